What follows belongs to an exercise in optimizing a design on an open flow for small area; a production flow would make more cautious choices. At most, simulation tests tie the RTL to the original design; equivalence was not proved. The runs stand in the order in which they began. Some may have run side by side, so a run need not build on the results above it, and the first need not be the original design. Some runs may be left out. An edit can pass the tests and still lose a function that they never use. No functional check of the RTL was part of runs 5, 11 and 18 to 22. The clock port is modelled as an ideal driver; clocking choices that lean on that would not hold on a real chip. Power and IR drop assume default switching activity.

--- flow/run.sh ---
#!/bin/bash
# synth_recipe.tcl (not shown) runs the flow's synth.tcl, then flattens the netlist and writes it again
# the make line also repeats each setting of config.mk as NAME=value (left out here)
make -C /OpenROAD-flow-scripts/flow DESIGN_CONFIG=/design/flow/config.mk WORK_HOME=/design/flow/orfs CLKGATE_MAP_FILE= SYNTH_SCRIPT=/design/flow/synth_recipe.tcl finish
--- flow/config.mk ---
export PLATFORM = sky130hd
export DESIGN_NAME = conv_acc
export DESIGN_NICKNAME = conv_acc
export VERILOG_FILES = /design/flow/design.v
export SDC_FILE = /design/flow/constraint.sdc
export NUM_CORES = 4
export LEC_CHECK = 0
export CAP_MARGIN = 20
export CORE_MARGIN = 2
export CORE_UTILIZATION = 40
export SLEW_MARGIN = 20
--- flow/constraint.sdc ---
create_clock -name core_clock -period 7.0 [get_ports {clk}]
set_input_delay 1.4000 -clock core_clock [delete_from_list [all_inputs] [get_ports {clk}]]
set_output_delay 1.4000 -clock core_clock [all_outputs]
set_load 0.01 [all_outputs]
--- flow/design.v ---
package conv_pkg;
    localparam int NUM_PE     = 4;
    localparam int FIFO_DEPTH = 8;
    localparam int FIFO_AW    = 3;
    localparam logic [1:0] ADR_OPERAND = 2'd0;
    localparam logic [1:0] ADR_RESULT  = 2'd1;
    localparam logic [1:0] ADR_STATUS  = 2'd2;
    localparam logic [1:0] ADR_CLEAR   = 2'd3;
    typedef struct packed {
        logic signed [15:0] psum;
        logic signed [7:0]  fltr;
        logic signed [7:0]  ifmap;
    } operand_t;
    typedef struct packed {
        logic [15:0]        zero;
        logic signed [15:0] value;
    } result_t;
    typedef struct packed {
        logic [27:0] pad;
        logic        res_avail;
        logic        buf_empty;
        logic        underflow;
        logic        overflow;
    } status_t;
    typedef union packed {
        result_t result;
        status_t status;
    } bus_word_u;
    typedef struct packed {
        logic        cyc;
        logic        stb;
        logic        we;
        logic [1:0]  adr;
        logic [31:0] dat;
    } wb_req_t;
    typedef struct packed {
        logic      ack;
        bus_word_u dat;
    } wb_rsp_t;
    typedef struct packed {
        logic     valid;
        operand_t operand;
    } pe_op_t;
    typedef struct packed {
        logic               valid;
        logic signed [15:0] value;
    } pe_res_t;
endpackage
module async_fifo
(
    input  logic                       wr_clk,
    input  logic                       rd_clk,
    input  logic                       arst_n,
    input  logic                       wr_en,
    input  logic [31:0]                wr_data,
    output logic                       full,
    output logic [conv_pkg::FIFO_AW:0] wr_level,
    input  logic                       rd_en,
    output logic [31:0]                rd_data,
    output logic                       empty,
    output logic                       empty_sync
);
    localparam int FIFO_DEPTH = conv_pkg::FIFO_DEPTH;
    localparam int FIFO_AW    = conv_pkg::FIFO_AW;
    logic [31:0] mem [FIFO_DEPTH];
    logic [FIFO_AW:0] wbin;
    logic [FIFO_AW:0] wgray;
    logic [FIFO_AW:0] wbin_next;
    logic [FIFO_AW:0] rbin;
    logic [FIFO_AW:0] rgray;
    logic [FIFO_AW:0] rbin_next;
    logic [FIFO_AW:0] wgray_s1;
    logic [FIFO_AW:0] wgray_s2;
    logic [FIFO_AW:0] rgray_s1;
    logic [FIFO_AW:0] rgray_s2;
    logic [FIFO_AW:0] rbin_s2;
    logic             wr_ok;
    logic             rd_ok;
    assign wr_ok     = wr_en && !full;
    assign rd_ok     = rd_en && !empty;
    assign wbin_next = wbin + 1'b1;
    assign rbin_next = rbin + 1'b1;
    always_ff @(posedge wr_clk or negedge arst_n) begin
        if (!arst_n) begin
            wbin  <= '0;
            wgray <= '0;
        end else if (wr_ok) begin
            wbin  <= wbin_next;
            wgray <= wbin_next ^ (wbin_next >> 1);
        end
    end
    always_ff @(posedge wr_clk) begin
        if (wr_ok) begin
            mem[wbin[FIFO_AW-1:0]] <= wr_data;
        end
    end
    always_ff @(posedge wr_clk or negedge arst_n) begin
        if (!arst_n) begin
            rgray_s1 <= '0;
            rgray_s2 <= '0;
        end else begin
            rgray_s1 <= rgray;
            rgray_s2 <= rgray_s1;
        end
    end
    always_comb begin
        rbin_s2[FIFO_AW] = rgray_s2[FIFO_AW];
        for (int i = FIFO_AW - 1; i >= 0; i--) begin
            rbin_s2[i] = rbin_s2[i + 1] ^ rgray_s2[i];
        end
    end
    assign full = (wgray == {~rgray_s2[FIFO_AW:FIFO_AW-1], rgray_s2[FIFO_AW-2:0]});
    assign wr_level   = wbin - rbin_s2;
    assign empty_sync = (wgray == rgray_s2);
    always_ff @(posedge rd_clk or negedge arst_n) begin
        if (!arst_n) begin
            rbin  <= '0;
            rgray <= '0;
        end else if (rd_ok) begin
            rbin  <= rbin_next;
            rgray <= rbin_next ^ (rbin_next >> 1);
        end
    end
    always_ff @(posedge rd_clk) begin
        if (rd_ok) begin
            rd_data <= mem[rbin[FIFO_AW-1:0]];
        end
    end
    always_ff @(posedge rd_clk or negedge arst_n) begin
        if (!arst_n) begin
            wgray_s1 <= '0;
            wgray_s2 <= '0;
        end else begin
            wgray_s1 <= wgray;
            wgray_s2 <= wgray_s1;
        end
    end
    assign empty = (rgray == wgray_s2);
endmodule
module ccd_buffer
(
    input  logic               bus_clk,
    input  logic               pe_clk,
    input  logic               arst_n,
    input  logic               push,
    input  conv_pkg::operand_t wr_data,
    output logic               full,
    input  logic               pop,
    output conv_pkg::operand_t rd_data,
    output logic               empty,
    output logic               empty_sync
);
    logic [2:0][31:0] wr_word;
    logic [2:0][31:0] rd_word;
    logic [2:0]       full_v;
    logic [2:0]       empty_v;
    logic [2:0]       empty_sync_v;
    assign wr_word[0] = {24'd0, wr_data.ifmap};
    assign wr_word[1] = {24'd0, wr_data.fltr};
    assign wr_word[2] = {16'd0, wr_data.psum};
    for (genvar g = 0; g < 3; g++) begin : g_field
        async_fifo u_fifo (
            .wr_clk     (bus_clk),
            .rd_clk     (pe_clk),
            .arst_n     (arst_n),
            .wr_en      (push),
            .wr_data    (wr_word[g]),
            .full       (full_v[g]),
            .wr_level   (),
            .rd_en      (pop),
            .rd_data    (rd_word[g]),
            .empty      (empty_v[g]),
            .empty_sync (empty_sync_v[g])
        );
    end
    assign rd_data.ifmap = rd_word[0][7:0];
    assign rd_data.fltr  = rd_word[1][7:0];
    assign rd_data.psum  = rd_word[2][15:0];
    assign full       = |full_v;
    assign empty      = |empty_v;
    assign empty_sync = |empty_sync_v;
endmodule
module wb_host_port
(
    input  logic               bus_clk,
    input  logic               arst_n,
    input  conv_pkg::wb_req_t  wb_req,
    output conv_pkg::wb_rsp_t  wb_rsp,
    output logic               op_push,
    output conv_pkg::operand_t op_data,
    input  logic               op_full,
    input  logic               op_empty_sync,
    output logic               res_pop,
    input  conv_pkg::result_t  res_data,
    input  logic               res_empty
);
    logic              ack;
    logic              access;
    logic              wr_operand;
    logic              rd_result;
    logic              wr_clear;
    logic              rd_we;
    logic [1:0]        rd_adr;
    logic              rd_hit;
    logic              overflow;
    logic              underflow;
    conv_pkg::status_t status;
    assign access     = wb_req.cyc && wb_req.stb && !ack;
    assign wr_operand = access && wb_req.we && (wb_req.adr == conv_pkg::ADR_OPERAND);
    assign rd_result  = access && !wb_req.we && (wb_req.adr == conv_pkg::ADR_RESULT);
    assign wr_clear   = access && wb_req.we && (wb_req.adr == conv_pkg::ADR_CLEAR);
    assign op_push = wr_operand && !op_full;
    assign op_data = conv_pkg::operand_t'(wb_req.dat);
    assign res_pop = rd_result && !res_empty;
    always_ff @(posedge bus_clk or negedge arst_n) begin
        if (!arst_n) begin
            ack    <= 1'b0;
            rd_we  <= 1'b0;
            rd_adr <= '0;
            rd_hit <= 1'b0;
        end else begin
            ack <= access;
            if (access) begin
                rd_we  <= wb_req.we;
                rd_adr <= wb_req.adr;
                rd_hit <= !res_empty;
            end
        end
    end
    always_ff @(posedge bus_clk or negedge arst_n) begin
        if (!arst_n) begin
            overflow  <= 1'b0;
            underflow <= 1'b0;
        end else if (wr_clear) begin
            overflow  <= 1'b0;
            underflow <= 1'b0;
        end else begin
            if (wr_operand && op_full) begin
                overflow <= 1'b1;
            end
            if (rd_result && res_empty) begin
                underflow <= 1'b1;
            end
        end
    end
    always_comb begin
        status           = '0;
        status.overflow  = overflow;
        status.underflow = underflow;
        status.buf_empty = op_empty_sync;
        status.res_avail = !res_empty;
    end
    always_comb begin
        wb_rsp.ack = ack;
        wb_rsp.dat = '0;
        if (ack && !rd_we) begin
            case (rd_adr)
                conv_pkg::ADR_RESULT: begin
                    if (rd_hit) begin
                        wb_rsp.dat.result = res_data;
                    end
                end
                conv_pkg::ADR_STATUS: wb_rsp.dat.status = status;
                default:              wb_rsp.dat = '0;
            endcase
        end
    end
endmodule
module pe_dispatch
(
    input  logic                              pe_clk,
    input  logic                              arst_n,
    input  logic                              buf_empty,
    output logic                              buf_pop,
    input  conv_pkg::operand_t                buf_data,
    input  logic [conv_pkg::FIFO_AW:0]        ret_level,
    input  logic                              retire,
    output logic [conv_pkg::NUM_PE-1:0]       pe_valid,
    output conv_pkg::operand_t                pe_operand
);
    localparam int NUM_PE     = conv_pkg::NUM_PE;
    localparam int FIFO_DEPTH = conv_pkg::FIFO_DEPTH;
    localparam int FIFO_AW    = conv_pkg::FIFO_AW;
    logic [FIFO_AW:0]          in_flight;
    logic [FIFO_AW+1:0]        committed;
    logic                      pop_q;
    logic [$clog2(NUM_PE)-1:0] lane;
    assign committed = ret_level + in_flight;
    assign buf_pop   = !buf_empty && (committed < FIFO_DEPTH);
    always_ff @(posedge pe_clk or negedge arst_n) begin
        if (!arst_n) begin
            in_flight <= '0;
            pop_q     <= 1'b0;
            lane      <= '0;
        end else begin
            pop_q <= buf_pop;
            case ({buf_pop, retire})
                2'b10:   in_flight <= in_flight + 1'b1;
                2'b01:   in_flight <= in_flight - 1'b1;
                default: in_flight <= in_flight;
            endcase
            if (pop_q) begin
                lane <= (lane == NUM_PE - 1) ? '0 : lane + 1'b1;
            end
        end
    end
    always_comb begin
        for (int i = 0; i < NUM_PE; i++) begin
            pe_valid[i] = pop_q && (lane == i);
        end
    end
    assign pe_operand = buf_data;
endmodule
module conv_pe
(
    input  logic               pe_clk,
    input  logic               arst_n,
    input  logic               op_valid,
    input  conv_pkg::operand_t op_operand,
    output logic               res_valid,
    output logic signed [15:0] res_value
);
    logic               s1_valid;
    logic               s2_valid;
    logic signed [15:0] s1_prod;
    logic signed [15:0] s1_psum;
    logic signed [15:0] s2_sum;
    always_ff @(posedge pe_clk or negedge arst_n) begin
        if (!arst_n) begin
            s1_valid <= 1'b0;
            s2_valid <= 1'b0;
        end else begin
            s1_valid <= op_valid;
            s2_valid <= s1_valid;
        end
    end
    always_ff @(posedge pe_clk) begin
        s1_prod <= op_operand.ifmap * op_operand.fltr;
        s1_psum <= op_operand.psum;
    end
    always_ff @(posedge pe_clk) begin
        s2_sum <= s1_psum + s1_prod;
    end
    assign res_valid = s2_valid;
    assign res_value = s2_sum;
endmodule
module psum_collector
(
    input  logic                                pe_clk,
    input  logic                                arst_n,
    input  logic [conv_pkg::NUM_PE-1:0]         pe_valid,
    input  logic [conv_pkg::NUM_PE-1:0][15:0]   pe_value,
    output logic                                ret_push,
    output conv_pkg::result_t                   ret_data,
    output logic                                retire
);
    localparam int NUM_PE = conv_pkg::NUM_PE;
    logic [$clog2(NUM_PE)-1:0] lane;
    logic                      head_valid;
    logic [15:0]               head_value;
    assign head_valid = pe_valid[lane];
    assign head_value = pe_value[lane];
    always_ff @(posedge pe_clk or negedge arst_n) begin
        if (!arst_n) begin
            lane <= '0;
        end else if (head_valid) begin
            lane <= (lane == NUM_PE - 1) ? '0 : lane + 1'b1;
        end
    end
    assign ret_push = head_valid;
    always_comb begin
        ret_data       = '0;
        ret_data.value = head_value;
    end
    assign retire = ret_push;
endmodule
module conv_top
(
    input  logic              bus_clk,
    input  logic              pe_clk,
    input  logic              arst_n,
    input  conv_pkg::wb_req_t wb_req,
    output conv_pkg::wb_rsp_t wb_rsp
);
    localparam int NUM_PE  = conv_pkg::NUM_PE;
    localparam int FIFO_AW = conv_pkg::FIFO_AW;
    logic                         op_push;
    conv_pkg::operand_t           op_data;
    logic                         op_full;
    logic                         op_empty_sync;
    logic                         res_pop;
    conv_pkg::result_t            res_data;
    logic                         res_empty;
    logic                         buf_pop;
    conv_pkg::operand_t           buf_data;
    logic                         buf_empty;
    logic                         ret_push;
    conv_pkg::result_t            ret_data;
    logic [FIFO_AW:0]             ret_level;
    logic                         retire;
    logic [NUM_PE-1:0]            pe_valid;
    conv_pkg::operand_t           pe_operand;
    logic [NUM_PE-1:0]            res_valid;
    logic [NUM_PE-1:0][15:0]      res_value;
    wb_host_port u_host (
        .bus_clk       (bus_clk),
        .arst_n        (arst_n),
        .wb_req        (wb_req),
        .wb_rsp        (wb_rsp),
        .op_push       (op_push),
        .op_data       (op_data),
        .op_full       (op_full),
        .op_empty_sync (op_empty_sync),
        .res_pop       (res_pop),
        .res_data      (res_data),
        .res_empty     (res_empty)
    );
    ccd_buffer u_buffer (
        .bus_clk    (bus_clk),
        .pe_clk     (pe_clk),
        .arst_n     (arst_n),
        .push       (op_push),
        .wr_data    (op_data),
        .full       (op_full),
        .pop        (buf_pop),
        .rd_data    (buf_data),
        .empty      (buf_empty),
        .empty_sync (op_empty_sync)
    );
    pe_dispatch u_dispatch (
        .pe_clk     (pe_clk),
        .arst_n     (arst_n),
        .buf_empty  (buf_empty),
        .buf_pop    (buf_pop),
        .buf_data   (buf_data),
        .ret_level  (ret_level),
        .retire     (retire),
        .pe_valid   (pe_valid),
        .pe_operand (pe_operand)
    );
    for (genvar g = 0; g < NUM_PE; g++) begin : g_pe
        conv_pe u_pe (
            .pe_clk     (pe_clk),
            .arst_n     (arst_n),
            .op_valid   (pe_valid[g]),
            .op_operand (pe_operand),
            .res_valid  (res_valid[g]),
            .res_value  (res_value[g])
        );
    end
    psum_collector u_collector (
        .pe_clk   (pe_clk),
        .arst_n   (arst_n),
        .pe_valid (res_valid),
        .pe_value (res_value),
        .ret_push (ret_push),
        .ret_data (ret_data),
        .retire   (retire)
    );
    async_fifo u_ret_fifo (
        .wr_clk     (pe_clk),
        .rd_clk     (bus_clk),
        .arst_n     (arst_n),
        .wr_en      (ret_push),
        .wr_data    (ret_data),
        .full       (),
        .wr_level   (ret_level),
        .rd_en      (res_pop),
        .rd_data    (res_data),
        .empty      (res_empty),
        .empty_sync ()
    );
endmodule
module conv_acc
(
    input  logic        clk,
    input  logic        arst_n,
    input  logic        wb_cyc,
    input  logic        wb_stb,
    input  logic        wb_we,
    input  logic [1:0]  wb_adr,
    input  logic [31:0] wb_dat_i,
    output logic        wb_ack,
    output logic [31:0] wb_dat_o
);
    conv_pkg::wb_req_t req;
    conv_pkg::wb_rsp_t rsp;
    assign req.cyc  = wb_cyc;
    assign req.stb  = wb_stb;
    assign req.we   = wb_we;
    assign req.adr  = wb_adr;
    assign req.dat  = wb_dat_i;
    assign wb_ack   = rsp.ack;
    assign wb_dat_o = rsp.dat;
    conv_top u_top (
        .bus_clk (clk),
        .pe_clk  (clk),
        .arst_n  (arst_n),
        .wb_req  (req),
        .wb_rsp  (rsp)
    );
endmodule
==> impl_metrics.yaml, run 1 <==
setup_path:
  path_class: "register to output port"
  worstSetupEndpointType: "output port"
  reg2reg_setup_slack_ns: 2.50
  crit_path_start: "u_top.u_host.rd_adr[0]"
  cp.required_ns: 5.60
  cp.arrival_ns: 3.11
  critPathMaxFanout: 11
  reg2reg_from: "u_top.u_buffer.g_field[1].u_fifo.rd_data[1]"
  startpoint_type: "register"
drt:
  remaining_drc_errors: 0
  drt_iter0_drc: 764
  viasPerCell: 4.92
  route.antenna.remaining_nets: 0
  wl_per_cell_um: 18.6
  totalWireLength_um: 47900
  num_vias: 12671
  drt_first_pass_iters: 5
clock_tree:
  cts_tree: "done"
  cts_resized: 0
  post_cts_buffers: 0
  clk_pin_slew_worst_paths_ns: 0.06
  clock_latency_ns: 0.60
  clockBufferDepth: 3
  htreeDepth: 3
  ctsHoldBuffers: 0
  cts_made_buffers: 66
  clkSinkCount: 624
  cts_root_buf: "clkbuf_16"
sta:
  finalCritPeriodShare_pct: 64.4
  hold_viol: 0
  max_freq_ghz: 0.222
  setup_viol: 0
  fin_setup_tns_ns: 0
  finClkSkew_ns: 0.0257
  fin_crit_ns: 4.51
  maxSlewHeadroom_pct: 29.0
  final.setup.worst_slack_ns: 2.49
  rsz0062_at_grt: "no"
  maxSlewViolCount: 0
  tightest_slew_ns: 1.06
finish:
  multi_input_area_mm2: 0.00826
  fill_cells: 5588
  drive_above_1_share_pct: 18.9
  area_growth_pct: 15.1
  final_nets: 1820
  antennaDiodeCount: 0
  area.sequential_mm2: 0.0175
placement:
  place.gp.congestion: 0.837
  io_buffers: 55
  pre_cts_slack_ns: 1.96
  dpl.hpwl_um: 31000
synthesis:
  synth_flop_cell: "edfxtp_1"
  syn-cell-area_mm2: 0.0263
  synth_seq_cells: 624
  synth_seq_area_share_pct: 66.6
  yosys_warnings: 5
  synthArstFlopShare_pct: 23.1
  synth-edff-count: 432
  syn_inst: 1554
  avgSynthCellArea_um2: 16.9
  synth_cell_type_count: 54
floorplanning:
  pin_count: 72
  die_w_um: 261
  coreArea_mm2: 0.0655
  die-height_um: 261
  rows: 94
  die-area_mm2: 0.0679
  initial_core_util_pct: 40.2
run:
  maxCapViolCount: 0
grt:
  grt_pass1_vias: 13581
  grt_usage_pct: 14.8
  grt_pass1_wl_um: 76700
  grt_max_degree: 80
  antenna_found_initial: 1
  overflow: 0
outcome:
  outcome: "timing/DRC/antenna clean"
min_path:
  min_path_type: "register to register"
  holdCritStartpoint: "u_top.u_ret_fifo.wgray_s1[2]"
==> metal layers <==
metal	part of all wire [%]	wire (um)	GRT usage [%]	vias to the layer above
met5	0.027	13	0	-
met4	2.0	971	4.52	2
met3	3.8	1840	2.65	84
met2	49	23300	24.4	220
met1	46	21800	20.0	6496
li1	-	-	-	5869
==> critical path, stage by stage (launching register included) <==
cell and delay, ns:
dfrtp_1 0.35, inv_1 0.06, ha_1 0.29, or3b_2 0.51, nor2_1 0.55, and2_1 0.23
clkdlybuf4s50_1 0.53
==> sequential cells by signal, indices dropped and copies added (netlist names), 16 cells and up <==
register                               count
u_top.g_pe.u_pe.s2_sum                    16
u_top.g_pe.u_pe.s1_psum                   16
u_top.u_buffer.g_field.u_fifo.mem        256
u_top.g_pe.u_pe.s1_prod                   16
u_top.u_ret_fifo.mem                     128
u_top.u_ret_fifo.rd_data                  16
u_top.u_buffer.g_field.u_fifo.rd_data     32
==> path summary, 6_finish.rpt <==
path,endpoint,depth (start not counted)
worst min register to register,u_top.u_ret_fifo.wgray_s2[2],0
min in group asynchronous,u_top.u_ret_fifo.rgray_s2[0],1
worst max-delay path,wb_dat_o[4],6
max in group asynchronous,u_top.g_pe[1].u_pe.s2_valid,2
worst min-delay path,u_top.u_ret_fifo.wgray_s2[2],0
worst max register to register,u_top.g_pe[0].u_pe.s1_prod[14],16
==> layout by cell type, fill, tap and decap left out, types with 16 or more instances in the layout <==
cell,n
clkdlybuf4s50_1,54
inv_1,102
clkbuf_16,74
nand2_1,72
a21oi_1,20
and2_1,58
fa_1,57
ha_1,68
dfrtp_1,141
conb_1,16
buf_4,22
xor2_1,50
o21ai_0,25
edfxtp_1,432
dfxtp_1,48
nor2_1,39
mux4_2,97
mux2_2,78
xnor2_1,85
==> metrics by stage <==
step | utilization (%) | instance area, um^2 | cells | hold slack (ns)
after floorplan | - | 26400 | 1569 | 0.323
after global placement | 42.7 | 28000 | 2451 | 0.327
after detailed placement | 42.7 | 28000 | 2451 | 0.329
after CTS | 46.2 | 30300 | 2573 | 0.342
after global routing | 46.3 | 30300 | 2574 | 0.347
final | 46.3 | 30300 | 2574 | 0.340
==> cell type report <==
type	instances	share of cell area, %
sequential	624	57.9
multi-input combinational	784	27.2
clock buffer	93	6.54
tap	864	3.57
timing repair buffer	78	2.40
inverter	102	1.26
clock inverter	29	1.13
==> cells by family (layout without fill, tap and decap cells) <==
family	after synthesis	in the layout	share of synthesized area, %
adder cells (fa/ha/maj)	125	125	7.56
AO/OA/AOI/OAI	82	82	2.02
multiplexers	177	177	11.7
other	1	16	0.0142
XOR/XNOR	135	135	4.49
flip-flops	624	624	66.6
buffers and inverters	161	302	2.58
AND/OR/NAND/NOR	249	249	5.03
==> cell usage after synthesis (4+ instances only) <==
cell / n / share of area [%]
a211oi_1: 5 / 0.14
a21o_1: 10 / 0.29
a21oi_1: 20 / 0.38
and2_1: 58 / 1.4
and3_1: 4 / 0.095
and4_1: 6 / 0.20
buf_2: 11 / 0.21
buf_4: 16 / 0.46
clkbuf_1: 30 / 0.43
dfrtp_1: 144 / 14
dfxtp_1: 48 / 3.6
edfxtp_1: 432 / 49
fa_1: 57 / 4.3
ha_1: 68 / 3.2
inv_1: 102 / 1.5
mux2_2: 78 / 3.3
mux4_2: 97 / 8.3
nand2_1: 72 / 1.0
nand2b_1: 11 / 0.26
nand3_1: 4 / 0.076
nand4_1: 9 / 0.21
nor2_1: 39 / 0.56
nor2b_1: 8 / 0.19
nor3_1: 18 / 0.34
o21a_1: 5 / 0.14
o21ai_0: 25 / 0.48
xnor2_1: 85 / 2.8
xor2_1: 50 / 1.7
Power of run 1 is left out: the tool's default activity adds up to more than one toggle a clock period on the data nets, which glitch-free logic cannot reach.
==> run 2, diff against run 1 <==
==> flow/design.v (replaced) <==
module conv_acc
(
    input  logic        clk,
    input  logic        arst_n,
    input  logic        wb_cyc,
    input  logic        wb_stb,
    input  logic        wb_we,
    input  logic [1:0]  wb_adr,
    input  logic [31:0] wb_dat_i,
    output logic        wb_ack,
    output logic [31:0] wb_dat_o
);
    logic        ack;
    logic        access;
    logic        wr_operand;
    logic        rd_result;
    logic        wr_clear;
    logic        push;
    logic        pop;
    logic        res_pop;
    logic        op_full;
    logic        op_empty_bus;
    logic        op_empty_pe;
    logic        res_empty;
    logic [3:0]  bus_lvl;
    logic [3:0]  pe_lvl;
    logic [3:0]  credit;
    logic [3:0]  res_lvl;
    logic [1:0]  push_d;
    logic [4:0]  pop_d;
    logic [1:0]  rpop_d;
    logic        overflow;
    logic        underflow;
    logic        hit_q;
    logic        stat_q;
    logic [3:0]  wptr;
    logic [3:0]  rptr;
    logic [15:0] mem [16];
    logic signed [7:0]  ifmap;
    logic signed [7:0]  fltr;
    logic signed [15:0] prod;
    logic [15:0] result;
    logic [15:0] rdata;
    assign access     = wb_cyc && wb_stb && !ack;
    assign wr_operand = access && wb_we && (wb_adr == 2'd0);
    assign rd_result  = access && !wb_we && (wb_adr == 2'd1);
    assign wr_clear   = access && wb_we && (wb_adr == 2'd3);
    assign op_full      = bus_lvl[3];
    assign op_empty_bus = (bus_lvl == 4'd0);
    assign op_empty_pe  = (pe_lvl == 4'd0);
    assign res_empty    = (res_lvl == 4'd0);
    assign push    = wr_operand && !op_full;
    assign pop     = !op_empty_pe && !credit[3];
    assign res_pop = rd_result && !res_empty;
    always_ff @(posedge clk or negedge arst_n) begin
        if (!arst_n) begin
            ack     <= 1'b0;
            hit_q   <= 1'b0;
            stat_q  <= 1'b0;
            push_d  <= '0;
            pop_d   <= '0;
            rpop_d  <= '0;
            bus_lvl <= '0;
            pe_lvl  <= '0;
            credit  <= '0;
            res_lvl <= '0;
            wptr    <= '0;
            rptr    <= '0;
        end else begin
            ack     <= access;
            hit_q   <= res_pop;
            stat_q  <= access && !wb_we && (wb_adr == 2'd2);
            push_d  <= {push_d[0], push};
            pop_d   <= {pop_d[3:0], pop};
            rpop_d  <= {rpop_d[0], res_pop};
            bus_lvl <= bus_lvl + {3'd0, push} - {3'd0, pop_d[1]};
            pe_lvl  <= pe_lvl + {3'd0, push_d[1]} - {3'd0, pop};
            credit  <= credit + {3'd0, pop} - {3'd0, rpop_d[1]};
            res_lvl <= res_lvl + {3'd0, pop_d[4]} - {3'd0, res_pop};
            wptr    <= wptr + {3'd0, push};
            rptr    <= rptr + {3'd0, hit_q};
        end
    end
    always_ff @(posedge clk or negedge arst_n) begin
        if (!arst_n) begin
            overflow  <= 1'b0;
            underflow <= 1'b0;
        end else if (wr_clear) begin
            overflow  <= 1'b0;
            underflow <= 1'b0;
        end else begin
            if (wr_operand && op_full) begin
                overflow <= 1'b1;
            end
            if (rd_result && res_empty) begin
                underflow <= 1'b1;
            end
        end
    end
    assign ifmap  = wb_dat_i[7:0];
    assign fltr   = wb_dat_i[15:8];
    assign prod   = ifmap * fltr;
    assign result = wb_dat_i[31:16] + prod;
    always_ff @(posedge clk) begin
        if (push) begin
            mem[wptr] <= result;
        end
    end
    assign rdata = mem[rptr];
    assign wb_ack = ack;
    always_comb begin
        wb_dat_o = '0;
        if (hit_q) begin
            wb_dat_o[15:0] = rdata;
        end else if (stat_q) begin
            wb_dat_o[3:0] = {!res_empty, op_empty_bus, underflow, overflow};
        end
    end
endmodule
==> run 2 against run 1 <==
Effect of this change: still clean on timing, DRC and antenna; sequential share of layout area is 6.2 points lower; global-route usage is 1.2 points higher; die area is 44% lower; non-clock buffer count is 14 higher; area after synthesis is 45% lower; synthesized cell count is 45% lower; largest cell class unchanged; highest routed layer is now met4.
==> impl_metrics.yaml, run 2 <==
outcome:
  outcome: "timing/DRC/antenna clean"
clock_tree:
  cts_resized: 0
  clock_latency_ns: 0.54
  cts_root_buf: "clkbuf_16"
  clkSinkCount: 293
  htreeDepth: 1
  cts_tree: "done"
  clockBufferDepth: 3
  ctsHoldBuffers: 0
  post_cts_buffers: 0
  clk_pin_slew_worst_paths_ns: 0.06
  cts_made_buffers: 29
power_and_ir_drop:
  p_seq_share_pct: 41.6
  irDropWorstVdd_v: 0.000494
  clkPwrFrac_pct: 17.7
  p_int_w: 0.00526
  p_switching_w: 0.00274
  switching_share_pct: 34.3
  combPwrFrac_pct: 40.6
  power_density_mw_per_mm2: 480
  p_leak_nw: 6.28
synthesis:
  synth_compound_area_share_pct: 1.50
  synth_seq_area_share_pct: 59.2
  synth_cell_type_count: 39
  synth-edff-count: 256
  synth_top_area_share_pct: 52.9
  synthArstFlopShare_pct: 12.6
  synth_largest_area_cell: "edfxtp_1"
  yosys_warnings: 1
  avgSynthCellArea_um2: 16.9
  yosys.area_share.simple_pct: 4.66
  synth_most_common_cell: "edfxtp_1"
  synth_xor_area_share_pct: 2.05
  synthTopCellsByCount: "edfxtp_1 (256), inv_1 (114), mux4_2 (80)"
  syn-cell-area_mm2: 0.0145
  synth_seq_cells: 293
  synth_flop_cell: "edfxtp_1"
  synth_area_leaders: "edfxtp_1 (53%), mux4_2 (12%), fa_1 (10%), dfrtp_1 (6.4%), ha_1 (5.2%)"
  synth_adder_area_share_pct: 15.5
  syn_inst: 859
  synthMuxAreaShare_pct: 12.4
  synth_comb_area_leader: "adder cells"
drt:
  drt_first_pass_iters: 4
  num_vias: 7308
  remaining_drc_errors: 0
  drt_iter0_drc: 487
  viasPerCell: 5.07
  totalWireLength_um: 29000
  wl_per_cell_um: 20.1
  route.antenna.remaining_nets: 0
placement:
  place.gp.congestion: 0.776
  io_buffers: 55
  placed_cells: 1390
  dpl.hpwl_um: 18900
sta:
  finClkSkew_ns: 0.00670
  fin_crit_ns: 6.27
  finalCritPeriodShare_pct: 89.5
  max_freq_ghz: 0.160
  setup_viol: 0
  hold_viol: 0
  tightest_slew_ns: 0.929
  rsz0062_at_grt: "no"
  maxSlewHeadroom_pct: 38.1
  maxSlewViolCount: 0
finish:
  final_cell_mix: "edfxtp_1 (256), inv_1 (114), mux4_2 (80)"
  largest_register_ffs: 256
  fill_cells: 3059
  area.sequential_mm2: 0.00862
  layout_commonest_cell: "edfxtp_1"
  antennaDiodeCount: 0
  final_core_util_pct: 46.8
  drive_above_1_share_pct: 18.5
  multi_input_area_mm2: 0.00537
  instances_no_fill: 1441
  final_nets: 1134
  area_growth_pct: 14.7
grt:
  overflow: 0
  grt_usage_pct: 16.0
  grt_max_degree: 38
  grt_pass1_wl_um: 45700
  antenna_found_initial: 1
  grt_pass1_vias: 7871
floorplanning:
  pin_count: 72
  die-area_mm2: 0.0379
  initial_core_util_pct: 40.8
  coreArea_mm2: 0.0357
  die-height_um: 195
  rows: 69
  die_w_um: 195
setup_path:
  cp.required_ns: 7.25
  crit_buf_inv: 3
  path_cells: "clkdlybuf4s50_1, and2_1, fa_1, fa_1, fa_1, inv_1, fa_1, inv_1, ha_1, ha_1, or4_1, a41o_1, a21oi_1, xnor2_2"
  worstSetupEndpointType: "register"
  cp.arrival_ns: 6.52
  path_class: "primary input to register"
  crit_slowest_cell: "clkdlybuf4s50_1"
  path_delay_family: "adder cells"
  critPathMostFrequentCell: "fa_1"
  slowest_delay_ns: 0.64
  startpoint_type: "primary input"
  critPathMaxFanout: 16
run:
  maxCapViolCount: 0
min_path:
  min_path_type: "register to register"
## run 2: cell types whose count changed after synthesis, sizes merged, moves of 20 or more
cell    change
xnor2      -60
dfrtp     -107
o21ai      -21
nand2      -36
edfxtp    -176
dfxtp      -48
clkbuf     -20
xor2       -41
mux2       -78
## run 2: power by group through the flow
stage          registers (W)  logic [W]  clock network [W]
4_1_cts              0.00334    0.00327            0.00146
2_1_floorplan        0.00327    0.00219                  0
5_1_grt              0.00336    0.00367            0.00152
3_5_place_dp         0.00338    0.00325                  0
6_report             0.00333    0.00325            0.00142
3_3_place_gp         0.00337    0.00318                  0
## run 2: kinds of logic (layout without fill, tap and decap cells)
kind of cell / count (synthesis) / after routing
xor+xnor: 34 / 34
flops: 293 / 293
simple gates: 131 / 131
buf+inv: 151 / 257
mux: 80 / 80
fa+ha+maj: 135 / 135
other cells: 1 / 16
compound gates: 34 / 34
## run 2: worst register-to-register path: cells and delay by family, from the launching register on
kind,cells,cell delay (ns)
and+or+nand+nor,5,2.16
DFF,1,0.37
buffers and inverters,1,0.37
## run 2: final timing paths
kind,startpoint,to,slack (ns),cells past startpoint
min in group asynchronous,arst_n,res_lvl[1],0.95,1
max,wb_dat_i[9],mem[13][14],0.73,14
min reg2reg,pop_d[3],pop_d[4],0.35,0
max reg2reg,ack,mem[0][9],3.79,6
min,pop_d[3],pop_d[4],0.35,0
max in group asynchronous,arst_n,rptr[0],5.43,1
## run 2: layout make-up
type                            count  share of cell area (%)
Clock buffer                       33                    4.44
Clock inverter                     18                   0.720
Inverter                          114                    2.57
Multi-Input combinational cell    430                    32.2
Sequential cell                   293                    51.7
Tap cell                          461                    3.46
Timing Repair Buffer               92                    4.94
## run 2: through the flow
step                      hold WS, ns  TNS, ns  area, um^2  worst slack [ns]  total power [W]
final                           0.353        0       16700             0.734          0.00800
after global placement          0.332        0       15800             0.133          0.00656
after detailed placement        0.336   -0.770       15800           -0.0486          0.00663
after floorplan                 0.331        0       14600             0.938          0.00546
after CTS                       0.359        0       16700             0.522          0.00807
after global routing            0.360        0       16700             0.501          0.00854
## run 2: metal layers
metal / GRT usage, % / vias up / part of all wire, % / routed length, um
li1: - / 3283 / - / -
met1: 21.5 / 3859 / 44 / 12700
met2: 28.2 / 131 / 51 / 14800
met3: 1.91 / 35 / 3.6 / 1040
met4: 3.22 / 0 / 1.5 / 445
met5: 0 / - / 0 / 0
==> run 3, diff against run 2 <==
--- a/flow/config.mk
+++ b/flow/config.mk
@@ -6,6 +6,8 @@
 export NUM_CORES = 4
 export LEC_CHECK = 0
+export ABC_AREA = 1
 export CAP_MARGIN = 20
 export CORE_MARGIN = 2
 export CORE_UTILIZATION = 40
+export CTS_BUF_LIST = sky130_fd_sc_hd__clkbuf_4
 export SLEW_MARGIN = 20
==> run 3 against run 2 <==
Effect of this change: non-clock buffer count down 3; critical path depth up 1; final cell count up 41%; final area up 3.5%; flip-flop and latch count unchanged; clock power about the same; sequential power down 3%; combinational power up 9.8%; utilization down 0.95 points; area after synthesis up 5.0%; maximum frequency up 5.3%.
==> impl_metrics.yaml, run 3 <==
outcome:
  outcome: "timing/DRC/antenna clean"
setup_path:
  cp.arrival_ns: 6.28
  crit_path_start: "wb_dat_i[15]"
  crit_buf_inv: 3
  slowest_delay_ns: 0.76
  r2r_cells: 6
  reg2reg_setup_slack_ns: 4.14
  path_cells: "clkdlybuf4s50_1, clkinv_1, or2_2, fa_1, fa_1, inv_1, fa_1, fa_1, fa_1, ha_1, nand2_1, nand3_1, nand4_1, nand2_1, xor2_1"
  r2r_end: "mem[0][13]"
  critPathMostFrequentCell: "fa_1"
  worstSetupEndpointType: "register"
  path_delay_family: "adder cells"
  path_class: "primary input to register"
  reg2reg_from: "ack"
  cp.required_ns: 7.33
  critPathMaxFanout: 16
  crit_slowest_cell: "xor2_1"
  startpoint_type: "primary input"
min_path:
  min_to: "pop_d[4]"
  holdCritStartpoint: "pop_d[3]"
  min_path_type: "register to register"
  hold_depth: 0
synthesis:
  synth_top_area_share_pct: 50.4
  synthArstFlopShare_pct: 12.6
  synth_cell_type_count: 37
  synth_flop_cell: "edfxtp_1"
  synth_seq_cells: 293
  syn_inst: 1384
  synth_most_common_cell: "edfxtp_1"
  synth_largest_area_cell: "edfxtp_1"
  yosys_warnings: 1
  syn-cell-area_mm2: 0.0153
  synth-edff-count: 256
  avgSynthCellArea_um2: 11.0
  synth_area_leaders: "edfxtp_1 (50%), fa_1 (9.8%), dfrtp_1 (6.1%), nor2_1 (5.8%), ha_1 (4.9%)"
  synthTopCellsByCount: "edfxtp_1 (256), nor2_1 (234), inv_1 (178)"
  synth_seq_area_share_pct: 56.4
drt:
  viasPerCell: 4.93
  remaining_drc_errors: 0
  drt_iter0_drc: 641
  totalWireLength_um: 34600
  num_vias: 10023
  wl_per_cell_um: 17.0
  route.antenna.remaining_nets: 0
  drt_first_pass_iters: 5
sta:
  finClkSkew_ns: 0.0237
  finalCritPeriodShare_pct: 85.0
  rsz0062_at_grt: "no"
  maxSlewHeadroom_pct: 31.9
  hold_viol: 0
  fin_setup_tns_ns: 0
  fin_crit_ns: 5.95
  tightest_slew_ns: 1.02
  maxSlewViolCount: 0
  max_freq_ghz: 0.168
  setup_viol: 0
clock_tree:
  ctsHoldBuffers: 0
  htreeDepth: 3
  clock_latency_ns: 0.70
  clk_pin_slew_worst_paths_ns: 0.06
  cts_tree: "done"
  clockBufferDepth: 3
  post_cts_buffers: 0
  cts_resized: 0
  clkSinkCount: 293
  cts_root_buf: "clkbuf_4"
  cts_made_buffers: 71
finish:
  final_cell_mix: "edfxtp_1 (256), nor2_1 (218), inv_1 (177)"
  final_core_util_pct: 45.8
  layout_commonest_cell: "edfxtp_1"
  area.sequential_mm2: 0.00862
  largest_register_ffs: 256
  drive_above_1_share_pct: 11.3
  final_nets: 1652
  fill_cells: 3531
  area_growth_pct: 13.1
  fin_area_mm2: 0.0173
  multi_input_area_mm2: 0.00563
floorplanning:
  coreArea_mm2: 0.0377
  die-area_mm2: 0.0397
  rows: 71
  pin_count: 72
  die_w_um: 199
  die-height_um: 199
  initial_core_util_pct: 40.5
grt:
  antenna_found_initial: 2
  busiest_layer: "met2"
  grt_pass1_vias: 10148
  grt_pass1_wl_um: 54200
  grt_usage_pct: 18.0
  met2_usage_pct: 31.3
  overflow: 0
  grt_max_degree: 97
  grt.met3_usage_pct: 2.75
  grt_use_met1_pct: 22.5
placement:
  placed_area_mm2: 0.0163
  dpl.hpwl_um: 21200
  io_buffers: 55
  place.gp.congestion: 0.838
power_and_ir_drop:
  power_density_mw_per_mm2: 475
  irDropWorstVdd_v: 0.000368
  p_leak_nw: 7.06
run:
  maxCapViolCount: 0
==> run 3: changes by cell type after synthesis, sizes merged, moves of 20 or more <==
cell,previous run,this run
inv,114,179
and2,41,0
mux4,80,0
o211ai,0,50
nand2,36,143
nand3,9,57
clkbuf,10,36
buf,27,47
nor2,21,234
o21ai,4,137
==> run 3: metal layers <==
metal | part of all wire [%] | routed length, um
met1 | 43 | 14900
met2 | 49 | 17100
met3 | 4.9 | 1690
met4 | 2.7 | 925
met5 | 0 | 0
==> run 3: worst max-delay path by stage <==
stage | endpoint | cells past startpoint
after global routing | mem[6][12] | 15
final | mem[0][12] | 15
after detailed placement | mem[9][14] | 16
after floorplan | mem[0][14] | 16
after CTS | mem[4][14] | 16
after global placement | mem[8][14] | 16
==> run 3: cells by family after synthesis <==
logic type,after synthesis,synth area share (%)
AO/OA/AOI/OAI,220,8.29
XOR/XNOR,23,1.32
adder cells (fa/ha/maj),135,14.8
buffers and inverters,264,7.47
flip-flops,293,56.4
other,1,0.0246
AND/OR/NAND/NOR,448,11.7
==> run 3: cell type report <==
cell class | count | share of cell area, %
well taps | 511 | 3.70
clock inverters | 17 | 0.855
clock buffers | 99 | 4.31
flip-flops and latches | 293 | 49.9
repair buffers | 89 | 4.66
multi-input cells | 842 | 32.6
diodes | 1 | 0.0145
inverters | 181 | 3.94
==> run 3: stage by stage <==
| step | cells | total power, W | hold slack, ns | setup WS (ns) |
|---|---|---|---|---|
| finish | 2033 | 0.00821 | 0.351 | 1.05 |
| global route | 2033 | 0.00884 | 0.369 | 0.719 |
| CTS | 2030 | 0.00819 | 0.355 | 0.850 |
| detailed placement | 1914 | 0.00677 | 0.336 | 0.137 |
| global placement | 1914 | 0.00670 | 0.332 | 0.194 |
| floorplan | 1399 | 0.00570 | 0.331 | 0.923 |
==> run 3: power by group <==
part           total, W  switching, W  internal (W)
Sequential      0.00324     0.0000859       0.00315
Clock           0.00140      0.000639      0.000758
Combinational   0.00357       0.00246       0.00111
==> run 4, diff against run 3 <==
--- a/flow/config.mk
+++ b/flow/config.mk
@@ -6,8 +6,8 @@
 export NUM_CORES = 4
 export LEC_CHECK = 0
-export ABC_AREA = 1
+export ABC_AREA = 0
 export CAP_MARGIN = 20
 export CORE_MARGIN = 2
 export CORE_UTILIZATION = 40
-export CTS_BUF_LIST = sky130_fd_sc_hd__clkbuf_4
+export CTS_BUF_LIST = sky130_fd_sc_hd__clkbuf_2
 export SLEW_MARGIN = 20
==> run 4 against run 3 <==
Effect of this change: setup slack got worse by 0.099 ns; combinational power down 9.0%; still clean on timing, DRC and antenna; synthesized cell count shrank 38%; critical endpoint is now mem[8][14]; area after synthesis fell by 4.7%; global-route usage fell by 1.6 points; clock skew rose by 0.025 ns; final cell count is 25% lower.
==> impl_metrics.yaml, run 4 <==
finish:
  instances_no_fill: 1522
  layout_commonest_cell: "edfxtp_1"
  drive_above_1_share_pct: 23.8
  area_growth_pct: 13.3
  final_nets: 1178
  fill_cells: 3136
  final_cell_mix: "edfxtp_1 (256), inv_1 (114), clkbuf_2 (103)"
  final_core_util_pct: 46.2
  largest_register_ffs: 256
sta:
  tightest_slew_ns: 0.926
  setup_viol: 0
  finClkSkew_ns: 0.0489
  rsz0062_at_grt: "no"
  hold_viol: 0
  maxSlewHeadroom_pct: 38.3
  max_freq_ghz: 0.165
  finalCritPeriodShare_pct: 86.5
  fin_crit_ns: 6.05
  maxSlewViolCount: 0
setup_path:
  path_cells: "clkdlybuf4s50_1, and2_1, fa_1, fa_1, fa_1, inv_1, fa_1, inv_1, ha_1, ha_1, or4_1, a41o_1, a21oi_1, xnor2_2"
  startpoint_type: "primary input"
  worstSetupEndpointType: "register"
  cp.required_ns: 7.48
  path_class: "primary input to register"
  critPathMaxFanout: 16
  crit_slowest_cell: "clkdlybuf4s50_1"
  slowest_delay_ns: 0.64
  critPathMostFrequentCell: "fa_1"
  cp.arrival_ns: 6.53
drt:
  viasPerCell: 4.98
  drt_first_pass_iters: 5
  drt_iter0_drc: 537
  num_vias: 7581
  remaining_drc_errors: 0
  highest_layer: "met4"
  wl_met2_um: 15000
  met3_length_um: 1310
  route.antenna.remaining_nets: 0
  totalWireLength_um: 29600
  wl_per_cell_um: 19.4
  met1_length_um: 12800
clock_tree:
  post_cts_buffers: 0
  clkSinkCount: 293
  clockBufferDepth: 3
  clock_latency_ns: 0.81
  cts_made_buffers: 73
  ctsHoldBuffers: 0
  cts_resized: 0
  clk_pin_slew_worst_paths_ns: 0.09
  cts_tree: "done"
  htreeDepth: 3
  cts_root_buf: "clkbuf_2"
power_and_ir_drop:
  irDropWorstVdd_v: 0.000382
  p_total_w: 0.00768
  power_density_mw_per_mm2: 466
  p_leak_nw: 6.35
synthesis:
  synth_top_area_share_pct: 52.9
  synth_most_common_cell: "edfxtp_1"
  synthMuxAreaShare_pct: 12.4
  avgSynthCellArea_um2: 16.9
  synth-edff-count: 256
  synth_adder_area_share_pct: 15.5
  synth_cell_type_count: 39
  yosys.area_share.simple_pct: 4.66
  synth_seq_cells: 293
  synth_largest_area_cell: "edfxtp_1"
  syn_inst: 859
  yosys_warnings: 1
  synth_compound_area_share_pct: 1.50
  synth_flop_cell: "edfxtp_1"
  synth_comb_area_leader: "adder cells"
  synthArstFlopShare_pct: 12.6
  synthTopCellsByCount: "edfxtp_1 (256), inv_1 (114), mux4_2 (80)"
  synth_seq_area_share_pct: 59.2
  synth_xor_area_share_pct: 2.05
  syn-cell-area_mm2: 0.0145
  synth_area_leaders: "edfxtp_1 (53%), mux4_2 (12%), fa_1 (10%), dfrtp_1 (6.4%), ha_1 (5.2%)"
grt:
  grt_pass1_wl_um: 46800
  overflow: 0
  grt_pass1_vias: 8299
  antenna_found_initial: 2
  grt_max_degree: 38
  grt_usage_pct: 16.5
run:
  maxCapViolCount: 0
floorplanning:
  rows: 69
  coreArea_mm2: 0.0357
  die-height_um: 195
  die_w_um: 195
  pin_count: 72
  die-area_mm2: 0.0379
  initial_core_util_pct: 40.8
outcome:
  outcome: "timing/DRC/antenna clean"
placement:
  io_buffers: 55
  placed_cells: 1390
  place.gp.congestion: 0.776
  dpl.hpwl_um: 18900
min_path:
  min_path_type: "register to register"
## run 4: cell count changes in the layout (fill, tap and decap cells not counted), moves of 45 or more
cell      delta
nor2_1     -209
clkbuf_4   -100
o21ai_0    -121
nand3_1     -48
clkbuf_2   +103
nand2_1    -107
mux4_2      +80
inv_1       -63
o211ai_1    -45
## run 4: kinds of logic (layout without fill, tap and decap cells)
kind of cell / Yosys count / after routing
other: 1 / 17
AOI/OAI and AO/OA: 34 / 34
muxes: 80 / 80
buffers and inverters: 151 / 337
adders and majority gates: 135 / 135
DFF: 293 / 293
xor gates and xnor gates: 34 / 34
and+or+nand+nor: 131 / 131
## run 4: cell type report
class / count / area [um^2] / share of cell area [%]
Antenna cell: 1 / 2.50 / 0.0152
Clock buffer: 103 / 515 / 3.13
Clock inverter: 28 / 136 / 0.828
Inverter: 114 / 428 / 2.60
Multi-Input combinational cell: 430 / 5370 / 32.6
Sequential cell: 293 / 8620 / 52.3
Tap cell: 461 / 577 / 3.50
Timing Repair Buffer: 92 / 823 / 5.00
## run 4: stage by stage
stage	TNS, ns	setup slack, ns	instance area, um^2	hold slack [ns]
after floorplan	0	0.938	14600	0.331
after global placement	0	0.133	15800	0.332
after detailed placement	-0.770	-0.0486	15800	0.336
after CTS	0	0.804	16500	0.370
after global routing	0	0.792	16500	0.368
final	0	0.948	16500	0.363
## run 4: power by group
part / total (W) / internal [W] / switching [W]
clock: 0.00111 / 0.000435 / 0.000673
combinational: 0.00325 / 0.00128 / 0.00197
sequential: 0.00332 / 0.00318 / 0.000146
total: 0.00768 / 0.00490 / 0.00279
## run 4: final timing paths
kind / slack, ns / start / cells after the start / endpoint
hold / removal: 0.36 / pop_d[0] / 0 / pop_d[1]
setup reg to reg: 3.74 / ack / 6 / mem[0][15]
hold reg to reg: 0.36 / pop_d[0] / 0 / pop_d[1]
setup / recovery: 0.95 / wb_dat_i[9] / 14 / mem[8][14]
min in group asynchronous: 0.67 / arst_n / 1 / res_lvl[3]
max in group asynchronous: 5.68 / arst_n / 1 / rptr[0]
## run 4: critical path, delay by kind of cell
kind                     cells  cell delay [ns]
adder cells (fa/ha/maj)      6             2.64
AND/OR/NAND/NOR              2             0.97
buffers and inverters        3             0.73
AO/OA/AOI/OAI                2             0.50
XOR/XNOR                     1             0.30
## run 4: routing by layer
metal / up-vias / GRT usage (%)
met2: 173 / 28.3
met1: 3940 / 21.5
met3: 46 / 2.90
met5: - / 0
met4: 0 / 4.87
li1: 3422 / -
==> run 5, diff against run 4 <==
--- a/flow/design.v
+++ b/flow/design.v
@@ -24,37 +24,42 @@
     logic        res_empty;
     logic [3:0]  bus_lvl;
-    logic [3:0]  pe_lvl;
     logic [3:0]  credit;
-    logic [3:0]  res_lvl;
     logic [1:0]  push_d;
     logic [4:0]  pop_d;
     logic [1:0]  rpop_d;
+    logic [2:0]  pe_lag;
+    logic [2:0]  res_lag;
     logic        overflow;
     logic        underflow;
+    logic        stat_q;
     logic        hit_q;
-    logic        stat_q;
-    logic [3:0]  wptr;
-    logic [3:0]  rptr;
+    logic [3:0]  count;
     logic [15:0] mem [16];
+    logic [15:0] sel;
+    logic [15:0] rdata;
     logic signed [7:0]  ifmap;
     logic signed [7:0]  fltr;
     logic signed [15:0] prod;
     logic [15:0] result;
-    logic [15:0] rdata;
     assign access     = wb_cyc && wb_stb && !ack;
     assign wr_operand = access && wb_we && (wb_adr == 2'd0);
     assign rd_result  = access && !wb_we && (wb_adr == 2'd1);
     assign wr_clear   = access && wb_we && (wb_adr == 2'd3);
+    assign pe_lag  = {2'd0, push_d[0]} + {2'd0, push_d[1]}
+                   + {2'd0, pop_d[0]} + {2'd0, pop_d[1]};
+    assign res_lag = {2'd0, pop_d[0]} + {2'd0, pop_d[1]} + {2'd0, pop_d[2]}
+                   + {2'd0, pop_d[3]} + {2'd0, pop_d[4]}
+                   + {2'd0, rpop_d[0]} + {2'd0, rpop_d[1]};
     assign op_full      = bus_lvl[3];
     assign op_empty_bus = (bus_lvl == 4'd0);
-    assign op_empty_pe  = (pe_lvl == 4'd0);
-    assign res_empty    = (res_lvl == 4'd0);
+    assign op_empty_pe  = (bus_lvl == {1'b0, pe_lag});
+    assign res_empty    = (credit == {1'b0, res_lag});
     assign push    = wr_operand && !op_full;
     assign pop     = !op_empty_pe && !credit[3];
     assign res_pop = rd_result && !res_empty;
+    assign hit_q   = rpop_d[0];
     always_ff @(posedge clk or negedge arst_n) begin
         if (!arst_n) begin
             ack     <= 1'b0;
-            hit_q   <= 1'b0;
             stat_q  <= 1'b0;
             push_d  <= '0;
@@ -62,12 +67,8 @@
             rpop_d  <= '0;
             bus_lvl <= '0;
-            pe_lvl  <= '0;
             credit  <= '0;
-            res_lvl <= '0;
-            wptr    <= '0;
-            rptr    <= '0;
+            count   <= '0;
         end else begin
             ack     <= access;
-            hit_q   <= res_pop;
             stat_q  <= access && !wb_we && (wb_adr == 2'd2);
             push_d  <= {push_d[0], push};
@@ -75,9 +76,10 @@
             rpop_d  <= {rpop_d[0], res_pop};
             bus_lvl <= bus_lvl + {3'd0, push} - {3'd0, pop_d[1]};
-            pe_lvl  <= pe_lvl + {3'd0, push_d[1]} - {3'd0, pop};
             credit  <= credit + {3'd0, pop} - {3'd0, rpop_d[1]};
-            res_lvl <= res_lvl + {3'd0, pop_d[4]} - {3'd0, res_pop};
-            wptr    <= wptr + {3'd0, push};
-            rptr    <= rptr + {3'd0, hit_q};
+            if (push) begin
+                count <= count + 4'd1;
+            end else if (hit_q) begin
+                count <= count - 4'd1;
+            end
         end
     end
@@ -104,16 +106,27 @@
     always_ff @(posedge clk) begin
         if (push) begin
-            mem[wptr] <= result;
+            mem[0] <= result;
+            for (int i = 1; i < 16; i++) begin
+                mem[i] <= mem[i - 1];
+            end
         end
     end
-    assign rdata = mem[rptr];
+    always_comb begin
+        for (int i = 0; i < 16; i++) begin
+            sel[i] = hit_q && (count == 4'(i + 1));
+        end
+    end
+    always_comb begin
+        rdata = '0;
+        for (int i = 0; i < 16; i++) begin
+            rdata = rdata | (mem[i] & {16{sel[i]}});
+        end
+    end
     assign wb_ack = ack;
     always_comb begin
-        wb_dat_o = '0;
-        if (hit_q) begin
-            wb_dat_o[15:0] = rdata;
-        end else if (stat_q) begin
-            wb_dat_o[3:0] = {!res_empty, op_empty_bus, underflow, overflow};
-        end
+        wb_dat_o       = '0;
+        wb_dat_o[15:0] = rdata;
+        wb_dat_o[3:0]  = rdata[3:0]
+                       | ({4{stat_q}} & {!res_empty, op_empty_bus, underflow, overflow});
     end
 endmodule
--- a/flow/config.mk
+++ b/flow/config.mk
@@ -6,8 +6,6 @@
 export NUM_CORES = 4
 export LEC_CHECK = 0
-export ABC_AREA = 0
 export CAP_MARGIN = 20
 export CORE_MARGIN = 2
 export CORE_UTILIZATION = 40
-export CTS_BUF_LIST = sky130_fd_sc_hd__clkbuf_2
 export SLEW_MARGIN = 20
==> run 5 against run 4 <==
Effect of this change: global-route usage increased by 0.46 points; utilization increased by 0.16 points; sequential power decreased by 37%; clock skew decreased by 0.036 ns; area after synthesis decreased by 2.8%; still clean on timing, DRC and antenna; via count increased by 5.6%; first-iteration DRC count increased by 60%; total power decreased by 27%; routed wire length increased by 3.6%; maximum frequency increased by 4.5%.
==> impl_metrics.yaml, run 5 <==
grt:
  grt_pass1_wl_um: 47400
  overflow: 0
  grt_pass1_vias: 8262
  grt_max_degree: 165
  grt_usage_pct: 16.9
  antenna_found_initial: 0
setup_path:
  cp-endpoint: "mem[0][15]"
  r2r_end: "underflow"
  reg2reg_setup_slack_ns: 3.70
  crit_slowest_cell: "clkdlybuf4s50_1"
  path_cells: "clkdlybuf4s50_1, and2_1, fa_1, fa_1, fa_1, fa_1, ha_1, ha_1, or2_2, a21boi_0, o211ai_1, a311oi_1, xnor2_1"
  cp.required_ns: 7.27
  critPathMaxFanout: 8
  slowest_delay_ns: 0.61
  cp.arrival_ns: 6.06
  crit_path_start: "wb_dat_i[9]"
  worstSetupEndpointType: "register"
  critPathMostFrequentCell: "fa_1"
  startpoint_type: "primary input"
  r2r_cells: 10
  path_class: "primary input to register"
  reg2reg_from: "pop_d[1]"
synthesis:
  synth_cell_type_count: 71
  avgSynthCellArea_um2: 14.6
  yosys_warnings: 2
  synth_top_area_share_pct: 54.4
  synth_area_leaders: "edfxtp_1 (54%), fa_1 (11%), ha_1 (4.7%), dfrtp_1 (4.4%), mux2i_1 (4.4%)"
  synth_most_common_cell: "edfxtp_1"
  synthArstFlopShare_pct: 8.90
  synth_seq_cells: 281
  synth_seq_area_share_pct: 58.8
  synthTopCellsByCount: "edfxtp_1 (256), inv_1 (90), fa_1 (78)"
  synth_flop_cell: "edfxtp_1"
  synth_largest_area_cell: "edfxtp_1"
  syn-cell-area_mm2: 0.0141
  syn_inst: 970
  synth-edff-count: 256
clock_tree:
  clockBufferDepth: 3
  clock_latency_ns: 0.54
  clk_pin_slew_worst_paths_ns: 0.06
  cts_tree: "done"
  ctsHoldBuffers: 0
  cts_root_buf: "clkbuf_16"
  cts_resized: 0
  htreeDepth: 1
  clkSinkCount: 281
  post_cts_buffers: 0
  cts_made_buffers: 29
power_and_ir_drop:
  power_density_mw_per_mm2: 348
  irDropWorstVdd_v: 0.000219
  p_leak_nw: 6.06
placement:
  placed_cells: 1466
  place.gp.congestion: 0.819
  dpl.hpwl_um: 21400
  io_buffers: 55
  pre_cts_slack_ns: 0.656
finish:
  final_cell_mix: "edfxtp_1 (256), inv_1 (90), fa_1 (78)"
  instances_no_fill: 1520
  fill_cells: 3073
  area_growth_pct: 13.6
  final_nets: 1212
  layout_commonest_cell: "edfxtp_1"
  antennaDiodeCount: 0
  drive_above_1_share_pct: 6.38
  largest_register_ffs: 256
drt:
  remaining_drc_errors: 0
  totalWireLength_um: 30700
  num_vias: 8008
  drt_first_pass_iters: 9
  viasPerCell: 5.27
  drt_iter0_drc: 859
  route.antenna.remaining_nets: 0
  wl_per_cell_um: 20.2
run:
  maxCapViolCount: 0
floorplanning:
  die-area_mm2: 0.0368
  pin_count: 72
  initial_core_util_pct: 40.8
  die_w_um: 192
  die-height_um: 192
  coreArea_mm2: 0.0346
  rows: 68
sta:
  final.setup.worst_slack_ns: 1.21
  fin_setup_tns_ns: 0
  hold_viol: 0
  tightest_slew_ns: 1.18
  maxSlewViolCount: 0
  finalCritPeriodShare_pct: 82.7
  rsz0062_at_grt: "no"
  fin_crit_ns: 5.79
  setup_viol: 0
  maxSlewHeadroom_pct: 20.7
  max_freq_ghz: 0.173
  finClkSkew_ns: 0.0133
outcome:
  outcome: "timing/DRC/antenna clean"
min_path:
  min_path_type: "register to register"
==> run 5: cell types whose count changed after synthesis, moves of 9 or more <==
cell      delta
a22oi_1     +24
nor2_1      +26
nand3_1      +9
mux2i_1     +62
mux4_2      -77
inv_1       -24
o22ai_1     +22
nand2_1     +17
a221oi_1    +12
dfrtp_1     -12
==> run 5: logic make-up after synthesis <==
logic type	count (synthesis)	share of synthesized area [%]
flip-flops	281	58.8
AND/OR/NAND/NOR	197	7.23
adder cells (fa/ha/maj)	131	15.7
AO/OA/AOI/OAI	130	6.76
buffers and inverters	128	4.19
multiplexers	68	5.11
XOR/XNOR	34	2.11
other	1	0.0265
==> run 5: cell type report <==
cell class | instances | area (um^2) | share of cell area, %
clock inverter | 23 | 183 | 1.14
multi-input combinational | 576 | 5280 | 32.9
sequential | 281 | 8320 | 51.8
clock buffer | 31 | 733 | 4.57
tap | 455 | 569 | 3.55
inverter | 92 | 345 | 2.15
timing repair buffer | 62 | 628 | 3.91
==> run 5: per-layer routing <==
metal	GRT usage, %	part of all wire [%]	up-vias
li1	-	-	3662
met1	24.1	45	4036
met2	27.7	47	283
met3	2.43	6.4	27
met4	3.43	1.3	0
met5	0	0	-
==> run 5: worst max-delay path, delay by kind of cell <==
kind | cells | cell delay, ns
fa+ha+maj | 6 | 2.61
simple gates | 2 | 0.62
buf+inv | 1 | 0.61
xor+xnor | 1 | 0.12
compound gates | 3 | 0.70
==> run 5: worst min path at each step <==
stage          endpoint  startpoint  slack, ns  cells past startpoint
2_1_floorplan  pop_d[3]    pop_d[2]       0.35                      0
3_3_place_gp   pop_d[3]    pop_d[2]       0.36                      0
3_5_place_dp   pop_d[3]    pop_d[2]       0.38                      0
4_1_cts        pop_d[3]    pop_d[2]       0.40                      0
5_1_grt        pop_d[3]    pop_d[2]       0.40                      0
6_report       pop_d[3]    pop_d[2]       0.40                      0
==> run 5: per-stage QoR <==
stage          hold WS (ns)  total power, W  utilization [%]  instance area [um^2]
4_1_cts               0.398         0.00566             46.4                 16100
6_report              0.398         0.00559             46.4                 16100
3_3_place_gp          0.365         0.00414             43.7                 15100
3_5_place_dp          0.378         0.00416             43.7                 15100
2_1_floorplan         0.354         0.00370                -                 14200
5_1_grt               0.404         0.00599             46.4                 16100
==> run 5: power breakdown <==
group	switching [W]	internal, W
sequential	0.000134	0.00197
clock	0.000649	0.000836
combinational	0.00107	0.000936
total	0.00185	0.00374
==> run 6, diff against run 5 <==
--- a/flow/design.v
+++ b/flow/design.v
@@ -1,2 +1,207 @@
+module conv_mac
+(
+    input  logic [7:0]  a,
+    input  logic [7:0]  b,
+    input  logic [15:0] p,
+    output logic [15:0] result
+);
+    logic [15:0] row0;
+    logic [15:0] row1;
+    logic pp_0_0, pp_0_1, pp_0_2, pp_0_3, pp_0_4, pp_0_5, pp_0_6, pp_0_7, pp_1_0, pp_1_1, pp_1_2, pp_1_3, pp_1_4, pp_1_5, pp_1_6, pp_1_7, ppn_1_7, pp_2_0, pp_2_1, pp_2_2, pp_2_3, pp_2_4, pp_2_5, pp_2_6, pp_2_7, pp_3_0, pp_3_1, pp_3_2, pp_3_3, pp_3_4, pp_3_5, pp_3_6, pp_3_7, pp_4_0, pp_4_1, pp_4_2, pp_4_3, pp_4_4, pp_4_5, pp_4_6, pp_4_7, pp_5_0, pp_5_1, pp_5_2, pp_5_3, pp_5_4, pp_5_5, pp_5_6, pp_5_7, pp_6_0, pp_6_1, pp_6_2, pp_6_3, pp_6_4, pp_6_5, pp_6_6, pp_6_7, pp_7_0, pp_7_1, pp_7_2, pp_7_3, pp_7_4, pp_7_5, pp_7_6, pp_7_7, s1, c2, s3, c4, s5, c6, s7, c8, s9, c10, s11, c12, s13, c14, s15, c16, s17, c18, s19, c20, s21, c22, s23, c24, s25, c26, s27, c28, s29, c30, s31, c32, s33, c34, s35, c36, s37, c38, s39, c40, s41, c42, s43, c44, s45, c46, s47, c48, s49, c50, s51, c52, s53, c54, s55, c56, s57, c58, s59, c60, s61, c62, s63, c64, s65, c66, s67, c68, s69, c70, s71, c72, s73, c74, s75, c76, s77, c78, s79, c80, s81, c82, s83, c84, s85, c86, s87, c88, s89, c90, s91, c92, s93, c94, s95, c96, s97, c98, s99, c100, s101, c102, s103, c104, s105, c106, s107, c108, s109, c110, s111, c112, s113, c114, s115, c116, s117, c118, s119, c120, s121, c122, s123, c124, s125, c126;
+    assign pp_0_0     = a[0] & b[0];
+    assign pp_0_1     = a[0] & b[1];
+    assign pp_0_2     = a[0] & b[2];
+    assign pp_0_3     = a[0] & b[3];
+    assign pp_0_4     = a[0] & b[4];
+    assign pp_0_5     = a[0] & b[5];
+    assign pp_0_6     = a[0] & b[6];
+    assign pp_0_7     = ~(a[0] & b[7]);
+    assign pp_1_0     = a[1] & b[0];
+    assign pp_1_1     = a[1] & b[1];
+    assign pp_1_2     = a[1] & b[2];
+    assign pp_1_3     = a[1] & b[3];
+    assign pp_1_4     = a[1] & b[4];
+    assign pp_1_5     = a[1] & b[5];
+    assign pp_1_6     = a[1] & b[6];
+    assign pp_1_7     = a[1] & b[7];
+    assign ppn_1_7    = ~(a[1] & b[7]);
+    assign pp_2_0     = a[2] & b[0];
+    assign pp_2_1     = a[2] & b[1];
+    assign pp_2_2     = a[2] & b[2];
+    assign pp_2_3     = a[2] & b[3];
+    assign pp_2_4     = a[2] & b[4];
+    assign pp_2_5     = a[2] & b[5];
+    assign pp_2_6     = a[2] & b[6];
+    assign pp_2_7     = ~(a[2] & b[7]);
+    assign pp_3_0     = a[3] & b[0];
+    assign pp_3_1     = a[3] & b[1];
+    assign pp_3_2     = a[3] & b[2];
+    assign pp_3_3     = a[3] & b[3];
+    assign pp_3_4     = a[3] & b[4];
+    assign pp_3_5     = a[3] & b[5];
+    assign pp_3_6     = a[3] & b[6];
+    assign pp_3_7     = ~(a[3] & b[7]);
+    assign pp_4_0     = a[4] & b[0];
+    assign pp_4_1     = a[4] & b[1];
+    assign pp_4_2     = a[4] & b[2];
+    assign pp_4_3     = a[4] & b[3];
+    assign pp_4_4     = a[4] & b[4];
+    assign pp_4_5     = a[4] & b[5];
+    assign pp_4_6     = a[4] & b[6];
+    assign pp_4_7     = ~(a[4] & b[7]);
+    assign pp_5_0     = a[5] & b[0];
+    assign pp_5_1     = a[5] & b[1];
+    assign pp_5_2     = a[5] & b[2];
+    assign pp_5_3     = a[5] & b[3];
+    assign pp_5_4     = a[5] & b[4];
+    assign pp_5_5     = a[5] & b[5];
+    assign pp_5_6     = a[5] & b[6];
+    assign pp_5_7     = ~(a[5] & b[7]);
+    assign pp_6_0     = a[6] & b[0];
+    assign pp_6_1     = a[6] & b[1];
+    assign pp_6_2     = a[6] & b[2];
+    assign pp_6_3     = a[6] & b[3];
+    assign pp_6_4     = a[6] & b[4];
+    assign pp_6_5     = a[6] & b[5];
+    assign pp_6_6     = a[6] & b[6];
+    assign pp_6_7     = ~(a[6] & b[7]);
+    assign pp_7_0     = ~(a[7] & b[0]);
+    assign pp_7_1     = ~(a[7] & b[1]);
+    assign pp_7_2     = ~(a[7] & b[2]);
+    assign pp_7_3     = ~(a[7] & b[3]);
+    assign pp_7_4     = ~(a[7] & b[4]);
+    assign pp_7_5     = ~(a[7] & b[5]);
+    assign pp_7_6     = ~(a[7] & b[6]);
+    assign pp_7_7     = a[7] & b[7];
+    assign s1         = pp_0_5 ^ pp_1_4;
+    assign c2         = pp_0_5 & pp_1_4;
+    assign s3         = pp_0_6 ^ pp_1_5 ^ pp_2_4;
+    assign c4         = (pp_0_6 & pp_1_5) | (pp_0_6 & pp_2_4) | (pp_1_5 & pp_2_4);
+    assign s5         = pp_3_3 ^ pp_4_2;
+    assign c6         = pp_3_3 & pp_4_2;
+    assign s7         = pp_0_7 ^ pp_1_6 ^ pp_2_5;
+    assign c8         = (pp_0_7 & pp_1_6) | (pp_0_7 & pp_2_5) | (pp_1_6 & pp_2_5);
+    assign s9         = pp_3_4 ^ pp_4_3 ^ pp_5_2;
+    assign c10        = (pp_3_4 & pp_4_3) | (pp_3_4 & pp_5_2) | (pp_4_3 & pp_5_2);
+    assign s11        = pp_6_1 ^ pp_7_0;
+    assign c12        = pp_6_1 & pp_7_0;
+    assign s13        = pp_1_7 ^ pp_2_6 ^ pp_3_5;
+    assign c14        = (pp_1_7 & pp_2_6) | (pp_1_7 & pp_3_5) | (pp_2_6 & pp_3_5);
+    assign s15        = pp_4_4 ^ pp_5_3 ^ pp_6_2;
+    assign c16        = (pp_4_4 & pp_5_3) | (pp_4_4 & pp_6_2) | (pp_5_3 & pp_6_2);
+    assign s17        = pp_7_1 ^ p[8];
+    assign c18        = pp_7_1 & p[8];
+    assign s19        = ppn_1_7 ^ pp_2_7 ^ pp_3_6;
+    assign c20        = (ppn_1_7 & pp_2_7) | (ppn_1_7 & pp_3_6) | (pp_2_7 & pp_3_6);
+    assign s21        = pp_4_5 ^ pp_5_4 ^ pp_6_3;
+    assign c22        = (pp_4_5 & pp_5_4) | (pp_4_5 & pp_6_3) | (pp_5_4 & pp_6_3);
+    assign s23        = pp_7_2 ^ p[9];
+    assign c24        = pp_7_2 & p[9];
+    assign s25        = pp_3_7 ^ pp_4_6 ^ pp_5_5;
+    assign c26        = (pp_3_7 & pp_4_6) | (pp_3_7 & pp_5_5) | (pp_4_6 & pp_5_5);
+    assign s27        = pp_6_4 ^ pp_7_3;
+    assign c28        = pp_6_4 & pp_7_3;
+    assign s29        = pp_4_7 ^ pp_5_6;
+    assign c30        = pp_4_7 & pp_5_6;
+    assign s31        = pp_0_3 ^ pp_1_2;
+    assign c32        = pp_0_3 & pp_1_2;
+    assign s33        = pp_0_4 ^ pp_1_3 ^ pp_2_2;
+    assign c34        = (pp_0_4 & pp_1_3) | (pp_0_4 & pp_2_2) | (pp_1_3 & pp_2_2);
+    assign s35        = pp_3_1 ^ pp_4_0;
+    assign c36        = pp_3_1 & pp_4_0;
+    assign s37        = s1 ^ pp_2_3 ^ pp_3_2;
+    assign c38        = (s1 & pp_2_3) | (s1 & pp_3_2) | (pp_2_3 & pp_3_2);
+    assign s39        = pp_4_1 ^ pp_5_0 ^ p[5];
+    assign c40        = (pp_4_1 & pp_5_0) | (pp_4_1 & p[5]) | (pp_5_0 & p[5]);
+    assign s41        = c2 ^ s3 ^ s5;
+    assign c42        = (c2 & s3) | (c2 & s5) | (s3 & s5);
+    assign s43        = pp_5_1 ^ pp_6_0 ^ p[6];
+    assign c44        = (pp_5_1 & pp_6_0) | (pp_5_1 & p[6]) | (pp_6_0 & p[6]);
+    assign s45        = c4 ^ c6 ^ s7;
+    assign c46        = (c4 & c6) | (c4 & s7) | (c6 & s7);
+    assign s47        = s9 ^ s11 ^ p[7];
+    assign c48        = (s9 & s11) | (s9 & p[7]) | (s11 & p[7]);
+    assign s49        = c8 ^ c10 ^ c12;
+    assign c50        = (c8 & c10) | (c8 & c12) | (c10 & c12);
+    assign s51        = s13 ^ s15 ^ s17;
+    assign c52        = (s13 & s15) | (s13 & s17) | (s15 & s17);
+    assign s53        = c14 ^ c16 ^ c18;
+    assign c54        = (c14 & c16) | (c14 & c18) | (c16 & c18);
+    assign s55        = s19 ^ s21 ^ s23;
+    assign c56        = (s19 & s21) | (s19 & s23) | (s21 & s23);
+    assign s57        = c20 ^ c22 ^ c24;
+    assign c58        = (c20 & c22) | (c20 & c24) | (c22 & c24);
+    assign s59        = s25 ^ s27 ^ p[10];
+    assign c60        = (s25 & s27) | (s25 & p[10]) | (s27 & p[10]);
+    assign s61        = c26 ^ c28 ^ s29;
+    assign c62        = (c26 & c28) | (c26 & s29) | (c28 & s29);
+    assign s63        = pp_6_5 ^ pp_7_4 ^ p[11];
+    assign c64        = (pp_6_5 & pp_7_4) | (pp_6_5 & p[11]) | (pp_7_4 & p[11]);
+    assign s65        = c30 ^ pp_5_7 ^ pp_6_6;
+    assign c66        = (c30 & pp_5_7) | (c30 & pp_6_6) | (pp_5_7 & pp_6_6);
+    assign s67        = pp_7_5 ^ p[12];
+    assign c68        = pp_7_5 & p[12];
+    assign s69        = pp_6_7 ^ pp_7_6;
+    assign c70        = pp_6_7 & pp_7_6;
+    assign s71        = pp_0_2 ^ pp_1_1;
+    assign c72        = pp_0_2 & pp_1_1;
+    assign s73        = s31 ^ pp_2_1 ^ pp_3_0;
+    assign c74        = (s31 & pp_2_1) | (s31 & pp_3_0) | (pp_2_1 & pp_3_0);
+    assign s75        = c32 ^ s33 ^ s35;
+    assign c76        = (c32 & s33) | (c32 & s35) | (s33 & s35);
+    assign s77        = c34 ^ c36 ^ s37;
+    assign c78        = (c34 & c36) | (c34 & s37) | (c36 & s37);
+    assign s79        = c38 ^ c40 ^ s41;
+    assign c80        = (c38 & c40) | (c38 & s41) | (c40 & s41);
+    assign s81        = c42 ^ c44 ^ s45;
+    assign c82        = (c42 & c44) | (c42 & s45) | (c44 & s45);
+    assign s83        = c46 ^ c48 ^ s49;
+    assign c84        = (c46 & c48) | (c46 & s49) | (c48 & s49);
+    assign s85        = c50 ^ c52 ^ s53;
+    assign c86        = (c50 & c52) | (c50 & s53) | (c52 & s53);
+    assign s87        = c54 ^ c56 ^ s57;
+    assign c88        = (c54 & c56) | (c54 & s57) | (c56 & s57);
+    assign s89        = c58 ^ c60 ^ s61;
+    assign c90        = (c58 & c60) | (c58 & s61) | (c60 & s61);
+    assign s91        = c62 ^ c64 ^ s65;
+    assign c92        = (c62 & c64) | (c62 & s65) | (c64 & s65);
+    assign s93        = c66 ^ c68 ^ s69;
+    assign c94        = (c66 & c68) | (c66 & s69) | (c68 & s69);
+    assign s95        = c70 ^ pp_7_7;
+    assign c96        = c70 & pp_7_7;
+    assign s97        = pp_0_1 ^ pp_1_0;
+    assign c98        = pp_0_1 & pp_1_0;
+    assign s99        = s71 ^ pp_2_0 ^ p[2];
+    assign c100       = (s71 & pp_2_0) | (s71 & p[2]) | (pp_2_0 & p[2]);
+    assign s101       = c72 ^ s73 ^ p[3];
+    assign c102       = (c72 & s73) | (c72 & p[3]) | (s73 & p[3]);
+    assign s103       = c74 ^ s75 ^ p[4];
+    assign c104       = (c74 & s75) | (c74 & p[4]) | (s75 & p[4]);
+    assign s105       = c76 ^ s77 ^ s39;
+    assign c106       = (c76 & s77) | (c76 & s39) | (s77 & s39);
+    assign s107       = c78 ^ s79 ^ s43;
+    assign c108       = (c78 & s79) | (c78 & s43) | (s79 & s43);
+    assign s109       = c80 ^ s81 ^ s47;
+    assign c110       = (c80 & s81) | (c80 & s47) | (s81 & s47);
+    assign s111       = c82 ^ s83 ^ s51;
+    assign c112       = (c82 & s83) | (c82 & s51) | (s83 & s51);
+    assign s113       = c84 ^ s85 ^ s55;
+    assign c114       = (c84 & s85) | (c84 & s55) | (s85 & s55);
+    assign s115       = c86 ^ s87 ^ s59;
+    assign c116       = (c86 & s87) | (c86 & s59) | (s87 & s59);
+    assign s117       = c88 ^ s89 ^ s63;
+    assign c118       = (c88 & s89) | (c88 & s63) | (s89 & s63);
+    assign s119       = c90 ^ s91 ^ s67;
+    assign c120       = (c90 & s91) | (c90 & s67) | (s91 & s67);
+    assign s121       = c92 ^ s93 ^ p[13];
+    assign c122       = (c92 & s93) | (c92 & p[13]) | (s93 & p[13]);
+    assign s123       = c94 ^ s95 ^ p[14];
+    assign c124       = (c94 & s95) | (c94 & p[14]) | (s95 & p[14]);
+    assign s125       = c96 ^ p[15];
+    assign c126       = c96 & p[15];
+    assign row0 = {c124, c122, c120, c118, c116, c114, c112, c110, c108, c106, c104, c102, c100, c98, s97, pp_0_0};
+    assign row1 = {s125, s123, s121, s119, s117, s115, s113, s111, s109, s107, s105, s103, s101, s99, p[1], p[0]};
+    assign result = row0 + row1 + 16'h8000;
+endmodule
 module conv_acc
 (
@@ -38,7 +243,4 @@
     logic [15:0] sel;
     logic [15:0] rdata;
-    logic signed [7:0]  ifmap;
-    logic signed [7:0]  fltr;
-    logic signed [15:0] prod;
     logic [15:0] result;
     assign access     = wb_cyc && wb_stb && !ack;
@@ -100,8 +302,10 @@
         end
     end
-    assign ifmap  = wb_dat_i[7:0];
-    assign fltr   = wb_dat_i[15:8];
-    assign prod   = ifmap * fltr;
-    assign result = wb_dat_i[31:16] + prod;
+    conv_mac u_mac (
+        .a      (wb_dat_i[7:0]),
+        .b      (wb_dat_i[15:8]),
+        .p      (wb_dat_i[31:16]),
+        .result (result)
+    );
     always_ff @(posedge clk) begin
         if (push) begin
==> run 6 against run 5 <==
Effect of this change: sequential power down 2%; critical path depth down 2; non-clock buffer count up 7; area after synthesis down 2.3%; clock-buffer cell count up 2; final cell count down 0.66%; maximum frequency down 5.5%; setup slack worse by 0.34 ns.
==> impl_metrics.yaml, run 6 <==
clock_tree:
  clock_latency_ns: 0.54
  clockBufferDepth: 3
  cts_made_buffers: 29
  cts_tree: "done"
  ctsHoldBuffers: 0
  cts_resized: 0
  htreeDepth: 1
  cts_root_buf: "clkbuf_16"
  post_cts_buffers: 0
  clkSinkCount: 281
  clk_pin_slew_worst_paths_ns: 0.06
floorplanning:
  die-area_mm2: 0.0360
  die-height_um: 190
  rows: 68
  die_w_um: 190
  coreArea_mm2: 0.0343
  pin_count: 72
  initial_core_util_pct: 40.3
sta:
  rsz0062_at_grt: "no"
  final.setup.worst_slack_ns: 0.874
  hold_viol: 0
  finalCritPeriodShare_pct: 87.5
  maxSlewHeadroom_pct: 34.1
  max_freq_ghz: 0.163
  tightest_slew_ns: 0.983
  fin_crit_ns: 6.13
  finClkSkew_ns: 0.0113
  maxSlewViolCount: 0
  fin_setup_tns_ns: 0
  setup_viol: 0
synthesis:
  synth_xor_area_share_pct: 2.03
  synth_cell_type_count: 64
  synth_top_area_share_pct: 55.7
  yosys_warnings: 2
  synth_comb_area_leader: "adder cells"
  synth-edff-count: 256
  avgSynthCellArea_um2: 14.3
  yosys.area_share.simple_pct: 7.77
  synth_adder_area_share_pct: 13.4
  syn_inst: 963
  synth_seq_area_share_pct: 60.2
  synth_area_leaders: "edfxtp_1 (56%), fa_1 (8.0%), ha_1 (5.4%), dfrtp_1 (4.5%), mux2i_1 (3.3%)"
  synth_most_common_cell: "edfxtp_1"
  synthTopCellsByCount: "edfxtp_1 (256), inv_1 (82), ha_1 (60), nand2_1 (60), fa_1 (55)"
  synth_compound_area_share_pct: 7.57
  synth_seq_cells: 281
  syn-cell-area_mm2: 0.0138
  synth_flop_cell: "edfxtp_1"
  synthArstFlopShare_pct: 8.90
  synth_largest_area_cell: "edfxtp_1"
  synthMuxAreaShare_pct: 4.73
setup_path:
  worstSetupEndpointType: "output port"
  crit_buf_inv: 3
  r2r_cells: 10
  crit_path_start: "pop_d[1]"
  reg2reg_setup_slack_ns: 3.65
  r2r_end: "underflow"
  critPathMaxFanout: 4
  cp.required_ns: 5.60
  path_delay_family: "adder cells"
  slowest_delay_ns: 0.57
  startpoint_type: "register"
  path_class: "register to output port"
  cp.arrival_ns: 4.73
  reg2reg_from: "pop_d[1]"
  crit_cells: 11
  crit_slowest_cell: "or4_1"
  critPathMostFrequentCell: "fa_1"
  cp-endpoint: "wb_dat_o[3]"
  path_cells: "fa_1, inv_1, fa_1, fa_1, inv_1, fa_1, xor2_1, nor4_1, nor2b_1, or4_1, clkdlybuf4s50_1"
grt:
  busiest_layer: "met2"
  grt_use_met1_pct: 24.7
  antenna_found_initial: 0
  grt_pass1_vias: 8048
  grt.met3_usage_pct: 1.88
  grt_pass1_wl_um: 47000
  grt_max_degree: 69
  overflow: 0
  met2_usage_pct: 27.1
  grt_usage_pct: 17.0
finish:
  antennaDiodeCount: 0
  area_growth_pct: 14.7
  final_cell_mix: "edfxtp_1 (256), inv_1 (82), ha_1 (60)"
  largest_register_ffs: 256
  drive_above_1_share_pct: 7.49
  final_core_util_pct: 46.2
  final_nets: 1187
  layout_commonest_cell: "edfxtp_1"
min_path:
  min_path_type: "register to register"
  holdCritStartpoint: "pop_d[2]"
placement:
  dpl.hpwl_um: 20900
  place.gp.congestion: 0.805
  pre_cts_slack_ns: 0.843
  io_buffers: 55
drt:
  totalWireLength_um: 30300
  wl_per_cell_um: 20.1
  drt_iter0_drc: 781
  route.antenna.remaining_nets: 0
  num_vias: 7942
  remaining_drc_errors: 0
  viasPerCell: 5.26
  drt_first_pass_iters: 5
power_and_ir_drop:
  p_leak_nw: 5.92
  power_density_mw_per_mm2: 338
  p_total_w: 0.00535
  irDropWorstVdd_v: 0.000170
outcome:
  outcome: "timing/DRC/antenna clean"
run:
  maxCapViolCount: 0
-- run 6: cell count changes after synthesis, sizes merged, moves of 7 or more --
cell / before / now
and3: 3 / 10
fa: 78 / 55
ha: 53 / 60
inv: 91 / 82
mux2: 3 / 12
mux2i: 62 / 45
nand2: 53 / 60
nor2: 47 / 36
o22ai: 22 / 12
-- run 6: kinds of logic after synthesis --
| group | count (synthesis) |
|---|---|
| flops | 281 |
| simple gates | 208 |
| compound gates | 139 |
| buf+inv | 127 |
| fa+ha+maj | 115 |
| mux | 60 |
| xor+xnor | 32 |
| other cells | 1 |
-- run 6: worst min-delay path by stage --
stage	cells after the start	end
2_1_floorplan	0	pop_d[3]
3_3_place_gp	0	pop_d[3]
3_5_place_dp	0	pop_d[3]
4_1_cts	0	pop_d[3]
5_1_grt	0	pop_d[3]
6_report	0	pop_d[3]
-- run 6: cell type report --
type                       instances  area (um^2)
fill                            3025        18500
sequential                       281         8320
multi-input combinational        570         4980
clock buffer                      33          741
timing repair buffer              69          693
tap                              455          569
inverter                          82          308
clock inverter                    20          226
-- run 6: metrics by stage --
step           hold WS, ns  cell area, um^2  std cells
3_5_place_dp         0.364            14900       1456
4_1_cts              0.378            15800       1509
3_3_place_gp         0.362            14900       1456
2_1_floorplan        0.354            13900        978
5_1_grt              0.382            15800       1510
6_report             0.377            15800       1510
-- run 6: metal layers --
layer | part of all wire (%) | up-vias
met3 | 4.7 | 46
met2 | 46 | 211
met4 | 2.3 | 0
met1 | 47 | 4007
met5 | 0 | -
li1 | - | 3678
-- run 6: power breakdown --
part	internal (W)	leakage, nW	total (W)	switching (W)
logic	0.000775	2.84	0.00173	0.000955
registers	0.00195	2.60	0.00205	0.000100
clock network	0.000940	0.470	0.00157	0.000625
total	0.00367	5.92	0.00535	0.00168
==> run 7, diff against run 6 <==
==> flow/flow/run.sh (new file) <==
#!/bin/bash
set -uo pipefail
export SYNTH_OPERATIONS_ARGS="-noabc"
export BUFFER_PORTS_ARGS="-buffer_cell sky130_fd_sc_hd__buf_1"
bash standard.sh > flow.log 2>&1
==> flow/standard.sh (new file) <==
#!/bin/bash
# synth_recipe.tcl (not shown) runs the flow's synth.tcl, then flattens the netlist and writes it again
# the make line also repeats each setting of config.mk as NAME=value (left out here)
make -C /OpenROAD-flow-scripts/flow DESIGN_CONFIG=/design/flow/config.mk WORK_HOME=/design/flow/orfs CLKGATE_MAP_FILE= SYNTH_SCRIPT=/design/flow/synth_recipe.tcl "${@:-finish}"
removed: flow/run.sh
==> run 7 against run 6 <==
Effect of this change: still clean on timing, DRC and antenna; die area down 0.16%; final area is 3.9% lower; non-clock buffer count is 3 lower; flip-flop and latch count stayed put; sequential power rose by 2%; global-route usage grew 0.11 points; sequential share of layout area increased by 2.2 points; register-to-register slack worse by 0.29 ns; critical path depth down 2; maximum frequency rose by 3.6%; via count fell by 1.5%; area after synthesis is 0.16% lower; critical path type unchanged.
==> impl_metrics.yaml, run 7 <==
outcome:
  outcome: "timing/DRC/antenna clean"
finish:
  antennaDiodeCount: 0
  largest_register_ffs: 256
  area_growth_pct: 10.4
  final_nets: 1110
  fin_area_mm2: 0.0152
  layout_commonest_cell: "edfxtp_1"
  final_cell_mix: "edfxtp_1 (256), fa_1 (63), ha_1 (57)"
  drive_above_1_share_pct: 7.41
synthesis:
  syn_inst: 903
  synth_flop_cell: "edfxtp_1"
  synth_top_area_share_pct: 55.8
  avgSynthCellArea_um2: 15.3
  synth_seq_area_share_pct: 60.3
  synth-edff-count: 256
  synth_seq_cells: 281
  synth_largest_area_cell: "edfxtp_1"
  synthTopCellsByCount: "edfxtp_1 (256), fa_1 (64), ha_1 (57)"
  synth_area_leaders: "edfxtp_1 (56%), fa_1 (9.3%), ha_1 (5.2%), dfrtp_1 (4.5%), mux2i_1 (2.8%)"
  syn-cell-area_mm2: 0.0138
  synth_cell_type_count: 64
  synthArstFlopShare_pct: 8.90
  synth_most_common_cell: "edfxtp_1"
  yosys_warnings: 2
placement:
  io_buffers: 55
  placed_area_mm2: 0.0143
  dpl.hpwl_um: 19900
  place.gp.congestion: 0.861
power_and_ir_drop:
  irDropWorstVdd_v: 0.000199
  power_density_mw_per_mm2: 331
  p_leak_nw: 5.39
floorplanning:
  die_w_um: 190
  coreArea_mm2: 0.0337
  initial_core_util_pct: 40.9
  die-area_mm2: 0.0360
  rows: 67
  die-height_um: 190
  pin_count: 72
clock_tree:
  clk_pin_slew_worst_paths_ns: 0.06
  clockBufferDepth: 3
  cts_resized: 0
  cts_made_buffers: 29
  cts_tree: "done"
  clkSinkCount: 281
  post_cts_buffers: 0
  clock_latency_ns: 0.55
  ctsHoldBuffers: 0
  htreeDepth: 1
  cts_root_buf: "clkbuf_16"
drt:
  remaining_drc_errors: 0
  drt_iter0_drc: 831
  route.antenna.remaining_nets: 0
  drt_first_pass_iters: 5
  totalWireLength_um: 30100
  viasPerCell: 5.51
  num_vias: 7824
  wl_per_cell_um: 21.2
grt:
  grt_pass1_vias: 8031
  grt_usage_pct: 17.1
  antenna_found_initial: 0
  grt_max_degree: 173
  overflow: 0
  grt_pass1_wl_um: 47300
setup_path:
  critPathMaxFanout: 4
  startpoint_type: "register"
  worstSetupEndpointType: "output port"
  path_class: "register to output port"
  cp.arrival_ns: 4.51
  cp.required_ns: 5.60
sta:
  fin_hold_ws_ns: 0.412
  fin_crit_ns: 5.91
  hold_viol: 0
  rsz0062_at_grt: "no"
  max_freq_ghz: 0.169
  setup_viol: 0
  maxSlewViolCount: 0
  maxSlewHeadroom_pct: 34.4
  tightest_slew_ns: 0.984
  fin_setup_tns_ns: 0
  finalCritPeriodShare_pct: 84.4
  finClkSkew_ns: 0.0182
min_path:
  min_path_type: "register to register"
run:
  maxCapViolCount: 0
[run 7: cell count changes after synthesis, moves of 7 or more]
cell	before	now
nor3_1	3	11
fa_1	55	64
nand2_1	60	42
xnor2_1	25	10
o22ai_1	12	2
inv_1	82	33
buf_4	21	33
o2bb2ai_1	3	10
nor2_1	35	20
a22oi_1	24	15
a21oi_1	16	9
and2_1	42	52
[run 7: worst paths after layout]
check                      startpoint     endpoint  slack [ns]  cells past startpoint
hold / removal              push_d[0]    push_d[1]        0.41                      0
max in group asynchronous      arst_n     count[3]        5.89                      2
setup reg to reg             pop_d[1]    underflow        3.36                      8
hold reg to reg             push_d[0]    push_d[1]        0.41                      0
min in group asynchronous      arst_n    credit[2]        0.85                      2
setup / recovery             pop_d[1]  wb_dat_o[3]        1.09                      9
[run 7: metal layers]
| layer | vias to the layer above | part of all wire, % | wire (um) | global-route usage, % |
|---|---|---|---|---|
| met1 | 3964 | 46 | 13900 | 25.4 |
| met4 | 0 | 2.4 | 723 | 4.44 |
| met3 | 53 | 6.6 | 1990 | 2.38 |
| met2 | 321 | 45 | 13500 | 26.5 |
| li1 | 3486 | - | - | - |
| met5 | - | 0 | 0 | 0 |
[run 7: cell families (layout without fill, tap and decap cells)]
| logic type | count (synthesis) | after routing | synth area share [%] |
|---|---|---|---|
| other cells | 1 | 16 | 0.0272 |
| simple gates | 195 | 195 | 7.93 |
| xor+xnor | 21 | 21 | 1.33 |
| fa+ha+maj | 121 | 121 | 14.5 |
| compound gates | 131 | 131 | 7.32 |
| mux | 54 | 54 | 4.49 |
| buf+inv | 99 | 153 | 4.10 |
| flops | 281 | 281 | 60.3 |
[run 7: worst max-delay path, cell delays in order, from the launching register on]
cell	delay, ns
dfrtp_1	0.45
fa_1	0.55
fa_1	0.43
fa_1	0.40
fa_1	0.44
xor2_1	0.15
nor4_1	0.78
o221ai_1	0.24
or3_1	0.38
buf_1	0.14
[run 7: layout make-up]
cell class	count	area, um^2
Sequential cell	281	8320
Inverter	34	128
Fill cell	3051	18500
Tap cell	448	561
Clock buffer	43	818
Multi-Input combinational cell	538	4990
Timing Repair Buffer	66	314
Clock inverter	10	77.6
[run 7: report_power, final]
group / internal [W] / leakage (nW) / switching [W]
clock: 0.000841 / 0.437 / 0.000620
sequential: 0.00195 / 2.60 / 0.000152
combinational: 0.000645 / 2.35 / 0.000823
[run 7: stage by stage]
step                      power (W)  setup slack (ns)  std cells  utilization, %
after global routing        0.00538             0.833       1420            45.1
final                       0.00503              1.09       1420            45.1
after detailed placement    0.00362             0.869       1367            42.5
after CTS                   0.00509              1.01       1420            45.1
after floorplan             0.00325             -4.55        918               -
after global placement      0.00359             0.900       1367            42.5
==> run 8, diff against run 7 <==
--- a/flow/config.mk
+++ b/flow/config.mk
@@ -9,3 +9,6 @@
 export CORE_MARGIN = 2
 export CORE_UTILIZATION = 40
+export CTS_BUF_LIST = sky130_fd_sc_hd__clkbuf_8
+export CTS_CLUSTER_DIAMETER = 50
+export CTS_CLUSTER_SIZE = 14
 export SLEW_MARGIN = 20
==> run 8 against run 7 <==
Effect of this change: clock power is about 30% lower; highest routed layer unchanged; non-clock buffer count stayed put; maximum frequency is 0.63% lower; die area stayed put; combinational power hardly changed; critical path type unchanged.
==> impl_metrics.yaml, run 8 <==
sta:
  finalCritPeriodShare_pct: 85.0
  fin_setup_tns_ns: 0
  final.setup.worst_slack_ns: 1.05
  maxSlewViolCount: 0
  hold_viol: 0
  fin_crit_ns: 5.95
  finClkSkew_ns: 0.0161
  rsz0062_at_grt: "no"
  tightest_slew_ns: 0.990
  setup_viol: 0
  maxSlewHeadroom_pct: 34.0
  max_freq_ghz: 0.168
grt:
  grt_pass1_vias: 8019
  grt_max_degree: 173
  overflow: 0
  grt_usage_pct: 17.0
  grt_pass1_wl_um: 47100
  antenna_found_initial: 0
synthesis:
  syn-cell-area_mm2: 0.0138
  synth_largest_area_cell: "edfxtp_1"
  synth-edff-count: 256
  synth_seq_area_share_pct: 60.3
  avgSynthCellArea_um2: 15.3
  synth_flop_cell: "edfxtp_1"
  yosys_warnings: 2
  synth_adder_area_share_pct: 14.5
  synth_seq_cells: 281
  synthTopCellsByCount: "edfxtp_1 (256), fa_1 (64), ha_1 (57)"
  synth_xor_area_share_pct: 1.33
  synth_comb_area_leader: "adder cells"
  yosys.area_share.simple_pct: 7.93
  synthMuxAreaShare_pct: 4.49
  synth_top_area_share_pct: 55.8
  synth_cell_type_count: 64
  synth_compound_area_share_pct: 7.32
  synthArstFlopShare_pct: 8.90
  syn_inst: 903
  synth_area_leaders: "edfxtp_1 (56%), fa_1 (9.3%), ha_1 (5.2%), dfrtp_1 (4.5%), mux2i_1 (2.8%)"
  synth_most_common_cell: "edfxtp_1"
power_and_ir_drop:
  combPwrFrac_pct: 32.0
  irDropWorstVdd_v: 0.000163
  p_seq_share_pct: 45.7
  p_int_w: 0.00303
  clkPwrFrac_pct: 22.2
  power_density_mw_per_mm2: 309
  p_total_w: 0.00459
  p_switching_w: 0.00156
  p_leak_nw: 5.25
  switching_share_pct: 34.0
drt:
  remaining_drc_errors: 0
  route.antenna.remaining_nets: 0
  drt_iter0_drc: 784
  viasPerCell: 5.50
  totalWireLength_um: 30000
  drt_first_pass_iters: 5
  num_vias: 7779
  wl_per_cell_um: 21.2
placement:
  place.gp.congestion: 0.861
  io_buffers: 55
  pre_cts_slack_ns: 0.869
  placed_area_mm2: 0.0143
  dpl.hpwl_um: 19900
floorplanning:
  pin_count: 72
  initial_core_util_pct: 40.9
  die-height_um: 190
  die-area_mm2: 0.0360
  rows: 67
  die_w_um: 190
  coreArea_mm2: 0.0337
clock_tree:
  cts_resized: 0
  clock_latency_ns: 0.58
  cts_root_buf: "clkbuf_8"
  clockBufferDepth: 3
  htreeDepth: 1
  cts_tree: "done"
  ctsHoldBuffers: 0
  clkSinkCount: 281
  cts_made_buffers: 28
  clk_pin_slew_worst_paths_ns: 0.09
  post_cts_buffers: 0
finish:
  layout_commonest_cell: "edfxtp_1"
  fin_area_mm2: 0.0148
  final_core_util_pct: 44.1
  fill_cells: 3081
  final_cell_mix: "edfxtp_1 (256), fa_1 (63), ha_1 (57)"
  area_growth_pct: 7.74
  largest_register_ffs: 256
  antennaDiodeCount: 0
  final_nets: 1109
  drive_above_1_share_pct: 7.55
setup_path:
  cp.arrival_ns: 4.55
  crit_path_start: "pop_d[1]"
  path_class: "register to output port"
  r2r_end: "underflow"
  reg2reg_setup_slack_ns: 3.37
  startpoint_type: "register"
  critPathMaxFanout: 4
  reg2reg_from: "pop_d[1]"
  worstSetupEndpointType: "output port"
  r2r_cells: 8
  cp.required_ns: 5.60
min_path:
  hold_depth: 0
  min_to: "push_d[1]"
  holdCritStartpoint: "push_d[0]"
  min_path_type: "register to register"
run:
  maxCapViolCount: 0
outcome:
  outcome: "timing/DRC/antenna clean"
-- run 8: cell types whose count changed in the layout (fill, tap and decap cells not counted) --
| cell | delta |
|---|---|
| clkbuf_1 | -10 |
| clkbuf_16 | -29 |
| clkbuf_8 | +25 |
| clkinv_1 | -2 |
| clkinv_4 | +3 |
| clkinvlp_4 | +1 |
| inv_1 | +6 |
| inv_8 | +1 |
-- run 8: kinds of logic after synthesis --
kind of cell               count (synthesis)
and+or+nand+nor                          195
muxes                                     54
buffers and inverters                     99
DFF                                      281
adders and majority gates                121
xor gates and xnor gates                  21
other                                      1
AOI/OAI and AO/OA                        131
-- run 8: stage by stage --
| step | hold slack [ns] | std cells |
|---|---|---|
| finish | 0.418 | 1415 |
| global route | 0.442 | 1415 |
| CTS | 0.425 | 1415 |
| detailed placement | 0.404 | 1367 |
| global placement | 0.395 | 1367 |
| floorplan | 0.372 | 918 |
-- run 8: worst max path at each step --
| stage | to | slack, ns | cells after the start |
|---|---|---|---|
| 2_1_floorplan | bus_lvl[3] | -4.55 | 7 |
| 3_3_place_gp | mem[0][15] | 0.90 | 14 |
| 3_5_place_dp | mem[0][15] | 0.87 | 14 |
| 4_1_cts | wb_dat_o[3] | 0.94 | 9 |
| 5_1_grt | wb_dat_o[3] | 0.77 | 9 |
| 6_report | wb_dat_o[3] | 1.05 | 9 |
-- run 8: cell type report --
cell class	count	area [um^2]	area share [%]
multi-input combinational	538	4990	33.6
clock buffer	29	399	2.69
tap	448	561	3.78
sequential	281	8320	56.0
inverter	34	128	0.860
clock inverter	19	138	0.927
timing repair buffer	66	314	2.12
-- run 8: critical path, cell delays in order, from the launching register on --
cell and delay (ns):
dfrtp_1 0.46, fa_1 0.55, fa_1 0.43, fa_1 0.40
fa_1 0.50, xor2_1 0.15, nor4_1 0.71, o221ai_1 0.24
or3_1 0.38, buf_1 0.14
-- run 8: routing by layer --
metal  vias to the layer above  part of all wire (%)  GRT usage, %
met5                         -                     0             0
met4                         0                   2.3          4.59
met3                        41                   6.1          2.16
met2                       291                    45          26.5
met1                      3970                    46          25.3
li1                       3477                     -             -
-- run 8: power groups by stage --
stage               sequential (W)  combinational, W  clock (W)
global placement           0.00214           0.00146          0
CTS                        0.00210           0.00150    0.00105
detailed placement         0.00214           0.00149          0
finish                     0.00210           0.00147    0.00102
floorplan                  0.00204           0.00121          0
global route               0.00212           0.00169    0.00111
==> run 9, diff against run 8 <==
--- a/flow/config.mk
+++ b/flow/config.mk
@@ -11,4 +11,4 @@
 export CTS_BUF_LIST = sky130_fd_sc_hd__clkbuf_8
 export CTS_CLUSTER_DIAMETER = 50
-export CTS_CLUSTER_SIZE = 14
+export CTS_CLUSTER_SIZE = 20
 export SLEW_MARGIN = 20
==> run 9 against run 8 <==
Effect of this change: still clean on timing, DRC and antenna; clock-buffer cell count fell by 2; flip-flop and latch count did not move; routed wire length rose by 0.29%; setup slack improved by 0.0089 ns; die area did not move; sequential power barely moved; clock skew rose by 0.013 ns; critical path type unchanged.
==> impl_metrics.yaml, run 9 <==
synthesis:
  synth_largest_area_cell: "edfxtp_1"
  synthTopCellsByCount: "edfxtp_1 (256), fa_1 (64), ha_1 (57)"
  yosys_warnings: 2
  synth_area_leaders: "edfxtp_1 (56%), fa_1 (9.3%), ha_1 (5.2%), dfrtp_1 (4.5%), mux2i_1 (2.8%)"
  synth_cell_type_count: 64
  synthArstFlopShare_pct: 8.90
  synth_top_area_share_pct: 55.8
  synth_adder_area_share_pct: 14.5
  synthMuxAreaShare_pct: 4.49
  synth_seq_cells: 281
  synth_most_common_cell: "edfxtp_1"
  yosys.area_share.simple_pct: 7.93
  synth_compound_area_share_pct: 7.32
  avgSynthCellArea_um2: 15.3
  syn-cell-area_mm2: 0.0138
  synth_comb_area_leader: "adder cells"
  syn_inst: 903
  synth_xor_area_share_pct: 1.33
  synth-edff-count: 256
  synth_seq_area_share_pct: 60.3
  synth_flop_cell: "edfxtp_1"
grt:
  met2_usage_pct: 26.7
  grt_pass1_vias: 8005
  grt_use_met1_pct: 25.3
  antenna_found_initial: 0
  grt.met3_usage_pct: 2.05
  grt_max_degree: 173
  overflow: 0
  grt_usage_pct: 17.0
  grt_pass1_wl_um: 47200
  busiest_layer: "met2"
power_and_ir_drop:
  p_leak_nw: 5.27
  irDropWorstVdd_v: 0.000172
  p_total_w: 0.00471
  power_density_mw_per_mm2: 315
sta:
  hold_viol: 0
  tightest_slew_ns: 0.993
  maxSlewHeadroom_pct: 33.8
  setup_viol: 0
  finClkSkew_ns: 0.0288
  rsz0062_at_grt: "no"
  finalCritPeriodShare_pct: 84.8
  fin_crit_ns: 5.94
  maxSlewViolCount: 0
  max_freq_ghz: 0.168
  final.setup.worst_slack_ns: 1.06
min_path:
  holdCritStartpoint: "push_d[0]"
  min_to: "push_d[1]"
  hold_depth: 0
  min_path_type: "register to register"
finish:
  layout_commonest_cell: "edfxtp_1"
  final_cell_mix: "edfxtp_1 (256), fa_1 (63), ha_1 (57)"
  final_nets: 1108
  fin_area_mm2: 0.0149
  area_growth_pct: 8.32
  largest_register_ffs: 256
  antennaDiodeCount: 0
  drive_above_1_share_pct: 7.66
drt:
  totalWireLength_um: 30100
  num_vias: 7820
  remaining_drc_errors: 0
  wl_per_cell_um: 21.3
  drt_first_pass_iters: 7
  drt_iter0_drc: 775
  viasPerCell: 5.53
  route.antenna.remaining_nets: 0
setup_path:
  path_class: "register to output port"
  worstSetupEndpointType: "output port"
  r2r_end: "underflow"
  reg2reg_from: "pop_d[1]"
  reg2reg_setup_slack_ns: 3.38
  cp.arrival_ns: 4.54
  cp.required_ns: 5.60
  critPathMaxFanout: 4
  startpoint_type: "register"
  r2r_cells: 8
clock_tree:
  post_cts_buffers: 0
  htreeDepth: 1
  cts_tree: "done"
  cts_resized: 0
  cts_root_buf: "clkbuf_8"
  clock_latency_ns: 0.58
  cts_made_buffers: 27
  clkSinkCount: 281
  clk_pin_slew_worst_paths_ns: 0.09
  ctsHoldBuffers: 0
  clockBufferDepth: 3
floorplanning:
  die-area_mm2: 0.0360
  rows: 67
  pin_count: 72
  die-height_um: 190
  die_w_um: 190
  initial_core_util_pct: 40.9
  coreArea_mm2: 0.0337
placement:
  pre_cts_slack_ns: 0.869
  place.gp.congestion: 0.861
  io_buffers: 55
  placed_area_mm2: 0.0143
  dpl.hpwl_um: 19900
run:
  maxCapViolCount: 0
outcome:
  outcome: "timing/DRC/antenna clean"
[run 9: changes by cell type in the layout (fill, tap and decap cells not counted)]
cell and change:
clkinv_2 -4, inv_1 -4, bufinv_16 +3, inv_6 +3
clkbuf_8 -2, clkinv_1 +2, clkinv_4 +1, clkinv_8 +1
clkinvlp_4 -1
[run 9: stage by stage]
step | std cells | hold slack [ns] | util, % | TNS, ns
after floorplan | 918 | 0.372 | - | -871.22
after global placement | 1367 | 0.395 | 42.5 | 0
after detailed placement | 1367 | 0.404 | 42.5 | 0
after CTS | 1414 | 0.425 | 44.3 | 0
after global routing | 1414 | 0.443 | 44.3 | 0
final | 1414 | 0.418 | 44.3 | 0
[run 9: metal layers]
metal / part of all wire, % / routed length (um) / vias to the layer above
li1: - / - / 3479
met1: 46 / 13900 / 3994
met2: 45 / 13600 / 304
met3: 6.4 / 1920 / 43
met4: 2.2 / 651 / 0
met5: 0 / 0 / -
[run 9: worst max-delay path by stage]
stage                       from     endpoint  slack (ns)  depth (start not counted)
finish                  pop_d[1]  wb_dat_o[3]        1.06                          9
global route            pop_d[1]  wb_dat_o[3]        0.78                          9
CTS                     pop_d[1]  wb_dat_o[3]        0.95                          9
detailed placement  wb_dat_i[13]   mem[0][15]        0.87                         14
global placement    wb_dat_i[13]   mem[0][15]        0.90                         14
floorplan                 wb_cyc   bus_lvl[3]       -4.55                          7
[run 9: cell families (layout without fill, tap and decap cells)]
family,count (synthesis),in the layout
buffers and inverters,99,147
AOI/OAI and AO/OA,131,131
muxes,54,54
DFF,281,281
other,1,16
xor gates and xnor gates,21,21
and+or+nand+nor,195,195
adders and majority gates,121,121
[run 9: where the power goes]
group / internal, W / leakage, nW / total [W] / switching, W
combinational: 0.000645 / 2.35 / 0.00147 / 0.000824
sequential: 0.00195 / 2.60 / 0.00210 / 0.000152
clock: 0.000533 / 0.314 / 0.00114 / 0.000607
[run 9: area by class of cell]
cell class / instances / area, um^2
clock buffer: 27 / 372
sequential: 281 / 8320
fill: 3062 / 18800
inverter: 34 / 128
timing repair buffer: 66 / 314
tap: 448 / 561
multi-input combinational: 538 / 4990
clock inverter: 20 / 244
[run 9: worst max-delay path, cell delays in order (launching register included)]
cell and delay, ns:
dfrtp_1 0.46, fa_1 0.55, fa_1 0.43, fa_1 0.40, fa_1 0.50, xor2_1 0.15
nor4_1 0.71, o221ai_1 0.25, or3_1 0.38, buf_1 0.14
==> run 10, diff against run 9 <==
==> flow/flow/run.sh (replaced) <==
#!/bin/bash
# The standard layout (standard.sh) with these changes:
#  - synthesis maps adders without the Kogge-Stone carry map and skips the
#    early ABC pass inside yosys synth, so the explicit adder tree is
#    extracted into full/half adder cells as written;
#  - the final ABC mapping uses an area-oriented script (flow/area.abc);
#  - ports are buffered with the smallest buffer instead of a delay buffer.
# make's full output is in flow.log, each step's in orfs/logs.
set -uo pipefail
here=$PWD
export SYNTH_OPERATIONS_ARGS="-noabc"
export BUFFER_PORTS_ARGS="-buffer_cell sky130_fd_sc_hd__buf_1"
export FLOW_SYNTH_TCL=$here/synth_recipe.tcl
export MY_ABC_SCRIPT=$here/flow/area.abc
sed "s#SYNTH_SCRIPT=[^ ]*#SYNTH_SCRIPT=$here/flow/my_synth.tcl#" standard.sh > my_standard.sh
bash my_standard.sh > flow.log 2>&1
==> flow/flow/area.abc (new file) <==
&get -n
&st
&dch
&nf -R 1000
&put
==> flow/flow/my_synth.tcl (new file) <==
# Wraps the standard flow's synthesis script; only the final ABC mapping script changes
# (area-oriented &dch/&nf mapping of the combinational logic). Registers,
# their names and cell types are left exactly as the standard synthesis.
proc abc {args} {
  set i [lsearch -exact $args -script]
  if {$i >= 0} { lset args [expr {$i + 1}] $::env(MY_ABC_SCRIPT) }
  yosys abc {*}$args
}
source $::env(FLOW_SYNTH_TCL)
--- a/flow/config.mk
+++ b/flow/config.mk
@@ -9,6 +9,6 @@
 export CORE_MARGIN = 2
 export CORE_UTILIZATION = 40
-export CTS_BUF_LIST = sky130_fd_sc_hd__clkbuf_8
-export CTS_CLUSTER_DIAMETER = 50
-export CTS_CLUSTER_SIZE = 20
+export CTS_BUF_LIST = sky130_fd_sc_hd__clkbuf_4
+export CTS_CLUSTER_DIAMETER = 40
+export CTS_CLUSTER_SIZE = 12
 export SLEW_MARGIN = 20
==> run 10 against run 9 <==
Effect of this change: still clean on timing, DRC and antenna; total power down 15%; utilization grew 0.50 points; combinational power decreased by 33%; worst hold slack got worse by 0.0020 ns; via count fell by 13%; critical endpoint is now mem[0][15].
==> impl_metrics.yaml, run 10 <==
outcome:
  outcome: "timing/DRC/antenna clean"
clock_tree:
  cts_made_buffers: 39
  cts_resized: 0
  post_cts_buffers: 0
  ctsHoldBuffers: 0
  htreeDepth: 2
  cts_root_buf: "clkbuf_4"
  clock_latency_ns: 0.64
  clockBufferDepth: 3
  clk_pin_slew_worst_paths_ns: 0.11
  clkSinkCount: 281
  cts_tree: "done"
synthesis:
  synth_flop_cell: "edfxtp_1"
  synth-edff-count: 256
  synth_largest_area_cell: "edfxtp_1"
  syn_inst: 776
  synthArstFlopShare_pct: 8.90
  avgSynthCellArea_um2: 16.4
  synth_seq_cells: 281
  yosys_warnings: 2
  synth_cell_type_count: 35
  synth_area_leaders: "edfxtp_1 (60%), fa_1 (10%), ha_1 (5.6%), dfrtp_1 (4.9%), a221o_1 (3.0%)"
  synthTopCellsByCount: "edfxtp_1 (256), nand2_1 (71), fa_1 (64)"
  synth_top_area_share_pct: 60.4
  syn-cell-area_mm2: 0.0127
  synth_seq_area_share_pct: 65.4
  synth_most_common_cell: "edfxtp_1"
finish:
  final_nets: 1038
  layout_commonest_cell: "edfxtp_1"
  fill_cells: 2840
  final_cell_mix: "edfxtp_1 (256), nand2_1 (69), fa_1 (63)"
  area_growth_pct: 10.6
  largest_register_ffs: 256
  fin_area_mm2: 0.0141
  drive_above_1_share_pct: 10.7
power_and_ir_drop:
  p_int_w: 0.00281
  p_total_w: 0.00402
  irDropWorstVdd_v: 0.0000976
  p_switching_w: 0.00121
  switching_share_pct: 30.2
  p_leak_nw: 4.92
  clkPwrFrac_pct: 25.1
  p_seq_share_pct: 50.6
  combPwrFrac_pct: 24.4
  power_density_mw_per_mm2: 286
drt:
  wl_per_cell_um: 17.0
  drt_first_pass_iters: 5
  num_vias: 6786
  remaining_drc_errors: 0
  viasPerCell: 5.18
  drt_iter0_drc: 680
  totalWireLength_um: 22300
  route.antenna.remaining_nets: 0
grt:
  grt_max_degree: 167
  grt_pass1_wl_um: 36800
  antenna_found_initial: 1
  grt_usage_pct: 13.8
  overflow: 0
  grt_pass1_vias: 6925
floorplanning:
  coreArea_mm2: 0.0314
  initial_core_util_pct: 40.5
  rows: 65
  die-area_mm2: 0.0332
  pin_count: 72
  die_w_um: 182
  die-height_um: 182
setup_path:
  path_delay_family: "adder cells"
  crit_slowest_cell: "fa_1"
  crit_buf_inv: 1
  cp.arrival_ns: 6.28
  path_class: "primary input to register"
  path_cells: "buf_1, and2_0, ha_1, fa_1, fa_1, fa_1, ha_1, ha_1, a21oi_1, nand2_1, a21o_1, a21o_1, nand3_1, nand2_1, nand3_1, nand2_1, nand3_1, nand2_1, fa_1, xor2_1, xnor2_1, xnor2_1"
  worstSetupEndpointType: "register"
  cp.required_ns: 7.39
  slowest_delay_ns: 0.52
  critPathMaxFanout: 8
  startpoint_type: "primary input"
sta:
  fin_hold_ws_ns: 0.416
  finClkSkew_ns: 0.0263
  fin_crit_ns: 5.89
  maxSlewHeadroom_pct: 38.7
  max_freq_ghz: 0.170
  tightest_slew_ns: 0.919
  rsz0062_at_grt: "no"
  setup_viol: 0
  maxSlewViolCount: 0
  finalCritPeriodShare_pct: 84.2
  hold_viol: 0
placement:
  dpl.hpwl_um: 14800
  place.gp.congestion: 0.803
  io_buffers: 55
  placed_area_mm2: 0.0135
min_path:
  min_path_type: "register to register"
run:
  maxCapViolCount: 0
-- run 10: power by group through the flow --
| stage | clock [W] | sequential (W) | combinational (W) |
|---|---|---|---|
| 2_1_floorplan | 0 | 0.00205 | 0.000787 |
| 3_3_place_gp | 0 | 0.00207 | 0.000972 |
| 3_5_place_dp | 0 | 0.00207 | 0.00100 |
| 4_1_cts | 0.00106 | 0.00204 | 0.00101 |
| 5_1_grt | 0.00113 | 0.00205 | 0.00117 |
| 6_report | 0.00101 | 0.00203 | 0.000981 |
-- run 10: logic make-up after synthesis --
kind of cell	synth area share [%]
other cells	0.0295
compound gates	8.25
simple gates	6.91
flops	65.4
fa+ha+maj	15.7
xor+xnor	1.17
buf+inv	2.60
-- run 10: area by class of cell --
type / instances / area, um^2 / area share, %
diodes: 1 / 2.50 / 0.0178
clock buffers: 42 / 315 / 2.24
clock inverters: 28 / 236 / 1.68
inverters: 32 / 121 / 0.863
multi-input cells: 450 / 4200 / 29.9
flip-flops and latches: 281 / 8310 / 59.1
well taps: 402 / 503 / 3.58
repair buffers: 74 / 365 / 2.60
-- run 10: per-layer routing --
layer | vias to the layer above | wire length [um] | track usage, % | share of wire (%)
met5 | - | 0 | 0 | 0
met4 | 0 | 331 | 3.97 | 1.5
met3 | 28 | 1280 | 2.55 | 5.7
met2 | 184 | 9930 | 20.9 | 45
met1 | 3360 | 10700 | 20.5 | 48
li1 | 3214 | - | - | -
-- run 10: worst paths after layout --
| kind | start | end | slack [ns] | depth (start not counted) |
|---|---|---|---|---|
| setup / recovery | wb_dat_i[13] | mem[0][15] | 1.11 | 22 |
| hold / removal | push_d[0] | push_d[1] | 0.42 | 0 |
| setup reg to reg | pop_d[1] | credit[3] | 3.74 | 12 |
| hold reg to reg | push_d[0] | push_d[1] | 0.42 | 0 |
| max in group asynchronous | arst_n | count[3] | 6.00 | 2 |
| min in group asynchronous | arst_n | pop_d[3] | 0.73 | 2 |
-- run 10: stage by stage --
stage	cells	setup slack [ns]	utilization [%]	TNS, ns
2_1_floorplan	791	-4.78	-	-912.24
4_1_cts	1309	1.10	44.8	0
3_5_place_dp	1239	0.401	43.0	0
5_1_grt	1310	0.672	44.8	0
3_3_place_gp	1239	0.459	43.0	0
6_report	1310	1.11	44.8	0
==> run 11, diff against run 10 <==
--- a/flow/design.v
+++ b/flow/design.v
@@ -202,5 +202,38 @@
     assign row0 = {c124, c122, c120, c118, c116, c114, c112, c110, c108, c106, c104, c102, c100, c98, s97, pp_0_0};
     assign row1 = {s125, s123, s121, s119, s117, s115, s113, s111, s109, s107, s105, s103, s101, s99, p[1], p[0]};
-    assign result = row0 + row1 + 16'h8000;
+    logic cc0, cc1, cc10, cc11, cc12, cc13, cc14, cc15, cc2, cc3, cc4, cc5, cc6, cc7, cc8, cc9, cs0, cs1, cs10, cs11, cs12, cs13, cs14, cs15, cs2, cs3, cs4, cs5, cs6, cs7, cs8, cs9;
+    assign cs0 = pp_0_0 ^ p[0];
+    assign cc0 = pp_0_0 & p[0];
+    assign cs1 = s97 ^ p[1] ^ cc0;
+    assign cc1 = (s97 & p[1]) | (s97 & cc0) | (p[1] & cc0);
+    assign cs2 = c98 ^ s99 ^ cc1;
+    assign cc2 = (c98 & s99) | (c98 & cc1) | (s99 & cc1);
+    assign cs3 = c100 ^ s101 ^ cc2;
+    assign cc3 = (c100 & s101) | (c100 & cc2) | (s101 & cc2);
+    assign cs4 = c102 ^ s103 ^ cc3;
+    assign cc4 = (c102 & s103) | (c102 & cc3) | (s103 & cc3);
+    assign cs5 = c104 ^ s105 ^ cc4;
+    assign cc5 = (c104 & s105) | (c104 & cc4) | (s105 & cc4);
+    assign cs6 = c106 ^ s107 ^ cc5;
+    assign cc6 = (c106 & s107) | (c106 & cc5) | (s107 & cc5);
+    assign cs7 = c108 ^ s109 ^ cc6;
+    assign cc7 = (c108 & s109) | (c108 & cc6) | (s109 & cc6);
+    assign cs8 = c110 ^ s111 ^ cc7;
+    assign cc8 = (c110 & s111) | (c110 & cc7) | (s111 & cc7);
+    assign cs9 = c112 ^ s113 ^ cc8;
+    assign cc9 = (c112 & s113) | (c112 & cc8) | (s113 & cc8);
+    assign cs10 = c114 ^ s115 ^ cc9;
+    assign cc10 = (c114 & s115) | (c114 & cc9) | (s115 & cc9);
+    assign cs11 = c116 ^ s117 ^ cc10;
+    assign cc11 = (c116 & s117) | (c116 & cc10) | (s117 & cc10);
+    assign cs12 = c118 ^ s119 ^ cc11;
+    assign cc12 = (c118 & s119) | (c118 & cc11) | (s119 & cc11);
+    assign cs13 = c120 ^ s121 ^ cc12;
+    assign cc13 = (c120 & s121) | (c120 & cc12) | (s121 & cc12);
+    assign cs14 = c122 ^ s123 ^ cc13;
+    assign cc14 = (c122 & s123) | (c122 & cc13) | (s123 & cc13);
+    assign cs15 = c124 ^ s125 ^ cc14;
+    assign cc15 = (c124 & s125) | (c124 & cc14) | (s125 & cc14);
+    assign result = {~cs15, cs14, cs13, cs12, cs11, cs10, cs9, cs8, cs7, cs6, cs5, cs4, cs3, cs2, cs1, cs0};
 endmodule
 module conv_acc
==> run 11 against run 10 <==
Effect of this change: now fails the layout checks on setup timing; critical path depth shrank 3; final area shrank 1.3%; worst hold slack got worse by 0.0014 ns; synthesized cell count down 5.8%; clock skew rose by 0.019 ns; register-to-register slack better by 0.03 ns; clock-buffer cell count stayed put; critical path type unchanged.
==> impl_metrics.yaml, run 11 <==
drt:
  wl_per_cell_um: 17.9
  viasPerCell: 5.24
  route.antenna.remaining_nets: 0
  num_vias: 6644
  drt_first_pass_iters: 5
  totalWireLength_um: 22700
  drt_iter0_drc: 711
  remaining_drc_errors: 0
floorplanning:
  die-height_um: 180
  die-area_mm2: 0.0323
  initial_core_util_pct: 40.5
  rows: 64
  coreArea_mm2: 0.0305
  die_w_um: 180
  pin_count: 72
setup_path:
  path_class: "primary input to register"
  r2r_cells: 12
  startpoint_type: "primary input"
  critPathMaxFanout: 4
  cp.required_ns: 7.39
  reg2reg_setup_slack_ns: 3.77
  crit_path_start: "wb_dat_i[10]"
  reg2reg_from: "pop_d[1]"
  cp-endpoint: "mem[0][15]"
  cp.arrival_ns: 7.40
  worstSetupEndpointType: "register"
  r2r_end: "credit[3]"
synthesis:
  synth_adder_area_share_pct: 14.5
  synthMuxAreaShare_pct: 0
  synth_comb_area_leader: "adder cells"
  synth_most_common_cell: "edfxtp_1"
  syn_inst: 731
  yosys.area_share.simple_pct: 6.58
  yosys_warnings: 2
  syn-cell-area_mm2: 0.0124
  synthTopCellsByCount: "edfxtp_1 (256), fa_1 (71), nand2_1 (59)"
  synth_compound_area_share_pct: 8.19
  synth_top_area_share_pct: 62.2
  synth_seq_area_share_pct: 67.2
  synth_cell_type_count: 34
  avgSynthCellArea_um2: 16.9
  synth_largest_area_cell: "edfxtp_1"
  synthArstFlopShare_pct: 8.90
  synth_seq_cells: 281
  synth-edff-count: 256
  synth_flop_cell: "edfxtp_1"
  synth_area_leaders: "edfxtp_1 (62%), fa_1 (11%), dfrtp_1 (5.1%), a222oi_1 (3.4%), ha_1 (3.0%)"
  synth_xor_area_share_pct: 0.779
grt:
  grt_pass1_vias: 6739
  grt_max_degree: 182
  grt_pass1_wl_um: 36800
  antenna_found_initial: 1
  overflow: 0
  grt_usage_pct: 14.1
finish:
  largest_register_ffs: 256
  drive_above_1_share_pct: 15.2
  area_growth_pct: 12.2
  final_cell_mix: "edfxtp_1 (256), nand2_1 (57), fa_1 (57)"
  layout_commonest_cell: "edfxtp_1"
  final_nets: 986
  area.sequential_mm2: 0.00831
  fill_cells: 2688
  multi_input_area_mm2: 0.00391
clock_tree:
  clock_latency_ns: 0.65
  cts_made_buffers: 38
  htreeDepth: 2
  post_cts_buffers: 0
  cts_root_buf: "clkbuf_4"
  clk_pin_slew_worst_paths_ns: 0.11
  clkSinkCount: 281
  clockBufferDepth: 3
  cts_tree: "done"
power_and_ir_drop:
  power_density_mw_per_mm2: 278
  irDropWorstVdd_v: 0.000127
  switching_share_pct: 27.8
  p_int_w: 0.00278
  combPwrFrac_pct: 20.3
  p_total_w: 0.00385
  p_seq_share_pct: 52.5
  p_leak_nw: 4.76
  p_switching_w: 0.00107
  clkPwrFrac_pct: 27.3
sta:
  finalCritPeriodShare_pct: 100
  final.setup.worst_slack_ns: -0.00424
  fin_setup_tns_ns: -0.00424
  maxSlewHeadroom_pct: 31.4
  setup_viol: 1
  fin_crit_ns: 7.00
  max_freq_ghz: 0.143
  rsz0062_at_grt: "yes"
  maxSlewViolCount: 0
  finClkSkew_ns: 0.0458
  hold_viol: 0
  tightest_slew_ns: 1.03
outcome:
  failed_checks: "setup timing"
  outcome: "finished with violations"
placement:
  dpl.hpwl_um: 15200
  place.gp.congestion: 0.844
  io_buffers: 55
run:
  maxCapViolCount: 0
min_path:
  min_path_type: "register to register"
-- run 11: cell count changes after synthesis, moves of 2 or more --
cell      before  now
nand2_1       71   59
a21o_1         2    0
a222oi_1      38   42
a21oi_1       11    8
ha_1          57   30
fa_1          64   71
or2_0          4    6
a221o_1       38   26
nand3_1       11    9
a22oi_1       12   20
and3_1         4    2
xor2_1         8    2
-- run 11: cell type report --
| class | count | area share (%) |
|---|---|---|
| multi-input cells | 405 | 28.2 |
| diodes | 1 | 0.0180 |
| clock inverters | 22 | 1.75 |
| clock buffers | 42 | 2.27 |
| flip-flops and latches | 281 | 59.9 |
| well taps | 396 | 3.57 |
| repair buffers | 88 | 3.42 |
| inverters | 32 | 0.875 |
-- run 11: metal layers --
layer	track usage [%]	vias to the layer above	share of wire, %
li1	-	3071	-
met1	21.7	3342	49
met2	20.8	196	44
met3	2.33	35	5.9
met4	4.07	0	1.8
met5	0	-	0
-- run 11: cells by family (layout without fill, tap and decap cells) --
family	after synthesis	after routing
xor+xnor	11	11
other cells	1	17
flops	281	281
fa+ha+maj	101	101
simple gates	163	163
compound gates	114	114
buf+inv	60	184
-- run 11: how the worst min path moves through the flow --
stage,startpoint,end,slack [ns],cells past startpoint
6_report,pop_d[3],pop_d[4],0.41,0
5_1_grt,mem[12][4],mem[13][4],0.43,0
4_1_cts,mem[12][4],mem[13][4],0.42,0
3_5_place_dp,pop_d[3],pop_d[4],0.40,0
3_3_place_gp,pop_d[3],pop_d[4],0.40,0
2_1_floorplan,pop_d[3],pop_d[4],0.37,0
-- run 11: timing repair --
action	CTS	global route
pin swaps	1	0
gates resized for setup	5	1
hold buffers	0	0
setup endpoints to repair	1	1
-- run 11: stage by stage --
step / hold slack (ns) / utilization, % / std cells / setup slack [ns] / cell area, um^2
floorplan: 0.372 / - / 746 / -4.84 / 12500
detailed placement: 0.400 / 43.6 / 1202 / -0.800 / 13300
CTS: 0.421 / 45.5 / 1266 / 0.0154 / 13900
global placement: 0.397 / 43.6 / 1202 / -0.722 / 13300
finish: 0.415 / 45.5 / 1267 / -0.00424 / 13900
global route: 0.431 / 45.5 / 1267 / -0.0972 / 13900
-- run 11: critical path: stages --
cell     delay [ns]
buf_2          0.13
and2_4         0.16
ha_1           0.31
fa_1           0.50
fa_2           0.37
fa_2           0.40
fa_2           0.36
fa_2           0.36
fa_2           0.36
fa_2           0.35
fa_2           0.35
fa_2           0.36
fa_2           0.34
fa_2           0.34
fa_2           0.34
fa_2           0.35
fa_2           0.36
xnor2_2        0.15
xnor2_1        0.12
-- run 11: power by group through the flow --
stage	Clock (W)	Combinational [W]	Sequential, W
after floorplan	0	0.000627	0.00204
after global placement	0	0.000773	0.00206
after CTS	0.00109	0.000810	0.00202
after detailed placement	0	0.000803	0.00206
after global routing	0.00116	0.000931	0.00204
final	0.00105	0.000781	0.00202
==> run 12, diff against run 11 <==
--- a/flow/design.v
+++ b/flow/design.v
@@ -202,5 +202,5 @@
     assign row0 = {c124, c122, c120, c118, c116, c114, c112, c110, c108, c106, c104, c102, c100, c98, s97, pp_0_0};
     assign row1 = {s125, s123, s121, s119, s117, s115, s113, s111, s109, s107, s105, s103, s101, s99, p[1], p[0]};
-    logic cc0, cc1, cc10, cc11, cc12, cc13, cc14, cc15, cc2, cc3, cc4, cc5, cc6, cc7, cc8, cc9, cs0, cs1, cs10, cs11, cs12, cs13, cs14, cs15, cs2, cs3, cs4, cs5, cs6, cs7, cs8, cs9;
+    logic cc0, cc1, cc10, cc11, cc12, cc2, cc3, cc4, cc5, cc6, cc7, cc8, cc9, cs0, cs1, cs10, cs11, cs12, cs13, cs14, cs15, cs2, cs3, cs4, cs5, cs6, cs7, cs8, cs9, kc0_13, kc0_14, kc0_15, kc1_13, kc1_14, kc1_15, ks0_13, ks0_14, ks0_15, ks1_13, ks1_14, ks1_15;
     assign cs0 = pp_0_0 ^ p[0];
     assign cc0 = pp_0_0 & p[0];
@@ -229,10 +229,19 @@
     assign cs12 = c118 ^ s119 ^ cc11;
     assign cc12 = (c118 & s119) | (c118 & cc11) | (s119 & cc11);
-    assign cs13 = c120 ^ s121 ^ cc12;
-    assign cc13 = (c120 & s121) | (c120 & cc12) | (s121 & cc12);
-    assign cs14 = c122 ^ s123 ^ cc13;
-    assign cc14 = (c122 & s123) | (c122 & cc13) | (s123 & cc13);
-    assign cs15 = c124 ^ s125 ^ cc14;
-    assign cc15 = (c124 & s125) | (c124 & cc14) | (s125 & cc14);
+    assign ks0_13 = c120 ^ s121;
+    assign kc0_13 = c120 & s121;
+    assign ks0_14 = c122 ^ s123 ^ kc0_13;
+    assign kc0_14 = (c122 & s123) | (c122 & kc0_13) | (s123 & kc0_13);
+    assign ks0_15 = c124 ^ s125 ^ kc0_14;
+    assign kc0_15 = (c124 & s125) | (c124 & kc0_14) | (s125 & kc0_14);
+    assign ks1_13 = c120 ^ s121 ^ 1'b1;
+    assign kc1_13 = (c120 & s121) | (c120 & 1'b1) | (s121 & 1'b1);
+    assign ks1_14 = c122 ^ s123 ^ kc1_13;
+    assign kc1_14 = (c122 & s123) | (c122 & kc1_13) | (s123 & kc1_13);
+    assign ks1_15 = c124 ^ s125 ^ kc1_14;
+    assign kc1_15 = (c124 & s125) | (c124 & kc1_14) | (s125 & kc1_14);
+    assign cs13 = cc12 ? ks1_13 : ks0_13;
+    assign cs14 = cc12 ? ks1_14 : ks0_14;
+    assign cs15 = cc12 ? ks1_15 : ks0_15;
     assign result = {~cs15, cs14, cs13, cs12, cs11, cs10, cs9, cs8, cs7, cs6, cs5, cs4, cs3, cs2, cs1, cs0};
 endmodule
==> run 12 against run 11 <==
Effect of this change: the run now finishes clean; final cell count grew 1.1%; final area grew 0.17%; register-to-register slack is essentially flat; area after synthesis grew 0.39%; total power grew 1.2%; combinational power grew 3.6%; global-route usage shrank 0.15 points; worst hold slack lost 0.0095 ns; highest routed layer unchanged.
==> impl_metrics.yaml, run 12 <==
synthesis:
  synth-edff-count: 256
  yosys_warnings: 2
  synth_largest_area_cell: "edfxtp_1"
  synth_seq_cells: 281
  syn-cell-area_mm2: 0.0124
  synth_most_common_cell: "edfxtp_1"
  synth_flop_cell: "edfxtp_1"
  synthArstFlopShare_pct: 8.90
  synth_seq_area_share_pct: 67.0
  synthTopCellsByCount: "edfxtp_1 (256), fa_1 (69), nand2_1 (62)"
  avgSynthCellArea_um2: 16.8
  synth_cell_type_count: 34
  synth_area_leaders: "edfxtp_1 (62%), fa_1 (11%), dfrtp_1 (5.0%), ha_1 (3.3%), a222oi_1 (3.1%)"
  syn_inst: 740
  synth_top_area_share_pct: 61.9
grt:
  grt_max_degree: 192
  grt_pass1_wl_um: 36900
  overflow: 0
  grt_usage_pct: 14.0
  antenna_found_initial: 1
  grt_pass1_vias: 6885
setup_path:
  startpoint_type: "primary input"
  path_class: "primary input to register"
  critPathMostFrequentCell: "fa_2"
  worstSetupEndpointType: "register"
  cp.required_ns: 7.39
  reg2reg_setup_slack_ns: 3.76
  cp.arrival_ns: 7.05
  slowest_delay_ns: 0.51
  r2r_cells: 12
  crit_slowest_cell: "fa_1"
  r2r_end: "credit[3]"
  reg2reg_from: "pop_d[1]"
  critPathMaxFanout: 8
  path_cells: "buf_1, and2_0, ha_1, fa_1, fa_1, fa_2, fa_2, fa_2, fa_2, fa_2, fa_2, fa_2, fa_2, fa_2, fa_2, nand2_1, o21ai_2, nor2_1, nor2_1, xnor2_1"
finish:
  final_cell_mix: "edfxtp_1 (256), nand2_1 (60), fa_1 (57)"
  final_core_util_pct: 45.4
  area.sequential_mm2: 0.00831
  final_nets: 996
  largest_register_ffs: 256
  fill_cells: 2729
  area_growth_pct: 11.9
  drive_above_1_share_pct: 13.6
  layout_commonest_cell: "edfxtp_1"
  fin_area_mm2: 0.0139
  multi_input_area_mm2: 0.00391
run:
  maxCapViolCount: 0
floorplanning:
  pin_count: 72
  die_w_um: 180
  coreArea_mm2: 0.0306
  rows: 64
  die-area_mm2: 0.0325
  initial_core_util_pct: 40.6
  die-height_um: 180
clock_tree:
  clk_pin_slew_worst_paths_ns: 0.10
  clockBufferDepth: 3
  cts_root_buf: "clkbuf_4"
  clock_latency_ns: 0.64
  clkSinkCount: 281
  cts_resized: 0
  cts_tree: "done"
  htreeDepth: 2
  ctsHoldBuffers: 0
  post_cts_buffers: 0
  cts_made_buffers: 40
min_path:
  holdCritStartpoint: "pop_d[3]"
  hold_depth: 0
  min_to: "pop_d[4]"
  min_path_type: "register to register"
sta:
  finalCritPeriodShare_pct: 95.0
  finClkSkew_ns: 0.0289
  fin_setup_tns_ns: 0
  hold_viol: 0
  rsz0062_at_grt: "no"
  fin_hold_ws_ns: 0.405
  maxSlewHeadroom_pct: 20.9
  tightest_slew_ns: 1.19
  fin_crit_ns: 6.65
  max_freq_ghz: 0.150
  maxSlewViolCount: 0
  setup_viol: 0
power_and_ir_drop:
  power_density_mw_per_mm2: 281
  p_total_w: 0.00390
  irDropWorstVdd_v: 0.000101
  p_leak_nw: 4.73
drt:
  wl_per_cell_um: 17.4
  drt_iter0_drc: 621
  totalWireLength_um: 22300
  viasPerCell: 5.17
  drt_first_pass_iters: 9
  num_vias: 6621
  route.antenna.remaining_nets: 0
  remaining_drc_errors: 0
outcome:
  outcome: "timing/DRC/antenna clean"
placement:
  io_buffers: 55
  place.gp.congestion: 0.834
  placed_area_mm2: 0.0133
  dpl.hpwl_um: 14900
[run 12: through the flow]
step / worst slack (ns) / cells
6_report: 0.347 / 1281
5_1_grt: 0.110 / 1281
4_1_cts: 0.340 / 1280
3_5_place_dp: -0.384 / 1209
3_3_place_gp: -0.318 / 1209
2_1_floorplan: -4.84 / 755
[run 12: final cells by class]
class | count | share of cell area, %
Timing Repair Buffer | 86 | 3.25
Clock inverter | 27 | 1.86
Clock buffer | 44 | 2.38
Multi-Input combinational cell | 410 | 28.1
Inverter | 36 | 0.981
Antenna cell | 1 | 0.0180
Sequential cell | 281 | 59.8
Tap cell | 396 | 3.57
[run 12: critical path, delay by kind of cell]
kind / cells / cell delay [ns]
adders and majority gates: 13 / 4.88
buffers and inverters: 1 / 0.22
and+or+nand+nor: 4 / 0.39
AOI/OAI and AO/OA: 1 / 0.06
xor gates and xnor gates: 1 / 0.11
[run 12: cell families (layout without fill, tap and decap cells)]
| family | after synthesis | in the layout | share of synthesized area (%) |
|---|---|---|---|
| other cells | 1 | 17 | 0.0302 |
| buf+inv | 64 | 193 | 2.78 |
| compound gates | 114 | 114 | 8.29 |
| flops | 281 | 281 | 67.0 |
| xor+xnor | 13 | 13 | 0.917 |
| fa+ha+maj | 102 | 102 | 14.5 |
| simple gates | 165 | 165 | 6.56 |
[run 12: power by group]
part	internal, W	total [W]	switching, W
Clock	0.000449	0.00107	0.000620
Sequential	0.00194	0.00202	0.0000785
Combinational	0.000396	0.000809	0.000413
Total	0.00279	0.00390	0.00111
[run 12: worst max-delay path by stage]
stage / startpoint / end / slack, ns / depth (start not counted)
2_1_floorplan: wb_stb / bus_lvl[2] / -4.84 / 9
3_3_place_gp: wb_dat_i[1] / mem[0][15] / -0.32 / 20
3_5_place_dp: wb_dat_i[11] / mem[0][15] / -0.38 / 20
4_1_cts: wb_dat_i[11] / mem[0][15] / 0.34 / 20
5_1_grt: wb_dat_i[11] / mem[0][15] / 0.11 / 20
6_report: wb_dat_i[11] / mem[0][15] / 0.35 / 20
[run 12: per-layer routing]
metal / share of wire (%) / global-route usage (%) / vias to the layer above
li1: - / - / 3099
met3: 6.2 / 2.69 / 26
met1: 49 / 21.5 / 3269
met5: 0 / 0 / -
met2: 43 / 20.4 / 227
met4: 1.2 / 3.74 / 0
==> run 13, diff against run 12 <==
--- a/flow/config.mk
+++ b/flow/config.mk
@@ -9,5 +9,5 @@
 export CORE_MARGIN = 2
 export CORE_UTILIZATION = 40
-export CTS_BUF_LIST = sky130_fd_sc_hd__clkbuf_4
+export CTS_BUF_LIST = sky130_fd_sc_hd__clkbuf_2 sky130_fd_sc_hd__clkbuf_4
 export CTS_CLUSTER_DIAMETER = 40
 export CTS_CLUSTER_SIZE = 12
==> run 13 against run 12 <==
Effect of this change: worst hold slack unchanged; routed wire length is the same; combinational power about the same; sequential power about the same; final cell count did not move; area after synthesis unchanged; non-clock buffer count did not move; setup slack unchanged; sequential share of layout area unchanged; clock-buffer cell count unchanged; clock skew stayed put; critical path type unchanged.
==> impl_metrics.yaml, run 13 <==
synthesis:
  synth-edff-count: 256
  syn-cell-area_mm2: 0.0124
  synth_most_common_cell: "edfxtp_1"
  synthTopCellsByCount: "edfxtp_1 (256), fa_1 (69), nand2_1 (62)"
  yosys_warnings: 2
  synth_top_area_share_pct: 61.9
  synth_area_leaders: "edfxtp_1 (62%), fa_1 (11%), dfrtp_1 (5.0%), ha_1 (3.3%), a222oi_1 (3.1%)"
  syn_inst: 740
  synth_cell_type_count: 34
  synth_flop_cell: "edfxtp_1"
  synthArstFlopShare_pct: 8.90
  avgSynthCellArea_um2: 16.8
  synth_seq_cells: 281
  synth_seq_area_share_pct: 67.0
  synth_largest_area_cell: "edfxtp_1"
floorplanning:
  die_w_um: 180
  initial_core_util_pct: 40.6
  die-height_um: 180
  pin_count: 72
  coreArea_mm2: 0.0306
  rows: 64
  die-area_mm2: 0.0325
placement:
  place.gp.congestion: 0.834
  pre_cts_slack_ns: -0.384
  dpl.hpwl_um: 14900
  io_buffers: 55
  placed_cells: 1209
drt:
  drt_iter0_drc: 621
  drt_first_pass_iters: 9
  wl_per_cell_um: 17.4
  num_vias: 6621
  met3_length_um: 1390
  route.antenna.remaining_nets: 0
  remaining_drc_errors: 0
  viasPerCell: 5.17
  totalWireLength_um: 22300
  met1_length_um: 11000
  highest_layer: "met4"
  wl_met2_um: 9650
outcome:
  outcome: "timing/DRC/antenna clean"
sta:
  fin_setup_tns_ns: 0
  setup_viol: 0
  maxSlewHeadroom_pct: 20.9
  tightest_slew_ns: 1.19
  maxSlewViolCount: 0
  final.setup.worst_slack_ns: 0.347
  finalCritPeriodShare_pct: 95.0
  hold_viol: 0
  finClkSkew_ns: 0.0289
  rsz0062_at_grt: "no"
  max_freq_ghz: 0.150
  fin_crit_ns: 6.65
finish:
  final_nets: 996
  drive_above_1_share_pct: 13.6
  layout_commonest_cell: "edfxtp_1"
  area_growth_pct: 11.9
  instances_no_fill: 1281
  final_cell_mix: "edfxtp_1 (256), nand2_1 (60), fa_1 (57)"
  largest_register_ffs: 256
setup_path:
  path_class: "primary input to register"
  cp.arrival_ns: 7.05
  worstSetupEndpointType: "register"
  cp.required_ns: 7.39
  critPathMaxFanout: 8
  path_delay_family: "adder cells"
  path_cells: "buf_1, and2_0, ha_1, fa_1, fa_1, fa_2, fa_2, fa_2, fa_2, fa_2, fa_2, fa_2, fa_2, fa_2, fa_2, nand2_1, o21ai_2, nor2_1, nor2_1, xnor2_1"
  crit_buf_inv: 1
  startpoint_type: "primary input"
  crit_slowest_cell: "fa_1"
  slowest_delay_ns: 0.51
  critPathMostFrequentCell: "fa_2"
clock_tree:
  post_cts_buffers: 0
  clockBufferDepth: 3
  clock_latency_ns: 0.64
  clkSinkCount: 281
  clk_pin_slew_worst_paths_ns: 0.10
  cts_root_buf: "clkbuf_4"
  cts_resized: 0
  cts_made_buffers: 40
  cts_tree: "done"
  htreeDepth: 2
  ctsHoldBuffers: 0
grt:
  overflow: 0
  grt_pass1_vias: 6885
  grt_pass1_wl_um: 36900
  grt_max_degree: 192
  grt_usage_pct: 14.0
  antenna_found_initial: 1
min_path:
  min_path_type: "register to register"
power_and_ir_drop:
  power_density_mw_per_mm2: 281
  irDropWorstVdd_v: 0.000101
  p_leak_nw: 4.73
run:
  maxCapViolCount: 0
==> run 13: cell counts after synthesis <==
Identical to the previous run, type by type.
==> run 13: layout make-up <==
type,instances,area [um^2]
flip-flops and latches,281,8310
repair buffers,86,452
well taps,396,495
inverters,36,136
diodes,1,2.50
clock buffers,44,330
clock inverters,27,259
fillers,2729,16700
multi-input cells,410,3910
==> run 13: routing by layer <==
| layer | global-route usage, % | vias to the layer above |
|---|---|---|
| met5 | 0 | - |
| li1 | - | 3099 |
| met3 | 2.69 | 26 |
| met1 | 21.5 | 3269 |
| met2 | 20.4 | 227 |
| met4 | 3.74 | 0 |
==> run 13: per-stage QoR <==
stage | util (%) | cell area [um^2] | hold slack [ns] | power, W
4_1_cts | 45.4 | 13900 | 0.409 | 0.00397
3_3_place_gp | 43.5 | 13300 | 0.382 | 0.00288
2_1_floorplan | - | 12500 | 0.372 | 0.00269
6_report | 45.4 | 13900 | 0.405 | 0.00390
3_5_place_dp | 43.5 | 13300 | 0.386 | 0.00290
5_1_grt | 45.4 | 13900 | 0.429 | 0.00419
==> run 13: kinds of logic after synthesis <==
family                     count (synthesis)  synth area share, %
AOI/OAI and AO/OA                        114                 8.29
xor gates and xnor gates                  13                0.917
buffers and inverters                     64                 2.78
other                                      1               0.0302
DFF                                      281                 67.0
adders and majority gates                102                 14.5
and+or+nand+nor                          165                 6.56
==> run 13: final timing paths <==
check,to,cells after the start,start,slack [ns]
worst max-delay path,mem[0][15],20,wb_dat_i[11],0.35
worst min-delay path,pop_d[4],0,pop_d[3],0.41
worst max register to register,credit[3],12,pop_d[1],3.76
worst min register to register,pop_d[4],0,pop_d[3],0.41
max in group asynchronous,pop_d[2],2,arst_n,6.03
min in group asynchronous,bus_lvl[2],2,arst_n,0.72
==> run 13: report_power, final <==
part	leakage [nW]	total, W	internal (W)	switching [W]
clock	0.309	0.00107	0.000449	0.000620
sequential	2.61	0.00202	0.00194	0.0000785
combinational	1.81	0.000809	0.000396	0.000413
total	4.73	0.00390	0.00279	0.00111
==> run 14, diff against run 13 <==
--- a/flow/flow/run.sh
+++ b/flow/flow/run.sh
@@ -5,5 +5,6 @@
 #    extracted into full/half adder cells as written;
 #  - the final ABC mapping uses an area-oriented script (flow/area.abc);
-#  - ports are buffered with the smallest buffer instead of a delay buffer.
+#  - ports are buffered with the smallest buffer instead of a delay buffer;
+#  - clock tree: small clock buffers, small sink clusters, no dummy loads.
 # make's full output is in flow.log, each step's in orfs/logs.
 set -uo pipefail
@@ -13,4 +14,5 @@
 export FLOW_SYNTH_TCL=$here/synth_recipe.tcl
 export MY_ABC_SCRIPT=$here/flow/area.abc
+export CTS_ARGS="-sink_clustering_enable -repair_clock_nets -dont_use_dummy_load -buf_list {sky130_fd_sc_hd__clkbuf_2 sky130_fd_sc_hd__clkbuf_4} -sink_clustering_size 12 -sink_clustering_max_diameter 40"
 sed "s#SYNTH_SCRIPT=[^ ]*#SYNTH_SCRIPT=$here/flow/my_synth.tcl#" standard.sh > my_standard.sh
 bash my_standard.sh > flow.log 2>&1
--- a/flow/config.mk
+++ b/flow/config.mk
@@ -9,6 +9,3 @@
 export CORE_MARGIN = 2
 export CORE_UTILIZATION = 40
-export CTS_BUF_LIST = sky130_fd_sc_hd__clkbuf_2 sky130_fd_sc_hd__clkbuf_4
-export CTS_CLUSTER_DIAMETER = 40
-export CTS_CLUSTER_SIZE = 12
 export SLEW_MARGIN = 20
==> run 14 against run 13 <==
Effect of this change: first-iteration DRC count increased by 18%; largest cell class unchanged; still clean on timing, DRC and antenna; final area decreased by 2.1%; clock-buffer cell count decreased by 4; largest power group unchanged; non-clock buffer count unchanged; global-route usage about the same.
==> impl_metrics.yaml, run 14 <==
drt:
  num_vias: 6546
  wl_per_cell_um: 17.7
  remaining_drc_errors: 0
  viasPerCell: 5.24
  drt_first_pass_iters: 6
  drt_iter0_drc: 732
  route.antenna.remaining_nets: 0
  totalWireLength_um: 22200
grt:
  overflow: 0
  grt_pass1_wl_um: 36800
  antenna_found_initial: 1
  grt_pass1_vias: 6852
  grt_max_degree: 192
  grt_usage_pct: 14.0
setup_path:
  critPathMostFrequentCell: "fa_2"
  path_class: "primary input to register"
  critPathMaxFanout: 8
  crit_cells: 20
  cp.arrival_ns: 7.05
  worstSetupEndpointType: "register"
  path_delay_family: "adder cells"
  crit_buf_inv: 1
  path_cells: "buf_1, and2_0, ha_1, fa_1, fa_1, fa_2, fa_2, fa_2, fa_2, fa_2, fa_2, fa_2, fa_2, fa_2, fa_2, nand2_1, o21ai_2, nor2_1, nor2_1, xnor2_1"
  cp.required_ns: 7.38
  slowest_delay_ns: 0.51
  crit_slowest_cell: "fa_1"
  r2r_cells: 12
  startpoint_type: "primary input"
power_and_ir_drop:
  power_density_mw_per_mm2: 264
  p_leak_nw: 4.61
  irDropWorstVdd_v: 0.0000968
clock_tree:
  clkSinkCount: 281
  clock_latency_ns: 0.64
  cts_made_buffers: 40
  ctsHoldBuffers: 0
  clk_pin_slew_worst_paths_ns: 0.12
  clockBufferDepth: 3
  cts_resized: 0
  cts_root_buf: "clkbuf_4"
  post_cts_buffers: 0
  htreeDepth: 2
  cts_tree: "done"
floorplanning:
  coreArea_mm2: 0.0306
  die-height_um: 180
  die_w_um: 180
  die-area_mm2: 0.0325
  pin_count: 72
  rows: 64
  initial_core_util_pct: 40.6
synthesis:
  synth_largest_area_cell: "edfxtp_1"
  yosys_warnings: 2
  synth_area_leaders: "edfxtp_1 (62%), fa_1 (11%), dfrtp_1 (5.0%), ha_1 (3.3%), a222oi_1 (3.1%)"
  synth_seq_area_share_pct: 67.0
  synth_top_area_share_pct: 61.9
  synthArstFlopShare_pct: 8.90
  synth_seq_cells: 281
  synthTopCellsByCount: "edfxtp_1 (256), fa_1 (69), nand2_1 (62)"
  synth_most_common_cell: "edfxtp_1"
  syn_inst: 740
  synth-edff-count: 256
  synth_flop_cell: "edfxtp_1"
  avgSynthCellArea_um2: 16.8
  synth_cell_type_count: 34
  syn-cell-area_mm2: 0.0124
sta:
  finalCritPeriodShare_pct: 95.2
  finClkSkew_ns: 0.0647
  max_freq_ghz: 0.150
  fin_crit_ns: 6.66
  hold_viol: 0
  maxSlewViolCount: 0
  setup_viol: 0
  maxSlewHeadroom_pct: 25.0
  rsz0062_at_grt: "no"
  tightest_slew_ns: 1.13
  fin_setup_tns_ns: 0
finish:
  area_growth_pct: 9.60
  area.sequential_mm2: 0.00831
  instances_no_fill: 1250
  final_nets: 996
  multi_input_area_mm2: 0.00391
  fill_cells: 2748
  layout_commonest_cell: "edfxtp_1"
  largest_register_ffs: 256
  final_cell_mix: "edfxtp_1 (256), nand2_1 (60), fa_1 (57)"
  drive_above_1_share_pct: 10.9
placement:
  dpl.hpwl_um: 14900
  place.gp.congestion: 0.834
  placed_cells: 1209
  io_buffers: 55
run:
  maxCapViolCount: 0
min_path:
  min_path_type: "register to register"
  hold_depth: 0
outcome:
  outcome: "timing/DRC/antenna clean"
-- run 14: cell counts after synthesis --
Identical to the previous run, type by type.
-- run 14: cell families after synthesis --
group	count (synthesis)	share of synthesized area, %
compound gates	114	8.29
other cells	1	0.0302
simple gates	165	6.56
flops	281	67.0
fa+ha+maj	102	14.5
xor+xnor	13	0.917
buf+inv	64	2.78
-- run 14: power by group --
| part | switching [W] | internal, W |
|---|---|---|
| clock | 0.000498 | 0.000263 |
| sequential | 0.0000783 | 0.00194 |
| combinational | 0.000413 | 0.000396 |
| total | 0.000989 | 0.00260 |
-- run 14: path summary, 6_finish.rpt --
path / slack (ns) / from / to
worst max-delay path: 0.34 / wb_dat_i[11] / mem[0][15]
worst min-delay path: 0.38 / mem[0][7] / mem[1][7]
worst max register to register: 3.77 / pop_d[1] / credit[3]
worst min register to register: 0.38 / mem[0][7] / mem[1][7]
max in group asynchronous: 5.98 / arst_n / credit[1]
min in group asynchronous: 0.75 / arst_n / bus_lvl[2]
-- run 14: cell type report --
type                    count  share of cell area (%)
flip-flops and latches    281                    61.1
multi-input cells         410                    28.7
well taps                 396                    3.64
repair buffers             86                    3.32
clock buffers              40                    2.21
inverters                  36                    1.00
diodes                      1                  0.0184
-- run 14: per-stage QoR --
| stage | setup WS, ns | instance area (um^2) | hold slack, ns | total power (W) | utilization [%] |
|---|---|---|---|---|---|
| finish | 0.337 | 13600 | 0.385 | 0.00359 | 44.5 |
| CTS | 0.320 | 13600 | 0.379 | 0.00366 | 44.5 |
| detailed placement | -0.384 | 13300 | 0.386 | 0.00290 | 43.5 |
| floorplan | -4.84 | 12500 | 0.372 | 0.00269 | - |
| global route | 0.0937 | 13600 | 0.404 | 0.00388 | 44.5 |
| global placement | -0.318 | 13300 | 0.382 | 0.00288 | 43.5 |
-- run 14: per-layer routing --
metal	share of wire [%]	track usage, %	vias up
met5	0	0	-
met4	1.9	4.06	0
met3	6.5	2.55	40
met2	43	20.4	214
met1	49	21.4	3225
li1	-	-	3067
==> run 15, diff against run 14 <==
--- a/flow/flow/run.sh
+++ b/flow/flow/run.sh
@@ -14,5 +14,5 @@
 export FLOW_SYNTH_TCL=$here/synth_recipe.tcl
 export MY_ABC_SCRIPT=$here/flow/area.abc
-export CTS_ARGS="-sink_clustering_enable -repair_clock_nets -dont_use_dummy_load -buf_list {sky130_fd_sc_hd__clkbuf_2 sky130_fd_sc_hd__clkbuf_4} -sink_clustering_size 12 -sink_clustering_max_diameter 40"
+export CTS_ARGS="-sink_clustering_enable -repair_clock_nets -dont_use_dummy_load -buf_list sky130_fd_sc_hd__clkbuf_4 -sink_clustering_size 12 -sink_clustering_max_diameter 40"
 sed "s#SYNTH_SCRIPT=[^ ]*#SYNTH_SCRIPT=$here/flow/my_synth.tcl#" standard.sh > my_standard.sh
 bash my_standard.sh > flow.log 2>&1
--- a/flow/config.mk
+++ b/flow/config.mk
@@ -9,3 +9,4 @@
 export CORE_MARGIN = 2
 export CORE_UTILIZATION = 40
+export GPL_TIMING_DRIVEN = 0
 export SLEW_MARGIN = 20
==> run 15 against run 14 <==
Effect of this change: register-to-register slack worse by 0.03 ns; critical path depth down 1; final area up 2.2%; total power fell by 1.2%; die area is the same; clock power is 7.0% lower; first-iteration DRC count fell by 24%; clock skew up 0.0040 ns; combinational power is 1% higher; via count grew 1.7%; setup slack got worse by 0.13 ns; critical path type unchanged.
==> impl_metrics.yaml, run 15 <==
outcome:
  outcome: "timing/DRC/antenna clean"
synthesis:
  syn-cell-area_mm2: 0.0124
  synth_largest_area_cell: "edfxtp_1"
  avgSynthCellArea_um2: 16.8
  synth_area_leaders: "edfxtp_1 (62%), fa_1 (11%), dfrtp_1 (5.0%), ha_1 (3.3%), a222oi_1 (3.1%)"
  yosys_warnings: 2
  synth_seq_cells: 281
  synthArstFlopShare_pct: 8.90
  synth_cell_type_count: 34
  synth-edff-count: 256
  synthTopCellsByCount: "edfxtp_1 (256), fa_1 (69), nand2_1 (62)"
  synth_most_common_cell: "edfxtp_1"
  syn_inst: 740
  synth_top_area_share_pct: 61.9
  synth_seq_area_share_pct: 67.0
  synth_flop_cell: "edfxtp_1"
setup_path:
  cp.arrival_ns: 7.15
  path_class: "primary input to register"
  critPathMaxFanout: 8
  cp.required_ns: 7.36
  path_cells: "buf_1, and2_0, ha_1, fa_1, fa_1, fa_2, fa_2, fa_2, fa_2, fa_2, fa_2, fa_2, fa_2, fa_2, fa_2, o21ai_2, nor2_1, nor2_1, xnor2_1"
  worstSetupEndpointType: "register"
  startpoint_type: "primary input"
  critPathMostFrequentCell: "fa_2"
  slowest_delay_ns: 0.53
  crit_slowest_cell: "fa_1"
floorplanning:
  coreArea_mm2: 0.0306
  die-area_mm2: 0.0325
  die-height_um: 180
  rows: 64
  pin_count: 72
  die_w_um: 180
  initial_core_util_pct: 40.6
placement:
  io_buffers: 55
  dpl.hpwl_um: 16000
  pre_cts_slack_ns: -0.461
  place.gp.congestion: 0.806
  placed_area_mm2: 0.0137
  placed_cells: 1238
sta:
  maxSlewViolCount: 0
  tightest_slew_ns: 0.858
  hold_viol: 0
  rsz0062_at_grt: "no"
  fin_setup_tns_ns: 0
  finClkSkew_ns: 0.0687
  maxSlewHeadroom_pct: 42.8
  final.setup.worst_slack_ns: 0.209
  finalCritPeriodShare_pct: 97.0
  max_freq_ghz: 0.147
  fin_crit_ns: 6.79
  setup_viol: 0
  fin_hold_ws_ns: 0.387
min_path:
  min_path_type: "register to register"
clock_tree:
  clkSinkCount: 281
  htreeDepth: 2
  post_cts_buffers: 0
  cts_root_buf: "clkbuf_4"
  clk_pin_slew_worst_paths_ns: 0.10
  clockBufferDepth: 3
  clock_latency_ns: 0.63
  cts_tree: "done"
  cts_made_buffers: 34
grt:
  grt_usage_pct: 14.1
  grt_pass1_wl_um: 37500
  grt_pass1_vias: 6919
  grt_max_degree: 26
  antenna_found_initial: 1
  overflow: 0
finish:
  fill_cells: 2702
  area_growth_pct: 12.1
  largest_register_ffs: 256
  fin_area_mm2: 0.0139
  drive_above_1_share_pct: 14.8
  instances_no_fill: 1273
  layout_commonest_cell: "edfxtp_1"
  final_nets: 1019
  final_cell_mix: "edfxtp_1 (256), nand2_1 (60), fa_1 (57)"
drt:
  num_vias: 6658
  wl_per_cell_um: 17.6
  drt_iter0_drc: 559
  route.antenna.remaining_nets: 0
  remaining_drc_errors: 0
  viasPerCell: 5.23
  drt_first_pass_iters: 8
  totalWireLength_um: 22400
power_and_ir_drop:
  p_int_w: 0.00256
  switching_share_pct: 27.8
  clkPwrFrac_pct: 20.0
  p_switching_w: 0.000987
  irDropWorstVdd_v: 0.000111
  combPwrFrac_pct: 23.1
  p_leak_nw: 4.77
  p_seq_share_pct: 57.0
  power_density_mw_per_mm2: 255
run:
  maxCapViolCount: 0
## run 15: cell counts after synthesis
Identical to the previous run, type by type.
## run 15: area by class of cell
| class | instances | area (um^2) | share of cell area [%] |
|---|---|---|---|
| plain buffers | 28 | 210 | 1.51 |
| inverters | 36 | 136 | 0.980 |
| clock buffers | 34 | 255 | 1.83 |
| repair buffers | 87 | 562 | 4.04 |
| diodes | 1 | 2.50 | 0.0180 |
| multi-input cells | 410 | 3940 | 28.3 |
| well taps | 396 | 495 | 3.56 |
| flip-flops and latches | 281 | 8310 | 59.8 |
## run 15: layer usage
layer / part of all wire [%] / vias to the layer above / global-route usage, %
met5: 0 / - / 0
met4: 1.6 / 0 / 3.61
met3: 6.6 / 27 / 2.16
met2: 45 / 248 / 21.7
met1: 47 / 3269 / 21.1
li1: - / 3114 / -
## run 15: power by group through the flow
stage / Combinational, W / Clock [W] / Sequential, W
finish: 0.000818 / 0.000708 / 0.00202
global route: 0.00101 / 0.000808 / 0.00203
CTS: 0.000848 / 0.000742 / 0.00202
detailed placement: 0.000843 / 0 / 0.00206
global placement: 0.000793 / 0 / 0.00206
floorplan: 0.000649 / 0 / 0.00204
## run 15: final timing paths
kind / start / end / slack (ns) / cells after the start
worst max-delay path: wb_dat_i[11] / mem[0][15] / 0.21 / 19
worst min-delay path: pop_d[3] / pop_d[4] / 0.39 / 0
worst min register to register: pop_d[3] / pop_d[4] / 0.39 / 0
min in group asynchronous: arst_n / bus_lvl[2] / 0.78 / 1
worst max register to register: push_d[0] / credit[3] / 3.74 / 12
max in group asynchronous: arst_n / ack / 5.78 / 1
## run 15: what timing repair did
item	in CTS	in global routing
hold buffers	0	0
setup endpoints to repair	0	1
gates resized for setup	0	1
## run 15: logic make-up (layout without fill, tap and decap cells)
kind of cell / after synthesis / after routing / synth area share [%]
fa+ha+maj: 102 / 102 / 14.5
xor+xnor: 13 / 13 / 0.917
buf+inv: 64 / 185 / 2.78
simple gates: 165 / 165 / 6.56
compound gates: 114 / 114 / 8.29
flops: 281 / 281 / 67.0
other cells: 1 / 17 / 0.0302
## run 15: worst max-delay path: cells and delay by family
kind	cells	cell delay [ns]
AO/OA/AOI/OAI	1	0.16
XOR/XNOR	1	0.08
adder cells (fa/ha/maj)	13	4.89
buffers and inverters	1	0.26
AND/OR/NAND/NOR	3	0.35
## run 15: stage by stage
| step | power (W) | util [%] |
|---|---|---|
| floorplan | 0.00269 | - |
| finish | 0.00355 | 45.5 |
| global route | 0.00385 | 45.5 |
| global placement | 0.00286 | 43.3 |
| detailed placement | 0.00290 | 44.6 |
| CTS | 0.00361 | 45.5 |
==> run 16, diff against run 15 <==
--- a/flow/config.mk
+++ b/flow/config.mk
@@ -9,4 +9,3 @@
 export CORE_MARGIN = 2
 export CORE_UTILIZATION = 40
-export GPL_TIMING_DRIVEN = 0
 export SLEW_MARGIN = 20
==> run 16 against run 15 <==
Effect of this change: critical path type unchanged; largest cell class unchanged; utilization fell by 1.0 points; area after synthesis did not move; clock power rose by 7.5%; maximum frequency rose by 1.9%; critical endpoint unchanged; still clean on timing, DRC and antenna.
==> impl_metrics.yaml, run 16 <==
outcome:
  outcome: "timing/DRC/antenna clean"
synthesis:
  synth_adder_area_share_pct: 14.5
  synthArstFlopShare_pct: 8.90
  synth_seq_cells: 281
  synthTopCellsByCount: "edfxtp_1 (256), fa_1 (69), nand2_1 (62)"
  syn-cell-area_mm2: 0.0124
  syn_inst: 740
  yosys_warnings: 2
  synth_area_leaders: "edfxtp_1 (62%), fa_1 (11%), dfrtp_1 (5.0%), ha_1 (3.3%), a222oi_1 (3.1%)"
  synth_most_common_cell: "edfxtp_1"
  synth_seq_area_share_pct: 67.0
  synth_top_area_share_pct: 61.9
  yosys.area_share.simple_pct: 6.56
  synth_flop_cell: "edfxtp_1"
  synth_comb_area_leader: "adder cells"
  synthMuxAreaShare_pct: 0
  synth_xor_area_share_pct: 0.917
  avgSynthCellArea_um2: 16.8
  synth_cell_type_count: 34
  synth_largest_area_cell: "edfxtp_1"
  synth-edff-count: 256
  synth_compound_area_share_pct: 8.29
sta:
  fin_crit_ns: 6.66
  rsz0062_at_grt: "no"
  maxSlewViolCount: 0
  fin_hold_ws_ns: 0.385
  finClkSkew_ns: 0.0647
  maxSlewHeadroom_pct: 25.0
  max_freq_ghz: 0.150
  hold_viol: 0
  tightest_slew_ns: 1.13
  setup_viol: 0
  finalCritPeriodShare_pct: 95.2
setup_path:
  cp-endpoint: "mem[0][15]"
  r2r_end: "credit[3]"
  crit_cells: 20
  reg2reg_setup_slack_ns: 3.77
  startpoint_type: "primary input"
  crit_path_start: "wb_dat_i[11]"
  critPathMaxFanout: 8
  cp.arrival_ns: 7.05
  reg2reg_from: "pop_d[1]"
  path_cells: "buf_1, and2_0, ha_1, fa_1, fa_1, fa_2, fa_2, fa_2, fa_2, fa_2, fa_2, fa_2, fa_2, fa_2, fa_2, nand2_1, o21ai_2, nor2_1, nor2_1, xnor2_1"
  crit_slowest_cell: "fa_1"
  crit_buf_inv: 1
  cp.required_ns: 7.38
  r2r_cells: 12
  path_class: "primary input to register"
  worstSetupEndpointType: "register"
  critPathMostFrequentCell: "fa_2"
  slowest_delay_ns: 0.51
  path_delay_family: "adder cells"
grt:
  grt_max_degree: 192
  overflow: 0
  antenna_found_initial: 1
  grt_pass1_vias: 6852
  grt_pass1_wl_um: 36800
  grt_usage_pct: 14.0
finish:
  layout_commonest_cell: "edfxtp_1"
  final_nets: 996
  area_growth_pct: 9.60
  fill_cells: 2748
  drive_above_1_share_pct: 10.9
  largest_register_ffs: 256
  fin_area_mm2: 0.0136
  final_cell_mix: "edfxtp_1 (256), nand2_1 (60), fa_1 (57)"
  final_core_util_pct: 44.5
clock_tree:
  cts_resized: 0
  post_cts_buffers: 0
  clkSinkCount: 281
  htreeDepth: 2
  ctsHoldBuffers: 0
  clk_pin_slew_worst_paths_ns: 0.12
  cts_root_buf: "clkbuf_4"
  clock_latency_ns: 0.64
  cts_made_buffers: 40
  clockBufferDepth: 3
  cts_tree: "done"
drt:
  num_vias: 6546
  remaining_drc_errors: 0
  wl_per_cell_um: 17.7
  drt_iter0_drc: 732
  drt_first_pass_iters: 6
  route.antenna.remaining_nets: 0
  viasPerCell: 5.24
  totalWireLength_um: 22200
floorplanning:
  die-height_um: 180
  coreArea_mm2: 0.0306
  rows: 64
  die_w_um: 180
  pin_count: 72
  initial_core_util_pct: 40.6
  die-area_mm2: 0.0325
power_and_ir_drop:
  power_density_mw_per_mm2: 264
  p_total_w: 0.00359
  p_leak_nw: 4.61
  irDropWorstVdd_v: 0.0000968
placement:
  placed_area_mm2: 0.0133
  place.gp.congestion: 0.834
  dpl.hpwl_um: 14900
  io_buffers: 55
run:
  maxCapViolCount: 0
min_path:
  min_path_type: "register to register"
[run 16: cell counts after synthesis]
No cell type changed its count.
[run 16: worst reg2reg max path: cells and delay by family, from the launching register on]
kind	cells	cell delay, ns
DFF	1	0.45
adders and majority gates	6	1.94
buffers and inverters	1	0.08
AOI/OAI and AO/OA	3	0.40
xor gates and xnor gates	2	0.31
[run 16: worst min-delay path by stage]
stage               from         to  depth (start not counted)
2_1_floorplan   pop_d[3]   pop_d[4]                          0
4_1_cts        mem[0][7]  mem[1][7]                          0
6_report       mem[0][7]  mem[1][7]                          0
5_1_grt        mem[0][7]  mem[1][7]                          0
3_3_place_gp    pop_d[3]   pop_d[4]                          0
3_5_place_dp    pop_d[3]   pop_d[4]                          0
[run 16: logic make-up (layout without fill, tap and decap cells)]
logic type / Yosys count / in the layout
compound gates: 114 / 114
xor+xnor: 13 / 13
fa+ha+maj: 102 / 102
buf+inv: 64 / 162
flops: 281 / 281
other cells: 1 / 17
simple gates: 165 / 165
[run 16: report_power, final]
group	switching, W	internal [W]
Sequential	0.0000783	0.00194
Clock	0.000498	0.000263
Combinational	0.000413	0.000396
[run 16: layout make-up]
cell class / instances / area, um^2 / share of cell area, %
diodes: 1 / 2.50 / 0.0184
clock buffers: 40 / 300 / 2.21
inverters: 36 / 136 / 1.00
multi-input cells: 410 / 3910 / 28.7
flip-flops and latches: 281 / 8310 / 61.1
well taps: 396 / 495 / 3.64
repair buffers: 86 / 452 / 3.32
[run 16: metal layers]
metal / share of wire, % / GRT usage, % / up-vias
met3: 6.5 / 2.55 / 40
met5: 0 / 0 / -
met1: 49 / 21.4 / 3225
met2: 43 / 20.4 / 214
met4: 1.9 / 4.06 / 0
li1: - / - / 3067
[run 16: through the flow]
| step | cells | TNS [ns] | worst slack, ns |
|---|---|---|---|
| global route | 1250 | 0 | 0.0937 |
| floorplan | 755 | -916.80 | -4.84 |
| global placement | 1209 | -0.779 | -0.318 |
| CTS | 1249 | 0 | 0.320 |
| finish | 1250 | 0 | 0.337 |
| detailed placement | 1209 | -1.06 | -0.384 |
==> run 17, diff against run 16 <==
--- a/flow/config.mk
+++ b/flow/config.mk
@@ -8,4 +8,4 @@
 export CAP_MARGIN = 20
 export CORE_MARGIN = 2
-export CORE_UTILIZATION = 40
+export CORE_UTILIZATION = 70
 export SLEW_MARGIN = 20
==> run 17 against run 16 <==
Effect of this change: still clean on timing, DRC and antenna; final cell count shrank 14%; final area shrank 2.1%; total power shrank 0.36%; largest power group unchanged.
==> impl_metrics.yaml, run 17 <==
clock_tree:
  ctsHoldBuffers: 0
  cts_made_buffers: 31
  clock_latency_ns: 0.71
  clk_pin_slew_worst_paths_ns: 0.12
  clockBufferDepth: 3
  cts_tree: "done"
  cts_resized: 0
  cts_root_buf: "clkbuf_4"
  clkSinkCount: 281
  htreeDepth: 1
  post_cts_buffers: 0
finish:
  instances_no_fill: 1069
  area_growth_pct: 7.28
  largest_register_ffs: 256
  fin_area_mm2: 0.0133
  drive_above_1_share_pct: 9.85
  final_cell_mix: "edfxtp_1 (256), nand2_1 (60), fa_1 (57)"
  final_nets: 986
  final_core_util_pct: 77.0
  layout_commonest_cell: "edfxtp_1"
  fill_cells: 1001
power_and_ir_drop:
  p_int_w: 0.00256
  p_leak_nw: 4.56
  p_seq_share_pct: 56.6
  irDropWorstVdd_v: 0.000237
  switching_share_pct: 28.5
  combPwrFrac_pct: 24.7
  power_density_mw_per_mm2: 269
  p_switching_w: 0.00102
  clkPwrFrac_pct: 18.7
drt:
  wl_per_cell_um: 22.1
  num_vias: 6827
  drt_first_pass_iters: 5
  viasPerCell: 6.39
  drt_iter0_drc: 829
  totalWireLength_um: 23600
  route.antenna.remaining_nets: 0
  remaining_drc_errors: 0
synthesis:
  syn_inst: 740
  synthArstFlopShare_pct: 8.90
  synth_area_leaders: "edfxtp_1 (62%), fa_1 (11%), dfrtp_1 (5.0%), ha_1 (3.3%), a222oi_1 (3.1%)"
  synth_flop_cell: "edfxtp_1"
  synth_cell_type_count: 34
  yosys_warnings: 2
  synth_top_area_share_pct: 61.9
  synth_seq_area_share_pct: 67.0
  synth_largest_area_cell: "edfxtp_1"
  synthTopCellsByCount: "edfxtp_1 (256), fa_1 (69), nand2_1 (62)"
  synth_seq_cells: 281
  avgSynthCellArea_um2: 16.8
  synth_most_common_cell: "edfxtp_1"
  synth-edff-count: 256
  syn-cell-area_mm2: 0.0124
grt:
  grt_pass1_wl_um: 36900
  overflow: 0
  grt_pass1_vias: 6993
  grt_max_degree: 204
  grt_usage_pct: 25.9
  antenna_found_initial: 1
placement:
  io_buffers: 55
  placed_area_mm2: 0.0131
  placed_cells: 1037
  dpl.hpwl_um: 16700
  place.gp.congestion: 0.883
  pre_cts_slack_ns: -0.411
sta:
  max_freq_ghz: 0.148
  setup_viol: 0
  tightest_slew_ns: 1.05
  hold_viol: 0
  maxSlewViolCount: 0
  fin_crit_ns: 6.77
  rsz0062_at_grt: "no"
  final.setup.worst_slack_ns: 0.225
  finClkSkew_ns: 0.109
  fin_hold_ws_ns: 0.369
  finalCritPeriodShare_pct: 96.8
  maxSlewHeadroom_pct: 29.8
outcome:
  outcome: "timing/DRC/antenna clean"
setup_path:
  startpoint_type: "primary input"
  worstSetupEndpointType: "register"
  path_class: "primary input to register"
  cp.arrival_ns: 7.18
  critPathMaxFanout: 6
  cp.required_ns: 7.40
floorplanning:
  coreArea_mm2: 0.0173
  rows: 48
  die-height_um: 137
  initial_core_util_pct: 71.8
  die_w_um: 137
  pin_count: 72
  die-area_mm2: 0.0188
min_path:
  min_path_type: "register to register"
run:
  maxCapViolCount: 0
## run 17: changes by cell type in the layout (fill, tap and decap cells not counted), sizes merged
cell,delta
buf,-1
clkbuf,-9
## run 17: final timing paths
kind                             startpoint         end  slack [ns]  cells after the start
min in group asynchronous            arst_n  bus_lvl[2]        0.63                      2
worst max register to register     pop_d[1]   credit[3]        3.57                     12
worst max-delay path            wb_dat_i[1]  mem[0][15]        0.23                     20
worst min-delay path             mem[6][10]  mem[7][10]        0.37                      0
worst min register to register   mem[6][10]  mem[7][10]        0.37                      0
max in group asynchronous            arst_n    count[0]        6.03                      2
## run 17: final cells by class
class / instances / area [um^2] / share of cell area, %
well taps: 225 / 282 / 2.11
multi-input cells: 410 / 3910 / 29.3
flip-flops and latches: 281 / 8310 / 62.4
repair buffers: 85 / 444 / 3.34
diodes: 1 / 2.50 / 0.0188
clock buffers: 31 / 233 / 1.75
inverters: 36 / 136 / 1.02
## run 17: critical path, stage by stage
cell and delay (ns):
buf_1 0.13, and2_0 0.18, ha_1 0.33, fa_1 0.49, fa_1 0.52, fa_2 0.36
fa_2 0.36, fa_2 0.36, fa_2 0.36, fa_2 0.41, fa_2 0.36, fa_2 0.42
fa_2 0.35, fa_2 0.34, fa_2 0.37, nand2_1 0.09, o21ai_2 0.07, nor2_1 0.10
nor2_1 0.06, xnor2_1 0.11
## run 17: cell families after synthesis
family | synth area share (%)
AO/OA/AOI/OAI | 8.29
XOR/XNOR | 0.917
adder cells (fa/ha/maj) | 14.5
buffers and inverters | 2.78
flip-flops | 67.0
other | 0.0302
AND/OR/NAND/NOR | 6.56
## run 17: through the flow
step,TNS [ns],power [W]
after floorplan,-916.80,0.00269
after global placement,-0.556,0.00286
after detailed placement,-0.985,0.00296
after CTS,0,0.00361
after global routing,0,0.00379
final,0,0.00358
## run 17: layer usage
metal | wire [um] | track usage, % | vias up
met4 | 449 | 7.39 | 0
li1 | - | - | 3036
met3 | 1830 | 3.90 | 36
met1 | 9700 | 37.5 | 3434
met2 | 11700 | 41.9 | 321
met5 | 0 | 0 | -
## run 17: power groups by stage
stage | clock network [W] | logic [W] | registers, W
detailed placement | 0 | 0.000893 | 0.00206
global route | 0.000752 | 0.00100 | 0.00204
finish | 0.000669 | 0.000883 | 0.00203
global placement | 0 | 0.000802 | 0.00206
CTS | 0.000688 | 0.000899 | 0.00203
floorplan | 0 | 0.000649 | 0.00204
==> run 18, diff against run 17 <==
--- a/flow/design.v
+++ b/flow/design.v
@@ -275,4 +275,7 @@
     logic [4:0]  pop_d;
     logic [1:0]  rpop_d;
+    logic [1:0]  pop_2;
+    logic        push_2;
+    logic        rpop_2;
     logic [2:0]  pe_lag;
     logic [2:0]  res_lag;
@@ -290,9 +293,10 @@
     assign rd_result  = access && !wb_we && (wb_adr == 2'd1);
     assign wr_clear   = access && wb_we && (wb_adr == 2'd3);
-    assign pe_lag  = {2'd0, push_d[0]} + {2'd0, push_d[1]}
-                   + {2'd0, pop_d[0]} + {2'd0, pop_d[1]};
-    assign res_lag = {2'd0, pop_d[0]} + {2'd0, pop_d[1]} + {2'd0, pop_d[2]}
-                   + {2'd0, pop_d[3]} + {2'd0, pop_d[4]}
-                   + {2'd0, rpop_d[0]} + {2'd0, rpop_d[1]};
+    assign pop_2   = {1'b0, pop_d[0]} + {1'b0, pop_d[1]};
+    assign push_2  = push_d[0] | push_d[1];
+    assign rpop_2  = rpop_d[0] | rpop_d[1];
+    assign pe_lag  = {1'b0, pop_2} + {2'd0, push_2};
+    assign res_lag = {1'b0, pop_2} + {2'd0, pop_d[2]} + {2'd0, pop_d[3]}
+                   + {2'd0, pop_d[4]} + {2'd0, rpop_2};
     assign op_full      = bus_lvl[3];
     assign op_empty_bus = (bus_lvl == 4'd0);
@@ -303,8 +307,8 @@
     assign res_pop = rd_result && !res_empty;
     assign hit_q   = rpop_d[0];
+    assign count   = bus_lvl + credit - {2'd0, pop_2};
     always_ff @(posedge clk or negedge arst_n) begin
         if (!arst_n) begin
             ack     <= 1'b0;
-            stat_q  <= 1'b0;
             push_d  <= '0;
             pop_d   <= '0;
@@ -312,8 +316,6 @@
             bus_lvl <= '0;
             credit  <= '0;
-            count   <= '0;
         end else begin
             ack     <= access;
-            stat_q  <= access && !wb_we && (wb_adr == 2'd2);
             push_d  <= {push_d[0], push};
             pop_d   <= {pop_d[3:0], pop};
@@ -321,11 +323,9 @@
             bus_lvl <= bus_lvl + {3'd0, push} - {3'd0, pop_d[1]};
             credit  <= credit + {3'd0, pop} - {3'd0, rpop_d[1]};
-            if (push) begin
-                count <= count + 4'd1;
-            end else if (hit_q) begin
-                count <= count - 4'd1;
-            end
         end
     end
+    always_ff @(posedge clk) begin
+        stat_q <= access && !wb_we && (wb_adr == 2'd2);
+    end
     always_ff @(posedge clk or negedge arst_n) begin
         if (!arst_n) begin
--- a/flow/config.mk
+++ b/flow/config.mk
@@ -8,4 +8,4 @@
 export CAP_MARGIN = 20
 export CORE_MARGIN = 2
-export CORE_UTILIZATION = 70
+export CORE_UTILIZATION = 40
 export SLEW_MARGIN = 20
==> run 18 against run 17 <==
Effect of this change: still clean on timing, DRC and antenna; global-route usage decreased by 12 points; sequential share of layout area decreased by 2.1 points; clock power increased by 8.2%; setup slack improved by 0.034 ns; total power increased by 16%; worst hold slack got worse by 0.00058 ns; critical path type unchanged.
==> impl_metrics.yaml, run 18 <==
setup_path:
  cp.required_ns: 7.36
  crit_slowest_cell: "fa_1"
  slowest_delay_ns: 0.51
  reg2reg_setup_slack_ns: 3.95
  startpoint_type: "primary input"
  path_cells: "buf_1, and2_0, ha_1, fa_1, fa_1, fa_2, fa_2, fa_2, fa_2, fa_2, fa_2, fa_2, fa_2, fa_2, fa_2, nand2_1, o21ai_2, nor2_1, nor2_1, xnor2_1"
  critPathMostFrequentCell: "fa_2"
  critPathMaxFanout: 6
  path_class: "primary input to register"
  cp.arrival_ns: 7.10
  worstSetupEndpointType: "register"
synthesis:
  synth_cell_type_count: 35
  synth_seq_area_share_pct: 66.8
  synth-edff-count: 256
  synth_top_area_share_pct: 62.6
  syn_inst: 729
  avgSynthCellArea_um2: 16.8
  synth_seq_cells: 277
  synthArstFlopShare_pct: 7.22
  synth_flop_cell: "edfxtp_1"
  synthTopCellsByCount: "edfxtp_1 (256), fa_1 (71), nand2_1 (58)"
  synth_most_common_cell: "edfxtp_1"
  syn-cell-area_mm2: 0.0123
  synth_largest_area_cell: "edfxtp_1"
  yosys_warnings: 2
  synth_area_leaders: "edfxtp_1 (63%), fa_1 (12%), dfrtp_1 (4.1%), a222oi_1 (3.2%), ha_1 (3.0%)"
floorplanning:
  die-area_mm2: 0.0321
  rows: 64
  pin_count: 72
  die-height_um: 179
  die_w_um: 179
  initial_core_util_pct: 40.4
  coreArea_mm2: 0.0304
grt:
  grt_max_degree: 165
  grt_usage_pct: 14.2
  antenna_found_initial: 2
  overflow: 0
  grt_pass1_wl_um: 35700
  grt_pass1_vias: 6654
sta:
  tightest_slew_ns: 0.910
  fin_crit_ns: 6.74
  finalCritPeriodShare_pct: 96.3
  max_freq_ghz: 0.148
  hold_viol: 0
  maxSlewViolCount: 0
  fin_setup_tns_ns: 0
  setup_viol: 0
  finClkSkew_ns: 0.0879
  rsz0062_at_grt: "no"
  maxSlewHeadroom_pct: 39.1
power_and_ir_drop:
  p_switching_w: 0.00130
  switching_share_pct: 31.2
  power_density_mw_per_mm2: 306
  irDropWorstVdd_v: 0.000174
  combPwrFrac_pct: 35.5
  p_leak_nw: 4.58
  clkPwrFrac_pct: 17.4
  p_int_w: 0.00286
  p_seq_share_pct: 47.1
  p_total_w: 0.00416
finish:
  final_core_util_pct: 44.7
  largest_register_ffs: 256
  area_growth_pct: 10.8
  layout_commonest_cell: "edfxtp_1"
  drive_above_1_share_pct: 13.8
  final_cell_mix: "edfxtp_1 (256), fa_1 (57), nand2_1 (56)"
  final_nets: 995
  fin_area_mm2: 0.0136
placement:
  place.gp.congestion: 0.819
  dpl.hpwl_um: 15200
  io_buffers: 55
  placed_area_mm2: 0.0132
outcome:
  outcome: "timing/DRC/antenna clean"
clock_tree:
  clk_pin_slew_worst_paths_ns: 0.12
  ctsHoldBuffers: 0
  clkSinkCount: 277
  clock_latency_ns: 0.65
  clockBufferDepth: 3
  cts_root_buf: "clkbuf_4"
  htreeDepth: 2
  cts_made_buffers: 37
  cts_tree: "done"
drt:
  num_vias: 6572
  drt_iter0_drc: 724
  totalWireLength_um: 22000
  viasPerCell: 5.25
  route.antenna.remaining_nets: 0
  wl_per_cell_um: 17.6
  drt_first_pass_iters: 7
  remaining_drc_errors: 0
min_path:
  min_path_type: "register to register"
run:
  maxCapViolCount: 0
run 18: changes by cell type in the layout (fill, tap and decap cells not counted), sizes merged, moves of 4 or more:
cell / before / now
buf: 85 / 100
clkbuf: 31 / 38
dfrtp: 25 / 20
ha: 33 / 29
nand2: 62 / 58
nand4: 9 / 13
nor3: 5 / 1
run 18: logic make-up after synthesis:
logic type	count (synthesis)	synth area share (%)
simple gates	169	7.01
flops	277	66.8
fa+ha+maj	100	14.5
buf+inv	63	2.78
xor+xnor	13	0.927
compound gates	106	7.89
other cells	1	0.0305
run 18: stage by stage:
stage	cells	setup slack (ns)	hold WS, ns
floorplan	744	-4.67	0.347
global placement	1203	-0.306	0.358
detailed placement	1203	-0.359	0.364
CTS	1244	0.0496	0.360
global route	1251	0.0164	0.379
finish	1251	0.259	0.368
run 18: worst max-delay path: cells and delay by family:
family          cells  cell delay [ns]
fa+ha+maj          13             4.99
simple gates        4             0.41
buf+inv             1             0.13
xor+xnor            1             0.11
compound gates      1             0.06
run 18: cell type report:
class / count / area, um^2
Sequential cell: 277 / 8210
Clock buffer: 37 / 278
Fill cell: 2751 / 16800
Tap cell: 396 / 495
Antenna cell: 1 / 2.50
Multi-Input combinational cell: 404 / 3920
Inverter: 35 / 134
Timing Repair Buffer: 101 / 567
run 18: final timing paths:
path | to | cells past startpoint | startpoint
setup / recovery | mem[0][15] | 20 | wb_dat_i[1]
hold / removal | mem[12][6] | 0 | mem[11][6]
setup reg to reg | mem[0][13] | 5 | ack
hold reg to reg | mem[12][6] | 0 | mem[11][6]
max in group asynchronous | rpop_d[1] | 1 | arst_n
min in group asynchronous | bus_lvl[1] | 1 | arst_n
run 18: per-layer routing:
layer / vias to the layer above / track usage [%] / part of all wire (%)
li1: 3045 / - / -
met1: 3263 / 21.5 / 47
met2: 227 / 21.1 / 44
met3: 37 / 2.37 / 6.7
met4: 0 / 3.97 / 1.9
met5: - / 0 / 0
run 18: power groups by stage:
stage	combinational [W]	sequential [W]	clock (W)
4_1_cts	0.00143	0.00196	0.000769
3_3_place_gp	0.00124	0.00200	0
6_report	0.00148	0.00196	0.000724
3_5_place_dp	0.00127	0.00200	0
5_1_grt	0.00170	0.00197	0.000826
2_1_floorplan	0.000985	0.00199	0
run 18: timing repair:
item / 4_1_cts / 5_1_grt
pin swaps: 4 / 8
resized for setup: 13 / 7
setup buffers: 4 / 6
setup endpoints to repair: 7 / 6
==> run 19, diff against run 18 <==
--- a/flow/flow/run.sh
+++ b/flow/flow/run.sh
@@ -6,5 +6,6 @@
 #  - the final ABC mapping uses an area-oriented script (flow/area.abc);
 #  - ports are buffered with the smallest buffer instead of a delay buffer;
-#  - clock tree: small clock buffers, small sink clusters, no dummy loads.
+#  - clock tree: small clock buffers, small sink clusters, no dummy loads;
+#  - the constant-zero outputs share one tie cell (from synthesis) instead of one each.
 # make's full output is in flow.log, each step's in orfs/logs.
 set -uo pipefail
@@ -14,5 +15,6 @@
 export FLOW_SYNTH_TCL=$here/synth_recipe.tcl
 export MY_ABC_SCRIPT=$here/flow/area.abc
-export CTS_ARGS="-sink_clustering_enable -repair_clock_nets -dont_use_dummy_load -buf_list sky130_fd_sc_hd__clkbuf_4 -sink_clustering_size 12 -sink_clustering_max_diameter 40"
+export SKIP_REPAIR_TIE_FANOUT=1
+export CTS_ARGS="-sink_clustering_enable -repair_clock_nets -dont_use_dummy_load -buf_list sky130_fd_sc_hd__clkbuf_4 -sink_clustering_size 10 -sink_clustering_max_diameter 35"
 sed "s#SYNTH_SCRIPT=[^ ]*#SYNTH_SCRIPT=$here/flow/my_synth.tcl#" standard.sh > my_standard.sh
 bash my_standard.sh > flow.log 2>&1
--- a/flow/config.mk
+++ b/flow/config.mk
@@ -8,4 +8,4 @@
 export CAP_MARGIN = 20
 export CORE_MARGIN = 2
-export CORE_UTILIZATION = 40
+export CORE_UTILIZATION = 70
 export SLEW_MARGIN = 20
==> run 19 against run 18 <==
Effect of this change: still clean; final area fell by 1.4%; final cell count fell by 14%; sequential share of layout area rose by 0.87 points; clock-buffer cell count rose by 2; critical path type is now register to output port.
==> impl_metrics.yaml, run 19 <==
power_and_ir_drop:
  p_leak_nw: 4.55
  power_density_mw_per_mm2: 324
  irDropWorstVdd_v: 0.000345
placement:
  io_buffers: 55
  dpl.hpwl_um: 15900
  place.gp.congestion: 0.832
  placed_area_mm2: 0.0129
synthesis:
  synth_top_area_share_pct: 62.6
  synth-edff-count: 256
  syn_inst: 729
  synthMuxAreaShare_pct: 0
  synth_seq_cells: 277
  synth_compound_area_share_pct: 7.89
  synth_area_leaders: "edfxtp_1 (63%), fa_1 (12%), dfrtp_1 (4.1%), a222oi_1 (3.2%), ha_1 (3.0%)"
  synth_cell_type_count: 35
  synth_flop_cell: "edfxtp_1"
  synth_adder_area_share_pct: 14.5
  yosys.area_share.simple_pct: 7.01
  synth_comb_area_leader: "adder cells"
  syn-cell-area_mm2: 0.0123
  synth_most_common_cell: "edfxtp_1"
  synth_seq_area_share_pct: 66.8
  synth_xor_area_share_pct: 0.927
  avgSynthCellArea_um2: 16.8
  yosys_warnings: 2
  synth_largest_area_cell: "edfxtp_1"
  synthTopCellsByCount: "edfxtp_1 (256), fa_1 (71), nand2_1 (58)"
  synthArstFlopShare_pct: 7.22
setup_path:
  crit_slowest_cell: "fa_1"
  worstSetupEndpointType: "output port"
  critPathMaxFanout: 6
  slowest_delay_ns: 0.51
  cp.arrival_ns: 5.41
  critPathMostFrequentCell: "a221o_1"
  path_class: "register to output port"
  path_cells: "ha_4, fa_1, inv_2, fa_2, fa_2, xor2_2, xnor2_2, or2_4, nor2_4, a222oi_1, nand4_1, a221o_1, a221o_1, a221o_1, a221o_1, a221o_1, buf_2"
  cp.required_ns: 5.60
  reg2reg_from: "pop_d[1]"
  crit_path_start: "pop_d[1]"
  startpoint_type: "register"
drt:
  route.antenna.remaining_nets: 0
  remaining_drc_errors: 0
  wl_per_cell_um: 21.2
  drt_iter0_drc: 792
  viasPerCell: 6.30
  totalWireLength_um: 22700
  drt_first_pass_iters: 6
  num_vias: 6742
finish:
  final_core_util_pct: 77.8
  layout_commonest_cell: "edfxtp_1"
  final_cell_mix: "edfxtp_1 (256), fa_1 (57), nand2_1 (55)"
  fill_cells: 972
  drive_above_1_share_pct: 15.3
  fin_area_mm2: 0.0134
  largest_register_ffs: 256
  final_nets: 986
  area_growth_pct: 9.20
sta:
  setup_viol: 0
  fin_hold_ws_ns: 0.365
  finalCritPeriodShare_pct: 97.3
  hold_viol: 0
  max_freq_ghz: 0.147
  fin_crit_ns: 6.81
  maxSlewHeadroom_pct: 35.5
  tightest_slew_ns: 0.967
  finClkSkew_ns: 0.0790
  maxSlewViolCount: 0
  rsz0062_at_grt: "no"
grt:
  grt_max_degree: 189
  overflow: 0
  grt_pass1_wl_um: 35900
  grt_usage_pct: 25.3
  antenna_found_initial: 1
  grt_pass1_vias: 6985
clock_tree:
  cts_tree: "done"
  clkSinkCount: 277
  cts_root_buf: "clkbuf_4"
  clockBufferDepth: 3
  htreeDepth: 2
  clk_pin_slew_worst_paths_ns: 0.09
  clock_latency_ns: 0.65
  cts_made_buffers: 39
run:
  maxCapViolCount: 0
floorplanning:
  die-area_mm2: 0.0186
  die_w_um: 136
  pin_count: 72
  rows: 48
  initial_core_util_pct: 71.2
  coreArea_mm2: 0.0172
  die-height_um: 136
min_path:
  min_path_type: "register to register"
  holdCritStartpoint: "push_d[0]"
outcome:
  outcome: "timing/DRC/antenna clean"
[run 19: cells by family after synthesis]
| logic type | count (synthesis) |
|---|---|
| AOI/OAI and AO/OA | 106 |
| and+or+nand+nor | 169 |
| other | 1 |
| buffers and inverters | 63 |
| adders and majority gates | 100 |
| xor gates and xnor gates | 13 |
| DFF | 277 |
[run 19: worst paths after layout]
kind,endpoint,slack (ns),depth (start not counted)
max,wb_dat_o[10],0.19,17
min reg2reg,push_d[1],0.36,0
min,push_d[1],0.36,0
max reg2reg,credit[3],3.87,12
min in group asynchronous,rpop_d[0],0.77,1
max in group asynchronous,pop_d[0],5.83,1
[run 19: timing repair]
action,in CTS,in global routing
setup buffers,5,7
endpoints found under the setup margin,7,7
hold buffers,0,0
pin swaps,4,9
gates cloned,0,1
gates resized for setup,13,14
[run 19: worst max-delay path, delay by kind of cell, from the launching register on]
kind	cells	cell delay [ns]
XOR/XNOR	2	0.43
AND/OR/NAND/NOR	3	0.50
buffers and inverters	2	0.19
adder cells (fa/ha/maj)	4	1.45
AO/OA/AOI/OAI	6	1.82
flip-flops	1	0.44
[run 19: cell type report]
class	instances	area, um^2	area share [%]
tap	225	282	2.10
clock buffer	39	293	2.18
antenna	1	2.50	0.0187
timing repair buffer	104	589	4.39
inverter	35	139	1.04
multi-input combinational	390	3890	29.0
sequential	277	8210	61.2
[run 19: power breakdown]
group	internal [W]	leakage, nW	switching (W)
combinational	0.000771	1.82	0.000874
clock	0.000257	0.179	0.000479
sequential	0.00191	2.56	0.0000600
total	0.00294	4.55	0.00141
[run 19: through the flow]
step	power [W]	instances	setup WS, ns	TNS (ns)
finish	0.00435	1071	0.191	0
global route	0.00462	1071	0.00740	0
CTS	0.00423	1062	0.00783	0
detailed placement	0.00333	1018	-0.434	-1.11
global placement	0.00322	1018	-0.266	-0.650
floorplan	0.00298	729	-4.67	-859.83
[run 19: routing by layer]
layer	routed length, um	vias up	global-route usage (%)
met2	11700	282	41.2
li1	-	3037	-
met1	9130	3386	35.6
met4	410	0	7.99
met3	1510	37	4.33
met5	0	-	0
==> run 20, diff against run 19 <==
--- a/flow/design.v
+++ b/flow/design.v
@@ -307,5 +307,4 @@
     assign res_pop = rd_result && !res_empty;
     assign hit_q   = rpop_d[0];
-    assign count   = bus_lvl + credit - {2'd0, pop_2};
     always_ff @(posedge clk or negedge arst_n) begin
         if (!arst_n) begin
@@ -316,4 +315,5 @@
             bus_lvl <= '0;
             credit  <= '0;
+            count   <= '0;
         end else begin
             ack     <= access;
@@ -323,4 +323,9 @@
             bus_lvl <= bus_lvl + {3'd0, push} - {3'd0, pop_d[1]};
             credit  <= credit + {3'd0, pop} - {3'd0, rpop_d[1]};
+            if (push) begin
+                count <= count + 4'd1;
+            end else if (hit_q) begin
+                count <= count - 4'd1;
+            end
         end
     end
==> run 20 against run 19 <==
Effect of this change: still clean on timing, DRC and antenna; via count rose by 0.80%; non-clock buffer count fell by 16; sequential power rose by 3%; utilization fell by 0.52 points; highest routed layer unchanged.
==> impl_metrics.yaml, run 20 <==
synthesis:
  synth_top_area_share_pct: 61.9
  synth_most_common_cell: "edfxtp_1"
  synth_largest_area_cell: "edfxtp_1"
  synth_area_leaders: "edfxtp_1 (62%), fa_1 (11%), dfrtp_1 (4.8%), ha_1 (3.4%), a221o_1 (3.3%)"
  avgSynthCellArea_um2: 16.7
  yosys_warnings: 2
  synthTopCellsByCount: "edfxtp_1 (256), fa_1 (68), nand2_1 (64)"
  synthArstFlopShare_pct: 8.54
  synth_flop_cell: "edfxtp_1"
  syn_inst: 742
  syn-cell-area_mm2: 0.0124
  synth_cell_type_count: 34
  synth_seq_area_share_pct: 66.9
  synth-edff-count: 256
  synth_seq_cells: 281
sta:
  maxSlewHeadroom_pct: 56.0
  max_freq_ghz: 0.148
  finClkSkew_ns: 0.122
  tightest_slew_ns: 0.658
  finalCritPeriodShare_pct: 96.3
  setup_viol: 0
  fin_crit_ns: 6.74
  rsz0062_at_grt: "no"
  hold_viol: 0
  fin_hold_ws_ns: 0.335
  maxSlewViolCount: 0
outcome:
  outcome: "timing/DRC/antenna clean"
finish:
  largest_register_ffs: 256
  fill_cells: 1024
  layout_commonest_cell: "edfxtp_1"
  drive_above_1_share_pct: 11.2
  final_nets: 985
  final_cell_mix: "edfxtp_1 (256), nand2_1 (62), fa_1 (56)"
  area_growth_pct: 7.65
  antennaDiodeCount: 0
grt:
  grt_pass1_wl_um: 36600
  grt_max_degree: 219
  grt_usage_pct: 25.6
  overflow: 0
  grt_pass1_vias: 7046
  antenna_found_initial: 0
setup_path:
  path_delay_family: "adder cells"
  startpoint_type: "primary input"
  crit_buf_inv: 1
  slowest_delay_ns: 0.51
  cp.required_ns: 7.32
  cp.arrival_ns: 7.07
  r2r_cells: 12
  worstSetupEndpointType: "register"
  crit_slowest_cell: "fa_1"
  critPathMaxFanout: 6
  crit_cells: 19
  path_cells: "buf_1, and2_0, ha_1, fa_1, fa_1, fa_2, fa_2, fa_2, fa_2, fa_2, fa_2, fa_2, fa_2, fa_2, fa_2, o21ai_2, nor2_1, nor2_1, xnor2_1"
  path_class: "primary input to register"
  critPathMostFrequentCell: "fa_2"
floorplanning:
  die_w_um: 137
  coreArea_mm2: 0.0173
  rows: 48
  die-height_um: 137
  die-area_mm2: 0.0188
  pin_count: 72
  initial_core_util_pct: 71.8
clock_tree:
  cts_made_buffers: 40
  clkSinkCount: 281
  cts_tree: "done"
  post_cts_buffers: 0
  cts_root_buf: "clkbuf_4"
  htreeDepth: 2
  cts_resized: 0
  clock_latency_ns: 0.65
  ctsHoldBuffers: 0
  clockBufferDepth: 3
  clk_pin_slew_worst_paths_ns: 0.10
drt:
  drt_iter0_drc: 684
  remaining_drc_errors: 0
  route.antenna.remaining_nets: 0
  viasPerCell: 6.37
  wl_per_cell_um: 21.8
  num_vias: 6796
  drt_first_pass_iters: 9
  totalWireLength_um: 23300
min_path:
  hold_depth: 0
  min_path_type: "register to register"
placement:
  io_buffers: 55
  dpl.hpwl_um: 16200
  place.gp.congestion: 0.824
power_and_ir_drop:
  p_leak_nw: 4.58
  power_density_mw_per_mm2: 274
  irDropWorstVdd_v: 0.000347
  p_total_w: 0.00366
run:
  maxCapViolCount: 0
==> run 20: cell types whose count changed in the layout (fill, tap and decap cells not counted), sizes merged, moves of 3 or more <==
cell and delta:
a221o +8, ha +5, buf -15, a22oi -3, nand2 +6, a222oi -4, nor3 +4, dfrtp +4
fa -3, and4 -3, nand4 -3
==> run 20: stage by stage <==
stage | setup WS [ns] | instances | TNS (ns) | utilization, % | area [um^2]
after global placement | -0.266 | 1026 | -0.641 | 75.4 | 13000
after global routing | 0.0744 | 1067 | 0 | 77.3 | 13400
after detailed placement | -0.330 | 1026 | -0.867 | 75.4 | 13000
final | 0.258 | 1067 | 0 | 77.3 | 13400
after floorplan | -4.84 | 742 | -916.80 | - | 12500
after CTS | 0.273 | 1066 | 0 | 77.1 | 13300
==> run 20: logic make-up (layout without fill, tap and decap cells) <==
logic type                 after synthesis  count (layout)  synth area share [%]
adders and majority gates              102             102                  14.4
AOI/OAI and AO/OA                      114             114                  8.35
buffers and inverters                   62             162                  2.72
DFF                                    281             281                  66.9
other                                    1               1                0.0302
xor gates and xnor gates                13              13                 0.917
and+or+nand+nor                        169             169                  6.69
==> run 20: final cells by class <==
type | count | area [um^2] | share of cell area, %
Clock buffer | 40 | 300 | 2.25
Inverter | 34 | 129 | 0.964
Multi-Input combinational cell | 399 | 3860 | 28.9
Sequential cell | 281 | 8310 | 62.1
Tap cell | 225 | 282 | 2.11
Timing Repair Buffer | 88 | 487 | 3.64
==> run 20: path summary, 6_finish.rpt <==
check | from | slack (ns) | endpoint
min | mem[2][11] | 0.34 | mem[3][11]
max in group asynchronous | arst_n | 5.99 | count[3]
min reg2reg | mem[2][11] | 0.34 | mem[3][11]
min in group asynchronous | arst_n | 0.74 | rpop_d[1]
max | wb_dat_i[1] | 0.26 | mem[0][15]
max reg2reg | pop_d[0] | 3.78 | credit[3]
==> run 20: layer usage <==
layer | global-route usage (%) | wire length [um]
met1 | 36.7 | 9550
met2 | 41.5 | 11300
met4 | 6.99 | 400
met3 | 4.60 | 1980
met5 | 0 | 0
==> run 20: report_power, final <==
group,total [W],switching (W),internal (W)
Combinational,0.000893,0.000469,0.000424
Sequential,0.00202,0.0000813,0.00194
Clock,0.000750,0.000487,0.000263
Total,0.00366,0.00104,0.00263
==> run 21, diff against run 20 <==
--- a/flow/design.v
+++ b/flow/design.v
@@ -202,5 +202,5 @@
     assign row0 = {c124, c122, c120, c118, c116, c114, c112, c110, c108, c106, c104, c102, c100, c98, s97, pp_0_0};
     assign row1 = {s125, s123, s121, s119, s117, s115, s113, s111, s109, s107, s105, s103, s101, s99, p[1], p[0]};
-    logic cc0, cc1, cc10, cc11, cc12, cc2, cc3, cc4, cc5, cc6, cc7, cc8, cc9, cs0, cs1, cs10, cs11, cs12, cs13, cs14, cs15, cs2, cs3, cs4, cs5, cs6, cs7, cs8, cs9, kc0_13, kc0_14, kc0_15, kc1_13, kc1_14, kc1_15, ks0_13, ks0_14, ks0_15, ks1_13, ks1_14, ks1_15;
+    logic cc0, cc1, cc2, cc3, cc4, cc5, cc6, cc7, cc8, cc9, cs0, cs1, cs10, cs11, cs12, cs13, cs14, cs15, cs2, cs3, cs4, cs5, cs6, cs7, cs8, cs9, kc0_10, kc0_11, kc0_12, kc0_13, kc0_14, kc0_15, kc1_10, kc1_11, kc1_12, kc1_13, kc1_14, kc1_15, ks0_10, ks0_11, ks0_12, ks0_13, ks0_14, ks0_15, ks1_10, ks1_11, ks1_12, ks1_13, ks1_14, ks1_15;
     assign cs0 = pp_0_0 ^ p[0];
     assign cc0 = pp_0_0 & p[0];
@@ -223,25 +223,34 @@
     assign cs9 = c112 ^ s113 ^ cc8;
     assign cc9 = (c112 & s113) | (c112 & cc8) | (s113 & cc8);
-    assign cs10 = c114 ^ s115 ^ cc9;
-    assign cc10 = (c114 & s115) | (c114 & cc9) | (s115 & cc9);
-    assign cs11 = c116 ^ s117 ^ cc10;
-    assign cc11 = (c116 & s117) | (c116 & cc10) | (s117 & cc10);
-    assign cs12 = c118 ^ s119 ^ cc11;
-    assign cc12 = (c118 & s119) | (c118 & cc11) | (s119 & cc11);
-    assign ks0_13 = c120 ^ s121;
-    assign kc0_13 = c120 & s121;
+    assign ks0_10 = c114 ^ s115;
+    assign kc0_10 = c114 & s115;
+    assign ks0_11 = c116 ^ s117 ^ kc0_10;
+    assign kc0_11 = (c116 & s117) | (c116 & kc0_10) | (s117 & kc0_10);
+    assign ks0_12 = c118 ^ s119 ^ kc0_11;
+    assign kc0_12 = (c118 & s119) | (c118 & kc0_11) | (s119 & kc0_11);
+    assign ks0_13 = c120 ^ s121 ^ kc0_12;
+    assign kc0_13 = (c120 & s121) | (c120 & kc0_12) | (s121 & kc0_12);
     assign ks0_14 = c122 ^ s123 ^ kc0_13;
     assign kc0_14 = (c122 & s123) | (c122 & kc0_13) | (s123 & kc0_13);
     assign ks0_15 = c124 ^ s125 ^ kc0_14;
     assign kc0_15 = (c124 & s125) | (c124 & kc0_14) | (s125 & kc0_14);
-    assign ks1_13 = c120 ^ s121 ^ 1'b1;
-    assign kc1_13 = (c120 & s121) | (c120 & 1'b1) | (s121 & 1'b1);
+    assign ks1_10 = c114 ^ s115 ^ 1'b1;
+    assign kc1_10 = (c114 & s115) | (c114 & 1'b1) | (s115 & 1'b1);
+    assign ks1_11 = c116 ^ s117 ^ kc1_10;
+    assign kc1_11 = (c116 & s117) | (c116 & kc1_10) | (s117 & kc1_10);
+    assign ks1_12 = c118 ^ s119 ^ kc1_11;
+    assign kc1_12 = (c118 & s119) | (c118 & kc1_11) | (s119 & kc1_11);
+    assign ks1_13 = c120 ^ s121 ^ kc1_12;
+    assign kc1_13 = (c120 & s121) | (c120 & kc1_12) | (s121 & kc1_12);
     assign ks1_14 = c122 ^ s123 ^ kc1_13;
     assign kc1_14 = (c122 & s123) | (c122 & kc1_13) | (s123 & kc1_13);
     assign ks1_15 = c124 ^ s125 ^ kc1_14;
     assign kc1_15 = (c124 & s125) | (c124 & kc1_14) | (s125 & kc1_14);
-    assign cs13 = cc12 ? ks1_13 : ks0_13;
-    assign cs14 = cc12 ? ks1_14 : ks0_14;
-    assign cs15 = cc12 ? ks1_15 : ks0_15;
+    assign cs10 = cc9 ? ks1_10 : ks0_10;
+    assign cs11 = cc9 ? ks1_11 : ks0_11;
+    assign cs12 = cc9 ? ks1_12 : ks0_12;
+    assign cs13 = cc9 ? ks1_13 : ks0_13;
+    assign cs14 = cc9 ? ks1_14 : ks0_14;
+    assign cs15 = cc9 ? ks1_15 : ks0_15;
     assign result = {~cs15, cs14, cs13, cs12, cs11, cs10, cs9, cs8, cs7, cs6, cs5, cs4, cs3, cs2, cs1, cs0};
 endmodule
@@ -307,4 +316,5 @@
     assign res_pop = rd_result && !res_empty;
     assign hit_q   = rpop_d[0];
+    assign count   = bus_lvl + credit - {2'd0, pop_2};
     always_ff @(posedge clk or negedge arst_n) begin
         if (!arst_n) begin
@@ -315,5 +325,4 @@
             bus_lvl <= '0;
             credit  <= '0;
-            count   <= '0;
         end else begin
             ack     <= access;
@@ -323,9 +332,4 @@
             bus_lvl <= bus_lvl + {3'd0, push} - {3'd0, pop_d[1]};
             credit  <= credit + {3'd0, pop} - {3'd0, rpop_d[1]};
-            if (push) begin
-                count <= count + 4'd1;
-            end else if (hit_q) begin
-                count <= count - 4'd1;
-            end
         end
     end
==> run 21 against run 20 <==
Effect of this change: still clean; combinational power is 81% higher; flip-flop and latch count fell by 4; final area is 0.10% higher; utilization grew 0.35 points; final cell count rose by 0.84%; clock-buffer cell count is the same; maximum frequency fell by 0.41%; area after synthesis down 0.88%; setup slack got worse by 0.028 ns; sequential power down 2%; worst hold slack improved by 0.048 ns; largest cell class unchanged.
==> impl_metrics.yaml, run 21 <==
floorplanning:
  pin_count: 72
  coreArea_mm2: 0.0172
  die-area_mm2: 0.0187
  rows: 48
  die-height_um: 137
  initial_core_util_pct: 71.4
  die_w_um: 137
clock_tree:
  clkSinkCount: 277
  cts_made_buffers: 40
  clockBufferDepth: 3
  cts_root_buf: "clkbuf_4"
  ctsHoldBuffers: 0
  htreeDepth: 2
  clk_pin_slew_worst_paths_ns: 0.07
  cts_tree: "done"
  clock_latency_ns: 0.59
finish:
  layout_commonest_cell: "edfxtp_1"
  area.sequential_mm2: 0.00821
  fill_cells: 976
  largest_register_ffs: 256
  fin_area_mm2: 0.0134
  area_growth_pct: 8.71
  drive_above_1_share_pct: 13.3
  final_cell_mix: "edfxtp_1 (256), fa_1 (60), buf_1 (53)"
  multi_input_area_mm2: 0.00388
  final_nets: 991
power_and_ir_drop:
  p_switching_w: 0.00140
  irDropWorstVdd_v: 0.000368
  power_density_mw_per_mm2: 323
  p_leak_nw: 4.55
  p_int_w: 0.00292
  combPwrFrac_pct: 37.4
  p_seq_share_pct: 45.5
  switching_share_pct: 32.4
  clkPwrFrac_pct: 17.1
run:
  maxCapViolCount: 0
synthesis:
  syn_inst: 739
  avgSynthCellArea_um2: 16.7
  synthTopCellsByCount: "edfxtp_1 (256), fa_1 (68), nand2_1 (52)"
  synth_seq_cells: 277
  synth-edff-count: 256
  synth_largest_area_cell: "edfxtp_1"
  synth_top_area_share_pct: 62.5
  synth_most_common_cell: "edfxtp_1"
  synthArstFlopShare_pct: 7.22
  synth_cell_type_count: 36
  synth_seq_area_share_pct: 66.7
  synth_flop_cell: "edfxtp_1"
  synth_area_leaders: "edfxtp_1 (62%), fa_1 (11%), dfrtp_1 (4.1%), a222oi_1 (3.6%), ha_1 (3.3%)"
  yosys_warnings: 2
  syn-cell-area_mm2: 0.0123
setup_path:
  cp.required_ns: 5.60
  startpoint_type: "register"
  critPathMaxFanout: 11
  reg2reg_from: "push_d[0]"
  r2r_end: "credit[3]"
  r2r_cells: 10
  cp.arrival_ns: 5.37
  worstSetupEndpointType: "output port"
  reg2reg_setup_slack_ns: 3.98
  crit_path_start: "pop_d[0]"
  path_class: "register to output port"
placement:
  placed_area_mm2: 0.0129
  place.gp.congestion: 0.865
  io_buffers: 55
  dpl.hpwl_um: 16000
  pre_cts_slack_ns: -0.272
grt:
  grt_max_degree: 216
  antenna_found_initial: 1
  overflow: 0
  grt_pass1_wl_um: 35500
  grt_pass1_vias: 6886
  grt_usage_pct: 25.2
drt:
  remaining_drc_errors: 0
  drt_iter0_drc: 827
  highest_layer: "met4"
  viasPerCell: 6.38
  wl_per_cell_um: 21.3
  met1_length_um: 9690
  route.antenna.remaining_nets: 0
  drt_first_pass_iters: 9
  totalWireLength_um: 22900
  met3_length_um: 1680
  wl_met2_um: 11200
  num_vias: 6864
min_path:
  min_to: "push_d[1]"
  hold_depth: 0
  min_path_type: "register to register"
  holdCritStartpoint: "push_d[0]"
sta:
  max_freq_ghz: 0.148
  tightest_slew_ns: 0.980
  hold_viol: 0
  final.setup.worst_slack_ns: 0.230
  fin_crit_ns: 6.77
  finClkSkew_ns: 0.0863
  maxSlewViolCount: 0
  maxSlewHeadroom_pct: 34.4
  setup_viol: 0
  finalCritPeriodShare_pct: 96.7
outcome:
  outcome: "timing/DRC/antenna clean"
==> run 21: per-stage QoR <==
step | hold slack (ns) | power, W | std cells | utilization, % | setup TNS [ns]
after floorplan | 0.347 | 0.00302 | 739 | - | -859.83
after global placement | 0.359 | 0.00331 | 1028 | 75.1 | -0.306
after detailed placement | 0.376 | 0.00342 | 1028 | 75.1 | -0.477
after CTS | 0.385 | 0.00425 | 1069 | 77.0 | 0
after global routing | 0.392 | 0.00461 | 1076 | 77.6 | -0.0459
final | 0.383 | 0.00433 | 1076 | 77.6 | 0
==> run 21: area by class of cell <==
cell class	count	area share (%)
Multi-Input combinational cell	399	29.0
Tap cell	225	2.10
Sequential cell	277	61.4
Clock buffer	40	2.24
Timing Repair Buffer	99	4.27
Antenna cell	1	0.0187
Inverter	35	1.02
==> run 21: what timing repair did <==
item / in CTS / in global routing
resized for setup: 8 / 10
endpoints found under the setup margin: 5 / 5
pin swaps: 2 / 4
setup buffers: 1 / 5
==> run 21: cells by family after synthesis <==
logic type	share of synthesized area (%)
simple gates	7.20
compound gates	7.87
flops	66.7
fa+ha+maj	14.3
buf+inv	2.77
xor+xnor	1.14
other cells	0.0305
==> run 21: worst max-delay path by stage <==
stage | endpoint
finish | wb_dat_o[7]
global route | wb_dat_o[7]
CTS | wb_dat_o[12]
detailed placement | mem[0][15]
global placement | mem[0][15]
floorplan | bus_lvl[2]
==> run 21: power by group through the flow <==
stage                     clock, W  combinational, W  sequential [W]
after floorplan                  0           0.00103         0.00199
after global placement           0           0.00131         0.00200
after detailed placement         0           0.00142         0.00200
after CTS                 0.000763           0.00151         0.00197
after global routing      0.000825           0.00181         0.00198
final                     0.000738           0.00162         0.00197
==> run 21: critical path, stage by stage, from the launching register on <==
cell and delay, ns:
dfrtp_2 0.43, ha_4 0.26, ha_1 0.27, clkinv_1 0.06, ha_1 0.21, fa_2 0.40, fa_2 0.41, xor2_2 0.17
xnor2_2 0.24, clkinv_1 0.16, nand2_2 0.15, nor2_1 0.23, buf_4 0.25, a221o_1 0.35, a221o_1 0.26, a221o_1 0.27
a221o_1 0.27, a221o_1 0.26, clkbuf_2 0.13
==> run 21: per-layer routing <==
| metal | vias up | GRT usage, % |
|---|---|---|
| met5 | - | 0 |
| met4 | 0 | 8.10 |
| met3 | 31 | 4.33 |
| met2 | 315 | 40.2 |
| met1 | 3452 | 36.2 |
| li1 | 3066 | - |
==> run 22, diff against run 21 <==
--- a/flow/design.v
+++ b/flow/design.v
@@ -202,5 +202,5 @@
     assign row0 = {c124, c122, c120, c118, c116, c114, c112, c110, c108, c106, c104, c102, c100, c98, s97, pp_0_0};
     assign row1 = {s125, s123, s121, s119, s117, s115, s113, s111, s109, s107, s105, s103, s101, s99, p[1], p[0]};
-    logic cc0, cc1, cc2, cc3, cc4, cc5, cc6, cc7, cc8, cc9, cs0, cs1, cs10, cs11, cs12, cs13, cs14, cs15, cs2, cs3, cs4, cs5, cs6, cs7, cs8, cs9, kc0_10, kc0_11, kc0_12, kc0_13, kc0_14, kc0_15, kc1_10, kc1_11, kc1_12, kc1_13, kc1_14, kc1_15, ks0_10, ks0_11, ks0_12, ks0_13, ks0_14, ks0_15, ks1_10, ks1_11, ks1_12, ks1_13, ks1_14, ks1_15;
+    logic cc0, cc1, cc10, cc2, cc3, cc4, cc5, cc6, cc7, cc8, cc9, cs0, cs1, cs10, cs11, cs12, cs13, cs14, cs15, cs2, cs3, cs4, cs5, cs6, cs7, cs8, cs9, kc0_11, kc0_12, kc0_13, kc0_14, kc0_15, kc1_11, kc1_12, kc1_13, kc1_14, kc1_15, ks0_11, ks0_12, ks0_13, ks0_14, ks0_15, ks1_11, ks1_12, ks1_13, ks1_14, ks1_15;
     assign cs0 = pp_0_0 ^ p[0];
     assign cc0 = pp_0_0 & p[0];
@@ -223,8 +223,8 @@
     assign cs9 = c112 ^ s113 ^ cc8;
     assign cc9 = (c112 & s113) | (c112 & cc8) | (s113 & cc8);
-    assign ks0_10 = c114 ^ s115;
-    assign kc0_10 = c114 & s115;
-    assign ks0_11 = c116 ^ s117 ^ kc0_10;
-    assign kc0_11 = (c116 & s117) | (c116 & kc0_10) | (s117 & kc0_10);
+    assign cs10 = c114 ^ s115 ^ cc9;
+    assign cc10 = (c114 & s115) | (c114 & cc9) | (s115 & cc9);
+    assign ks0_11 = c116 ^ s117;
+    assign kc0_11 = c116 & s117;
     assign ks0_12 = c118 ^ s119 ^ kc0_11;
     assign kc0_12 = (c118 & s119) | (c118 & kc0_11) | (s119 & kc0_11);
@@ -235,8 +235,6 @@
     assign ks0_15 = c124 ^ s125 ^ kc0_14;
     assign kc0_15 = (c124 & s125) | (c124 & kc0_14) | (s125 & kc0_14);
-    assign ks1_10 = c114 ^ s115 ^ 1'b1;
-    assign kc1_10 = (c114 & s115) | (c114 & 1'b1) | (s115 & 1'b1);
-    assign ks1_11 = c116 ^ s117 ^ kc1_10;
-    assign kc1_11 = (c116 & s117) | (c116 & kc1_10) | (s117 & kc1_10);
+    assign ks1_11 = c116 ^ s117 ^ 1'b1;
+    assign kc1_11 = (c116 & s117) | (c116 & 1'b1) | (s117 & 1'b1);
     assign ks1_12 = c118 ^ s119 ^ kc1_11;
     assign kc1_12 = (c118 & s119) | (c118 & kc1_11) | (s119 & kc1_11);
@@ -247,10 +245,9 @@
     assign ks1_15 = c124 ^ s125 ^ kc1_14;
     assign kc1_15 = (c124 & s125) | (c124 & kc1_14) | (s125 & kc1_14);
-    assign cs10 = cc9 ? ks1_10 : ks0_10;
-    assign cs11 = cc9 ? ks1_11 : ks0_11;
-    assign cs12 = cc9 ? ks1_12 : ks0_12;
-    assign cs13 = cc9 ? ks1_13 : ks0_13;
-    assign cs14 = cc9 ? ks1_14 : ks0_14;
-    assign cs15 = cc9 ? ks1_15 : ks0_15;
+    assign cs11 = cc10 ? ks1_11 : ks0_11;
+    assign cs12 = cc10 ? ks1_12 : ks0_12;
+    assign cs13 = cc10 ? ks1_13 : ks0_13;
+    assign cs14 = cc10 ? ks1_14 : ks0_14;
+    assign cs15 = cc10 ? ks1_15 : ks0_15;
     assign result = {~cs15, cs14, cs13, cs12, cs11, cs10, cs9, cs8, cs7, cs6, cs5, cs4, cs3, cs2, cs1, cs0};
 endmodule
@@ -316,5 +313,4 @@
     assign res_pop = rd_result && !res_empty;
     assign hit_q   = rpop_d[0];
-    assign count   = bus_lvl + credit - {2'd0, pop_2};
     always_ff @(posedge clk or negedge arst_n) begin
         if (!arst_n) begin
@@ -325,4 +321,5 @@
             bus_lvl <= '0;
             credit  <= '0;
+            count   <= '0;
         end else begin
             ack     <= access;
@@ -332,4 +329,9 @@
             bus_lvl <= bus_lvl + {3'd0, push} - {3'd0, pop_d[1]};
             credit  <= credit + {3'd0, pop} - {3'd0, rpop_d[1]};
+            if (push) begin
+                count <= count + 4'd1;
+            end else if (hit_q) begin
+                count <= count - 4'd1;
+            end
         end
     end
==> run 22 against run 21 <==
Effect of this change: sequential power increased by 3%; clock power rose by 0.7%; register-to-register slack worse by 0.06 ns; setup slack gained 0.048 ns; clock skew rose by 0.031 ns; area after synthesis up 1.2%; sequential share of layout area up 0.65 points; via count is 0.42% higher; final cell count about the same; combinational power down 43%; total power fell by 15%; flip-flop and latch count is 4 higher; largest power group unchanged.
==> impl_metrics.yaml, run 22 <==
finish:
  multi_input_area_mm2: 0.00388
  fill_cells: 996
  final_core_util_pct: 77.2
  layout_commonest_cell: "edfxtp_1"
  largest_register_ffs: 256
  final_nets: 994
  area_growth_pct: 7.60
  final_cell_mix: "edfxtp_1 (256), nand2_1 (62), fa_1 (56)"
  drive_above_1_share_pct: 11.0
  area.sequential_mm2: 0.00831
grt:
  grt_usage_pct: 25.7
  antenna_found_initial: 1
  grt_pass1_wl_um: 36400
  grt_max_degree: 216
  overflow: 0
  grt_pass1_vias: 7057
clock_tree:
  cts_tree: "done"
  clock_latency_ns: 0.63
  ctsHoldBuffers: 0
  htreeDepth: 2
  post_cts_buffers: 0
  clkSinkCount: 281
  clk_pin_slew_worst_paths_ns: 0.10
  cts_root_buf: "clkbuf_4"
  cts_resized: 0
  cts_made_buffers: 40
  clockBufferDepth: 3
floorplanning:
  die_w_um: 137
  die-height_um: 137
  rows: 48
  die-area_mm2: 0.0189
  coreArea_mm2: 0.0174
  initial_core_util_pct: 71.7
  pin_count: 72
drt:
  highest_layer: "met4"
  totalWireLength_um: 23100
  drt_first_pass_iters: 10
  met3_length_um: 1800
  met1_length_um: 9720
  route.antenna.remaining_nets: 0
  remaining_drc_errors: 0
  viasPerCell: 6.40
  drt_iter0_drc: 737
  wl_per_cell_um: 21.4
  wl_met2_um: 11000
  num_vias: 6893
synthesis:
  synthArstFlopShare_pct: 8.54
  synth_flop_cell: "edfxtp_1"
  synth-edff-count: 256
  synthTopCellsByCount: "edfxtp_1 (256), fa_1 (66), nand2_1 (64)"
  avgSynthCellArea_um2: 16.6
  synth_most_common_cell: "edfxtp_1"
  syn-cell-area_mm2: 0.0125
  synth_seq_cells: 281
  syn_inst: 748
  yosys_warnings: 2
  synth_largest_area_cell: "edfxtp_1"
  synth_seq_area_share_pct: 66.7
  synth_area_leaders: "edfxtp_1 (62%), fa_1 (11%), dfrtp_1 (4.8%), ha_1 (3.6%), a221o_1 (3.1%)"
  synth_cell_type_count: 37
  synth_top_area_share_pct: 61.7
power_and_ir_drop:
  p_total_w: 0.00369
  irDropWorstVdd_v: 0.000236
  clkPwrFrac_pct: 20.2
  p_switching_w: 0.00103
  p_leak_nw: 4.61
  power_density_mw_per_mm2: 275
  combPwrFrac_pct: 25.0
  p_int_w: 0.00266
  p_seq_share_pct: 54.9
  switching_share_pct: 27.9
min_path:
  min_path_type: "register to register"
setup_path:
  critPathMaxFanout: 4
  worstSetupEndpointType: "register"
  cp.required_ns: 7.29
  path_class: "primary input to register"
  crit_buf_inv: 1
  slowest_delay_ns: 0.52
  crit_slowest_cell: "fa_1"
  critPathMostFrequentCell: "fa_2"
  path_cells: "buf_1, and2_0, ha_1, fa_1, fa_1, fa_2, fa_2, fa_2, fa_2, fa_2, fa_2, fa_2, fa_2, nand2_1, o21ai_1, o21ba_1, o21bai_1, a21oi_1, xnor2_1"
  cp.arrival_ns: 7.01
  path_delay_family: "adder cells"
  startpoint_type: "primary input"
sta:
  rsz0062_at_grt: "no"
  tightest_slew_ns: 1.09
  finalCritPeriodShare_pct: 96.0
  setup_viol: 0
  maxSlewViolCount: 0
  max_freq_ghz: 0.149
  fin_crit_ns: 6.72
  finClkSkew_ns: 0.117
  fin_setup_tns_ns: 0
  hold_viol: 0
  maxSlewHeadroom_pct: 27.6
placement:
  dpl.hpwl_um: 16000
  io_buffers: 55
  place.gp.congestion: 0.894
run:
  maxCapViolCount: 0
outcome:
  outcome: "timing/DRC/antenna clean"
-- run 22: changes by cell type after synthesis, sizes merged, moves of 4 or more --
cell and change:
a221o +17, a222oi -9, a22oi -8, dfrtp +4, ha +4, nand2 +12, nand3 -4, nor2 -11
nor3 +4
-- run 22: layout make-up --
cell class | instances | share of cell area, %
antenna | 1 | 0.0187
clock buffer | 40 | 2.24
inverter | 36 | 1.02
multi-input combinational | 403 | 29.0
sequential | 281 | 62.0
tap | 225 | 2.10
timing repair buffer | 91 | 3.65
-- run 22: path summary, 6_finish.rpt --
kind                        startpoint    endpoint  slack (ns)  cells past startpoint
setup / recovery           wb_dat_i[1]  mem[0][15]        0.28                     19
hold / removal               mem[0][8]   mem[1][8]        0.33                      0
setup reg to reg              pop_d[0]   credit[3]        3.92                     12
hold reg to reg              mem[0][8]   mem[1][8]        0.33                      0
max in group asynchronous       arst_n   credit[1]        5.97                      2
min in group asynchronous       arst_n    count[0]        0.73                      2
-- run 22: power by group through the flow --
stage	Combinational (W)	Clock [W]	Sequential [W]
2_1_floorplan	0.000685	0	0.00204
3_3_place_gp	0.000875	0	0.00205
3_5_place_dp	0.000938	0	0.00206
4_1_cts	0.000939	0.000769	0.00202
5_1_grt	0.00106	0.000825	0.00203
6_report	0.000921	0.000743	0.00202
-- run 22: routing by layer --
layer  vias up  GRT usage, %
li1       3089             -
met1      3451          36.8
met2       305          40.4
met3        48          5.22
met4         0          8.65
met5         -             0
-- run 22: logic make-up (layout without fill, tap and decap cells) --
group | after synthesis | after routing | synth area share [%]
adder cells (fa/ha/maj) | 102 | 102 | 14.2
AND/OR/NAND/NOR | 166 | 166 | 6.61
flip-flops | 281 | 281 | 66.7
other | 1 | 2 | 0.0301
buffers and inverters | 64 | 167 | 2.77
XOR/XNOR | 15 | 15 | 1.06
AO/OA/AOI/OAI | 119 | 119 | 8.58
-- run 22: stage by stage --
step	instances	hold slack, ns	cell area [um^2]	setup slack [ns]
CTS	1076	0.328	13400	0.305
finish	1077	0.333	13400	0.278
global placement	1036	0.360	13100	-0.200
global route	1077	0.352	13400	0.0809
floorplan	748	0.347	12500	-4.84
detailed placement	1036	0.359	13100	-0.304
==> run 23, diff against run 22 <==
--- a/flow/design.v
+++ b/flow/design.v
@@ -313,4 +313,5 @@
     assign res_pop = rd_result && !res_empty;
     assign hit_q   = rpop_d[0];
+    assign count   = bus_lvl + credit - {2'd0, pop_2};
     always_ff @(posedge clk or negedge arst_n) begin
         if (!arst_n) begin
@@ -321,5 +322,4 @@
             bus_lvl <= '0;
             credit  <= '0;
-            count   <= '0;
         end else begin
             ack     <= access;
@@ -329,9 +329,4 @@
             bus_lvl <= bus_lvl + {3'd0, push} - {3'd0, pop_d[1]};
             credit  <= credit + {3'd0, pop} - {3'd0, rpop_d[1]};
-            if (push) begin
-                count <= count + 4'd1;
-            end else if (hit_q) begin
-                count <= count - 4'd1;
-            end
         end
     end
==> run 23 against run 22 <==
Effect of this change: global-route usage is 0.069 points lower; flip-flop and latch count is 4 lower; combinational power is 67% higher; setup slack worse by 0.050 ns; clock skew is 0.082 ns lower; register-to-register slack worse by 0.05 ns; total power is 15% higher; utilization is 0.18 points lower; worst hold slack better by 0.052 ns; highest routed layer unchanged.
==> impl_metrics.yaml, run 23 <==
drt:
  wl_per_cell_um: 21.6
  remaining_drc_errors: 0
  drt_first_pass_iters: 9
  num_vias: 6872
  wl_met2_um: 11300
  drt_iter0_drc: 822
  route.antenna.remaining_nets: 0
  totalWireLength_um: 22900
  highest_layer: "met4"
  viasPerCell: 6.46
  met1_length_um: 9510
  met3_length_um: 1640
sta:
  fin_crit_ns: 6.77
  rsz0062_at_grt: "no"
  max_freq_ghz: 0.148
  fin_setup_tns_ns: 0
  tightest_slew_ns: 1.12
  maxSlewHeadroom_pct: 25.3
  final.setup.worst_slack_ns: 0.228
  finalCritPeriodShare_pct: 96.7
  hold_viol: 0
  setup_viol: 0
  maxSlewViolCount: 0
  finClkSkew_ns: 0.0351
placement:
  io_buffers: 55
  dpl.hpwl_um: 15900
  place.gp.congestion: 0.869
  placed_cells: 1024
  pre_cts_slack_ns: -0.323
synthesis:
  synthArstFlopShare_pct: 7.22
  syn-cell-area_mm2: 0.0123
  synth_flop_cell: "edfxtp_1"
  synth_seq_area_share_pct: 66.8
  syn_inst: 737
  synth_most_common_cell: "edfxtp_1"
  synth_largest_area_cell: "edfxtp_1"
  synth-edff-count: 256
  synth_area_leaders: "edfxtp_1 (63%), fa_1 (11%), dfrtp_1 (4.1%), a222oi_1 (3.6%), ha_1 (3.2%)"
  avgSynthCellArea_um2: 16.7
  yosys_warnings: 2
  synth_top_area_share_pct: 62.6
  synth_cell_type_count: 37
  synth_seq_cells: 277
  synthTopCellsByCount: "edfxtp_1 (256), fa_1 (69), nand2_1 (50)"
finish:
  antennaDiodeCount: 0
  instances_no_fill: 1063
  fill_cells: 976
  layout_commonest_cell: "edfxtp_1"
  area.sequential_mm2: 0.00821
  final_core_util_pct: 77.0
  largest_register_ffs: 256
  final_nets: 979
  multi_input_area_mm2: 0.00387
  area_growth_pct: 8.02
  drive_above_1_share_pct: 13.0
  final_cell_mix: "edfxtp_1 (256), fa_1 (58), buf_1 (54)"
setup_path:
  reg2reg_from: "pop_d[0]"
  r2r_cells: 12
  critPathMostFrequentCell: "a221o_1"
  crit_buf_inv: 2
  path_delay_family: "adder cells"
  critPathMaxFanout: 12
  worstSetupEndpointType: "output port"
  path_class: "register to output port"
  slowest_delay_ns: 0.49
  cp.required_ns: 5.60
  cp.arrival_ns: 5.37
  path_cells: "ha_4, ha_1, clkinv_1, ha_1, fa_1, fa_2, xor2_2, xnor2_2, or2_4, nor2_2, a222oi_1, nand4_1, a221o_1, a221o_1, a221o_1, a221o_1, buf_1"
  reg2reg_setup_slack_ns: 3.87
  r2r_end: "credit[3]"
  startpoint_type: "register"
  crit_slowest_cell: "a222oi_1"
floorplanning:
  pin_count: 72
  die-height_um: 136
  rows: 48
  die_w_um: 136
  initial_core_util_pct: 71.3
  die-area_mm2: 0.0186
  coreArea_mm2: 0.0172
min_path:
  min_path_type: "register to register"
  hold_depth: 0
  min_to: "push_d[1]"
  holdCritStartpoint: "push_d[0]"
clock_tree:
  cts_made_buffers: 38
  clock_latency_ns: 0.62
  clk_pin_slew_worst_paths_ns: 0.09
  cts_tree: "done"
  clockBufferDepth: 3
  clkSinkCount: 277
  cts_root_buf: "clkbuf_4"
  htreeDepth: 2
grt:
  overflow: 0
  grt_pass1_vias: 7197
  grt_usage_pct: 25.6
  antenna_found_initial: 0
  grt_max_degree: 215
  grt_pass1_wl_um: 36600
power_and_ir_drop:
  p_leak_nw: 4.49
  irDropWorstVdd_v: 0.000391
  power_density_mw_per_mm2: 319
  p_total_w: 0.00424
outcome:
  outcome: "timing/DRC/antenna clean"
run:
  maxCapViolCount: 0
-- run 23: changes by cell type after synthesis, moves of 3 or more --
cell / delta
a22oi_1: +18
a222oi_1: +9
nor3_1: -4
ha_1: -5
dfrtp_1: -4
nand3_1: +10
nand2_1: -14
a221oi_1: -3
fa_1: +3
and3_1: +3
a21oi_1: +5
a221o_1: -27
-- run 23: cells by family after synthesis --
kind of cell             synth area share [%]
XOR/XNOR                                 1.07
buffers and inverters                    2.78
AO/OA/AOI/OAI                            8.01
other                                  0.0305
flip-flops                               66.8
AND/OR/NAND/NOR                          6.91
adder cells (fa/ha/maj)                  14.4
-- run 23: report_power, final --
| group | internal [W] | switching (W) | total (W) | leakage, nW |
|---|---|---|---|---|
| logic | 0.000701 | 0.000839 | 0.00154 | 1.76 |
| clock network | 0.000251 | 0.000471 | 0.000722 | 0.175 |
| registers | 0.00191 | 0.0000642 | 0.00197 | 2.56 |
-- run 23: area by class of cell --
type                    count  share of cell area, %
clock buffers              38                   2.15
inverters                  35                   1.03
multi-input cells         397                   29.1
flip-flops and latches    277                   61.9
well taps                 225                   2.12
repair buffers             91                   3.69
-- run 23: layer usage --
layer	vias to the layer above	GRT usage (%)
met5	-	0
met4	0	8.33
met3	51	4.37
met2	329	41.3
met1	3452	36.4
li1	3040	-
-- run 23: repair_timing --
| action | CTS | global route |
|---|---|---|
| setup buffers | 1 | 0 |
| endpoints found under the setup margin | 3 | 3 |
| hold buffers | 0 | 0 |
| endpoints found under the hold margin | 0 | 0 |
| pin swaps | 2 | 4 |
| resized for setup | 8 | 13 |
-- run 23: worst max path at each step --
| stage | from | end | slack (ns) | cells after the start |
|---|---|---|---|---|
| global route | pop_d[0] | wb_dat_o[14] | 0.01 | 17 |
| CTS | pop_d[1] | wb_dat_o[4] | 0.07 | 19 |
| detailed placement | wb_dat_i[1] | mem[0][15] | -0.32 | 19 |
| global placement | wb_dat_i[1] | mem[0][15] | -0.18 | 19 |
| floorplan | wb_stb | bus_lvl[2] | -4.67 | 9 |
| finish | pop_d[0] | wb_dat_o[14] | 0.23 | 17 |
-- run 23: stage by stage --
step                      hold slack [ns]  instance area (um^2)
after global routing                0.397                 13300
after floorplan                     0.347                 12400
after global placement              0.360                 12900
after CTS                           0.382                 13200
final                               0.385                 13300
after detailed placement            0.365                 12900
-- run 23: worst reg2reg max path, cell delays in order, from the launching register on --
cell,delay [ns]
dfrtp_2,0.45
ha_4,0.27
ha_1,0.20
ha_1,0.21
o22ai_1,0.18
a21oi_1,0.07
a31oi_1,0.26
ha_1,0.21
clkinv_1,0.08
fa_1,0.41
fa_1,0.39
xnor2_1,0.19
xnor2_1,0.13
==> run 24, diff against run 23 <==
==> flow/flow/area.abc (replaced) <==
&get -n
&st
&dch
&nf -R 1000
&put
buffer -c
topo
stime -c
upsize -c
dnsize -c
==> run 24 against run 23 <==
Effect of this change: die area rose by 0.67%; maximum frequency rose by 0.45%; synthesized cell count grew 2.2%; highest routed layer unchanged; final area down 0.24%; register-to-register slack improved by 0.09 ns.
==> impl_metrics.yaml, run 24 <==
setup_path:
  reg2reg_from: "push_d[0]"
  reg2reg_setup_slack_ns: 3.96
  crit_path_start: "wb_dat_i[1]"
  cp-endpoint: "mem[0][15]"
  startpoint_type: "primary input"
  r2r_cells: 10
  worstSetupEndpointType: "register"
  cp.required_ns: 7.33
  cp.arrival_ns: 7.07
  critPathMaxFanout: 4
  r2r_end: "credit[3]"
  path_class: "primary input to register"
placement:
  dpl.hpwl_um: 16200
  io_buffers: 55
  place.gp.congestion: 0.861
  pre_cts_slack_ns: -0.319
finish:
  area.sequential_mm2: 0.00821
  layout_commonest_cell: "edfxtp_1"
  drive_above_1_share_pct: 12.9
  multi_input_area_mm2: 0.00387
  largest_register_ffs: 256
  final_core_util_pct: 76.6
  area_growth_pct: 7.04
  final_cell_mix: "edfxtp_1 (256), fa_1 (56), buf_1 (54)"
  fill_cells: 1002
  final_nets: 975
clock_tree:
  clockBufferDepth: 3
  clk_pin_slew_worst_paths_ns: 0.09
  ctsHoldBuffers: 0
  cts_made_buffers: 38
  cts_root_buf: "clkbuf_4"
  clock_latency_ns: 0.60
  cts_tree: "done"
  htreeDepth: 2
  clkSinkCount: 277
sta:
  maxSlewViolCount: 0
  setup_viol: 0
  fin_crit_ns: 6.74
  hold_viol: 0
  final.setup.worst_slack_ns: 0.258
  finClkSkew_ns: 0.0873
  maxSlewHeadroom_pct: 25.7
  max_freq_ghz: 0.148
  rsz0062_at_grt: "no"
  tightest_slew_ns: 1.11
  fin_hold_ws_ns: 0.378
  fin_setup_tns_ns: 0
  finalCritPeriodShare_pct: 96.3
synthesis:
  yosys_warnings: 2
  synth-edff-count: 256
  synth_seq_cells: 277
  synth_most_common_cell: "edfxtp_1"
  synth_seq_area_share_pct: 66.3
  synth_top_area_share_pct: 62.1
  synth_area_leaders: "edfxtp_1 (62%), fa_1 (11%), dfrtp_1 (4.0%), a222oi_1 (3.6%), ha_1 (3.1%)"
  synth_flop_cell: "edfxtp_1"
  synthArstFlopShare_pct: 7.22
  synth_largest_area_cell: "edfxtp_1"
  avgSynthCellArea_um2: 16.4
  syn-cell-area_mm2: 0.0124
  synth_cell_type_count: 43
  synthTopCellsByCount: "edfxtp_1 (256), fa_1 (69), and2_1 (49), nand2_1 (49), a222oi_1 (44)"
  syn_inst: 753
power_and_ir_drop:
  power_density_mw_per_mm2: 318
  irDropWorstVdd_v: 0.000401
  p_leak_nw: 4.63
grt:
  grt_usage_pct: 25.3
  grt_max_degree: 209
  grt_pass1_wl_um: 35900
  grt_pass1_vias: 6861
  overflow: 0
  antenna_found_initial: 1
drt:
  wl_per_cell_um: 21.7
  drt_iter0_drc: 867
  num_vias: 6779
  met3_length_um: 1630
  highest_layer: "met4"
  totalWireLength_um: 23000
  drt_first_pass_iters: 9
  route.antenna.remaining_nets: 0
  met1_length_um: 9560
  viasPerCell: 6.40
  wl_met2_um: 11500
  remaining_drc_errors: 0
floorplanning:
  coreArea_mm2: 0.0173
  pin_count: 72
  die_w_um: 137
  initial_core_util_pct: 71.5
  die-area_mm2: 0.0188
  die-height_um: 137
  rows: 48
run:
  maxCapViolCount: 0
min_path:
  min_path_type: "register to register"
outcome:
  outcome: "timing/DRC/antenna clean"
run 24: cell types whose count changed in the layout (fill, tap and decap cells not counted), sizes merged:
cell / delta
clkinvlp: -1
diode: +1
clkinv: -33
buf: -4
inv: +34
run 24: layer usage:
layer | up-vias | GRT usage [%]
met3 | 37 | 5.22
met1 | 3395 | 37.0
met2 | 320 | 39.4
li1 | 3027 | -
met5 | - | 0
met4 | 0 | 7.39
run 24: worst min-delay path by stage:
stage	from	endpoint	slack, ns	cells past startpoint
2_1_floorplan	push_d[0]	push_d[1]	0.35	0
3_3_place_gp	push_d[0]	push_d[1]	0.36	0
3_5_place_dp	push_d[0]	push_d[1]	0.37	0
4_1_cts	mem[3][7]	mem[4][7]	0.38	0
5_1_grt	mem[0][4]	mem[1][4]	0.39	0
6_report	push_d[0]	push_d[1]	0.38	0
run 24: worst max-delay path: stages:
cell and delay [ns]:
buf_1 0.11, and2_1 0.17, ha_1 0.30, fa_1 0.48, fa_1 0.51, fa_2 0.37, fa_2 0.42, fa_2 0.41
fa_2 0.41, fa_2 0.41, fa_2 0.41, fa_2 0.41, fa_2 0.42, nand2_1 0.08, o21ai_1 0.07, o21ba_2 0.21
o21bai_1 0.22, a21oi_1 0.13, xnor2_1 0.13
run 24: area by class of cell:
type                            instances  area share (%)
Multi-Input combinational cell        397            29.2
Antenna cell                            1          0.0189
Inverter                               35           0.992
Tap cell                              225            2.13
Sequential cell                       277            62.0
Clock buffer                           38            2.15
Timing Repair Buffer                   87            3.48
run 24: metrics by stage:
step	power [W]	cell area, um^2	std cells
finish	0.00421	13200	1060
global route	0.00446	13200	1060
CTS	0.00410	13200	1057
detailed placement	0.00339	12900	1019
global placement	0.00330	12900	1019
floorplan	0.00303	12400	753
run 24: power breakdown:
| part | switching (W) | total [W] | internal, W |
|---|---|---|---|
| registers | 0.0000617 | 0.00197 | 0.00191 |
| clock network | 0.000474 | 0.000724 | 0.000251 |
| logic | 0.000805 | 0.00151 | 0.000709 |
| total | 0.00134 | 0.00421 | 0.00287 |
run 24: kinds of logic (layout without fill, tap and decap cells):
kind of cell / after synthesis / after routing / share of synthesized area (%)
buffers and inverters: 79 / 160 / 3.25
adder cells (fa/ha/maj): 100 / 100 / 14.3
flip-flops: 277 / 277 / 66.3
other: 1 / 2 / 0.0303
AO/OA/AOI/OAI: 116 / 116 / 8.01
AND/OR/NAND/NOR: 165 / 165 / 6.95
XOR/XNOR: 15 / 15 / 1.12
run 24: repair_timing:
action	in CTS	in global routing
resized for setup	0	9
setup endpoints to repair	0	3
setup buffers	0	2
==> run 25, diff against run 24 <==
--- a/flow/config.mk
+++ b/flow/config.mk
@@ -6,6 +6,6 @@
 export NUM_CORES = 4
 export LEC_CHECK = 0
-export CAP_MARGIN = 20
+export CAP_MARGIN = 0
 export CORE_MARGIN = 2
 export CORE_UTILIZATION = 70
-export SLEW_MARGIN = 20
+export SLEW_MARGIN = 0
==> run 25 against run 24 <==
Effect of this change: area after synthesis did not move; die area did not move; setup slack got worse by 0.042 ns; maximum frequency decreased by 0.61%; largest power group unchanged; flip-flop and latch count stayed put; sequential share of layout area is 0.053 points higher.
==> impl_metrics.yaml, run 25 <==
outcome:
  outcome: "timing/DRC/antenna clean"
setup_path:
  startpoint_type: "register"
  crit_buf_inv: 2
  path_cells: "ha_4, ha_1, inv_1, ha_1, fa_1, fa_2, xor2_2, xnor2_2, or2_4, nor2_4, a222oi_1, nand4_1, a221o_1, a221o_1, a221o_1, a221o_1, buf_1"
  crit_slowest_cell: "a222oi_1"
  critPathMostFrequentCell: "a221o_1"
  path_delay_family: "compound AO/OA/AOI/OAI gates"
  critPathMaxFanout: 16
  cp.required_ns: 5.60
  path_class: "register to output port"
  cp.arrival_ns: 5.38
  slowest_delay_ns: 0.51
  worstSetupEndpointType: "output port"
synthesis:
  avgSynthCellArea_um2: 16.4
  synth_most_common_cell: "edfxtp_1"
  yosys_warnings: 2
  synth_cell_type_count: 43
  synth-edff-count: 256
  synth_top_area_share_pct: 62.1
  syn-cell-area_mm2: 0.0124
  synthTopCellsByCount: "edfxtp_1 (256), fa_1 (69), and2_1 (49), nand2_1 (49), a222oi_1 (44)"
  synth_flop_cell: "edfxtp_1"
  synthArstFlopShare_pct: 7.22
  synth_largest_area_cell: "edfxtp_1"
  synth_seq_area_share_pct: 66.3
  syn_inst: 753
  synth_area_leaders: "edfxtp_1 (62%), fa_1 (11%), dfrtp_1 (4.0%), a222oi_1 (3.6%), ha_1 (3.1%)"
  synth_seq_cells: 277
power_and_ir_drop:
  irDropWorstVdd_v: 0.000399
  p_switching_w: 0.00134
  clkPwrFrac_pct: 17.3
  p_leak_nw: 4.63
  power_density_mw_per_mm2: 316
  combPwrFrac_pct: 35.5
  p_int_w: 0.00284
  p_seq_share_pct: 47.1
  switching_share_pct: 32.0
floorplanning:
  coreArea_mm2: 0.0173
  die_w_um: 137
  pin_count: 72
  rows: 48
  die-height_um: 137
  die-area_mm2: 0.0188
  initial_core_util_pct: 71.5
clock_tree:
  clock_latency_ns: 0.61
  clockBufferDepth: 3
  clkSinkCount: 277
  cts_tree: "done"
  cts_root_buf: "clkbuf_4"
  ctsHoldBuffers: 0
  clk_pin_slew_worst_paths_ns: 0.07
  htreeDepth: 2
  cts_made_buffers: 38
placement:
  place.gp.congestion: 0.861
  pre_cts_slack_ns: -0.331
  placed_cells: 1019
  io_buffers: 55
  dpl.hpwl_um: 16300
drt:
  drt_iter0_drc: 878
  wl_per_cell_um: 21.7
  num_vias: 6812
  viasPerCell: 6.43
  route.antenna.remaining_nets: 0
  totalWireLength_um: 23000
  remaining_drc_errors: 0
  drt_first_pass_iters: 10
finish:
  drive_above_1_share_pct: 12.6
  area_growth_pct: 6.95
  largest_register_ffs: 256
  fill_cells: 993
  final_nets: 974
  instances_no_fill: 1059
  final_core_util_pct: 76.5
  layout_commonest_cell: "edfxtp_1"
  final_cell_mix: "edfxtp_1 (256), fa_1 (57), buf_1 (55)"
sta:
  rsz0062_at_grt: "no"
  setup_viol: 0
  fin_crit_ns: 6.78
  final.setup.worst_slack_ns: 0.216
  finClkSkew_ns: 0.0880
  hold_viol: 0
  finalCritPeriodShare_pct: 96.9
  maxSlewHeadroom_pct: 26.0
  max_freq_ghz: 0.147
  tightest_slew_ns: 1.11
  maxSlewViolCount: 0
grt:
  grt_usage_pct: 25.3
  grt_pass1_vias: 6954
  grt_max_degree: 209
  antenna_found_initial: 1
  overflow: 0
  grt_pass1_wl_um: 36100
run:
  maxCapViolCount: 0
min_path:
  min_path_type: "register to register"
==> run 25: cell counts after synthesis <==
Identical to the previous run, type by type.
==> run 25: timing repair <==
action | in CTS | in global routing
setup buffers | 0 | 1
resized for setup | 1 | 8
hold endpoints to repair | 0 | 0
cloned | 0 | 0
pin swaps | 1 | 4
setup endpoints to repair | 3 | 3
==> run 25: power groups by stage <==
stage	clock network (W)	registers, W	logic [W]
3_5_place_dp	0	0.00200	0.00138
6_report	0.000724	0.00197	0.00149
2_1_floorplan	0	0.00199	0.00104
4_1_cts	0.000741	0.00197	0.00139
3_3_place_gp	0	0.00200	0.00130
5_1_grt	0.000807	0.00198	0.00164
==> run 25: cell families after synthesis <==
kind of cell / Yosys count / synth area share (%)
AO/OA/AOI/OAI: 116 / 8.01
XOR/XNOR: 15 / 1.12
adder cells (fa/ha/maj): 100 / 14.3
buffers and inverters: 79 / 3.25
flip-flops: 277 / 66.3
other: 1 / 0.0303
AND/OR/NAND/NOR: 165 / 6.95
==> run 25: metal layers <==
layer | part of all wire [%] | vias to the layer above | track usage, %
met5 | 0 | - | 0
met4 | 1.5 | 0 | 7.67
met3 | 7.9 | 35 | 5.26
met2 | 49 | 352 | 39.6
met1 | 42 | 3398 | 36.8
li1 | - | 3027 | -
==> run 25: through the flow <==
step                power [W]  hold slack (ns)  area, um^2  setup TNS, ns
floorplan             0.00303            0.347       12400        -859.45
global placement      0.00330            0.358       12900         -0.393
detailed placement    0.00338            0.363       12900         -0.730
CTS                   0.00410            0.384       13200              0
global route          0.00443            0.385       13200              0
finish                0.00418            0.378       13200              0
==> run 25: final cells by class <==
class / instances / area (um^2) / share of cell area, %
inverters: 35 / 131 / 0.993
clock buffers: 38 / 285 / 2.16
well taps: 225 / 282 / 2.13
repair buffers: 86 / 452 / 3.41
flip-flops and latches: 277 / 8210 / 62.1
diodes: 1 / 2.50 / 0.0189
multi-input cells: 397 / 3870 / 29.2
==> run 25: worst register-to-register path: stages (launching register included) <==
cell	delay (ns)
dfrtp_1	0.38
or2_2	0.33
fa_1	0.46
xnor2_1	0.14
a31oi_1	0.29
ha_1	0.19
inv_1	0.05
fa_1	0.41
fa_1	0.40
xnor2_1	0.19
xnor2_1	0.14
==> run 25: worst paths after layout <==
| kind | from | to | slack [ns] | cells past startpoint |
|---|---|---|---|---|
| setup / recovery | pop_d[0] | wb_dat_o[14] | 0.22 | 17 |
| hold / removal | push_d[0] | push_d[1] | 0.38 | 0 |
| setup reg to reg | push_d[0] | credit[3] | 3.96 | 10 |
| hold reg to reg | push_d[0] | push_d[1] | 0.38 | 0 |
| max in group asynchronous | arst_n | pop_d[1] | 5.33 | 1 |
| min in group asynchronous | arst_n | credit[0] | 0.94 | 1 |
==> run 26, diff against run 25 <==
--- a/flow/config.mk
+++ b/flow/config.mk
@@ -6,6 +6,6 @@
 export NUM_CORES = 4
 export LEC_CHECK = 0
-export CAP_MARGIN = 0
+export CAP_MARGIN = 5
 export CORE_MARGIN = 2
 export CORE_UTILIZATION = 70
-export SLEW_MARGIN = 0
+export SLEW_MARGIN = 5
==> run 26 against run 25 <==
Effect of this change: synthesized cell count unchanged; clock skew unchanged; maximum frequency unchanged; clock-buffer cell count unchanged; via count unchanged; sequential share of layout area unchanged; worst hold slack unchanged; register-to-register slack about the same; final cell count unchanged; flip-flop and latch count unchanged; clock power about the same; final area unchanged; critical endpoint unchanged; largest cell class unchanged.
==> impl_metrics.yaml, run 26 <==
clock_tree:
  cts_made_buffers: 38
  cts_tree: "done"
  cts_root_buf: "clkbuf_4"
  clockBufferDepth: 3
  htreeDepth: 2
  clkSinkCount: 277
  ctsHoldBuffers: 0
  clk_pin_slew_worst_paths_ns: 0.07
  clock_latency_ns: 0.61
sta:
  maxSlewViolCount: 0
  max_freq_ghz: 0.147
  fin_crit_ns: 6.78
  setup_viol: 0
  rsz0062_at_grt: "no"
  fin_hold_ws_ns: 0.378
  finClkSkew_ns: 0.0880
  finalCritPeriodShare_pct: 96.9
  maxSlewHeadroom_pct: 26.0
  hold_viol: 0
  tightest_slew_ns: 1.11
setup_path:
  startpoint_type: "register"
  cp.required_ns: 5.60
  path_delay_family: "compound AO/OA/AOI/OAI gates"
  slowest_delay_ns: 0.51
  critPathMaxFanout: 16
  crit_slowest_cell: "a222oi_1"
  worstSetupEndpointType: "output port"
  path_class: "register to output port"
  path_cells: "ha_4, ha_1, inv_1, ha_1, fa_1, fa_2, xor2_2, xnor2_2, or2_4, nor2_4, a222oi_1, nand4_1, a221o_1, a221o_1, a221o_1, a221o_1, buf_1"
  crit_buf_inv: 2
  cp.arrival_ns: 5.38
  critPathMostFrequentCell: "a221o_1"
synthesis:
  synth_seq_cells: 277
  synth_seq_area_share_pct: 66.3
  yosys_warnings: 2
  synth-edff-count: 256
  syn_inst: 753
  synthArstFlopShare_pct: 7.22
  syn-cell-area_mm2: 0.0124
  synthTopCellsByCount: "edfxtp_1 (256), fa_1 (69), and2_1 (49), nand2_1 (49), a222oi_1 (44)"
  synth_largest_area_cell: "edfxtp_1"
  synth_flop_cell: "edfxtp_1"
  synth_cell_type_count: 43
  synth_top_area_share_pct: 62.1
  synth_most_common_cell: "edfxtp_1"
  avgSynthCellArea_um2: 16.4
  synth_area_leaders: "edfxtp_1 (62%), fa_1 (11%), dfrtp_1 (4.0%), a222oi_1 (3.6%), ha_1 (3.1%)"
drt:
  num_vias: 6812
  wl_per_cell_um: 21.7
  drt_first_pass_iters: 10
  drt_iter0_drc: 878
  viasPerCell: 6.43
  remaining_drc_errors: 0
  route.antenna.remaining_nets: 0
  totalWireLength_um: 23000
finish:
  fill_cells: 993
  layout_commonest_cell: "edfxtp_1"
  final_cell_mix: "edfxtp_1 (256), fa_1 (57), buf_1 (55)"
  largest_register_ffs: 256
  final_nets: 974
  final_core_util_pct: 76.5
  area_growth_pct: 6.95
  drive_above_1_share_pct: 12.6
power_and_ir_drop:
  clkPwrFrac_pct: 17.3
  combPwrFrac_pct: 35.5
  power_density_mw_per_mm2: 316
  p_seq_share_pct: 47.1
  p_switching_w: 0.00134
  irDropWorstVdd_v: 0.000399
  switching_share_pct: 32.0
  p_leak_nw: 4.63
  p_int_w: 0.00284
floorplanning:
  coreArea_mm2: 0.0173
  die-height_um: 137
  die_w_um: 137
  initial_core_util_pct: 71.5
  pin_count: 72
  die-area_mm2: 0.0188
  rows: 48
run:
  maxCapViolCount: 0
placement:
  dpl.hpwl_um: 16300
  io_buffers: 55
  place.gp.congestion: 0.861
grt:
  overflow: 0
  grt_usage_pct: 25.3
  grt_max_degree: 209
  grt_pass1_wl_um: 36100
  antenna_found_initial: 1
  grt_pass1_vias: 6954
outcome:
  outcome: "timing/DRC/antenna clean"
min_path:
  min_path_type: "register to register"
==> run 26: final cells by class <==
class,count,area (um^2),area share [%]
flip-flops and latches,277,8210,62.1
multi-input cells,397,3870,29.2
repair buffers,86,452,3.41
clock buffers,38,285,2.16
well taps,225,282,2.13
inverters,35,131,0.993
diodes,1,2.50,0.0189
==> run 26: layer usage <==
layer	wire, um	global-route usage [%]
met5	0	0
met4	354	7.67
met3	1820	5.26
met2	11200	39.6
met1	9580	36.8
==> run 26: worst paths after layout <==
path                            slack, ns      endpoint  cells past startpoint       from
worst max-delay path                 0.22  wb_dat_o[14]                     17   pop_d[0]
worst min-delay path                 0.38     push_d[1]                      0  push_d[0]
worst max register to register       3.96     credit[3]                     10  push_d[0]
worst min register to register       0.38     push_d[1]                      0  push_d[0]
max in group asynchronous            5.33      pop_d[1]                      1     arst_n
min in group asynchronous            0.94     credit[0]                      1     arst_n
==> run 26: power groups by stage <==
stage | Clock (W) | Combinational (W) | Sequential, W
3_3_place_gp | 0 | 0.00130 | 0.00200
6_report | 0.000724 | 0.00149 | 0.00197
5_1_grt | 0.000807 | 0.00164 | 0.00198
2_1_floorplan | 0 | 0.00104 | 0.00199
3_5_place_dp | 0 | 0.00138 | 0.00200
4_1_cts | 0.000741 | 0.00139 | 0.00197
==> run 26: timing repair <==
action / 4_1_cts / 5_1_grt
setup buffers: 0 / 1
pin swaps: 1 / 4
setup endpoints to repair: 3 / 3
gates resized for setup: 1 / 8
==> run 26: worst reg2reg max path, cell delays in order (launching register included) <==
cell,delay [ns]
dfrtp_1,0.38
or2_2,0.33
fa_1,0.46
xnor2_1,0.14
a31oi_1,0.29
ha_1,0.19
inv_1,0.05
fa_1,0.41
fa_1,0.40
xnor2_1,0.19
xnor2_1,0.14
==> run 26: kinds of logic (layout without fill, tap and decap cells) <==
logic type | after synthesis | count (layout) | synth area share, %
AOI/OAI and AO/OA | 116 | 116 | 8.01
xor gates and xnor gates | 15 | 15 | 1.12
adders and majority gates | 100 | 100 | 14.3
buffers and inverters | 79 | 159 | 3.25
DFF | 277 | 277 | 66.3
other | 1 | 2 | 0.0303
and+or+nand+nor | 165 | 165 | 6.95
==> run 26: metrics by stage <==
step                      instances  instance area [um^2]  setup slack (ns)  TNS [ns]  total power [W]
final                          1059                 13200             0.216         0          0.00418
after global routing           1059                 13200            0.0311         0          0.00443
after CTS                      1057                 13200            0.0142         0          0.00410
after detailed placement       1019                 12900            -0.331    -0.730          0.00338
after global placement         1019                 12900            -0.195    -0.393          0.00330
after floorplan                 753                 12400             -4.57   -859.45          0.00303
==> run 27, diff against run 26 <==
--- a/flow/flow/run.sh
+++ b/flow/flow/run.sh
@@ -7,5 +7,6 @@
 #  - ports are buffered with the smallest buffer instead of a delay buffer;
 #  - clock tree: small clock buffers, small sink clusters, no dummy loads;
-#  - the constant-zero outputs share one tie cell (from synthesis) instead of one each.
+#  - the constant-zero outputs share one tie cell (from synthesis) instead of one each;
+#  - no setup repair at floorplan (ideal clocks there), later stages still repair.
 # make's full output is in flow.log, each step's in orfs/logs.
 set -uo pipefail
@@ -16,4 +17,5 @@
 export MY_ABC_SCRIPT=$here/flow/area.abc
 export SKIP_REPAIR_TIE_FANOUT=1
+export REMOVE_ABC_BUFFERS=1
 export CTS_ARGS="-sink_clustering_enable -repair_clock_nets -dont_use_dummy_load -buf_list sky130_fd_sc_hd__clkbuf_4 -sink_clustering_size 10 -sink_clustering_max_diameter 35"
 sed "s#SYNTH_SCRIPT=[^ ]*#SYNTH_SCRIPT=$here/flow/my_synth.tcl#" standard.sh > my_standard.sh
==> flow/flow/area.abc (replaced) <==
&get -n
&st
&dch
&nf -R 1000
&put
--- a/flow/config.mk
+++ b/flow/config.mk
@@ -6,6 +6,6 @@
 export NUM_CORES = 4
 export LEC_CHECK = 0
-export CAP_MARGIN = 5
+export CAP_MARGIN = 20
 export CORE_MARGIN = 2
 export CORE_UTILIZATION = 70
-export SLEW_MARGIN = 5
+export SLEW_MARGIN = 20
==> run 27 against run 26 <==
Effect of this change: clock-buffer cell count decreased by 1; routed wire length shrank 2.7%; setup slack improved by 0.022 ns; final cell count rose by 0.57%; die area fell by 0.66%; largest cell class unchanged.
==> impl_metrics.yaml, run 27 <==
synthesis:
  syn-cell-area_mm2: 0.0123
  syn_inst: 737
  synth_top_area_share_pct: 62.6
  synth_cell_type_count: 37
  avgSynthCellArea_um2: 16.7
  synth_seq_area_share_pct: 66.8
  synth_seq_cells: 277
  synthTopCellsByCount: "edfxtp_1 (256), fa_1 (69), nand2_1 (50)"
  yosys_warnings: 2
  synth_most_common_cell: "edfxtp_1"
  synth-edff-count: 256
  synth_flop_cell: "edfxtp_1"
  synthArstFlopShare_pct: 7.22
  synth_area_leaders: "edfxtp_1 (63%), fa_1 (11%), dfrtp_1 (4.1%), a222oi_1 (3.6%), ha_1 (3.2%)"
  synth_largest_area_cell: "edfxtp_1"
drt:
  totalWireLength_um: 22400
  remaining_drc_errors: 0
  num_vias: 6774
  wl_per_cell_um: 21.0
  drt_iter0_drc: 874
  drt_first_pass_iters: 8
  viasPerCell: 6.36
  route.antenna.remaining_nets: 0
grt:
  grt_pass1_vias: 6920
  grt_pass1_wl_um: 35300
  grt_usage_pct: 24.7
  antenna_found_initial: 0
  overflow: 0
  grt_max_degree: 217
sta:
  tightest_slew_ns: 1.09
  finClkSkew_ns: 0.0755
  rsz0062_at_grt: "no"
  maxSlewHeadroom_pct: 27.4
  fin_setup_tns_ns: 0
  fin_hold_ws_ns: 0.394
  finalCritPeriodShare_pct: 96.6
  fin_crit_ns: 6.76
  setup_viol: 0
  hold_viol: 0
  maxSlewViolCount: 0
  max_freq_ghz: 0.148
finish:
  final_nets: 981
  drive_above_1_share_pct: 12.1
  final_core_util_pct: 76.9
  area.sequential_mm2: 0.00821
  antennaDiodeCount: 0
  final_cell_mix: "edfxtp_1 (256), fa_1 (60), buf_1 (54)"
  fill_cells: 976
  multi_input_area_mm2: 0.00383
  layout_commonest_cell: "edfxtp_1"
  fin_area_mm2: 0.0132
  largest_register_ffs: 256
  area_growth_pct: 7.82
power_and_ir_drop:
  p_int_w: 0.00286
  switching_share_pct: 31.7
  clkPwrFrac_pct: 17.0
  p_switching_w: 0.00133
  power_density_mw_per_mm2: 316
  p_total_w: 0.00419
  irDropWorstVdd_v: 0.000327
  p_leak_nw: 4.51
  p_seq_share_pct: 47.0
  combPwrFrac_pct: 36.0
placement:
  placed_area_mm2: 0.0129
  io_buffers: 55
  dpl.hpwl_um: 16000
  place.gp.congestion: 0.884
setup_path:
  r2r_cells: 10
  critPathMaxFanout: 4
  path_cells: "buf_1, and2_0, ha_1, fa_1, fa_1, fa_2, fa_2, fa_1, fa_2, fa_2, fa_2, fa_2, fa_2, nand2_1, o21ai_1, o21ba_1, o21bai_1, a21oi_1, xnor2_1"
  startpoint_type: "primary input"
  path_class: "primary input to register"
  cp.required_ns: 7.32
  cp.arrival_ns: 7.08
  worstSetupEndpointType: "register"
  slowest_delay_ns: 0.56
  crit_slowest_cell: "fa_1"
  critPathMostFrequentCell: "fa_2"
clock_tree:
  clkSinkCount: 277
  clockBufferDepth: 3
  clock_latency_ns: 0.62
  htreeDepth: 2
  cts_made_buffers: 37
  clk_pin_slew_worst_paths_ns: 0.10
  cts_root_buf: "clkbuf_4"
  cts_tree: "done"
floorplanning:
  initial_core_util_pct: 71.3
  die-height_um: 136
  pin_count: 72
  die-area_mm2: 0.0186
  rows: 48
  coreArea_mm2: 0.0172
  die_w_um: 136
min_path:
  min_path_type: "register to register"
  hold_depth: 0
outcome:
  outcome: "timing/DRC/antenna clean"
run:
  maxCapViolCount: 0
==> run 27: cell count changes in the layout (fill, tap and decap cells not counted), moves of 5 or more <==
cell	before	now
or2_2	5	0
and2_1	49	0
buf_4	30	38
or2_0	0	5
inv_1	34	0
clkinv_1	0	34
and2_0	0	49
==> run 27: cell type report <==
| type | count | area share (%) |
|---|---|---|
| tap | 225 | 2.12 |
| timing repair buffer | 94 | 3.87 |
| sequential | 277 | 62.0 |
| inverter | 35 | 0.992 |
| multi-input combinational | 397 | 28.9 |
| clock buffer | 37 | 2.10 |
==> run 27: power by group through the flow <==
stage	clock network, W	registers (W)	logic [W]
6_report	0.000713	0.00197	0.00151
5_1_grt	0.000796	0.00198	0.00167
4_1_cts	0.000738	0.00196	0.00142
3_5_place_dp	0	0.00200	0.00131
3_3_place_gp	0	0.00200	0.00124
2_1_floorplan	0	0.00201	0.000941
==> run 27: stage by stage <==
stage                     worst slack [ns]  instances
final                                0.239       1065
after global routing                0.0200       1065
after CTS                           0.0224       1064
after detailed placement            -0.852       1025
after global placement              -0.771       1025
after floorplan                     -22.95        709
==> run 27: logic make-up after synthesis <==
group / after synthesis / synth area share, %
flops: 277 / 66.8
simple gates: 165 / 6.91
compound gates: 116 / 8.01
fa+ha+maj: 100 / 14.4
buf+inv: 63 / 2.78
xor+xnor: 15 / 1.07
other cells: 1 / 0.0305
==> run 27: final timing paths <==
path | slack [ns] | to | from
hold / removal | 0.39 | mem[2][8] | mem[1][8]
max in group asynchronous | 5.89 | pop_d[0] | arst_n
min in group asynchronous | 0.71 | push_d[0] | arst_n
setup reg to reg | 3.98 | credit[3] | push_d[0]
setup / recovery | 0.24 | mem[0][15] | wb_dat_i[1]
hold reg to reg | 0.39 | mem[2][8] | mem[1][8]
==> run 27: metal layers <==
metal / GRT usage [%] / wire (um) / vias up
met5: 0 / 0 / -
met4: 6.13 / 403 / 0
met3: 4.67 / 1830 / 44
met2: 39.3 / 10900 / 349
met1: 36.2 / 9250 / 3341
li1: - / - / 3040
==> run 27: critical path: cells and delay by family <==
family / cells / cell delay [ns]
fa+ha+maj: 11 / 4.67
compound gates: 4 / 0.54
simple gates: 2 / 0.23
xor+xnor: 1 / 0.12
buf+inv: 1 / 0.11
==> run 27: repair_timing <==
action | in CTS | in global routing
setup buffers | 2 | 1
endpoints found under the setup margin | 6 | 5
pin swaps | 3 | 7
hold buffers | 0 | 0
gates resized for setup | 15 | 12
==> run 28, diff against run 27 <==
--- a/flow/config.mk
+++ b/flow/config.mk
@@ -6,6 +6,6 @@
 export NUM_CORES = 4
 export LEC_CHECK = 0
-export CAP_MARGIN = 20
+export CAP_MARGIN = 5
 export CORE_MARGIN = 2
 export CORE_UTILIZATION = 70
-export SLEW_MARGIN = 20
+export SLEW_MARGIN = 5
==> run 28 against run 27 <==
Effect of this change: still clean; non-clock buffer count unchanged; area after synthesis unchanged; total power about the same; clock power about the same; final area about the same; register-to-register slack about the same; die area unchanged; routed wire length about the same; final cell count unchanged.
==> impl_metrics.yaml, run 28 <==
outcome:
  outcome: "timing/DRC/antenna clean"
finish:
  layout_commonest_cell: "edfxtp_1"
  area_growth_pct: 7.81
  fin_area_mm2: 0.0132
  fill_cells: 977
  largest_register_ffs: 256
  final_nets: 981
  antennaDiodeCount: 0
  drive_above_1_share_pct: 12.0
  instances_no_fill: 1065
  final_cell_mix: "edfxtp_1 (256), fa_1 (60), buf_1 (55)"
sta:
  max_freq_ghz: 0.148
  maxSlewHeadroom_pct: 27.1
  hold_viol: 0
  finalCritPeriodShare_pct: 96.6
  rsz0062_at_grt: "no"
  fin_crit_ns: 6.76
  finClkSkew_ns: 0.0757
  maxSlewViolCount: 0
  setup_viol: 0
  fin_setup_tns_ns: 0
  tightest_slew_ns: 1.09
synthesis:
  synth_area_leaders: "edfxtp_1 (63%), fa_1 (11%), dfrtp_1 (4.1%), a222oi_1 (3.6%), ha_1 (3.2%)"
  yosys_warnings: 2
  synth_flop_cell: "edfxtp_1"
  synthArstFlopShare_pct: 7.22
  syn-cell-area_mm2: 0.0123
  synthTopCellsByCount: "edfxtp_1 (256), fa_1 (69), nand2_1 (50)"
  synth_cell_type_count: 37
  syn_inst: 737
  synth_largest_area_cell: "edfxtp_1"
  avgSynthCellArea_um2: 16.7
  synth_top_area_share_pct: 62.6
  synth_seq_cells: 277
  synth_most_common_cell: "edfxtp_1"
  synth_seq_area_share_pct: 66.8
  synth-edff-count: 256
placement:
  placed_area_mm2: 0.0129
  placed_cells: 1025
  dpl.hpwl_um: 16000
  place.gp.congestion: 0.884
  io_buffers: 55
power_and_ir_drop:
  irDropWorstVdd_v: 0.000327
  power_density_mw_per_mm2: 316
  p_leak_nw: 4.50
grt:
  grt_max_degree: 217
  antenna_found_initial: 0
  overflow: 0
  grt_pass1_vias: 6920
  grt_pass1_wl_um: 35300
  grt_usage_pct: 24.7
floorplanning:
  initial_core_util_pct: 71.3
  pin_count: 72
  coreArea_mm2: 0.0172
  die-height_um: 136
  die-area_mm2: 0.0186
  rows: 48
  die_w_um: 136
clock_tree:
  clockBufferDepth: 3
  cts_root_buf: "clkbuf_4"
  cts_tree: "done"
  htreeDepth: 2
  clkSinkCount: 277
  clock_latency_ns: 0.62
  cts_made_buffers: 37
  clk_pin_slew_worst_paths_ns: 0.10
  ctsHoldBuffers: 0
drt:
  drt_first_pass_iters: 10
  wl_per_cell_um: 21.0
  num_vias: 6808
  totalWireLength_um: 22400
  remaining_drc_errors: 0
  viasPerCell: 6.39
  drt_iter0_drc: 874
  route.antenna.remaining_nets: 0
run:
  maxCapViolCount: 0
min_path:
  min_path_type: "register to register"
setup_path:
  cp.required_ns: 7.32
  worstSetupEndpointType: "register"
  path_class: "primary input to register"
  critPathMaxFanout: 4
  startpoint_type: "primary input"
  cp.arrival_ns: 7.08
run 28: changes by cell type in the layout (fill, tap and decap cells not counted):
cell,delta
buf_1,+1
clkbuf_2,-1
run 28: worst paths after layout:
path / from / endpoint / slack, ns / depth (start not counted)
max in group asynchronous: arst_n / pop_d[0] / 5.34 / 1
setup reg to reg: push_d[0] / credit[3] / 3.98 / 10
hold / removal: mem[1][8] / mem[2][8] / 0.39 / 0
min in group asynchronous: arst_n / push_d[0] / 0.92 / 1
setup / recovery: wb_dat_i[1] / mem[0][15] / 0.24 / 19
hold reg to reg: mem[1][8] / mem[2][8] / 0.39 / 0
run 28: stage by stage:
stage | setup slack [ns] | total power, W | hold WS (ns) | utilization [%]
global route | 0.0200 | 0.00444 | 0.370 | 76.9
detailed placement | -0.852 | 0.00332 | 0.363 | 74.6
global placement | -0.771 | 0.00324 | 0.358 | 74.6
floorplan | -22.95 | 0.00295 | 0.347 | -
CTS | 0.0224 | 0.00412 | 0.369 | 76.5
finish | 0.239 | 0.00419 | 0.394 | 76.9
run 28: timing repair:
item	CTS	global route
pin swaps	3	7
setup buffers	2	1
setup endpoints to repair	6	5
gates resized for setup	15	12
run 28: layout make-up:
cell class              count  area, um^2  area share (%)
clock buffers              37         278            2.10
inverters                  35         131           0.992
multi-input cells         397        3830            28.9
flip-flops and latches    277        8210            62.0
well taps                 225         282            2.13
repair buffers             94         512            3.86
run 28: logic make-up (layout without fill, tap and decap cells):
group | after synthesis | count (layout) | share of synthesized area [%]
other cells | 1 | 1 | 0.0305
fa+ha+maj | 100 | 100 | 14.4
compound gates | 116 | 116 | 8.01
flops | 277 | 277 | 66.8
buf+inv | 63 | 166 | 2.78
xor+xnor | 15 | 15 | 1.07
simple gates | 165 | 165 | 6.91
run 28: layer usage:
metal | track usage [%] | wire length [um]
met1 | 36.2 | 9260
met2 | 39.3 | 10900
met3 | 4.67 | 1800
met4 | 6.13 | 395
met5 | 0 | 0
run 28: power breakdown:
group	switching, W	leakage, nW	total [W]	internal [W]
Combinational	0.000800	1.77	0.00151	0.000708
Clock	0.000468	0.170	0.000713	0.000245
Sequential	0.0000590	2.56	0.00197	0.00191
Total	0.00133	4.50	0.00419	0.00286
run 28: worst max-delay path, cell delays in order:
cell and delay (ns):
buf_1 0.11, and2_0 0.16, ha_1 0.31, fa_1 0.56
fa_1 0.46, fa_2 0.39, fa_2 0.41, fa_1 0.46
fa_2 0.42, fa_2 0.41, fa_2 0.41, fa_2 0.43
fa_2 0.41, nand2_1 0.07, o21ai_1 0.08, o21ba_1 0.19
o21bai_1 0.17, a21oi_1 0.10, xnor2_1 0.12
==> run 29, diff against run 28 <==
--- a/flow/design.v
+++ b/flow/design.v
@@ -375,10 +375,6 @@
         end
     end
-    assign wb_ack = ack;
-    always_comb begin
-        wb_dat_o       = '0;
-        wb_dat_o[15:0] = rdata;
-        wb_dat_o[3:0]  = rdata[3:0]
-                       | ({4{stat_q}} & {!res_empty, op_empty_bus, underflow, overflow});
-    end
+    assign wb_ack   = ack;
+    assign wb_dat_o = {16'd0, rdata[15:4],
+                       rdata[3:0] | ({4{stat_q}} & {!res_empty, op_empty_bus, underflow, overflow})};
 endmodule
--- a/flow/config.mk
+++ b/flow/config.mk
@@ -6,6 +6,6 @@
 export NUM_CORES = 4
 export LEC_CHECK = 0
-export CAP_MARGIN = 5
+export CAP_MARGIN = 20
 export CORE_MARGIN = 2
 export CORE_UTILIZATION = 70
-export SLEW_MARGIN = 5
+export SLEW_MARGIN = 20
==> run 29 against run 28 <==
Effect of this change: final area increased by 0.17%; die area is the same; highest routed layer unchanged; critical endpoint unchanged; flip-flop and latch count unchanged; clock power grew 3.2%; non-clock buffer count rose by 1; combinational power grew 4%; global-route usage increased by 0.65 points.
==> impl_metrics.yaml, run 29 <==
run:
  maxCapViolCount: 0
drt:
  totalWireLength_um: 22700
  drt_iter0_drc: 1027
  wl_per_cell_um: 21.3
  drt_first_pass_iters: 10
  num_vias: 6820
  remaining_drc_errors: 0
  route.antenna.remaining_nets: 0
  viasPerCell: 6.38
sta:
  fin_setup_tns_ns: 0
  maxSlewViolCount: 0
  finalCritPeriodShare_pct: 97.3
  finClkSkew_ns: 0.0918
  max_freq_ghz: 0.147
  fin_crit_ns: 6.81
  tightest_slew_ns: 1.08
  final.setup.worst_slack_ns: 0.188
  setup_viol: 0
  maxSlewHeadroom_pct: 28.0
  fin_hold_ws_ns: 0.385
  hold_viol: 0
  rsz0062_at_grt: "yes"
synthesis:
  synthArstFlopShare_pct: 7.22
  synth_largest_area_cell: "edfxtp_1"
  synth-edff-count: 256
  synth_cell_type_count: 37
  synth_seq_area_share_pct: 66.8
  syn-cell-area_mm2: 0.0123
  synth_most_common_cell: "edfxtp_1"
  synth_flop_cell: "edfxtp_1"
  synthTopCellsByCount: "edfxtp_1 (256), fa_1 (69), nand2_1 (50)"
  synth_top_area_share_pct: 62.6
  synth_area_leaders: "edfxtp_1 (63%), fa_1 (11%), dfrtp_1 (4.1%), a222oi_1 (3.6%), ha_1 (3.2%)"
  yosys_warnings: 2
  avgSynthCellArea_um2: 16.7
  syn_inst: 737
  synth_seq_cells: 277
clock_tree:
  clock_latency_ns: 0.63
  cts_root_buf: "clkbuf_4"
  cts_made_buffers: 40
  clk_pin_slew_worst_paths_ns: 0.10
  clockBufferDepth: 3
  clkSinkCount: 277
  htreeDepth: 2
  ctsHoldBuffers: 0
  cts_tree: "done"
grt:
  grt.met3_usage_pct: 4.67
  grt_max_degree: 217
  overflow: 0
  grt_pass1_vias: 7130
  met2_usage_pct: 40.7
  antenna_found_initial: 0
  grt_usage_pct: 25.4
  grt_use_met1_pct: 37.2
  grt_pass1_wl_um: 36200
  busiest_layer: "met2"
floorplanning:
  die-height_um: 136
  pin_count: 72
  coreArea_mm2: 0.0172
  die_w_um: 136
  die-area_mm2: 0.0186
  initial_core_util_pct: 71.3
  rows: 48
finish:
  fin_area_mm2: 0.0133
  multi_input_area_mm2: 0.00382
  final_cell_mix: "edfxtp_1 (256), fa_1 (60), buf_1 (54)"
  final_nets: 985
  final_core_util_pct: 77.0
  largest_register_ffs: 256
  drive_above_1_share_pct: 12.6
  layout_commonest_cell: "edfxtp_1"
  area.sequential_mm2: 0.00821
  fill_cells: 997
  area_growth_pct: 7.99
  antennaDiodeCount: 0
setup_path:
  crit_slowest_cell: "fa_1"
  path_cells: "buf_1, and2_0, ha_1, fa_1, fa_1, fa_2, fa_2, fa_2, fa_2, fa_2, fa_2, fa_2, fa_2, nand2_1, o21ai_1, o21ba_1, o21bai_1, a21oi_1, xnor2_1"
  slowest_delay_ns: 0.57
  critPathMostFrequentCell: "fa_2"
  cp.arrival_ns: 7.14
  startpoint_type: "primary input"
  critPathMaxFanout: 4
  path_delay_family: "adder cells"
  path_class: "primary input to register"
  worstSetupEndpointType: "register"
  crit_buf_inv: 1
  cp.required_ns: 7.32
placement:
  place.gp.congestion: 0.884
  io_buffers: 55
  dpl.hpwl_um: 16000
  pre_cts_slack_ns: -0.920
  placed_area_mm2: 0.0129
outcome:
  outcome: "timing/DRC/antenna clean"
power_and_ir_drop:
  p_leak_nw: 4.52
  power_density_mw_per_mm2: 322
  irDropWorstVdd_v: 0.000426
min_path:
  min_path_type: "register to register"
==> run 29: cell counts after synthesis <==
Identical to the previous run, type by type.
==> run 29: kinds of logic after synthesis <==
group                      count (synthesis)  synth area share [%]
AOI/OAI and AO/OA                        116                  8.01
xor gates and xnor gates                  15                  1.07
adders and majority gates                100                  14.4
buffers and inverters                     63                  2.78
DFF                                      277                  66.8
other                                      1                0.0305
and+or+nand+nor                          165                  6.91
==> run 29: power by group <==
| group | switching, W | total, W | internal [W] |
|---|---|---|---|
| sequential | 0.0000588 | 0.00197 | 0.00191 |
| clock | 0.000472 | 0.000736 | 0.000264 |
| combinational | 0.000851 | 0.00157 | 0.000723 |
==> run 29: what timing repair did <==
item | 4_1_cts | 5_1_grt
setup endpoints to repair | 6 | 6
gates resized for setup | 14 | 12
hold endpoints to repair | 0 | 0
setup buffers | 2 | 2
cloned | 0 | 0
pin swaps | 2 | 6
==> run 29: worst reg2reg max path: stages (launching register included) <==
cell and delay, ns:
dfrtp_2 0.44, ha_4 0.26, ha_1 0.20, ha_1 0.22, o22ai_1 0.15, a21oi_1 0.06, a31oi_1 0.23, ha_1 0.22
clkinv_1 0.08, fa_1 0.41, fa_1 0.38, xnor2_1 0.20, xnor2_1 0.15
==> run 29: final timing paths <==
path | startpoint | to | slack, ns | cells after the start
worst max-delay path | wb_dat_i[1] | mem[0][15] | 0.19 | 19
worst min-delay path | mem[6][14] | mem[7][14] | 0.38 | 0
worst max register to register | pop_d[0] | credit[3] | 3.89 | 12
worst min register to register | mem[6][14] | mem[7][14] | 0.38 | 0
max in group asynchronous | arst_n | bus_lvl[3] | 5.90 | 1
min in group asynchronous | arst_n | credit[1] | 0.71 | 1
==> run 29: area by class of cell <==
| type | instances | share of cell area (%) |
|---|---|---|
| clock buffer | 40 | 2.26 |
| inverter | 35 | 1.02 |
| multi-input combinational | 397 | 28.8 |
| sequential | 277 | 61.9 |
| tap | 225 | 2.12 |
| timing repair buffer | 95 | 3.92 |
==> run 29: metal layers <==
layer  routed length, um  vias up  part of all wire, %
met5                   0        -                    0
met4                 359        0                  1.6
met3                1650       31                  7.3
met2               11100      340                   49
met1                9580     3404                   42
li1                    -     3045                    -
==> run 29: through the flow <==
stage | cells | total power (W)
after floorplan | 709 | 0.00295
after global placement | 1025 | 0.00324
after detailed placement | 1025 | 0.00334
after CTS | 1067 | 0.00418
after global routing | 1069 | 0.00453
final | 1069 | 0.00428
==> run 30, diff against run 29 <==
--- a/flow/config.mk
+++ b/flow/config.mk
@@ -8,4 +8,4 @@
 export CAP_MARGIN = 20
 export CORE_MARGIN = 2
-export CORE_UTILIZATION = 70
+export CORE_UTILIZATION = 88
 export SLEW_MARGIN = 20
==> run 30 against run 29 <==
Effect of this change: the flow now stops in clock tree synthesis (4_1_cts); synthesized cell count is the same; area after synthesis unchanged.
==> impl_metrics.yaml, run 30 <==
outcome:
  outcome: "stopped before the end"
  stop_stage: "clock tree synthesis (4_1_cts)"
  error: "[ERROR DPL-0033] detailed placement checks failed during check placement."
synthesis:
  synth-edff-count: 256
  synthArstFlopShare_pct: 7.22
  yosys_warnings: 2
  synth_flop_cell: "edfxtp_1"
  avgSynthCellArea_um2: 16.7
  synth_most_common_cell: "edfxtp_1"
  syn-cell-area_mm2: 0.0123
  syn_inst: 737
  synthTopCellsByCount: "edfxtp_1 (256), fa_1 (69), nand2_1 (50)"
  synth_largest_area_cell: "edfxtp_1"
  synth_seq_cells: 277
  synth_area_leaders: "edfxtp_1 (63%), fa_1 (11%), dfrtp_1 (4.1%), a222oi_1 (3.6%), ha_1 (3.2%)"
  synth_seq_area_share_pct: 66.8
  synth_top_area_share_pct: 62.6
  synth_cell_type_count: 37
floorplanning:
  pin_count: 72
  rows: 43
  die_w_um: 122
  initial_core_util_pct: 89.2
  die-height_um: 122
placement:
  placed_cells: 976
  dpl.hpwl_um: 20500
  io_buffers: 55
  place.gp.congestion: 0.899
clock_tree:
  cts_root_buf: "clkbuf_4"
  htreeDepth: 2
  cts_resized: 44
  clkSinkCount: 277
  post_cts_buffers: 6
  ctsHoldBuffers: 0
  cts_made_buffers: 39
  clockBufferDepth: 3
run 30: cell counts after synthesis:
No cell type changed its count.
run 30: logic make-up after synthesis:
kind of cell / count (synthesis) / synth area share [%]
other: 1 / 0.0305
and+or+nand+nor: 165 / 6.91
buffers and inverters: 63 / 2.78
adders and majority gates: 100 / 14.4
DFF: 277 / 66.8
AOI/OAI and AO/OA: 116 / 8.01
xor gates and xnor gates: 15 / 1.07
run 30: worst max path at each step:
| stage | cells past startpoint | slack (ns) | endpoint |
|---|---|---|---|
| after floorplan | 6 | -22.95 | bus_lvl[2] |
| after global placement | 19 | -0.78 | mem[0][15] |
| after detailed placement | 19 | -1.31 | mem[0][15] |
run 30: stage by stage:
stage	area [um^2]	hold slack [ns]	setup WS [ns]
detailed placement	12800	0.368	-1.31
global placement	12800	0.359	-0.776
floorplan	12100	0.347	-22.95
==> run 31, diff against run 30 <==
--- a/flow/config.mk
+++ b/flow/config.mk
@@ -8,4 +8,4 @@
 export CAP_MARGIN = 20
 export CORE_MARGIN = 2
-export CORE_UTILIZATION = 88
+export CORE_UTILIZATION = 80
 export SLEW_MARGIN = 20
==> run 31 against run 30 <==
Effect of this change: now clean on timing, DRC and antenna; synthesized cell count is the same; area after synthesis unchanged.
==> impl_metrics.yaml, run 31 <==
drt:
  wl_per_cell_um: 24.5
  drt_first_pass_iters: 9
  route.antenna.remaining_nets: 0
  totalWireLength_um: 25400
  num_vias: 7242
  remaining_drc_errors: 0
  viasPerCell: 6.99
  drt_iter0_drc: 1156
setup_path:
  critPathMaxFanout: 4
  reg2reg_from: "push_d[0]"
  r2r_end: "credit[3]"
  worstSetupEndpointType: "register"
  reg2reg_setup_slack_ns: 3.81
  r2r_cells: 10
  path_class: "primary input to register"
  cp.required_ns: 7.33
  cp.arrival_ns: 7.15
  startpoint_type: "primary input"
synthesis:
  synth_flop_cell: "edfxtp_1"
  yosys_warnings: 2
  synthTopCellsByCount: "edfxtp_1 (256), fa_1 (69), nand2_1 (50)"
  synth_seq_cells: 277
  synthArstFlopShare_pct: 7.22
  avgSynthCellArea_um2: 16.7
  synth_seq_area_share_pct: 66.8
  syn_inst: 737
  synth-edff-count: 256
  synth_top_area_share_pct: 62.6
  synth_largest_area_cell: "edfxtp_1"
  syn-cell-area_mm2: 0.0123
  synth_area_leaders: "edfxtp_1 (63%), fa_1 (11%), dfrtp_1 (4.1%), a222oi_1 (3.6%), ha_1 (3.2%)"
  synth_cell_type_count: 37
  synth_most_common_cell: "edfxtp_1"
sta:
  fin_hold_ws_ns: 0.353
  max_freq_ghz: 0.147
  fin_crit_ns: 6.82
  maxSlewHeadroom_pct: 25.6
  setup_viol: 0
  rsz0062_at_grt: "no"
  finClkSkew_ns: 0.0921
  hold_viol: 0
  finalCritPeriodShare_pct: 97.4
  maxSlewViolCount: 0
  tightest_slew_ns: 1.12
clock_tree:
  htreeDepth: 2
  cts_root_buf: "clkbuf_4"
  clkSinkCount: 277
  clk_pin_slew_worst_paths_ns: 0.11
  clockBufferDepth: 3
  clock_latency_ns: 0.63
  cts_tree: "done"
  cts_made_buffers: 37
floorplanning:
  die-height_um: 128
  rows: 45
  die_w_um: 128
  die-area_mm2: 0.0164
  coreArea_mm2: 0.0151
  initial_core_util_pct: 81.4
  pin_count: 72
placement:
  dpl.hpwl_um: 16800
  place.gp.congestion: 0.862
  placed_area_mm2: 0.0128
  io_buffers: 55
  placed_cells: 987
min_path:
  min_path_type: "register to register"
  holdCritStartpoint: "mem[4][7]"
  hold_depth: 0
  min_to: "mem[5][7]"
outcome:
  outcome: "timing/DRC/antenna clean"
grt:
  grt_usage_pct: 31.8
  grt_pass1_vias: 7329
  overflow: 0
  grt_max_degree: 212
  grt_pass1_wl_um: 38900
  antenna_found_initial: 1
finish:
  area.sequential_mm2: 0.00821
  drive_above_1_share_pct: 13.4
  final_nets: 987
  fin_area_mm2: 0.0133
  largest_register_ffs: 256
  instances_no_fill: 1036
  area_growth_pct: 7.91
  multi_input_area_mm2: 0.00383
  layout_commonest_cell: "edfxtp_1"
  fill_cells: 633
  final_cell_mix: "edfxtp_1 (256), fa_1 (60), buf_1 (54)"
power_and_ir_drop:
  p_total_w: 0.00439
  irDropWorstVdd_v: 0.000398
  p_leak_nw: 4.53
  power_density_mw_per_mm2: 331
run:
  maxCapViolCount: 0
## run 31: cell counts after synthesis
No cell type changed its count.
## run 31: where the power goes
part	switching (W)	total [W]	internal, W
Sequential	0.0000632	0.00197	0.00191
Combinational	0.000911	0.00168	0.000769
Clock	0.000493	0.000738	0.000245
Total	0.00147	0.00439	0.00292
## run 31: what timing repair did
item                                    CTS  global route
setup buffers                             2             8
hold buffers                              0             0
gates resized for setup                  22            10
endpoints found under the setup margin    7             5
gates cloned                              0             0
pin swaps                                 4             7
## run 31: worst max-delay path, cell delays in order
cell and delay, ns:
buf_1 0.11, and2_0 0.16, ha_1 0.33, fa_1 0.57, fa_1 0.46, fa_2 0.40
fa_2 0.41, fa_2 0.41, fa_2 0.43, fa_2 0.42, fa_2 0.42, fa_2 0.41
fa_1 0.46, nand2_1 0.08, o21ai_1 0.08, o21ba_1 0.19, o21bai_1 0.18, a21oi_1 0.10
xnor2_1 0.13
## run 31: cell families (layout without fill, tap and decap cells)
kind of cell	after synthesis	after routing	share of synthesized area [%]
fa+ha+maj	100	100	14.4
buf+inv	63	172	2.78
flops	277	277	66.8
simple gates	165	165	6.91
xor+xnor	15	15	1.07
compound gates	116	116	8.01
other cells	1	3	0.0305
## run 31: area by class of cell
| class | instances | area share, % |
|---|---|---|
| antenna | 2 | 0.0377 |
| clock buffer | 37 | 2.09 |
| inverter | 35 | 1.05 |
| multi-input combinational | 397 | 28.9 |
| sequential | 277 | 61.9 |
| tap | 188 | 1.77 |
| timing repair buffer | 100 | 4.21 |
## run 31: worst max-delay path by stage
| stage | startpoint | end | slack, ns | depth (start not counted) |
|---|---|---|---|---|
| after global placement | wb_dat_i[1] | mem[0][15] | -0.79 | 19 |
| final | wb_dat_i[1] | mem[0][15] | 0.18 | 19 |
| after detailed placement | wb_dat_i[1] | mem[0][15] | -0.93 | 19 |
| after global routing | bus_lvl[1] | wb_dat_o[14] | 0.006 | 17 |
| after floorplan | wb_adr[1] | bus_lvl[2] | -22.95 | 6 |
| after CTS | wb_dat_i[1] | mem[0][15] | 0.03 | 19 |
## run 31: metal layers
layer	vias to the layer above	GRT usage [%]	part of all wire, %
li1	3046	-	-
met1	3575	42.1	36
met2	542	52.9	51
met3	79	7.47	9.9
met4	0	12.0	2.9
met5	-	0	0
## run 31: metrics by stage
| stage | worst slack, ns | TNS (ns) | util, % |
|---|---|---|---|
| after floorplan | -22.95 | -5426.21 | - |
| after global placement | -0.791 | -2.80 | 84.8 |
| after detailed placement | -0.933 | -3.52 | 84.8 |
| after CTS | 0.0300 | 0 | 87.3 |
| after global routing | 0.00594 | 0 | 87.9 |
| final | 0.182 | 0 | 87.9 |
==> run 32, diff against run 31 <==
--- a/flow/config.mk
+++ b/flow/config.mk
@@ -8,4 +8,5 @@
 export CAP_MARGIN = 20
 export CORE_MARGIN = 2
-export CORE_UTILIZATION = 80
+export CORE_UTILIZATION = 70
 export SLEW_MARGIN = 20
+export TNS_END_PERCENT = 20
==> run 32 against run 31 <==
Effect of this change: setup slack better by 0.0055 ns; routed wire length fell by 11%; clock skew hardly changed; critical path depth is the same; via count decreased by 5.8%; area after synthesis is the same; clock power about the same; utilization down 11 points; largest power group unchanged; final area barely moved.
==> impl_metrics.yaml, run 32 <==
floorplanning:
  die-height_um: 136
  pin_count: 72
  initial_core_util_pct: 71.3
  die-area_mm2: 0.0186
  coreArea_mm2: 0.0172
  rows: 48
  die_w_um: 136
clock_tree:
  htreeDepth: 2
  ctsHoldBuffers: 0
  clkSinkCount: 277
  clockBufferDepth: 3
  clock_latency_ns: 0.63
  cts_root_buf: "clkbuf_4"
  cts_made_buffers: 40
  cts_tree: "done"
  clk_pin_slew_worst_paths_ns: 0.10
synthesis:
  synth-edff-count: 256
  synth_largest_area_cell: "edfxtp_1"
  synth_area_leaders: "edfxtp_1 (63%), fa_1 (11%), dfrtp_1 (4.1%), a222oi_1 (3.6%), ha_1 (3.2%)"
  synth_adder_area_share_pct: 14.4
  yosys_warnings: 2
  synth_comb_area_leader: "adder cells"
  syn-cell-area_mm2: 0.0123
  synth_flop_cell: "edfxtp_1"
  synth_seq_area_share_pct: 66.8
  synth_compound_area_share_pct: 8.01
  synth_xor_area_share_pct: 1.07
  synth_top_area_share_pct: 62.6
  synth_most_common_cell: "edfxtp_1"
  yosys.area_share.simple_pct: 6.91
  synthTopCellsByCount: "edfxtp_1 (256), fa_1 (69), nand2_1 (50)"
  synthArstFlopShare_pct: 7.22
  avgSynthCellArea_um2: 16.7
  syn_inst: 737
  synth_cell_type_count: 37
  synth_seq_cells: 277
  synthMuxAreaShare_pct: 0
drt:
  wl_per_cell_um: 21.3
  drt_iter0_drc: 1027
  num_vias: 6820
  totalWireLength_um: 22700
  remaining_drc_errors: 0
  drt_first_pass_iters: 10
  viasPerCell: 6.38
  route.antenna.remaining_nets: 0
power_and_ir_drop:
  combPwrFrac_pct: 36.8
  irDropWorstVdd_v: 0.000426
  power_density_mw_per_mm2: 322
  p_int_w: 0.00289
  p_seq_share_pct: 46.0
  clkPwrFrac_pct: 17.2
  switching_share_pct: 32.3
  p_leak_nw: 4.52
  p_switching_w: 0.00138
outcome:
  outcome: "timing/DRC/antenna clean"
setup_path:
  r2r_cells: 12
  r2r_end: "credit[3]"
  critPathMaxFanout: 4
  cp-endpoint: "mem[0][15]"
  cp.required_ns: 7.32
  startpoint_type: "primary input"
  path_class: "primary input to register"
  crit_path_start: "wb_dat_i[1]"
  cp.arrival_ns: 7.14
  reg2reg_from: "pop_d[0]"
  reg2reg_setup_slack_ns: 3.89
  worstSetupEndpointType: "register"
sta:
  tightest_slew_ns: 1.08
  finClkSkew_ns: 0.0918
  maxSlewViolCount: 0
  rsz0062_at_grt: "yes"
  setup_viol: 0
  final.setup.worst_slack_ns: 0.188
  maxSlewHeadroom_pct: 28.0
  finalCritPeriodShare_pct: 97.3
  max_freq_ghz: 0.147
  fin_crit_ns: 6.81
  hold_viol: 0
grt:
  grt_pass1_vias: 7130
  overflow: 0
  grt_max_degree: 217
  grt_usage_pct: 25.4
  antenna_found_initial: 0
  grt_pass1_wl_um: 36200
run:
  maxCapViolCount: 0
finish:
  final_cell_mix: "edfxtp_1 (256), fa_1 (60), buf_1 (54)"
  antennaDiodeCount: 0
  area_growth_pct: 7.99
  area.sequential_mm2: 0.00821
  largest_register_ffs: 256
  fill_cells: 997
  drive_above_1_share_pct: 12.6
  final_nets: 985
  fin_area_mm2: 0.0133
  multi_input_area_mm2: 0.00382
  layout_commonest_cell: "edfxtp_1"
placement:
  placed_area_mm2: 0.0129
  io_buffers: 55
  pre_cts_slack_ns: -0.920
  place.gp.congestion: 0.884
  dpl.hpwl_um: 16000
min_path:
  min_path_type: "register to register"
[run 32: cell type report]
class | instances | share of cell area, %
repair buffers | 95 | 3.92
flip-flops and latches | 277 | 61.9
clock buffers | 40 | 2.26
multi-input cells | 397 | 28.8
well taps | 225 | 2.12
inverters | 35 | 1.02
[run 32: power groups by stage]
stage               Sequential, W  Combinational, W  Clock (W)
floorplan                 0.00201          0.000941          0
global placement          0.00200           0.00124          0
detailed placement        0.00200           0.00134          0
CTS                       0.00196           0.00146   0.000760
global route              0.00198           0.00173   0.000819
finish                    0.00197           0.00157   0.000736
[run 32: cells by family after synthesis]
kind of cell               count (synthesis)
AOI/OAI and AO/OA                        116
xor gates and xnor gates                  15
adders and majority gates                100
buffers and inverters                     63
DFF                                      277
other                                      1
and+or+nand+nor                          165
[run 32: per-stage QoR]
step | cells | utilization, % | TNS [ns] | power, W | hold WS, ns
final | 1069 | 77.0 | 0 | 0.00428 | 0.385
after global routing | 1069 | 77.0 | -0.00500 | 0.00453 | 0.384
after CTS | 1067 | 76.7 | 0 | 0.00418 | 0.376
after detailed placement | 1025 | 74.6 | -3.73 | 0.00334 | 0.364
after global placement | 1025 | 74.6 | -2.89 | 0.00324 | 0.358
after floorplan | 709 | - | -5426.21 | 0.00295 | 0.347
[run 32: worst min path at each step]
stage | start | endpoint | slack (ns) | depth (start not counted)
final | mem[6][14] | mem[7][14] | 0.38 | 0
after global routing | mem[6][14] | mem[7][14] | 0.38 | 0
after CTS | mem[6][14] | mem[7][14] | 0.38 | 0
after detailed placement | push_d[0] | push_d[1] | 0.36 | 0
after global placement | push_d[0] | push_d[1] | 0.36 | 0
after floorplan | push_d[0] | push_d[1] | 0.35 | 0
[run 32: timing repair]
item	in CTS	in global routing
setup buffers	2	2
resized for setup	14	12
pin swaps	2	6
endpoints found under the setup margin	6	6
[run 32: metal layers]
layer / vias to the layer above / wire length, um / track usage, %
li1: 3045 / - / -
met1: 3404 / 9580 / 37.2
met2: 340 / 11100 / 40.7
met3: 31 / 1650 / 4.67
met4: 0 / 359 / 5.96
met5: - / 0 / 0
[run 32: worst max-delay path: stages]
cell and delay, ns:
buf_1 0.12, and2_0 0.18, ha_1 0.32, fa_1 0.57
fa_1 0.47, fa_2 0.40, fa_2 0.41, fa_2 0.42
fa_2 0.41, fa_2 0.41, fa_2 0.40, fa_2 0.40
fa_2 0.42, nand2_1 0.08, o21ai_1 0.08, o21ba_1 0.19
o21bai_1 0.20, a21oi_1 0.11, xnor2_1 0.13
==> run 33, diff against run 32 <==
--- a/flow/config.mk
+++ b/flow/config.mk
@@ -10,3 +10,3 @@
 export CORE_UTILIZATION = 70
 export SLEW_MARGIN = 20
-export TNS_END_PERCENT = 20
+export TNS_END_PERCENT = 0
==> run 33 against run 32 <==
Effect of this change: via count is the same; sequential power is essentially flat; clock-buffer cell count unchanged; register-to-register slack about the same; total power unchanged; critical path depth did not move; maximum frequency unchanged; still clean; sequential share of layout area unchanged; routed wire length stayed put; die area did not move; setup slack is the same.
==> impl_metrics.yaml, run 33 <==
synthesis:
  avgSynthCellArea_um2: 16.7
  yosys_warnings: 2
  synth_largest_area_cell: "edfxtp_1"
  synth-edff-count: 256
  synth_area_leaders: "edfxtp_1 (63%), fa_1 (11%), dfrtp_1 (4.1%), a222oi_1 (3.6%), ha_1 (3.2%)"
  synth_seq_area_share_pct: 66.8
  synth_flop_cell: "edfxtp_1"
  syn-cell-area_mm2: 0.0123
  synth_top_area_share_pct: 62.6
  synthTopCellsByCount: "edfxtp_1 (256), fa_1 (69), nand2_1 (50)"
  synth_most_common_cell: "edfxtp_1"
  syn_inst: 737
  synth_seq_cells: 277
  synth_cell_type_count: 37
  synthArstFlopShare_pct: 7.22
grt:
  grt_usage_pct: 25.4
  grt_pass1_wl_um: 36200
  grt_max_degree: 217
  overflow: 0
  grt_pass1_vias: 7130
  antenna_found_initial: 0
finish:
  largest_register_ffs: 256
  multi_input_area_mm2: 0.00382
  antennaDiodeCount: 0
  final_nets: 985
  area.sequential_mm2: 0.00821
  final_cell_mix: "edfxtp_1 (256), fa_1 (60), buf_1 (54)"
  drive_above_1_share_pct: 12.6
  layout_commonest_cell: "edfxtp_1"
  area_growth_pct: 7.99
  fill_cells: 997
clock_tree:
  cts_tree: "done"
  cts_root_buf: "clkbuf_4"
  clk_pin_slew_worst_paths_ns: 0.10
  cts_made_buffers: 40
  htreeDepth: 2
  clockBufferDepth: 3
  ctsHoldBuffers: 0
  clkSinkCount: 277
  clock_latency_ns: 0.63
floorplanning:
  die_w_um: 136
  die-area_mm2: 0.0186
  pin_count: 72
  initial_core_util_pct: 71.3
  coreArea_mm2: 0.0172
  die-height_um: 136
  rows: 48
sta:
  fin_crit_ns: 6.81
  finClkSkew_ns: 0.0918
  final.setup.worst_slack_ns: 0.188
  max_freq_ghz: 0.147
  rsz0062_at_grt: "yes"
  hold_viol: 0
  finalCritPeriodShare_pct: 97.3
  setup_viol: 0
  maxSlewViolCount: 0
  tightest_slew_ns: 1.08
  fin_setup_tns_ns: 0
  maxSlewHeadroom_pct: 28.0
min_path:
  min_to: "mem[7][14]"
  holdCritStartpoint: "mem[6][14]"
  hold_depth: 0
  min_path_type: "register to register"
run:
  maxCapViolCount: 0
drt:
  remaining_drc_errors: 0
  num_vias: 6820
  drt_first_pass_iters: 10
  drt_iter0_drc: 1027
  totalWireLength_um: 22700
  route.antenna.remaining_nets: 0
  viasPerCell: 6.38
  wl_per_cell_um: 21.3
setup_path:
  cp.required_ns: 7.32
  cp.arrival_ns: 7.14
  startpoint_type: "primary input"
  reg2reg_from: "pop_d[0]"
  r2r_end: "credit[3]"
  r2r_cells: 12
  reg2reg_setup_slack_ns: 3.89
  worstSetupEndpointType: "register"
  critPathMaxFanout: 4
  path_class: "primary input to register"
power_and_ir_drop:
  clkPwrFrac_pct: 17.2
  switching_share_pct: 32.3
  power_density_mw_per_mm2: 322
  combPwrFrac_pct: 36.8
  p_switching_w: 0.00138
  p_seq_share_pct: 46.0
  p_leak_nw: 4.52
  irDropWorstVdd_v: 0.000426
  p_int_w: 0.00289
placement:
  pre_cts_slack_ns: -0.920
  io_buffers: 55
  place.gp.congestion: 0.884
  dpl.hpwl_um: 16000
outcome:
  outcome: "timing/DRC/antenna clean"
[run 33: cell counts after synthesis]
No cell type changed its count.
[run 33: stage by stage]
| step | std cells | hold slack (ns) | util (%) | total power [W] | cell area (um^2) |
|---|---|---|---|---|---|
| CTS | 1067 | 0.376 | 76.7 | 0.00418 | 13200 |
| finish | 1069 | 0.385 | 77.0 | 0.00428 | 13300 |
| detailed placement | 1025 | 0.364 | 74.6 | 0.00334 | 12900 |
| global route | 1069 | 0.384 | 77.0 | 0.00453 | 13300 |
| global placement | 1025 | 0.358 | 74.6 | 0.00324 | 12900 |
| floorplan | 709 | 0.347 | - | 0.00295 | 12100 |
[run 33: area by class of cell]
cell class                 count  share of cell area, %
sequential                   277                   61.9
multi-input combinational    397                   28.8
timing repair buffer          95                   3.92
clock buffer                  40                   2.26
tap                          225                   2.12
inverter                      35                   1.02
[run 33: kinds of logic (layout without fill, tap and decap cells)]
family	after synthesis	count (layout)	share of synthesized area, %
adder cells (fa/ha/maj)	100	100	14.4
XOR/XNOR	15	15	1.07
AND/OR/NAND/NOR	165	165	6.91
other	1	1	0.0305
buffers and inverters	63	170	2.78
AO/OA/AOI/OAI	116	116	8.01
flip-flops	277	277	66.8
[run 33: critical path: stages]
cell and delay (ns):
buf_1 0.12, and2_0 0.18, ha_1 0.32, fa_1 0.57
fa_1 0.47, fa_2 0.40, fa_2 0.41, fa_2 0.42
fa_2 0.41, fa_2 0.41, fa_2 0.40, fa_2 0.40
fa_2 0.42, nand2_1 0.08, o21ai_1 0.08, o21ba_1 0.19
o21bai_1 0.20, a21oi_1 0.11, xnor2_1 0.13
[run 33: routing by layer]
| metal | up-vias | share of wire [%] | GRT usage, % |
|---|---|---|---|
| met5 | - | 0 | 0 |
| met4 | 0 | 1.6 | 5.96 |
| met2 | 340 | 49 | 40.7 |
| met1 | 3404 | 42 | 37.2 |
| li1 | 3045 | - | - |
| met3 | 31 | 7.3 | 4.67 |
[run 33: worst max-delay path by stage]
stage / start / end / slack [ns] / cells after the start
floorplan: wb_adr[1] / bus_lvl[2] / -22.95 / 6
global placement: wb_dat_i[1] / mem[0][15] / -0.76 / 19
detailed placement: wb_dat_i[1] / mem[0][15] / -0.92 / 19
CTS: pop_d[0] / wb_dat_o[14] / 0.004 / 18
global route: pop_d[0] / wb_dat_o[4] / -0.005 / 17
finish: wb_dat_i[1] / mem[0][15] / 0.19 / 19
[run 33: power by group through the flow]
stage | Clock, W | Sequential, W | Combinational, W
after detailed placement | 0 | 0.00200 | 0.00134
final | 0.000736 | 0.00197 | 0.00157
after global placement | 0 | 0.00200 | 0.00124
after CTS | 0.000760 | 0.00196 | 0.00146
after floorplan | 0 | 0.00201 | 0.000941
after global routing | 0.000819 | 0.00198 | 0.00173
[run 33: timing repair]
| item | CTS | global route |
|---|---|---|
| setup buffers | 2 | 2 |
| setup endpoints to repair | 6 | 6 |
| gates resized for setup | 14 | 12 |
| pin swaps | 2 | 6 |
| cloned | 0 | 0 |
==> run 34, diff against run 33 <==
--- a/flow/flow/run.sh
+++ b/flow/flow/run.sh
@@ -18,5 +18,5 @@
 export SKIP_REPAIR_TIE_FANOUT=1
 export REMOVE_ABC_BUFFERS=1
-export CTS_ARGS="-sink_clustering_enable -repair_clock_nets -dont_use_dummy_load -buf_list sky130_fd_sc_hd__clkbuf_4 -sink_clustering_size 10 -sink_clustering_max_diameter 35"
+export CTS_ARGS="-sink_clustering_enable -repair_clock_nets -dont_use_dummy_load -buf_list sky130_fd_sc_hd__clkbuf_4 -sink_clustering_size 11 -sink_clustering_max_diameter 38"
 sed "s#SYNTH_SCRIPT=[^ ]*#SYNTH_SCRIPT=$here/flow/my_synth.tcl#" standard.sh > my_standard.sh
 bash my_standard.sh > flow.log 2>&1
--- a/flow/config.mk
+++ b/flow/config.mk
@@ -10,3 +10,2 @@
 export CORE_UTILIZATION = 70
 export SLEW_MARGIN = 20
-export TNS_END_PERCENT = 0
==> run 34 against run 33 <==
Effect of this change: sequential power hardly changed; critical endpoint unchanged; final cell count is 0.56% lower; synthesized cell count stayed put; area after synthesis stayed put; total power is 1.5% lower; sequential share of layout area is 0.21 points higher.
==> impl_metrics.yaml, run 34 <==
setup_path:
  critPathMaxFanout: 4
  crit_slowest_cell: "fa_1"
  path_cells: "buf_1, and2_0, ha_1, fa_1, fa_1, fa_2, fa_2, fa_2, fa_2, fa_2, fa_2, fa_2, fa_2, nand2_1, o21ai_1, o21ba_1, o21bai_1, a21oi_1, xnor2_1"
  cp.required_ns: 7.34
  r2r_cells: 12
  startpoint_type: "primary input"
  worstSetupEndpointType: "register"
  critPathMostFrequentCell: "fa_2"
  slowest_delay_ns: 0.57
  path_class: "primary input to register"
  cp.arrival_ns: 7.12
run:
  maxCapViolCount: 0
finish:
  final_nets: 979
  fill_cells: 1006
  drive_above_1_share_pct: 11.7
  largest_register_ffs: 256
  area_growth_pct: 7.63
  layout_commonest_cell: "edfxtp_1"
  final_core_util_pct: 76.7
  antennaDiodeCount: 0
  instances_no_fill: 1063
  final_cell_mix: "edfxtp_1 (256), fa_1 (60), buf_1 (54)"
  fin_area_mm2: 0.0132
synthesis:
  synth_cell_type_count: 37
  synth_seq_area_share_pct: 66.8
  syn-cell-area_mm2: 0.0123
  synth_seq_cells: 277
  synthArstFlopShare_pct: 7.22
  synth_most_common_cell: "edfxtp_1"
  synth_top_area_share_pct: 62.6
  synth-edff-count: 256
  synthTopCellsByCount: "edfxtp_1 (256), fa_1 (69), nand2_1 (50)"
  synth_flop_cell: "edfxtp_1"
  yosys_warnings: 2
  synth_largest_area_cell: "edfxtp_1"
  synth_area_leaders: "edfxtp_1 (63%), fa_1 (11%), dfrtp_1 (4.1%), a222oi_1 (3.6%), ha_1 (3.2%)"
  avgSynthCellArea_um2: 16.7
  syn_inst: 737
outcome:
  outcome: "timing/DRC/antenna clean"
floorplanning:
  die-height_um: 136
  die-area_mm2: 0.0186
  die_w_um: 136
  pin_count: 72
  initial_core_util_pct: 71.3
  rows: 48
  coreArea_mm2: 0.0172
sta:
  rsz0062_at_grt: "yes"
  tightest_slew_ns: 1.10
  setup_viol: 0
  fin_crit_ns: 6.78
  final.setup.worst_slack_ns: 0.218
  maxSlewHeadroom_pct: 26.6
  finalCritPeriodShare_pct: 96.9
  finClkSkew_ns: 0.0721
  maxSlewViolCount: 0
  fin_setup_tns_ns: 0
  max_freq_ghz: 0.147
  hold_viol: 0
clock_tree:
  clk_pin_slew_worst_paths_ns: 0.11
  htreeDepth: 2
  clockBufferDepth: 3
  cts_root_buf: "clkbuf_4"
  cts_made_buffers: 34
  clkSinkCount: 277
  clock_latency_ns: 0.63
  cts_tree: "done"
  ctsHoldBuffers: 0
power_and_ir_drop:
  p_leak_nw: 4.49
  irDropWorstVdd_v: 0.000452
  power_density_mw_per_mm2: 319
placement:
  placed_cells: 1025
  pre_cts_slack_ns: -0.920
  io_buffers: 55
  placed_area_mm2: 0.0129
  place.gp.congestion: 0.884
  dpl.hpwl_um: 16000
drt:
  viasPerCell: 6.36
  drt_first_pass_iters: 8
  num_vias: 6756
  totalWireLength_um: 22700
  drt_iter0_drc: 830
  route.antenna.remaining_nets: 0
  wl_per_cell_um: 21.3
  remaining_drc_errors: 0
grt:
  grt_pass1_wl_um: 36000
  grt_pass1_vias: 7093
  antenna_found_initial: 0
  grt_usage_pct: 25.2
  grt_max_degree: 217
  overflow: 0
min_path:
  min_path_type: "register to register"
  hold_depth: 0
## run 34: changes by cell type in the layout (fill, tap and decap cells not counted), sizes merged
cell / delta
clkbuf: -6
clkinv: +2
inv: -2
## run 34: routing by layer
layer / track usage (%) / wire (um) / vias up
met5: 0 / 0 / -
met4: 6.48 / 366 / 0
met3: 4.07 / 1490 / 38
met2: 40.8 / 11200 / 320
met1: 36.8 / 9630 / 3364
li1: - / - / 3034
## run 34: path summary, 6_finish.rpt
path | startpoint | endpoint | slack [ns]
worst max-delay path | wb_dat_i[1] | mem[0][15] | 0.22
worst min-delay path | push_d[0] | push_d[1] | 0.39
worst max register to register | pop_d[0] | credit[3] | 3.94
worst min register to register | push_d[0] | push_d[1] | 0.39
max in group asynchronous | arst_n | pop_d[0] | 5.91
min in group asynchronous | arst_n | bus_lvl[0] | 0.71
## run 34: worst max-delay path: cells and delay by family
kind | cells | cell delay, ns
AO/OA/AOI/OAI | 4 | 0.57
AND/OR/NAND/NOR | 2 | 0.26
XOR/XNOR | 1 | 0.13
adder cells (fa/ha/maj) | 11 | 4.63
buffers and inverters | 1 | 0.12
## run 34: per-stage QoR
| stage | total power [W] | hold slack, ns |
|---|---|---|
| 6_report | 0.00421 | 0.389 |
| 3_5_place_dp | 0.00334 | 0.364 |
| 5_1_grt | 0.00446 | 0.406 |
| 2_1_floorplan | 0.00295 | 0.347 |
| 4_1_cts | 0.00412 | 0.388 |
| 3_3_place_gp | 0.00324 | 0.358 |
## run 34: timing repair
| item | CTS | global route |
|---|---|---|
| setup buffers | 2 | 2 |
| gates resized for setup | 14 | 10 |
| setup endpoints to repair | 6 | 5 |
| pin swaps | 3 | 7 |
## run 34: kinds of logic (layout without fill, tap and decap cells)
logic type | Yosys count | after routing | synth area share (%)
other | 1 | 1 | 0.0305
flip-flops | 277 | 277 | 66.8
AND/OR/NAND/NOR | 165 | 165 | 6.91
buffers and inverters | 63 | 164 | 2.78
XOR/XNOR | 15 | 15 | 1.07
AO/OA/AOI/OAI | 116 | 116 | 8.01
adder cells (fa/ha/maj) | 100 | 100 | 14.4
## run 34: layout make-up
type | instances | area (um^2) | share of cell area [%]
clock buffers | 34 | 255 | 1.93
inverters | 35 | 135 | 1.02
multi-input cells | 397 | 3820 | 28.9
flip-flops and latches | 277 | 8210 | 62.1
well taps | 225 | 282 | 2.13
repair buffers | 95 | 520 | 3.94
## run 34: where the power goes
| group | internal (W) | leakage [nW] | switching, W |
|---|---|---|---|
| Clock | 0.000226 | 0.156 | 0.000464 |
| Combinational | 0.000720 | 1.78 | 0.000838 |
| Sequential | 0.00191 | 2.56 | 0.0000589 |
==> run 35, diff against run 34 <==
--- a/flow/flow/run.sh
+++ b/flow/flow/run.sh
@@ -18,5 +18,5 @@
 export SKIP_REPAIR_TIE_FANOUT=1
 export REMOVE_ABC_BUFFERS=1
-export CTS_ARGS="-sink_clustering_enable -repair_clock_nets -dont_use_dummy_load -buf_list sky130_fd_sc_hd__clkbuf_4 -sink_clustering_size 11 -sink_clustering_max_diameter 38"
+export CTS_ARGS="-sink_clustering_enable -repair_clock_nets -dont_use_dummy_load -buf_list sky130_fd_sc_hd__clkbuf_4 -sink_clustering_size 10 -sink_clustering_max_diameter 35"
 sed "s#SYNTH_SCRIPT=[^ ]*#SYNTH_SCRIPT=$here/flow/my_synth.tcl#" standard.sh > my_standard.sh
 bash my_standard.sh > flow.log 2>&1
--- a/flow/config.mk
+++ b/flow/config.mk
@@ -6,6 +6,6 @@
 export NUM_CORES = 4
 export LEC_CHECK = 0
-export CAP_MARGIN = 20
+export CAP_MARGIN = 5
 export CORE_MARGIN = 2
 export CORE_UTILIZATION = 70
-export SLEW_MARGIN = 20
+export SLEW_MARGIN = 5
==> run 35 against run 34 <==
Effect of this change: synthesized cell count is the same; critical endpoint unchanged; via count grew 0.74%; area after synthesis is the same; non-clock buffer count is the same; combinational power is essentially flat; largest cell class unchanged; final area grew 0.33%; flip-flop and latch count is the same; still clean.
==> impl_metrics.yaml, run 35 <==
outcome:
  outcome: "timing/DRC/antenna clean"
placement:
  io_buffers: 55
  placed_cells: 1025
  dpl.hpwl_um: 16000
  place.gp.congestion: 0.884
floorplanning:
  die-height_um: 136
  rows: 48
  die-area_mm2: 0.0186
  die_w_um: 136
  coreArea_mm2: 0.0172
  initial_core_util_pct: 71.3
  pin_count: 72
sta:
  fin_crit_ns: 6.81
  fin_setup_tns_ns: 0
  max_freq_ghz: 0.147
  finalCritPeriodShare_pct: 97.3
  maxSlewViolCount: 0
  finClkSkew_ns: 0.0897
  maxSlewHeadroom_pct: 27.2
  setup_viol: 0
  rsz0062_at_grt: "yes"
  hold_viol: 0
  tightest_slew_ns: 1.09
setup_path:
  critPathMostFrequentCell: "fa_2"
  startpoint_type: "primary input"
  cp.required_ns: 7.32
  critPathMaxFanout: 4
  worstSetupEndpointType: "register"
  slowest_delay_ns: 0.57
  path_class: "primary input to register"
  cp.arrival_ns: 7.14
  crit_slowest_cell: "fa_1"
  path_cells: "buf_1, and2_0, ha_1, fa_1, fa_1, fa_2, fa_2, fa_2, fa_2, fa_2, fa_2, fa_2, fa_2, nand2_1, o21ai_1, o21ba_1, o21bai_1, a21oi_1, xnor2_1"
synthesis:
  yosys_warnings: 2
  synth_cell_type_count: 37
  synth_most_common_cell: "edfxtp_1"
  avgSynthCellArea_um2: 16.7
  synthTopCellsByCount: "edfxtp_1 (256), fa_1 (69), nand2_1 (50)"
  synth_seq_area_share_pct: 66.8
  synth-edff-count: 256
  synth_flop_cell: "edfxtp_1"
  synthArstFlopShare_pct: 7.22
  synth_seq_cells: 277
  synth_largest_area_cell: "edfxtp_1"
  synth_area_leaders: "edfxtp_1 (63%), fa_1 (11%), dfrtp_1 (4.1%), a222oi_1 (3.6%), ha_1 (3.2%)"
  synth_top_area_share_pct: 62.6
  syn_inst: 737
  syn-cell-area_mm2: 0.0123
finish:
  final_cell_mix: "edfxtp_1 (256), fa_1 (60), buf_1 (55)"
  layout_commonest_cell: "edfxtp_1"
  fill_cells: 998
  antennaDiodeCount: 0
  largest_register_ffs: 256
  area_growth_pct: 7.98
  instances_no_fill: 1069
  final_core_util_pct: 77.0
  drive_above_1_share_pct: 12.4
  final_nets: 985
clock_tree:
  cts_root_buf: "clkbuf_4"
  cts_tree: "done"
  ctsHoldBuffers: 0
  clk_pin_slew_worst_paths_ns: 0.10
  htreeDepth: 2
  clockBufferDepth: 3
  clkSinkCount: 277
  cts_made_buffers: 40
  clock_latency_ns: 0.62
drt:
  num_vias: 6806
  drt_first_pass_iters: 8
  drt_iter0_drc: 1028
  route.antenna.remaining_nets: 0
  wl_per_cell_um: 21.2
  viasPerCell: 6.37
  totalWireLength_um: 22700
  remaining_drc_errors: 0
grt:
  antenna_found_initial: 0
  overflow: 0
  grt_usage_pct: 25.4
  grt_pass1_vias: 7130
  grt_pass1_wl_um: 36200
  grt_max_degree: 217
run:
  maxCapViolCount: 0
power_and_ir_drop:
  irDropWorstVdd_v: 0.000428
  p_leak_nw: 4.52
  power_density_mw_per_mm2: 322
min_path:
  min_path_type: "register to register"
==> run 35: critical path, delay by kind of cell <==
kind,cells,cell delay (ns)
xor+xnor,1,0.13
simple gates,2,0.26
buf+inv,1,0.12
compound gates,4,0.58
fa+ha+maj,11,4.63
==> run 35: metrics by stage <==
| step | worst slack (ns) | total power [W] | hold WS [ns] | cell area [um^2] |
|---|---|---|---|---|
| after floorplan | -22.95 | 0.00295 | 0.347 | 12100 |
| after global placement | -0.761 | 0.00324 | 0.358 | 12900 |
| after detailed placement | -0.920 | 0.00334 | 0.364 | 12900 |
| after CTS | 0.00358 | 0.00418 | 0.376 | 13200 |
| after global routing | -0.00500 | 0.00453 | 0.384 | 13300 |
| final | 0.186 | 0.00427 | 0.386 | 13300 |
==> run 35: power breakdown <==
part	total [W]	internal (W)	leakage [nW]	switching (W)
clock	0.000734	0.000264	0.184	0.000471
sequential	0.00197	0.00191	2.56	0.0000586
combinational	0.00157	0.000722	1.78	0.000846
==> run 35: final cells by class <==
class	count	area [um^2]	share of cell area (%)
Sequential cell	277	8210	61.9
Timing Repair Buffer	95	519	3.91
Tap cell	225	282	2.12
Multi-Input combinational cell	397	3820	28.8
Clock buffer	40	300	2.26
Inverter	35	135	1.02
==> run 35: path summary, 6_finish.rpt <==
path / startpoint / slack [ns] / endpoint / depth (start not counted)
min in group asynchronous: arst_n / 0.93 / credit[1] / 1
max in group asynchronous: arst_n / 5.34 / pop_d[0] / 1
worst min-delay path: mem[6][14] / 0.39 / mem[7][14] / 0
worst min register to register: mem[6][14] / 0.39 / mem[7][14] / 0
worst max register to register: pop_d[0] / 3.88 / credit[3] / 12
worst max-delay path: wb_dat_i[1] / 0.19 / mem[0][15] / 19
==> run 35: cells by family (layout without fill, tap and decap cells) <==
group | after synthesis | count (layout) | share of synthesized area, %
buffers and inverters | 63 | 170 | 2.78
other | 1 | 1 | 0.0305
XOR/XNOR | 15 | 15 | 1.07
AND/OR/NAND/NOR | 165 | 165 | 6.91
adder cells (fa/ha/maj) | 100 | 100 | 14.4
flip-flops | 277 | 277 | 66.8
AO/OA/AOI/OAI | 116 | 116 | 8.01
==> run 35: layer usage <==
layer | share of wire, % | vias to the layer above | track usage [%]
li1 | - | 3047 | -
met1 | 42 | 3389 | 37.2
met2 | 49 | 339 | 40.7
met3 | 7.1 | 31 | 4.67
met4 | 1.6 | 0 | 5.96
met5 | 0 | - | 0
==> run 35: repair_timing <==
item | in CTS | in global routing
gates cloned | 0 | 0
endpoints found under the setup margin | 6 | 6
setup buffers | 2 | 2
pin swaps | 2 | 6
resized for setup | 14 | 12

[afterwards: timing with drivers on the ports]
In the flow no input, the clock included, has a driving cell. The finished layouts below were timed again as built, in two steps. Step 1: set_driving_cell puts a clkbuf_16 on clk and a buf_2 on each other input, an assumption about the parent block. Step 2 adds t to the input delays and takes it off the output delays; t is the mean of the earliest and latest rising clock arrival at the registers after step 1. Input paths then give back, and output paths get back, about the clock's delay inside the block. Slacks: no drivers / after step 1 / after step 2; pairs: no drivers / after step 1.
| run | t (ns) | slack for setup (ns) | pins driven straight from the clock port |
|---|---|---|---|
| run 1 | 0.648 | 2.489 / 2.426 / 2.247 | 1 |
| run 2 | 0.591 | 0.734 / 0.764 / 0.172 | 1 |
| run 3 | 0.722 | 1.047 / 1.066 / 0.345 | 1 |
| run 4 | 0.830 | 0.948 / 0.971 / 0.141 | 1 |
| run 5 | 0.581 | 1.209 / 1.233 / 0.652 | 1 |
| run 6 | 0.581 | 0.874 / 0.826 / 0.824 | 1 |
| run 7 | 0.585 | 1.089 / 1.042 / 0.849 | 1 |
| run 8 | 0.609 | 1.052 / 1.009 / 0.856 | 1 |
| run 9 | 0.612 | 1.061 / 1.017 / 0.862 | 1 |
| run 10 | 0.667 | 1.106 / 1.118 / 0.451 | 1 |
| run 11 | 0.664 | -0.004 / 0.014 / -0.650 | 1 |
| run 12 | 0.669 | 0.347 / 0.361 / -0.308 | 1 |
| run 13 | 0.669 | 0.347 / 0.361 / -0.308 | 1 |
| run 14 | 0.644 | 0.337 / 0.350 / -0.294 | 1 |
| run 15 | 0.631 | 0.209 / 0.227 / -0.404 | 1 |
| run 16 | 0.644 | 0.337 / 0.350 / -0.294 | 1 |
| run 17 | 0.710 | 0.225 / 0.246 / -0.464 | 1 |
| run 18 | 0.642 | 0.259 / 0.278 / -0.364 | 1 |
| run 19 | 0.636 | 0.191 / 0.156 / -0.423 | 1 |
| run 20 | 0.622 | 0.258 / 0.272 / -0.350 | 1 |
| run 21 | 0.623 | 0.230 / 0.191 / -0.255 | 1 |
| run 22 | 0.623 | 0.278 / 0.297 / -0.325 | 1 |
| run 23 | 0.631 | 0.228 / 0.196 / -0.319 | 1 |
| run 24 | 0.625 | 0.258 / 0.278 / -0.348 | 1 |
| run 25 | 0.615 | 0.216 / 0.176 / -0.331 | 1 |
| run 26 | 0.615 | 0.216 / 0.176 / -0.331 | 1 |
| run 27 | 0.617 | 0.239 / 0.250 / -0.367 | 1 |
| run 28 | 0.618 | 0.239 / 0.250 / -0.368 | 1 |
| run 29 | 0.617 | 0.188 / 0.200 / -0.417 | 1 |
| run 31 | 0.627 | 0.182 / 0.151 / -0.424 | 1 |
| run 32 | 0.617 | 0.188 / 0.200 / -0.417 | 1 |
| run 33 | 0.617 | 0.188 / 0.200 / -0.417 | 1 |
| run 34 | 0.623 | 0.218 / 0.195 / -0.393 | 1 |
| run 35 | 0.615 | 0.186 / 0.198 / -0.417 | 1 |
With both steps, setup timing fails in 23 of these runs, where it was met with ideal ports. The setup slack of run 4, which loses most, moves by +0.023 ns with the drivers and by -0.807 ns with both steps.
